This is an optimization exercise on Yosys and OpenROAD, whose aim is small area, a short achievable clock period and few clock cycles per item, not a production implementation.
At most, simulation tests tie the RTL to the original design; equivalence was not proved.
Runs are listed by start time; runs that overlapped did not see each other's results, and the first one shown may already differ from the original design.
The series may have gaps, and a smaller design here may also do less where the tests do not look.
Only the layout flow was run in runs 3, 8 to 10 and 17; the RTL was not checked for function there.

`config.mk`:
```
export PLATFORM = sky130hd
export DESIGN_NAME = muldiv_top
export DESIGN_NICKNAME = muldiv_top
export VERILOG_FILES = /design/flow/design.v
export SDC_FILE = /design/flow/constraint.sdc
export NUM_CORES = 4
export LEC_CHECK = 0
export ABC_AREA = 1
export CAP_MARGIN = 20
export CORE_MARGIN = 2
export CORE_UTILIZATION = 40
export SLEW_MARGIN = 20
```
`constraint.sdc`:
```
create_clock -name core_clock -period 10.0 [get_ports {clk}]
set_input_delay 2.0000 -clock core_clock [delete_from_list [all_inputs] [get_ports {clk}]]
set_output_delay 2.0000 -clock core_clock [all_outputs]
set_load 0.01 [all_outputs]
```
`design.v`:
```
package muldiv_pkg;
    localparam int XLEN = 32;
    typedef logic [XLEN-1:0] word_t;
    typedef enum logic [3:0] {
        OP_NOP   = 4'd0,
        OP_MULT  = 4'd1,
        OP_MULTU = 4'd2,
        OP_DIV   = 4'd3,
        OP_DIVU  = 4'd4,
        OP_MTHI  = 4'd5,
        OP_MTLO  = 4'd6,
        OP_MFHI  = 4'd7,
        OP_MFLO  = 4'd8
    } muldiv_op_e;
    typedef struct packed {
        logic mul;     
        logic sgn;     
        logic div;     
        logic mthi;
        logic mtlo;
        logic mfhi;
        logic mflo;
    } dec_t;
endpackage
`timescale 1ns/1ps
module stage_reg (
    input  logic                clk,
    input  logic                arst_n_i,
    input  logic                hold_i,
    input  logic                valid_i,
    input  logic [3:0]          op_i,
    input  muldiv_pkg::word_t   a_i,
    input  muldiv_pkg::word_t   b_i,
    output muldiv_pkg::dec_t    dec_o,
    output muldiv_pkg::word_t   a_o,
    output muldiv_pkg::word_t   b_o
);
    always_ff @(posedge clk or negedge arst_n_i) begin
        if (!arst_n_i) begin
            dec_o <= '0;
        end else if (!hold_i) begin
            dec_o.mul  <= valid_i && ((op_i == muldiv_pkg::OP_MULT) || (op_i == muldiv_pkg::OP_MULTU));
            dec_o.sgn  <= valid_i && ((op_i == muldiv_pkg::OP_MULT) || (op_i == muldiv_pkg::OP_DIV));
            dec_o.div  <= valid_i && ((op_i == muldiv_pkg::OP_DIV) || (op_i == muldiv_pkg::OP_DIVU));
            dec_o.mthi <= valid_i && (op_i == muldiv_pkg::OP_MTHI);
            dec_o.mtlo <= valid_i && (op_i == muldiv_pkg::OP_MTLO);
            dec_o.mfhi <= valid_i && (op_i == muldiv_pkg::OP_MFHI);
            dec_o.mflo <= valid_i && (op_i == muldiv_pkg::OP_MFLO);
        end
    end
    always_ff @(posedge clk) begin
        if (!hold_i) begin
            a_o <= a_i;
            b_o <= b_i;
        end
    end
endmodule
`timescale 1ns/1ps
module pipe_control (
    input  logic             clk,
    input  logic             arst_n_i,
    input  logic             stall_i,
    input  muldiv_pkg::dec_t dec_i,
    input  logic             div_quick_i,
    output logic             c_mul_o,
    output logic             c_mthi_o,
    output logic             c_mtlo_o,
    output logic             c_div_o,
    output logic             c_rdhi_o,
    output logic             c_rdlo_o
);
    always_ff @(posedge clk or negedge arst_n_i) begin
        if (!arst_n_i) begin
            c_mul_o  <= 1'b0;
            c_mthi_o <= 1'b0;
            c_mtlo_o <= 1'b0;
            c_div_o  <= 1'b0;
            c_rdhi_o <= 1'b0;
            c_rdlo_o <= 1'b0;
        end else begin
            c_mul_o  <= !stall_i && dec_i.mul;
            c_mthi_o <= !stall_i && dec_i.mthi;
            c_mtlo_o <= !stall_i && dec_i.mtlo;
            c_div_o  <= !stall_i && dec_i.div && div_quick_i;
            c_rdhi_o <= !stall_i && dec_i.mfhi;
            c_rdlo_o <= !stall_i && dec_i.mflo;
        end
    end
endmodule
`timescale 1ns/1ps
module mul_csa (
    input  logic [32:0] a_i,
    input  logic [32:0] b_i,
    output logic [63:0] sum_o,
    output logic [63:0] carry_o
);
    wire bt0_one = b_i[0] ^ 1'b0;
    wire bt0_two = (b_i[1] & ~b_i[0] & ~1'b0) | (~b_i[1] & b_i[0] & 1'b0);
    wire bt0_neg = b_i[1];
    wire bt1_one = b_i[2] ^ b_i[1];
    wire bt1_two = (b_i[3] & ~b_i[2] & ~b_i[1]) | (~b_i[3] & b_i[2] & b_i[1]);
    wire bt1_neg = b_i[3];
    wire bt2_one = b_i[4] ^ b_i[3];
    wire bt2_two = (b_i[5] & ~b_i[4] & ~b_i[3]) | (~b_i[5] & b_i[4] & b_i[3]);
    wire bt2_neg = b_i[5];
    wire bt3_one = b_i[6] ^ b_i[5];
    wire bt3_two = (b_i[7] & ~b_i[6] & ~b_i[5]) | (~b_i[7] & b_i[6] & b_i[5]);
    wire bt3_neg = b_i[7];
    wire bt4_one = b_i[8] ^ b_i[7];
    wire bt4_two = (b_i[9] & ~b_i[8] & ~b_i[7]) | (~b_i[9] & b_i[8] & b_i[7]);
    wire bt4_neg = b_i[9];
    wire bt5_one = b_i[10] ^ b_i[9];
    wire bt5_two = (b_i[11] & ~b_i[10] & ~b_i[9]) | (~b_i[11] & b_i[10] & b_i[9]);
    wire bt5_neg = b_i[11];
    wire bt6_one = b_i[12] ^ b_i[11];
    wire bt6_two = (b_i[13] & ~b_i[12] & ~b_i[11]) | (~b_i[13] & b_i[12] & b_i[11]);
    wire bt6_neg = b_i[13];
    wire bt7_one = b_i[14] ^ b_i[13];
    wire bt7_two = (b_i[15] & ~b_i[14] & ~b_i[13]) | (~b_i[15] & b_i[14] & b_i[13]);
    wire bt7_neg = b_i[15];
    wire bt8_one = b_i[16] ^ b_i[15];
    wire bt8_two = (b_i[17] & ~b_i[16] & ~b_i[15]) | (~b_i[17] & b_i[16] & b_i[15]);
    wire bt8_neg = b_i[17];
    wire bt9_one = b_i[18] ^ b_i[17];
    wire bt9_two = (b_i[19] & ~b_i[18] & ~b_i[17]) | (~b_i[19] & b_i[18] & b_i[17]);
    wire bt9_neg = b_i[19];
    wire bt10_one = b_i[20] ^ b_i[19];
    wire bt10_two = (b_i[21] & ~b_i[20] & ~b_i[19]) | (~b_i[21] & b_i[20] & b_i[19]);
    wire bt10_neg = b_i[21];
    wire bt11_one = b_i[22] ^ b_i[21];
    wire bt11_two = (b_i[23] & ~b_i[22] & ~b_i[21]) | (~b_i[23] & b_i[22] & b_i[21]);
    wire bt11_neg = b_i[23];
    wire bt12_one = b_i[24] ^ b_i[23];
    wire bt12_two = (b_i[25] & ~b_i[24] & ~b_i[23]) | (~b_i[25] & b_i[24] & b_i[23]);
    wire bt12_neg = b_i[25];
    wire bt13_one = b_i[26] ^ b_i[25];
    wire bt13_two = (b_i[27] & ~b_i[26] & ~b_i[25]) | (~b_i[27] & b_i[26] & b_i[25]);
    wire bt13_neg = b_i[27];
    wire bt14_one = b_i[28] ^ b_i[27];
    wire bt14_two = (b_i[29] & ~b_i[28] & ~b_i[27]) | (~b_i[29] & b_i[28] & b_i[27]);
    wire bt14_neg = b_i[29];
    wire bt15_one = b_i[30] ^ b_i[29];
    wire bt15_two = (b_i[31] & ~b_i[30] & ~b_i[29]) | (~b_i[31] & b_i[30] & b_i[29]);
    wire bt15_neg = b_i[31];
    wire bt16_one = b_i[32] ^ b_i[31];
    wire bt16_two = (b_i[32] & ~b_i[32] & ~b_i[31]) | (~b_i[32] & b_i[32] & b_i[31]);
    wire bt16_neg = b_i[32];
    wire pp0_0 = ((bt0_one & a_i[0]) | (bt0_two & 1'b0)) ^ bt0_neg;
    wire pp0_1 = ((bt0_one & a_i[1]) | (bt0_two & a_i[0])) ^ bt0_neg;
    wire pp0_2 = ((bt0_one & a_i[2]) | (bt0_two & a_i[1])) ^ bt0_neg;
    wire pp0_3 = ((bt0_one & a_i[3]) | (bt0_two & a_i[2])) ^ bt0_neg;
    wire pp0_4 = ((bt0_one & a_i[4]) | (bt0_two & a_i[3])) ^ bt0_neg;
    wire pp0_5 = ((bt0_one & a_i[5]) | (bt0_two & a_i[4])) ^ bt0_neg;
    wire pp0_6 = ((bt0_one & a_i[6]) | (bt0_two & a_i[5])) ^ bt0_neg;
    wire pp0_7 = ((bt0_one & a_i[7]) | (bt0_two & a_i[6])) ^ bt0_neg;
    wire pp0_8 = ((bt0_one & a_i[8]) | (bt0_two & a_i[7])) ^ bt0_neg;
    wire pp0_9 = ((bt0_one & a_i[9]) | (bt0_two & a_i[8])) ^ bt0_neg;
    wire pp0_10 = ((bt0_one & a_i[10]) | (bt0_two & a_i[9])) ^ bt0_neg;
    wire pp0_11 = ((bt0_one & a_i[11]) | (bt0_two & a_i[10])) ^ bt0_neg;
    wire pp0_12 = ((bt0_one & a_i[12]) | (bt0_two & a_i[11])) ^ bt0_neg;
    wire pp0_13 = ((bt0_one & a_i[13]) | (bt0_two & a_i[12])) ^ bt0_neg;
    wire pp0_14 = ((bt0_one & a_i[14]) | (bt0_two & a_i[13])) ^ bt0_neg;
    wire pp0_15 = ((bt0_one & a_i[15]) | (bt0_two & a_i[14])) ^ bt0_neg;
    wire pp0_16 = ((bt0_one & a_i[16]) | (bt0_two & a_i[15])) ^ bt0_neg;
    wire pp0_17 = ((bt0_one & a_i[17]) | (bt0_two & a_i[16])) ^ bt0_neg;
    wire pp0_18 = ((bt0_one & a_i[18]) | (bt0_two & a_i[17])) ^ bt0_neg;
    wire pp0_19 = ((bt0_one & a_i[19]) | (bt0_two & a_i[18])) ^ bt0_neg;
    wire pp0_20 = ((bt0_one & a_i[20]) | (bt0_two & a_i[19])) ^ bt0_neg;
    wire pp0_21 = ((bt0_one & a_i[21]) | (bt0_two & a_i[20])) ^ bt0_neg;
    wire pp0_22 = ((bt0_one & a_i[22]) | (bt0_two & a_i[21])) ^ bt0_neg;
    wire pp0_23 = ((bt0_one & a_i[23]) | (bt0_two & a_i[22])) ^ bt0_neg;
    wire pp0_24 = ((bt0_one & a_i[24]) | (bt0_two & a_i[23])) ^ bt0_neg;
    wire pp0_25 = ((bt0_one & a_i[25]) | (bt0_two & a_i[24])) ^ bt0_neg;
    wire pp0_26 = ((bt0_one & a_i[26]) | (bt0_two & a_i[25])) ^ bt0_neg;
    wire pp0_27 = ((bt0_one & a_i[27]) | (bt0_two & a_i[26])) ^ bt0_neg;
    wire pp0_28 = ((bt0_one & a_i[28]) | (bt0_two & a_i[27])) ^ bt0_neg;
    wire pp0_29 = ((bt0_one & a_i[29]) | (bt0_two & a_i[28])) ^ bt0_neg;
    wire pp0_30 = ((bt0_one & a_i[30]) | (bt0_two & a_i[29])) ^ bt0_neg;
    wire pp0_31 = ((bt0_one & a_i[31]) | (bt0_two & a_i[30])) ^ bt0_neg;
    wire pp0_32 = ((bt0_one & a_i[32]) | (bt0_two & a_i[31])) ^ bt0_neg;
    wire pp0_33 = ~(((bt0_one & a_i[32]) | (bt0_two & a_i[32])) ^ bt0_neg);
    wire pp1_0 = ((bt1_one & a_i[0]) | (bt1_two & 1'b0)) ^ bt1_neg;
    wire pp1_1 = ((bt1_one & a_i[1]) | (bt1_two & a_i[0])) ^ bt1_neg;
    wire pp1_2 = ((bt1_one & a_i[2]) | (bt1_two & a_i[1])) ^ bt1_neg;
    wire pp1_3 = ((bt1_one & a_i[3]) | (bt1_two & a_i[2])) ^ bt1_neg;
    wire pp1_4 = ((bt1_one & a_i[4]) | (bt1_two & a_i[3])) ^ bt1_neg;
    wire pp1_5 = ((bt1_one & a_i[5]) | (bt1_two & a_i[4])) ^ bt1_neg;
    wire pp1_6 = ((bt1_one & a_i[6]) | (bt1_two & a_i[5])) ^ bt1_neg;
    wire pp1_7 = ((bt1_one & a_i[7]) | (bt1_two & a_i[6])) ^ bt1_neg;
    wire pp1_8 = ((bt1_one & a_i[8]) | (bt1_two & a_i[7])) ^ bt1_neg;
    wire pp1_9 = ((bt1_one & a_i[9]) | (bt1_two & a_i[8])) ^ bt1_neg;
    wire pp1_10 = ((bt1_one & a_i[10]) | (bt1_two & a_i[9])) ^ bt1_neg;
    wire pp1_11 = ((bt1_one & a_i[11]) | (bt1_two & a_i[10])) ^ bt1_neg;
    wire pp1_12 = ((bt1_one & a_i[12]) | (bt1_two & a_i[11])) ^ bt1_neg;
    wire pp1_13 = ((bt1_one & a_i[13]) | (bt1_two & a_i[12])) ^ bt1_neg;
    wire pp1_14 = ((bt1_one & a_i[14]) | (bt1_two & a_i[13])) ^ bt1_neg;
    wire pp1_15 = ((bt1_one & a_i[15]) | (bt1_two & a_i[14])) ^ bt1_neg;
    wire pp1_16 = ((bt1_one & a_i[16]) | (bt1_two & a_i[15])) ^ bt1_neg;
    wire pp1_17 = ((bt1_one & a_i[17]) | (bt1_two & a_i[16])) ^ bt1_neg;
    wire pp1_18 = ((bt1_one & a_i[18]) | (bt1_two & a_i[17])) ^ bt1_neg;
    wire pp1_19 = ((bt1_one & a_i[19]) | (bt1_two & a_i[18])) ^ bt1_neg;
    wire pp1_20 = ((bt1_one & a_i[20]) | (bt1_two & a_i[19])) ^ bt1_neg;
    wire pp1_21 = ((bt1_one & a_i[21]) | (bt1_two & a_i[20])) ^ bt1_neg;
    wire pp1_22 = ((bt1_one & a_i[22]) | (bt1_two & a_i[21])) ^ bt1_neg;
    wire pp1_23 = ((bt1_one & a_i[23]) | (bt1_two & a_i[22])) ^ bt1_neg;
    wire pp1_24 = ((bt1_one & a_i[24]) | (bt1_two & a_i[23])) ^ bt1_neg;
    wire pp1_25 = ((bt1_one & a_i[25]) | (bt1_two & a_i[24])) ^ bt1_neg;
    wire pp1_26 = ((bt1_one & a_i[26]) | (bt1_two & a_i[25])) ^ bt1_neg;
    wire pp1_27 = ((bt1_one & a_i[27]) | (bt1_two & a_i[26])) ^ bt1_neg;
    wire pp1_28 = ((bt1_one & a_i[28]) | (bt1_two & a_i[27])) ^ bt1_neg;
    wire pp1_29 = ((bt1_one & a_i[29]) | (bt1_two & a_i[28])) ^ bt1_neg;
    wire pp1_30 = ((bt1_one & a_i[30]) | (bt1_two & a_i[29])) ^ bt1_neg;
    wire pp1_31 = ((bt1_one & a_i[31]) | (bt1_two & a_i[30])) ^ bt1_neg;
    wire pp1_32 = ((bt1_one & a_i[32]) | (bt1_two & a_i[31])) ^ bt1_neg;
    wire pp1_33 = ~(((bt1_one & a_i[32]) | (bt1_two & a_i[32])) ^ bt1_neg);
    wire pp2_0 = ((bt2_one & a_i[0]) | (bt2_two & 1'b0)) ^ bt2_neg;
    wire pp2_1 = ((bt2_one & a_i[1]) | (bt2_two & a_i[0])) ^ bt2_neg;
    wire pp2_2 = ((bt2_one & a_i[2]) | (bt2_two & a_i[1])) ^ bt2_neg;
    wire pp2_3 = ((bt2_one & a_i[3]) | (bt2_two & a_i[2])) ^ bt2_neg;
    wire pp2_4 = ((bt2_one & a_i[4]) | (bt2_two & a_i[3])) ^ bt2_neg;
    wire pp2_5 = ((bt2_one & a_i[5]) | (bt2_two & a_i[4])) ^ bt2_neg;
    wire pp2_6 = ((bt2_one & a_i[6]) | (bt2_two & a_i[5])) ^ bt2_neg;
    wire pp2_7 = ((bt2_one & a_i[7]) | (bt2_two & a_i[6])) ^ bt2_neg;
    wire pp2_8 = ((bt2_one & a_i[8]) | (bt2_two & a_i[7])) ^ bt2_neg;
    wire pp2_9 = ((bt2_one & a_i[9]) | (bt2_two & a_i[8])) ^ bt2_neg;
    wire pp2_10 = ((bt2_one & a_i[10]) | (bt2_two & a_i[9])) ^ bt2_neg;
    wire pp2_11 = ((bt2_one & a_i[11]) | (bt2_two & a_i[10])) ^ bt2_neg;
    wire pp2_12 = ((bt2_one & a_i[12]) | (bt2_two & a_i[11])) ^ bt2_neg;
    wire pp2_13 = ((bt2_one & a_i[13]) | (bt2_two & a_i[12])) ^ bt2_neg;
    wire pp2_14 = ((bt2_one & a_i[14]) | (bt2_two & a_i[13])) ^ bt2_neg;
    wire pp2_15 = ((bt2_one & a_i[15]) | (bt2_two & a_i[14])) ^ bt2_neg;
    wire pp2_16 = ((bt2_one & a_i[16]) | (bt2_two & a_i[15])) ^ bt2_neg;
    wire pp2_17 = ((bt2_one & a_i[17]) | (bt2_two & a_i[16])) ^ bt2_neg;
    wire pp2_18 = ((bt2_one & a_i[18]) | (bt2_two & a_i[17])) ^ bt2_neg;
    wire pp2_19 = ((bt2_one & a_i[19]) | (bt2_two & a_i[18])) ^ bt2_neg;
    wire pp2_20 = ((bt2_one & a_i[20]) | (bt2_two & a_i[19])) ^ bt2_neg;
    wire pp2_21 = ((bt2_one & a_i[21]) | (bt2_two & a_i[20])) ^ bt2_neg;
    wire pp2_22 = ((bt2_one & a_i[22]) | (bt2_two & a_i[21])) ^ bt2_neg;
    wire pp2_23 = ((bt2_one & a_i[23]) | (bt2_two & a_i[22])) ^ bt2_neg;
    wire pp2_24 = ((bt2_one & a_i[24]) | (bt2_two & a_i[23])) ^ bt2_neg;
    wire pp2_25 = ((bt2_one & a_i[25]) | (bt2_two & a_i[24])) ^ bt2_neg;
    wire pp2_26 = ((bt2_one & a_i[26]) | (bt2_two & a_i[25])) ^ bt2_neg;
    wire pp2_27 = ((bt2_one & a_i[27]) | (bt2_two & a_i[26])) ^ bt2_neg;
    wire pp2_28 = ((bt2_one & a_i[28]) | (bt2_two & a_i[27])) ^ bt2_neg;
    wire pp2_29 = ((bt2_one & a_i[29]) | (bt2_two & a_i[28])) ^ bt2_neg;
    wire pp2_30 = ((bt2_one & a_i[30]) | (bt2_two & a_i[29])) ^ bt2_neg;
    wire pp2_31 = ((bt2_one & a_i[31]) | (bt2_two & a_i[30])) ^ bt2_neg;
    wire pp2_32 = ((bt2_one & a_i[32]) | (bt2_two & a_i[31])) ^ bt2_neg;
    wire pp2_33 = ~(((bt2_one & a_i[32]) | (bt2_two & a_i[32])) ^ bt2_neg);
    wire pp3_0 = ((bt3_one & a_i[0]) | (bt3_two & 1'b0)) ^ bt3_neg;
    wire pp3_1 = ((bt3_one & a_i[1]) | (bt3_two & a_i[0])) ^ bt3_neg;
    wire pp3_2 = ((bt3_one & a_i[2]) | (bt3_two & a_i[1])) ^ bt3_neg;
    wire pp3_3 = ((bt3_one & a_i[3]) | (bt3_two & a_i[2])) ^ bt3_neg;
    wire pp3_4 = ((bt3_one & a_i[4]) | (bt3_two & a_i[3])) ^ bt3_neg;
    wire pp3_5 = ((bt3_one & a_i[5]) | (bt3_two & a_i[4])) ^ bt3_neg;
    wire pp3_6 = ((bt3_one & a_i[6]) | (bt3_two & a_i[5])) ^ bt3_neg;
    wire pp3_7 = ((bt3_one & a_i[7]) | (bt3_two & a_i[6])) ^ bt3_neg;
    wire pp3_8 = ((bt3_one & a_i[8]) | (bt3_two & a_i[7])) ^ bt3_neg;
    wire pp3_9 = ((bt3_one & a_i[9]) | (bt3_two & a_i[8])) ^ bt3_neg;
    wire pp3_10 = ((bt3_one & a_i[10]) | (bt3_two & a_i[9])) ^ bt3_neg;
    wire pp3_11 = ((bt3_one & a_i[11]) | (bt3_two & a_i[10])) ^ bt3_neg;
    wire pp3_12 = ((bt3_one & a_i[12]) | (bt3_two & a_i[11])) ^ bt3_neg;
    wire pp3_13 = ((bt3_one & a_i[13]) | (bt3_two & a_i[12])) ^ bt3_neg;
    wire pp3_14 = ((bt3_one & a_i[14]) | (bt3_two & a_i[13])) ^ bt3_neg;
    wire pp3_15 = ((bt3_one & a_i[15]) | (bt3_two & a_i[14])) ^ bt3_neg;
    wire pp3_16 = ((bt3_one & a_i[16]) | (bt3_two & a_i[15])) ^ bt3_neg;
    wire pp3_17 = ((bt3_one & a_i[17]) | (bt3_two & a_i[16])) ^ bt3_neg;
    wire pp3_18 = ((bt3_one & a_i[18]) | (bt3_two & a_i[17])) ^ bt3_neg;
    wire pp3_19 = ((bt3_one & a_i[19]) | (bt3_two & a_i[18])) ^ bt3_neg;
    wire pp3_20 = ((bt3_one & a_i[20]) | (bt3_two & a_i[19])) ^ bt3_neg;
    wire pp3_21 = ((bt3_one & a_i[21]) | (bt3_two & a_i[20])) ^ bt3_neg;
    wire pp3_22 = ((bt3_one & a_i[22]) | (bt3_two & a_i[21])) ^ bt3_neg;
    wire pp3_23 = ((bt3_one & a_i[23]) | (bt3_two & a_i[22])) ^ bt3_neg;
    wire pp3_24 = ((bt3_one & a_i[24]) | (bt3_two & a_i[23])) ^ bt3_neg;
    wire pp3_25 = ((bt3_one & a_i[25]) | (bt3_two & a_i[24])) ^ bt3_neg;
    wire pp3_26 = ((bt3_one & a_i[26]) | (bt3_two & a_i[25])) ^ bt3_neg;
    wire pp3_27 = ((bt3_one & a_i[27]) | (bt3_two & a_i[26])) ^ bt3_neg;
    wire pp3_28 = ((bt3_one & a_i[28]) | (bt3_two & a_i[27])) ^ bt3_neg;
    wire pp3_29 = ((bt3_one & a_i[29]) | (bt3_two & a_i[28])) ^ bt3_neg;
    wire pp3_30 = ((bt3_one & a_i[30]) | (bt3_two & a_i[29])) ^ bt3_neg;
    wire pp3_31 = ((bt3_one & a_i[31]) | (bt3_two & a_i[30])) ^ bt3_neg;
    wire pp3_32 = ((bt3_one & a_i[32]) | (bt3_two & a_i[31])) ^ bt3_neg;
    wire pp3_33 = ~(((bt3_one & a_i[32]) | (bt3_two & a_i[32])) ^ bt3_neg);
    wire pp4_0 = ((bt4_one & a_i[0]) | (bt4_two & 1'b0)) ^ bt4_neg;
    wire pp4_1 = ((bt4_one & a_i[1]) | (bt4_two & a_i[0])) ^ bt4_neg;
    wire pp4_2 = ((bt4_one & a_i[2]) | (bt4_two & a_i[1])) ^ bt4_neg;
    wire pp4_3 = ((bt4_one & a_i[3]) | (bt4_two & a_i[2])) ^ bt4_neg;
    wire pp4_4 = ((bt4_one & a_i[4]) | (bt4_two & a_i[3])) ^ bt4_neg;
    wire pp4_5 = ((bt4_one & a_i[5]) | (bt4_two & a_i[4])) ^ bt4_neg;
    wire pp4_6 = ((bt4_one & a_i[6]) | (bt4_two & a_i[5])) ^ bt4_neg;
    wire pp4_7 = ((bt4_one & a_i[7]) | (bt4_two & a_i[6])) ^ bt4_neg;
    wire pp4_8 = ((bt4_one & a_i[8]) | (bt4_two & a_i[7])) ^ bt4_neg;
    wire pp4_9 = ((bt4_one & a_i[9]) | (bt4_two & a_i[8])) ^ bt4_neg;
    wire pp4_10 = ((bt4_one & a_i[10]) | (bt4_two & a_i[9])) ^ bt4_neg;
    wire pp4_11 = ((bt4_one & a_i[11]) | (bt4_two & a_i[10])) ^ bt4_neg;
    wire pp4_12 = ((bt4_one & a_i[12]) | (bt4_two & a_i[11])) ^ bt4_neg;
    wire pp4_13 = ((bt4_one & a_i[13]) | (bt4_two & a_i[12])) ^ bt4_neg;
    wire pp4_14 = ((bt4_one & a_i[14]) | (bt4_two & a_i[13])) ^ bt4_neg;
    wire pp4_15 = ((bt4_one & a_i[15]) | (bt4_two & a_i[14])) ^ bt4_neg;
    wire pp4_16 = ((bt4_one & a_i[16]) | (bt4_two & a_i[15])) ^ bt4_neg;
    wire pp4_17 = ((bt4_one & a_i[17]) | (bt4_two & a_i[16])) ^ bt4_neg;
    wire pp4_18 = ((bt4_one & a_i[18]) | (bt4_two & a_i[17])) ^ bt4_neg;
    wire pp4_19 = ((bt4_one & a_i[19]) | (bt4_two & a_i[18])) ^ bt4_neg;
    wire pp4_20 = ((bt4_one & a_i[20]) | (bt4_two & a_i[19])) ^ bt4_neg;
    wire pp4_21 = ((bt4_one & a_i[21]) | (bt4_two & a_i[20])) ^ bt4_neg;
    wire pp4_22 = ((bt4_one & a_i[22]) | (bt4_two & a_i[21])) ^ bt4_neg;
    wire pp4_23 = ((bt4_one & a_i[23]) | (bt4_two & a_i[22])) ^ bt4_neg;
    wire pp4_24 = ((bt4_one & a_i[24]) | (bt4_two & a_i[23])) ^ bt4_neg;
    wire pp4_25 = ((bt4_one & a_i[25]) | (bt4_two & a_i[24])) ^ bt4_neg;
    wire pp4_26 = ((bt4_one & a_i[26]) | (bt4_two & a_i[25])) ^ bt4_neg;
    wire pp4_27 = ((bt4_one & a_i[27]) | (bt4_two & a_i[26])) ^ bt4_neg;
    wire pp4_28 = ((bt4_one & a_i[28]) | (bt4_two & a_i[27])) ^ bt4_neg;
    wire pp4_29 = ((bt4_one & a_i[29]) | (bt4_two & a_i[28])) ^ bt4_neg;
    wire pp4_30 = ((bt4_one & a_i[30]) | (bt4_two & a_i[29])) ^ bt4_neg;
    wire pp4_31 = ((bt4_one & a_i[31]) | (bt4_two & a_i[30])) ^ bt4_neg;
    wire pp4_32 = ((bt4_one & a_i[32]) | (bt4_two & a_i[31])) ^ bt4_neg;
    wire pp4_33 = ~(((bt4_one & a_i[32]) | (bt4_two & a_i[32])) ^ bt4_neg);
    wire pp5_0 = ((bt5_one & a_i[0]) | (bt5_two & 1'b0)) ^ bt5_neg;
    wire pp5_1 = ((bt5_one & a_i[1]) | (bt5_two & a_i[0])) ^ bt5_neg;
    wire pp5_2 = ((bt5_one & a_i[2]) | (bt5_two & a_i[1])) ^ bt5_neg;
    wire pp5_3 = ((bt5_one & a_i[3]) | (bt5_two & a_i[2])) ^ bt5_neg;
    wire pp5_4 = ((bt5_one & a_i[4]) | (bt5_two & a_i[3])) ^ bt5_neg;
    wire pp5_5 = ((bt5_one & a_i[5]) | (bt5_two & a_i[4])) ^ bt5_neg;
    wire pp5_6 = ((bt5_one & a_i[6]) | (bt5_two & a_i[5])) ^ bt5_neg;
    wire pp5_7 = ((bt5_one & a_i[7]) | (bt5_two & a_i[6])) ^ bt5_neg;
    wire pp5_8 = ((bt5_one & a_i[8]) | (bt5_two & a_i[7])) ^ bt5_neg;
    wire pp5_9 = ((bt5_one & a_i[9]) | (bt5_two & a_i[8])) ^ bt5_neg;
    wire pp5_10 = ((bt5_one & a_i[10]) | (bt5_two & a_i[9])) ^ bt5_neg;
    wire pp5_11 = ((bt5_one & a_i[11]) | (bt5_two & a_i[10])) ^ bt5_neg;
    wire pp5_12 = ((bt5_one & a_i[12]) | (bt5_two & a_i[11])) ^ bt5_neg;
    wire pp5_13 = ((bt5_one & a_i[13]) | (bt5_two & a_i[12])) ^ bt5_neg;
    wire pp5_14 = ((bt5_one & a_i[14]) | (bt5_two & a_i[13])) ^ bt5_neg;
    wire pp5_15 = ((bt5_one & a_i[15]) | (bt5_two & a_i[14])) ^ bt5_neg;
    wire pp5_16 = ((bt5_one & a_i[16]) | (bt5_two & a_i[15])) ^ bt5_neg;
    wire pp5_17 = ((bt5_one & a_i[17]) | (bt5_two & a_i[16])) ^ bt5_neg;
    wire pp5_18 = ((bt5_one & a_i[18]) | (bt5_two & a_i[17])) ^ bt5_neg;
    wire pp5_19 = ((bt5_one & a_i[19]) | (bt5_two & a_i[18])) ^ bt5_neg;
    wire pp5_20 = ((bt5_one & a_i[20]) | (bt5_two & a_i[19])) ^ bt5_neg;
    wire pp5_21 = ((bt5_one & a_i[21]) | (bt5_two & a_i[20])) ^ bt5_neg;
    wire pp5_22 = ((bt5_one & a_i[22]) | (bt5_two & a_i[21])) ^ bt5_neg;
    wire pp5_23 = ((bt5_one & a_i[23]) | (bt5_two & a_i[22])) ^ bt5_neg;
    wire pp5_24 = ((bt5_one & a_i[24]) | (bt5_two & a_i[23])) ^ bt5_neg;
    wire pp5_25 = ((bt5_one & a_i[25]) | (bt5_two & a_i[24])) ^ bt5_neg;
    wire pp5_26 = ((bt5_one & a_i[26]) | (bt5_two & a_i[25])) ^ bt5_neg;
    wire pp5_27 = ((bt5_one & a_i[27]) | (bt5_two & a_i[26])) ^ bt5_neg;
    wire pp5_28 = ((bt5_one & a_i[28]) | (bt5_two & a_i[27])) ^ bt5_neg;
    wire pp5_29 = ((bt5_one & a_i[29]) | (bt5_two & a_i[28])) ^ bt5_neg;
    wire pp5_30 = ((bt5_one & a_i[30]) | (bt5_two & a_i[29])) ^ bt5_neg;
    wire pp5_31 = ((bt5_one & a_i[31]) | (bt5_two & a_i[30])) ^ bt5_neg;
    wire pp5_32 = ((bt5_one & a_i[32]) | (bt5_two & a_i[31])) ^ bt5_neg;
    wire pp5_33 = ~(((bt5_one & a_i[32]) | (bt5_two & a_i[32])) ^ bt5_neg);
    wire pp6_0 = ((bt6_one & a_i[0]) | (bt6_two & 1'b0)) ^ bt6_neg;
    wire pp6_1 = ((bt6_one & a_i[1]) | (bt6_two & a_i[0])) ^ bt6_neg;
    wire pp6_2 = ((bt6_one & a_i[2]) | (bt6_two & a_i[1])) ^ bt6_neg;
    wire pp6_3 = ((bt6_one & a_i[3]) | (bt6_two & a_i[2])) ^ bt6_neg;
    wire pp6_4 = ((bt6_one & a_i[4]) | (bt6_two & a_i[3])) ^ bt6_neg;
    wire pp6_5 = ((bt6_one & a_i[5]) | (bt6_two & a_i[4])) ^ bt6_neg;
    wire pp6_6 = ((bt6_one & a_i[6]) | (bt6_two & a_i[5])) ^ bt6_neg;
    wire pp6_7 = ((bt6_one & a_i[7]) | (bt6_two & a_i[6])) ^ bt6_neg;
    wire pp6_8 = ((bt6_one & a_i[8]) | (bt6_two & a_i[7])) ^ bt6_neg;
    wire pp6_9 = ((bt6_one & a_i[9]) | (bt6_two & a_i[8])) ^ bt6_neg;
    wire pp6_10 = ((bt6_one & a_i[10]) | (bt6_two & a_i[9])) ^ bt6_neg;
    wire pp6_11 = ((bt6_one & a_i[11]) | (bt6_two & a_i[10])) ^ bt6_neg;
    wire pp6_12 = ((bt6_one & a_i[12]) | (bt6_two & a_i[11])) ^ bt6_neg;
    wire pp6_13 = ((bt6_one & a_i[13]) | (bt6_two & a_i[12])) ^ bt6_neg;
    wire pp6_14 = ((bt6_one & a_i[14]) | (bt6_two & a_i[13])) ^ bt6_neg;
    wire pp6_15 = ((bt6_one & a_i[15]) | (bt6_two & a_i[14])) ^ bt6_neg;
    wire pp6_16 = ((bt6_one & a_i[16]) | (bt6_two & a_i[15])) ^ bt6_neg;
    wire pp6_17 = ((bt6_one & a_i[17]) | (bt6_two & a_i[16])) ^ bt6_neg;
    wire pp6_18 = ((bt6_one & a_i[18]) | (bt6_two & a_i[17])) ^ bt6_neg;
    wire pp6_19 = ((bt6_one & a_i[19]) | (bt6_two & a_i[18])) ^ bt6_neg;
    wire pp6_20 = ((bt6_one & a_i[20]) | (bt6_two & a_i[19])) ^ bt6_neg;
    wire pp6_21 = ((bt6_one & a_i[21]) | (bt6_two & a_i[20])) ^ bt6_neg;
    wire pp6_22 = ((bt6_one & a_i[22]) | (bt6_two & a_i[21])) ^ bt6_neg;
    wire pp6_23 = ((bt6_one & a_i[23]) | (bt6_two & a_i[22])) ^ bt6_neg;
    wire pp6_24 = ((bt6_one & a_i[24]) | (bt6_two & a_i[23])) ^ bt6_neg;
    wire pp6_25 = ((bt6_one & a_i[25]) | (bt6_two & a_i[24])) ^ bt6_neg;
    wire pp6_26 = ((bt6_one & a_i[26]) | (bt6_two & a_i[25])) ^ bt6_neg;
    wire pp6_27 = ((bt6_one & a_i[27]) | (bt6_two & a_i[26])) ^ bt6_neg;
    wire pp6_28 = ((bt6_one & a_i[28]) | (bt6_two & a_i[27])) ^ bt6_neg;
    wire pp6_29 = ((bt6_one & a_i[29]) | (bt6_two & a_i[28])) ^ bt6_neg;
    wire pp6_30 = ((bt6_one & a_i[30]) | (bt6_two & a_i[29])) ^ bt6_neg;
    wire pp6_31 = ((bt6_one & a_i[31]) | (bt6_two & a_i[30])) ^ bt6_neg;
    wire pp6_32 = ((bt6_one & a_i[32]) | (bt6_two & a_i[31])) ^ bt6_neg;
    wire pp6_33 = ~(((bt6_one & a_i[32]) | (bt6_two & a_i[32])) ^ bt6_neg);
    wire pp7_0 = ((bt7_one & a_i[0]) | (bt7_two & 1'b0)) ^ bt7_neg;
    wire pp7_1 = ((bt7_one & a_i[1]) | (bt7_two & a_i[0])) ^ bt7_neg;
    wire pp7_2 = ((bt7_one & a_i[2]) | (bt7_two & a_i[1])) ^ bt7_neg;
    wire pp7_3 = ((bt7_one & a_i[3]) | (bt7_two & a_i[2])) ^ bt7_neg;
    wire pp7_4 = ((bt7_one & a_i[4]) | (bt7_two & a_i[3])) ^ bt7_neg;
    wire pp7_5 = ((bt7_one & a_i[5]) | (bt7_two & a_i[4])) ^ bt7_neg;
    wire pp7_6 = ((bt7_one & a_i[6]) | (bt7_two & a_i[5])) ^ bt7_neg;
    wire pp7_7 = ((bt7_one & a_i[7]) | (bt7_two & a_i[6])) ^ bt7_neg;
    wire pp7_8 = ((bt7_one & a_i[8]) | (bt7_two & a_i[7])) ^ bt7_neg;
    wire pp7_9 = ((bt7_one & a_i[9]) | (bt7_two & a_i[8])) ^ bt7_neg;
    wire pp7_10 = ((bt7_one & a_i[10]) | (bt7_two & a_i[9])) ^ bt7_neg;
    wire pp7_11 = ((bt7_one & a_i[11]) | (bt7_two & a_i[10])) ^ bt7_neg;
    wire pp7_12 = ((bt7_one & a_i[12]) | (bt7_two & a_i[11])) ^ bt7_neg;
    wire pp7_13 = ((bt7_one & a_i[13]) | (bt7_two & a_i[12])) ^ bt7_neg;
    wire pp7_14 = ((bt7_one & a_i[14]) | (bt7_two & a_i[13])) ^ bt7_neg;
    wire pp7_15 = ((bt7_one & a_i[15]) | (bt7_two & a_i[14])) ^ bt7_neg;
    wire pp7_16 = ((bt7_one & a_i[16]) | (bt7_two & a_i[15])) ^ bt7_neg;
    wire pp7_17 = ((bt7_one & a_i[17]) | (bt7_two & a_i[16])) ^ bt7_neg;
    wire pp7_18 = ((bt7_one & a_i[18]) | (bt7_two & a_i[17])) ^ bt7_neg;
    wire pp7_19 = ((bt7_one & a_i[19]) | (bt7_two & a_i[18])) ^ bt7_neg;
    wire pp7_20 = ((bt7_one & a_i[20]) | (bt7_two & a_i[19])) ^ bt7_neg;
    wire pp7_21 = ((bt7_one & a_i[21]) | (bt7_two & a_i[20])) ^ bt7_neg;
    wire pp7_22 = ((bt7_one & a_i[22]) | (bt7_two & a_i[21])) ^ bt7_neg;
    wire pp7_23 = ((bt7_one & a_i[23]) | (bt7_two & a_i[22])) ^ bt7_neg;
    wire pp7_24 = ((bt7_one & a_i[24]) | (bt7_two & a_i[23])) ^ bt7_neg;
    wire pp7_25 = ((bt7_one & a_i[25]) | (bt7_two & a_i[24])) ^ bt7_neg;
    wire pp7_26 = ((bt7_one & a_i[26]) | (bt7_two & a_i[25])) ^ bt7_neg;
    wire pp7_27 = ((bt7_one & a_i[27]) | (bt7_two & a_i[26])) ^ bt7_neg;
    wire pp7_28 = ((bt7_one & a_i[28]) | (bt7_two & a_i[27])) ^ bt7_neg;
    wire pp7_29 = ((bt7_one & a_i[29]) | (bt7_two & a_i[28])) ^ bt7_neg;
    wire pp7_30 = ((bt7_one & a_i[30]) | (bt7_two & a_i[29])) ^ bt7_neg;
    wire pp7_31 = ((bt7_one & a_i[31]) | (bt7_two & a_i[30])) ^ bt7_neg;
    wire pp7_32 = ((bt7_one & a_i[32]) | (bt7_two & a_i[31])) ^ bt7_neg;
    wire pp7_33 = ~(((bt7_one & a_i[32]) | (bt7_two & a_i[32])) ^ bt7_neg);
    wire pp8_0 = ((bt8_one & a_i[0]) | (bt8_two & 1'b0)) ^ bt8_neg;
    wire pp8_1 = ((bt8_one & a_i[1]) | (bt8_two & a_i[0])) ^ bt8_neg;
    wire pp8_2 = ((bt8_one & a_i[2]) | (bt8_two & a_i[1])) ^ bt8_neg;
    wire pp8_3 = ((bt8_one & a_i[3]) | (bt8_two & a_i[2])) ^ bt8_neg;
    wire pp8_4 = ((bt8_one & a_i[4]) | (bt8_two & a_i[3])) ^ bt8_neg;
    wire pp8_5 = ((bt8_one & a_i[5]) | (bt8_two & a_i[4])) ^ bt8_neg;
    wire pp8_6 = ((bt8_one & a_i[6]) | (bt8_two & a_i[5])) ^ bt8_neg;
    wire pp8_7 = ((bt8_one & a_i[7]) | (bt8_two & a_i[6])) ^ bt8_neg;
    wire pp8_8 = ((bt8_one & a_i[8]) | (bt8_two & a_i[7])) ^ bt8_neg;
    wire pp8_9 = ((bt8_one & a_i[9]) | (bt8_two & a_i[8])) ^ bt8_neg;
    wire pp8_10 = ((bt8_one & a_i[10]) | (bt8_two & a_i[9])) ^ bt8_neg;
    wire pp8_11 = ((bt8_one & a_i[11]) | (bt8_two & a_i[10])) ^ bt8_neg;
    wire pp8_12 = ((bt8_one & a_i[12]) | (bt8_two & a_i[11])) ^ bt8_neg;
    wire pp8_13 = ((bt8_one & a_i[13]) | (bt8_two & a_i[12])) ^ bt8_neg;
    wire pp8_14 = ((bt8_one & a_i[14]) | (bt8_two & a_i[13])) ^ bt8_neg;
    wire pp8_15 = ((bt8_one & a_i[15]) | (bt8_two & a_i[14])) ^ bt8_neg;
    wire pp8_16 = ((bt8_one & a_i[16]) | (bt8_two & a_i[15])) ^ bt8_neg;
    wire pp8_17 = ((bt8_one & a_i[17]) | (bt8_two & a_i[16])) ^ bt8_neg;
    wire pp8_18 = ((bt8_one & a_i[18]) | (bt8_two & a_i[17])) ^ bt8_neg;
    wire pp8_19 = ((bt8_one & a_i[19]) | (bt8_two & a_i[18])) ^ bt8_neg;
    wire pp8_20 = ((bt8_one & a_i[20]) | (bt8_two & a_i[19])) ^ bt8_neg;
    wire pp8_21 = ((bt8_one & a_i[21]) | (bt8_two & a_i[20])) ^ bt8_neg;
    wire pp8_22 = ((bt8_one & a_i[22]) | (bt8_two & a_i[21])) ^ bt8_neg;
    wire pp8_23 = ((bt8_one & a_i[23]) | (bt8_two & a_i[22])) ^ bt8_neg;
    wire pp8_24 = ((bt8_one & a_i[24]) | (bt8_two & a_i[23])) ^ bt8_neg;
    wire pp8_25 = ((bt8_one & a_i[25]) | (bt8_two & a_i[24])) ^ bt8_neg;
    wire pp8_26 = ((bt8_one & a_i[26]) | (bt8_two & a_i[25])) ^ bt8_neg;
    wire pp8_27 = ((bt8_one & a_i[27]) | (bt8_two & a_i[26])) ^ bt8_neg;
    wire pp8_28 = ((bt8_one & a_i[28]) | (bt8_two & a_i[27])) ^ bt8_neg;
    wire pp8_29 = ((bt8_one & a_i[29]) | (bt8_two & a_i[28])) ^ bt8_neg;
    wire pp8_30 = ((bt8_one & a_i[30]) | (bt8_two & a_i[29])) ^ bt8_neg;
    wire pp8_31 = ((bt8_one & a_i[31]) | (bt8_two & a_i[30])) ^ bt8_neg;
    wire pp8_32 = ((bt8_one & a_i[32]) | (bt8_two & a_i[31])) ^ bt8_neg;
    wire pp8_33 = ~(((bt8_one & a_i[32]) | (bt8_two & a_i[32])) ^ bt8_neg);
    wire pp9_0 = ((bt9_one & a_i[0]) | (bt9_two & 1'b0)) ^ bt9_neg;
    wire pp9_1 = ((bt9_one & a_i[1]) | (bt9_two & a_i[0])) ^ bt9_neg;
    wire pp9_2 = ((bt9_one & a_i[2]) | (bt9_two & a_i[1])) ^ bt9_neg;
    wire pp9_3 = ((bt9_one & a_i[3]) | (bt9_two & a_i[2])) ^ bt9_neg;
    wire pp9_4 = ((bt9_one & a_i[4]) | (bt9_two & a_i[3])) ^ bt9_neg;
    wire pp9_5 = ((bt9_one & a_i[5]) | (bt9_two & a_i[4])) ^ bt9_neg;
    wire pp9_6 = ((bt9_one & a_i[6]) | (bt9_two & a_i[5])) ^ bt9_neg;
    wire pp9_7 = ((bt9_one & a_i[7]) | (bt9_two & a_i[6])) ^ bt9_neg;
    wire pp9_8 = ((bt9_one & a_i[8]) | (bt9_two & a_i[7])) ^ bt9_neg;
    wire pp9_9 = ((bt9_one & a_i[9]) | (bt9_two & a_i[8])) ^ bt9_neg;
    wire pp9_10 = ((bt9_one & a_i[10]) | (bt9_two & a_i[9])) ^ bt9_neg;
    wire pp9_11 = ((bt9_one & a_i[11]) | (bt9_two & a_i[10])) ^ bt9_neg;
    wire pp9_12 = ((bt9_one & a_i[12]) | (bt9_two & a_i[11])) ^ bt9_neg;
    wire pp9_13 = ((bt9_one & a_i[13]) | (bt9_two & a_i[12])) ^ bt9_neg;
    wire pp9_14 = ((bt9_one & a_i[14]) | (bt9_two & a_i[13])) ^ bt9_neg;
    wire pp9_15 = ((bt9_one & a_i[15]) | (bt9_two & a_i[14])) ^ bt9_neg;
    wire pp9_16 = ((bt9_one & a_i[16]) | (bt9_two & a_i[15])) ^ bt9_neg;
    wire pp9_17 = ((bt9_one & a_i[17]) | (bt9_two & a_i[16])) ^ bt9_neg;
    wire pp9_18 = ((bt9_one & a_i[18]) | (bt9_two & a_i[17])) ^ bt9_neg;
    wire pp9_19 = ((bt9_one & a_i[19]) | (bt9_two & a_i[18])) ^ bt9_neg;
    wire pp9_20 = ((bt9_one & a_i[20]) | (bt9_two & a_i[19])) ^ bt9_neg;
    wire pp9_21 = ((bt9_one & a_i[21]) | (bt9_two & a_i[20])) ^ bt9_neg;
    wire pp9_22 = ((bt9_one & a_i[22]) | (bt9_two & a_i[21])) ^ bt9_neg;
    wire pp9_23 = ((bt9_one & a_i[23]) | (bt9_two & a_i[22])) ^ bt9_neg;
    wire pp9_24 = ((bt9_one & a_i[24]) | (bt9_two & a_i[23])) ^ bt9_neg;
    wire pp9_25 = ((bt9_one & a_i[25]) | (bt9_two & a_i[24])) ^ bt9_neg;
    wire pp9_26 = ((bt9_one & a_i[26]) | (bt9_two & a_i[25])) ^ bt9_neg;
    wire pp9_27 = ((bt9_one & a_i[27]) | (bt9_two & a_i[26])) ^ bt9_neg;
    wire pp9_28 = ((bt9_one & a_i[28]) | (bt9_two & a_i[27])) ^ bt9_neg;
    wire pp9_29 = ((bt9_one & a_i[29]) | (bt9_two & a_i[28])) ^ bt9_neg;
    wire pp9_30 = ((bt9_one & a_i[30]) | (bt9_two & a_i[29])) ^ bt9_neg;
    wire pp9_31 = ((bt9_one & a_i[31]) | (bt9_two & a_i[30])) ^ bt9_neg;
    wire pp9_32 = ((bt9_one & a_i[32]) | (bt9_two & a_i[31])) ^ bt9_neg;
    wire pp9_33 = ~(((bt9_one & a_i[32]) | (bt9_two & a_i[32])) ^ bt9_neg);
    wire pp10_0 = ((bt10_one & a_i[0]) | (bt10_two & 1'b0)) ^ bt10_neg;
    wire pp10_1 = ((bt10_one & a_i[1]) | (bt10_two & a_i[0])) ^ bt10_neg;
    wire pp10_2 = ((bt10_one & a_i[2]) | (bt10_two & a_i[1])) ^ bt10_neg;
    wire pp10_3 = ((bt10_one & a_i[3]) | (bt10_two & a_i[2])) ^ bt10_neg;
    wire pp10_4 = ((bt10_one & a_i[4]) | (bt10_two & a_i[3])) ^ bt10_neg;
    wire pp10_5 = ((bt10_one & a_i[5]) | (bt10_two & a_i[4])) ^ bt10_neg;
    wire pp10_6 = ((bt10_one & a_i[6]) | (bt10_two & a_i[5])) ^ bt10_neg;
    wire pp10_7 = ((bt10_one & a_i[7]) | (bt10_two & a_i[6])) ^ bt10_neg;
    wire pp10_8 = ((bt10_one & a_i[8]) | (bt10_two & a_i[7])) ^ bt10_neg;
    wire pp10_9 = ((bt10_one & a_i[9]) | (bt10_two & a_i[8])) ^ bt10_neg;
    wire pp10_10 = ((bt10_one & a_i[10]) | (bt10_two & a_i[9])) ^ bt10_neg;
    wire pp10_11 = ((bt10_one & a_i[11]) | (bt10_two & a_i[10])) ^ bt10_neg;
    wire pp10_12 = ((bt10_one & a_i[12]) | (bt10_two & a_i[11])) ^ bt10_neg;
    wire pp10_13 = ((bt10_one & a_i[13]) | (bt10_two & a_i[12])) ^ bt10_neg;
    wire pp10_14 = ((bt10_one & a_i[14]) | (bt10_two & a_i[13])) ^ bt10_neg;
    wire pp10_15 = ((bt10_one & a_i[15]) | (bt10_two & a_i[14])) ^ bt10_neg;
    wire pp10_16 = ((bt10_one & a_i[16]) | (bt10_two & a_i[15])) ^ bt10_neg;
    wire pp10_17 = ((bt10_one & a_i[17]) | (bt10_two & a_i[16])) ^ bt10_neg;
    wire pp10_18 = ((bt10_one & a_i[18]) | (bt10_two & a_i[17])) ^ bt10_neg;
    wire pp10_19 = ((bt10_one & a_i[19]) | (bt10_two & a_i[18])) ^ bt10_neg;
    wire pp10_20 = ((bt10_one & a_i[20]) | (bt10_two & a_i[19])) ^ bt10_neg;
    wire pp10_21 = ((bt10_one & a_i[21]) | (bt10_two & a_i[20])) ^ bt10_neg;
    wire pp10_22 = ((bt10_one & a_i[22]) | (bt10_two & a_i[21])) ^ bt10_neg;
    wire pp10_23 = ((bt10_one & a_i[23]) | (bt10_two & a_i[22])) ^ bt10_neg;
    wire pp10_24 = ((bt10_one & a_i[24]) | (bt10_two & a_i[23])) ^ bt10_neg;
    wire pp10_25 = ((bt10_one & a_i[25]) | (bt10_two & a_i[24])) ^ bt10_neg;
    wire pp10_26 = ((bt10_one & a_i[26]) | (bt10_two & a_i[25])) ^ bt10_neg;
    wire pp10_27 = ((bt10_one & a_i[27]) | (bt10_two & a_i[26])) ^ bt10_neg;
    wire pp10_28 = ((bt10_one & a_i[28]) | (bt10_two & a_i[27])) ^ bt10_neg;
    wire pp10_29 = ((bt10_one & a_i[29]) | (bt10_two & a_i[28])) ^ bt10_neg;
    wire pp10_30 = ((bt10_one & a_i[30]) | (bt10_two & a_i[29])) ^ bt10_neg;
    wire pp10_31 = ((bt10_one & a_i[31]) | (bt10_two & a_i[30])) ^ bt10_neg;
    wire pp10_32 = ((bt10_one & a_i[32]) | (bt10_two & a_i[31])) ^ bt10_neg;
    wire pp10_33 = ~(((bt10_one & a_i[32]) | (bt10_two & a_i[32])) ^ bt10_neg);
    wire pp11_0 = ((bt11_one & a_i[0]) | (bt11_two & 1'b0)) ^ bt11_neg;
    wire pp11_1 = ((bt11_one & a_i[1]) | (bt11_two & a_i[0])) ^ bt11_neg;
    wire pp11_2 = ((bt11_one & a_i[2]) | (bt11_two & a_i[1])) ^ bt11_neg;
    wire pp11_3 = ((bt11_one & a_i[3]) | (bt11_two & a_i[2])) ^ bt11_neg;
    wire pp11_4 = ((bt11_one & a_i[4]) | (bt11_two & a_i[3])) ^ bt11_neg;
    wire pp11_5 = ((bt11_one & a_i[5]) | (bt11_two & a_i[4])) ^ bt11_neg;
    wire pp11_6 = ((bt11_one & a_i[6]) | (bt11_two & a_i[5])) ^ bt11_neg;
    wire pp11_7 = ((bt11_one & a_i[7]) | (bt11_two & a_i[6])) ^ bt11_neg;
    wire pp11_8 = ((bt11_one & a_i[8]) | (bt11_two & a_i[7])) ^ bt11_neg;
    wire pp11_9 = ((bt11_one & a_i[9]) | (bt11_two & a_i[8])) ^ bt11_neg;
    wire pp11_10 = ((bt11_one & a_i[10]) | (bt11_two & a_i[9])) ^ bt11_neg;
    wire pp11_11 = ((bt11_one & a_i[11]) | (bt11_two & a_i[10])) ^ bt11_neg;
    wire pp11_12 = ((bt11_one & a_i[12]) | (bt11_two & a_i[11])) ^ bt11_neg;
    wire pp11_13 = ((bt11_one & a_i[13]) | (bt11_two & a_i[12])) ^ bt11_neg;
    wire pp11_14 = ((bt11_one & a_i[14]) | (bt11_two & a_i[13])) ^ bt11_neg;
    wire pp11_15 = ((bt11_one & a_i[15]) | (bt11_two & a_i[14])) ^ bt11_neg;
    wire pp11_16 = ((bt11_one & a_i[16]) | (bt11_two & a_i[15])) ^ bt11_neg;
    wire pp11_17 = ((bt11_one & a_i[17]) | (bt11_two & a_i[16])) ^ bt11_neg;
    wire pp11_18 = ((bt11_one & a_i[18]) | (bt11_two & a_i[17])) ^ bt11_neg;
    wire pp11_19 = ((bt11_one & a_i[19]) | (bt11_two & a_i[18])) ^ bt11_neg;
    wire pp11_20 = ((bt11_one & a_i[20]) | (bt11_two & a_i[19])) ^ bt11_neg;
    wire pp11_21 = ((bt11_one & a_i[21]) | (bt11_two & a_i[20])) ^ bt11_neg;
    wire pp11_22 = ((bt11_one & a_i[22]) | (bt11_two & a_i[21])) ^ bt11_neg;
    wire pp11_23 = ((bt11_one & a_i[23]) | (bt11_two & a_i[22])) ^ bt11_neg;
    wire pp11_24 = ((bt11_one & a_i[24]) | (bt11_two & a_i[23])) ^ bt11_neg;
    wire pp11_25 = ((bt11_one & a_i[25]) | (bt11_two & a_i[24])) ^ bt11_neg;
    wire pp11_26 = ((bt11_one & a_i[26]) | (bt11_two & a_i[25])) ^ bt11_neg;
    wire pp11_27 = ((bt11_one & a_i[27]) | (bt11_two & a_i[26])) ^ bt11_neg;
    wire pp11_28 = ((bt11_one & a_i[28]) | (bt11_two & a_i[27])) ^ bt11_neg;
    wire pp11_29 = ((bt11_one & a_i[29]) | (bt11_two & a_i[28])) ^ bt11_neg;
    wire pp11_30 = ((bt11_one & a_i[30]) | (bt11_two & a_i[29])) ^ bt11_neg;
    wire pp11_31 = ((bt11_one & a_i[31]) | (bt11_two & a_i[30])) ^ bt11_neg;
    wire pp11_32 = ((bt11_one & a_i[32]) | (bt11_two & a_i[31])) ^ bt11_neg;
    wire pp11_33 = ~(((bt11_one & a_i[32]) | (bt11_two & a_i[32])) ^ bt11_neg);
    wire pp12_0 = ((bt12_one & a_i[0]) | (bt12_two & 1'b0)) ^ bt12_neg;
    wire pp12_1 = ((bt12_one & a_i[1]) | (bt12_two & a_i[0])) ^ bt12_neg;
    wire pp12_2 = ((bt12_one & a_i[2]) | (bt12_two & a_i[1])) ^ bt12_neg;
    wire pp12_3 = ((bt12_one & a_i[3]) | (bt12_two & a_i[2])) ^ bt12_neg;
    wire pp12_4 = ((bt12_one & a_i[4]) | (bt12_two & a_i[3])) ^ bt12_neg;
    wire pp12_5 = ((bt12_one & a_i[5]) | (bt12_two & a_i[4])) ^ bt12_neg;
    wire pp12_6 = ((bt12_one & a_i[6]) | (bt12_two & a_i[5])) ^ bt12_neg;
    wire pp12_7 = ((bt12_one & a_i[7]) | (bt12_two & a_i[6])) ^ bt12_neg;
    wire pp12_8 = ((bt12_one & a_i[8]) | (bt12_two & a_i[7])) ^ bt12_neg;
    wire pp12_9 = ((bt12_one & a_i[9]) | (bt12_two & a_i[8])) ^ bt12_neg;
    wire pp12_10 = ((bt12_one & a_i[10]) | (bt12_two & a_i[9])) ^ bt12_neg;
    wire pp12_11 = ((bt12_one & a_i[11]) | (bt12_two & a_i[10])) ^ bt12_neg;
    wire pp12_12 = ((bt12_one & a_i[12]) | (bt12_two & a_i[11])) ^ bt12_neg;
    wire pp12_13 = ((bt12_one & a_i[13]) | (bt12_two & a_i[12])) ^ bt12_neg;
    wire pp12_14 = ((bt12_one & a_i[14]) | (bt12_two & a_i[13])) ^ bt12_neg;
    wire pp12_15 = ((bt12_one & a_i[15]) | (bt12_two & a_i[14])) ^ bt12_neg;
    wire pp12_16 = ((bt12_one & a_i[16]) | (bt12_two & a_i[15])) ^ bt12_neg;
    wire pp12_17 = ((bt12_one & a_i[17]) | (bt12_two & a_i[16])) ^ bt12_neg;
    wire pp12_18 = ((bt12_one & a_i[18]) | (bt12_two & a_i[17])) ^ bt12_neg;
    wire pp12_19 = ((bt12_one & a_i[19]) | (bt12_two & a_i[18])) ^ bt12_neg;
    wire pp12_20 = ((bt12_one & a_i[20]) | (bt12_two & a_i[19])) ^ bt12_neg;
    wire pp12_21 = ((bt12_one & a_i[21]) | (bt12_two & a_i[20])) ^ bt12_neg;
    wire pp12_22 = ((bt12_one & a_i[22]) | (bt12_two & a_i[21])) ^ bt12_neg;
    wire pp12_23 = ((bt12_one & a_i[23]) | (bt12_two & a_i[22])) ^ bt12_neg;
    wire pp12_24 = ((bt12_one & a_i[24]) | (bt12_two & a_i[23])) ^ bt12_neg;
    wire pp12_25 = ((bt12_one & a_i[25]) | (bt12_two & a_i[24])) ^ bt12_neg;
    wire pp12_26 = ((bt12_one & a_i[26]) | (bt12_two & a_i[25])) ^ bt12_neg;
    wire pp12_27 = ((bt12_one & a_i[27]) | (bt12_two & a_i[26])) ^ bt12_neg;
    wire pp12_28 = ((bt12_one & a_i[28]) | (bt12_two & a_i[27])) ^ bt12_neg;
    wire pp12_29 = ((bt12_one & a_i[29]) | (bt12_two & a_i[28])) ^ bt12_neg;
    wire pp12_30 = ((bt12_one & a_i[30]) | (bt12_two & a_i[29])) ^ bt12_neg;
    wire pp12_31 = ((bt12_one & a_i[31]) | (bt12_two & a_i[30])) ^ bt12_neg;
    wire pp12_32 = ((bt12_one & a_i[32]) | (bt12_two & a_i[31])) ^ bt12_neg;
    wire pp12_33 = ~(((bt12_one & a_i[32]) | (bt12_two & a_i[32])) ^ bt12_neg);
    wire pp13_0 = ((bt13_one & a_i[0]) | (bt13_two & 1'b0)) ^ bt13_neg;
    wire pp13_1 = ((bt13_one & a_i[1]) | (bt13_two & a_i[0])) ^ bt13_neg;
    wire pp13_2 = ((bt13_one & a_i[2]) | (bt13_two & a_i[1])) ^ bt13_neg;
    wire pp13_3 = ((bt13_one & a_i[3]) | (bt13_two & a_i[2])) ^ bt13_neg;
    wire pp13_4 = ((bt13_one & a_i[4]) | (bt13_two & a_i[3])) ^ bt13_neg;
    wire pp13_5 = ((bt13_one & a_i[5]) | (bt13_two & a_i[4])) ^ bt13_neg;
    wire pp13_6 = ((bt13_one & a_i[6]) | (bt13_two & a_i[5])) ^ bt13_neg;
    wire pp13_7 = ((bt13_one & a_i[7]) | (bt13_two & a_i[6])) ^ bt13_neg;
    wire pp13_8 = ((bt13_one & a_i[8]) | (bt13_two & a_i[7])) ^ bt13_neg;
    wire pp13_9 = ((bt13_one & a_i[9]) | (bt13_two & a_i[8])) ^ bt13_neg;
    wire pp13_10 = ((bt13_one & a_i[10]) | (bt13_two & a_i[9])) ^ bt13_neg;
    wire pp13_11 = ((bt13_one & a_i[11]) | (bt13_two & a_i[10])) ^ bt13_neg;
    wire pp13_12 = ((bt13_one & a_i[12]) | (bt13_two & a_i[11])) ^ bt13_neg;
    wire pp13_13 = ((bt13_one & a_i[13]) | (bt13_two & a_i[12])) ^ bt13_neg;
    wire pp13_14 = ((bt13_one & a_i[14]) | (bt13_two & a_i[13])) ^ bt13_neg;
    wire pp13_15 = ((bt13_one & a_i[15]) | (bt13_two & a_i[14])) ^ bt13_neg;
    wire pp13_16 = ((bt13_one & a_i[16]) | (bt13_two & a_i[15])) ^ bt13_neg;
    wire pp13_17 = ((bt13_one & a_i[17]) | (bt13_two & a_i[16])) ^ bt13_neg;
    wire pp13_18 = ((bt13_one & a_i[18]) | (bt13_two & a_i[17])) ^ bt13_neg;
    wire pp13_19 = ((bt13_one & a_i[19]) | (bt13_two & a_i[18])) ^ bt13_neg;
    wire pp13_20 = ((bt13_one & a_i[20]) | (bt13_two & a_i[19])) ^ bt13_neg;
    wire pp13_21 = ((bt13_one & a_i[21]) | (bt13_two & a_i[20])) ^ bt13_neg;
    wire pp13_22 = ((bt13_one & a_i[22]) | (bt13_two & a_i[21])) ^ bt13_neg;
    wire pp13_23 = ((bt13_one & a_i[23]) | (bt13_two & a_i[22])) ^ bt13_neg;
    wire pp13_24 = ((bt13_one & a_i[24]) | (bt13_two & a_i[23])) ^ bt13_neg;
    wire pp13_25 = ((bt13_one & a_i[25]) | (bt13_two & a_i[24])) ^ bt13_neg;
    wire pp13_26 = ((bt13_one & a_i[26]) | (bt13_two & a_i[25])) ^ bt13_neg;
    wire pp13_27 = ((bt13_one & a_i[27]) | (bt13_two & a_i[26])) ^ bt13_neg;
    wire pp13_28 = ((bt13_one & a_i[28]) | (bt13_two & a_i[27])) ^ bt13_neg;
    wire pp13_29 = ((bt13_one & a_i[29]) | (bt13_two & a_i[28])) ^ bt13_neg;
    wire pp13_30 = ((bt13_one & a_i[30]) | (bt13_two & a_i[29])) ^ bt13_neg;
    wire pp13_31 = ((bt13_one & a_i[31]) | (bt13_two & a_i[30])) ^ bt13_neg;
    wire pp13_32 = ((bt13_one & a_i[32]) | (bt13_two & a_i[31])) ^ bt13_neg;
    wire pp13_33 = ~(((bt13_one & a_i[32]) | (bt13_two & a_i[32])) ^ bt13_neg);
    wire pp14_0 = ((bt14_one & a_i[0]) | (bt14_two & 1'b0)) ^ bt14_neg;
    wire pp14_1 = ((bt14_one & a_i[1]) | (bt14_two & a_i[0])) ^ bt14_neg;
    wire pp14_2 = ((bt14_one & a_i[2]) | (bt14_two & a_i[1])) ^ bt14_neg;
    wire pp14_3 = ((bt14_one & a_i[3]) | (bt14_two & a_i[2])) ^ bt14_neg;
    wire pp14_4 = ((bt14_one & a_i[4]) | (bt14_two & a_i[3])) ^ bt14_neg;
    wire pp14_5 = ((bt14_one & a_i[5]) | (bt14_two & a_i[4])) ^ bt14_neg;
    wire pp14_6 = ((bt14_one & a_i[6]) | (bt14_two & a_i[5])) ^ bt14_neg;
    wire pp14_7 = ((bt14_one & a_i[7]) | (bt14_two & a_i[6])) ^ bt14_neg;
    wire pp14_8 = ((bt14_one & a_i[8]) | (bt14_two & a_i[7])) ^ bt14_neg;
    wire pp14_9 = ((bt14_one & a_i[9]) | (bt14_two & a_i[8])) ^ bt14_neg;
    wire pp14_10 = ((bt14_one & a_i[10]) | (bt14_two & a_i[9])) ^ bt14_neg;
    wire pp14_11 = ((bt14_one & a_i[11]) | (bt14_two & a_i[10])) ^ bt14_neg;
    wire pp14_12 = ((bt14_one & a_i[12]) | (bt14_two & a_i[11])) ^ bt14_neg;
    wire pp14_13 = ((bt14_one & a_i[13]) | (bt14_two & a_i[12])) ^ bt14_neg;
    wire pp14_14 = ((bt14_one & a_i[14]) | (bt14_two & a_i[13])) ^ bt14_neg;
    wire pp14_15 = ((bt14_one & a_i[15]) | (bt14_two & a_i[14])) ^ bt14_neg;
    wire pp14_16 = ((bt14_one & a_i[16]) | (bt14_two & a_i[15])) ^ bt14_neg;
    wire pp14_17 = ((bt14_one & a_i[17]) | (bt14_two & a_i[16])) ^ bt14_neg;
    wire pp14_18 = ((bt14_one & a_i[18]) | (bt14_two & a_i[17])) ^ bt14_neg;
    wire pp14_19 = ((bt14_one & a_i[19]) | (bt14_two & a_i[18])) ^ bt14_neg;
    wire pp14_20 = ((bt14_one & a_i[20]) | (bt14_two & a_i[19])) ^ bt14_neg;
    wire pp14_21 = ((bt14_one & a_i[21]) | (bt14_two & a_i[20])) ^ bt14_neg;
    wire pp14_22 = ((bt14_one & a_i[22]) | (bt14_two & a_i[21])) ^ bt14_neg;
    wire pp14_23 = ((bt14_one & a_i[23]) | (bt14_two & a_i[22])) ^ bt14_neg;
    wire pp14_24 = ((bt14_one & a_i[24]) | (bt14_two & a_i[23])) ^ bt14_neg;
    wire pp14_25 = ((bt14_one & a_i[25]) | (bt14_two & a_i[24])) ^ bt14_neg;
    wire pp14_26 = ((bt14_one & a_i[26]) | (bt14_two & a_i[25])) ^ bt14_neg;
    wire pp14_27 = ((bt14_one & a_i[27]) | (bt14_two & a_i[26])) ^ bt14_neg;
    wire pp14_28 = ((bt14_one & a_i[28]) | (bt14_two & a_i[27])) ^ bt14_neg;
    wire pp14_29 = ((bt14_one & a_i[29]) | (bt14_two & a_i[28])) ^ bt14_neg;
    wire pp14_30 = ((bt14_one & a_i[30]) | (bt14_two & a_i[29])) ^ bt14_neg;
    wire pp14_31 = ((bt14_one & a_i[31]) | (bt14_two & a_i[30])) ^ bt14_neg;
    wire pp14_32 = ((bt14_one & a_i[32]) | (bt14_two & a_i[31])) ^ bt14_neg;
    wire pp14_33 = ~(((bt14_one & a_i[32]) | (bt14_two & a_i[32])) ^ bt14_neg);
    wire pp15_0 = ((bt15_one & a_i[0]) | (bt15_two & 1'b0)) ^ bt15_neg;
    wire pp15_1 = ((bt15_one & a_i[1]) | (bt15_two & a_i[0])) ^ bt15_neg;
    wire pp15_2 = ((bt15_one & a_i[2]) | (bt15_two & a_i[1])) ^ bt15_neg;
    wire pp15_3 = ((bt15_one & a_i[3]) | (bt15_two & a_i[2])) ^ bt15_neg;
    wire pp15_4 = ((bt15_one & a_i[4]) | (bt15_two & a_i[3])) ^ bt15_neg;
    wire pp15_5 = ((bt15_one & a_i[5]) | (bt15_two & a_i[4])) ^ bt15_neg;
    wire pp15_6 = ((bt15_one & a_i[6]) | (bt15_two & a_i[5])) ^ bt15_neg;
    wire pp15_7 = ((bt15_one & a_i[7]) | (bt15_two & a_i[6])) ^ bt15_neg;
    wire pp15_8 = ((bt15_one & a_i[8]) | (bt15_two & a_i[7])) ^ bt15_neg;
    wire pp15_9 = ((bt15_one & a_i[9]) | (bt15_two & a_i[8])) ^ bt15_neg;
    wire pp15_10 = ((bt15_one & a_i[10]) | (bt15_two & a_i[9])) ^ bt15_neg;
    wire pp15_11 = ((bt15_one & a_i[11]) | (bt15_two & a_i[10])) ^ bt15_neg;
    wire pp15_12 = ((bt15_one & a_i[12]) | (bt15_two & a_i[11])) ^ bt15_neg;
    wire pp15_13 = ((bt15_one & a_i[13]) | (bt15_two & a_i[12])) ^ bt15_neg;
    wire pp15_14 = ((bt15_one & a_i[14]) | (bt15_two & a_i[13])) ^ bt15_neg;
    wire pp15_15 = ((bt15_one & a_i[15]) | (bt15_two & a_i[14])) ^ bt15_neg;
    wire pp15_16 = ((bt15_one & a_i[16]) | (bt15_two & a_i[15])) ^ bt15_neg;
    wire pp15_17 = ((bt15_one & a_i[17]) | (bt15_two & a_i[16])) ^ bt15_neg;
    wire pp15_18 = ((bt15_one & a_i[18]) | (bt15_two & a_i[17])) ^ bt15_neg;
    wire pp15_19 = ((bt15_one & a_i[19]) | (bt15_two & a_i[18])) ^ bt15_neg;
    wire pp15_20 = ((bt15_one & a_i[20]) | (bt15_two & a_i[19])) ^ bt15_neg;
    wire pp15_21 = ((bt15_one & a_i[21]) | (bt15_two & a_i[20])) ^ bt15_neg;
    wire pp15_22 = ((bt15_one & a_i[22]) | (bt15_two & a_i[21])) ^ bt15_neg;
    wire pp15_23 = ((bt15_one & a_i[23]) | (bt15_two & a_i[22])) ^ bt15_neg;
    wire pp15_24 = ((bt15_one & a_i[24]) | (bt15_two & a_i[23])) ^ bt15_neg;
    wire pp15_25 = ((bt15_one & a_i[25]) | (bt15_two & a_i[24])) ^ bt15_neg;
    wire pp15_26 = ((bt15_one & a_i[26]) | (bt15_two & a_i[25])) ^ bt15_neg;
    wire pp15_27 = ((bt15_one & a_i[27]) | (bt15_two & a_i[26])) ^ bt15_neg;
    wire pp15_28 = ((bt15_one & a_i[28]) | (bt15_two & a_i[27])) ^ bt15_neg;
    wire pp15_29 = ((bt15_one & a_i[29]) | (bt15_two & a_i[28])) ^ bt15_neg;
    wire pp15_30 = ((bt15_one & a_i[30]) | (bt15_two & a_i[29])) ^ bt15_neg;
    wire pp15_31 = ((bt15_one & a_i[31]) | (bt15_two & a_i[30])) ^ bt15_neg;
    wire pp15_32 = ((bt15_one & a_i[32]) | (bt15_two & a_i[31])) ^ bt15_neg;
    wire pp15_33 = ~(((bt15_one & a_i[32]) | (bt15_two & a_i[32])) ^ bt15_neg);
    wire pp16_0 = ((bt16_one & a_i[0]) | (bt16_two & 1'b0)) ^ bt16_neg;
    wire pp16_1 = ((bt16_one & a_i[1]) | (bt16_two & a_i[0])) ^ bt16_neg;
    wire pp16_2 = ((bt16_one & a_i[2]) | (bt16_two & a_i[1])) ^ bt16_neg;
    wire pp16_3 = ((bt16_one & a_i[3]) | (bt16_two & a_i[2])) ^ bt16_neg;
    wire pp16_4 = ((bt16_one & a_i[4]) | (bt16_two & a_i[3])) ^ bt16_neg;
    wire pp16_5 = ((bt16_one & a_i[5]) | (bt16_two & a_i[4])) ^ bt16_neg;
    wire pp16_6 = ((bt16_one & a_i[6]) | (bt16_two & a_i[5])) ^ bt16_neg;
    wire pp16_7 = ((bt16_one & a_i[7]) | (bt16_two & a_i[6])) ^ bt16_neg;
    wire pp16_8 = ((bt16_one & a_i[8]) | (bt16_two & a_i[7])) ^ bt16_neg;
    wire pp16_9 = ((bt16_one & a_i[9]) | (bt16_two & a_i[8])) ^ bt16_neg;
    wire pp16_10 = ((bt16_one & a_i[10]) | (bt16_two & a_i[9])) ^ bt16_neg;
    wire pp16_11 = ((bt16_one & a_i[11]) | (bt16_two & a_i[10])) ^ bt16_neg;
    wire pp16_12 = ((bt16_one & a_i[12]) | (bt16_two & a_i[11])) ^ bt16_neg;
    wire pp16_13 = ((bt16_one & a_i[13]) | (bt16_two & a_i[12])) ^ bt16_neg;
    wire pp16_14 = ((bt16_one & a_i[14]) | (bt16_two & a_i[13])) ^ bt16_neg;
    wire pp16_15 = ((bt16_one & a_i[15]) | (bt16_two & a_i[14])) ^ bt16_neg;
    wire pp16_16 = ((bt16_one & a_i[16]) | (bt16_two & a_i[15])) ^ bt16_neg;
    wire pp16_17 = ((bt16_one & a_i[17]) | (bt16_two & a_i[16])) ^ bt16_neg;
    wire pp16_18 = ((bt16_one & a_i[18]) | (bt16_two & a_i[17])) ^ bt16_neg;
    wire pp16_19 = ((bt16_one & a_i[19]) | (bt16_two & a_i[18])) ^ bt16_neg;
    wire pp16_20 = ((bt16_one & a_i[20]) | (bt16_two & a_i[19])) ^ bt16_neg;
    wire pp16_21 = ((bt16_one & a_i[21]) | (bt16_two & a_i[20])) ^ bt16_neg;
    wire pp16_22 = ((bt16_one & a_i[22]) | (bt16_two & a_i[21])) ^ bt16_neg;
    wire pp16_23 = ((bt16_one & a_i[23]) | (bt16_two & a_i[22])) ^ bt16_neg;
    wire pp16_24 = ((bt16_one & a_i[24]) | (bt16_two & a_i[23])) ^ bt16_neg;
    wire pp16_25 = ((bt16_one & a_i[25]) | (bt16_two & a_i[24])) ^ bt16_neg;
    wire pp16_26 = ((bt16_one & a_i[26]) | (bt16_two & a_i[25])) ^ bt16_neg;
    wire pp16_27 = ((bt16_one & a_i[27]) | (bt16_two & a_i[26])) ^ bt16_neg;
    wire pp16_28 = ((bt16_one & a_i[28]) | (bt16_two & a_i[27])) ^ bt16_neg;
    wire pp16_29 = ((bt16_one & a_i[29]) | (bt16_two & a_i[28])) ^ bt16_neg;
    wire pp16_30 = ((bt16_one & a_i[30]) | (bt16_two & a_i[29])) ^ bt16_neg;
    wire pp16_31 = ((bt16_one & a_i[31]) | (bt16_two & a_i[30])) ^ bt16_neg;
    wire s1 = pp0_24 ^ pp1_22;
    wire c2 = pp0_24 & pp1_22;
    wire s3 = pp0_25 ^ pp1_23;
    wire c4 = pp0_25 & pp1_23;
    wire s5 = pp0_26 ^ pp1_24 ^ pp2_22;
    wire c6 = (pp0_26 & pp1_24) | (pp0_26 & pp2_22) | (pp1_24 & pp2_22);
    wire s7 = pp3_20 ^ pp4_18;
    wire c8 = pp3_20 & pp4_18;
    wire s9 = pp0_27 ^ pp1_25 ^ pp2_23;
    wire c10 = (pp0_27 & pp1_25) | (pp0_27 & pp2_23) | (pp1_25 & pp2_23);
    wire s11 = pp3_21 ^ pp4_19;
    wire c12 = pp3_21 & pp4_19;
    wire s13 = pp0_28 ^ pp1_26 ^ pp2_24;
    wire c14 = (pp0_28 & pp1_26) | (pp0_28 & pp2_24) | (pp1_26 & pp2_24);
    wire s15 = pp3_22 ^ pp4_20 ^ pp5_18;
    wire c16 = (pp3_22 & pp4_20) | (pp3_22 & pp5_18) | (pp4_20 & pp5_18);
    wire s17 = pp6_16 ^ pp7_14;
    wire c18 = pp6_16 & pp7_14;
    wire s19 = pp0_29 ^ pp1_27 ^ pp2_25;
    wire c20 = (pp0_29 & pp1_27) | (pp0_29 & pp2_25) | (pp1_27 & pp2_25);
    wire s21 = pp3_23 ^ pp4_21 ^ pp5_19;
    wire c22 = (pp3_23 & pp4_21) | (pp3_23 & pp5_19) | (pp4_21 & pp5_19);
    wire s23 = pp6_17 ^ pp7_15;
    wire c24 = pp6_17 & pp7_15;
    wire s25 = pp0_30 ^ pp1_28 ^ pp2_26;
    wire c26 = (pp0_30 & pp1_28) | (pp0_30 & pp2_26) | (pp1_28 & pp2_26);
    wire s27 = pp3_24 ^ pp4_22 ^ pp5_20;
    wire c28 = (pp3_24 & pp4_22) | (pp3_24 & pp5_20) | (pp4_22 & pp5_20);
    wire s29 = pp6_18 ^ pp7_16 ^ pp8_14;
    wire c30 = (pp6_18 & pp7_16) | (pp6_18 & pp8_14) | (pp7_16 & pp8_14);
    wire s31 = pp9_12 ^ pp10_10;
    wire c32 = pp9_12 & pp10_10;
    wire s33 = pp0_31 ^ pp1_29 ^ pp2_27;
    wire c34 = (pp0_31 & pp1_29) | (pp0_31 & pp2_27) | (pp1_29 & pp2_27);
    wire s35 = pp3_25 ^ pp4_23 ^ pp5_21;
    wire c36 = (pp3_25 & pp4_23) | (pp3_25 & pp5_21) | (pp4_23 & pp5_21);
    wire s37 = pp6_19 ^ pp7_17 ^ pp8_15;
    wire c38 = (pp6_19 & pp7_17) | (pp6_19 & pp8_15) | (pp7_17 & pp8_15);
    wire s39 = pp9_13 ^ pp10_11;
    wire c40 = pp9_13 & pp10_11;
    wire s41 = pp0_32 ^ pp1_30 ^ pp2_28;
    wire c42 = (pp0_32 & pp1_30) | (pp0_32 & pp2_28) | (pp1_30 & pp2_28);
    wire s43 = pp3_26 ^ pp4_24 ^ pp5_22;
    wire c44 = (pp3_26 & pp4_24) | (pp3_26 & pp5_22) | (pp4_24 & pp5_22);
    wire s45 = pp6_20 ^ pp7_18 ^ pp8_16;
    wire c46 = (pp6_20 & pp7_18) | (pp6_20 & pp8_16) | (pp7_18 & pp8_16);
    wire s47 = pp9_14 ^ pp10_12 ^ pp11_10;
    wire c48 = (pp9_14 & pp10_12) | (pp9_14 & pp11_10) | (pp10_12 & pp11_10);
    wire s49 = pp12_8 ^ pp13_6;
    wire c50 = pp12_8 & pp13_6;
    wire s51 = pp0_33 ^ pp1_31 ^ pp2_29;
    wire c52 = (pp0_33 & pp1_31) | (pp0_33 & pp2_29) | (pp1_31 & pp2_29);
    wire s53 = pp3_27 ^ pp4_25 ^ pp5_23;
    wire c54 = (pp3_27 & pp4_25) | (pp3_27 & pp5_23) | (pp4_25 & pp5_23);
    wire s55 = pp6_21 ^ pp7_19 ^ pp8_17;
    wire c56 = (pp6_21 & pp7_19) | (pp6_21 & pp8_17) | (pp7_19 & pp8_17);
    wire s57 = pp9_15 ^ pp10_13 ^ pp11_11;
    wire c58 = (pp9_15 & pp10_13) | (pp9_15 & pp11_11) | (pp10_13 & pp11_11);
    wire s59 = pp12_9 ^ pp13_7 ^ pp14_5;
    wire c60 = (pp12_9 & pp13_7) | (pp12_9 & pp14_5) | (pp13_7 & pp14_5);
    wire s61 = pp1_32 ^ pp2_30 ^ pp3_28;
    wire c62 = (pp1_32 & pp2_30) | (pp1_32 & pp3_28) | (pp2_30 & pp3_28);
    wire s63 = pp4_26 ^ pp5_24 ^ pp6_22;
    wire c64 = (pp4_26 & pp5_24) | (pp4_26 & pp6_22) | (pp5_24 & pp6_22);
    wire s65 = pp7_20 ^ pp8_18 ^ pp9_16;
    wire c66 = (pp7_20 & pp8_18) | (pp7_20 & pp9_16) | (pp8_18 & pp9_16);
    wire s67 = pp10_14 ^ pp11_12 ^ pp12_10;
    wire c68 = (pp10_14 & pp11_12) | (pp10_14 & pp12_10) | (pp11_12 & pp12_10);
    wire s69 = pp13_8 ^ pp14_6;
    wire c70 = pp13_8 & pp14_6;
    wire s71 = pp1_33 ^ pp2_31 ^ pp3_29;
    wire c72 = (pp1_33 & pp2_31) | (pp1_33 & pp3_29) | (pp2_31 & pp3_29);
    wire s73 = pp4_27 ^ pp5_25 ^ pp6_23;
    wire c74 = (pp4_27 & pp5_25) | (pp4_27 & pp6_23) | (pp5_25 & pp6_23);
    wire s75 = pp7_21 ^ pp8_19 ^ pp9_17;
    wire c76 = (pp7_21 & pp8_19) | (pp7_21 & pp9_17) | (pp8_19 & pp9_17);
    wire s77 = pp10_15 ^ pp11_13 ^ pp12_11;
    wire c78 = (pp10_15 & pp11_13) | (pp10_15 & pp12_11) | (pp11_13 & pp12_11);
    wire s79 = pp2_32 ^ pp3_30 ^ pp4_28;
    wire c80 = (pp2_32 & pp3_30) | (pp2_32 & pp4_28) | (pp3_30 & pp4_28);
    wire s81 = pp5_26 ^ pp6_24 ^ pp7_22;
    wire c82 = (pp5_26 & pp6_24) | (pp5_26 & pp7_22) | (pp6_24 & pp7_22);
    wire s83 = pp8_20 ^ pp9_18 ^ pp10_16;
    wire c84 = (pp8_20 & pp9_18) | (pp8_20 & pp10_16) | (pp9_18 & pp10_16);
    wire s85 = pp11_14 ^ pp12_12;
    wire c86 = pp11_14 & pp12_12;
    wire s87 = pp2_33 ^ pp3_31 ^ pp4_29;
    wire c88 = (pp2_33 & pp3_31) | (pp2_33 & pp4_29) | (pp3_31 & pp4_29);
    wire s89 = pp5_27 ^ pp6_25 ^ pp7_23;
    wire c90 = (pp5_27 & pp6_25) | (pp5_27 & pp7_23) | (pp6_25 & pp7_23);
    wire s91 = pp8_21 ^ pp9_19 ^ pp10_17;
    wire c92 = (pp8_21 & pp9_19) | (pp8_21 & pp10_17) | (pp9_19 & pp10_17);
    wire s93 = pp3_32 ^ pp4_30 ^ pp5_28;
    wire c94 = (pp3_32 & pp4_30) | (pp3_32 & pp5_28) | (pp4_30 & pp5_28);
    wire s95 = pp6_26 ^ pp7_24 ^ pp8_22;
    wire c96 = (pp6_26 & pp7_24) | (pp6_26 & pp8_22) | (pp7_24 & pp8_22);
    wire s97 = pp9_20 ^ pp10_18;
    wire c98 = pp9_20 & pp10_18;
    wire s99 = pp3_33 ^ pp4_31 ^ pp5_29;
    wire c100 = (pp3_33 & pp4_31) | (pp3_33 & pp5_29) | (pp4_31 & pp5_29);
    wire s101 = pp6_27 ^ pp7_25 ^ pp8_23;
    wire c102 = (pp6_27 & pp7_25) | (pp6_27 & pp8_23) | (pp7_25 & pp8_23);
    wire s103 = pp4_32 ^ pp5_30 ^ pp6_28;
    wire c104 = (pp4_32 & pp5_30) | (pp4_32 & pp6_28) | (pp5_30 & pp6_28);
    wire s105 = pp7_26 ^ pp8_24;
    wire c106 = pp7_26 & pp8_24;
    wire s107 = pp4_33 ^ pp5_31 ^ pp6_29;
    wire c108 = (pp4_33 & pp5_31) | (pp4_33 & pp6_29) | (pp5_31 & pp6_29);
    wire s109 = pp5_32 ^ pp6_30;
    wire c110 = pp5_32 & pp6_30;
    wire s111 = pp0_16 ^ pp1_14;
    wire c112 = pp0_16 & pp1_14;
    wire s113 = pp0_17 ^ pp1_15;
    wire c114 = pp0_17 & pp1_15;
    wire s115 = pp0_18 ^ pp1_16 ^ pp2_14;
    wire c116 = (pp0_18 & pp1_16) | (pp0_18 & pp2_14) | (pp1_16 & pp2_14);
    wire s117 = pp3_12 ^ pp4_10;
    wire c118 = pp3_12 & pp4_10;
    wire s119 = pp0_19 ^ pp1_17 ^ pp2_15;
    wire c120 = (pp0_19 & pp1_17) | (pp0_19 & pp2_15) | (pp1_17 & pp2_15);
    wire s121 = pp3_13 ^ pp4_11;
    wire c122 = pp3_13 & pp4_11;
    wire s123 = pp0_20 ^ pp1_18 ^ pp2_16;
    wire c124 = (pp0_20 & pp1_18) | (pp0_20 & pp2_16) | (pp1_18 & pp2_16);
    wire s125 = pp3_14 ^ pp4_12 ^ pp5_10;
    wire c126 = (pp3_14 & pp4_12) | (pp3_14 & pp5_10) | (pp4_12 & pp5_10);
    wire s127 = pp6_8 ^ pp7_6;
    wire c128 = pp6_8 & pp7_6;
    wire s129 = pp0_21 ^ pp1_19 ^ pp2_17;
    wire c130 = (pp0_21 & pp1_19) | (pp0_21 & pp2_17) | (pp1_19 & pp2_17);
    wire s131 = pp3_15 ^ pp4_13 ^ pp5_11;
    wire c132 = (pp3_15 & pp4_13) | (pp3_15 & pp5_11) | (pp4_13 & pp5_11);
    wire s133 = pp6_9 ^ pp7_7;
    wire c134 = pp6_9 & pp7_7;
    wire s135 = pp0_22 ^ pp1_20 ^ pp2_18;
    wire c136 = (pp0_22 & pp1_20) | (pp0_22 & pp2_18) | (pp1_20 & pp2_18);
    wire s137 = pp3_16 ^ pp4_14 ^ pp5_12;
    wire c138 = (pp3_16 & pp4_14) | (pp3_16 & pp5_12) | (pp4_14 & pp5_12);
    wire s139 = pp6_10 ^ pp7_8 ^ pp8_6;
    wire c140 = (pp6_10 & pp7_8) | (pp6_10 & pp8_6) | (pp7_8 & pp8_6);
    wire s141 = pp9_4 ^ pp10_2;
    wire c142 = pp9_4 & pp10_2;
    wire s143 = pp0_23 ^ pp1_21 ^ pp2_19;
    wire c144 = (pp0_23 & pp1_21) | (pp0_23 & pp2_19) | (pp1_21 & pp2_19);
    wire s145 = pp3_17 ^ pp4_15 ^ pp5_13;
    wire c146 = (pp3_17 & pp4_15) | (pp3_17 & pp5_13) | (pp4_15 & pp5_13);
    wire s147 = pp6_11 ^ pp7_9 ^ pp8_7;
    wire c148 = (pp6_11 & pp7_9) | (pp6_11 & pp8_7) | (pp7_9 & pp8_7);
    wire s149 = pp9_5 ^ pp10_3;
    wire c150 = pp9_5 & pp10_3;
    wire s151 = pp2_20 ^ pp3_18 ^ pp4_16;
    wire c152 = (pp2_20 & pp3_18) | (pp2_20 & pp4_16) | (pp3_18 & pp4_16);
    wire s153 = pp5_14 ^ pp6_12 ^ pp7_10;
    wire c154 = (pp5_14 & pp6_12) | (pp5_14 & pp7_10) | (pp6_12 & pp7_10);
    wire s155 = pp8_8 ^ pp9_6 ^ pp10_4;
    wire c156 = (pp8_8 & pp9_6) | (pp8_8 & pp10_4) | (pp9_6 & pp10_4);
    wire s157 = pp11_2 ^ pp12_0 ^ bt12_neg;
    wire c158 = (pp11_2 & pp12_0) | (pp11_2 & bt12_neg) | (pp12_0 & bt12_neg);
    wire s159 = pp2_21 ^ pp3_19 ^ pp4_17;
    wire c160 = (pp2_21 & pp3_19) | (pp2_21 & pp4_17) | (pp3_19 & pp4_17);
    wire s161 = pp5_15 ^ pp6_13 ^ pp7_11;
    wire c162 = (pp5_15 & pp6_13) | (pp5_15 & pp7_11) | (pp6_13 & pp7_11);
    wire s163 = pp8_9 ^ pp9_7 ^ pp10_5;
    wire c164 = (pp8_9 & pp9_7) | (pp8_9 & pp10_5) | (pp9_7 & pp10_5);
    wire s165 = pp11_3 ^ pp12_1 ^ s3;
    wire c166 = (pp11_3 & pp12_1) | (pp11_3 & s3) | (pp12_1 & s3);
    wire s167 = pp5_16 ^ pp6_14 ^ pp7_12;
    wire c168 = (pp5_16 & pp6_14) | (pp5_16 & pp7_12) | (pp6_14 & pp7_12);
    wire s169 = pp8_10 ^ pp9_8 ^ pp10_6;
    wire c170 = (pp8_10 & pp9_8) | (pp8_10 & pp10_6) | (pp9_8 & pp10_6);
    wire s171 = pp11_4 ^ pp12_2 ^ pp13_0;
    wire c172 = (pp11_4 & pp12_2) | (pp11_4 & pp13_0) | (pp12_2 & pp13_0);
    wire s173 = bt13_neg ^ s5 ^ s7;
    wire c174 = (bt13_neg & s5) | (bt13_neg & s7) | (s5 & s7);
    wire s175 = pp5_17 ^ pp6_15 ^ pp7_13;
    wire c176 = (pp5_17 & pp6_15) | (pp5_17 & pp7_13) | (pp6_15 & pp7_13);
    wire s177 = pp8_11 ^ pp9_9 ^ pp10_7;
    wire c178 = (pp8_11 & pp9_9) | (pp8_11 & pp10_7) | (pp9_9 & pp10_7);
    wire s179 = pp11_5 ^ pp12_3 ^ pp13_1;
    wire c180 = (pp11_5 & pp12_3) | (pp11_5 & pp13_1) | (pp12_3 & pp13_1);
    wire s181 = s9 ^ s11 ^ c6;
    wire c182 = (s9 & s11) | (s9 & c6) | (s11 & c6);
    wire s183 = pp8_12 ^ pp9_10 ^ pp10_8;
    wire c184 = (pp8_12 & pp9_10) | (pp8_12 & pp10_8) | (pp9_10 & pp10_8);
    wire s185 = pp11_6 ^ pp12_4 ^ pp13_2;
    wire c186 = (pp11_6 & pp12_4) | (pp11_6 & pp13_2) | (pp12_4 & pp13_2);
    wire s187 = pp14_0 ^ bt14_neg ^ s13;
    wire c188 = (pp14_0 & bt14_neg) | (pp14_0 & s13) | (bt14_neg & s13);
    wire s189 = s15 ^ s17 ^ c10;
    wire c190 = (s15 & s17) | (s15 & c10) | (s17 & c10);
    wire s191 = pp8_13 ^ pp9_11 ^ pp10_9;
    wire c192 = (pp8_13 & pp9_11) | (pp8_13 & pp10_9) | (pp9_11 & pp10_9);
    wire s193 = pp11_7 ^ pp12_5 ^ pp13_3;
    wire c194 = (pp11_7 & pp12_5) | (pp11_7 & pp13_3) | (pp12_5 & pp13_3);
    wire s195 = pp14_1 ^ s19 ^ s21;
    wire c196 = (pp14_1 & s19) | (pp14_1 & s21) | (s19 & s21);
    wire s197 = s23 ^ c14 ^ c16;
    wire c198 = (s23 & c14) | (s23 & c16) | (c14 & c16);
    wire s199 = pp11_8 ^ pp12_6 ^ pp13_4;
    wire c200 = (pp11_8 & pp12_6) | (pp11_8 & pp13_4) | (pp12_6 & pp13_4);
    wire s201 = pp14_2 ^ pp15_0 ^ bt15_neg;
    wire c202 = (pp14_2 & pp15_0) | (pp14_2 & bt15_neg) | (pp15_0 & bt15_neg);
    wire s203 = s25 ^ s27 ^ s29;
    wire c204 = (s25 & s27) | (s25 & s29) | (s27 & s29);
    wire s205 = s31 ^ c20 ^ c22;
    wire c206 = (s31 & c20) | (s31 & c22) | (c20 & c22);
    wire s207 = pp11_9 ^ pp12_7 ^ pp13_5;
    wire c208 = (pp11_9 & pp12_7) | (pp11_9 & pp13_5) | (pp12_7 & pp13_5);
    wire s209 = pp14_3 ^ pp15_1 ^ s33;
    wire c210 = (pp14_3 & pp15_1) | (pp14_3 & s33) | (pp15_1 & s33);
    wire s211 = s35 ^ s37 ^ s39;
    wire c212 = (s35 & s37) | (s35 & s39) | (s37 & s39);
    wire s213 = c26 ^ c28 ^ c30;
    wire c214 = (c26 & c28) | (c26 & c30) | (c28 & c30);
    wire s215 = pp14_4 ^ pp15_2 ^ pp16_0;
    wire c216 = (pp14_4 & pp15_2) | (pp14_4 & pp16_0) | (pp15_2 & pp16_0);
    wire s217 = bt16_neg ^ s41 ^ s43;
    wire c218 = (bt16_neg & s41) | (bt16_neg & s43) | (s41 & s43);
    wire s219 = s45 ^ s47 ^ s49;
    wire c220 = (s45 & s47) | (s45 & s49) | (s47 & s49);
    wire s221 = c34 ^ c36 ^ c38;
    wire c222 = (c34 & c36) | (c34 & c38) | (c36 & c38);
    wire s223 = pp15_3 ^ pp16_1 ^ 1'b1;
    wire c224 = (pp15_3 & pp16_1) | (pp15_3 & 1'b1) | (pp16_1 & 1'b1);
    wire s225 = s51 ^ s53 ^ s55;
    wire c226 = (s51 & s53) | (s51 & s55) | (s53 & s55);
    wire s227 = s57 ^ s59 ^ c42;
    wire c228 = (s57 & s59) | (s57 & c42) | (s59 & c42);
    wire s229 = c44 ^ c46 ^ c48;
    wire c230 = (c44 & c46) | (c44 & c48) | (c46 & c48);
    wire s231 = pp15_4 ^ pp16_2 ^ 1'b1;
    wire c232 = (pp15_4 & pp16_2) | (pp15_4 & 1'b1) | (pp16_2 & 1'b1);
    wire s233 = s61 ^ s63 ^ s65;
    wire c234 = (s61 & s63) | (s61 & s65) | (s63 & s65);
    wire s235 = s67 ^ s69 ^ c52;
    wire c236 = (s67 & s69) | (s67 & c52) | (s69 & c52);
    wire s237 = c54 ^ c56 ^ c58;
    wire c238 = (c54 & c56) | (c54 & c58) | (c56 & c58);
    wire s239 = pp13_9 ^ pp14_7 ^ pp15_5;
    wire c240 = (pp13_9 & pp14_7) | (pp13_9 & pp15_5) | (pp14_7 & pp15_5);
    wire s241 = pp16_3 ^ s71 ^ s73;
    wire c242 = (pp16_3 & s71) | (pp16_3 & s73) | (s71 & s73);
    wire s243 = s75 ^ s77 ^ c62;
    wire c244 = (s75 & s77) | (s75 & c62) | (s77 & c62);
    wire s245 = c64 ^ c66 ^ c68;
    wire c246 = (c64 & c66) | (c64 & c68) | (c66 & c68);
    wire s247 = pp13_10 ^ pp14_8 ^ pp15_6;
    wire c248 = (pp13_10 & pp14_8) | (pp13_10 & pp15_6) | (pp14_8 & pp15_6);
    wire s249 = pp16_4 ^ 1'b1 ^ s79;
    wire c250 = (pp16_4 & 1'b1) | (pp16_4 & s79) | (1'b1 & s79);
    wire s251 = s81 ^ s83 ^ s85;
    wire c252 = (s81 & s83) | (s81 & s85) | (s83 & s85);
    wire s253 = c72 ^ c74 ^ c76;
    wire c254 = (c72 & c74) | (c72 & c76) | (c74 & c76);
    wire s255 = pp11_15 ^ pp12_13 ^ pp13_11;
    wire c256 = (pp11_15 & pp12_13) | (pp11_15 & pp13_11) | (pp12_13 & pp13_11);
    wire s257 = pp14_9 ^ pp15_7 ^ pp16_5;
    wire c258 = (pp14_9 & pp15_7) | (pp14_9 & pp16_5) | (pp15_7 & pp16_5);
    wire s259 = s87 ^ s89 ^ s91;
    wire c260 = (s87 & s89) | (s87 & s91) | (s89 & s91);
    wire s261 = c80 ^ c82 ^ c84;
    wire c262 = (c80 & c82) | (c80 & c84) | (c82 & c84);
    wire s263 = pp11_16 ^ pp12_14 ^ pp13_12;
    wire c264 = (pp11_16 & pp12_14) | (pp11_16 & pp13_12) | (pp12_14 & pp13_12);
    wire s265 = pp14_10 ^ pp15_8 ^ pp16_6;
    wire c266 = (pp14_10 & pp15_8) | (pp14_10 & pp16_6) | (pp15_8 & pp16_6);
    wire s267 = 1'b1 ^ s93 ^ s95;
    wire c268 = (1'b1 & s93) | (1'b1 & s95) | (s93 & s95);
    wire s269 = s97 ^ c88 ^ c90;
    wire c270 = (s97 & c88) | (s97 & c90) | (c88 & c90);
    wire s271 = pp9_21 ^ pp10_19 ^ pp11_17;
    wire c272 = (pp9_21 & pp10_19) | (pp9_21 & pp11_17) | (pp10_19 & pp11_17);
    wire s273 = pp12_15 ^ pp13_13 ^ pp14_11;
    wire c274 = (pp12_15 & pp13_13) | (pp12_15 & pp14_11) | (pp13_13 & pp14_11);
    wire s275 = pp15_9 ^ pp16_7 ^ s99;
    wire c276 = (pp15_9 & pp16_7) | (pp15_9 & s99) | (pp16_7 & s99);
    wire s277 = s101 ^ c94 ^ c96;
    wire c278 = (s101 & c94) | (s101 & c96) | (c94 & c96);
    wire s279 = pp9_22 ^ pp10_20 ^ pp11_18;
    wire c280 = (pp9_22 & pp10_20) | (pp9_22 & pp11_18) | (pp10_20 & pp11_18);
    wire s281 = pp12_16 ^ pp13_14 ^ pp14_12;
    wire c282 = (pp12_16 & pp13_14) | (pp12_16 & pp14_12) | (pp13_14 & pp14_12);
    wire s283 = pp15_10 ^ pp16_8 ^ 1'b1;
    wire c284 = (pp15_10 & pp16_8) | (pp15_10 & 1'b1) | (pp16_8 & 1'b1);
    wire s285 = s103 ^ s105 ^ c100;
    wire c286 = (s103 & s105) | (s103 & c100) | (s105 & c100);
    wire s287 = pp7_27 ^ pp8_25 ^ pp9_23;
    wire c288 = (pp7_27 & pp8_25) | (pp7_27 & pp9_23) | (pp8_25 & pp9_23);
    wire s289 = pp10_21 ^ pp11_19 ^ pp12_17;
    wire c290 = (pp10_21 & pp11_19) | (pp10_21 & pp12_17) | (pp11_19 & pp12_17);
    wire s291 = pp13_15 ^ pp14_13 ^ pp15_11;
    wire c292 = (pp13_15 & pp14_13) | (pp13_15 & pp15_11) | (pp14_13 & pp15_11);
    wire s293 = pp16_9 ^ s107 ^ c104;
    wire c294 = (pp16_9 & s107) | (pp16_9 & c104) | (s107 & c104);
    wire s295 = pp7_28 ^ pp8_26 ^ pp9_24;
    wire c296 = (pp7_28 & pp8_26) | (pp7_28 & pp9_24) | (pp8_26 & pp9_24);
    wire s297 = pp10_22 ^ pp11_20 ^ pp12_18;
    wire c298 = (pp10_22 & pp11_20) | (pp10_22 & pp12_18) | (pp11_20 & pp12_18);
    wire s299 = pp13_16 ^ pp14_14 ^ pp15_12;
    wire c300 = (pp13_16 & pp14_14) | (pp13_16 & pp15_12) | (pp14_14 & pp15_12);
    wire s301 = pp16_10 ^ 1'b1 ^ s109;
    wire c302 = (pp16_10 & 1'b1) | (pp16_10 & s109) | (1'b1 & s109);
    wire s303 = pp5_33 ^ pp6_31 ^ pp7_29;
    wire c304 = (pp5_33 & pp6_31) | (pp5_33 & pp7_29) | (pp6_31 & pp7_29);
    wire s305 = pp8_27 ^ pp9_25 ^ pp10_23;
    wire c306 = (pp8_27 & pp9_25) | (pp8_27 & pp10_23) | (pp9_25 & pp10_23);
    wire s307 = pp11_21 ^ pp12_19 ^ pp13_17;
    wire c308 = (pp11_21 & pp12_19) | (pp11_21 & pp13_17) | (pp12_19 & pp13_17);
    wire s309 = pp14_15 ^ pp15_13 ^ pp16_11;
    wire c310 = (pp14_15 & pp15_13) | (pp14_15 & pp16_11) | (pp15_13 & pp16_11);
    wire s311 = pp6_32 ^ pp7_30 ^ pp8_28;
    wire c312 = (pp6_32 & pp7_30) | (pp6_32 & pp8_28) | (pp7_30 & pp8_28);
    wire s313 = pp9_26 ^ pp10_24 ^ pp11_22;
    wire c314 = (pp9_26 & pp10_24) | (pp9_26 & pp11_22) | (pp10_24 & pp11_22);
    wire s315 = pp12_20 ^ pp13_18 ^ pp14_16;
    wire c316 = (pp12_20 & pp13_18) | (pp12_20 & pp14_16) | (pp13_18 & pp14_16);
    wire s317 = pp15_14 ^ pp16_12;
    wire c318 = pp15_14 & pp16_12;
    wire s319 = pp6_33 ^ pp7_31 ^ pp8_29;
    wire c320 = (pp6_33 & pp7_31) | (pp6_33 & pp8_29) | (pp7_31 & pp8_29);
    wire s321 = pp9_27 ^ pp10_25 ^ pp11_23;
    wire c322 = (pp9_27 & pp10_25) | (pp9_27 & pp11_23) | (pp10_25 & pp11_23);
    wire s323 = pp12_21 ^ pp13_19 ^ pp14_17;
    wire c324 = (pp12_21 & pp13_19) | (pp12_21 & pp14_17) | (pp13_19 & pp14_17);
    wire s325 = pp7_32 ^ pp8_30 ^ pp9_28;
    wire c326 = (pp7_32 & pp8_30) | (pp7_32 & pp9_28) | (pp8_30 & pp9_28);
    wire s327 = pp10_26 ^ pp11_24 ^ pp12_22;
    wire c328 = (pp10_26 & pp11_24) | (pp10_26 & pp12_22) | (pp11_24 & pp12_22);
    wire s329 = pp13_20 ^ pp14_18;
    wire c330 = pp13_20 & pp14_18;
    wire s331 = pp7_33 ^ pp8_31 ^ pp9_29;
    wire c332 = (pp7_33 & pp8_31) | (pp7_33 & pp9_29) | (pp8_31 & pp9_29);
    wire s333 = pp10_27 ^ pp11_25 ^ pp12_23;
    wire c334 = (pp10_27 & pp11_25) | (pp10_27 & pp12_23) | (pp11_25 & pp12_23);
    wire s335 = pp8_32 ^ pp9_30 ^ pp10_28;
    wire c336 = (pp8_32 & pp9_30) | (pp8_32 & pp10_28) | (pp9_30 & pp10_28);
    wire s337 = pp11_26 ^ pp12_24;
    wire c338 = pp11_26 & pp12_24;
    wire s339 = pp8_33 ^ pp9_31 ^ pp10_29;
    wire c340 = (pp8_33 & pp9_31) | (pp8_33 & pp10_29) | (pp9_31 & pp10_29);
    wire s341 = pp9_32 ^ pp10_30;
    wire c342 = pp9_32 & pp10_30;
    wire s343 = pp0_10 ^ pp1_8;
    wire c344 = pp0_10 & pp1_8;
    wire s345 = pp0_11 ^ pp1_9;
    wire c346 = pp0_11 & pp1_9;
    wire s347 = pp0_12 ^ pp1_10 ^ pp2_8;
    wire c348 = (pp0_12 & pp1_10) | (pp0_12 & pp2_8) | (pp1_10 & pp2_8);
    wire s349 = pp3_6 ^ pp4_4;
    wire c350 = pp3_6 & pp4_4;
    wire s351 = pp0_13 ^ pp1_11 ^ pp2_9;
    wire c352 = (pp0_13 & pp1_11) | (pp0_13 & pp2_9) | (pp1_11 & pp2_9);
    wire s353 = pp3_7 ^ pp4_5;
    wire c354 = pp3_7 & pp4_5;
    wire s355 = pp0_14 ^ pp1_12 ^ pp2_10;
    wire c356 = (pp0_14 & pp1_12) | (pp0_14 & pp2_10) | (pp1_12 & pp2_10);
    wire s357 = pp3_8 ^ pp4_6 ^ pp5_4;
    wire c358 = (pp3_8 & pp4_6) | (pp3_8 & pp5_4) | (pp4_6 & pp5_4);
    wire s359 = pp6_2 ^ pp7_0;
    wire c360 = pp6_2 & pp7_0;
    wire s361 = pp0_15 ^ pp1_13 ^ pp2_11;
    wire c362 = (pp0_15 & pp1_13) | (pp0_15 & pp2_11) | (pp1_13 & pp2_11);
    wire s363 = pp3_9 ^ pp4_7 ^ pp5_5;
    wire c364 = (pp3_9 & pp4_7) | (pp3_9 & pp5_5) | (pp4_7 & pp5_5);
    wire s365 = pp6_3 ^ pp7_1;
    wire c366 = pp6_3 & pp7_1;
    wire s367 = pp2_12 ^ pp3_10 ^ pp4_8;
    wire c368 = (pp2_12 & pp3_10) | (pp2_12 & pp4_8) | (pp3_10 & pp4_8);
    wire s369 = pp5_6 ^ pp6_4 ^ pp7_2;
    wire c370 = (pp5_6 & pp6_4) | (pp5_6 & pp7_2) | (pp6_4 & pp7_2);
    wire s371 = pp8_0 ^ bt8_neg ^ s111;
    wire c372 = (pp8_0 & bt8_neg) | (pp8_0 & s111) | (bt8_neg & s111);
    wire s373 = pp2_13 ^ pp3_11 ^ pp4_9;
    wire c374 = (pp2_13 & pp3_11) | (pp2_13 & pp4_9) | (pp3_11 & pp4_9);
    wire s375 = pp5_7 ^ pp6_5 ^ pp7_3;
    wire c376 = (pp5_7 & pp6_5) | (pp5_7 & pp7_3) | (pp6_5 & pp7_3);
    wire s377 = pp8_1 ^ s113 ^ c112;
    wire c378 = (pp8_1 & s113) | (pp8_1 & c112) | (s113 & c112);
    wire s379 = pp5_8 ^ pp6_6 ^ pp7_4;
    wire c380 = (pp5_8 & pp6_6) | (pp5_8 & pp7_4) | (pp6_6 & pp7_4);
    wire s381 = pp8_2 ^ pp9_0 ^ bt9_neg;
    wire c382 = (pp8_2 & pp9_0) | (pp8_2 & bt9_neg) | (pp9_0 & bt9_neg);
    wire s383 = s115 ^ s117 ^ c114;
    wire c384 = (s115 & s117) | (s115 & c114) | (s117 & c114);
    wire s385 = pp5_9 ^ pp6_7 ^ pp7_5;
    wire c386 = (pp5_9 & pp6_7) | (pp5_9 & pp7_5) | (pp6_7 & pp7_5);
    wire s387 = pp8_3 ^ pp9_1 ^ s119;
    wire c388 = (pp8_3 & pp9_1) | (pp8_3 & s119) | (pp9_1 & s119);
    wire s389 = s121 ^ c116 ^ c118;
    wire c390 = (s121 & c116) | (s121 & c118) | (c116 & c118);
    wire s391 = pp8_4 ^ pp9_2 ^ pp10_0;
    wire c392 = (pp8_4 & pp9_2) | (pp8_4 & pp10_0) | (pp9_2 & pp10_0);
    wire s393 = bt10_neg ^ s123 ^ s125;
    wire c394 = (bt10_neg & s123) | (bt10_neg & s125) | (s123 & s125);
    wire s395 = s127 ^ c120 ^ c122;
    wire c396 = (s127 & c120) | (s127 & c122) | (c120 & c122);
    wire s397 = pp8_5 ^ pp9_3 ^ pp10_1;
    wire c398 = (pp8_5 & pp9_3) | (pp8_5 & pp10_1) | (pp9_3 & pp10_1);
    wire s399 = s129 ^ s131 ^ s133;
    wire c400 = (s129 & s131) | (s129 & s133) | (s131 & s133);
    wire s401 = c124 ^ c126 ^ c128;
    wire c402 = (c124 & c126) | (c124 & c128) | (c126 & c128);
    wire s403 = pp11_0 ^ bt11_neg ^ s135;
    wire c404 = (pp11_0 & bt11_neg) | (pp11_0 & s135) | (bt11_neg & s135);
    wire s405 = s137 ^ s139 ^ s141;
    wire c406 = (s137 & s139) | (s137 & s141) | (s139 & s141);
    wire s407 = c130 ^ c132 ^ c134;
    wire c408 = (c130 & c132) | (c130 & c134) | (c132 & c134);
    wire s409 = pp11_1 ^ s143 ^ s145;
    wire c410 = (pp11_1 & s143) | (pp11_1 & s145) | (s143 & s145);
    wire s411 = s147 ^ s149 ^ c136;
    wire c412 = (s147 & s149) | (s147 & c136) | (s149 & c136);
    wire s413 = c138 ^ c140 ^ c142;
    wire c414 = (c138 & c140) | (c138 & c142) | (c140 & c142);
    wire s415 = s1 ^ s151 ^ s153;
    wire c416 = (s1 & s151) | (s1 & s153) | (s151 & s153);
    wire s417 = s155 ^ s157 ^ c144;
    wire c418 = (s155 & s157) | (s155 & c144) | (s157 & c144);
    wire s419 = c146 ^ c148 ^ c150;
    wire c420 = (c146 & c148) | (c146 & c150) | (c148 & c150);
    wire s421 = c2 ^ s159 ^ s161;
    wire c422 = (c2 & s159) | (c2 & s161) | (s159 & s161);
    wire s423 = s163 ^ s165 ^ c152;
    wire c424 = (s163 & s165) | (s163 & c152) | (s165 & c152);
    wire s425 = c154 ^ c156 ^ c158;
    wire c426 = (c154 & c156) | (c154 & c158) | (c156 & c158);
    wire s427 = c4 ^ s167 ^ s169;
    wire c428 = (c4 & s167) | (c4 & s169) | (s167 & s169);
    wire s429 = s171 ^ s173 ^ c160;
    wire c430 = (s171 & s173) | (s171 & c160) | (s173 & c160);
    wire s431 = c162 ^ c164 ^ c166;
    wire c432 = (c162 & c164) | (c162 & c166) | (c164 & c166);
    wire s433 = c8 ^ s175 ^ s177;
    wire c434 = (c8 & s175) | (c8 & s177) | (s175 & s177);
    wire s435 = s179 ^ s181 ^ c168;
    wire c436 = (s179 & s181) | (s179 & c168) | (s181 & c168);
    wire s437 = c170 ^ c172 ^ c174;
    wire c438 = (c170 & c172) | (c170 & c174) | (c172 & c174);
    wire s439 = c12 ^ s183 ^ s185;
    wire c440 = (c12 & s183) | (c12 & s185) | (s183 & s185);
    wire s441 = s187 ^ s189 ^ c176;
    wire c442 = (s187 & s189) | (s187 & c176) | (s189 & c176);
    wire s443 = c178 ^ c180 ^ c182;
    wire c444 = (c178 & c180) | (c178 & c182) | (c180 & c182);
    wire s445 = c18 ^ s191 ^ s193;
    wire c446 = (c18 & s191) | (c18 & s193) | (s191 & s193);
    wire s447 = s195 ^ s197 ^ c184;
    wire c448 = (s195 & s197) | (s195 & c184) | (s197 & c184);
    wire s449 = c186 ^ c188 ^ c190;
    wire c450 = (c186 & c188) | (c186 & c190) | (c188 & c190);
    wire s451 = c24 ^ s199 ^ s201;
    wire c452 = (c24 & s199) | (c24 & s201) | (s199 & s201);
    wire s453 = s203 ^ s205 ^ c192;
    wire c454 = (s203 & s205) | (s203 & c192) | (s205 & c192);
    wire s455 = c194 ^ c196 ^ c198;
    wire c456 = (c194 & c196) | (c194 & c198) | (c196 & c198);
    wire s457 = c32 ^ s207 ^ s209;
    wire c458 = (c32 & s207) | (c32 & s209) | (s207 & s209);
    wire s459 = s211 ^ s213 ^ c200;
    wire c460 = (s211 & s213) | (s211 & c200) | (s213 & c200);
    wire s461 = c202 ^ c204 ^ c206;
    wire c462 = (c202 & c204) | (c202 & c206) | (c204 & c206);
    wire s463 = c40 ^ s215 ^ s217;
    wire c464 = (c40 & s215) | (c40 & s217) | (s215 & s217);
    wire s465 = s219 ^ s221 ^ c208;
    wire c466 = (s219 & s221) | (s219 & c208) | (s221 & c208);
    wire s467 = c210 ^ c212 ^ c214;
    wire c468 = (c210 & c212) | (c210 & c214) | (c212 & c214);
    wire s469 = c50 ^ s223 ^ s225;
    wire c470 = (c50 & s223) | (c50 & s225) | (s223 & s225);
    wire s471 = s227 ^ s229 ^ c216;
    wire c472 = (s227 & s229) | (s227 & c216) | (s229 & c216);
    wire s473 = c218 ^ c220 ^ c222;
    wire c474 = (c218 & c220) | (c218 & c222) | (c220 & c222);
    wire s475 = c60 ^ s231 ^ s233;
    wire c476 = (c60 & s231) | (c60 & s233) | (s231 & s233);
    wire s477 = s235 ^ s237 ^ c224;
    wire c478 = (s235 & s237) | (s235 & c224) | (s237 & c224);
    wire s479 = c226 ^ c228 ^ c230;
    wire c480 = (c226 & c228) | (c226 & c230) | (c228 & c230);
    wire s481 = c70 ^ s239 ^ s241;
    wire c482 = (c70 & s239) | (c70 & s241) | (s239 & s241);
    wire s483 = s243 ^ s245 ^ c232;
    wire c484 = (s243 & s245) | (s243 & c232) | (s245 & c232);
    wire s485 = c234 ^ c236 ^ c238;
    wire c486 = (c234 & c236) | (c234 & c238) | (c236 & c238);
    wire s487 = c78 ^ s247 ^ s249;
    wire c488 = (c78 & s247) | (c78 & s249) | (s247 & s249);
    wire s489 = s251 ^ s253 ^ c240;
    wire c490 = (s251 & s253) | (s251 & c240) | (s253 & c240);
    wire s491 = c242 ^ c244 ^ c246;
    wire c492 = (c242 & c244) | (c242 & c246) | (c244 & c246);
    wire s493 = c86 ^ s255 ^ s257;
    wire c494 = (c86 & s255) | (c86 & s257) | (s255 & s257);
    wire s495 = s259 ^ s261 ^ c248;
    wire c496 = (s259 & s261) | (s259 & c248) | (s261 & c248);
    wire s497 = c250 ^ c252 ^ c254;
    wire c498 = (c250 & c252) | (c250 & c254) | (c252 & c254);
    wire s499 = c92 ^ s263 ^ s265;
    wire c500 = (c92 & s263) | (c92 & s265) | (s263 & s265);
    wire s501 = s267 ^ s269 ^ c256;
    wire c502 = (s267 & s269) | (s267 & c256) | (s269 & c256);
    wire s503 = c258 ^ c260 ^ c262;
    wire c504 = (c258 & c260) | (c258 & c262) | (c260 & c262);
    wire s505 = c98 ^ s271 ^ s273;
    wire c506 = (c98 & s271) | (c98 & s273) | (s271 & s273);
    wire s507 = s275 ^ s277 ^ c264;
    wire c508 = (s275 & s277) | (s275 & c264) | (s277 & c264);
    wire s509 = c266 ^ c268 ^ c270;
    wire c510 = (c266 & c268) | (c266 & c270) | (c268 & c270);
    wire s511 = c102 ^ s279 ^ s281;
    wire c512 = (c102 & s279) | (c102 & s281) | (s279 & s281);
    wire s513 = s283 ^ s285 ^ c272;
    wire c514 = (s283 & s285) | (s283 & c272) | (s285 & c272);
    wire s515 = c274 ^ c276 ^ c278;
    wire c516 = (c274 & c276) | (c274 & c278) | (c276 & c278);
    wire s517 = c106 ^ s287 ^ s289;
    wire c518 = (c106 & s287) | (c106 & s289) | (s287 & s289);
    wire s519 = s291 ^ s293 ^ c280;
    wire c520 = (s291 & s293) | (s291 & c280) | (s293 & c280);
    wire s521 = c282 ^ c284 ^ c286;
    wire c522 = (c282 & c284) | (c282 & c286) | (c284 & c286);
    wire s523 = c108 ^ s295 ^ s297;
    wire c524 = (c108 & s295) | (c108 & s297) | (s295 & s297);
    wire s525 = s299 ^ s301 ^ c288;
    wire c526 = (s299 & s301) | (s299 & c288) | (s301 & c288);
    wire s527 = c290 ^ c292 ^ c294;
    wire c528 = (c290 & c292) | (c290 & c294) | (c292 & c294);
    wire s529 = c110 ^ s303 ^ s305;
    wire c530 = (c110 & s303) | (c110 & s305) | (s303 & s305);
    wire s531 = s307 ^ s309 ^ c296;
    wire c532 = (s307 & s309) | (s307 & c296) | (s309 & c296);
    wire s533 = c298 ^ c300 ^ c302;
    wire c534 = (c298 & c300) | (c298 & c302) | (c300 & c302);
    wire s535 = 1'b1 ^ s311 ^ s313;
    wire c536 = (1'b1 & s311) | (1'b1 & s313) | (s311 & s313);
    wire s537 = s315 ^ s317 ^ c304;
    wire c538 = (s315 & s317) | (s315 & c304) | (s317 & c304);
    wire s539 = c306 ^ c308 ^ c310;
    wire c540 = (c306 & c308) | (c306 & c310) | (c308 & c310);
    wire s541 = pp15_15 ^ pp16_13 ^ s319;
    wire c542 = (pp15_15 & pp16_13) | (pp15_15 & s319) | (pp16_13 & s319);
    wire s543 = s321 ^ s323 ^ c312;
    wire c544 = (s321 & s323) | (s321 & c312) | (s323 & c312);
    wire s545 = c314 ^ c316 ^ c318;
    wire c546 = (c314 & c316) | (c314 & c318) | (c316 & c318);
    wire s547 = pp15_16 ^ pp16_14 ^ 1'b1;
    wire c548 = (pp15_16 & pp16_14) | (pp15_16 & 1'b1) | (pp16_14 & 1'b1);
    wire s549 = s325 ^ s327 ^ s329;
    wire c550 = (s325 & s327) | (s325 & s329) | (s327 & s329);
    wire s551 = c320 ^ c322 ^ c324;
    wire c552 = (c320 & c322) | (c320 & c324) | (c322 & c324);
    wire s553 = pp13_21 ^ pp14_19 ^ pp15_17;
    wire c554 = (pp13_21 & pp14_19) | (pp13_21 & pp15_17) | (pp14_19 & pp15_17);
    wire s555 = pp16_15 ^ s331 ^ s333;
    wire c556 = (pp16_15 & s331) | (pp16_15 & s333) | (s331 & s333);
    wire s557 = c326 ^ c328 ^ c330;
    wire c558 = (c326 & c328) | (c326 & c330) | (c328 & c330);
    wire s559 = pp13_22 ^ pp14_20 ^ pp15_18;
    wire c560 = (pp13_22 & pp14_20) | (pp13_22 & pp15_18) | (pp14_20 & pp15_18);
    wire s561 = pp16_16 ^ 1'b1 ^ s335;
    wire c562 = (pp16_16 & 1'b1) | (pp16_16 & s335) | (1'b1 & s335);
    wire s563 = s337 ^ c332 ^ c334;
    wire c564 = (s337 & c332) | (s337 & c334) | (c332 & c334);
    wire s565 = pp11_27 ^ pp12_25 ^ pp13_23;
    wire c566 = (pp11_27 & pp12_25) | (pp11_27 & pp13_23) | (pp12_25 & pp13_23);
    wire s567 = pp14_21 ^ pp15_19 ^ pp16_17;
    wire c568 = (pp14_21 & pp15_19) | (pp14_21 & pp16_17) | (pp15_19 & pp16_17);
    wire s569 = s339 ^ c336 ^ c338;
    wire c570 = (s339 & c336) | (s339 & c338) | (c336 & c338);
    wire s571 = pp11_28 ^ pp12_26 ^ pp13_24;
    wire c572 = (pp11_28 & pp12_26) | (pp11_28 & pp13_24) | (pp12_26 & pp13_24);
    wire s573 = pp14_22 ^ pp15_20 ^ pp16_18;
    wire c574 = (pp14_22 & pp15_20) | (pp14_22 & pp16_18) | (pp15_20 & pp16_18);
    wire s575 = 1'b1 ^ s341 ^ c340;
    wire c576 = (1'b1 & s341) | (1'b1 & c340) | (s341 & c340);
    wire s577 = pp9_33 ^ pp10_31 ^ pp11_29;
    wire c578 = (pp9_33 & pp10_31) | (pp9_33 & pp11_29) | (pp10_31 & pp11_29);
    wire s579 = pp12_27 ^ pp13_25 ^ pp14_23;
    wire c580 = (pp12_27 & pp13_25) | (pp12_27 & pp14_23) | (pp13_25 & pp14_23);
    wire s581 = pp15_21 ^ pp16_19 ^ c342;
    wire c582 = (pp15_21 & pp16_19) | (pp15_21 & c342) | (pp16_19 & c342);
    wire s583 = pp10_32 ^ pp11_30 ^ pp12_28;
    wire c584 = (pp10_32 & pp11_30) | (pp10_32 & pp12_28) | (pp11_30 & pp12_28);
    wire s585 = pp13_26 ^ pp14_24 ^ pp15_22;
    wire c586 = (pp13_26 & pp14_24) | (pp13_26 & pp15_22) | (pp14_24 & pp15_22);
    wire s587 = pp16_20 ^ 1'b1;
    wire c588 = pp16_20 & 1'b1;
    wire s589 = pp10_33 ^ pp11_31 ^ pp12_29;
    wire c590 = (pp10_33 & pp11_31) | (pp10_33 & pp12_29) | (pp11_31 & pp12_29);
    wire s591 = pp13_27 ^ pp14_25 ^ pp15_23;
    wire c592 = (pp13_27 & pp14_25) | (pp13_27 & pp15_23) | (pp14_25 & pp15_23);
    wire s593 = pp11_32 ^ pp12_30 ^ pp13_28;
    wire c594 = (pp11_32 & pp12_30) | (pp11_32 & pp13_28) | (pp12_30 & pp13_28);
    wire s595 = pp14_26 ^ pp15_24;
    wire c596 = pp14_26 & pp15_24;
    wire s597 = pp11_33 ^ pp12_31 ^ pp13_29;
    wire c598 = (pp11_33 & pp12_31) | (pp11_33 & pp13_29) | (pp12_31 & pp13_29);
    wire s599 = pp12_32 ^ pp13_30;
    wire c600 = pp12_32 & pp13_30;
    wire s601 = pp0_6 ^ pp1_4;
    wire c602 = pp0_6 & pp1_4;
    wire s603 = pp0_7 ^ pp1_5;
    wire c604 = pp0_7 & pp1_5;
    wire s605 = pp0_8 ^ pp1_6 ^ pp2_4;
    wire c606 = (pp0_8 & pp1_6) | (pp0_8 & pp2_4) | (pp1_6 & pp2_4);
    wire s607 = pp3_2 ^ pp4_0;
    wire c608 = pp3_2 & pp4_0;
    wire s609 = pp0_9 ^ pp1_7 ^ pp2_5;
    wire c610 = (pp0_9 & pp1_7) | (pp0_9 & pp2_5) | (pp1_7 & pp2_5);
    wire s611 = pp3_3 ^ pp4_1;
    wire c612 = pp3_3 & pp4_1;
    wire s613 = pp2_6 ^ pp3_4 ^ pp4_2;
    wire c614 = (pp2_6 & pp3_4) | (pp2_6 & pp4_2) | (pp3_4 & pp4_2);
    wire s615 = pp5_0 ^ bt5_neg ^ s343;
    wire c616 = (pp5_0 & bt5_neg) | (pp5_0 & s343) | (bt5_neg & s343);
    wire s617 = pp2_7 ^ pp3_5 ^ pp4_3;
    wire c618 = (pp2_7 & pp3_5) | (pp2_7 & pp4_3) | (pp3_5 & pp4_3);
    wire s619 = pp5_1 ^ s345 ^ c344;
    wire c620 = (pp5_1 & s345) | (pp5_1 & c344) | (s345 & c344);
    wire s621 = pp5_2 ^ pp6_0 ^ bt6_neg;
    wire c622 = (pp5_2 & pp6_0) | (pp5_2 & bt6_neg) | (pp6_0 & bt6_neg);
    wire s623 = s347 ^ s349 ^ c346;
    wire c624 = (s347 & s349) | (s347 & c346) | (s349 & c346);
    wire s625 = pp5_3 ^ pp6_1 ^ s351;
    wire c626 = (pp5_3 & pp6_1) | (pp5_3 & s351) | (pp6_1 & s351);
    wire s627 = s353 ^ c348 ^ c350;
    wire c628 = (s353 & c348) | (s353 & c350) | (c348 & c350);
    wire s629 = bt7_neg ^ s355 ^ s357;
    wire c630 = (bt7_neg & s355) | (bt7_neg & s357) | (s355 & s357);
    wire s631 = s359 ^ c352 ^ c354;
    wire c632 = (s359 & c352) | (s359 & c354) | (c352 & c354);
    wire s633 = s361 ^ s363 ^ s365;
    wire c634 = (s361 & s363) | (s361 & s365) | (s363 & s365);
    wire s635 = c356 ^ c358 ^ c360;
    wire c636 = (c356 & c358) | (c356 & c360) | (c358 & c360);
    wire s637 = s367 ^ s369 ^ s371;
    wire c638 = (s367 & s369) | (s367 & s371) | (s369 & s371);
    wire s639 = c362 ^ c364 ^ c366;
    wire c640 = (c362 & c364) | (c362 & c366) | (c364 & c366);
    wire s641 = s373 ^ s375 ^ s377;
    wire c642 = (s373 & s375) | (s373 & s377) | (s375 & s377);
    wire s643 = c368 ^ c370 ^ c372;
    wire c644 = (c368 & c370) | (c368 & c372) | (c370 & c372);
    wire s645 = s379 ^ s381 ^ s383;
    wire c646 = (s379 & s381) | (s379 & s383) | (s381 & s383);
    wire s647 = c374 ^ c376 ^ c378;
    wire c648 = (c374 & c376) | (c374 & c378) | (c376 & c378);
    wire s649 = s385 ^ s387 ^ s389;
    wire c650 = (s385 & s387) | (s385 & s389) | (s387 & s389);
    wire s651 = c380 ^ c382 ^ c384;
    wire c652 = (c380 & c382) | (c380 & c384) | (c382 & c384);
    wire s653 = s391 ^ s393 ^ s395;
    wire c654 = (s391 & s393) | (s391 & s395) | (s393 & s395);
    wire s655 = c386 ^ c388 ^ c390;
    wire c656 = (c386 & c388) | (c386 & c390) | (c388 & c390);
    wire s657 = s397 ^ s399 ^ s401;
    wire c658 = (s397 & s399) | (s397 & s401) | (s399 & s401);
    wire s659 = c392 ^ c394 ^ c396;
    wire c660 = (c392 & c394) | (c392 & c396) | (c394 & c396);
    wire s661 = s403 ^ s405 ^ s407;
    wire c662 = (s403 & s405) | (s403 & s407) | (s405 & s407);
    wire s663 = c398 ^ c400 ^ c402;
    wire c664 = (c398 & c400) | (c398 & c402) | (c400 & c402);
    wire s665 = s409 ^ s411 ^ s413;
    wire c666 = (s409 & s411) | (s409 & s413) | (s411 & s413);
    wire s667 = c404 ^ c406 ^ c408;
    wire c668 = (c404 & c406) | (c404 & c408) | (c406 & c408);
    wire s669 = s415 ^ s417 ^ s419;
    wire c670 = (s415 & s417) | (s415 & s419) | (s417 & s419);
    wire s671 = c410 ^ c412 ^ c414;
    wire c672 = (c410 & c412) | (c410 & c414) | (c412 & c414);
    wire s673 = s421 ^ s423 ^ s425;
    wire c674 = (s421 & s423) | (s421 & s425) | (s423 & s425);
    wire s675 = c416 ^ c418 ^ c420;
    wire c676 = (c416 & c418) | (c416 & c420) | (c418 & c420);
    wire s677 = s427 ^ s429 ^ s431;
    wire c678 = (s427 & s429) | (s427 & s431) | (s429 & s431);
    wire s679 = c422 ^ c424 ^ c426;
    wire c680 = (c422 & c424) | (c422 & c426) | (c424 & c426);
    wire s681 = s433 ^ s435 ^ s437;
    wire c682 = (s433 & s435) | (s433 & s437) | (s435 & s437);
    wire s683 = c428 ^ c430 ^ c432;
    wire c684 = (c428 & c430) | (c428 & c432) | (c430 & c432);
    wire s685 = s439 ^ s441 ^ s443;
    wire c686 = (s439 & s441) | (s439 & s443) | (s441 & s443);
    wire s687 = c434 ^ c436 ^ c438;
    wire c688 = (c434 & c436) | (c434 & c438) | (c436 & c438);
    wire s689 = s445 ^ s447 ^ s449;
    wire c690 = (s445 & s447) | (s445 & s449) | (s447 & s449);
    wire s691 = c440 ^ c442 ^ c444;
    wire c692 = (c440 & c442) | (c440 & c444) | (c442 & c444);
    wire s693 = s451 ^ s453 ^ s455;
    wire c694 = (s451 & s453) | (s451 & s455) | (s453 & s455);
    wire s695 = c446 ^ c448 ^ c450;
    wire c696 = (c446 & c448) | (c446 & c450) | (c448 & c450);
    wire s697 = s457 ^ s459 ^ s461;
    wire c698 = (s457 & s459) | (s457 & s461) | (s459 & s461);
    wire s699 = c452 ^ c454 ^ c456;
    wire c700 = (c452 & c454) | (c452 & c456) | (c454 & c456);
    wire s701 = s463 ^ s465 ^ s467;
    wire c702 = (s463 & s465) | (s463 & s467) | (s465 & s467);
    wire s703 = c458 ^ c460 ^ c462;
    wire c704 = (c458 & c460) | (c458 & c462) | (c460 & c462);
    wire s705 = s469 ^ s471 ^ s473;
    wire c706 = (s469 & s471) | (s469 & s473) | (s471 & s473);
    wire s707 = c464 ^ c466 ^ c468;
    wire c708 = (c464 & c466) | (c464 & c468) | (c466 & c468);
    wire s709 = s475 ^ s477 ^ s479;
    wire c710 = (s475 & s477) | (s475 & s479) | (s477 & s479);
    wire s711 = c470 ^ c472 ^ c474;
    wire c712 = (c470 & c472) | (c470 & c474) | (c472 & c474);
    wire s713 = s481 ^ s483 ^ s485;
    wire c714 = (s481 & s483) | (s481 & s485) | (s483 & s485);
    wire s715 = c476 ^ c478 ^ c480;
    wire c716 = (c476 & c478) | (c476 & c480) | (c478 & c480);
    wire s717 = s487 ^ s489 ^ s491;
    wire c718 = (s487 & s489) | (s487 & s491) | (s489 & s491);
    wire s719 = c482 ^ c484 ^ c486;
    wire c720 = (c482 & c484) | (c482 & c486) | (c484 & c486);
    wire s721 = s493 ^ s495 ^ s497;
    wire c722 = (s493 & s495) | (s493 & s497) | (s495 & s497);
    wire s723 = c488 ^ c490 ^ c492;
    wire c724 = (c488 & c490) | (c488 & c492) | (c490 & c492);
    wire s725 = s499 ^ s501 ^ s503;
    wire c726 = (s499 & s501) | (s499 & s503) | (s501 & s503);
    wire s727 = c494 ^ c496 ^ c498;
    wire c728 = (c494 & c496) | (c494 & c498) | (c496 & c498);
    wire s729 = s505 ^ s507 ^ s509;
    wire c730 = (s505 & s507) | (s505 & s509) | (s507 & s509);
    wire s731 = c500 ^ c502 ^ c504;
    wire c732 = (c500 & c502) | (c500 & c504) | (c502 & c504);
    wire s733 = s511 ^ s513 ^ s515;
    wire c734 = (s511 & s513) | (s511 & s515) | (s513 & s515);
    wire s735 = c506 ^ c508 ^ c510;
    wire c736 = (c506 & c508) | (c506 & c510) | (c508 & c510);
    wire s737 = s517 ^ s519 ^ s521;
    wire c738 = (s517 & s519) | (s517 & s521) | (s519 & s521);
    wire s739 = c512 ^ c514 ^ c516;
    wire c740 = (c512 & c514) | (c512 & c516) | (c514 & c516);
    wire s741 = s523 ^ s525 ^ s527;
    wire c742 = (s523 & s525) | (s523 & s527) | (s525 & s527);
    wire s743 = c518 ^ c520 ^ c522;
    wire c744 = (c518 & c520) | (c518 & c522) | (c520 & c522);
    wire s745 = s529 ^ s531 ^ s533;
    wire c746 = (s529 & s531) | (s529 & s533) | (s531 & s533);
    wire s747 = c524 ^ c526 ^ c528;
    wire c748 = (c524 & c526) | (c524 & c528) | (c526 & c528);
    wire s749 = s535 ^ s537 ^ s539;
    wire c750 = (s535 & s537) | (s535 & s539) | (s537 & s539);
    wire s751 = c530 ^ c532 ^ c534;
    wire c752 = (c530 & c532) | (c530 & c534) | (c532 & c534);
    wire s753 = s541 ^ s543 ^ s545;
    wire c754 = (s541 & s543) | (s541 & s545) | (s543 & s545);
    wire s755 = c536 ^ c538 ^ c540;
    wire c756 = (c536 & c538) | (c536 & c540) | (c538 & c540);
    wire s757 = s547 ^ s549 ^ s551;
    wire c758 = (s547 & s549) | (s547 & s551) | (s549 & s551);
    wire s759 = c542 ^ c544 ^ c546;
    wire c760 = (c542 & c544) | (c542 & c546) | (c544 & c546);
    wire s761 = s553 ^ s555 ^ s557;
    wire c762 = (s553 & s555) | (s553 & s557) | (s555 & s557);
    wire s763 = c548 ^ c550 ^ c552;
    wire c764 = (c548 & c550) | (c548 & c552) | (c550 & c552);
    wire s765 = s559 ^ s561 ^ s563;
    wire c766 = (s559 & s561) | (s559 & s563) | (s561 & s563);
    wire s767 = c554 ^ c556 ^ c558;
    wire c768 = (c554 & c556) | (c554 & c558) | (c556 & c558);
    wire s769 = s565 ^ s567 ^ s569;
    wire c770 = (s565 & s567) | (s565 & s569) | (s567 & s569);
    wire s771 = c560 ^ c562 ^ c564;
    wire c772 = (c560 & c562) | (c560 & c564) | (c562 & c564);
    wire s773 = s571 ^ s573 ^ s575;
    wire c774 = (s571 & s573) | (s571 & s575) | (s573 & s575);
    wire s775 = c566 ^ c568 ^ c570;
    wire c776 = (c566 & c568) | (c566 & c570) | (c568 & c570);
    wire s777 = s577 ^ s579 ^ s581;
    wire c778 = (s577 & s579) | (s577 & s581) | (s579 & s581);
    wire s779 = c572 ^ c574 ^ c576;
    wire c780 = (c572 & c574) | (c572 & c576) | (c574 & c576);
    wire s781 = s583 ^ s585 ^ s587;
    wire c782 = (s583 & s585) | (s583 & s587) | (s585 & s587);
    wire s783 = c578 ^ c580 ^ c582;
    wire c784 = (c578 & c580) | (c578 & c582) | (c580 & c582);
    wire s785 = pp16_21 ^ s589 ^ s591;
    wire c786 = (pp16_21 & s589) | (pp16_21 & s591) | (s589 & s591);
    wire s787 = c584 ^ c586 ^ c588;
    wire c788 = (c584 & c586) | (c584 & c588) | (c586 & c588);
    wire s789 = pp16_22 ^ 1'b1 ^ s593;
    wire c790 = (pp16_22 & 1'b1) | (pp16_22 & s593) | (1'b1 & s593);
    wire s791 = s595 ^ c590 ^ c592;
    wire c792 = (s595 & c590) | (s595 & c592) | (c590 & c592);
    wire s793 = pp14_27 ^ pp15_25 ^ pp16_23;
    wire c794 = (pp14_27 & pp15_25) | (pp14_27 & pp16_23) | (pp15_25 & pp16_23);
    wire s795 = s597 ^ c594 ^ c596;
    wire c796 = (s597 & c594) | (s597 & c596) | (c594 & c596);
    wire s797 = pp14_28 ^ pp15_26 ^ pp16_24;
    wire c798 = (pp14_28 & pp15_26) | (pp14_28 & pp16_24) | (pp15_26 & pp16_24);
    wire s799 = 1'b1 ^ s599 ^ c598;
    wire c800 = (1'b1 & s599) | (1'b1 & c598) | (s599 & c598);
    wire s801 = pp12_33 ^ pp13_31 ^ pp14_29;
    wire c802 = (pp12_33 & pp13_31) | (pp12_33 & pp14_29) | (pp13_31 & pp14_29);
    wire s803 = pp15_27 ^ pp16_25 ^ c600;
    wire c804 = (pp15_27 & pp16_25) | (pp15_27 & c600) | (pp16_25 & c600);
    wire s805 = pp13_32 ^ pp14_30 ^ pp15_28;
    wire c806 = (pp13_32 & pp14_30) | (pp13_32 & pp15_28) | (pp14_30 & pp15_28);
    wire s807 = pp16_26 ^ 1'b1;
    wire c808 = pp16_26 & 1'b1;
    wire s809 = pp13_33 ^ pp14_31 ^ pp15_29;
    wire c810 = (pp13_33 & pp14_31) | (pp13_33 & pp15_29) | (pp14_31 & pp15_29);
    wire s811 = pp14_32 ^ pp15_30;
    wire c812 = pp14_32 & pp15_30;
    wire s813 = pp0_4 ^ pp1_2;
    wire c814 = pp0_4 & pp1_2;
    wire s815 = pp0_5 ^ pp1_3;
    wire c816 = pp0_5 & pp1_3;
    wire s817 = pp2_2 ^ pp3_0 ^ bt3_neg;
    wire c818 = (pp2_2 & pp3_0) | (pp2_2 & bt3_neg) | (pp3_0 & bt3_neg);
    wire s819 = pp2_3 ^ pp3_1 ^ s603;
    wire c820 = (pp2_3 & pp3_1) | (pp2_3 & s603) | (pp3_1 & s603);
    wire s821 = bt4_neg ^ s605 ^ s607;
    wire c822 = (bt4_neg & s605) | (bt4_neg & s607) | (s605 & s607);
    wire s823 = s609 ^ s611 ^ c606;
    wire c824 = (s609 & s611) | (s609 & c606) | (s611 & c606);
    wire s825 = s613 ^ s615 ^ c610;
    wire c826 = (s613 & s615) | (s613 & c610) | (s615 & c610);
    wire s827 = s617 ^ s619 ^ c614;
    wire c828 = (s617 & s619) | (s617 & c614) | (s619 & c614);
    wire s829 = s621 ^ s623 ^ c618;
    wire c830 = (s621 & s623) | (s621 & c618) | (s623 & c618);
    wire s831 = s625 ^ s627 ^ c622;
    wire c832 = (s625 & s627) | (s625 & c622) | (s627 & c622);
    wire s833 = s629 ^ s631 ^ c626;
    wire c834 = (s629 & s631) | (s629 & c626) | (s631 & c626);
    wire s835 = s633 ^ s635 ^ c630;
    wire c836 = (s633 & s635) | (s633 & c630) | (s635 & c630);
    wire s837 = s637 ^ s639 ^ c634;
    wire c838 = (s637 & s639) | (s637 & c634) | (s639 & c634);
    wire s839 = s641 ^ s643 ^ c638;
    wire c840 = (s641 & s643) | (s641 & c638) | (s643 & c638);
    wire s841 = s645 ^ s647 ^ c642;
    wire c842 = (s645 & s647) | (s645 & c642) | (s647 & c642);
    wire s843 = s649 ^ s651 ^ c646;
    wire c844 = (s649 & s651) | (s649 & c646) | (s651 & c646);
    wire s845 = s653 ^ s655 ^ c650;
    wire c846 = (s653 & s655) | (s653 & c650) | (s655 & c650);
    wire s847 = s657 ^ s659 ^ c654;
    wire c848 = (s657 & s659) | (s657 & c654) | (s659 & c654);
    wire s849 = s661 ^ s663 ^ c658;
    wire c850 = (s661 & s663) | (s661 & c658) | (s663 & c658);
    wire s851 = s665 ^ s667 ^ c662;
    wire c852 = (s665 & s667) | (s665 & c662) | (s667 & c662);
    wire s853 = s669 ^ s671 ^ c666;
    wire c854 = (s669 & s671) | (s669 & c666) | (s671 & c666);
    wire s855 = s673 ^ s675 ^ c670;
    wire c856 = (s673 & s675) | (s673 & c670) | (s675 & c670);
    wire s857 = s677 ^ s679 ^ c674;
    wire c858 = (s677 & s679) | (s677 & c674) | (s679 & c674);
    wire s859 = s681 ^ s683 ^ c678;
    wire c860 = (s681 & s683) | (s681 & c678) | (s683 & c678);
    wire s861 = s685 ^ s687 ^ c682;
    wire c862 = (s685 & s687) | (s685 & c682) | (s687 & c682);
    wire s863 = s689 ^ s691 ^ c686;
    wire c864 = (s689 & s691) | (s689 & c686) | (s691 & c686);
    wire s865 = s693 ^ s695 ^ c690;
    wire c866 = (s693 & s695) | (s693 & c690) | (s695 & c690);
    wire s867 = s697 ^ s699 ^ c694;
    wire c868 = (s697 & s699) | (s697 & c694) | (s699 & c694);
    wire s869 = s701 ^ s703 ^ c698;
    wire c870 = (s701 & s703) | (s701 & c698) | (s703 & c698);
    wire s871 = s705 ^ s707 ^ c702;
    wire c872 = (s705 & s707) | (s705 & c702) | (s707 & c702);
    wire s873 = s709 ^ s711 ^ c706;
    wire c874 = (s709 & s711) | (s709 & c706) | (s711 & c706);
    wire s875 = s713 ^ s715 ^ c710;
    wire c876 = (s713 & s715) | (s713 & c710) | (s715 & c710);
    wire s877 = s717 ^ s719 ^ c714;
    wire c878 = (s717 & s719) | (s717 & c714) | (s719 & c714);
    wire s879 = s721 ^ s723 ^ c718;
    wire c880 = (s721 & s723) | (s721 & c718) | (s723 & c718);
    wire s881 = s725 ^ s727 ^ c722;
    wire c882 = (s725 & s727) | (s725 & c722) | (s727 & c722);
    wire s883 = s729 ^ s731 ^ c726;
    wire c884 = (s729 & s731) | (s729 & c726) | (s731 & c726);
    wire s885 = s733 ^ s735 ^ c730;
    wire c886 = (s733 & s735) | (s733 & c730) | (s735 & c730);
    wire s887 = s737 ^ s739 ^ c734;
    wire c888 = (s737 & s739) | (s737 & c734) | (s739 & c734);
    wire s889 = s741 ^ s743 ^ c738;
    wire c890 = (s741 & s743) | (s741 & c738) | (s743 & c738);
    wire s891 = s745 ^ s747 ^ c742;
    wire c892 = (s745 & s747) | (s745 & c742) | (s747 & c742);
    wire s893 = s749 ^ s751 ^ c746;
    wire c894 = (s749 & s751) | (s749 & c746) | (s751 & c746);
    wire s895 = s753 ^ s755 ^ c750;
    wire c896 = (s753 & s755) | (s753 & c750) | (s755 & c750);
    wire s897 = s757 ^ s759 ^ c754;
    wire c898 = (s757 & s759) | (s757 & c754) | (s759 & c754);
    wire s899 = s761 ^ s763 ^ c758;
    wire c900 = (s761 & s763) | (s761 & c758) | (s763 & c758);
    wire s901 = s765 ^ s767 ^ c762;
    wire c902 = (s765 & s767) | (s765 & c762) | (s767 & c762);
    wire s903 = s769 ^ s771 ^ c766;
    wire c904 = (s769 & s771) | (s769 & c766) | (s771 & c766);
    wire s905 = s773 ^ s775 ^ c770;
    wire c906 = (s773 & s775) | (s773 & c770) | (s775 & c770);
    wire s907 = s777 ^ s779 ^ c774;
    wire c908 = (s777 & s779) | (s777 & c774) | (s779 & c774);
    wire s909 = s781 ^ s783 ^ c778;
    wire c910 = (s781 & s783) | (s781 & c778) | (s783 & c778);
    wire s911 = s785 ^ s787 ^ c782;
    wire c912 = (s785 & s787) | (s785 & c782) | (s787 & c782);
    wire s913 = s789 ^ s791 ^ c786;
    wire c914 = (s789 & s791) | (s789 & c786) | (s791 & c786);
    wire s915 = s793 ^ s795 ^ c790;
    wire c916 = (s793 & s795) | (s793 & c790) | (s795 & c790);
    wire s917 = s797 ^ s799 ^ c794;
    wire c918 = (s797 & s799) | (s797 & c794) | (s799 & c794);
    wire s919 = s801 ^ s803 ^ c798;
    wire c920 = (s801 & s803) | (s801 & c798) | (s803 & c798);
    wire s921 = s805 ^ s807 ^ c802;
    wire c922 = (s805 & s807) | (s805 & c802) | (s807 & c802);
    wire s923 = pp16_27 ^ s809 ^ c806;
    wire c924 = (pp16_27 & s809) | (pp16_27 & c806) | (s809 & c806);
    wire s925 = pp16_28 ^ 1'b1 ^ s811;
    wire c926 = (pp16_28 & 1'b1) | (pp16_28 & s811) | (1'b1 & s811);
    wire s927 = pp14_33 ^ pp15_31 ^ pp16_29;
    wire c928 = (pp14_33 & pp15_31) | (pp14_33 & pp16_29) | (pp15_31 & pp16_29);
    wire s929 = pp15_32 ^ pp16_30;
    wire c930 = pp15_32 & pp16_30;
    wire s931 = pp0_2 ^ pp1_0;
    wire c932 = pp0_2 & pp1_0;
    wire s933 = pp0_3 ^ pp1_1;
    wire c934 = pp0_3 & pp1_1;
    wire s935 = pp2_0 ^ bt2_neg ^ s813;
    wire c936 = (pp2_0 & bt2_neg) | (pp2_0 & s813) | (bt2_neg & s813);
    wire s937 = pp2_1 ^ s815 ^ c814;
    wire c938 = (pp2_1 & s815) | (pp2_1 & c814) | (s815 & c814);
    wire s939 = s601 ^ s817 ^ c816;
    wire c940 = (s601 & s817) | (s601 & c816) | (s817 & c816);
    wire s941 = c602 ^ s819 ^ c818;
    wire c942 = (c602 & s819) | (c602 & c818) | (s819 & c818);
    wire s943 = c604 ^ s821 ^ c820;
    wire c944 = (c604 & s821) | (c604 & c820) | (s821 & c820);
    wire s945 = c608 ^ s823 ^ c822;
    wire c946 = (c608 & s823) | (c608 & c822) | (s823 & c822);
    wire s947 = c612 ^ s825 ^ c824;
    wire c948 = (c612 & s825) | (c612 & c824) | (s825 & c824);
    wire s949 = c616 ^ s827 ^ c826;
    wire c950 = (c616 & s827) | (c616 & c826) | (s827 & c826);
    wire s951 = c620 ^ s829 ^ c828;
    wire c952 = (c620 & s829) | (c620 & c828) | (s829 & c828);
    wire s953 = c624 ^ s831 ^ c830;
    wire c954 = (c624 & s831) | (c624 & c830) | (s831 & c830);
    wire s955 = c628 ^ s833 ^ c832;
    wire c956 = (c628 & s833) | (c628 & c832) | (s833 & c832);
    wire s957 = c632 ^ s835 ^ c834;
    wire c958 = (c632 & s835) | (c632 & c834) | (s835 & c834);
    wire s959 = c636 ^ s837 ^ c836;
    wire c960 = (c636 & s837) | (c636 & c836) | (s837 & c836);
    wire s961 = c640 ^ s839 ^ c838;
    wire c962 = (c640 & s839) | (c640 & c838) | (s839 & c838);
    wire s963 = c644 ^ s841 ^ c840;
    wire c964 = (c644 & s841) | (c644 & c840) | (s841 & c840);
    wire s965 = c648 ^ s843 ^ c842;
    wire c966 = (c648 & s843) | (c648 & c842) | (s843 & c842);
    wire s967 = c652 ^ s845 ^ c844;
    wire c968 = (c652 & s845) | (c652 & c844) | (s845 & c844);
    wire s969 = c656 ^ s847 ^ c846;
    wire c970 = (c656 & s847) | (c656 & c846) | (s847 & c846);
    wire s971 = c660 ^ s849 ^ c848;
    wire c972 = (c660 & s849) | (c660 & c848) | (s849 & c848);
    wire s973 = c664 ^ s851 ^ c850;
    wire c974 = (c664 & s851) | (c664 & c850) | (s851 & c850);
    wire s975 = c668 ^ s853 ^ c852;
    wire c976 = (c668 & s853) | (c668 & c852) | (s853 & c852);
    wire s977 = c672 ^ s855 ^ c854;
    wire c978 = (c672 & s855) | (c672 & c854) | (s855 & c854);
    wire s979 = c676 ^ s857 ^ c856;
    wire c980 = (c676 & s857) | (c676 & c856) | (s857 & c856);
    wire s981 = c680 ^ s859 ^ c858;
    wire c982 = (c680 & s859) | (c680 & c858) | (s859 & c858);
    wire s983 = c684 ^ s861 ^ c860;
    wire c984 = (c684 & s861) | (c684 & c860) | (s861 & c860);
    wire s985 = c688 ^ s863 ^ c862;
    wire c986 = (c688 & s863) | (c688 & c862) | (s863 & c862);
    wire s987 = c692 ^ s865 ^ c864;
    wire c988 = (c692 & s865) | (c692 & c864) | (s865 & c864);
    wire s989 = c696 ^ s867 ^ c866;
    wire c990 = (c696 & s867) | (c696 & c866) | (s867 & c866);
    wire s991 = c700 ^ s869 ^ c868;
    wire c992 = (c700 & s869) | (c700 & c868) | (s869 & c868);
    wire s993 = c704 ^ s871 ^ c870;
    wire c994 = (c704 & s871) | (c704 & c870) | (s871 & c870);
    wire s995 = c708 ^ s873 ^ c872;
    wire c996 = (c708 & s873) | (c708 & c872) | (s873 & c872);
    wire s997 = c712 ^ s875 ^ c874;
    wire c998 = (c712 & s875) | (c712 & c874) | (s875 & c874);
    wire s999 = c716 ^ s877 ^ c876;
    wire c1000 = (c716 & s877) | (c716 & c876) | (s877 & c876);
    wire s1001 = c720 ^ s879 ^ c878;
    wire c1002 = (c720 & s879) | (c720 & c878) | (s879 & c878);
    wire s1003 = c724 ^ s881 ^ c880;
    wire c1004 = (c724 & s881) | (c724 & c880) | (s881 & c880);
    wire s1005 = c728 ^ s883 ^ c882;
    wire c1006 = (c728 & s883) | (c728 & c882) | (s883 & c882);
    wire s1007 = c732 ^ s885 ^ c884;
    wire c1008 = (c732 & s885) | (c732 & c884) | (s885 & c884);
    wire s1009 = c736 ^ s887 ^ c886;
    wire c1010 = (c736 & s887) | (c736 & c886) | (s887 & c886);
    wire s1011 = c740 ^ s889 ^ c888;
    wire c1012 = (c740 & s889) | (c740 & c888) | (s889 & c888);
    wire s1013 = c744 ^ s891 ^ c890;
    wire c1014 = (c744 & s891) | (c744 & c890) | (s891 & c890);
    wire s1015 = c748 ^ s893 ^ c892;
    wire c1016 = (c748 & s893) | (c748 & c892) | (s893 & c892);
    wire s1017 = c752 ^ s895 ^ c894;
    wire c1018 = (c752 & s895) | (c752 & c894) | (s895 & c894);
    wire s1019 = c756 ^ s897 ^ c896;
    wire c1020 = (c756 & s897) | (c756 & c896) | (s897 & c896);
    wire s1021 = c760 ^ s899 ^ c898;
    wire c1022 = (c760 & s899) | (c760 & c898) | (s899 & c898);
    wire s1023 = c764 ^ s901 ^ c900;
    wire c1024 = (c764 & s901) | (c764 & c900) | (s901 & c900);
    wire s1025 = c768 ^ s903 ^ c902;
    wire c1026 = (c768 & s903) | (c768 & c902) | (s903 & c902);
    wire s1027 = c772 ^ s905 ^ c904;
    wire c1028 = (c772 & s905) | (c772 & c904) | (s905 & c904);
    wire s1029 = c776 ^ s907 ^ c906;
    wire c1030 = (c776 & s907) | (c776 & c906) | (s907 & c906);
    wire s1031 = c780 ^ s909 ^ c908;
    wire c1032 = (c780 & s909) | (c780 & c908) | (s909 & c908);
    wire s1033 = c784 ^ s911 ^ c910;
    wire c1034 = (c784 & s911) | (c784 & c910) | (s911 & c910);
    wire s1035 = c788 ^ s913 ^ c912;
    wire c1036 = (c788 & s913) | (c788 & c912) | (s913 & c912);
    wire s1037 = c792 ^ s915 ^ c914;
    wire c1038 = (c792 & s915) | (c792 & c914) | (s915 & c914);
    wire s1039 = c796 ^ s917 ^ c916;
    wire c1040 = (c796 & s917) | (c796 & c916) | (s917 & c916);
    wire s1041 = c800 ^ s919 ^ c918;
    wire c1042 = (c800 & s919) | (c800 & c918) | (s919 & c918);
    wire s1043 = c804 ^ s921 ^ c920;
    wire c1044 = (c804 & s921) | (c804 & c920) | (s921 & c920);
    wire s1045 = c808 ^ s923 ^ c922;
    wire c1046 = (c808 & s923) | (c808 & c922) | (s923 & c922);
    wire s1047 = c810 ^ s925 ^ c924;
    wire c1048 = (c810 & s925) | (c810 & c924) | (s925 & c924);
    wire s1049 = c812 ^ s927 ^ c926;
    wire c1050 = (c812 & s927) | (c812 & c926) | (s927 & c926);
    wire s1051 = 1'b1 ^ s929 ^ c928;
    wire c1052 = (1'b1 & s929) | (1'b1 & c928) | (s929 & c928);
    wire s1053 = pp15_33 ^ pp16_31 ^ c930;
    wire c1054 = (pp15_33 & pp16_31) | (pp15_33 & c930) | (pp16_31 & c930);
    assign sum_o[0] = pp0_0;
    assign carry_o[0] = bt0_neg;
    assign sum_o[1] = pp0_1;
    assign carry_o[1] = 1'b0;
    assign sum_o[2] = bt1_neg;
    assign carry_o[2] = s931;
    assign sum_o[3] = s933;
    assign carry_o[3] = c932;
    assign sum_o[4] = s935;
    assign carry_o[4] = c934;
    assign sum_o[5] = s937;
    assign carry_o[5] = c936;
    assign sum_o[6] = s939;
    assign carry_o[6] = c938;
    assign sum_o[7] = s941;
    assign carry_o[7] = c940;
    assign sum_o[8] = s943;
    assign carry_o[8] = c942;
    assign sum_o[9] = s945;
    assign carry_o[9] = c944;
    assign sum_o[10] = s947;
    assign carry_o[10] = c946;
    assign sum_o[11] = s949;
    assign carry_o[11] = c948;
    assign sum_o[12] = s951;
    assign carry_o[12] = c950;
    assign sum_o[13] = s953;
    assign carry_o[13] = c952;
    assign sum_o[14] = s955;
    assign carry_o[14] = c954;
    assign sum_o[15] = s957;
    assign carry_o[15] = c956;
    assign sum_o[16] = s959;
    assign carry_o[16] = c958;
    assign sum_o[17] = s961;
    assign carry_o[17] = c960;
    assign sum_o[18] = s963;
    assign carry_o[18] = c962;
    assign sum_o[19] = s965;
    assign carry_o[19] = c964;
    assign sum_o[20] = s967;
    assign carry_o[20] = c966;
    assign sum_o[21] = s969;
    assign carry_o[21] = c968;
    assign sum_o[22] = s971;
    assign carry_o[22] = c970;
    assign sum_o[23] = s973;
    assign carry_o[23] = c972;
    assign sum_o[24] = s975;
    assign carry_o[24] = c974;
    assign sum_o[25] = s977;
    assign carry_o[25] = c976;
    assign sum_o[26] = s979;
    assign carry_o[26] = c978;
    assign sum_o[27] = s981;
    assign carry_o[27] = c980;
    assign sum_o[28] = s983;
    assign carry_o[28] = c982;
    assign sum_o[29] = s985;
    assign carry_o[29] = c984;
    assign sum_o[30] = s987;
    assign carry_o[30] = c986;
    assign sum_o[31] = s989;
    assign carry_o[31] = c988;
    assign sum_o[32] = s991;
    assign carry_o[32] = c990;
    assign sum_o[33] = s993;
    assign carry_o[33] = c992;
    assign sum_o[34] = s995;
    assign carry_o[34] = c994;
    assign sum_o[35] = s997;
    assign carry_o[35] = c996;
    assign sum_o[36] = s999;
    assign carry_o[36] = c998;
    assign sum_o[37] = s1001;
    assign carry_o[37] = c1000;
    assign sum_o[38] = s1003;
    assign carry_o[38] = c1002;
    assign sum_o[39] = s1005;
    assign carry_o[39] = c1004;
    assign sum_o[40] = s1007;
    assign carry_o[40] = c1006;
    assign sum_o[41] = s1009;
    assign carry_o[41] = c1008;
    assign sum_o[42] = s1011;
    assign carry_o[42] = c1010;
    assign sum_o[43] = s1013;
    assign carry_o[43] = c1012;
    assign sum_o[44] = s1015;
    assign carry_o[44] = c1014;
    assign sum_o[45] = s1017;
    assign carry_o[45] = c1016;
    assign sum_o[46] = s1019;
    assign carry_o[46] = c1018;
    assign sum_o[47] = s1021;
    assign carry_o[47] = c1020;
    assign sum_o[48] = s1023;
    assign carry_o[48] = c1022;
    assign sum_o[49] = s1025;
    assign carry_o[49] = c1024;
    assign sum_o[50] = s1027;
    assign carry_o[50] = c1026;
    assign sum_o[51] = s1029;
    assign carry_o[51] = c1028;
    assign sum_o[52] = s1031;
    assign carry_o[52] = c1030;
    assign sum_o[53] = s1033;
    assign carry_o[53] = c1032;
    assign sum_o[54] = s1035;
    assign carry_o[54] = c1034;
    assign sum_o[55] = s1037;
    assign carry_o[55] = c1036;
    assign sum_o[56] = s1039;
    assign carry_o[56] = c1038;
    assign sum_o[57] = s1041;
    assign carry_o[57] = c1040;
    assign sum_o[58] = s1043;
    assign carry_o[58] = c1042;
    assign sum_o[59] = s1045;
    assign carry_o[59] = c1044;
    assign sum_o[60] = s1047;
    assign carry_o[60] = c1046;
    assign sum_o[61] = s1049;
    assign carry_o[61] = c1048;
    assign sum_o[62] = s1051;
    assign carry_o[62] = c1050;
    assign sum_o[63] = s1053;
    assign carry_o[63] = c1052;
endmodule
`timescale 1ns/1ps
module div_unit (
    input  logic              clk,
    input  logic              arst_n_i,
    input  logic              start_i,       
    input  logic              signed_i,
    input  muldiv_pkg::word_t a_i,
    input  muldiv_pkg::word_t b_i,
    output logic              quick_o,       
    output logic              busy_o,        
    output logic              done_o,        
    output muldiv_pkg::word_t hi_o,          
    output muldiv_pkg::word_t lo_o           
);
    function automatic logic [5:0] lzc32(input logic [31:0] x);
        lzc32 = 6'd32;
        for (int i = 0; i < 32; i++) begin
            if (x[i]) lzc32 = 6'(31 - i);
        end
    endfunction
    logic              a_neg;
    logic              b_neg;
    logic [31:0]       a_mag;
    logic [31:0]       b_mag;
    logic [5:0]        za;
    logic [5:0]        zb;
    logic [4:0]        n;
    logic [4:0]        sh;
    logic              b_zero;
    logic [31:0]       rem_q;
    logic [32:0]       dvs_q;
    logic [31:0]       quo_q;
    logic [3:0]        cnt_q;
    logic              neg_q_q;
    logic              neg_r_q;
    logic [33:0]       diff1;
    logic [31:0]       rem1;
    logic [32:0]       dvs1;
    logic [33:0]       diff2;
    logic [31:0]       rem2;
    assign a_neg  = signed_i & a_i[31];
    assign b_neg  = signed_i & b_i[31];
    assign a_mag  = a_neg ? -a_i : a_i;
    assign b_mag  = b_neg ? -b_i : b_i;
    assign za     = lzc32(a_mag);
    assign zb     = lzc32(b_mag);
    assign b_zero = (b_i == '0);
    assign quick_o = b_zero | (zb < za);
    assign n      = 5'(zb - za);
    assign sh     = n | 5'd1;
    assign diff1 = {2'b00, rem_q} - {1'b0, dvs_q};
    assign rem1  = diff1[33] ? rem_q : diff1[31:0];
    assign dvs1  = dvs_q >> 1;
    assign diff2 = {2'b00, rem1} - {1'b0, dvs1};
    assign rem2  = diff2[33] ? rem1 : diff2[31:0];
    always_ff @(posedge clk or negedge arst_n_i) begin
        if (!arst_n_i) begin
            busy_o <= 1'b0;
            done_o <= 1'b0;
        end else begin
            done_o <= busy_o && (cnt_q == '0);
            if (busy_o) begin
                busy_o <= (cnt_q != '0);
            end else begin
                busy_o <= start_i;
            end
        end
    end
    always_ff @(posedge clk) begin
        if (busy_o) begin
            rem_q <= rem2;
            dvs_q <= dvs_q >> 2;
            quo_q <= {quo_q[29:0], ~diff1[33], ~diff2[33]};
            cnt_q <= cnt_q - 1'b1;
        end else begin
            rem_q   <= a_mag;
            dvs_q   <= {1'b0, b_mag} << sh;
            quo_q   <= {32{b_zero}};
            cnt_q   <= 4'(n >> 1);
            neg_q_q <= signed_i & (a_i[31] ^ b_i[31]) & ~b_zero;
            neg_r_q <= a_neg;
        end
    end
    assign hi_o = neg_r_q ? -rem_q : rem_q;
    assign lo_o = neg_q_q ? -quo_q : quo_q;
endmodule
`timescale 1ns/1ps
module hilo_regs (
    input  logic              clk,
    input  logic              arst_n_i,
    input  logic              we_hi_i,
    input  logic              we_lo_i,
    input  muldiv_pkg::word_t hi_i,
    input  muldiv_pkg::word_t lo_i,
    output muldiv_pkg::word_t hi_o,
    output muldiv_pkg::word_t lo_o
);
    always_ff @(posedge clk or negedge arst_n_i) begin
        if (!arst_n_i) begin
            hi_o <= '0;
            lo_o <= '0;
        end else begin
            if (we_hi_i) begin
                hi_o <= hi_i;
            end
            if (we_lo_i) begin
                lo_o <= lo_i;
            end
        end
    end
endmodule
`timescale 1ns/1ps
module muldiv_top (
    input  logic                   clk,
    input  logic                   arst_n_i,
    input  logic                   op_valid_i,
    input  muldiv_pkg::muldiv_op_e op_i,
    input  muldiv_pkg::word_t      opnd_a_i,
    input  muldiv_pkg::word_t      opnd_b_i,
    output logic                   stall_o,
    output logic                   rd_valid_o,
    output muldiv_pkg::word_t      rd_data_o,
    output muldiv_pkg::word_t      hi_o,
    output muldiv_pkg::word_t      lo_o
);
    muldiv_pkg::dec_t   ir_dec;
    muldiv_pkg::word_t  ir_a;
    muldiv_pkg::word_t  ir_b;
    logic [63:0]        csa_s;
    logic [63:0]        csa_c;
    logic [63:0]        p1_s;
    logic [63:0]        p1_c;
    logic [63:0]        prod;
    logic               div_quick;
    logic               div_busy;
    logic               div_done;
    muldiv_pkg::word_t  div_hi;
    muldiv_pkg::word_t  div_lo;
    logic               c_mul;
    logic               c_mthi;
    logic               c_mtlo;
    logic               c_div;
    logic               c_rdhi;
    logic               c_rdlo;
    logic               we_hi;
    logic               we_lo;
    muldiv_pkg::word_t  hi_d;
    muldiv_pkg::word_t  lo_d;
    muldiv_pkg::word_t  hi_q;
    muldiv_pkg::word_t  lo_q;
    assign stall_o = div_busy;
    stage_reg u_issue (
        .clk      (clk),
        .arst_n_i (arst_n_i),
        .hold_i   (div_busy),
        .valid_i  (op_valid_i),
        .op_i     (op_i),
        .a_i      (opnd_a_i),
        .b_i      (opnd_b_i),
        .dec_o    (ir_dec),
        .a_o      (ir_a),
        .b_o      (ir_b)
    );
    mul_csa u_mul (
        .a_i     ({ir_dec.sgn & ir_a[31], ir_a}),
        .b_i     ({ir_dec.sgn & ir_b[31], ir_b}),
        .sum_o   (csa_s),
        .carry_o (csa_c)
    );
    always_ff @(posedge clk) begin
        p1_s <= csa_s;
        p1_c <= csa_c;
    end
    div_unit u_div (
        .clk      (clk),
        .arst_n_i (arst_n_i),
        .start_i  (ir_dec.div && !div_quick),
        .signed_i (ir_dec.sgn && ir_dec.div),
        .a_i      (ir_a),
        .b_i      (ir_b),
        .quick_o  (div_quick),
        .busy_o   (div_busy),
        .done_o   (div_done),
        .hi_o     (div_hi),
        .lo_o     (div_lo)
    );
    pipe_control u_ctrl (
        .clk         (clk),
        .arst_n_i    (arst_n_i),
        .stall_i     (div_busy),
        .dec_i       (ir_dec),
        .div_quick_i (div_quick),
        .c_mul_o     (c_mul),
        .c_mthi_o    (c_mthi),
        .c_mtlo_o    (c_mtlo),
        .c_div_o     (c_div),
        .c_rdhi_o    (c_rdhi),
        .c_rdlo_o    (c_rdlo)
    );
    assign prod  = p1_s + p1_c;
    assign we_hi = c_mul | c_mthi | c_div | div_done;
    assign we_lo = c_mul | c_mtlo | c_div | div_done;
    assign hi_d  = c_mul ? prod[63:32] : div_hi;
    assign lo_d  = c_mul ? prod[31:0] : (c_mtlo ? div_hi : div_lo);
    hilo_regs u_hilo (
        .clk      (clk),
        .arst_n_i (arst_n_i),
        .we_hi_i  (we_hi),
        .we_lo_i  (we_lo),
        .hi_i     (hi_d),
        .lo_i     (lo_d),
        .hi_o     (hi_q),
        .lo_o     (lo_q)
    );
    assign rd_valid_o = c_rdhi | c_rdlo;
    assign rd_data_o  = c_rdhi ? hi_q : lo_q;
    assign hi_o       = hi_q;
    assign lo_o       = lo_q;
endmodule
```
`run.sh`:
```
#!/bin/bash
# synth_recipe.tcl (not shown) runs the flow's synth.tcl, then flattens the netlist and writes it again
# the make line also repeats each setting of config.mk as NAME=value (left out here)
make -C /OpenROAD-flow-scripts/flow DESIGN_CONFIG=/design/flow/config.mk WORK_HOME=/design/flow/orfs CLKGATE_MAP_FILE= SYNTH_SCRIPT=/design/flow/synth_recipe.tcl finish
```
==> results of run 1 <==
## worst paths after layout
kind                                               start                            to  slack, ns  cells past startpoint
max in group asynchronous                       arst_n_i   u_hilo.lo_o[21]$_DFFE_PN0P_       7.59                      2
worst min-delay path             u_div.dvs_q[17]$_DFF_P_       u_div.dvs_q[15]$_DFF_P_       0.46                      2
worst max-delay path            u_issue.a_o[1]$_DFFE_PN_    u_div.dvs_q[31]$_SDFF_PP0_       2.92                     24
worst min register to register   u_div.dvs_q[17]$_DFF_P_       u_div.dvs_q[15]$_DFF_P_       0.46                      2
worst max register to register  u_issue.a_o[1]$_DFFE_PN_    u_div.dvs_q[31]$_SDFF_PP0_       2.92                     24
min in group asynchronous                       arst_n_i  u_issue.dec_o[4]$_DFFE_PN0N_       1.21                      1
## layer usage
layer  vias up  GRT usage
li1      18430          -
met1     20260     0.4205
met2      2601     0.4716
met3       579    0.08339
met4        16     0.1579
met5         -          0
## worst max-delay path: stages, from the launching register on
cell and delay [ns]:
edfxtp_1 0.51, inv_2 0.67, ha_1 0.35, nand4_2 0.17, nor2_1 0.25, nand2_1 0.10, or4_4 0.46, o21ai_4 0.22
inv_2 0.06, a21oi_2 0.13, a21boi_2 0.21, nand4_1 0.09, nand2_1 0.10, xor2_1 0.64, nand2_1 0.20, o21bai_1 0.27
fa_1 0.48, buf_4 0.23, inv_1 0.59, o21ai_0 0.27, o21ai_0 0.57, inv_1 0.09, nand2_1 0.11, nand3_1 0.10
nand2_1 0.11
## cells by family after synthesis
kind of cell             Yosys count  share of synthesized area
flip-flops                       373                     0.1906
multiplexers                       8                   0.001931
AO/OA/AOI/OAI                   1339                     0.1751
adder cells (fa/ha/maj)          673                     0.2654
XOR/XNOR                         733                     0.1437
AND/OR/NAND/NOR                 1284                     0.1212
buffers and inverters           1205                     0.1020
## registers in the layout, summed over array words and instances, names as in the netlist, 4 cells and up
register / count
p1_s: 64
u_issue.b_o: 32
u_div.quo_q: 32
u_hilo.hi_o: 32
u_issue.a_o: 32
u_div.rem_q: 32
u_div.cnt_q: 4
u_div.dvs_q: 33
u_issue.dec_o: 7
u_hilo.lo_o: 32
p1_c: 63
## metrics by stage
step / cells / setup WS [ns] / area [µm²] / hold WS (ns)
after floorplan: 5615 / 4.317 / 44710 / 0.3967
after global placement: 7019 / 3.019 / 47690 / 0.4411
after detailed placement: 7020 / 3.068 / 47710 / 0.4506
after CTS: 7109 / 3.047 / 49280 / 0.4600
after global routing: 7109 / 2.454 / 49280 / 0.4846
final: 7111 / 2.918 / 49280 / 0.4599
## synthesized netlist by cell type, drive strengths merged, types with 8 or more instances
library cell / number / share of area
dfrtp: 79 / 0.044
o21a: 8 / 0.0013
or2: 14 / 0.0020
nor3: 50 / 0.0063
o21bai: 10 / 0.0017
o21ai: 390 / 0.044
fa: 459 / 0.21
o211ai: 25 / 0.0042
nor2: 263 / 0.022
nor4: 13 / 0.0018
buf: 85 / 0.0080
nand4: 29 / 0.0045
inv: 822 / 0.069
o22ai: 531 / 0.074
o221ai: 40 / 0.0078
a21oi: 244 / 0.028
clkbuf: 275 / 0.023
clkinv: 23 / 0.0019
ha: 214 / 0.060
nand2: 730 / 0.062
xnor2: 57 / 0.011
edfxtp: 66 / 0.044
a21boi: 13 / 0.0023
xor2: 676 / 0.13
dfxtp: 228 / 0.10
a31oi: 50 / 0.0070
nand3: 178 / 0.021
## layout make-up
type	instances	area [µm²]	share of cell area
Antenna cell	2	5.005	0.0001016
Clock buffer	67	1356	0.02752
Clock inverter	22	212.7	0.004316
Inverter	845	3174	0.06441
Multi-Input combinational cell	4037	31640	0.6420
Sequential cell	373	8526	0.1730
Tap cell	1488	1862	0.03778
Timing Repair Buffer	277	2505	0.05083
## cells in the final DEF (no fill, tap or decap), types with 10 or more instances in the layout
cell type        synthesis  layout
fa_1                   459     459
dfrtp_1                 79      77
nand4_1                 26      26
ha_1                   214     214
inv_1                  796     785
nand2_1                722     722
a31oi_1                 50      50
edfxtp_1                66      66
o221ai_1                40      40
o21ai_0                363     363
nor4_1                  13      13
a21oi_1                241     241
clkdlybuf4s50_1          0     167
nand3_1                173     173
xnor2_1                 57      57
o22ai_1                531     531
o21bai_1                10      10
or2_2                   14      14
xor2_1                 675     674
o21ai_1                 26      26
a21boi_0                10      10
clkbuf_16                0      51
inv_2                   26      38
buf_4                    3     109
o211ai_1                25      25
nor3_1                  46      46
clkinv_1                23      21
dfxtp_1                228     228
clkbuf_1               274      14
nor2_1                 260     258
==> out/metrics.csv, run 1 <==
stage;metric;value;unit
drt;totalWireLength;185.3;mm
critical_path;cp.required;10.58;ns
timing;fin_setup_tns;0;ns
logic_synthesis;synth_edf_count;66;
timing;rsz0062_at_grt;no;
critical_path;start_kind;flop;
grt;gr-total-overflow;0;
critical_path;path_max_fanout;35;
cts;worstSkewPairLatency;0.68;ns
drt;dr_total_vias;41880;
grt;grt_pass1_wl;272.2;mm
floorplanning;die_w;338.3;µm
floorplanning;ios;169;
drt;drtIter0Drc;4610;
cts;cts_buffers;48;
floorplanning;dieHeight;338.3;µm
logic_synthesis;ys_seq_area_frac;0.1906;
grt;antenna_found_initial;14;
logic_synthesis;syn_nets;6359;
timing;fin_crit_sh;0.7082;
grt;groute.usage.overall;0.3156;
drt;drc;0;
outcome;status;timing/DRC/antenna clean;
logic_synthesis;syn_area;44710;µm²
placement;dpl.hpwl;135.3;mm
logic_synthesis;synth_flop_cell;dfxtp_1;
timing;slew_headroom;0.2710;
finish;fin_nets;6326;
critical_path;critPathKind;flop to flop;
logic_synthesis;synth.avg_cell_area;7.963;µm²
timing;hold_viol;0;
cts;root_buffer;clkbuf_16;
logic_synthesis;synthArstFlopShare;0.2118;
finish;syn_to_final_growth;10.22;%
grt;grt_start_max_net_pins;67;
drt;wl_met1;74.95;mm
drt;wl_per_cell;26.06;µm
placement;port_buffers;168;
finish;drive_gt1_frac;0.04946;
cts;cts_tree;built;
floorplanning;num_rows;122;
finish;final_core_util;0.4447;
floorplanning;design.die.area;114500;µm²
critical_path;arrival;7.66;ns
worst_hold_path;min_path_type;flop to flop;
cts;cts_buffer_depth;3;
flow_run;maxCapViolations;0;
cts;cts_sinks;373;
timing;setup_violations;0;
timing;max_freq;141.2;MHz
logic_synthesis;synth_warnings;5;
cts;cts_setup_buffers;0;
cts;clkSlewWorstSetupHoldPaths;0.07;ns
drt;postRouteAntennaNets;0;
critical_path;end_kind;flop;
cts;cts_resized;0;
drt;highest_layer;met5;
timing;timing.final.crit_period;7.082;ns
drt;via_per_inst;5.890;
timing;clock_skew;0.05400;ns
logic_synthesis;ys_types;64;
drt;wl_met3;21.44;mm
placement;finalWeightedCongestion;1.005;
floorplanning;core;110800;µm²
logic_synthesis;synth.ff_latch_count;373;
cts;htree_levels;2;
grt;grt_pass1_vias;41240;
timing;slew_violations;0;
drt;met2_length;78.05;mm
floorplanning;start_util;0.4035;
cts;cts_hold_buffers;0;
logic_synthesis;synth_cells;5615;
finish;num-fill-cells;11150;
drt;detail_route.first_pass.iterations;8;
timing;tightest_slew;1.092;ns
Testbench counts, summed over its fixed seeds: cycles 6,856, items 4,800.
Power of run 1 is not shown: default switching activity piles up to over one toggle a cycle in this logic, so the estimate is an artifact.
==> run 2: changes to the inputs <==
--- a/config.mk
+++ b/config.mk
@@ -9,4 +9,5 @@
 export CAP_MARGIN = 20
 export CORE_MARGIN = 2
 export CORE_UTILIZATION = 40
+export SETUP_SLACK_MARGIN = 4.5
 export SLEW_MARGIN = 20
==> out/metrics.csv, run 2 <==
stage;metric;value;unit
finish;fin_nets;6453;
logic_synthesis;synth_warnings;5;
timing;fin_setup_tns;0;ns
finish;syn_to_final_growth;17.61;%
floorplanning;core;110800;µm²
placement;placedCellCount;7018;
critical_path;start_kind;flop;
cts;cts_tree;built;
finish;reg.largest.list;p1_s x64, p1_c x63, u_div.dvs_q x33;
timing;rsz0062_at_grt;no;
timing;timing.final.crit_period;5.420;ns
timing;setup_violations;0;
critical_path;cp.required;10.52;ns
critical_path;r2r_start;u_issue.b_o[9]$_DFFE_PN_;
grt;grt_pass1_vias;41870;
logic_synthesis;synth.avg_cell_area;7.963;µm²
timing;slew_headroom;0.2932;
timing;slew_violations;0;
drt;totalWireLength;193.0;mm
critical_path;r2r_slack;4.58;ns
timing;hold_viol;0;
worst_hold_path;min_path_type;flop to flop;
finish;fin_cells;7238;
timing;clock_skew;0.06495;ns
finish;drive_gt1_frac;0.1110;
critical_path;rr_worst_depth;16;
critical_path;regToRegEndpoint;p1_s[40]$_DFF_P_;
grt;antenna_found_initial;5;
logic_synthesis;synth_edf_count;66;
cts;htree_levels;2;
drt;drc;0;
flow_run;maxCapViolations;0;
drt;via_per_inst;5.944;
logic_synthesis;synth_flop_cell;dfxtp_1;
logic_synthesis;synth_cells;5615;
finish;multiInputGateArea;32930;µm²
logic_synthesis;yosysTopAreaCell;fa_1;
grt;grt_pass1_wl;277.3;mm
critical_path;critPathKind;flop to flop;
logic_synthesis;syn_nets;6359;
logic_synthesis;synthArstFlopShare;0.2118;
logic_synthesis;ys_seq_area_frac;0.1906;
logic_synthesis;syn_area;44710;µm²
drt;detail_route.first_pass.iterations;8;
grt;groute.usage.overall;0.3220;
floorplanning;die_w;338.3;µm
grt;grt_start_max_net_pins;71;
cts;cts_buffers;46;
cts;root_buffer;clkbuf_16;
grt;gr-total-overflow;0;
placement;dpl.hpwl;134.9;mm
floorplanning;num_rows;122;
finish;final_cell_mix;inv_1, nand2_1, xor2_1;
finish;largest_reg_flops;64;
worst_hold_path;hold_depth;2;
finish;final_common_cell;inv_1;
drt;postRouteAntennaNets;0;
floorplanning;start_util;0.4035;
finish;regMostFlops;p1_s;
timing;max_freq;184.5;MHz
logic_synthesis;synth_top_area_frac;0.2055;
drt;dr_total_vias;43030;
logic_synthesis;synth_area_leaders;fa_1, xor2_1, dfxtp_1;
floorplanning;dieHeight;338.3;µm
logic_synthesis;synth_most_common_cell;inv_1;
critical_path;critPathLaunch;u_issue.b_o[9]$_DFFE_PN_;
cts;clkSlewWorstSetupHoldPaths;0.06;ns
finish;final-seq-area;8536;µm²
cts;worstSkewPairLatency;0.69;ns
drt;drtIter0Drc;5483;
timing;tightest_slew;1.060;ns
cts;cts_sinks;373;
critical_path;end_kind;flop;
critical_path;path_max_fanout;32;
critical_path;arrival;5.94;ns
finish;num-fill-cells;10850;
logic_synthesis;ys_top_cells_by_count;inv_1, nand2_1, xor2_1, o22ai_1, fa_1;
outcome;status;timing/DRC/antenna clean;
worst_hold_path;holdCritStartpoint;u_issue.dec_o[3]$_DFFE_PN0N_;
cts;cts_buffer_depth;3;
timing;fin_crit_sh;0.5420;
placement;finalWeightedCongestion;0.9962;
worst_hold_path;hold_end;u_ctrl.c_mthi_o$_DFF_PN0_;
drt;wl_per_cell;26.67;µm
logic_synthesis;synth.ff_latch_count;373;
logic_synthesis;ys_types;64;
floorplanning;ios;169;
placement;port_buffers;168;
floorplanning;design.die.area;114500;µm²
## run 2: cell counts after synthesis
Identical to the previous run, type by type.
## run 2: worst max-delay path: stages (launching register included)
cell and delay (ns):
edfxtp_1 0.46, inv_4 0.15, buf_12 0.19, ha_1 0.30, inv_1 0.11, buf_12 0.22, o22ai_1 0.13, xor2_1 0.25
fa_1 0.50, fa_1 0.58, inv_1 0.08, fa_1 0.52, inv_1 0.06, fa_1 0.48, fa_1 0.56, inv_1 0.06
fa_1 0.56
## run 2: logic make-up (layout without fill, tap and decap cells)
group | after synthesis | after routing | synth area share
compound gates | 1339 | 1339 | 0.1751
simple gates | 1284 | 1285 | 0.1212
buf+inv | 1205 | 1335 | 0.1020
xor+xnor | 733 | 734 | 0.1437
fa+ha+maj | 673 | 673 | 0.2654
flops | 373 | 373 | 0.1906
mux | 8 | 8 | 0.001931
other cells | 0 | 3 | 0
## run 2: routing by layer
layer  up-vias  share of wire  global-route usage
met5         -        0.00048                   0
met4         8          0.060              0.1567
met3       628           0.12             0.08457
met2      2988           0.43              0.4834
met1     20720           0.39              0.4292
li1      18690              -                   -
## run 2: worst max path at each step
stage                              end  slack, ns
2_1_floorplan         p1_s[33]$_DFF_P_       4.51
3_3_place_gp   u_div.dvs_q[16]$_DFF_P_       2.44
3_5_place_dp   u_div.dvs_q[16]$_DFF_P_       2.45
4_1_cts        u_div.dvs_q[13]$_DFF_P_       4.50
5_1_grt        u_div.rem_q[31]$_DFF_P_       4.43
6_report              p1_s[40]$_DFF_P_       4.58
## run 2: per-stage QoR
stage / hold WS (ns) / setup WS, ns / util / area [µm²]
after floorplan: 0.3967 / 4.506 / - / 44720
after global placement: 0.4372 / 2.435 / 0.4304 / 47690
after detailed placement: 0.4335 / 2.445 / 0.4304 / 47690
after CTS: 0.4775 / 4.498 / 0.4557 / 50500
after global routing: 0.4981 / 4.431 / 0.4745 / 52580
final: 0.4788 / 4.580 / 0.4745 / 52590
## run 2: what timing repair did
| action | in CTS | in global routing |
|---|---|---|
| gates cloned | 10 | 12 |
| pin swaps | 12 | 74 |
| hold buffers | 0 | 0 |
| endpoints found under the setup margin | 133 | 101 |
| gates resized for setup | 172 | 323 |
| setup buffers | 34 | 75 |
## run 2: cell type report
cell class,count,share of cell area
multi-input cells,4039,0.6262
repair inverters,9,0.001261
diodes,3,0.0001428
clock inverters,24,0.005996
clock buffers,62,0.02577
well taps,1488,0.03540
repair buffers,395,0.07904
flip-flops and latches,373,0.1623
inverters,845,0.06391
Power of run 2 is left out for the same reason.
==> run 3: changes to the inputs <==
--- a/design.v
+++ b/design.v
@@ -14,7 +14,6 @@
     } muldiv_op_e;
     typedef struct packed {
         logic mul;     
-        logic sgn;     
         logic div;     
         logic mthi;
         logic mtlo;
@@ -32,16 +31,39 @@
     input  muldiv_pkg::word_t   a_i,
     input  muldiv_pkg::word_t   b_i,
     output muldiv_pkg::dec_t    dec_o,
-    output muldiv_pkg::word_t   a_o,
-    output muldiv_pkg::word_t   b_o
+    output logic [32:0]         a_o,       
+    output logic [50:0]         b_o,       
+    output logic                a_neg_o,
+    output logic                b_neg_o
 );
+    logic        is_div;
+    logic        is_sdiv;
+    logic        is_smul;
+    logic        a_neg;
+    logic        b_neg;
+    logic [35:0] bx;
+    logic [16:0] one;
+    logic [16:0] two;
+    logic [16:0] neg;
+    assign is_div  = (op_i == muldiv_pkg::OP_DIV) || (op_i == muldiv_pkg::OP_DIVU);
+    assign is_sdiv = (op_i == muldiv_pkg::OP_DIV);
+    assign is_smul = (op_i == muldiv_pkg::OP_MULT);
+    assign a_neg   = is_sdiv && a_i[31];
+    assign b_neg   = is_sdiv && b_i[31];
+    assign bx = {{3{is_smul & b_i[31]}}, b_i, 1'b0};
+    always_comb begin
+        for (int i = 0; i < 17; i++) begin
+            one[i] = bx[2*i+1] ^ bx[2*i];
+            two[i] = (bx[2*i+2] & ~bx[2*i+1] & ~bx[2*i]) | (~bx[2*i+2] & bx[2*i+1] & bx[2*i]);
+            neg[i] = bx[2*i+2];
+        end
+    end
     always_ff @(posedge clk or negedge arst_n_i) begin
         if (!arst_n_i) begin
             dec_o <= '0;
         end else if (!hold_i) begin
             dec_o.mul  <= valid_i && ((op_i == muldiv_pkg::OP_MULT) || (op_i == muldiv_pkg::OP_MULTU));
-            dec_o.sgn  <= valid_i && ((op_i == muldiv_pkg::OP_MULT) || (op_i == muldiv_pkg::OP_DIV));
-            dec_o.div  <= valid_i && ((op_i == muldiv_pkg::OP_DIV) || (op_i == muldiv_pkg::OP_DIVU));
+            dec_o.div  <= valid_i && is_div;
             dec_o.mthi <= valid_i && (op_i == muldiv_pkg::OP_MTHI);
             dec_o.mtlo <= valid_i && (op_i == muldiv_pkg::OP_MTLO);
             dec_o.mfhi <= valid_i && (op_i == muldiv_pkg::OP_MFHI);
@@ -50,8 +72,10 @@
     end
     always_ff @(posedge clk) begin
         if (!hold_i) begin
-            a_o <= a_i;
-            b_o <= b_i;
+            a_o     <= {is_smul & a_i[31], a_neg ? -a_i : a_i};
+            b_o     <= is_div ? {19'd0, b_neg ? -b_i : b_i} : {neg, two, one};
+            a_neg_o <= a_neg;
+            b_neg_o <= b_neg;
         end
     end
 endmodule
@@ -90,61 +114,63 @@
 `timescale 1ns/1ps
 module mul_csa (
     input  logic [32:0] a_i,
-    input  logic [32:0] b_i,
+    input  logic [16:0] one_i,    
+    input  logic [16:0] two_i,    
+    input  logic [16:0] neg_i,    
     output logic [63:0] sum_o,
     output logic [63:0] carry_o
 );
-    wire bt0_one = b_i[0] ^ 1'b0;
-    wire bt0_two = (b_i[1] & ~b_i[0] & ~1'b0) | (~b_i[1] & b_i[0] & 1'b0);
-    wire bt0_neg = b_i[1];
-    wire bt1_one = b_i[2] ^ b_i[1];
-    wire bt1_two = (b_i[3] & ~b_i[2] & ~b_i[1]) | (~b_i[3] & b_i[2] & b_i[1]);
-    wire bt1_neg = b_i[3];
-    wire bt2_one = b_i[4] ^ b_i[3];
-    wire bt2_two = (b_i[5] & ~b_i[4] & ~b_i[3]) | (~b_i[5] & b_i[4] & b_i[3]);
-    wire bt2_neg = b_i[5];
-    wire bt3_one = b_i[6] ^ b_i[5];
-    wire bt3_two = (b_i[7] & ~b_i[6] & ~b_i[5]) | (~b_i[7] & b_i[6] & b_i[5]);
-    wire bt3_neg = b_i[7];
-    wire bt4_one = b_i[8] ^ b_i[7];
-    wire bt4_two = (b_i[9] & ~b_i[8] & ~b_i[7]) | (~b_i[9] & b_i[8] & b_i[7]);
-    wire bt4_neg = b_i[9];
-    wire bt5_one = b_i[10] ^ b_i[9];
-    wire bt5_two = (b_i[11] & ~b_i[10] & ~b_i[9]) | (~b_i[11] & b_i[10] & b_i[9]);
-    wire bt5_neg = b_i[11];
-    wire bt6_one = b_i[12] ^ b_i[11];
-    wire bt6_two = (b_i[13] & ~b_i[12] & ~b_i[11]) | (~b_i[13] & b_i[12] & b_i[11]);
-    wire bt6_neg = b_i[13];
-    wire bt7_one = b_i[14] ^ b_i[13];
-    wire bt7_two = (b_i[15] & ~b_i[14] & ~b_i[13]) | (~b_i[15] & b_i[14] & b_i[13]);
-    wire bt7_neg = b_i[15];
-    wire bt8_one = b_i[16] ^ b_i[15];
-    wire bt8_two = (b_i[17] & ~b_i[16] & ~b_i[15]) | (~b_i[17] & b_i[16] & b_i[15]);
-    wire bt8_neg = b_i[17];
-    wire bt9_one = b_i[18] ^ b_i[17];
-    wire bt9_two = (b_i[19] & ~b_i[18] & ~b_i[17]) | (~b_i[19] & b_i[18] & b_i[17]);
-    wire bt9_neg = b_i[19];
-    wire bt10_one = b_i[20] ^ b_i[19];
-    wire bt10_two = (b_i[21] & ~b_i[20] & ~b_i[19]) | (~b_i[21] & b_i[20] & b_i[19]);
-    wire bt10_neg = b_i[21];
-    wire bt11_one = b_i[22] ^ b_i[21];
-    wire bt11_two = (b_i[23] & ~b_i[22] & ~b_i[21]) | (~b_i[23] & b_i[22] & b_i[21]);
-    wire bt11_neg = b_i[23];
-    wire bt12_one = b_i[24] ^ b_i[23];
-    wire bt12_two = (b_i[25] & ~b_i[24] & ~b_i[23]) | (~b_i[25] & b_i[24] & b_i[23]);
-    wire bt12_neg = b_i[25];
-    wire bt13_one = b_i[26] ^ b_i[25];
-    wire bt13_two = (b_i[27] & ~b_i[26] & ~b_i[25]) | (~b_i[27] & b_i[26] & b_i[25]);
-    wire bt13_neg = b_i[27];
-    wire bt14_one = b_i[28] ^ b_i[27];
-    wire bt14_two = (b_i[29] & ~b_i[28] & ~b_i[27]) | (~b_i[29] & b_i[28] & b_i[27]);
-    wire bt14_neg = b_i[29];
-    wire bt15_one = b_i[30] ^ b_i[29];
-    wire bt15_two = (b_i[31] & ~b_i[30] & ~b_i[29]) | (~b_i[31] & b_i[30] & b_i[29]);
-    wire bt15_neg = b_i[31];
-    wire bt16_one = b_i[32] ^ b_i[31];
-    wire bt16_two = (b_i[32] & ~b_i[32] & ~b_i[31]) | (~b_i[32] & b_i[32] & b_i[31]);
-    wire bt16_neg = b_i[32];
+    wire bt0_one = one_i[0];
+    wire bt0_two = two_i[0];
+    wire bt0_neg = neg_i[0];
+    wire bt1_one = one_i[1];
+    wire bt1_two = two_i[1];
+    wire bt1_neg = neg_i[1];
+    wire bt2_one = one_i[2];
+    wire bt2_two = two_i[2];
+    wire bt2_neg = neg_i[2];
+    wire bt3_one = one_i[3];
+    wire bt3_two = two_i[3];
+    wire bt3_neg = neg_i[3];
+    wire bt4_one = one_i[4];
+    wire bt4_two = two_i[4];
+    wire bt4_neg = neg_i[4];
+    wire bt5_one = one_i[5];
+    wire bt5_two = two_i[5];
+    wire bt5_neg = neg_i[5];
+    wire bt6_one = one_i[6];
+    wire bt6_two = two_i[6];
+    wire bt6_neg = neg_i[6];
+    wire bt7_one = one_i[7];
+    wire bt7_two = two_i[7];
+    wire bt7_neg = neg_i[7];
+    wire bt8_one = one_i[8];
+    wire bt8_two = two_i[8];
+    wire bt8_neg = neg_i[8];
+    wire bt9_one = one_i[9];
+    wire bt9_two = two_i[9];
+    wire bt9_neg = neg_i[9];
+    wire bt10_one = one_i[10];
+    wire bt10_two = two_i[10];
+    wire bt10_neg = neg_i[10];
+    wire bt11_one = one_i[11];
+    wire bt11_two = two_i[11];
+    wire bt11_neg = neg_i[11];
+    wire bt12_one = one_i[12];
+    wire bt12_two = two_i[12];
+    wire bt12_neg = neg_i[12];
+    wire bt13_one = one_i[13];
+    wire bt13_two = two_i[13];
+    wire bt13_neg = neg_i[13];
+    wire bt14_one = one_i[14];
+    wire bt14_two = two_i[14];
+    wire bt14_neg = neg_i[14];
+    wire bt15_one = one_i[15];
+    wire bt15_two = two_i[15];
+    wire bt15_neg = neg_i[15];
+    wire bt16_one = one_i[16];
+    wire bt16_two = two_i[16];
+    wire bt16_neg = neg_i[16];
     wire pp0_0 = ((bt0_one & a_i[0]) | (bt0_two & 1'b0)) ^ bt0_neg;
     wire pp0_1 = ((bt0_one & a_i[1]) | (bt0_two & a_i[0])) ^ bt0_neg;
     wire pp0_2 = ((bt0_one & a_i[2]) | (bt0_two & a_i[1])) ^ bt0_neg;
@@ -1909,7 +1935,8 @@
     input  logic              clk,
     input  logic              arst_n_i,
     input  logic              start_i,       
-    input  logic              signed_i,
+    input  logic              a_neg_i,       
+    input  logic              b_neg_i,
     input  muldiv_pkg::word_t a_i,
     input  muldiv_pkg::word_t b_i,
     output logic              quick_o,       
@@ -1939,26 +1966,38 @@
     logic [3:0]        cnt_q;
     logic              neg_q_q;
     logic              neg_r_q;
-    logic [33:0]       diff1;
-    logic [31:0]       rem1;
-    logic [32:0]       dvs1;
-    logic [33:0]       diff2;
+    logic [33:0]       e1;
+    logic [33:0]       e2;
+    logic [33:0]       e3;
+    logic [33:0]       t_x;
+    logic [33:0]       t_y;
+    logic [33:0]       t_z;
+    logic [33:0]       t_s;
+    logic [33:0]       t_c;
+    logic              q1;
+    logic              q2;
     logic [31:0]       rem2;
-    assign a_neg  = signed_i & a_i[31];
-    assign b_neg  = signed_i & b_i[31];
-    assign a_mag  = a_neg ? -a_i : a_i;
-    assign b_mag  = b_neg ? -b_i : b_i;
+    assign a_neg  = a_neg_i;
+    assign b_neg  = b_neg_i;
+    assign a_mag  = a_i;
+    assign b_mag  = b_i;
     assign za     = lzc32(a_mag);
     assign zb     = lzc32(b_mag);
     assign b_zero = (b_i == '0);
     assign quick_o = b_zero | (zb < za);
     assign n      = 5'(zb - za);
     assign sh     = n | 5'd1;
-    assign diff1 = {2'b00, rem_q} - {1'b0, dvs_q};
-    assign rem1  = diff1[33] ? rem_q : diff1[31:0];
-    assign dvs1  = dvs_q >> 1;
-    assign diff2 = {2'b00, rem1} - {1'b0, dvs1};
-    assign rem2  = diff2[33] ? rem1 : diff2[31:0];
+    assign e1  = {2'b00, rem_q} - {1'b0, dvs_q};
+    assign e2  = {2'b00, rem_q} - {2'b00, dvs_q[32:1]};
+    assign t_x = {2'b00, rem_q};
+    assign t_y = ~{1'b0, dvs_q};
+    assign t_z = ~{2'b00, dvs_q[32:1]};
+    assign t_s = t_x ^ t_y ^ t_z;
+    assign t_c = (t_x & t_y) | (t_x & t_z) | (t_y & t_z);
+    assign e3  = t_s - ~{t_c[32:0], 1'b1};
+    assign q1  = ~e1[33];
+    assign q2  = q1 ? ~e3[33] : ~e2[33];
+    assign rem2 = q1 ? (q2 ? e3[31:0] : e1[31:0]) : (q2 ? e2[31:0] : rem_q);
     always_ff @(posedge clk or negedge arst_n_i) begin
         if (!arst_n_i) begin
             busy_o <= 1'b0;
@@ -1976,14 +2015,14 @@
         if (busy_o) begin
             rem_q <= rem2;
             dvs_q <= dvs_q >> 2;
-            quo_q <= {quo_q[29:0], ~diff1[33], ~diff2[33]};
+            quo_q <= {quo_q[29:0], q1, q2};
             cnt_q <= cnt_q - 1'b1;
         end else begin
             rem_q   <= a_mag;
             dvs_q   <= {1'b0, b_mag} << sh;
             quo_q   <= {32{b_zero}};
             cnt_q   <= 4'(n >> 1);
-            neg_q_q <= signed_i & (a_i[31] ^ b_i[31]) & ~b_zero;
+            neg_q_q <= (a_neg ^ b_neg) & ~b_zero;
             neg_r_q <= a_neg;
         end
     end
@@ -2030,8 +2069,10 @@
     output muldiv_pkg::word_t      lo_o
 );
     muldiv_pkg::dec_t   ir_dec;
-    muldiv_pkg::word_t  ir_a;
-    muldiv_pkg::word_t  ir_b;
+    logic [32:0]        ir_a;
+    logic [50:0]        ir_b;
+    logic               ir_a_neg;
+    logic               ir_b_neg;
     logic [63:0]        csa_s;
     logic [63:0]        csa_c;
     logic [63:0]        p1_s;
@@ -2065,11 +2106,15 @@
         .b_i      (opnd_b_i),
         .dec_o    (ir_dec),
         .a_o      (ir_a),
-        .b_o      (ir_b)
+        .b_o      (ir_b),
+        .a_neg_o  (ir_a_neg),
+        .b_neg_o  (ir_b_neg)
     );
     mul_csa u_mul (
-        .a_i     ({ir_dec.sgn & ir_a[31], ir_a}),
-        .b_i     ({ir_dec.sgn & ir_b[31], ir_b}),
+        .a_i     (ir_a),
+        .one_i   (ir_b[16:0]),
+        .two_i   (ir_b[33:17]),
+        .neg_i   (ir_b[50:34]),
         .sum_o   (csa_s),
         .carry_o (csa_c)
     );
@@ -2081,9 +2126,10 @@
         .clk      (clk),
         .arst_n_i (arst_n_i),
         .start_i  (ir_dec.div && !div_quick),
-        .signed_i (ir_dec.sgn && ir_dec.div),
-        .a_i      (ir_a),
-        .b_i      (ir_b),
+        .a_neg_i  (ir_a_neg),
+        .b_neg_i  (ir_b_neg),
+        .a_i      (ir_a[31:0]),
+        .b_i      (ir_b[31:0]),
         .quick_o  (div_quick),
         .busy_o   (div_busy),
         .done_o   (div_done),
--- a/config.mk
+++ b/config.mk
@@ -9,5 +9,5 @@
 export CAP_MARGIN = 20
 export CORE_MARGIN = 2
 export CORE_UTILIZATION = 40
-export SETUP_SLACK_MARGIN = 4.5
+export SETUP_SLACK_MARGIN = 5
 export SLEW_MARGIN = 20
==> out/metrics.csv, run 3 <==
stage;metric;value;unit
cts;cts_buffer_depth;3;
floorplanning;num_rows;127;
drt;detail_route.first_pass.iterations;8;
cts;cts_sinks;393;
logic_synthesis;syn_area;48020;µm²
critical_path;end_kind;flop;
critical_path;slowest_stage;edfxtp_1;
floorplanning;core;119500;µm²
timing;max_freq;199.3;MHz
grt;grt_start_max_net_pins;79;
grt;grt_pass1_wl;290.7;mm
worst_hold_path;min_path_type;flop to flop;
logic_synthesis;synth_top_area_frac;0.2051;
logic_synthesis;synth.ff_latch_count;393;
timing;slew_violations;0;
finish;fin_nets;6795;
cts;root_buffer;clkbuf_16;
critical_path;cp.required;10.48;ns
logic_synthesis;synth.avg_cell_area;8.080;µm²
placement;port_buffers;168;
timing;rsz0062_at_grt;no;
timing;fin_setup_tns;0;ns
finish;num-fill-cells;11890;
logic_synthesis;syn_nets;6751;
finish;reg.largest.list;p1_s x64, p1_c x63, u_issue.b_o x50;
finish;final_common_cell;inv_1;
finish;final_cell_mix;inv_1, nand2_1, xor2_1;
drt;highest_layer;met5;
timing;clock_skew;0.02533;ns
logic_synthesis;synth_most_common_cell;inv_1;
cts;clkSlewWorstSetupHoldPaths;0.06;ns
drt;dr_total_vias;45390;
logic_synthesis;synth_flop_cell;dfxtp_1;
logic_synthesis;synth_cells;5943;
finish;regMostFlops;p1_s;
timing;timing.final.crit_period;5.018;ns
timing;setup_violations;0;
finish;syn_to_final_growth;12.76;%
logic_synthesis;ys_types;68;
timing;hold_viol;0;
cts;cts_buffers;50;
floorplanning;die_w;350.5;µm
floorplanning;dieHeight;350.5;µm
drt;wl_met1;78.16;mm
floorplanning;ios;169;
critical_path;critical_path.top_delay_family;adder cells;
critical_path;start_kind;flop;
logic_synthesis;synthArstFlopShare;0.1985;
outcome;status;timing/DRC/antenna clean;
logic_synthesis;synth_edf_count;119;
drt;met2_length;83.43;mm
critical_path;path_cells;inv_1 > buf_4 > o22ai_1 > xor2_1 > fa_1 > inv_1 > fa_1 > fa_1 > fa_1 > fa_1 > inv_1 > fa_1;
critical_path;path_buf_inv;4;
logic_synthesis;synth_area_leaders;fa_1, xor2_1, dfxtp_1;
timing;fin_crit_sh;0.5018;
drt;wl_met3;26.78;mm
drt;via_per_inst;5.934;
drt;drc;0;
drt;wl_per_cell;26.41;µm
logic_synthesis;ys_seq_area_frac;0.1968;
timing;slew_headroom;0.2920;
placement;dpl.hpwl;139.5;mm
cts;htree_levels;2;
drt;totalWireLength;202.0;mm
floorplanning;design.die.area;122800;µm²
logic_synthesis;ys_top_cells_by_count;inv_1, nand2_1, xor2_1, o22ai_1, fa_1;
critical_path;path_max_fanout;33;
flow_run;maxCapViolations;0;
drt;postRouteAntennaNets;0;
grt;antenna_found_initial;9;
grt;groute.usage.overall;0.3186;
finish;drive_gt1_frac;0.06984;
cts;cts_tree;built;
floorplanning;start_util;0.4019;
placement;finalWeightedCongestion;0.9990;
critical_path;cp_common_cell;fa_1;
finish;largest_reg_flops;64;
drt;drtIter0Drc;5663;
grt;gr-total-overflow;0;
logic_synthesis;yosysTopAreaCell;fa_1;
grt;grt_pass1_vias;44630;
logic_synthesis;synth_warnings;5;
critical_path;cpPeakStageDelay;0.61;ns
timing;tightest_slew;1.062;ns
cts;worstSkewPairLatency;0.65;ns
critical_path;critPathKind;flop to flop;
critical_path;arrival;5.50;ns
## run 3: cell count changes in the layout (fill, tap and decap cells not counted), moves of 27 or more
cell / delta
dfxtp_1: -27
xor2_1: +53
a21oi_1: +61
edfxtp_1: +53
o221ai_1: -28
ha_1: +60
fa_1: +37
nor2_1: +93
nand2_1: +34
o21ai_0: +48
## run 3: cell families (layout without fill, tap and decap cells)
group | count (synthesis) | in the layout | share of synthesized area
xor gates and xnor gates | 774 | 774 | 0.1412
other | 0 | 8 | 0
AOI/OAI and AO/OA | 1460 | 1460 | 0.1782
adders and majority gates | 737 | 737 | 0.2689
buffers and inverters | 1199 | 1284 | 0.09505
DFF | 393 | 393 | 0.1968
muxes | 6 | 6 | 0.001407
and+or+nand+nor | 1374 | 1374 | 0.1185
## run 3: tightest hold or removal path, cell delays in order (launching register included)
cell,delay [ns]
dfxtp_2,0.34
nand2_1,0.06
inv_1,0.03
## run 3: path summary, 6_finish.rpt
kind / slack [ns] / cells past startpoint / start / end
max: 4.98 / 12 / u_issue.b_o[26]$_DFFE_PN_ / p1_s[37]$_DFF_P_
min reg2reg: 0.47 / 2 / u_div.dvs_q[2]$_DFF_P_ / u_div.dvs_q[0]$_SDFF_PN0_
min in group asynchronous: 1.24 / 1 / arst_n_i / u_hilo.lo_o[0]$_DFFE_PN0P_
max in group asynchronous: 8.17 / 2 / arst_n_i / u_hilo.lo_o[29]$_DFFE_PN0P_
max reg2reg: 4.98 / 12 / u_issue.b_o[26]$_DFFE_PN_ / p1_s[37]$_DFF_P_
min: 0.47 / 2 / u_div.dvs_q[2]$_DFF_P_ / u_div.dvs_q[0]$_SDFF_PN0_
## run 3: layout make-up
class / count / area [µm²] / area share
flip-flops and latches: 393 / 9455 / 0.1746
multi-input cells: 4351 / 34150 / 0.6306
well taps: 1612 / 2017 / 0.03725
clock inverters: 33 / 329.1 / 0.006077
repair buffers: 353 / 3412 / 0.06301
diodes: 8 / 20.02 / 0.0003697
repair inverters: 5 / 42.54 / 0.0007856
clock buffers: 60 / 1381 / 0.02551
inverters: 833 / 3343 / 0.06174
## run 3: what timing repair did
| item | in CTS | in global routing |
|---|---|---|
| setup buffers | 9 | 64 |
| gates resized for setup | 40 | 128 |
| gates cloned | 1 | 12 |
| pin swaps | 0 | 12 |
| hold buffers | 0 | 0 |
| setup endpoints to repair | 97 | 134 |
| hold endpoints to repair | 0 | 0 |
## run 3: per-layer routing
metal	vias up	global-route usage
li1	19800	-
met1	21800	0.4086
met2	3030	0.4669
met3	755	0.1088
met4	4	0.1781
met5	-	0.009027
## run 3: per-stage QoR
stage          worst slack [ns]  hold slack (ns)  instance area [µm²]  cells  utilization
2_1_floorplan             5.397           0.3462                48020   5943            -
3_3_place_gp              4.306           0.4616                51100   7460       0.4276
3_5_place_dp              4.444           0.4650                51100   7460       0.4276
4_1_cts                   4.930           0.4801                53000   7563       0.4436
5_1_grt                   4.973           0.5072                54140   7643       0.4530
6_report                  4.982           0.4719                54150   7648       0.4532
Power of run 3 is left out for the same reason.
==> run 4: changes to the inputs <==
==> design.v (replaced) <==
package muldiv_pkg;
    localparam int XLEN = 32;
    typedef logic [XLEN-1:0] word_t;
    typedef enum logic [3:0] {
        OP_NOP   = 4'd0,
        OP_MULT  = 4'd1,
        OP_MULTU = 4'd2,
        OP_DIV   = 4'd3,
        OP_DIVU  = 4'd4,
        OP_MTHI  = 4'd5,
        OP_MTLO  = 4'd6,
        OP_MFHI  = 4'd7,
        OP_MFLO  = 4'd8
    } muldiv_op_e;
    typedef struct packed {
        logic mul;     
        logic lng;     
        logic div;     
        logic mthi;
        logic mtlo;
        logic mfhi;
        logic mflo;
    } dec_t;
endpackage
`timescale 1ns/1ps
module stage_reg (
    input  logic                clk,
    input  logic                arst_n_i,
    input  logic                hold_i,
    input  logic                valid_i,
    input  logic [3:0]          op_i,
    input  muldiv_pkg::word_t   a_i,
    input  muldiv_pkg::word_t   b_i,
    output muldiv_pkg::dec_t    dec_o,
    output logic [32:0]         a_o,       
    output logic [50:0]         b_o,       
    output logic                a_neg_o,
    output logic                b_neg_o,
    output logic                lng_d_o    
);
    logic        is_div;
    logic        is_sdiv;
    logic        is_smul;
    logic        is_mul;
    logic        a_short;
    logic        b_short;
    logic        swap;
    logic [31:0] ma;
    logic [31:0] mb;
    logic        a_neg;
    logic        b_neg;
    logic [35:0] bx;
    logic [16:0] one;
    logic [16:0] two;
    logic [16:0] neg;
    assign is_div  = (op_i == muldiv_pkg::OP_DIV) || (op_i == muldiv_pkg::OP_DIVU);
    assign is_sdiv = (op_i == muldiv_pkg::OP_DIV);
    assign is_smul = (op_i == muldiv_pkg::OP_MULT);
    assign is_mul  = (op_i == muldiv_pkg::OP_MULT) || (op_i == muldiv_pkg::OP_MULTU);
    assign a_short = (a_i[31:17] == '0) || (is_smul && (a_i[31:17] == '1));
    assign b_short = (b_i[31:17] == '0) || (is_smul && (b_i[31:17] == '1));
    assign swap    = is_mul && a_short && !b_short;
    assign lng_d_o = valid_i && is_mul && !a_short && !b_short;
    assign ma      = swap ? b_i : a_i;
    assign mb      = swap ? a_i : b_i;
    assign a_neg   = is_sdiv && a_i[31];
    assign b_neg   = is_sdiv && b_i[31];
    assign bx = {{3{is_smul & mb[31]}}, mb, 1'b0};
    always_comb begin
        for (int i = 0; i < 17; i++) begin
            one[i] = bx[2*i+1] ^ bx[2*i];
            two[i] = (bx[2*i+2] & ~bx[2*i+1] & ~bx[2*i]) | (~bx[2*i+2] & bx[2*i+1] & bx[2*i]);
            neg[i] = bx[2*i+2];
        end
    end
    always_ff @(posedge clk or negedge arst_n_i) begin
        if (!arst_n_i) begin
            dec_o <= '0;
        end else if (!hold_i) begin
            dec_o.mul  <= valid_i && ((op_i == muldiv_pkg::OP_MULT) || (op_i == muldiv_pkg::OP_MULTU));
            dec_o.lng  <= lng_d_o;
            dec_o.div  <= valid_i && is_div;
            dec_o.mthi <= valid_i && (op_i == muldiv_pkg::OP_MTHI);
            dec_o.mtlo <= valid_i && (op_i == muldiv_pkg::OP_MTLO);
            dec_o.mfhi <= valid_i && (op_i == muldiv_pkg::OP_MFHI);
            dec_o.mflo <= valid_i && (op_i == muldiv_pkg::OP_MFLO);
        end
    end
    always_ff @(posedge clk) begin
        if (!hold_i) begin
            a_o     <= is_div ? {1'b0, a_neg ? -a_i : a_i} : {is_smul & ma[31], ma};
            b_o     <= is_div ? {19'd0, b_neg ? -b_i : b_i} : {neg, two, one};
            a_neg_o <= a_neg;
            b_neg_o <= b_neg;
        end
    end
endmodule
`timescale 1ns/1ps
module pipe_control (
    input  logic             clk,
    input  logic             arst_n_i,
    input  logic             stall_i,
    input  muldiv_pkg::dec_t dec_i,
    input  logic             div_quick_i,
    output logic             c_mul_o,
    output logic             c_mthi_o,
    output logic             c_mtlo_o,
    output logic             c_div_o,
    output logic             c_rdhi_o,
    output logic             c_rdlo_o
);
    always_ff @(posedge clk or negedge arst_n_i) begin
        if (!arst_n_i) begin
            c_mul_o  <= 1'b0;
            c_mthi_o <= 1'b0;
            c_mtlo_o <= 1'b0;
            c_div_o  <= 1'b0;
            c_rdhi_o <= 1'b0;
            c_rdlo_o <= 1'b0;
        end else begin
            c_mul_o  <= !stall_i && dec_i.mul;
            c_mthi_o <= !stall_i && dec_i.mthi;
            c_mtlo_o <= !stall_i && dec_i.mtlo;
            c_div_o  <= !stall_i && dec_i.div && div_quick_i;
            c_rdhi_o <= !stall_i && dec_i.mfhi;
            c_rdlo_o <= !stall_i && dec_i.mflo;
        end
    end
endmodule
`timescale 1ns/1ps
module mul_csa (
    input  logic [32:0] a_i,
    input  logic [8:0]  one_i,    
    input  logic [8:0]  two_i,    
    input  logic [8:0]  neg_i,    
    input  logic [45:0] fbs_i,    
    input  logic [45:0] fbc_i,
    output logic [63:0] sum_o,
    output logic [63:0] carry_o
);
    wire bt0_one = one_i[0];
    wire bt0_two = two_i[0];
    wire bt0_neg = neg_i[0];
    wire bt1_one = one_i[1];
    wire bt1_two = two_i[1];
    wire bt1_neg = neg_i[1];
    wire bt2_one = one_i[2];
    wire bt2_two = two_i[2];
    wire bt2_neg = neg_i[2];
    wire bt3_one = one_i[3];
    wire bt3_two = two_i[3];
    wire bt3_neg = neg_i[3];
    wire bt4_one = one_i[4];
    wire bt4_two = two_i[4];
    wire bt4_neg = neg_i[4];
    wire bt5_one = one_i[5];
    wire bt5_two = two_i[5];
    wire bt5_neg = neg_i[5];
    wire bt6_one = one_i[6];
    wire bt6_two = two_i[6];
    wire bt6_neg = neg_i[6];
    wire bt7_one = one_i[7];
    wire bt7_two = two_i[7];
    wire bt7_neg = neg_i[7];
    wire bt8_one = one_i[8];
    wire bt8_two = two_i[8];
    wire bt8_neg = neg_i[8];
    wire pp0_0 = ((bt0_one & a_i[0]) | (bt0_two & 1'b0)) ^ bt0_neg;
    wire pp0_1 = ((bt0_one & a_i[1]) | (bt0_two & a_i[0])) ^ bt0_neg;
    wire pp0_2 = ((bt0_one & a_i[2]) | (bt0_two & a_i[1])) ^ bt0_neg;
    wire pp0_3 = ((bt0_one & a_i[3]) | (bt0_two & a_i[2])) ^ bt0_neg;
    wire pp0_4 = ((bt0_one & a_i[4]) | (bt0_two & a_i[3])) ^ bt0_neg;
    wire pp0_5 = ((bt0_one & a_i[5]) | (bt0_two & a_i[4])) ^ bt0_neg;
    wire pp0_6 = ((bt0_one & a_i[6]) | (bt0_two & a_i[5])) ^ bt0_neg;
    wire pp0_7 = ((bt0_one & a_i[7]) | (bt0_two & a_i[6])) ^ bt0_neg;
    wire pp0_8 = ((bt0_one & a_i[8]) | (bt0_two & a_i[7])) ^ bt0_neg;
    wire pp0_9 = ((bt0_one & a_i[9]) | (bt0_two & a_i[8])) ^ bt0_neg;
    wire pp0_10 = ((bt0_one & a_i[10]) | (bt0_two & a_i[9])) ^ bt0_neg;
    wire pp0_11 = ((bt0_one & a_i[11]) | (bt0_two & a_i[10])) ^ bt0_neg;
    wire pp0_12 = ((bt0_one & a_i[12]) | (bt0_two & a_i[11])) ^ bt0_neg;
    wire pp0_13 = ((bt0_one & a_i[13]) | (bt0_two & a_i[12])) ^ bt0_neg;
    wire pp0_14 = ((bt0_one & a_i[14]) | (bt0_two & a_i[13])) ^ bt0_neg;
    wire pp0_15 = ((bt0_one & a_i[15]) | (bt0_two & a_i[14])) ^ bt0_neg;
    wire pp0_16 = ((bt0_one & a_i[16]) | (bt0_two & a_i[15])) ^ bt0_neg;
    wire pp0_17 = ((bt0_one & a_i[17]) | (bt0_two & a_i[16])) ^ bt0_neg;
    wire pp0_18 = ((bt0_one & a_i[18]) | (bt0_two & a_i[17])) ^ bt0_neg;
    wire pp0_19 = ((bt0_one & a_i[19]) | (bt0_two & a_i[18])) ^ bt0_neg;
    wire pp0_20 = ((bt0_one & a_i[20]) | (bt0_two & a_i[19])) ^ bt0_neg;
    wire pp0_21 = ((bt0_one & a_i[21]) | (bt0_two & a_i[20])) ^ bt0_neg;
    wire pp0_22 = ((bt0_one & a_i[22]) | (bt0_two & a_i[21])) ^ bt0_neg;
    wire pp0_23 = ((bt0_one & a_i[23]) | (bt0_two & a_i[22])) ^ bt0_neg;
    wire pp0_24 = ((bt0_one & a_i[24]) | (bt0_two & a_i[23])) ^ bt0_neg;
    wire pp0_25 = ((bt0_one & a_i[25]) | (bt0_two & a_i[24])) ^ bt0_neg;
    wire pp0_26 = ((bt0_one & a_i[26]) | (bt0_two & a_i[25])) ^ bt0_neg;
    wire pp0_27 = ((bt0_one & a_i[27]) | (bt0_two & a_i[26])) ^ bt0_neg;
    wire pp0_28 = ((bt0_one & a_i[28]) | (bt0_two & a_i[27])) ^ bt0_neg;
    wire pp0_29 = ((bt0_one & a_i[29]) | (bt0_two & a_i[28])) ^ bt0_neg;
    wire pp0_30 = ((bt0_one & a_i[30]) | (bt0_two & a_i[29])) ^ bt0_neg;
    wire pp0_31 = ((bt0_one & a_i[31]) | (bt0_two & a_i[30])) ^ bt0_neg;
    wire pp0_32 = ((bt0_one & a_i[32]) | (bt0_two & a_i[31])) ^ bt0_neg;
    wire pp0_33 = ~(((bt0_one & a_i[32]) | (bt0_two & a_i[32])) ^ bt0_neg);
    wire pp1_0 = ((bt1_one & a_i[0]) | (bt1_two & 1'b0)) ^ bt1_neg;
    wire pp1_1 = ((bt1_one & a_i[1]) | (bt1_two & a_i[0])) ^ bt1_neg;
    wire pp1_2 = ((bt1_one & a_i[2]) | (bt1_two & a_i[1])) ^ bt1_neg;
    wire pp1_3 = ((bt1_one & a_i[3]) | (bt1_two & a_i[2])) ^ bt1_neg;
    wire pp1_4 = ((bt1_one & a_i[4]) | (bt1_two & a_i[3])) ^ bt1_neg;
    wire pp1_5 = ((bt1_one & a_i[5]) | (bt1_two & a_i[4])) ^ bt1_neg;
    wire pp1_6 = ((bt1_one & a_i[6]) | (bt1_two & a_i[5])) ^ bt1_neg;
    wire pp1_7 = ((bt1_one & a_i[7]) | (bt1_two & a_i[6])) ^ bt1_neg;
    wire pp1_8 = ((bt1_one & a_i[8]) | (bt1_two & a_i[7])) ^ bt1_neg;
    wire pp1_9 = ((bt1_one & a_i[9]) | (bt1_two & a_i[8])) ^ bt1_neg;
    wire pp1_10 = ((bt1_one & a_i[10]) | (bt1_two & a_i[9])) ^ bt1_neg;
    wire pp1_11 = ((bt1_one & a_i[11]) | (bt1_two & a_i[10])) ^ bt1_neg;
    wire pp1_12 = ((bt1_one & a_i[12]) | (bt1_two & a_i[11])) ^ bt1_neg;
    wire pp1_13 = ((bt1_one & a_i[13]) | (bt1_two & a_i[12])) ^ bt1_neg;
    wire pp1_14 = ((bt1_one & a_i[14]) | (bt1_two & a_i[13])) ^ bt1_neg;
    wire pp1_15 = ((bt1_one & a_i[15]) | (bt1_two & a_i[14])) ^ bt1_neg;
    wire pp1_16 = ((bt1_one & a_i[16]) | (bt1_two & a_i[15])) ^ bt1_neg;
    wire pp1_17 = ((bt1_one & a_i[17]) | (bt1_two & a_i[16])) ^ bt1_neg;
    wire pp1_18 = ((bt1_one & a_i[18]) | (bt1_two & a_i[17])) ^ bt1_neg;
    wire pp1_19 = ((bt1_one & a_i[19]) | (bt1_two & a_i[18])) ^ bt1_neg;
    wire pp1_20 = ((bt1_one & a_i[20]) | (bt1_two & a_i[19])) ^ bt1_neg;
    wire pp1_21 = ((bt1_one & a_i[21]) | (bt1_two & a_i[20])) ^ bt1_neg;
    wire pp1_22 = ((bt1_one & a_i[22]) | (bt1_two & a_i[21])) ^ bt1_neg;
    wire pp1_23 = ((bt1_one & a_i[23]) | (bt1_two & a_i[22])) ^ bt1_neg;
    wire pp1_24 = ((bt1_one & a_i[24]) | (bt1_two & a_i[23])) ^ bt1_neg;
    wire pp1_25 = ((bt1_one & a_i[25]) | (bt1_two & a_i[24])) ^ bt1_neg;
    wire pp1_26 = ((bt1_one & a_i[26]) | (bt1_two & a_i[25])) ^ bt1_neg;
    wire pp1_27 = ((bt1_one & a_i[27]) | (bt1_two & a_i[26])) ^ bt1_neg;
    wire pp1_28 = ((bt1_one & a_i[28]) | (bt1_two & a_i[27])) ^ bt1_neg;
    wire pp1_29 = ((bt1_one & a_i[29]) | (bt1_two & a_i[28])) ^ bt1_neg;
    wire pp1_30 = ((bt1_one & a_i[30]) | (bt1_two & a_i[29])) ^ bt1_neg;
    wire pp1_31 = ((bt1_one & a_i[31]) | (bt1_two & a_i[30])) ^ bt1_neg;
    wire pp1_32 = ((bt1_one & a_i[32]) | (bt1_two & a_i[31])) ^ bt1_neg;
    wire pp1_33 = ~(((bt1_one & a_i[32]) | (bt1_two & a_i[32])) ^ bt1_neg);
    wire pp2_0 = ((bt2_one & a_i[0]) | (bt2_two & 1'b0)) ^ bt2_neg;
    wire pp2_1 = ((bt2_one & a_i[1]) | (bt2_two & a_i[0])) ^ bt2_neg;
    wire pp2_2 = ((bt2_one & a_i[2]) | (bt2_two & a_i[1])) ^ bt2_neg;
    wire pp2_3 = ((bt2_one & a_i[3]) | (bt2_two & a_i[2])) ^ bt2_neg;
    wire pp2_4 = ((bt2_one & a_i[4]) | (bt2_two & a_i[3])) ^ bt2_neg;
    wire pp2_5 = ((bt2_one & a_i[5]) | (bt2_two & a_i[4])) ^ bt2_neg;
    wire pp2_6 = ((bt2_one & a_i[6]) | (bt2_two & a_i[5])) ^ bt2_neg;
    wire pp2_7 = ((bt2_one & a_i[7]) | (bt2_two & a_i[6])) ^ bt2_neg;
    wire pp2_8 = ((bt2_one & a_i[8]) | (bt2_two & a_i[7])) ^ bt2_neg;
    wire pp2_9 = ((bt2_one & a_i[9]) | (bt2_two & a_i[8])) ^ bt2_neg;
    wire pp2_10 = ((bt2_one & a_i[10]) | (bt2_two & a_i[9])) ^ bt2_neg;
    wire pp2_11 = ((bt2_one & a_i[11]) | (bt2_two & a_i[10])) ^ bt2_neg;
    wire pp2_12 = ((bt2_one & a_i[12]) | (bt2_two & a_i[11])) ^ bt2_neg;
    wire pp2_13 = ((bt2_one & a_i[13]) | (bt2_two & a_i[12])) ^ bt2_neg;
    wire pp2_14 = ((bt2_one & a_i[14]) | (bt2_two & a_i[13])) ^ bt2_neg;
    wire pp2_15 = ((bt2_one & a_i[15]) | (bt2_two & a_i[14])) ^ bt2_neg;
    wire pp2_16 = ((bt2_one & a_i[16]) | (bt2_two & a_i[15])) ^ bt2_neg;
    wire pp2_17 = ((bt2_one & a_i[17]) | (bt2_two & a_i[16])) ^ bt2_neg;
    wire pp2_18 = ((bt2_one & a_i[18]) | (bt2_two & a_i[17])) ^ bt2_neg;
    wire pp2_19 = ((bt2_one & a_i[19]) | (bt2_two & a_i[18])) ^ bt2_neg;
    wire pp2_20 = ((bt2_one & a_i[20]) | (bt2_two & a_i[19])) ^ bt2_neg;
    wire pp2_21 = ((bt2_one & a_i[21]) | (bt2_two & a_i[20])) ^ bt2_neg;
    wire pp2_22 = ((bt2_one & a_i[22]) | (bt2_two & a_i[21])) ^ bt2_neg;
    wire pp2_23 = ((bt2_one & a_i[23]) | (bt2_two & a_i[22])) ^ bt2_neg;
    wire pp2_24 = ((bt2_one & a_i[24]) | (bt2_two & a_i[23])) ^ bt2_neg;
    wire pp2_25 = ((bt2_one & a_i[25]) | (bt2_two & a_i[24])) ^ bt2_neg;
    wire pp2_26 = ((bt2_one & a_i[26]) | (bt2_two & a_i[25])) ^ bt2_neg;
    wire pp2_27 = ((bt2_one & a_i[27]) | (bt2_two & a_i[26])) ^ bt2_neg;
    wire pp2_28 = ((bt2_one & a_i[28]) | (bt2_two & a_i[27])) ^ bt2_neg;
    wire pp2_29 = ((bt2_one & a_i[29]) | (bt2_two & a_i[28])) ^ bt2_neg;
    wire pp2_30 = ((bt2_one & a_i[30]) | (bt2_two & a_i[29])) ^ bt2_neg;
    wire pp2_31 = ((bt2_one & a_i[31]) | (bt2_two & a_i[30])) ^ bt2_neg;
    wire pp2_32 = ((bt2_one & a_i[32]) | (bt2_two & a_i[31])) ^ bt2_neg;
    wire pp2_33 = ~(((bt2_one & a_i[32]) | (bt2_two & a_i[32])) ^ bt2_neg);
    wire pp3_0 = ((bt3_one & a_i[0]) | (bt3_two & 1'b0)) ^ bt3_neg;
    wire pp3_1 = ((bt3_one & a_i[1]) | (bt3_two & a_i[0])) ^ bt3_neg;
    wire pp3_2 = ((bt3_one & a_i[2]) | (bt3_two & a_i[1])) ^ bt3_neg;
    wire pp3_3 = ((bt3_one & a_i[3]) | (bt3_two & a_i[2])) ^ bt3_neg;
    wire pp3_4 = ((bt3_one & a_i[4]) | (bt3_two & a_i[3])) ^ bt3_neg;
    wire pp3_5 = ((bt3_one & a_i[5]) | (bt3_two & a_i[4])) ^ bt3_neg;
    wire pp3_6 = ((bt3_one & a_i[6]) | (bt3_two & a_i[5])) ^ bt3_neg;
    wire pp3_7 = ((bt3_one & a_i[7]) | (bt3_two & a_i[6])) ^ bt3_neg;
    wire pp3_8 = ((bt3_one & a_i[8]) | (bt3_two & a_i[7])) ^ bt3_neg;
    wire pp3_9 = ((bt3_one & a_i[9]) | (bt3_two & a_i[8])) ^ bt3_neg;
    wire pp3_10 = ((bt3_one & a_i[10]) | (bt3_two & a_i[9])) ^ bt3_neg;
    wire pp3_11 = ((bt3_one & a_i[11]) | (bt3_two & a_i[10])) ^ bt3_neg;
    wire pp3_12 = ((bt3_one & a_i[12]) | (bt3_two & a_i[11])) ^ bt3_neg;
    wire pp3_13 = ((bt3_one & a_i[13]) | (bt3_two & a_i[12])) ^ bt3_neg;
    wire pp3_14 = ((bt3_one & a_i[14]) | (bt3_two & a_i[13])) ^ bt3_neg;
    wire pp3_15 = ((bt3_one & a_i[15]) | (bt3_two & a_i[14])) ^ bt3_neg;
    wire pp3_16 = ((bt3_one & a_i[16]) | (bt3_two & a_i[15])) ^ bt3_neg;
    wire pp3_17 = ((bt3_one & a_i[17]) | (bt3_two & a_i[16])) ^ bt3_neg;
    wire pp3_18 = ((bt3_one & a_i[18]) | (bt3_two & a_i[17])) ^ bt3_neg;
    wire pp3_19 = ((bt3_one & a_i[19]) | (bt3_two & a_i[18])) ^ bt3_neg;
    wire pp3_20 = ((bt3_one & a_i[20]) | (bt3_two & a_i[19])) ^ bt3_neg;
    wire pp3_21 = ((bt3_one & a_i[21]) | (bt3_two & a_i[20])) ^ bt3_neg;
    wire pp3_22 = ((bt3_one & a_i[22]) | (bt3_two & a_i[21])) ^ bt3_neg;
    wire pp3_23 = ((bt3_one & a_i[23]) | (bt3_two & a_i[22])) ^ bt3_neg;
    wire pp3_24 = ((bt3_one & a_i[24]) | (bt3_two & a_i[23])) ^ bt3_neg;
    wire pp3_25 = ((bt3_one & a_i[25]) | (bt3_two & a_i[24])) ^ bt3_neg;
    wire pp3_26 = ((bt3_one & a_i[26]) | (bt3_two & a_i[25])) ^ bt3_neg;
    wire pp3_27 = ((bt3_one & a_i[27]) | (bt3_two & a_i[26])) ^ bt3_neg;
    wire pp3_28 = ((bt3_one & a_i[28]) | (bt3_two & a_i[27])) ^ bt3_neg;
    wire pp3_29 = ((bt3_one & a_i[29]) | (bt3_two & a_i[28])) ^ bt3_neg;
    wire pp3_30 = ((bt3_one & a_i[30]) | (bt3_two & a_i[29])) ^ bt3_neg;
    wire pp3_31 = ((bt3_one & a_i[31]) | (bt3_two & a_i[30])) ^ bt3_neg;
    wire pp3_32 = ((bt3_one & a_i[32]) | (bt3_two & a_i[31])) ^ bt3_neg;
    wire pp3_33 = ~(((bt3_one & a_i[32]) | (bt3_two & a_i[32])) ^ bt3_neg);
    wire pp4_0 = ((bt4_one & a_i[0]) | (bt4_two & 1'b0)) ^ bt4_neg;
    wire pp4_1 = ((bt4_one & a_i[1]) | (bt4_two & a_i[0])) ^ bt4_neg;
    wire pp4_2 = ((bt4_one & a_i[2]) | (bt4_two & a_i[1])) ^ bt4_neg;
    wire pp4_3 = ((bt4_one & a_i[3]) | (bt4_two & a_i[2])) ^ bt4_neg;
    wire pp4_4 = ((bt4_one & a_i[4]) | (bt4_two & a_i[3])) ^ bt4_neg;
    wire pp4_5 = ((bt4_one & a_i[5]) | (bt4_two & a_i[4])) ^ bt4_neg;
    wire pp4_6 = ((bt4_one & a_i[6]) | (bt4_two & a_i[5])) ^ bt4_neg;
    wire pp4_7 = ((bt4_one & a_i[7]) | (bt4_two & a_i[6])) ^ bt4_neg;
    wire pp4_8 = ((bt4_one & a_i[8]) | (bt4_two & a_i[7])) ^ bt4_neg;
    wire pp4_9 = ((bt4_one & a_i[9]) | (bt4_two & a_i[8])) ^ bt4_neg;
    wire pp4_10 = ((bt4_one & a_i[10]) | (bt4_two & a_i[9])) ^ bt4_neg;
    wire pp4_11 = ((bt4_one & a_i[11]) | (bt4_two & a_i[10])) ^ bt4_neg;
    wire pp4_12 = ((bt4_one & a_i[12]) | (bt4_two & a_i[11])) ^ bt4_neg;
    wire pp4_13 = ((bt4_one & a_i[13]) | (bt4_two & a_i[12])) ^ bt4_neg;
    wire pp4_14 = ((bt4_one & a_i[14]) | (bt4_two & a_i[13])) ^ bt4_neg;
    wire pp4_15 = ((bt4_one & a_i[15]) | (bt4_two & a_i[14])) ^ bt4_neg;
    wire pp4_16 = ((bt4_one & a_i[16]) | (bt4_two & a_i[15])) ^ bt4_neg;
    wire pp4_17 = ((bt4_one & a_i[17]) | (bt4_two & a_i[16])) ^ bt4_neg;
    wire pp4_18 = ((bt4_one & a_i[18]) | (bt4_two & a_i[17])) ^ bt4_neg;
    wire pp4_19 = ((bt4_one & a_i[19]) | (bt4_two & a_i[18])) ^ bt4_neg;
    wire pp4_20 = ((bt4_one & a_i[20]) | (bt4_two & a_i[19])) ^ bt4_neg;
    wire pp4_21 = ((bt4_one & a_i[21]) | (bt4_two & a_i[20])) ^ bt4_neg;
    wire pp4_22 = ((bt4_one & a_i[22]) | (bt4_two & a_i[21])) ^ bt4_neg;
    wire pp4_23 = ((bt4_one & a_i[23]) | (bt4_two & a_i[22])) ^ bt4_neg;
    wire pp4_24 = ((bt4_one & a_i[24]) | (bt4_two & a_i[23])) ^ bt4_neg;
    wire pp4_25 = ((bt4_one & a_i[25]) | (bt4_two & a_i[24])) ^ bt4_neg;
    wire pp4_26 = ((bt4_one & a_i[26]) | (bt4_two & a_i[25])) ^ bt4_neg;
    wire pp4_27 = ((bt4_one & a_i[27]) | (bt4_two & a_i[26])) ^ bt4_neg;
    wire pp4_28 = ((bt4_one & a_i[28]) | (bt4_two & a_i[27])) ^ bt4_neg;
    wire pp4_29 = ((bt4_one & a_i[29]) | (bt4_two & a_i[28])) ^ bt4_neg;
    wire pp4_30 = ((bt4_one & a_i[30]) | (bt4_two & a_i[29])) ^ bt4_neg;
    wire pp4_31 = ((bt4_one & a_i[31]) | (bt4_two & a_i[30])) ^ bt4_neg;
    wire pp4_32 = ((bt4_one & a_i[32]) | (bt4_two & a_i[31])) ^ bt4_neg;
    wire pp4_33 = ~(((bt4_one & a_i[32]) | (bt4_two & a_i[32])) ^ bt4_neg);
    wire pp5_0 = ((bt5_one & a_i[0]) | (bt5_two & 1'b0)) ^ bt5_neg;
    wire pp5_1 = ((bt5_one & a_i[1]) | (bt5_two & a_i[0])) ^ bt5_neg;
    wire pp5_2 = ((bt5_one & a_i[2]) | (bt5_two & a_i[1])) ^ bt5_neg;
    wire pp5_3 = ((bt5_one & a_i[3]) | (bt5_two & a_i[2])) ^ bt5_neg;
    wire pp5_4 = ((bt5_one & a_i[4]) | (bt5_two & a_i[3])) ^ bt5_neg;
    wire pp5_5 = ((bt5_one & a_i[5]) | (bt5_two & a_i[4])) ^ bt5_neg;
    wire pp5_6 = ((bt5_one & a_i[6]) | (bt5_two & a_i[5])) ^ bt5_neg;
    wire pp5_7 = ((bt5_one & a_i[7]) | (bt5_two & a_i[6])) ^ bt5_neg;
    wire pp5_8 = ((bt5_one & a_i[8]) | (bt5_two & a_i[7])) ^ bt5_neg;
    wire pp5_9 = ((bt5_one & a_i[9]) | (bt5_two & a_i[8])) ^ bt5_neg;
    wire pp5_10 = ((bt5_one & a_i[10]) | (bt5_two & a_i[9])) ^ bt5_neg;
    wire pp5_11 = ((bt5_one & a_i[11]) | (bt5_two & a_i[10])) ^ bt5_neg;
    wire pp5_12 = ((bt5_one & a_i[12]) | (bt5_two & a_i[11])) ^ bt5_neg;
    wire pp5_13 = ((bt5_one & a_i[13]) | (bt5_two & a_i[12])) ^ bt5_neg;
    wire pp5_14 = ((bt5_one & a_i[14]) | (bt5_two & a_i[13])) ^ bt5_neg;
    wire pp5_15 = ((bt5_one & a_i[15]) | (bt5_two & a_i[14])) ^ bt5_neg;
    wire pp5_16 = ((bt5_one & a_i[16]) | (bt5_two & a_i[15])) ^ bt5_neg;
    wire pp5_17 = ((bt5_one & a_i[17]) | (bt5_two & a_i[16])) ^ bt5_neg;
    wire pp5_18 = ((bt5_one & a_i[18]) | (bt5_two & a_i[17])) ^ bt5_neg;
    wire pp5_19 = ((bt5_one & a_i[19]) | (bt5_two & a_i[18])) ^ bt5_neg;
    wire pp5_20 = ((bt5_one & a_i[20]) | (bt5_two & a_i[19])) ^ bt5_neg;
    wire pp5_21 = ((bt5_one & a_i[21]) | (bt5_two & a_i[20])) ^ bt5_neg;
    wire pp5_22 = ((bt5_one & a_i[22]) | (bt5_two & a_i[21])) ^ bt5_neg;
    wire pp5_23 = ((bt5_one & a_i[23]) | (bt5_two & a_i[22])) ^ bt5_neg;
    wire pp5_24 = ((bt5_one & a_i[24]) | (bt5_two & a_i[23])) ^ bt5_neg;
    wire pp5_25 = ((bt5_one & a_i[25]) | (bt5_two & a_i[24])) ^ bt5_neg;
    wire pp5_26 = ((bt5_one & a_i[26]) | (bt5_two & a_i[25])) ^ bt5_neg;
    wire pp5_27 = ((bt5_one & a_i[27]) | (bt5_two & a_i[26])) ^ bt5_neg;
    wire pp5_28 = ((bt5_one & a_i[28]) | (bt5_two & a_i[27])) ^ bt5_neg;
    wire pp5_29 = ((bt5_one & a_i[29]) | (bt5_two & a_i[28])) ^ bt5_neg;
    wire pp5_30 = ((bt5_one & a_i[30]) | (bt5_two & a_i[29])) ^ bt5_neg;
    wire pp5_31 = ((bt5_one & a_i[31]) | (bt5_two & a_i[30])) ^ bt5_neg;
    wire pp5_32 = ((bt5_one & a_i[32]) | (bt5_two & a_i[31])) ^ bt5_neg;
    wire pp5_33 = ~(((bt5_one & a_i[32]) | (bt5_two & a_i[32])) ^ bt5_neg);
    wire pp6_0 = ((bt6_one & a_i[0]) | (bt6_two & 1'b0)) ^ bt6_neg;
    wire pp6_1 = ((bt6_one & a_i[1]) | (bt6_two & a_i[0])) ^ bt6_neg;
    wire pp6_2 = ((bt6_one & a_i[2]) | (bt6_two & a_i[1])) ^ bt6_neg;
    wire pp6_3 = ((bt6_one & a_i[3]) | (bt6_two & a_i[2])) ^ bt6_neg;
    wire pp6_4 = ((bt6_one & a_i[4]) | (bt6_two & a_i[3])) ^ bt6_neg;
    wire pp6_5 = ((bt6_one & a_i[5]) | (bt6_two & a_i[4])) ^ bt6_neg;
    wire pp6_6 = ((bt6_one & a_i[6]) | (bt6_two & a_i[5])) ^ bt6_neg;
    wire pp6_7 = ((bt6_one & a_i[7]) | (bt6_two & a_i[6])) ^ bt6_neg;
    wire pp6_8 = ((bt6_one & a_i[8]) | (bt6_two & a_i[7])) ^ bt6_neg;
    wire pp6_9 = ((bt6_one & a_i[9]) | (bt6_two & a_i[8])) ^ bt6_neg;
    wire pp6_10 = ((bt6_one & a_i[10]) | (bt6_two & a_i[9])) ^ bt6_neg;
    wire pp6_11 = ((bt6_one & a_i[11]) | (bt6_two & a_i[10])) ^ bt6_neg;
    wire pp6_12 = ((bt6_one & a_i[12]) | (bt6_two & a_i[11])) ^ bt6_neg;
    wire pp6_13 = ((bt6_one & a_i[13]) | (bt6_two & a_i[12])) ^ bt6_neg;
    wire pp6_14 = ((bt6_one & a_i[14]) | (bt6_two & a_i[13])) ^ bt6_neg;
    wire pp6_15 = ((bt6_one & a_i[15]) | (bt6_two & a_i[14])) ^ bt6_neg;
    wire pp6_16 = ((bt6_one & a_i[16]) | (bt6_two & a_i[15])) ^ bt6_neg;
    wire pp6_17 = ((bt6_one & a_i[17]) | (bt6_two & a_i[16])) ^ bt6_neg;
    wire pp6_18 = ((bt6_one & a_i[18]) | (bt6_two & a_i[17])) ^ bt6_neg;
    wire pp6_19 = ((bt6_one & a_i[19]) | (bt6_two & a_i[18])) ^ bt6_neg;
    wire pp6_20 = ((bt6_one & a_i[20]) | (bt6_two & a_i[19])) ^ bt6_neg;
    wire pp6_21 = ((bt6_one & a_i[21]) | (bt6_two & a_i[20])) ^ bt6_neg;
    wire pp6_22 = ((bt6_one & a_i[22]) | (bt6_two & a_i[21])) ^ bt6_neg;
    wire pp6_23 = ((bt6_one & a_i[23]) | (bt6_two & a_i[22])) ^ bt6_neg;
    wire pp6_24 = ((bt6_one & a_i[24]) | (bt6_two & a_i[23])) ^ bt6_neg;
    wire pp6_25 = ((bt6_one & a_i[25]) | (bt6_two & a_i[24])) ^ bt6_neg;
    wire pp6_26 = ((bt6_one & a_i[26]) | (bt6_two & a_i[25])) ^ bt6_neg;
    wire pp6_27 = ((bt6_one & a_i[27]) | (bt6_two & a_i[26])) ^ bt6_neg;
    wire pp6_28 = ((bt6_one & a_i[28]) | (bt6_two & a_i[27])) ^ bt6_neg;
    wire pp6_29 = ((bt6_one & a_i[29]) | (bt6_two & a_i[28])) ^ bt6_neg;
    wire pp6_30 = ((bt6_one & a_i[30]) | (bt6_two & a_i[29])) ^ bt6_neg;
    wire pp6_31 = ((bt6_one & a_i[31]) | (bt6_two & a_i[30])) ^ bt6_neg;
    wire pp6_32 = ((bt6_one & a_i[32]) | (bt6_two & a_i[31])) ^ bt6_neg;
    wire pp6_33 = ~(((bt6_one & a_i[32]) | (bt6_two & a_i[32])) ^ bt6_neg);
    wire pp7_0 = ((bt7_one & a_i[0]) | (bt7_two & 1'b0)) ^ bt7_neg;
    wire pp7_1 = ((bt7_one & a_i[1]) | (bt7_two & a_i[0])) ^ bt7_neg;
    wire pp7_2 = ((bt7_one & a_i[2]) | (bt7_two & a_i[1])) ^ bt7_neg;
    wire pp7_3 = ((bt7_one & a_i[3]) | (bt7_two & a_i[2])) ^ bt7_neg;
    wire pp7_4 = ((bt7_one & a_i[4]) | (bt7_two & a_i[3])) ^ bt7_neg;
    wire pp7_5 = ((bt7_one & a_i[5]) | (bt7_two & a_i[4])) ^ bt7_neg;
    wire pp7_6 = ((bt7_one & a_i[6]) | (bt7_two & a_i[5])) ^ bt7_neg;
    wire pp7_7 = ((bt7_one & a_i[7]) | (bt7_two & a_i[6])) ^ bt7_neg;
    wire pp7_8 = ((bt7_one & a_i[8]) | (bt7_two & a_i[7])) ^ bt7_neg;
    wire pp7_9 = ((bt7_one & a_i[9]) | (bt7_two & a_i[8])) ^ bt7_neg;
    wire pp7_10 = ((bt7_one & a_i[10]) | (bt7_two & a_i[9])) ^ bt7_neg;
    wire pp7_11 = ((bt7_one & a_i[11]) | (bt7_two & a_i[10])) ^ bt7_neg;
    wire pp7_12 = ((bt7_one & a_i[12]) | (bt7_two & a_i[11])) ^ bt7_neg;
    wire pp7_13 = ((bt7_one & a_i[13]) | (bt7_two & a_i[12])) ^ bt7_neg;
    wire pp7_14 = ((bt7_one & a_i[14]) | (bt7_two & a_i[13])) ^ bt7_neg;
    wire pp7_15 = ((bt7_one & a_i[15]) | (bt7_two & a_i[14])) ^ bt7_neg;
    wire pp7_16 = ((bt7_one & a_i[16]) | (bt7_two & a_i[15])) ^ bt7_neg;
    wire pp7_17 = ((bt7_one & a_i[17]) | (bt7_two & a_i[16])) ^ bt7_neg;
    wire pp7_18 = ((bt7_one & a_i[18]) | (bt7_two & a_i[17])) ^ bt7_neg;
    wire pp7_19 = ((bt7_one & a_i[19]) | (bt7_two & a_i[18])) ^ bt7_neg;
    wire pp7_20 = ((bt7_one & a_i[20]) | (bt7_two & a_i[19])) ^ bt7_neg;
    wire pp7_21 = ((bt7_one & a_i[21]) | (bt7_two & a_i[20])) ^ bt7_neg;
    wire pp7_22 = ((bt7_one & a_i[22]) | (bt7_two & a_i[21])) ^ bt7_neg;
    wire pp7_23 = ((bt7_one & a_i[23]) | (bt7_two & a_i[22])) ^ bt7_neg;
    wire pp7_24 = ((bt7_one & a_i[24]) | (bt7_two & a_i[23])) ^ bt7_neg;
    wire pp7_25 = ((bt7_one & a_i[25]) | (bt7_two & a_i[24])) ^ bt7_neg;
    wire pp7_26 = ((bt7_one & a_i[26]) | (bt7_two & a_i[25])) ^ bt7_neg;
    wire pp7_27 = ((bt7_one & a_i[27]) | (bt7_two & a_i[26])) ^ bt7_neg;
    wire pp7_28 = ((bt7_one & a_i[28]) | (bt7_two & a_i[27])) ^ bt7_neg;
    wire pp7_29 = ((bt7_one & a_i[29]) | (bt7_two & a_i[28])) ^ bt7_neg;
    wire pp7_30 = ((bt7_one & a_i[30]) | (bt7_two & a_i[29])) ^ bt7_neg;
    wire pp7_31 = ((bt7_one & a_i[31]) | (bt7_two & a_i[30])) ^ bt7_neg;
    wire pp7_32 = ((bt7_one & a_i[32]) | (bt7_two & a_i[31])) ^ bt7_neg;
    wire pp7_33 = ~(((bt7_one & a_i[32]) | (bt7_two & a_i[32])) ^ bt7_neg);
    wire pp8_0 = ((bt8_one & a_i[0]) | (bt8_two & 1'b0)) ^ bt8_neg;
    wire pp8_1 = ((bt8_one & a_i[1]) | (bt8_two & a_i[0])) ^ bt8_neg;
    wire pp8_2 = ((bt8_one & a_i[2]) | (bt8_two & a_i[1])) ^ bt8_neg;
    wire pp8_3 = ((bt8_one & a_i[3]) | (bt8_two & a_i[2])) ^ bt8_neg;
    wire pp8_4 = ((bt8_one & a_i[4]) | (bt8_two & a_i[3])) ^ bt8_neg;
    wire pp8_5 = ((bt8_one & a_i[5]) | (bt8_two & a_i[4])) ^ bt8_neg;
    wire pp8_6 = ((bt8_one & a_i[6]) | (bt8_two & a_i[5])) ^ bt8_neg;
    wire pp8_7 = ((bt8_one & a_i[7]) | (bt8_two & a_i[6])) ^ bt8_neg;
    wire pp8_8 = ((bt8_one & a_i[8]) | (bt8_two & a_i[7])) ^ bt8_neg;
    wire pp8_9 = ((bt8_one & a_i[9]) | (bt8_two & a_i[8])) ^ bt8_neg;
    wire pp8_10 = ((bt8_one & a_i[10]) | (bt8_two & a_i[9])) ^ bt8_neg;
    wire pp8_11 = ((bt8_one & a_i[11]) | (bt8_two & a_i[10])) ^ bt8_neg;
    wire pp8_12 = ((bt8_one & a_i[12]) | (bt8_two & a_i[11])) ^ bt8_neg;
    wire pp8_13 = ((bt8_one & a_i[13]) | (bt8_two & a_i[12])) ^ bt8_neg;
    wire pp8_14 = ((bt8_one & a_i[14]) | (bt8_two & a_i[13])) ^ bt8_neg;
    wire pp8_15 = ((bt8_one & a_i[15]) | (bt8_two & a_i[14])) ^ bt8_neg;
    wire pp8_16 = ((bt8_one & a_i[16]) | (bt8_two & a_i[15])) ^ bt8_neg;
    wire pp8_17 = ((bt8_one & a_i[17]) | (bt8_two & a_i[16])) ^ bt8_neg;
    wire pp8_18 = ((bt8_one & a_i[18]) | (bt8_two & a_i[17])) ^ bt8_neg;
    wire pp8_19 = ((bt8_one & a_i[19]) | (bt8_two & a_i[18])) ^ bt8_neg;
    wire pp8_20 = ((bt8_one & a_i[20]) | (bt8_two & a_i[19])) ^ bt8_neg;
    wire pp8_21 = ((bt8_one & a_i[21]) | (bt8_two & a_i[20])) ^ bt8_neg;
    wire pp8_22 = ((bt8_one & a_i[22]) | (bt8_two & a_i[21])) ^ bt8_neg;
    wire pp8_23 = ((bt8_one & a_i[23]) | (bt8_two & a_i[22])) ^ bt8_neg;
    wire pp8_24 = ((bt8_one & a_i[24]) | (bt8_two & a_i[23])) ^ bt8_neg;
    wire pp8_25 = ((bt8_one & a_i[25]) | (bt8_two & a_i[24])) ^ bt8_neg;
    wire pp8_26 = ((bt8_one & a_i[26]) | (bt8_two & a_i[25])) ^ bt8_neg;
    wire pp8_27 = ((bt8_one & a_i[27]) | (bt8_two & a_i[26])) ^ bt8_neg;
    wire pp8_28 = ((bt8_one & a_i[28]) | (bt8_two & a_i[27])) ^ bt8_neg;
    wire pp8_29 = ((bt8_one & a_i[29]) | (bt8_two & a_i[28])) ^ bt8_neg;
    wire pp8_30 = ((bt8_one & a_i[30]) | (bt8_two & a_i[29])) ^ bt8_neg;
    wire pp8_31 = ((bt8_one & a_i[31]) | (bt8_two & a_i[30])) ^ bt8_neg;
    wire pp8_32 = ((bt8_one & a_i[32]) | (bt8_two & a_i[31])) ^ bt8_neg;
    wire pp8_33 = ~(((bt8_one & a_i[32]) | (bt8_two & a_i[32])) ^ bt8_neg);
    wire s1 = pp0_16 ^ pp1_14;
    wire c2 = pp0_16 & pp1_14;
    wire s3 = pp0_17 ^ pp1_15;
    wire c4 = pp0_17 & pp1_15;
    wire s5 = pp0_18 ^ pp1_16 ^ pp2_14;
    wire c6 = (pp0_18 & pp1_16) | (pp0_18 & pp2_14) | (pp1_16 & pp2_14);
    wire s7 = pp3_12 ^ pp4_10;
    wire c8 = pp3_12 & pp4_10;
    wire s9 = pp0_19 ^ pp1_17 ^ pp2_15;
    wire c10 = (pp0_19 & pp1_17) | (pp0_19 & pp2_15) | (pp1_17 & pp2_15);
    wire s11 = pp3_13 ^ pp4_11 ^ pp5_9;
    wire c12 = (pp3_13 & pp4_11) | (pp3_13 & pp5_9) | (pp4_11 & pp5_9);
    wire s13 = pp0_20 ^ pp1_18 ^ pp2_16;
    wire c14 = (pp0_20 & pp1_18) | (pp0_20 & pp2_16) | (pp1_18 & pp2_16);
    wire s15 = pp3_14 ^ pp4_12 ^ pp5_10;
    wire c16 = (pp3_14 & pp4_12) | (pp3_14 & pp5_10) | (pp4_12 & pp5_10);
    wire s17 = pp0_21 ^ pp1_19 ^ pp2_17;
    wire c18 = (pp0_21 & pp1_19) | (pp0_21 & pp2_17) | (pp1_19 & pp2_17);
    wire s19 = pp3_15 ^ pp4_13 ^ pp5_11;
    wire c20 = (pp3_15 & pp4_13) | (pp3_15 & pp5_11) | (pp4_13 & pp5_11);
    wire s21 = pp0_22 ^ pp1_20 ^ pp2_18;
    wire c22 = (pp0_22 & pp1_20) | (pp0_22 & pp2_18) | (pp1_20 & pp2_18);
    wire s23 = pp3_16 ^ pp4_14 ^ pp5_12;
    wire c24 = (pp3_16 & pp4_14) | (pp3_16 & pp5_12) | (pp4_14 & pp5_12);
    wire s25 = pp0_23 ^ pp1_21 ^ pp2_19;
    wire c26 = (pp0_23 & pp1_21) | (pp0_23 & pp2_19) | (pp1_21 & pp2_19);
    wire s27 = pp3_17 ^ pp4_15 ^ pp5_13;
    wire c28 = (pp3_17 & pp4_15) | (pp3_17 & pp5_13) | (pp4_15 & pp5_13);
    wire s29 = pp0_24 ^ pp1_22 ^ pp2_20;
    wire c30 = (pp0_24 & pp1_22) | (pp0_24 & pp2_20) | (pp1_22 & pp2_20);
    wire s31 = pp3_18 ^ pp4_16 ^ pp5_14;
    wire c32 = (pp3_18 & pp4_16) | (pp3_18 & pp5_14) | (pp4_16 & pp5_14);
    wire s33 = pp0_25 ^ pp1_23 ^ pp2_21;
    wire c34 = (pp0_25 & pp1_23) | (pp0_25 & pp2_21) | (pp1_23 & pp2_21);
    wire s35 = pp3_19 ^ pp4_17 ^ pp5_15;
    wire c36 = (pp3_19 & pp4_17) | (pp3_19 & pp5_15) | (pp4_17 & pp5_15);
    wire s37 = pp0_26 ^ pp1_24 ^ pp2_22;
    wire c38 = (pp0_26 & pp1_24) | (pp0_26 & pp2_22) | (pp1_24 & pp2_22);
    wire s39 = pp3_20 ^ pp4_18 ^ pp5_16;
    wire c40 = (pp3_20 & pp4_18) | (pp3_20 & pp5_16) | (pp4_18 & pp5_16);
    wire s41 = pp0_27 ^ pp1_25 ^ pp2_23;
    wire c42 = (pp0_27 & pp1_25) | (pp0_27 & pp2_23) | (pp1_25 & pp2_23);
    wire s43 = pp3_21 ^ pp4_19 ^ pp5_17;
    wire c44 = (pp3_21 & pp4_19) | (pp3_21 & pp5_17) | (pp4_19 & pp5_17);
    wire s45 = pp0_28 ^ pp1_26 ^ pp2_24;
    wire c46 = (pp0_28 & pp1_26) | (pp0_28 & pp2_24) | (pp1_26 & pp2_24);
    wire s47 = pp3_22 ^ pp4_20 ^ pp5_18;
    wire c48 = (pp3_22 & pp4_20) | (pp3_22 & pp5_18) | (pp4_20 & pp5_18);
    wire s49 = pp0_29 ^ pp1_27 ^ pp2_25;
    wire c50 = (pp0_29 & pp1_27) | (pp0_29 & pp2_25) | (pp1_27 & pp2_25);
    wire s51 = pp3_23 ^ pp4_21 ^ pp5_19;
    wire c52 = (pp3_23 & pp4_21) | (pp3_23 & pp5_19) | (pp4_21 & pp5_19);
    wire s53 = pp0_30 ^ pp1_28 ^ pp2_26;
    wire c54 = (pp0_30 & pp1_28) | (pp0_30 & pp2_26) | (pp1_28 & pp2_26);
    wire s55 = pp3_24 ^ pp4_22 ^ pp5_20;
    wire c56 = (pp3_24 & pp4_22) | (pp3_24 & pp5_20) | (pp4_22 & pp5_20);
    wire s57 = pp0_31 ^ pp1_29 ^ pp2_27;
    wire c58 = (pp0_31 & pp1_29) | (pp0_31 & pp2_27) | (pp1_29 & pp2_27);
    wire s59 = pp3_25 ^ pp4_23 ^ pp5_21;
    wire c60 = (pp3_25 & pp4_23) | (pp3_25 & pp5_21) | (pp4_23 & pp5_21);
    wire s61 = pp0_32 ^ pp1_30 ^ pp2_28;
    wire c62 = (pp0_32 & pp1_30) | (pp0_32 & pp2_28) | (pp1_30 & pp2_28);
    wire s63 = pp3_26 ^ pp4_24 ^ pp5_22;
    wire c64 = (pp3_26 & pp4_24) | (pp3_26 & pp5_22) | (pp4_24 & pp5_22);
    wire s65 = pp0_33 ^ pp1_31 ^ pp2_29;
    wire c66 = (pp0_33 & pp1_31) | (pp0_33 & pp2_29) | (pp1_31 & pp2_29);
    wire s67 = pp3_27 ^ pp4_25 ^ pp5_23;
    wire c68 = (pp3_27 & pp4_25) | (pp3_27 & pp5_23) | (pp4_25 & pp5_23);
    wire s69 = pp6_21 ^ pp7_19;
    wire c70 = pp6_21 & pp7_19;
    wire s71 = pp1_32 ^ pp2_30 ^ pp3_28;
    wire c72 = (pp1_32 & pp2_30) | (pp1_32 & pp3_28) | (pp2_30 & pp3_28);
    wire s73 = pp4_26 ^ pp5_24 ^ pp6_22;
    wire c74 = (pp4_26 & pp5_24) | (pp4_26 & pp6_22) | (pp5_24 & pp6_22);
    wire s75 = pp7_20 ^ pp8_18;
    wire c76 = pp7_20 & pp8_18;
    wire s77 = pp1_33 ^ pp2_31 ^ pp3_29;
    wire c78 = (pp1_33 & pp2_31) | (pp1_33 & pp3_29) | (pp2_31 & pp3_29);
    wire s79 = pp4_27 ^ pp5_25 ^ pp6_23;
    wire c80 = (pp4_27 & pp5_25) | (pp4_27 & pp6_23) | (pp5_25 & pp6_23);
    wire s81 = pp2_32 ^ pp3_30 ^ pp4_28;
    wire c82 = (pp2_32 & pp3_30) | (pp2_32 & pp4_28) | (pp3_30 & pp4_28);
    wire s83 = pp5_26 ^ pp6_24;
    wire c84 = pp5_26 & pp6_24;
    wire s85 = pp2_33 ^ pp3_31 ^ pp4_29;
    wire c86 = (pp2_33 & pp3_31) | (pp2_33 & pp4_29) | (pp3_31 & pp4_29);
    wire s87 = pp3_32 ^ pp4_30;
    wire c88 = pp3_32 & pp4_30;
    wire s89 = pp0_10 ^ pp1_8;
    wire c90 = pp0_10 & pp1_8;
    wire s91 = pp0_11 ^ pp1_9;
    wire c92 = pp0_11 & pp1_9;
    wire s93 = pp0_12 ^ pp1_10 ^ pp2_8;
    wire c94 = (pp0_12 & pp1_10) | (pp0_12 & pp2_8) | (pp1_10 & pp2_8);
    wire s95 = pp3_6 ^ pp4_4;
    wire c96 = pp3_6 & pp4_4;
    wire s97 = pp0_13 ^ pp1_11 ^ pp2_9;
    wire c98 = (pp0_13 & pp1_11) | (pp0_13 & pp2_9) | (pp1_11 & pp2_9);
    wire s99 = pp3_7 ^ pp4_5;
    wire c100 = pp3_7 & pp4_5;
    wire s101 = pp0_14 ^ pp1_12 ^ pp2_10;
    wire c102 = (pp0_14 & pp1_12) | (pp0_14 & pp2_10) | (pp1_12 & pp2_10);
    wire s103 = pp3_8 ^ pp4_6 ^ pp5_4;
    wire c104 = (pp3_8 & pp4_6) | (pp3_8 & pp5_4) | (pp4_6 & pp5_4);
    wire s105 = pp6_2 ^ pp7_0;
    wire c106 = pp6_2 & pp7_0;
    wire s107 = pp0_15 ^ pp1_13 ^ pp2_11;
    wire c108 = (pp0_15 & pp1_13) | (pp0_15 & pp2_11) | (pp1_13 & pp2_11);
    wire s109 = pp3_9 ^ pp4_7 ^ pp5_5;
    wire c110 = (pp3_9 & pp4_7) | (pp3_9 & pp5_5) | (pp4_7 & pp5_5);
    wire s111 = pp6_3 ^ pp7_1;
    wire c112 = pp6_3 & pp7_1;
    wire s113 = pp2_12 ^ pp3_10 ^ pp4_8;
    wire c114 = (pp2_12 & pp3_10) | (pp2_12 & pp4_8) | (pp3_10 & pp4_8);
    wire s115 = pp5_6 ^ pp6_4 ^ pp7_2;
    wire c116 = (pp5_6 & pp6_4) | (pp5_6 & pp7_2) | (pp6_4 & pp7_2);
    wire s117 = pp8_0 ^ bt8_neg ^ s1;
    wire c118 = (pp8_0 & bt8_neg) | (pp8_0 & s1) | (bt8_neg & s1);
    wire s119 = pp2_13 ^ pp3_11 ^ pp4_9;
    wire c120 = (pp2_13 & pp3_11) | (pp2_13 & pp4_9) | (pp3_11 & pp4_9);
    wire s121 = pp5_7 ^ pp6_5 ^ pp7_3;
    wire c122 = (pp5_7 & pp6_5) | (pp5_7 & pp7_3) | (pp6_5 & pp7_3);
    wire s123 = pp8_1 ^ s3 ^ c2;
    wire c124 = (pp8_1 & s3) | (pp8_1 & c2) | (s3 & c2);
    wire s125 = pp5_8 ^ pp6_6 ^ pp7_4;
    wire c126 = (pp5_8 & pp6_6) | (pp5_8 & pp7_4) | (pp6_6 & pp7_4);
    wire s127 = pp8_2 ^ fbs_i[0] ^ fbc_i[0];
    wire c128 = (pp8_2 & fbs_i[0]) | (pp8_2 & fbc_i[0]) | (fbs_i[0] & fbc_i[0]);
    wire s129 = s5 ^ s7 ^ c4;
    wire c130 = (s5 & s7) | (s5 & c4) | (s7 & c4);
    wire s131 = pp6_7 ^ pp7_5 ^ pp8_3;
    wire c132 = (pp6_7 & pp7_5) | (pp6_7 & pp8_3) | (pp7_5 & pp8_3);
    wire s133 = fbs_i[1] ^ fbc_i[1] ^ s9;
    wire c134 = (fbs_i[1] & fbc_i[1]) | (fbs_i[1] & s9) | (fbc_i[1] & s9);
    wire s135 = s11 ^ c6 ^ c8;
    wire c136 = (s11 & c6) | (s11 & c8) | (c6 & c8);
    wire s137 = pp6_8 ^ pp7_6 ^ pp8_4;
    wire c138 = (pp6_8 & pp7_6) | (pp6_8 & pp8_4) | (pp7_6 & pp8_4);
    wire s139 = fbs_i[2] ^ fbc_i[2] ^ s13;
    wire c140 = (fbs_i[2] & fbc_i[2]) | (fbs_i[2] & s13) | (fbc_i[2] & s13);
    wire s141 = s15 ^ c10 ^ c12;
    wire c142 = (s15 & c10) | (s15 & c12) | (c10 & c12);
    wire s143 = pp6_9 ^ pp7_7 ^ pp8_5;
    wire c144 = (pp6_9 & pp7_7) | (pp6_9 & pp8_5) | (pp7_7 & pp8_5);
    wire s145 = fbs_i[3] ^ fbc_i[3] ^ s17;
    wire c146 = (fbs_i[3] & fbc_i[3]) | (fbs_i[3] & s17) | (fbc_i[3] & s17);
    wire s147 = s19 ^ c14 ^ c16;
    wire c148 = (s19 & c14) | (s19 & c16) | (c14 & c16);
    wire s149 = pp6_10 ^ pp7_8 ^ pp8_6;
    wire c150 = (pp6_10 & pp7_8) | (pp6_10 & pp8_6) | (pp7_8 & pp8_6);
    wire s151 = fbs_i[4] ^ fbc_i[4] ^ s21;
    wire c152 = (fbs_i[4] & fbc_i[4]) | (fbs_i[4] & s21) | (fbc_i[4] & s21);
    wire s153 = s23 ^ c18 ^ c20;
    wire c154 = (s23 & c18) | (s23 & c20) | (c18 & c20);
    wire s155 = pp6_11 ^ pp7_9 ^ pp8_7;
    wire c156 = (pp6_11 & pp7_9) | (pp6_11 & pp8_7) | (pp7_9 & pp8_7);
    wire s157 = fbs_i[5] ^ fbc_i[5] ^ s25;
    wire c158 = (fbs_i[5] & fbc_i[5]) | (fbs_i[5] & s25) | (fbc_i[5] & s25);
    wire s159 = s27 ^ c22 ^ c24;
    wire c160 = (s27 & c22) | (s27 & c24) | (c22 & c24);
    wire s161 = pp6_12 ^ pp7_10 ^ pp8_8;
    wire c162 = (pp6_12 & pp7_10) | (pp6_12 & pp8_8) | (pp7_10 & pp8_8);
    wire s163 = fbs_i[6] ^ fbc_i[6] ^ s29;
    wire c164 = (fbs_i[6] & fbc_i[6]) | (fbs_i[6] & s29) | (fbc_i[6] & s29);
    wire s165 = s31 ^ c26 ^ c28;
    wire c166 = (s31 & c26) | (s31 & c28) | (c26 & c28);
    wire s167 = pp6_13 ^ pp7_11 ^ pp8_9;
    wire c168 = (pp6_13 & pp7_11) | (pp6_13 & pp8_9) | (pp7_11 & pp8_9);
    wire s169 = fbs_i[7] ^ fbc_i[7] ^ s33;
    wire c170 = (fbs_i[7] & fbc_i[7]) | (fbs_i[7] & s33) | (fbc_i[7] & s33);
    wire s171 = s35 ^ c30 ^ c32;
    wire c172 = (s35 & c30) | (s35 & c32) | (c30 & c32);
    wire s173 = pp6_14 ^ pp7_12 ^ pp8_10;
    wire c174 = (pp6_14 & pp7_12) | (pp6_14 & pp8_10) | (pp7_12 & pp8_10);
    wire s175 = fbs_i[8] ^ fbc_i[8] ^ s37;
    wire c176 = (fbs_i[8] & fbc_i[8]) | (fbs_i[8] & s37) | (fbc_i[8] & s37);
    wire s177 = s39 ^ c34 ^ c36;
    wire c178 = (s39 & c34) | (s39 & c36) | (c34 & c36);
    wire s179 = pp6_15 ^ pp7_13 ^ pp8_11;
    wire c180 = (pp6_15 & pp7_13) | (pp6_15 & pp8_11) | (pp7_13 & pp8_11);
    wire s181 = fbs_i[9] ^ fbc_i[9] ^ s41;
    wire c182 = (fbs_i[9] & fbc_i[9]) | (fbs_i[9] & s41) | (fbc_i[9] & s41);
    wire s183 = s43 ^ c38 ^ c40;
    wire c184 = (s43 & c38) | (s43 & c40) | (c38 & c40);
    wire s185 = pp6_16 ^ pp7_14 ^ pp8_12;
    wire c186 = (pp6_16 & pp7_14) | (pp6_16 & pp8_12) | (pp7_14 & pp8_12);
    wire s187 = fbs_i[10] ^ fbc_i[10] ^ s45;
    wire c188 = (fbs_i[10] & fbc_i[10]) | (fbs_i[10] & s45) | (fbc_i[10] & s45);
    wire s189 = s47 ^ c42 ^ c44;
    wire c190 = (s47 & c42) | (s47 & c44) | (c42 & c44);
    wire s191 = pp6_17 ^ pp7_15 ^ pp8_13;
    wire c192 = (pp6_17 & pp7_15) | (pp6_17 & pp8_13) | (pp7_15 & pp8_13);
    wire s193 = fbs_i[11] ^ fbc_i[11] ^ s49;
    wire c194 = (fbs_i[11] & fbc_i[11]) | (fbs_i[11] & s49) | (fbc_i[11] & s49);
    wire s195 = s51 ^ c46 ^ c48;
    wire c196 = (s51 & c46) | (s51 & c48) | (c46 & c48);
    wire s197 = pp6_18 ^ pp7_16 ^ pp8_14;
    wire c198 = (pp6_18 & pp7_16) | (pp6_18 & pp8_14) | (pp7_16 & pp8_14);
    wire s199 = fbs_i[12] ^ fbc_i[12] ^ s53;
    wire c200 = (fbs_i[12] & fbc_i[12]) | (fbs_i[12] & s53) | (fbc_i[12] & s53);
    wire s201 = s55 ^ c50 ^ c52;
    wire c202 = (s55 & c50) | (s55 & c52) | (c50 & c52);
    wire s203 = pp6_19 ^ pp7_17 ^ pp8_15;
    wire c204 = (pp6_19 & pp7_17) | (pp6_19 & pp8_15) | (pp7_17 & pp8_15);
    wire s205 = fbs_i[13] ^ fbc_i[13] ^ s57;
    wire c206 = (fbs_i[13] & fbc_i[13]) | (fbs_i[13] & s57) | (fbc_i[13] & s57);
    wire s207 = s59 ^ c54 ^ c56;
    wire c208 = (s59 & c54) | (s59 & c56) | (c54 & c56);
    wire s209 = pp6_20 ^ pp7_18 ^ pp8_16;
    wire c210 = (pp6_20 & pp7_18) | (pp6_20 & pp8_16) | (pp7_18 & pp8_16);
    wire s211 = fbs_i[14] ^ fbc_i[14] ^ s61;
    wire c212 = (fbs_i[14] & fbc_i[14]) | (fbs_i[14] & s61) | (fbc_i[14] & s61);
    wire s213 = s63 ^ c58 ^ c60;
    wire c214 = (s63 & c58) | (s63 & c60) | (c58 & c60);
    wire s215 = pp8_17 ^ fbs_i[15] ^ fbc_i[15];
    wire c216 = (pp8_17 & fbs_i[15]) | (pp8_17 & fbc_i[15]) | (fbs_i[15] & fbc_i[15]);
    wire s217 = 1'b1 ^ s65 ^ s67;
    wire c218 = (1'b1 & s65) | (1'b1 & s67) | (s65 & s67);
    wire s219 = s69 ^ c62 ^ c64;
    wire c220 = (s69 & c62) | (s69 & c64) | (c62 & c64);
    wire s221 = fbs_i[16] ^ fbc_i[16] ^ 1'b1;
    wire c222 = (fbs_i[16] & fbc_i[16]) | (fbs_i[16] & 1'b1) | (fbc_i[16] & 1'b1);
    wire s223 = s71 ^ s73 ^ s75;
    wire c224 = (s71 & s73) | (s71 & s75) | (s73 & s75);
    wire s225 = c66 ^ c68 ^ c70;
    wire c226 = (c66 & c68) | (c66 & c70) | (c68 & c70);
    wire s227 = pp7_21 ^ pp8_19 ^ fbs_i[17];
    wire c228 = (pp7_21 & pp8_19) | (pp7_21 & fbs_i[17]) | (pp8_19 & fbs_i[17]);
    wire s229 = fbc_i[17] ^ s77 ^ s79;
    wire c230 = (fbc_i[17] & s77) | (fbc_i[17] & s79) | (s77 & s79);
    wire s231 = c72 ^ c74 ^ c76;
    wire c232 = (c72 & c74) | (c72 & c76) | (c74 & c76);
    wire s233 = pp7_22 ^ pp8_20 ^ fbs_i[18];
    wire c234 = (pp7_22 & pp8_20) | (pp7_22 & fbs_i[18]) | (pp8_20 & fbs_i[18]);
    wire s235 = fbc_i[18] ^ 1'b1 ^ s81;
    wire c236 = (fbc_i[18] & 1'b1) | (fbc_i[18] & s81) | (1'b1 & s81);
    wire s237 = s83 ^ c78 ^ c80;
    wire c238 = (s83 & c78) | (s83 & c80) | (c78 & c80);
    wire s239 = pp5_27 ^ pp6_25 ^ pp7_23;
    wire c240 = (pp5_27 & pp6_25) | (pp5_27 & pp7_23) | (pp6_25 & pp7_23);
    wire s241 = pp8_21 ^ fbs_i[19] ^ fbc_i[19];
    wire c242 = (pp8_21 & fbs_i[19]) | (pp8_21 & fbc_i[19]) | (fbs_i[19] & fbc_i[19]);
    wire s243 = s85 ^ c82 ^ c84;
    wire c244 = (s85 & c82) | (s85 & c84) | (c82 & c84);
    wire s245 = pp5_28 ^ pp6_26 ^ pp7_24;
    wire c246 = (pp5_28 & pp6_26) | (pp5_28 & pp7_24) | (pp6_26 & pp7_24);
    wire s247 = pp8_22 ^ fbs_i[20] ^ fbc_i[20];
    wire c248 = (pp8_22 & fbs_i[20]) | (pp8_22 & fbc_i[20]) | (fbs_i[20] & fbc_i[20]);
    wire s249 = 1'b1 ^ s87 ^ c86;
    wire c250 = (1'b1 & s87) | (1'b1 & c86) | (s87 & c86);
    wire s251 = pp3_33 ^ pp4_31 ^ pp5_29;
    wire c252 = (pp3_33 & pp4_31) | (pp3_33 & pp5_29) | (pp4_31 & pp5_29);
    wire s253 = pp6_27 ^ pp7_25 ^ pp8_23;
    wire c254 = (pp6_27 & pp7_25) | (pp6_27 & pp8_23) | (pp7_25 & pp8_23);
    wire s255 = fbs_i[21] ^ fbc_i[21] ^ c88;
    wire c256 = (fbs_i[21] & fbc_i[21]) | (fbs_i[21] & c88) | (fbc_i[21] & c88);
    wire s257 = pp4_32 ^ pp5_30 ^ pp6_28;
    wire c258 = (pp4_32 & pp5_30) | (pp4_32 & pp6_28) | (pp5_30 & pp6_28);
    wire s259 = pp7_26 ^ pp8_24 ^ fbs_i[22];
    wire c260 = (pp7_26 & pp8_24) | (pp7_26 & fbs_i[22]) | (pp8_24 & fbs_i[22]);
    wire s261 = fbc_i[22] ^ 1'b1;
    wire c262 = fbc_i[22] & 1'b1;
    wire s263 = pp4_33 ^ pp5_31 ^ pp6_29;
    wire c264 = (pp4_33 & pp5_31) | (pp4_33 & pp6_29) | (pp5_31 & pp6_29);
    wire s265 = pp7_27 ^ pp8_25 ^ fbs_i[23];
    wire c266 = (pp7_27 & pp8_25) | (pp7_27 & fbs_i[23]) | (pp8_25 & fbs_i[23]);
    wire s267 = pp5_32 ^ pp6_30 ^ pp7_28;
    wire c268 = (pp5_32 & pp6_30) | (pp5_32 & pp7_28) | (pp6_30 & pp7_28);
    wire s269 = pp8_26 ^ fbs_i[24];
    wire c270 = pp8_26 & fbs_i[24];
    wire s271 = pp5_33 ^ pp6_31 ^ pp7_29;
    wire c272 = (pp5_33 & pp6_31) | (pp5_33 & pp7_29) | (pp6_31 & pp7_29);
    wire s273 = pp6_32 ^ pp7_30;
    wire c274 = pp6_32 & pp7_30;
    wire s275 = pp0_6 ^ pp1_4;
    wire c276 = pp0_6 & pp1_4;
    wire s277 = pp0_7 ^ pp1_5;
    wire c278 = pp0_7 & pp1_5;
    wire s279 = pp0_8 ^ pp1_6 ^ pp2_4;
    wire c280 = (pp0_8 & pp1_6) | (pp0_8 & pp2_4) | (pp1_6 & pp2_4);
    wire s281 = pp3_2 ^ pp4_0;
    wire c282 = pp3_2 & pp4_0;
    wire s283 = pp0_9 ^ pp1_7 ^ pp2_5;
    wire c284 = (pp0_9 & pp1_7) | (pp0_9 & pp2_5) | (pp1_7 & pp2_5);
    wire s285 = pp3_3 ^ pp4_1;
    wire c286 = pp3_3 & pp4_1;
    wire s287 = pp2_6 ^ pp3_4 ^ pp4_2;
    wire c288 = (pp2_6 & pp3_4) | (pp2_6 & pp4_2) | (pp3_4 & pp4_2);
    wire s289 = pp5_0 ^ bt5_neg ^ s89;
    wire c290 = (pp5_0 & bt5_neg) | (pp5_0 & s89) | (bt5_neg & s89);
    wire s291 = pp2_7 ^ pp3_5 ^ pp4_3;
    wire c292 = (pp2_7 & pp3_5) | (pp2_7 & pp4_3) | (pp3_5 & pp4_3);
    wire s293 = pp5_1 ^ s91 ^ c90;
    wire c294 = (pp5_1 & s91) | (pp5_1 & c90) | (s91 & c90);
    wire s295 = pp5_2 ^ pp6_0 ^ bt6_neg;
    wire c296 = (pp5_2 & pp6_0) | (pp5_2 & bt6_neg) | (pp6_0 & bt6_neg);
    wire s297 = s93 ^ s95 ^ c92;
    wire c298 = (s93 & s95) | (s93 & c92) | (s95 & c92);
    wire s299 = pp5_3 ^ pp6_1 ^ s97;
    wire c300 = (pp5_3 & pp6_1) | (pp5_3 & s97) | (pp6_1 & s97);
    wire s301 = s99 ^ c94 ^ c96;
    wire c302 = (s99 & c94) | (s99 & c96) | (c94 & c96);
    wire s303 = bt7_neg ^ s101 ^ s103;
    wire c304 = (bt7_neg & s101) | (bt7_neg & s103) | (s101 & s103);
    wire s305 = s105 ^ c98 ^ c100;
    wire c306 = (s105 & c98) | (s105 & c100) | (c98 & c100);
    wire s307 = s107 ^ s109 ^ s111;
    wire c308 = (s107 & s109) | (s107 & s111) | (s109 & s111);
    wire s309 = c102 ^ c104 ^ c106;
    wire c310 = (c102 & c104) | (c102 & c106) | (c104 & c106);
    wire s311 = s113 ^ s115 ^ s117;
    wire c312 = (s113 & s115) | (s113 & s117) | (s115 & s117);
    wire s313 = c108 ^ c110 ^ c112;
    wire c314 = (c108 & c110) | (c108 & c112) | (c110 & c112);
    wire s315 = s119 ^ s121 ^ s123;
    wire c316 = (s119 & s121) | (s119 & s123) | (s121 & s123);
    wire s317 = c114 ^ c116 ^ c118;
    wire c318 = (c114 & c116) | (c114 & c118) | (c116 & c118);
    wire s319 = s125 ^ s127 ^ s129;
    wire c320 = (s125 & s127) | (s125 & s129) | (s127 & s129);
    wire s321 = c120 ^ c122 ^ c124;
    wire c322 = (c120 & c122) | (c120 & c124) | (c122 & c124);
    wire s323 = s131 ^ s133 ^ s135;
    wire c324 = (s131 & s133) | (s131 & s135) | (s133 & s135);
    wire s325 = c126 ^ c128 ^ c130;
    wire c326 = (c126 & c128) | (c126 & c130) | (c128 & c130);
    wire s327 = s137 ^ s139 ^ s141;
    wire c328 = (s137 & s139) | (s137 & s141) | (s139 & s141);
    wire s329 = c132 ^ c134 ^ c136;
    wire c330 = (c132 & c134) | (c132 & c136) | (c134 & c136);
    wire s331 = s143 ^ s145 ^ s147;
    wire c332 = (s143 & s145) | (s143 & s147) | (s145 & s147);
    wire s333 = c138 ^ c140 ^ c142;
    wire c334 = (c138 & c140) | (c138 & c142) | (c140 & c142);
    wire s335 = s149 ^ s151 ^ s153;
    wire c336 = (s149 & s151) | (s149 & s153) | (s151 & s153);
    wire s337 = c144 ^ c146 ^ c148;
    wire c338 = (c144 & c146) | (c144 & c148) | (c146 & c148);
    wire s339 = s155 ^ s157 ^ s159;
    wire c340 = (s155 & s157) | (s155 & s159) | (s157 & s159);
    wire s341 = c150 ^ c152 ^ c154;
    wire c342 = (c150 & c152) | (c150 & c154) | (c152 & c154);
    wire s343 = s161 ^ s163 ^ s165;
    wire c344 = (s161 & s163) | (s161 & s165) | (s163 & s165);
    wire s345 = c156 ^ c158 ^ c160;
    wire c346 = (c156 & c158) | (c156 & c160) | (c158 & c160);
    wire s347 = s167 ^ s169 ^ s171;
    wire c348 = (s167 & s169) | (s167 & s171) | (s169 & s171);
    wire s349 = c162 ^ c164 ^ c166;
    wire c350 = (c162 & c164) | (c162 & c166) | (c164 & c166);
    wire s351 = s173 ^ s175 ^ s177;
    wire c352 = (s173 & s175) | (s173 & s177) | (s175 & s177);
    wire s353 = c168 ^ c170 ^ c172;
    wire c354 = (c168 & c170) | (c168 & c172) | (c170 & c172);
    wire s355 = s179 ^ s181 ^ s183;
    wire c356 = (s179 & s181) | (s179 & s183) | (s181 & s183);
    wire s357 = c174 ^ c176 ^ c178;
    wire c358 = (c174 & c176) | (c174 & c178) | (c176 & c178);
    wire s359 = s185 ^ s187 ^ s189;
    wire c360 = (s185 & s187) | (s185 & s189) | (s187 & s189);
    wire s361 = c180 ^ c182 ^ c184;
    wire c362 = (c180 & c182) | (c180 & c184) | (c182 & c184);
    wire s363 = s191 ^ s193 ^ s195;
    wire c364 = (s191 & s193) | (s191 & s195) | (s193 & s195);
    wire s365 = c186 ^ c188 ^ c190;
    wire c366 = (c186 & c188) | (c186 & c190) | (c188 & c190);
    wire s367 = s197 ^ s199 ^ s201;
    wire c368 = (s197 & s199) | (s197 & s201) | (s199 & s201);
    wire s369 = c192 ^ c194 ^ c196;
    wire c370 = (c192 & c194) | (c192 & c196) | (c194 & c196);
    wire s371 = s203 ^ s205 ^ s207;
    wire c372 = (s203 & s205) | (s203 & s207) | (s205 & s207);
    wire s373 = c198 ^ c200 ^ c202;
    wire c374 = (c198 & c200) | (c198 & c202) | (c200 & c202);
    wire s375 = s209 ^ s211 ^ s213;
    wire c376 = (s209 & s211) | (s209 & s213) | (s211 & s213);
    wire s377 = c204 ^ c206 ^ c208;
    wire c378 = (c204 & c206) | (c204 & c208) | (c206 & c208);
    wire s379 = s215 ^ s217 ^ s219;
    wire c380 = (s215 & s217) | (s215 & s219) | (s217 & s219);
    wire s381 = c210 ^ c212 ^ c214;
    wire c382 = (c210 & c212) | (c210 & c214) | (c212 & c214);
    wire s383 = s221 ^ s223 ^ s225;
    wire c384 = (s221 & s223) | (s221 & s225) | (s223 & s225);
    wire s385 = c216 ^ c218 ^ c220;
    wire c386 = (c216 & c218) | (c216 & c220) | (c218 & c220);
    wire s387 = s227 ^ s229 ^ s231;
    wire c388 = (s227 & s229) | (s227 & s231) | (s229 & s231);
    wire s389 = c222 ^ c224 ^ c226;
    wire c390 = (c222 & c224) | (c222 & c226) | (c224 & c226);
    wire s391 = s233 ^ s235 ^ s237;
    wire c392 = (s233 & s235) | (s233 & s237) | (s235 & s237);
    wire s393 = c228 ^ c230 ^ c232;
    wire c394 = (c228 & c230) | (c228 & c232) | (c230 & c232);
    wire s395 = s239 ^ s241 ^ s243;
    wire c396 = (s239 & s241) | (s239 & s243) | (s241 & s243);
    wire s397 = c234 ^ c236 ^ c238;
    wire c398 = (c234 & c236) | (c234 & c238) | (c236 & c238);
    wire s399 = s245 ^ s247 ^ s249;
    wire c400 = (s245 & s247) | (s245 & s249) | (s247 & s249);
    wire s401 = c240 ^ c242 ^ c244;
    wire c402 = (c240 & c242) | (c240 & c244) | (c242 & c244);
    wire s403 = s251 ^ s253 ^ s255;
    wire c404 = (s251 & s253) | (s251 & s255) | (s253 & s255);
    wire s405 = c246 ^ c248 ^ c250;
    wire c406 = (c246 & c248) | (c246 & c250) | (c248 & c250);
    wire s407 = s257 ^ s259 ^ s261;
    wire c408 = (s257 & s259) | (s257 & s261) | (s259 & s261);
    wire s409 = c252 ^ c254 ^ c256;
    wire c410 = (c252 & c254) | (c252 & c256) | (c254 & c256);
    wire s411 = fbc_i[23] ^ s263 ^ s265;
    wire c412 = (fbc_i[23] & s263) | (fbc_i[23] & s265) | (s263 & s265);
    wire s413 = c258 ^ c260 ^ c262;
    wire c414 = (c258 & c260) | (c258 & c262) | (c260 & c262);
    wire s415 = fbc_i[24] ^ 1'b1 ^ s267;
    wire c416 = (fbc_i[24] & 1'b1) | (fbc_i[24] & s267) | (1'b1 & s267);
    wire s417 = s269 ^ c264 ^ c266;
    wire c418 = (s269 & c264) | (s269 & c266) | (c264 & c266);
    wire s419 = pp8_27 ^ fbs_i[25] ^ fbc_i[25];
    wire c420 = (pp8_27 & fbs_i[25]) | (pp8_27 & fbc_i[25]) | (fbs_i[25] & fbc_i[25]);
    wire s421 = s271 ^ c268 ^ c270;
    wire c422 = (s271 & c268) | (s271 & c270) | (c268 & c270);
    wire s423 = pp8_28 ^ fbs_i[26] ^ fbc_i[26];
    wire c424 = (pp8_28 & fbs_i[26]) | (pp8_28 & fbc_i[26]) | (fbs_i[26] & fbc_i[26]);
    wire s425 = 1'b1 ^ s273 ^ c272;
    wire c426 = (1'b1 & s273) | (1'b1 & c272) | (s273 & c272);
    wire s427 = pp6_33 ^ pp7_31 ^ pp8_29;
    wire c428 = (pp6_33 & pp7_31) | (pp6_33 & pp8_29) | (pp7_31 & pp8_29);
    wire s429 = fbs_i[27] ^ fbc_i[27] ^ c274;
    wire c430 = (fbs_i[27] & fbc_i[27]) | (fbs_i[27] & c274) | (fbc_i[27] & c274);
    wire s431 = pp7_32 ^ pp8_30 ^ fbs_i[28];
    wire c432 = (pp7_32 & pp8_30) | (pp7_32 & fbs_i[28]) | (pp8_30 & fbs_i[28]);
    wire s433 = fbc_i[28] ^ 1'b1;
    wire c434 = fbc_i[28] & 1'b1;
    wire s435 = pp7_33 ^ pp8_31 ^ fbs_i[29];
    wire c436 = (pp7_33 & pp8_31) | (pp7_33 & fbs_i[29]) | (pp8_31 & fbs_i[29]);
    wire s437 = pp8_32 ^ fbs_i[30];
    wire c438 = pp8_32 & fbs_i[30];
    wire s439 = pp0_4 ^ pp1_2;
    wire c440 = pp0_4 & pp1_2;
    wire s441 = pp0_5 ^ pp1_3;
    wire c442 = pp0_5 & pp1_3;
    wire s443 = pp2_2 ^ pp3_0 ^ bt3_neg;
    wire c444 = (pp2_2 & pp3_0) | (pp2_2 & bt3_neg) | (pp3_0 & bt3_neg);
    wire s445 = pp2_3 ^ pp3_1 ^ s277;
    wire c446 = (pp2_3 & pp3_1) | (pp2_3 & s277) | (pp3_1 & s277);
    wire s447 = bt4_neg ^ s279 ^ s281;
    wire c448 = (bt4_neg & s279) | (bt4_neg & s281) | (s279 & s281);
    wire s449 = s283 ^ s285 ^ c280;
    wire c450 = (s283 & s285) | (s283 & c280) | (s285 & c280);
    wire s451 = s287 ^ s289 ^ c284;
    wire c452 = (s287 & s289) | (s287 & c284) | (s289 & c284);
    wire s453 = s291 ^ s293 ^ c288;
    wire c454 = (s291 & s293) | (s291 & c288) | (s293 & c288);
    wire s455 = s295 ^ s297 ^ c292;
    wire c456 = (s295 & s297) | (s295 & c292) | (s297 & c292);
    wire s457 = s299 ^ s301 ^ c296;
    wire c458 = (s299 & s301) | (s299 & c296) | (s301 & c296);
    wire s459 = s303 ^ s305 ^ c300;
    wire c460 = (s303 & s305) | (s303 & c300) | (s305 & c300);
    wire s461 = s307 ^ s309 ^ c304;
    wire c462 = (s307 & s309) | (s307 & c304) | (s309 & c304);
    wire s463 = s311 ^ s313 ^ c308;
    wire c464 = (s311 & s313) | (s311 & c308) | (s313 & c308);
    wire s465 = s315 ^ s317 ^ c312;
    wire c466 = (s315 & s317) | (s315 & c312) | (s317 & c312);
    wire s467 = s319 ^ s321 ^ c316;
    wire c468 = (s319 & s321) | (s319 & c316) | (s321 & c316);
    wire s469 = s323 ^ s325 ^ c320;
    wire c470 = (s323 & s325) | (s323 & c320) | (s325 & c320);
    wire s471 = s327 ^ s329 ^ c324;
    wire c472 = (s327 & s329) | (s327 & c324) | (s329 & c324);
    wire s473 = s331 ^ s333 ^ c328;
    wire c474 = (s331 & s333) | (s331 & c328) | (s333 & c328);
    wire s475 = s335 ^ s337 ^ c332;
    wire c476 = (s335 & s337) | (s335 & c332) | (s337 & c332);
    wire s477 = s339 ^ s341 ^ c336;
    wire c478 = (s339 & s341) | (s339 & c336) | (s341 & c336);
    wire s479 = s343 ^ s345 ^ c340;
    wire c480 = (s343 & s345) | (s343 & c340) | (s345 & c340);
    wire s481 = s347 ^ s349 ^ c344;
    wire c482 = (s347 & s349) | (s347 & c344) | (s349 & c344);
    wire s483 = s351 ^ s353 ^ c348;
    wire c484 = (s351 & s353) | (s351 & c348) | (s353 & c348);
    wire s485 = s355 ^ s357 ^ c352;
    wire c486 = (s355 & s357) | (s355 & c352) | (s357 & c352);
    wire s487 = s359 ^ s361 ^ c356;
    wire c488 = (s359 & s361) | (s359 & c356) | (s361 & c356);
    wire s489 = s363 ^ s365 ^ c360;
    wire c490 = (s363 & s365) | (s363 & c360) | (s365 & c360);
    wire s491 = s367 ^ s369 ^ c364;
    wire c492 = (s367 & s369) | (s367 & c364) | (s369 & c364);
    wire s493 = s371 ^ s373 ^ c368;
    wire c494 = (s371 & s373) | (s371 & c368) | (s373 & c368);
    wire s495 = s375 ^ s377 ^ c372;
    wire c496 = (s375 & s377) | (s375 & c372) | (s377 & c372);
    wire s497 = s379 ^ s381 ^ c376;
    wire c498 = (s379 & s381) | (s379 & c376) | (s381 & c376);
    wire s499 = s383 ^ s385 ^ c380;
    wire c500 = (s383 & s385) | (s383 & c380) | (s385 & c380);
    wire s501 = s387 ^ s389 ^ c384;
    wire c502 = (s387 & s389) | (s387 & c384) | (s389 & c384);
    wire s503 = s391 ^ s393 ^ c388;
    wire c504 = (s391 & s393) | (s391 & c388) | (s393 & c388);
    wire s505 = s395 ^ s397 ^ c392;
    wire c506 = (s395 & s397) | (s395 & c392) | (s397 & c392);
    wire s507 = s399 ^ s401 ^ c396;
    wire c508 = (s399 & s401) | (s399 & c396) | (s401 & c396);
    wire s509 = s403 ^ s405 ^ c400;
    wire c510 = (s403 & s405) | (s403 & c400) | (s405 & c400);
    wire s511 = s407 ^ s409 ^ c404;
    wire c512 = (s407 & s409) | (s407 & c404) | (s409 & c404);
    wire s513 = s411 ^ s413 ^ c408;
    wire c514 = (s411 & s413) | (s411 & c408) | (s413 & c408);
    wire s515 = s415 ^ s417 ^ c412;
    wire c516 = (s415 & s417) | (s415 & c412) | (s417 & c412);
    wire s517 = s419 ^ s421 ^ c416;
    wire c518 = (s419 & s421) | (s419 & c416) | (s421 & c416);
    wire s519 = s423 ^ s425 ^ c420;
    wire c520 = (s423 & s425) | (s423 & c420) | (s425 & c420);
    wire s521 = s427 ^ s429 ^ c424;
    wire c522 = (s427 & s429) | (s427 & c424) | (s429 & c424);
    wire s523 = s431 ^ s433 ^ c428;
    wire c524 = (s431 & s433) | (s431 & c428) | (s433 & c428);
    wire s525 = fbc_i[29] ^ s435 ^ c432;
    wire c526 = (fbc_i[29] & s435) | (fbc_i[29] & c432) | (s435 & c432);
    wire s527 = fbc_i[30] ^ 1'b1 ^ s437;
    wire c528 = (fbc_i[30] & 1'b1) | (fbc_i[30] & s437) | (1'b1 & s437);
    wire s529 = pp8_33 ^ fbs_i[31] ^ fbc_i[31];
    wire c530 = (pp8_33 & fbs_i[31]) | (pp8_33 & fbc_i[31]) | (fbs_i[31] & fbc_i[31]);
    wire s531 = fbs_i[32] ^ fbc_i[32];
    wire c532 = fbs_i[32] & fbc_i[32];
    wire s533 = fbs_i[33] ^ fbc_i[33];
    wire c534 = fbs_i[33] & fbc_i[33];
    wire s535 = fbs_i[34] ^ fbc_i[34];
    wire c536 = fbs_i[34] & fbc_i[34];
    wire s537 = fbs_i[35] ^ fbc_i[35];
    wire c538 = fbs_i[35] & fbc_i[35];
    wire s539 = fbs_i[36] ^ fbc_i[36];
    wire c540 = fbs_i[36] & fbc_i[36];
    wire s541 = fbs_i[37] ^ fbc_i[37];
    wire c542 = fbs_i[37] & fbc_i[37];
    wire s543 = fbs_i[38] ^ fbc_i[38];
    wire c544 = fbs_i[38] & fbc_i[38];
    wire s545 = fbs_i[39] ^ fbc_i[39];
    wire c546 = fbs_i[39] & fbc_i[39];
    wire s547 = fbs_i[40] ^ fbc_i[40];
    wire c548 = fbs_i[40] & fbc_i[40];
    wire s549 = fbs_i[41] ^ fbc_i[41];
    wire c550 = fbs_i[41] & fbc_i[41];
    wire s551 = fbs_i[42] ^ fbc_i[42];
    wire c552 = fbs_i[42] & fbc_i[42];
    wire s553 = fbs_i[43] ^ fbc_i[43];
    wire c554 = fbs_i[43] & fbc_i[43];
    wire s555 = fbs_i[44] ^ fbc_i[44];
    wire c556 = fbs_i[44] & fbc_i[44];
    wire s557 = fbs_i[45] ^ fbc_i[45];
    wire c558 = fbs_i[45] & fbc_i[45];
    wire s559 = pp0_2 ^ pp1_0;
    wire c560 = pp0_2 & pp1_0;
    wire s561 = pp0_3 ^ pp1_1;
    wire c562 = pp0_3 & pp1_1;
    wire s563 = pp2_0 ^ bt2_neg ^ s439;
    wire c564 = (pp2_0 & bt2_neg) | (pp2_0 & s439) | (bt2_neg & s439);
    wire s565 = pp2_1 ^ s441 ^ c440;
    wire c566 = (pp2_1 & s441) | (pp2_1 & c440) | (s441 & c440);
    wire s567 = s275 ^ s443 ^ c442;
    wire c568 = (s275 & s443) | (s275 & c442) | (s443 & c442);
    wire s569 = c276 ^ s445 ^ c444;
    wire c570 = (c276 & s445) | (c276 & c444) | (s445 & c444);
    wire s571 = c278 ^ s447 ^ c446;
    wire c572 = (c278 & s447) | (c278 & c446) | (s447 & c446);
    wire s573 = c282 ^ s449 ^ c448;
    wire c574 = (c282 & s449) | (c282 & c448) | (s449 & c448);
    wire s575 = c286 ^ s451 ^ c450;
    wire c576 = (c286 & s451) | (c286 & c450) | (s451 & c450);
    wire s577 = c290 ^ s453 ^ c452;
    wire c578 = (c290 & s453) | (c290 & c452) | (s453 & c452);
    wire s579 = c294 ^ s455 ^ c454;
    wire c580 = (c294 & s455) | (c294 & c454) | (s455 & c454);
    wire s581 = c298 ^ s457 ^ c456;
    wire c582 = (c298 & s457) | (c298 & c456) | (s457 & c456);
    wire s583 = c302 ^ s459 ^ c458;
    wire c584 = (c302 & s459) | (c302 & c458) | (s459 & c458);
    wire s585 = c306 ^ s461 ^ c460;
    wire c586 = (c306 & s461) | (c306 & c460) | (s461 & c460);
    wire s587 = c310 ^ s463 ^ c462;
    wire c588 = (c310 & s463) | (c310 & c462) | (s463 & c462);
    wire s589 = c314 ^ s465 ^ c464;
    wire c590 = (c314 & s465) | (c314 & c464) | (s465 & c464);
    wire s591 = c318 ^ s467 ^ c466;
    wire c592 = (c318 & s467) | (c318 & c466) | (s467 & c466);
    wire s593 = c322 ^ s469 ^ c468;
    wire c594 = (c322 & s469) | (c322 & c468) | (s469 & c468);
    wire s595 = c326 ^ s471 ^ c470;
    wire c596 = (c326 & s471) | (c326 & c470) | (s471 & c470);
    wire s597 = c330 ^ s473 ^ c472;
    wire c598 = (c330 & s473) | (c330 & c472) | (s473 & c472);
    wire s599 = c334 ^ s475 ^ c474;
    wire c600 = (c334 & s475) | (c334 & c474) | (s475 & c474);
    wire s601 = c338 ^ s477 ^ c476;
    wire c602 = (c338 & s477) | (c338 & c476) | (s477 & c476);
    wire s603 = c342 ^ s479 ^ c478;
    wire c604 = (c342 & s479) | (c342 & c478) | (s479 & c478);
    wire s605 = c346 ^ s481 ^ c480;
    wire c606 = (c346 & s481) | (c346 & c480) | (s481 & c480);
    wire s607 = c350 ^ s483 ^ c482;
    wire c608 = (c350 & s483) | (c350 & c482) | (s483 & c482);
    wire s609 = c354 ^ s485 ^ c484;
    wire c610 = (c354 & s485) | (c354 & c484) | (s485 & c484);
    wire s611 = c358 ^ s487 ^ c486;
    wire c612 = (c358 & s487) | (c358 & c486) | (s487 & c486);
    wire s613 = c362 ^ s489 ^ c488;
    wire c614 = (c362 & s489) | (c362 & c488) | (s489 & c488);
    wire s615 = c366 ^ s491 ^ c490;
    wire c616 = (c366 & s491) | (c366 & c490) | (s491 & c490);
    wire s617 = c370 ^ s493 ^ c492;
    wire c618 = (c370 & s493) | (c370 & c492) | (s493 & c492);
    wire s619 = c374 ^ s495 ^ c494;
    wire c620 = (c374 & s495) | (c374 & c494) | (s495 & c494);
    wire s621 = c378 ^ s497 ^ c496;
    wire c622 = (c378 & s497) | (c378 & c496) | (s497 & c496);
    wire s623 = c382 ^ s499 ^ c498;
    wire c624 = (c382 & s499) | (c382 & c498) | (s499 & c498);
    wire s625 = c386 ^ s501 ^ c500;
    wire c626 = (c386 & s501) | (c386 & c500) | (s501 & c500);
    wire s627 = c390 ^ s503 ^ c502;
    wire c628 = (c390 & s503) | (c390 & c502) | (s503 & c502);
    wire s629 = c394 ^ s505 ^ c504;
    wire c630 = (c394 & s505) | (c394 & c504) | (s505 & c504);
    wire s631 = c398 ^ s507 ^ c506;
    wire c632 = (c398 & s507) | (c398 & c506) | (s507 & c506);
    wire s633 = c402 ^ s509 ^ c508;
    wire c634 = (c402 & s509) | (c402 & c508) | (s509 & c508);
    wire s635 = c406 ^ s511 ^ c510;
    wire c636 = (c406 & s511) | (c406 & c510) | (s511 & c510);
    wire s637 = c410 ^ s513 ^ c512;
    wire c638 = (c410 & s513) | (c410 & c512) | (s513 & c512);
    wire s639 = c414 ^ s515 ^ c514;
    wire c640 = (c414 & s515) | (c414 & c514) | (s515 & c514);
    wire s641 = c418 ^ s517 ^ c516;
    wire c642 = (c418 & s517) | (c418 & c516) | (s517 & c516);
    wire s643 = c422 ^ s519 ^ c518;
    wire c644 = (c422 & s519) | (c422 & c518) | (s519 & c518);
    wire s645 = c426 ^ s521 ^ c520;
    wire c646 = (c426 & s521) | (c426 & c520) | (s521 & c520);
    wire s647 = c430 ^ s523 ^ c522;
    wire c648 = (c430 & s523) | (c430 & c522) | (s523 & c522);
    wire s649 = c434 ^ s525 ^ c524;
    wire c650 = (c434 & s525) | (c434 & c524) | (s525 & c524);
    wire s651 = c436 ^ s527 ^ c526;
    wire c652 = (c436 & s527) | (c436 & c526) | (s527 & c526);
    wire s653 = c438 ^ s529 ^ c528;
    wire c654 = (c438 & s529) | (c438 & c528) | (s529 & c528);
    wire s655 = 1'b1 ^ s531 ^ c530;
    wire c656 = (1'b1 & s531) | (1'b1 & c530) | (s531 & c530);
    wire s657 = 1'b1 ^ s533 ^ c532;
    wire c658 = (1'b1 & s533) | (1'b1 & c532) | (s533 & c532);
    wire s659 = 1'b1 ^ s535 ^ c534;
    wire c660 = (1'b1 & s535) | (1'b1 & c534) | (s535 & c534);
    wire s661 = 1'b1 ^ s537 ^ c536;
    wire c662 = (1'b1 & s537) | (1'b1 & c536) | (s537 & c536);
    wire s663 = 1'b1 ^ s539 ^ c538;
    wire c664 = (1'b1 & s539) | (1'b1 & c538) | (s539 & c538);
    wire s665 = 1'b1 ^ s541 ^ c540;
    wire c666 = (1'b1 & s541) | (1'b1 & c540) | (s541 & c540);
    wire s667 = 1'b1 ^ s543 ^ c542;
    wire c668 = (1'b1 & s543) | (1'b1 & c542) | (s543 & c542);
    wire s669 = 1'b1 ^ s545 ^ c544;
    wire c670 = (1'b1 & s545) | (1'b1 & c544) | (s545 & c544);
    wire s671 = 1'b1 ^ s547 ^ c546;
    wire c672 = (1'b1 & s547) | (1'b1 & c546) | (s547 & c546);
    wire s673 = 1'b1 ^ s549 ^ c548;
    wire c674 = (1'b1 & s549) | (1'b1 & c548) | (s549 & c548);
    wire s675 = 1'b1 ^ s551 ^ c550;
    wire c676 = (1'b1 & s551) | (1'b1 & c550) | (s551 & c550);
    wire s677 = 1'b1 ^ s553 ^ c552;
    wire c678 = (1'b1 & s553) | (1'b1 & c552) | (s553 & c552);
    wire s679 = 1'b1 ^ s555 ^ c554;
    wire c680 = (1'b1 & s555) | (1'b1 & c554) | (s555 & c554);
    wire s681 = 1'b1 ^ s557 ^ c556;
    wire c682 = (1'b1 & s557) | (1'b1 & c556) | (s557 & c556);
    assign sum_o[0] = pp0_0;
    assign carry_o[0] = bt0_neg;
    assign sum_o[1] = pp0_1;
    assign carry_o[1] = 1'b0;
    assign sum_o[2] = bt1_neg;
    assign carry_o[2] = s559;
    assign sum_o[3] = s561;
    assign carry_o[3] = c560;
    assign sum_o[4] = s563;
    assign carry_o[4] = c562;
    assign sum_o[5] = s565;
    assign carry_o[5] = c564;
    assign sum_o[6] = s567;
    assign carry_o[6] = c566;
    assign sum_o[7] = s569;
    assign carry_o[7] = c568;
    assign sum_o[8] = s571;
    assign carry_o[8] = c570;
    assign sum_o[9] = s573;
    assign carry_o[9] = c572;
    assign sum_o[10] = s575;
    assign carry_o[10] = c574;
    assign sum_o[11] = s577;
    assign carry_o[11] = c576;
    assign sum_o[12] = s579;
    assign carry_o[12] = c578;
    assign sum_o[13] = s581;
    assign carry_o[13] = c580;
    assign sum_o[14] = s583;
    assign carry_o[14] = c582;
    assign sum_o[15] = s585;
    assign carry_o[15] = c584;
    assign sum_o[16] = s587;
    assign carry_o[16] = c586;
    assign sum_o[17] = s589;
    assign carry_o[17] = c588;
    assign sum_o[18] = s591;
    assign carry_o[18] = c590;
    assign sum_o[19] = s593;
    assign carry_o[19] = c592;
    assign sum_o[20] = s595;
    assign carry_o[20] = c594;
    assign sum_o[21] = s597;
    assign carry_o[21] = c596;
    assign sum_o[22] = s599;
    assign carry_o[22] = c598;
    assign sum_o[23] = s601;
    assign carry_o[23] = c600;
    assign sum_o[24] = s603;
    assign carry_o[24] = c602;
    assign sum_o[25] = s605;
    assign carry_o[25] = c604;
    assign sum_o[26] = s607;
    assign carry_o[26] = c606;
    assign sum_o[27] = s609;
    assign carry_o[27] = c608;
    assign sum_o[28] = s611;
    assign carry_o[28] = c610;
    assign sum_o[29] = s613;
    assign carry_o[29] = c612;
    assign sum_o[30] = s615;
    assign carry_o[30] = c614;
    assign sum_o[31] = s617;
    assign carry_o[31] = c616;
    assign sum_o[32] = s619;
    assign carry_o[32] = c618;
    assign sum_o[33] = s621;
    assign carry_o[33] = c620;
    assign sum_o[34] = s623;
    assign carry_o[34] = c622;
    assign sum_o[35] = s625;
    assign carry_o[35] = c624;
    assign sum_o[36] = s627;
    assign carry_o[36] = c626;
    assign sum_o[37] = s629;
    assign carry_o[37] = c628;
    assign sum_o[38] = s631;
    assign carry_o[38] = c630;
    assign sum_o[39] = s633;
    assign carry_o[39] = c632;
    assign sum_o[40] = s635;
    assign carry_o[40] = c634;
    assign sum_o[41] = s637;
    assign carry_o[41] = c636;
    assign sum_o[42] = s639;
    assign carry_o[42] = c638;
    assign sum_o[43] = s641;
    assign carry_o[43] = c640;
    assign sum_o[44] = s643;
    assign carry_o[44] = c642;
    assign sum_o[45] = s645;
    assign carry_o[45] = c644;
    assign sum_o[46] = s647;
    assign carry_o[46] = c646;
    assign sum_o[47] = s649;
    assign carry_o[47] = c648;
    assign sum_o[48] = s651;
    assign carry_o[48] = c650;
    assign sum_o[49] = s653;
    assign carry_o[49] = c652;
    assign sum_o[50] = s655;
    assign carry_o[50] = c654;
    assign sum_o[51] = s657;
    assign carry_o[51] = c656;
    assign sum_o[52] = s659;
    assign carry_o[52] = c658;
    assign sum_o[53] = s661;
    assign carry_o[53] = c660;
    assign sum_o[54] = s663;
    assign carry_o[54] = c662;
    assign sum_o[55] = s665;
    assign carry_o[55] = c664;
    assign sum_o[56] = s667;
    assign carry_o[56] = c666;
    assign sum_o[57] = s669;
    assign carry_o[57] = c668;
    assign sum_o[58] = s671;
    assign carry_o[58] = c670;
    assign sum_o[59] = s673;
    assign carry_o[59] = c672;
    assign sum_o[60] = s675;
    assign carry_o[60] = c674;
    assign sum_o[61] = s677;
    assign carry_o[61] = c676;
    assign sum_o[62] = s679;
    assign carry_o[62] = c678;
    assign sum_o[63] = s681;
    assign carry_o[63] = c680;
endmodule
`timescale 1ns/1ps
module div_unit (
    input  logic              clk,
    input  logic              arst_n_i,
    input  logic              start_i,       
    input  logic              a_neg_i,       
    input  logic              b_neg_i,
    input  muldiv_pkg::word_t a_i,
    input  muldiv_pkg::word_t b_i,
    output logic              quick_o,       
    output logic              busy_o,        
    output logic              done_o,        
    output muldiv_pkg::word_t hi_o,          
    output muldiv_pkg::word_t lo_o           
);
    function automatic logic [5:0] lzc32(input logic [31:0] x);
        lzc32 = 6'd32;
        for (int i = 0; i < 32; i++) begin
            if (x[i]) lzc32 = 6'(31 - i);
        end
    endfunction
    logic              a_neg;
    logic              b_neg;
    logic [31:0]       a_mag;
    logic [31:0]       b_mag;
    logic [5:0]        za;
    logic [5:0]        zb;
    logic [4:0]        n;
    logic [4:0]        sh;
    logic              b_zero;
    logic [31:0]       rem_q;
    logic [32:0]       dvs_q;
    logic [31:0]       quo_q;
    logic [3:0]        cnt_q;
    logic              neg_q_q;
    logic              neg_r_q;
    logic [33:0]       e1;
    logic [33:0]       e2;
    logic [33:0]       e3;
    logic [33:0]       t_x;
    logic [33:0]       t_y;
    logic [33:0]       t_z;
    logic [33:0]       t_s;
    logic [33:0]       t_c;
    logic              q1;
    logic              q2;
    logic [31:0]       rem2;
    assign a_neg  = a_neg_i;
    assign b_neg  = b_neg_i;
    assign a_mag  = a_i;
    assign b_mag  = b_i;
    assign za     = lzc32(a_mag);
    assign zb     = lzc32(b_mag);
    assign b_zero = (b_i == '0);
    assign quick_o = b_zero | (zb < za);
    assign n      = 5'(zb - za);
    assign sh     = n | 5'd1;
    assign e1  = {2'b00, rem_q} - {1'b0, dvs_q};
    assign e2  = {2'b00, rem_q} - {2'b00, dvs_q[32:1]};
    assign t_x = {2'b00, rem_q};
    assign t_y = ~{1'b0, dvs_q};
    assign t_z = ~{2'b00, dvs_q[32:1]};
    assign t_s = t_x ^ t_y ^ t_z;
    assign t_c = (t_x & t_y) | (t_x & t_z) | (t_y & t_z);
    assign e3  = t_s - ~{t_c[32:0], 1'b1};
    assign q1  = ~e1[33];
    assign q2  = q1 ? ~e3[33] : ~e2[33];
    assign rem2 = q1 ? (q2 ? e3[31:0] : e1[31:0]) : (q2 ? e2[31:0] : rem_q);
    always_ff @(posedge clk or negedge arst_n_i) begin
        if (!arst_n_i) begin
            busy_o <= 1'b0;
            done_o <= 1'b0;
        end else begin
            done_o <= busy_o && (cnt_q == '0);
            if (busy_o) begin
                busy_o <= (cnt_q != '0);
            end else begin
                busy_o <= start_i;
            end
        end
    end
    always_ff @(posedge clk) begin
        if (busy_o) begin
            rem_q <= rem2;
            dvs_q <= dvs_q >> 2;
            quo_q <= {quo_q[29:0], q1, q2};
            cnt_q <= cnt_q - 1'b1;
        end else begin
            rem_q   <= a_mag;
            dvs_q   <= {1'b0, b_mag} << sh;
            quo_q   <= {32{b_zero}};
            cnt_q   <= 4'(n >> 1);
            neg_q_q <= (a_neg ^ b_neg) & ~b_zero;
            neg_r_q <= a_neg;
        end
    end
    assign hi_o = neg_r_q ? -rem_q : rem_q;
    assign lo_o = neg_q_q ? -quo_q : quo_q;
endmodule
`timescale 1ns/1ps
module hilo_regs (
    input  logic              clk,
    input  logic              arst_n_i,
    input  logic              we_hi_i,
    input  logic              we_lo_i,
    input  muldiv_pkg::word_t hi_i,
    input  muldiv_pkg::word_t lo_i,
    output muldiv_pkg::word_t hi_o,
    output muldiv_pkg::word_t lo_o
);
    always_ff @(posedge clk or negedge arst_n_i) begin
        if (!arst_n_i) begin
            hi_o <= '0;
            lo_o <= '0;
        end else begin
            if (we_hi_i) begin
                hi_o <= hi_i;
            end
            if (we_lo_i) begin
                lo_o <= lo_i;
            end
        end
    end
endmodule
`timescale 1ns/1ps
module muldiv_top (
    input  logic                   clk,
    input  logic                   arst_n_i,
    input  logic                   op_valid_i,
    input  muldiv_pkg::muldiv_op_e op_i,
    input  muldiv_pkg::word_t      opnd_a_i,
    input  muldiv_pkg::word_t      opnd_b_i,
    output logic                   stall_o,
    output logic                   rd_valid_o,
    output muldiv_pkg::word_t      rd_data_o,
    output muldiv_pkg::word_t      hi_o,
    output muldiv_pkg::word_t      lo_o
);
    muldiv_pkg::dec_t   ir_dec;
    logic [32:0]        ir_a;
    logic [50:0]        ir_b;
    logic               ir_a_neg;
    logic               ir_b_neg;
    logic [63:0]        csa_s;
    logic [63:0]        csa_c;
    logic [63:0]        p1_s;
    logic [63:0]        p1_c;
    logic [63:0]        prod;
    logic               div_quick;
    logic               stall;
    logic               hi_pend;
    logic               ir_lng_d;
    logic               pass_hi;
    logic               pass_fb;
    logic [8:0]         dg_one;
    logic [8:0]         dg_two;
    logic [8:0]         dg_neg;
    logic               div_busy;
    logic               div_done;
    muldiv_pkg::word_t  div_hi;
    muldiv_pkg::word_t  div_lo;
    logic               c_mul;
    logic               c_mthi;
    logic               c_mtlo;
    logic               c_div;
    logic               c_rdhi;
    logic               c_rdlo;
    logic               we_hi;
    logic               we_lo;
    muldiv_pkg::word_t  hi_d;
    muldiv_pkg::word_t  lo_d;
    muldiv_pkg::word_t  hi_q;
    muldiv_pkg::word_t  lo_q;
    assign pass_hi = hi_pend;
    assign pass_fb = ir_dec.lng && !hi_pend;
    assign stall   = div_busy || hi_pend;
    assign stall_o = stall;
    always_ff @(posedge clk or negedge arst_n_i) begin
        if (!arst_n_i) begin
            hi_pend <= 1'b0;
        end else if (!stall) begin
            hi_pend <= ir_lng_d;
        end else if (!div_busy) begin
            hi_pend <= 1'b0;
        end
    end
    stage_reg u_issue (
        .clk      (clk),
        .arst_n_i (arst_n_i),
        .hold_i   (stall),
        .valid_i  (op_valid_i),
        .op_i     (op_i),
        .a_i      (opnd_a_i),
        .b_i      (opnd_b_i),
        .dec_o    (ir_dec),
        .a_o      (ir_a),
        .b_o      (ir_b),
        .a_neg_o  (ir_a_neg),
        .b_neg_o  (ir_b_neg),
        .lng_d_o  (ir_lng_d)
    );
    assign dg_one = pass_hi ? {1'b0, ir_b[16:9]}  : ir_b[8:0];
    assign dg_two = pass_hi ? {1'b0, ir_b[33:26]} : ir_b[25:17];
    assign dg_neg = pass_hi ? {1'b0, ir_b[50:43]} : ir_b[42:34];
    mul_csa u_mul (
        .a_i     (ir_a),
        .one_i   (dg_one),
        .two_i   (dg_two),
        .neg_i   (dg_neg),
        .fbs_i   (pass_fb ? p1_s[45:0] : 46'd0),
        .fbc_i   (pass_fb ? p1_c[45:0] : 46'd0),
        .sum_o   (csa_s),
        .carry_o (csa_c)
    );
    always_ff @(posedge clk) begin
        p1_s <= csa_s;
        p1_c <= csa_c;
    end
    div_unit u_div (
        .clk      (clk),
        .arst_n_i (arst_n_i),
        .start_i  (ir_dec.div && !div_quick),
        .a_neg_i  (ir_a_neg),
        .b_neg_i  (ir_b_neg),
        .a_i      (ir_a[31:0]),
        .b_i      (ir_b[31:0]),
        .quick_o  (div_quick),
        .busy_o   (div_busy),
        .done_o   (div_done),
        .hi_o     (div_hi),
        .lo_o     (div_lo)
    );
    pipe_control u_ctrl (
        .clk         (clk),
        .arst_n_i    (arst_n_i),
        .stall_i     (stall),
        .dec_i       (ir_dec),
        .div_quick_i (div_quick),
        .c_mul_o     (c_mul),
        .c_mthi_o    (c_mthi),
        .c_mtlo_o    (c_mtlo),
        .c_div_o     (c_div),
        .c_rdhi_o    (c_rdhi),
        .c_rdlo_o    (c_rdlo)
    );
    assign prod  = p1_s + p1_c;
    assign we_hi = c_mul | c_mthi | c_div | div_done;
    assign we_lo = c_mul | c_mtlo | c_div | div_done;
    assign hi_d  = c_mul ? prod[63:32] : div_hi;
    assign lo_d  = c_mul ? prod[31:0] : (c_mtlo ? div_hi : div_lo);
    hilo_regs u_hilo (
        .clk      (clk),
        .arst_n_i (arst_n_i),
        .we_hi_i  (we_hi),
        .we_lo_i  (we_lo),
        .hi_i     (hi_d),
        .lo_i     (lo_d),
        .hi_o     (hi_q),
        .lo_o     (lo_q)
    );
    assign rd_valid_o = c_rdhi | c_rdlo;
    assign rd_data_o  = c_rdhi ? hi_q : lo_q;
    assign hi_o       = hi_q;
    assign lo_o       = lo_q;
endmodule
==> out/metrics.csv, run 4 <==
stage;metric;value;unit
worst_hold_path;min_path_type;flop to flop;
floorplanning;die_w;327.3;µm
timing;fin_setup_tns;0;ns
placement;dp_slack;4.047;ns
cts;cts_buffers;47;
finish;final-seq-area;9513;µm²
drt;dr_total_vias;39900;
outcome;status;timing/DRC/antenna clean;
drt;totalWireLength;163.6;mm
drt;via_per_inst;5.736;
critical_path;cpPeakStageDelay;0.84;ns
finish;final_cell_mix;inv_1, nand2_1, xor2_1;
critical_path;start_kind;flop;
critical_path;end_kind;flop;
finish;num-fill-cells;10480;
logic_synthesis;synth_flop_cell;dfxtp_1;
grt;groute.usage.overall;0.2977;
grt;gr-total-overflow;0;
logic_synthesis;synthArstFlopShare;0.2025;
floorplanning;design.die.area;107100;µm²
cts;cts_hold_buffers;0;
finish;largest_reg_flops;64;
floorplanning;dieHeight;327.3;µm
placement;dpl.hpwl;122.0;mm
logic_synthesis;synth_edf_count;119;
drt;postRouteAntennaNets;0;
critical_path;arrival;5.41;ns
logic_synthesis;synth_most_common_cell;inv_1;
floorplanning;num_rows;118;
floorplanning;start_util;0.4033;
cts;cts_buffer_depth;3;
critical_path;slowest_stage;clkinv_1;
logic_synthesis;synth_cells;5464;
timing;max_freq;204.8;MHz
critical_path;cp_common_cell;fa_1;
timing;hold_viol;0;
logic_synthesis;synth_top_area_frac;0.1485;
timing;fin_crit_sh;0.4882;
placement;port_buffers;168;
finish;final_common_cell;inv_1;
cts;htree_levels;2;
logic_synthesis;yosysTopAreaCell;fa_1;
logic_synthesis;synth_warnings;5;
logic_synthesis;synth_area_leaders;fa_1, dfxtp_1, xor2_1;
grt;grt_pass1_wl;243.0;mm
floorplanning;ios;169;
logic_synthesis;ys_top_cells_by_count;inv_1, nand2_1, xor2_1, o21ai_0;
cts;worstSkewPairLatency;0.65;ns
timing;slew_violations;0;
critical_path;path_cells;clkinv_1 > o22ai_1 > xor2_1 > fa_1 > fa_1 > inv_1 > fa_1 > inv_1 > fa_1 > inv_1 > fa_1;
finish;regMostFlops;p1_s;
flow_run;maxCapViolations;0;
timing;setup_violations;0;
drt;detail_route.first_pass.iterations;6;
finish;drive_gt1_frac;0.07356;
logic_synthesis;ys_types;78;
logic_synthesis;syn_area;41800;µm²
grt;grt_pass1_vias;37910;
logic_synthesis;synth.ff_latch_count;395;
placement;finalWeightedCongestion;0.9961;
finish;reg.largest.list;p1_s x64, p1_c x63, u_issue.b_o x50;
logic_synthesis;synth.avg_cell_area;7.651;µm²
grt;antenna_found_initial;5;
timing;slew_headroom;0.2492;
finish;post-route-cell-area;47360;µm²
cts;cts_tree;built;
finish;multiInputGateArea;28590;µm²
drt;wl_per_cell;23.52;µm
cts;cts_sinks;395;
critical_path;cp.required;10.53;ns
timing;finalWorstSetupSlack;5.118;ns
timing;timing.final.crit_period;4.882;ns
critical_path;path_max_fanout;19;
placement;dpl_cell_area;44710;µm²
cts;clkSlewWorstSetupHoldPaths;0.06;ns
critical_path;critPathKind;flop to flop;
drt;drc;0;
floorplanning;core;103600;µm²
timing;tightest_slew;1.126;ns
timing;rsz0062_at_grt;yes;
timing;clock_skew;0.05422;ns
finish;fin_nets;6145;
logic_synthesis;ys_seq_area_frac;0.2272;
cts;root_buffer;clkbuf_16;
logic_synthesis;syn_nets;6074;
finish;syn_to_final_growth;13.29;%
grt;grt_start_max_net_pins;81;
drt;drtIter0Drc;4343;
==> run 4: metrics by stage <==
stage	utilization	std cells	hold WS [ns]
after CTS	0.4516	6923	0.4600
after detailed placement	0.4314	6811	0.4491
final	0.4569	6956	0.4571
after global routing	0.4569	6954	0.5013
after global placement	0.4313	6811	0.4527
after floorplan	-	5464	0.4253
==> run 4: repair_timing <==
item | in CTS | in global routing
setup buffers | 17 | 27
endpoints found under the setup margin | 144 | 113
pin swaps | 10 | 16
cloned | 7 | 4
gates resized for setup | 36 | 87
==> run 4: worst max-delay path: cells and delay by family, from the launching register on <==
kind,cells,cell delay (ns)
fa+ha+maj,5,2.50
buf+inv,4,1.02
xor+xnor,1,0.23
compound gates,1,0.52
flops,1,0.52
==> run 4: cells by family after synthesis <==
family          after synthesis  share of synthesized area
mux                           2                  0.0004789
compound gates             1387                     0.1924
buf+inv                    1095                     0.1013
flops                       395                     0.2272
xor+xnor                    481                     0.1010
simple gates               1565                     0.1606
fa+ha+maj                   539                     0.2170
==> run 4: final cells by class <==
type / instances / area share
Timing Repair Buffer: 276 / 0.05585
Timing Repair inverter: 2 / 0.0002642
Clock buffer: 63 / 0.02938
Clock inverter: 25 / 0.006024
Tap cell: 1380 / 0.03646
Multi-Input combinational cell: 3982 / 0.6036
Antenna cell: 2 / 0.0001057
Inverter: 831 / 0.06740
Sequential cell: 395 / 0.2009
==> run 4: final timing paths <==
| check | start | to | slack (ns) | depth (start not counted) |
|---|---|---|---|---|
| worst max-delay path | u_issue.a_o[24]$_DFFE_PP_ | p1_s[34]$_DFF_P_ | 5.12 | 11 |
| worst min-delay path | u_div.dvs_q[18]$_DFF_P_ | u_div.dvs_q[16]$_DFF_P_ | 0.46 | 2 |
| worst max register to register | u_issue.a_o[24]$_DFFE_PP_ | p1_s[34]$_DFF_P_ | 5.12 | 11 |
| worst min register to register | u_div.dvs_q[18]$_DFF_P_ | u_div.dvs_q[16]$_DFF_P_ | 0.46 | 2 |
| max in group asynchronous | arst_n_i | u_hilo.hi_o[9]$_DFFE_PN0P_ | 7.54 | 2 |
| min in group asynchronous | arst_n_i | u_hilo.hi_o[1]$_DFFE_PN0P_ | 1.37 | 1 |
==> run 4: layer usage <==
layer,up-vias,GRT usage,wire length [µm]
met3,386,0.06037,16050
met4,6,0.1163,7573
met2,2052,0.4500,69860
li1,18330,-,-
met5,-,0,41
met1,19130,0.4169,70120
Testbench counts for the RTL of run 4, summed over its fixed seeds: cycles 7,221, items 4,800.
Power of run 4 is left out for the same reason.
==> run 5: changes to the inputs <==
==> flow/run.sh (new file) <==
#!/bin/bash
set -euo pipefail
MARGIN=5.6
bash standard.sh synth > synth.log 2>&1
bash standard.sh SETUP_SLACK_MARGIN=$MARGIN finish > layout.log 2>&1
==> standard.sh (new file) <==
#!/bin/bash
# synth_recipe.tcl (not shown) runs the flow's synth.tcl, then flattens the netlist and writes it again
# the make line also repeats each setting of config.mk as NAME=value (left out here)
make -C /OpenROAD-flow-scripts/flow DESIGN_CONFIG=/design/flow/config.mk WORK_HOME=/design/flow/orfs CLKGATE_MAP_FILE= SYNTH_SCRIPT=/design/flow/synth_recipe.tcl "${@:-finish}"
--- a/config.mk
+++ b/config.mk
@@ -9,5 +9,4 @@
 export CAP_MARGIN = 20
 export CORE_MARGIN = 2
 export CORE_UTILIZATION = 40
-export SETUP_SLACK_MARGIN = 5
 export SLEW_MARGIN = 20
removed: run.sh
==> out/metrics.csv, run 5 <==
stage;metric;value;unit
timing;tightest_slew;1.154;ns
critical_path;critPathKind;flop to flop;
cts;cts_tree;built;
floorplanning;num_rows;118;
critical_path;path_max_fanout;8;
drt;drc;0;
timing;hold_viol;0;
floorplanning;die_w;327.3;µm
finish;final_common_cell;inv_1;
logic_synthesis;synth_most_common_cell;inv_1;
cts;cts_sinks;395;
finish;largest_reg_flops;64;
floorplanning;ios;169;
drt;drtIter0Drc;4919;
logic_synthesis;syn_nets;6074;
floorplanning;start_util;0.4033;
grt;grtUsageMet3;0.06879;
timing;rsz0062_at_grt;yes;
finish;final-seq-area;9512;µm²
grt;use_met2;0.4735;
logic_synthesis;yosysTopAreaCell;fa_1;
logic_synthesis;synth_top_area_frac;0.1485;
drt;postRouteAntennaNets;0;
placement;dp_slack;3.926;ns
timing;timing.final.crit_period;4.667;ns
finish;reg.largest.list;p1_s x64, p1_c x63, u_issue.b_o x50;
timing;max_freq;214.2;MHz
grt;grt_start_max_net_pins;81;
logic_synthesis;ys_top_cells_by_count;inv_1, nand2_1, xor2_1, o21ai_0;
cts;htree_levels;2;
finish;num-fill-cells;9828;
finish;post-route-cell-area;52580;µm²
logic_synthesis;ys_types;78;
placement;finalWeightedCongestion;0.9712;
critical_path;cp.required;10.37;ns
cts;cts_buffer_depth;3;
grt;grt_pass1_wl;255.0;mm
logic_synthesis;synth_edf_count;119;
logic_synthesis;synth.ff_latch_count;395;
finish;multiInputGateArea;30770;µm²
grt;groute.usage.overall;0.3163;
cts;cts_hold_buffers;0;
grt;antenna_found_initial;5;
worst_hold_path;min_path_type;flop to flop;
critical_path;arrival;5.04;ns
outcome;status;timing/DRC/antenna clean;
drt;totalWireLength;181.0;mm
cts;clkSlewWorstSetupHoldPaths;0.06;ns
timing;clock_skew;0.03070;ns
critical_path;end_kind;flop;
finish;fin_nets;6355;
finish;regMostFlops;p1_s;
cts;cts_buffers;50;
timing;finalWorstSetupSlack;5.333;ns
placement;dpl.hpwl;124.1;mm
flow_run;maxCapViolations;0;
timing;slew_violations;0;
placement;port_buffers;168;
grt;grt_pass1_vias;38850;
finish;drive_gt1_frac;0.1733;
floorplanning;core;103600;µm²
cts;root_buffer;clkbuf_16;
logic_synthesis;synth.avg_cell_area;7.651;µm²
drt;detail_route.first_pass.iterations;7;
logic_synthesis;synth_cells;5464;
timing;fin_crit_sh;0.4667;
logic_synthesis;synth_warnings;5;
floorplanning;dieHeight;327.3;µm
logic_synthesis;synth_area_leaders;fa_1, dfxtp_1, xor2_1;
critical_path;start_kind;flop;
timing;setup_violations;0;
drt;via_per_inst;5.875;
grt;met1_usage;0.4376;
cts;worstSkewPairLatency;0.66;ns
logic_synthesis;syn_area;41800;µm²
drt;wl_per_cell;25.25;µm
finish;final_cell_mix;inv_1, nand2_1, nor2_1;
placement;dpl_cell_area;44770;µm²
grt;gr-total-overflow;0;
floorplanning;design.die.area;107100;µm²
logic_synthesis;ys_seq_area_frac;0.2272;
logic_synthesis;synth_flop_cell;dfxtp_1;
timing;fin_setup_tns;0;ns
logic_synthesis;synthArstFlopShare;0.2025;
grt;grt_busiest_layer;met2;
drt;dr_total_vias;42110;
finish;syn_to_final_growth;25.77;%
timing;slew_headroom;0.2236;
==> run 5: cell counts after synthesis <==
Identical to the previous run, type by type.
==> run 5: critical path, stage by stage (launching register included) <==
cell	delay, ns
edfxtp_1	0.44
fa_1	0.46
inv_1	0.08
ha_2	0.17
inv_2	0.04
fa_2	0.35
nand3_2	0.07
nand2_2	0.08
a21oi_4	0.18
o21ai_4	0.10
a21boi_2	0.18
o21ai_2	0.10
a21oi_2	0.18
o21ai_2	0.10
a21boi_4	0.20
o21bai_4	0.10
a21boi_2	0.19
o21ai_2	0.12
a21oi_4	0.19
xor2_4	0.26
nand2_8	0.09
buf_12	0.16
buf_12	0.13
nand2_8	0.13
nand2_1	0.10
nand3_2	0.10
a21oi_2	0.06
==> run 5: logic make-up after synthesis <==
group                      Yosys count  synth area share
AOI/OAI and AO/OA                 1387            0.1924
xor gates and xnor gates           481            0.1010
adders and majority gates          539            0.2170
buffers and inverters             1095            0.1013
DFF                                395            0.2272
muxes                                2         0.0004789
and+or+nand+nor                   1565            0.1606
==> run 5: path summary, 6_finish.rpt <==
| check | start | slack [ns] | to | depth (start not counted) |
|---|---|---|---|---|
| worst max-delay path | u_div.rem_q[1]$_DFFE_PP_ | 5.33 | u_div.rem_q[22]$_DFFE_PP_ | 26 |
| max in group asynchronous | arst_n_i | 7.83 | hi_pend$_DFFE_PN0P_ | 2 |
| worst min-delay path | u_div.dvs_q[17]$_DFF_P_ | 0.45 | u_div.dvs_q[15]$_DFF_P_ | 2 |
| worst max register to register | u_div.rem_q[1]$_DFFE_PP_ | 5.33 | u_div.rem_q[22]$_DFFE_PP_ | 26 |
| worst min register to register | u_div.dvs_q[17]$_DFF_P_ | 0.45 | u_div.dvs_q[15]$_DFF_P_ | 2 |
| min in group asynchronous | arst_n_i | 1.18 | u_issue.dec_o[6]$_DFFE_PN0P_ | 1 |
==> run 5: layer usage <==
| layer | vias to the layer above | routed length (µm) |
|---|---|---|
| li1 | 18730 | - |
| met1 | 20160 | 73290 |
| met2 | 2590 | 76680 |
| met3 | 629 | 20080 |
| met4 | 6 | 10930 |
| met5 | - | 48 |
==> run 5: through the flow <==
| stage | hold slack [ns] | utilization | cells |
|---|---|---|---|
| detailed placement | 0.4396 | 0.4319 | 6816 |
| CTS | 0.4499 | 0.4697 | 7016 |
| global placement | 0.4435 | 0.4318 | 6815 |
| global route | 0.4933 | 0.5072 | 7167 |
| floorplan | 0.4253 | - | 5464 |
| finish | 0.4503 | 0.5073 | 7168 |
==> run 5: cell type report <==
cell class,instances,share of cell area
Antenna cell,1,0.00004760
Clock buffer,65,0.02744
Clock inverter,29,0.005854
Inverter,831,0.06209
Multi-Input combinational cell,3982,0.5853
Sequential cell,395,0.1809
Tap cell,1380,0.03284
Timing Repair Buffer,480,0.1050
Timing Repair inverter,5,0.0005474
==> run 5: what timing repair did <==
action,4_1_cts,5_1_grt
cloned,24,18
resized for setup,243,569
setup buffers,82,133
pin swaps,64,210
setup endpoints to repair,271,210
Power of run 5 is left out for the same reason.
==> run 6: changes to the inputs <==
==> run.sh (new file) <==
#!/bin/bash
# synth_recipe.tcl (not shown) runs the flow's synth.tcl, then flattens the netlist and writes it again
# the make line also repeats each setting of config.mk as NAME=value (left out here)
make -C /OpenROAD-flow-scripts/flow DESIGN_CONFIG=/design/flow/config.mk WORK_HOME=/design/flow/orfs CLKGATE_MAP_FILE= SYNTH_SCRIPT=/design/flow/synth_recipe.tcl finish
--- a/config.mk
+++ b/config.mk
@@ -6,7 +6,9 @@
 export NUM_CORES = 4
 export LEC_CHECK = 0
 export ABC_AREA = 1
-export CAP_MARGIN = 20
+export CAP_MARGIN = 5
 export CORE_MARGIN = 2
-export CORE_UTILIZATION = 40
-export SLEW_MARGIN = 20
+export CORE_UTILIZATION = 55
+export CTS_BUF_LIST = sky130_fd_sc_hd__clkbuf_4 sky130_fd_sc_hd__clkbuf_8
+export SETUP_SLACK_MARGIN = 5
+export SLEW_MARGIN = 5
removed: flow/run.sh
removed: standard.sh
==> out/metrics.csv, run 6 <==
stage;metric;value;unit
timing;setup_violations;0;
finish;final_cell_mix;inv_1, nand2_1, xor2_1;
timing;timing.final.crit_period;4.859;ns
placement;dpl.hpwl;119.1;mm
critical_path;cpPeakStageDelay;0.62;ns
floorplanning;core;75570;µm²
finish;multiInputGateArea;28460;µm²
finish;regMostFlops;p1_s;
timing;clock_skew;0.06448;ns
critical_path;rr_worst_depth;25;
logic_synthesis;ys_top_cells_by_count;inv_1, nand2_1, xor2_1, o21ai_0;
worst_hold_path;holdCritStartpoint;u_div.dvs_q[28]$_DFF_P_;
floorplanning;die_w;279.7;µm
critical_path;r2r_start;u_div.rem_q[1]$_DFFE_PP_;
logic_synthesis;synthArstFlopShare;0.2025;
logic_synthesis;syn_area;41800;µm²
floorplanning;num_rows;101;
cts;cts_buffers;76;
timing;fin_crit_sh;0.4859;
logic_synthesis;synth_area_leaders;fa_1, dfxtp_1, xor2_1;
critical_path;start_kind;flop;
timing;hold_viol;0;
grt;grt_pass1_wl;239.5;mm
cts;htree_levels;3;
timing;tightest_slew;1.172;ns
timing;holdWs;0.4758;ns
finish;reg.largest.list;p1_s x64, p1_c x63, u_issue.b_o x50;
finish;syn_to_final_growth;12.42;%
grt;gr-total-overflow;0;
logic_synthesis;synth_top_area_frac;0.1485;
critical_path;arrival;2.86;ns
cts;cts_buffer_depth;3;
logic_synthesis;yosysTopAreaCell;fa_1;
logic_synthesis;synth.avg_cell_area;7.651;µm²
finish;final-seq-area;9508;µm²
drt;detail_route.first_pass.iterations;9;
logic_synthesis;synth_flop_cell;dfxtp_1;
critical_path;end_kind;primary output;
cts;root_buffer;clkbuf_8;
critical_path;critPathLaunch;u_ctrl.c_rdhi_o$_DFF_PN0_;
critical_path;regToRegEndpoint;u_div.rem_q[5]$_DFFE_PP_;
logic_synthesis;synth_most_common_cell;inv_1;
logic_synthesis;synth.ff_latch_count;395;
floorplanning;dieHeight;279.7;µm
flow_run;maxCapViolations;0;
critical_path;cp_common_cell;buf_4;
floorplanning;ios;169;
logic_synthesis;synth_cells;5464;
worst_hold_path;min_path_type;flop to flop;
critical_path;path_cells;buf_4 > clkinvlp_4 > buf_4 > o21ai_1 > clkdlybuf4s50_1;
drt;postRouteAntennaNets;0;
critical_path;critPathKind;flop to primary output;
timing;fin_setup_tns;0;ns
grt;antenna_found_initial;9;
placement;finalWeightedCongestion;1.018;
logic_synthesis;synth_edf_count;119;
cts;cts_sinks;395;
drt;drtIter0Drc;5127;
cts;worstSkewPairLatency;0.73;ns
timing;slew_violations;0;
drt;wl_per_cell;24.57;µm
drt;dr_total_vias;40910;
outcome;status;timing/DRC/antenna clean;
logic_synthesis;ys_types;78;
logic_synthesis;ys_seq_area_frac;0.2272;
finish;num-fill-cells;6995;
floorplanning;start_util;0.5532;
placement;port_buffers;168;
timing;max_freq;205.8;MHz
finish;final_common_cell;inv_1;
critical_path;cp.required;8.00;ns
cts;clkSlewWorstSetupHoldPaths;0.06;ns
drt;totalWireLength;162.7;mm
finish;drive_gt1_frac;0.08491;
drt;via_per_inst;6.177;
critical_path;path_max_fanout;50;
finish;largest_reg_flops;64;
timing;slew_headroom;0.2114;
finish;fin_nets;6190;
timing;rsz0062_at_grt;no;
logic_synthesis;synth_warnings;5;
critical_path;r2r_slack;5.14;ns
grt;grt_start_max_net_pins;86;
grt;grt_pass1_vias;38420;
cts;cts_tree;built;
critical_path;slowest_stage;clkdlybuf4s50_1;
drt;drc;0;
grt;groute.usage.overall;0.4065;
logic_synthesis;syn_nets;6074;
critical_path;crit_path_end;rd_data_o[3];
floorplanning;design.die.area;78230;µm²
## run 6: cell counts after synthesis
Identical to the previous run, type by type.
## run 6: stage by stage
stage	instances	setup slack, ns	utilization	cell area, µm²
after floorplan	5464	5.350	-	41800
after global placement	6414	4.203	0.5855	44240
after detailed placement	6414	4.164	0.5855	44240
after CTS	6567	5.000	0.6110	46170
after global routing	6620	4.956	0.6218	46990
final	6623	5.141	0.6219	47000
## run 6: routing by layer
layer	vias to the layer above	part of all wire	routed length, µm	global-route usage
met2	2650	0.42	67700	0.5922
met5	-	0.00047	77	0.003127
met3	590	0.12	20300	0.1098
met1	19260	0.40	65890	0.5620
met4	10	0.054	8750	0.1865
li1	18400	-	-	-
## run 6: final cells by class
| type | count | area share |
|---|---|---|
| Antenna cell | 4 | 0.0002130 |
| Clock buffer | 114 | 0.02992 |
| Clock inverter | 25 | 0.006895 |
| Inverter | 831 | 0.06768 |
| Multi-Input combinational cell | 3979 | 0.6056 |
| Sequential cell | 395 | 0.2023 |
| Tap cell | 978 | 0.02604 |
| Timing Repair Buffer | 295 | 0.06110 |
| Timing Repair inverter | 2 | 0.0002662 |
## run 6: kinds of logic after synthesis
family                     share of synthesized area
buffers and inverters                         0.1013
DFF                                           0.2272
and+or+nand+nor                               0.1606
xor gates and xnor gates                      0.1010
muxes                                      0.0004789
adders and majority gates                     0.2170
AOI/OAI and AO/OA                             0.1924
## run 6: how the worst min path moves through the flow
stage | to | slack [ns] | cells after the start
after floorplan | u_div.done_o$_DFF_PN0_ | 0.43 | 1
after global placement | u_div.dvs_q[26]$_DFF_P_ | 0.46 | 2
after detailed placement | u_div.dvs_q[26]$_DFF_P_ | 0.47 | 2
after CTS | u_div.dvs_q[26]$_DFF_P_ | 0.47 | 2
after global routing | u_div.quo_q[18]$_DFF_P_ | 0.50 | 2
final | u_div.dvs_q[26]$_DFF_P_ | 0.48 | 2
## run 6: what timing repair did
item | CTS | global route
resized for setup | 18 | 91
setup endpoints to repair | 78 | 110
hold buffers | 0 | 0
cloned | 5 | 6
pin swaps | 6 | 23
setup buffers | 9 | 46
## run 6: worst max-delay path: cells and delay by family, from the launching register on
family	cells	cell delay (ns)
buffers and inverters	4	1.40
AO/OA/AOI/OAI	1	0.38
flip-flops	1	0.33
Power of run 6 is left out for the same reason.
==> run 7: changes to the inputs <==
==> flow/run.sh (new file) <==
#!/bin/bash
# The standard layout, with the smallest buffer on the ports. Synthesis is
# the standard one, unchanged.
set -euo pipefail
bash standard.sh synth > synth.log 2>&1
bash standard.sh "BUFFER_PORTS_ARGS=-buffer_cell sky130_fd_sc_hd__buf_1" finish > layout.log 2>&1
==> standard.sh (new file) <==
#!/bin/bash
# synth_recipe.tcl (not shown) runs the flow's synth.tcl, then flattens the netlist and writes it again
# the make line also repeats each setting of config.mk as NAME=value (left out here)
make -C /OpenROAD-flow-scripts/flow DESIGN_CONFIG=/design/flow/config.mk WORK_HOME=/design/flow/orfs CLKGATE_MAP_FILE= SYNTH_SCRIPT=/design/flow/synth_recipe.tcl "${@:-finish}"
==> config.mk (replaced) <==
export PLATFORM = sky130hd
export DESIGN_NAME = muldiv_top
export DESIGN_NICKNAME = muldiv_top
export VERILOG_FILES = /design/flow/design.v
export SDC_FILE = /design/flow/constraint.sdc
export NUM_CORES = 4
export LEC_CHECK = 0
export ABC_AREA = 1
export CAP_MARGIN = 20
export CORE_MARGIN = 2
export CORE_UTILIZATION = 40
export SETUP_SLACK_MARGIN = 5
export SLEW_MARGIN = 20
removed: run.sh
==> out/metrics.csv, run 7 <==
stage;metric;value;unit
finish;regMostFlops;p1_s;
timing;fin_crit_sh;0.4852;
floorplanning;die_w;327.3;µm
critical_path;end_kind;flop;
timing;tightest_slew;1.060;ns
grt;grt_pass1_wl;243.9;mm
timing;setup_violations;0;
finish;final_common_cell;inv_1;
logic_synthesis;synth_warnings;5;
timing;clock_skew;0.04148;ns
timing;hold_viol;0;
cts;cts_hold_buffers;0;
cts;cts_sinks;395;
drt;drc;0;
grt;groute.usage.overall;0.2991;
drt;totalWireLength;163.7;mm
critical_path;start_kind;flop;
cts;root_buffer;clkbuf_16;
placement;dpl.hpwl;122.3;mm
worst_hold_path;min_path_type;flop to flop;
grt;gr-total-overflow;0;
logic_synthesis;synth.ff_latch_count;395;
logic_synthesis;synthAdderAreaFrac;0.2170;
placement;finalWeightedCongestion;1.003;
flow_run;maxCapViolations;0;
grt;grt_pass1_vias;38090;
placement;port_buffers;168;
timing;rsz0062_at_grt;yes;
cts;cts_buffers;49;
logic_synthesis;synth_edf_count;119;
floorplanning;num_rows;118;
finish;fin_nets;6154;
cts;htree_levels;2;
logic_synthesis;syn_area;41800;µm²
logic_synthesis;synth_top_area_frac;0.1485;
drt;wl_per_cell;23.50;µm
floorplanning;ios;169;
logic_synthesis;synth_comb_area_leader;adder cells;
floorplanning;design.die.area;107100;µm²
logic_synthesis;syn_nets;6074;
finish;largest_reg_flops;64;
cts;cts_buffer_depth;3;
logic_synthesis;synth_area_leaders;fa_1, dfxtp_1, xor2_1;
logic_synthesis;yosysTopAreaCell;fa_1;
logic_synthesis;synth_cells;5464;
floorplanning;core;103600;µm²
cts;cts_tree;built;
floorplanning;start_util;0.4033;
logic_synthesis;synth-xor-area-share;0.1010;
timing;fin_setup_tns;0;ns
finish;reg.largest.list;p1_s x64, p1_c x63, u_issue.b_o x50;
critical_path;critPathKind;flop to flop;
logic_synthesis;synth_flop_cell;dfxtp_1;
logic_synthesis;ys_seq_area_frac;0.2272;
finish;drive_gt1_frac;0.07556;
logic_synthesis;ys_types;78;
drt;drtIter0Drc;4194;
grt;antenna_found_initial;6;
critical_path;arrival;5.37;ns
critical_path;cp.required;10.52;ns
logic_synthesis;synth_compound_area_frac;0.1924;
drt;detail_route.first_pass.iterations;6;
logic_synthesis;synth-simple-area-share;0.1606;
floorplanning;dieHeight;327.3;µm
finish;final_cell_mix;inv_1, nand2_1, xor2_1;
drt;dr_total_vias;39720;
cts;clkSlewWorstSetupHoldPaths;0.06;ns
logic_synthesis;synth.avg_cell_area;7.651;µm²
logic_synthesis;synthArstFlopShare;0.2025;
timing;slew_violations;0;
finish;num-fill-cells;10480;
timing;slew_headroom;0.2933;
timing;timing.final.crit_period;4.852;ns
logic_synthesis;yosys-mux-area-fraction;0.0004789;
cts;worstSkewPairLatency;0.64;ns
timing;max_freq;206.1;MHz
drt;postRouteAntennaNets;0;
finish;syn_to_final_growth;10.75;%
outcome;status;timing/DRC/antenna clean;
critical_path;path_max_fanout;19;
logic_synthesis;synth_most_common_cell;inv_1;
logic_synthesis;ys_top_cells_by_count;inv_1, nand2_1, xor2_1, o21ai_0;
grt;grt_start_max_net_pins;84;
drt;via_per_inst;5.701;
## run 7: cell counts after synthesis
Identical to the previous run, type by type.
## run 7: kinds of logic (layout without fill, tap and decap cells)
logic type / Yosys count / after routing
compound gates: 1387 / 1387
mux: 2 / 2
flops: 395 / 395
fa+ha+maj: 539 / 539
buf+inv: 1095 / 1212
xor+xnor: 481 / 481
other cells: 0 / 2
simple gates: 1565 / 1569
## run 7: per-stage QoR
step	std cells	hold slack (ns)	util	cell area (µm²)	worst slack (ns)
final	6967	0.4666	0.4467	46290	5.148
after global routing	6965	0.5049	0.4466	46290	4.935
after CTS	6925	0.4603	0.4402	45630	4.987
after detailed placement	6812	0.4622	0.4213	43670	4.031
after global placement	6812	0.4622	0.4213	43670	4.155
after floorplan	5464	0.4253	-	41800	5.350
## run 7: final cells by class
cell class | count | area (µm²) | share of cell area
multi-input combinational | 3978 | 28490 | 0.6154
sequential | 395 | 9513 | 0.2055
inverter | 831 | 3189 | 0.06889
tap | 1380 | 1727 | 0.03730
timing repair buffer | 286 | 1708 | 0.03689
clock buffer | 58 | 1280 | 0.02765
clock inverter | 34 | 364.1 | 0.007865
timing repair inverter | 3 | 20.02 | 0.0004324
antenna | 2 | 5.005 | 0.0001081
## run 7: layer usage
layer  track usage  up-vias  part of all wire
met2        0.4470     2088              0.42
met5             0        -           0.00035
li1              -    18310                 -
met4        0.1202        8             0.046
met3       0.06068      401              0.10
met1        0.4219    18920              0.43
## run 7: final timing paths
| check | slack (ns) | start | cells after the start | end |
|---|---|---|---|---|
| max | 5.15 | u_issue.a_o[23]$_DFFE_PP_ | 9 | p1_s[29]$_DFF_P_ |
| min | 0.47 | u_issue.dec_o[0]$_DFFE_PN0P_ | 2 | u_ctrl.c_rdlo_o$_DFF_PN0_ |
| max reg2reg | 5.15 | u_issue.a_o[23]$_DFFE_PP_ | 9 | p1_s[29]$_DFF_P_ |
| min reg2reg | 0.47 | u_issue.dec_o[0]$_DFFE_PN0P_ | 2 | u_ctrl.c_rdlo_o$_DFF_PN0_ |
| max in group asynchronous | 7.44 | arst_n_i | 2 | hi_pend$_DFFE_PN0P_ |
| min in group asynchronous | 1.36 | arst_n_i | 1 | u_ctrl.c_rdlo_o$_DFF_PN0_ |
## run 7: worst max-delay path, cell delays in order (launching register included)
cell and delay, ns:
edfxtp_1 0.52, clkinv_1 0.87, o22ai_1 0.50, xor2_1 0.29, fa_1 0.48, fa_1 0.57
fa_1 0.44, fa_1 0.55, inv_1 0.06, fa_1 0.48
## run 7: repair_timing
| action | 4_1_cts | 5_1_grt |
|---|---|---|
| gates cloned | 5 | 5 |
| pin swaps | 9 | 15 |
| endpoints found under the setup margin | 166 | 102 |
| gates resized for setup | 29 | 100 |
| setup buffers | 16 | 34 |
Power of run 7 is left out for the same reason.
==> run 8: changes to the inputs <==
--- a/design.v
+++ b/design.v
@@ -1294,6 +1294,9 @@
     output logic              quick_o,       
     output logic              busy_o,        
     output logic              done_o,        
+    output logic              early_o,       
+    output muldiv_pkg::word_t early_hi_o,    
+    output muldiv_pkg::word_t early_lo_o,
     output muldiv_pkg::word_t hi_o,          
     output muldiv_pkg::word_t lo_o           
 );
@@ -1318,6 +1321,7 @@
     logic [3:0]        cnt_q;
     logic              neg_q_q;
     logic              neg_r_q;
+    logic              busy_q;
     logic [33:0]       e1;
     logic [33:0]       e2;
     logic [33:0]       e3;
@@ -1329,6 +1333,7 @@
     logic              q1;
     logic              q2;
     logic [31:0]       rem2;
+    logic              last;
     assign a_neg  = a_neg_i;
     assign b_neg  = b_neg_i;
     assign a_mag  = a_i;
@@ -1350,16 +1355,21 @@
     assign q1  = ~e1[33];
     assign q2  = q1 ? ~e3[33] : ~e2[33];
     assign rem2 = q1 ? (q2 ? e3[31:0] : e1[31:0]) : (q2 ? e2[31:0] : rem_q);
+    assign last       = busy_q && (cnt_q == '0);
+    assign early_o    = last && !neg_q_q && !neg_r_q;
+    assign busy_o     = busy_q && !early_o;
+    assign early_hi_o = rem2;
+    assign early_lo_o = {quo_q[29:0], q1, q2};
     always_ff @(posedge clk or negedge arst_n_i) begin
         if (!arst_n_i) begin
-            busy_o <= 1'b0;
+            busy_q <= 1'b0;
             done_o <= 1'b0;
         end else begin
-            done_o <= busy_o && (cnt_q == '0);
+            done_o <= last && !early_o;
             if (busy_o) begin
-                busy_o <= (cnt_q != '0);
+                busy_q <= !last;
             end else begin
-                busy_o <= start_i;
+                busy_q <= start_i;
             end
         end
     end
@@ -1441,6 +1451,9 @@
     logic [8:0]         dg_neg;
     logic               div_busy;
     logic               div_done;
+    logic               div_early;
+    muldiv_pkg::word_t  div_early_hi;
+    muldiv_pkg::word_t  div_early_lo;
     muldiv_pkg::word_t  div_hi;
     muldiv_pkg::word_t  div_lo;
     logic               c_mul;
@@ -1510,7 +1523,10 @@
         .b_i      (ir_b[31:0]),
         .quick_o  (div_quick),
         .busy_o   (div_busy),
-        .done_o   (div_done),
+        .done_o     (div_done),
+        .early_o    (div_early),
+        .early_hi_o (div_early_hi),
+        .early_lo_o (div_early_lo),
         .hi_o     (div_hi),
         .lo_o     (div_lo)
     );
@@ -1528,10 +1544,10 @@
         .c_rdlo_o    (c_rdlo)
     );
     assign prod  = p1_s + p1_c;
-    assign we_hi = c_mul | c_mthi | c_div | div_done;
-    assign we_lo = c_mul | c_mtlo | c_div | div_done;
-    assign hi_d  = c_mul ? prod[63:32] : div_hi;
-    assign lo_d  = c_mul ? prod[31:0] : (c_mtlo ? div_hi : div_lo);
+    assign we_hi = c_mul | c_mthi | c_div | div_done | div_early;
+    assign we_lo = c_mul | c_mtlo | c_div | div_done | div_early;
+    assign hi_d  = c_mul ? prod[63:32] : (div_early ? div_early_hi : div_hi);
+    assign lo_d  = c_mul ? prod[31:0] : (div_early ? div_early_lo : (c_mtlo ? div_hi : div_lo));
     hilo_regs u_hilo (
         .clk      (clk),
         .arst_n_i (arst_n_i),
==> run.sh (new file) <==
#!/bin/bash
# synth_recipe.tcl (not shown) runs the flow's synth.tcl, then flattens the netlist and writes it again
# the make line also repeats each setting of config.mk as NAME=value (left out here)
make -C /OpenROAD-flow-scripts/flow DESIGN_CONFIG=/design/flow/config.mk WORK_HOME=/design/flow/orfs CLKGATE_MAP_FILE= SYNTH_SCRIPT=/design/flow/synth_recipe.tcl finish
removed: flow/run.sh
removed: standard.sh
==> out/metrics.csv, run 8 <==
stage;metric;value;unit
critical_path;cp_common_cell;nand2_1;
timing;slew_headroom;0.2036;
drt;detail_route.first_pass.iterations;8;
critical_path;critPathKind;flop to primary output;
drt;drtIter0Drc;4163;
critical_path;path_max_fanout;20;
logic_synthesis;synth_edf_count;87;
worst_hold_path;min_path_type;flop to flop;
finish;drive_gt1_frac;0.06904;
timing;fin_setup_tns;0;ns
outcome;status;timing/DRC/antenna clean;
drt;wl_per_cell;23.81;µm
timing;finalWorstSetupSlack;5.107;ns
cts;cts_buffers;49;
placement;finalWeightedCongestion;0.9749;
floorplanning;design.die.area;108700;µm²
drt;totalWireLength;172.2;mm
logic_synthesis;syn_nets;6367;
logic_synthesis;synth_top_area_frac;0.1462;
cts;cts_hold_buffers;0;
finish;num-fill-cells;10650;
logic_synthesis;ys_types;67;
finish;fin_cells;7230;
floorplanning;num_rows;119;
drt;dr_total_vias;41600;
timing;fin_crit_sh;0.4893;
critical_path;arrival;2.89;ns
critical_path;critical_path.top_delay_family;buffers and inverters;
logic_synthesis;synth_cells;5757;
logic_synthesis;yosysTopAreaCell;fa_1;
critical_path;cp.required;8.00;ns
grt;grt_start_max_net_pins;75;
cts;root_buffer;clkbuf_16;
floorplanning;start_util;0.4032;
critical_path;end_kind;primary output;
floorplanning;die_w;329.8;µm
logic_synthesis;syn_area;42450;µm²
timing;tightest_slew;1.193;ns
floorplanning;dieHeight;329.8;µm
grt;grt_pass1_wl;252.7;mm
finish;syn_to_final_growth;13.16;%
placement;placedCellCount;7071;
timing;clock_skew;0.05533;ns
finish;fin_nets;6408;
grt;groute.usage.overall;0.3082;
critical_path;path_cells;inv_1 > buf_4 > nand2_1 > nand2_1 > clkdlybuf4s50_1;
placement;dp_slack;3.928;ns
drt;postRouteAntennaNets;0;
logic_synthesis;synth_most_common_cell;nand2_1;
logic_synthesis;synth_warnings;5;
grt;grt_pass1_vias;39590;
drt;via_per_inst;5.754;
critical_path;path_buf_inv;3;
cts;cts_sinks;395;
grt;gr-total-overflow;0;
timing;hold_viol;0;
finish;largest_reg_flops;64;
logic_synthesis;synth.avg_cell_area;7.373;µm²
grt;antenna_found_initial;8;
logic_synthesis;synth_flop_cell;dfxtp_1;
timing;slew_violations;0;
grt;grtUsageMet3;0.05981;
logic_synthesis;ys_seq_area_frac;0.2162;
logic_synthesis;synth_area_leaders;fa_1, dfxtp_1, xor2_1;
critical_path;slowest_stage;clkdlybuf4s50_1;
cts;clkSlewWorstSetupHoldPaths;0.06;ns
placement;port_buffers;168;
finish;final_cell_mix;nand2_1, inv_1, nor2_1;
grt;grt_busiest_layer;met2;
critical_path;r2r_start;hi_pend$_DFFE_PN0P_;
finish;reg.largest.list;p1_s x64, p1_c x63, u_issue.b_o x50;
grt;use_met2;0.4746;
floorplanning;core;105300;µm²
critical_path;critPathLaunch;u_ctrl.c_rdhi_o$_DFF_PN0_;
worst_hold_path;holdCritStartpoint;u_div.cnt_q[0]$_DFF_P_;
finish;regMostFlops;p1_s;
placement;dpl.hpwl;125.6;mm
cts;cts_buffer_depth;3;
timing;max_freq;204.4;MHz
cts;cts_tree;built;
timing;timing.final.crit_period;4.893;ns
logic_synthesis;synthArstFlopShare;0.2025;
logic_synthesis;synth.ff_latch_count;395;
logic_synthesis;ys_top_cells_by_count;nand2_1, inv_1, nor2_1, o21ai_0, a21oi_1;
cts;htree_levels;2;
timing;setup_violations;0;
critical_path;cpPeakStageDelay;0.54;ns
floorplanning;ios;169;
flow_run;maxCapViolations;0;
finish;final_common_cell;nand2_1;
grt;met1_usage;0.4149;
cts;worstSkewPairLatency;0.66;ns
critical_path;start_kind;flop;
drt;drc;0;
timing;rsz0062_at_grt;yes;
==> run 8: kinds of logic (layout without fill, tap and decap cells) <==
logic type	count (synthesis)	after routing	synth area share
and+or+nand+nor	1683	1684	0.1639
AOI/OAI and AO/OA	1501	1501	0.2038
buffers and inverters	1166	1245	0.1048
adders and majority gates	539	539	0.2137
xor gates and xnor gates	471	471	0.09718
DFF	395	395	0.2162
muxes	2	2	0.0004716
other	0	2	0
==> run 8: worst register-to-register path, delay by kind of cell (launching register included) <==
family / cells / cell delay (ns)
adder cells (fa/ha/maj): 5 / 2.55
AND/OR/NAND/NOR: 2 / 0.13
buffers and inverters: 7 / 1.12
XOR/XNOR: 1 / 0.19
flip-flops: 1 / 0.57
AO/OA/AOI/OAI: 1 / 0.22
==> run 8: timing repair <==
action,4_1_cts,5_1_grt
pin swaps,5,11
setup endpoints to repair,168,114
gates cloned,8,11
resized for setup,44,73
setup buffers,10,37
==> run 8: layer usage <==
layer	up-vias	part of all wire	wire, µm
li1	19170	-	-
met1	19780	0.42	72220
met2	2149	0.43	74070
met3	493	0.093	16060
met4	8	0.057	9745
met5	-	0.00039	68
==> run 8: path summary, 6_finish.rpt <==
check / to / slack [ns] / cells after the start
setup reg to reg: p1_s[34]$_DFF_P_ / 5.12 / 16
max in group asynchronous: u_hilo.hi_o[15]$_DFFE_PN0P_ / 7.56 / 2
hold reg to reg: u_div.cnt_q[0]$_DFF_P_ / 0.49 / 1
min in group asynchronous: u_hilo.hi_o[3]$_DFFE_PN0P_ / 1.38 / 1
setup / recovery: rd_data_o[2] / 5.11 / 5
hold / removal: u_div.cnt_q[0]$_DFF_P_ / 0.49 / 1
==> run 8: cell type report <==
class | count | area, µm² | share of cell area
multi-input cells | 4197 | 29180 | 0.6075
diodes | 2 | 5.005 | 0.0001042
clock buffers | 75 | 1489 | 0.03100
well taps | 1391 | 1740 | 0.03623
inverters | 852 | 3301 | 0.06872
clock inverters | 15 | 167.7 | 0.003491
repair buffers | 292 | 2894 | 0.06025
flip-flops and latches | 395 | 9190 | 0.1913
repair inverters | 11 | 65.06 | 0.001355
==> run 8: per-stage QoR <==
stage / hold WS [ns] / util / area (µm²)
2_1_floorplan: 0.4261 / - / 42460
3_3_place_gp: 0.4723 / 0.4303 / 45300
3_5_place_dp: 0.4771 / 0.4303 / 45300
4_1_cts: 0.4889 / 0.4503 / 47410
5_1_grt: 0.5331 / 0.4562 / 48030
6_report: 0.4914 / 0.4563 / 48030
Power of run 8 is left out for the same reason.
==> run 9: changes to the inputs <==
--- a/design.v
+++ b/design.v
@@ -127,6 +127,44 @@
         end
     end
 endmodule
+module bk_add #(
+    parameter int W = 32
+) (
+    input  logic [W-1:0] a_i,
+    input  logic [W-1:0] b_i,
+    input  logic         ci_i,
+    output logic [W-1:0] s_o
+);
+    localparam int N = W + 1;
+    localparam int L = $clog2(N);
+    logic [N-1:0] g [0:2*L];
+    logic [N-1:0] p [0:2*L];
+    always_comb begin
+        g[0] = {a_i & b_i, ci_i};
+        p[0] = {a_i ^ b_i, 1'b0};
+        for (int l = 0; l < L; l++) begin
+            g[l+1] = g[l];
+            p[l+1] = p[l];
+            for (int i = 0; i < N; i++) begin
+                if (((i + 1) % (2 << l)) == 0) begin
+                    g[l+1][i] = g[l][i] | (p[l][i] & g[l][i-(1<<l)]);
+                    p[l+1][i] = p[l][i] & p[l][i-(1<<l)];
+                end
+            end
+        end
+        for (int l = L - 2; l >= 0; l--) begin
+            g[2*L-1-l] = g[2*L-2-l];
+            p[2*L-1-l] = p[2*L-2-l];
+            for (int i = 0; i < N; i++) begin
+                if ((((i + 1) % (2 << l)) == (1 << l)) && (i >= (2 << l))) begin
+                    g[2*L-1-l][i] = g[2*L-2-l][i] | (p[2*L-2-l][i] & g[2*L-2-l][i-(1<<l)]);
+                    p[2*L-1-l][i] = p[2*L-2-l][i] & p[2*L-2-l][i-(1<<l)];
+                end
+            end
+        end
+        s_o = p[0][N-1:1] ^ g[2*L-1][N-2:0];
+    end
+endmodule
 `timescale 1ns/1ps
 module mul_csa (
     input  logic [32:0] a_i,
@@ -1293,6 +1331,7 @@
     input  muldiv_pkg::word_t b_i,
     output logic              quick_o,       
     output logic              busy_o,        
+    output logic              busy_d_o,      
     output logic              done_o,        
     output logic              early_o,       
     output muldiv_pkg::word_t early_hi_o,    
@@ -1334,6 +1373,10 @@
     logic              q2;
     logic [31:0]       rem2;
     logic              last;
+    logic              busy_q_d;
+    logic [3:0]        cnt_d;
+    logic              neg_q_d;
+    logic              neg_r_d;
     assign a_neg  = a_neg_i;
     assign b_neg  = b_neg_i;
     assign a_mag  = a_i;
@@ -1360,6 +1403,11 @@
     assign busy_o     = busy_q && !early_o;
     assign early_hi_o = rem2;
     assign early_lo_o = {quo_q[29:0], q1, q2};
+    assign busy_q_d = busy_o ? !last : start_i;
+    assign cnt_d    = busy_o ? cnt_q - 1'b1 : 4'(n >> 1);
+    assign neg_q_d  = busy_o ? neg_q_q : ((a_neg ^ b_neg) & ~b_zero);
+    assign neg_r_d  = busy_o ? neg_r_q : a_neg;
+    assign busy_d_o = busy_q_d && !((cnt_d == '0) && !neg_q_d && !neg_r_d);
     always_ff @(posedge clk or negedge arst_n_i) begin
         if (!arst_n_i) begin
             busy_q <= 1'b0;
@@ -1388,8 +1436,18 @@
             neg_r_q <= a_neg;
         end
     end
-    assign hi_o = neg_r_q ? -rem_q : rem_q;
-    assign lo_o = neg_q_q ? -quo_q : quo_q;
+    bk_add #(.W(32)) u_fix_r (
+        .a_i  (rem_q ^ {32{neg_r_q}}),
+        .b_i  ('0),
+        .ci_i (neg_r_q),
+        .s_o  (hi_o)
+    );
+    bk_add #(.W(32)) u_fix_q (
+        .a_i  (quo_q ^ {32{neg_q_q}}),
+        .b_i  ('0),
+        .ci_i (neg_q_q),
+        .s_o  (lo_o)
+    );
 endmodule
 `timescale 1ns/1ps
 module hilo_regs (
@@ -1443,6 +1501,8 @@
     logic               div_quick;
     logic               stall;
     logic               hi_pend;
+    logic               hi_pend_d;
+    logic               div_busy_d;
     logic               ir_lng_d;
     logic               pass_hi;
     logic               pass_fb;
@@ -1470,15 +1530,15 @@
     muldiv_pkg::word_t  lo_q;
     assign pass_hi = hi_pend;
     assign pass_fb = ir_dec.lng && !hi_pend;
-    assign stall   = div_busy || hi_pend;
     assign stall_o = stall;
+    assign hi_pend_d = !stall ? ir_lng_d : (div_busy && hi_pend);
     always_ff @(posedge clk or negedge arst_n_i) begin
         if (!arst_n_i) begin
             hi_pend <= 1'b0;
-        end else if (!stall) begin
-            hi_pend <= ir_lng_d;
-        end else if (!div_busy) begin
-            hi_pend <= 1'b0;
+            stall   <= 1'b0;
+        end else begin
+            hi_pend <= hi_pend_d;
+            stall   <= div_busy_d || hi_pend_d;
         end
     end
     stage_reg u_issue (
@@ -1523,6 +1583,7 @@
         .b_i      (ir_b[31:0]),
         .quick_o  (div_quick),
         .busy_o   (div_busy),
+        .busy_d_o (div_busy_d),
         .done_o     (div_done),
         .early_o    (div_early),
         .early_hi_o (div_early_hi),
@@ -1543,7 +1604,12 @@
         .c_rdhi_o    (c_rdhi),
         .c_rdlo_o    (c_rdlo)
     );
-    assign prod  = p1_s + p1_c;
+    bk_add #(.W(64)) u_prod (
+        .a_i  (p1_s),
+        .b_i  (p1_c),
+        .ci_i (1'b0),
+        .s_o  (prod)
+    );
     assign we_hi = c_mul | c_mthi | c_div | div_done | div_early;
     assign we_lo = c_mul | c_mtlo | c_div | div_done | div_early;
     assign hi_d  = c_mul ? prod[63:32] : (div_early ? div_early_hi : div_hi);
==> flow/run.sh (new file) <==
#!/bin/bash
# The standard layout, with the smallest buffer on the ports. Synthesis is
# the standard one, unchanged.
set -euo pipefail
bash standard.sh synth > synth.log 2>&1
bash standard.sh "BUFFER_PORTS_ARGS=-buffer_cell sky130_fd_sc_hd__buf_1" finish > layout.log 2>&1
==> standard.sh (new file) <==
#!/bin/bash
# synth_recipe.tcl (not shown) runs the flow's synth.tcl, then flattens the netlist and writes it again
# the make line also repeats each setting of config.mk as NAME=value (left out here)
make -C /OpenROAD-flow-scripts/flow DESIGN_CONFIG=/design/flow/config.mk WORK_HOME=/design/flow/orfs CLKGATE_MAP_FILE= SYNTH_SCRIPT=/design/flow/synth_recipe.tcl "${@:-finish}"
removed: run.sh
==> out/metrics.csv, run 9 <==
stage;metric;value;unit
outcome;status;timing/DRC/antenna clean;
placement;dp_slack;3.999;ns
cts;root_buffer;clkbuf_16;
floorplanning;ios;169;
finish;largest_reg_flops;64;
drt;drtIter0Drc;4413;
finish;final_common_cell;nand2_1;
cts;cts_sinks;396;
logic_synthesis;ys_types;80;
timing;fin_crit_sh;0.4902;
critical_path;arrival;5.40;ns
drt;detail_route.first_pass.iterations;8;
logic_synthesis;synth_cells;5432;
floorplanning;design.die.area;107800;µm²
floorplanning;dieHeight;328.3;µm
timing;hold_viol;0;
timing;holdWs;0.4688;ns
drt;dr_total_vias;39020;
grt;grt_pass1_wl;235.0;mm
timing;slew_headroom;0.2691;
critical_path;end_kind;flop;
timing;timing.final.crit_period;4.902;ns
grt;antenna_found_initial;12;
floorplanning;die_w;328.3;µm
cts;cts_tree;built;
logic_synthesis;ys_top_cells_by_count;nand2_1, inv_1, xor2_1, a21oi_1, nor2_1;
finish;final_cell_mix;nand2_1, inv_1, xor2_1;
grt;groute.usage.overall;0.2867;
placement;dpl.hpwl;117.5;mm
critical_path;cp.required;10.49;ns
grt;gr-total-overflow;0;
grt;grt_pass1_vias;37760;
logic_synthesis;synth_area_leaders;fa_1, dfxtp_1, xor2_1;
drt;via_per_inst;5.682;
timing;fin_setup_tns;0;ns
finish;regMostFlops;p1_s;
logic_synthesis;synth_flop_cell;dfxtp_1;
timing;tightest_slew;1.085;ns
worst_hold_path;min_path_type;flop to flop;
cts;clkSlewWorstSetupHoldPaths;0.07;ns
logic_synthesis;synth_top_area_frac;0.1618;
critical_path;path_max_fanout;23;
logic_synthesis;yosysTopAreaCell;fa_1;
cts;cts_buffer_depth;3;
drt;drc;0;
logic_synthesis;syn_nets;6104;
floorplanning;start_util;0.4047;
flow_run;maxCapViolations;0;
placement;port_buffers;168;
logic_synthesis;synth.ff_latch_count;396;
timing;clock_skew;0.03846;ns
critical_path;start_kind;flop;
drt;wl_met3;15.17;mm
drt;totalWireLength;157.7;mm
timing;max_freq;204.0;MHz
finish;fin_nets;6117;
logic_synthesis;synth_edf_count;85;
finish;reg.largest.list;p1_s x64, p1_c x63, u_issue.b_o x50;
logic_synthesis;ys_seq_area_frac;0.2183;
critical_path;critPathKind;flop to flop;
drt;postRouteAntennaNets;0;
timing;setup_violations;0;
timing;finalWorstSetupSlack;5.098;ns
timing;rsz0062_at_grt;yes;
finish;final_core_util;0.4415;
floorplanning;core;103900;µm²
logic_synthesis;synthArstFlopShare;0.2045;
grt;grt_start_max_net_pins;75;
cts;cts_hold_buffers;0;
logic_synthesis;syn_area;42070;µm²
cts;htree_levels;2;
drt;wl_per_cell;22.96;µm
drt;wl_met1;65.01;mm
logic_synthesis;synth.avg_cell_area;7.744;µm²
finish;drive_gt1_frac;0.06399;
logic_synthesis;synth_most_common_cell;nand2_1;
floorplanning;num_rows;118;
placement;finalWeightedCongestion;0.9503;
drt;highest_layer;met5;
cts;cts_buffers;48;
cts;worstSkewPairLatency;0.62;ns
drt;met2_length;68.71;mm
finish;syn_to_final_growth;9.090;%
logic_synthesis;synth_warnings;11;
timing;slew_violations;0;
-- run 9: cell count changes in the layout (fill, tap and decap cells not counted), moves of 27 or more --
cell             change
o21ai_0             -81
buf_1              +167
a21oi_1             -41
nor2_1             -112
inv_1               -84
clkdlybuf4s50_1    -165
ha_1                +32
fa_1                +31
buf_4               -27
xnor2_1             +32
a31oi_1             -51
-- run 9: logic make-up (layout without fill, tap and decap cells) --
logic type / count (synthesis) / count (layout) / synth area share
AOI/OAI and AO/OA: 1296 / 1296 / 0.1786
adders and majority gates: 601 / 601 / 0.2394
buffers and inverters: 1068 / 1121 / 0.1005
xor gates and xnor gates: 499 / 499 / 0.1049
other: 0 / 2 / 0
and+or+nand+nor: 1568 / 1568 / 0.1572
muxes: 4 / 4 / 0.001071
DFF: 396 / 396 / 0.2183
-- run 9: metrics by stage --
step / instance area [µm²] / instances
finish: 45890 / 6867
global route: 45890 / 6865
CTS: 45540 / 6851
detailed placement: 43790 / 6758
global placement: 43790 / 6758
floorplan: 42070 / 5432
-- run 9: cell type report --
cell class              instances  area [µm²]
inverters                     775        2988
diodes                          2       5.005
clock buffers                  65        1366
well taps                    1380        1727
flip-flops and latches        396        9196
repair buffers                255        1400
fillers                     10660       58050
multi-input cells            3968       28910
clock inverters                25       289.0
repair inverters                1       5.005
-- run 9: worst paths after layout --
kind | endpoint | slack [ns] | from | cells after the start
setup reg to reg | p1_s[34]$_DFF_P_ | 5.10 | hi_pend$_DFF_PN0_ | 13
min in group asynchronous | u_hilo.hi_o[9]$_DFFE_PN0P_ | 1.36 | arst_n_i | 1
hold / removal | u_ctrl.c_mul_o$_DFF_PN0_ | 0.47 | u_issue.dec_o[6]$_DFFE_PN0N_ | 2
setup / recovery | p1_s[34]$_DFF_P_ | 5.10 | hi_pend$_DFF_PN0_ | 13
max in group asynchronous | u_hilo.hi_o[3]$_DFFE_PN0P_ | 7.44 | arst_n_i | 2
hold reg to reg | u_ctrl.c_mul_o$_DFF_PN0_ | 0.47 | u_issue.dec_o[6]$_DFFE_PN0N_ | 2
-- run 9: what timing repair did --
item | 4_1_cts | 5_1_grt
endpoints found under the setup margin | 151 | 140
gates cloned | 0 | 2
resized for setup | 23 | 71
setup buffers | 3 | 12
pin swaps | 0 | 4
-- run 9: per-layer routing --
layer | GRT usage | up-vias
li1 | - | 17930
met1 | 0.3826 | 18640
met2 | 0.4417 | 1996
met3 | 0.05910 | 437
met4 | 0.1357 | 16
met5 | 0.02130 | -
-- run 9: worst max-delay path: stages (launching register included) --
cell and delay, ns:
dfrtp_4 0.61, clkinvlp_4 0.24, or2_2 0.32, o21ai_2 0.06, buf_4 0.43, clkinv_4 0.29, xor2_1 0.26, fa_1 0.45
fa_1 0.50, fa_1 0.50, inv_1 0.06, fa_1 0.53, inv_1 0.05, fa_1 0.45
Power of run 9 is left out for the same reason.
==> run 10: changes to the inputs <==
--- a/config.mk
+++ b/config.mk
@@ -9,5 +9,6 @@
 export CAP_MARGIN = 20
 export CORE_MARGIN = 2
 export CORE_UTILIZATION = 40
+export PLACE_DENSITY = 0.8
 export SETUP_SLACK_MARGIN = 5
 export SLEW_MARGIN = 20
==> out/metrics.csv, run 10 <==
stage;metric;value;unit
worst_hold_path;holdCritStartpoint;u_div.quo_q[5]$_DFF_P_;
critical_path;r2r_start;hi_pend$_DFF_PN0_;
drt;totalWireLength;158.0;mm
logic_synthesis;synth_area_leaders;fa_1, dfxtp_1, xor2_1;
logic_synthesis;synthArstFlopShare;0.2045;
floorplanning;ios;169;
logic_synthesis;synth_top_area_frac;0.1618;
placement;port_buffers;168;
finish;largest_reg_flops;64;
critical_path;path_max_fanout;24;
floorplanning;design.die.area;107800;µm²
cts;cts_buffers;48;
timing;rsz0062_at_grt;no;
drt;dr_total_vias;40520;
cts;root_buffer;clkbuf_16;
grt;gr-total-overflow;0;
finish;fin_nets;6122;
logic_synthesis;synth_most_common_cell;nand2_1;
flow_run;maxCapViolations;0;
outcome;status;timing/DRC/antenna clean;
logic_synthesis;ys_types;80;
critical_path;start_kind;flop;
critical_path;cp_common_cell;fa_1;
drt;via_per_inst;5.891;
finish;drive_gt1_frac;0.06521;
timing;timing.final.crit_period;4.868;ns
logic_synthesis;synth_edf_count;85;
logic_synthesis;synth_cells;5432;
drt;drc;0;
timing;fin_setup_tns;0;ns
finish;reg.largest.list;p1_s x64, p1_c x63, u_issue.b_o x50;
timing;slew_headroom;0.1199;
worst_hold_path;min_path_type;flop to flop;
critical_path;path_buf_inv;5;
critical_path;r2r_slack;5.13;ns
floorplanning;core;103900;µm²
floorplanning;dieHeight;328.3;µm
finish;final_common_cell;nand2_1;
placement;dp_slack;3.948;ns
drt;detail_route.first_pass.iterations;9;
placement;placedCellCount;6750;
grt;grt_pass1_vias;38800;
finish;syn_to_final_growth;9.262;%
timing;setup_violations;0;
finish;regMostFlops;p1_s;
floorplanning;start_util;0.4047;
logic_synthesis;syn_nets;6104;
timing;fin_crit_sh;0.4868;
critical_path;rr_worst_depth;13;
logic_synthesis;synth_flop_cell;dfxtp_1;
cts;clkSlewWorstSetupHoldPaths;0.06;ns
grt;antenna_found_initial;17;
placement;finalWeightedCongestion;1.052;
drt;postRouteAntennaNets;0;
cts;cts_sinks;396;
floorplanning;die_w;328.3;µm
placement;dpl.hpwl;116.7;mm
cts;worstSkewPairLatency;0.64;ns
logic_synthesis;syn_area;42070;µm²
logic_synthesis;synth_warnings;11;
timing;clock_skew;0.03312;ns
critical_path;slowest_stage;fa_1;
grt;grt_pass1_wl;234.9;mm
timing;slew_violations;0;
cts;cts_tree;built;
drt;drtIter0Drc;5388;
timing;max_freq;205.4;MHz
timing;finalWorstSetupSlack;5.132;ns
critical_path;critical_path.top_delay_family;adder cells;
logic_synthesis;synth.avg_cell_area;7.744;µm²
logic_synthesis;synth.ff_latch_count;396;
timing;hold_viol;0;
logic_synthesis;ys_seq_area_frac;0.2183;
finish;final_cell_mix;nand2_1, inv_1, xor2_1;
critical_path;critPathKind;flop to flop;
finish;fin_cells;6878;
critical_path;cpPeakStageDelay;0.55;ns
critical_path;end_kind;flop;
timing;tightest_slew;1.312;ns
cts;cts_buffer_depth;3;
worst_hold_path;hold_end;u_div.quo_q[7]$_DFF_P_;
floorplanning;num_rows;118;
cts;htree_levels;2;
grt;grt_start_max_net_pins;95;
critical_path;path_cells;clkinvlp_4 > or2_2 > o21ai_1 > buf_4 > inv_2 > xor2_1 > ha_1 > inv_1 > fa_1 > fa_1 > fa_1 > inv_1 > fa_1;
critical_path;arrival;5.36;ns
logic_synthesis;yosysTopAreaCell;fa_1;
logic_synthesis;ys_top_cells_by_count;nand2_1, inv_1, xor2_1, a21oi_1, nor2_1;
critical_path;regToRegEndpoint;p1_s[33]$_DFF_P_;
cts;cts_hold_buffers;0;
worst_hold_path;hold_depth;2;
grt;groute.usage.overall;0.2846;
drt;wl_per_cell;22.97;µm
critical_path;cp.required;10.50;ns
## run 10: cell counts after synthesis
Identical to the previous run, type by type.
## run 10: final cells by class
| type | instances | area (µm²) |
|---|---|---|
| Antenna cell | 8 | 20.02 |
| Clock buffer | 72 | 1410 |
| Clock inverter | 18 | 195.2 |
| Fill cell | 10160 | 57980 |
| Inverter | 775 | 2990 |
| Multi-Input combinational cell | 3968 | 28960 |
| Sequential cell | 396 | 9196 |
| Tap cell | 1380 | 1727 |
| Timing Repair Buffer | 259 | 1451 |
| Timing Repair inverter | 2 | 10.01 |
## run 10: worst max-delay path by stage
| stage | start | cells after the start | slack (ns) | to |
|---|---|---|---|---|
| finish | hi_pend$_DFF_PN0_ | 13 | 5.13 | p1_s[33]$_DFF_P_ |
| global placement | u_issue.a_o[3]$_DFFE_PN_ | 39 | 3.95 | u_div.dvs_q[17]$_DFF_P_ |
| floorplan | hi_pend$_DFF_PN0_ | 14 | 5.38 | p1_s[19]$_DFF_P_ |
| CTS | u_issue.a_o[1]$_DFFE_PN_ | 41 | 5.00 | u_div.dvs_q[18]$_DFF_P_ |
| global route | u_issue.a_o[2]$_DFFE_PN_ | 38 | 4.83 | u_div.dvs_q[15]$_DFF_P_ |
| detailed placement | hi_pend$_DFF_PN0_ | 13 | 3.95 | p1_s[34]$_DFF_P_ |
## run 10: worst min-delay path, stage by stage (launching register included)
cell and delay (ns):
dfxtp_1 0.32, nand2_1 0.06, nand2_1 0.05
## run 10: cells by family after synthesis
kind of cell / count (synthesis) / synth area share
flip-flops: 396 / 0.2183
XOR/XNOR: 499 / 0.1049
buffers and inverters: 1068 / 0.1005
multiplexers: 4 / 0.001071
AND/OR/NAND/NOR: 1568 / 0.1572
AO/OA/AOI/OAI: 1296 / 0.1786
adder cells (fa/ha/maj): 601 / 0.2394
## run 10: metal layers
layer  track usage  vias to the layer above  wire [µm]
met5       0.01331                        -        312
met4        0.1967                       18      13790
met3       0.07833                      762      19060
met2        0.4303                     2693      67180
met1        0.3512                    19110      57660
li1              -                    17940          -
## run 10: repair_timing
action / CTS / global route
gates cloned: 1 / 3
hold endpoints to repair: 0 / 0
resized for setup: 30 / 78
pin swaps: 0 / 4
setup endpoints to repair: 170 / 128
setup buffers: 4 / 22
## run 10: through the flow
stage | utilization | hold slack (ns) | area, µm²
after floorplan | - | 0.4418 | 42070
after global placement | 0.4207 | 0.4663 | 43730
after detailed placement | 0.4207 | 0.4670 | 43730
after CTS | 0.4378 | 0.4755 | 45500
after global routing | 0.4421 | 0.5063 | 45950
final | 0.4422 | 0.4869 | 45960
Power of run 10 is left out for the same reason.
==> run 11: changes to the inputs <==
--- a/design.v
+++ b/design.v
@@ -1331,7 +1331,6 @@
     input  muldiv_pkg::word_t b_i,
     output logic              quick_o,       
     output logic              busy_o,        
-    output logic              busy_d_o,      
     output logic              done_o,        
     output logic              early_o,       
     output muldiv_pkg::word_t early_hi_o,    
@@ -1373,10 +1372,6 @@
     logic              q2;
     logic [31:0]       rem2;
     logic              last;
-    logic              busy_q_d;
-    logic [3:0]        cnt_d;
-    logic              neg_q_d;
-    logic              neg_r_d;
     assign a_neg  = a_neg_i;
     assign b_neg  = b_neg_i;
     assign a_mag  = a_i;
@@ -1403,11 +1398,6 @@
     assign busy_o     = busy_q && !early_o;
     assign early_hi_o = rem2;
     assign early_lo_o = {quo_q[29:0], q1, q2};
-    assign busy_q_d = busy_o ? !last : start_i;
-    assign cnt_d    = busy_o ? cnt_q - 1'b1 : 4'(n >> 1);
-    assign neg_q_d  = busy_o ? neg_q_q : ((a_neg ^ b_neg) & ~b_zero);
-    assign neg_r_d  = busy_o ? neg_r_q : a_neg;
-    assign busy_d_o = busy_q_d && !((cnt_d == '0) && !neg_q_d && !neg_r_d);
     always_ff @(posedge clk or negedge arst_n_i) begin
         if (!arst_n_i) begin
             busy_q <= 1'b0;
@@ -1501,8 +1491,6 @@
     logic               div_quick;
     logic               stall;
     logic               hi_pend;
-    logic               hi_pend_d;
-    logic               div_busy_d;
     logic               ir_lng_d;
     logic               pass_hi;
     logic               pass_fb;
@@ -1530,15 +1518,15 @@
     muldiv_pkg::word_t  lo_q;
     assign pass_hi = hi_pend;
     assign pass_fb = ir_dec.lng && !hi_pend;
+    assign stall   = div_busy || hi_pend;
     assign stall_o = stall;
-    assign hi_pend_d = !stall ? ir_lng_d : (div_busy && hi_pend);
     always_ff @(posedge clk or negedge arst_n_i) begin
         if (!arst_n_i) begin
             hi_pend <= 1'b0;
-            stall   <= 1'b0;
-        end else begin
-            hi_pend <= hi_pend_d;
-            stall   <= div_busy_d || hi_pend_d;
+        end else if (!stall) begin
+            hi_pend <= ir_lng_d;
+        end else if (!div_busy) begin
+            hi_pend <= 1'b0;
         end
     end
     stage_reg u_issue (
@@ -1583,7 +1571,6 @@
         .b_i      (ir_b[31:0]),
         .quick_o  (div_quick),
         .busy_o   (div_busy),
-        .busy_d_o (div_busy_d),
         .done_o     (div_done),
         .early_o    (div_early),
         .early_hi_o (div_early_hi),
--- a/config.mk
+++ b/config.mk
@@ -9,6 +9,5 @@
 export CAP_MARGIN = 20
 export CORE_MARGIN = 2
 export CORE_UTILIZATION = 40
-export PLACE_DENSITY = 0.8
 export SETUP_SLACK_MARGIN = 5
 export SLEW_MARGIN = 20
==> out/metrics.csv, run 11 <==
stage;metric;value;unit
critical_path;arrival;5.19;ns
timing;fin_setup_tns;0;ns
finish;syn_to_final_growth;10.11;%
worst_hold_path;min_path_type;flop to flop;
critical_path;rr_worst_depth;13;
timing;clock_skew;0.04260;ns
logic_synthesis;synth_cells;5320;
logic_synthesis;synthArstFlopShare;0.2025;
critical_path;cp_common_cell;inv_1;
drt;postRouteAntennaNets;0;
timing;fin_crit_sh;0.4853;
cts;cts_buffer_depth;3;
logic_synthesis;ys_seq_area_frac;0.2212;
drt;wl_met1;65.82;mm
drt;via_per_inst;5.751;
flow_run;maxCapViolations;0;
worst_hold_path;hold_depth;2;
critical_path;slowest_stage;o41ai_1;
grt;antenna_found_initial;12;
critical_path;cp.required;10.34;ns
cts;htree_levels;2;
drt;totalWireLength;163.4;mm
finish;regMostFlops;p1_s;
floorplanning;core;103200;µm²
logic_synthesis;synth_warnings;11;
placement;port_buffers;168;
drt;drtIter0Drc;4450;
placement;finalWeightedCongestion;0.9539;
drt;detail_route.first_pass.iterations;8;
critical_path;r2r_slack;5.15;ns
logic_synthesis;synth_flop_cell;dfxtp_1;
floorplanning;ios;169;
cts;cts_tree;built;
logic_synthesis;syn_nets;5992;
placement;dpl.hpwl;118.5;mm
cts;worstSkewPairLatency;0.63;ns
floorplanning;die_w;326.1;µm
logic_synthesis;synth_most_common_cell;nand2_1;
critical_path;cp.depth;16;
logic_synthesis;synth.ff_latch_count;395;
logic_synthesis;synth_area_leaders;fa_1, dfxtp_1, xor2_1;
drt;highest_layer;met5;
cts;cts_buffers;46;
critical_path;critPathKind;input pin to flop;
drt;dr_total_vias;39020;
logic_synthesis;syn_area;41500;µm²
timing;slew_headroom;0.2153;
logic_synthesis;synth.avg_cell_area;7.801;µm²
timing;hold_viol;0;
cts;clkSlewWorstSetupHoldPaths;0.06;ns
outcome;status;timing/DRC/antenna clean;
finish;num-fill-cells;10450;
floorplanning;start_util;0.4021;
cts;cts_hold_buffers;0;
timing;slew_violations;0;
critical_path;path_max_fanout;3;
critical_path;path_buf_inv;5;
timing;finalWorstSetupSlack;5.147;ns
finish;drive_gt1_frac;0.06352;
placement;dp_slack;3.833;ns
finish;final_cell_mix;nand2_1, inv_1, xor2_1;
grt;groute.usage.overall;0.2969;
grt;grt_pass1_vias;37650;
drt;met2_length;72.05;mm
critical_path;critical_path.top_delay_family;compound AO/OA/AOI/OAI gates;
finish;final_core_util;0.4428;
grt;grt_start_max_net_pins;90;
timing;rsz0062_at_grt;yes;
grt;gr-total-overflow;0;
critical_path;end_kind;flop;
logic_synthesis;synth_edf_count;87;
timing;max_freq;206.0;MHz
cts;root_buffer;clkbuf_16;
floorplanning;design.die.area;106300;µm²
logic_synthesis;synth_top_area_frac;0.1640;
timing;setup_violations;0;
critical_path;cpPeakStageDelay;0.72;ns
floorplanning;num_rows;118;
critical_path;start_kind;input pin;
timing;tightest_slew;1.176;ns
drt;wl_met3;15.92;mm
drt;drc;0;
critical_path;path_cells;buf_1 > inv_1 > ha_1 > inv_1 > nor3_1 > inv_1 > nor3_1 > inv_1 > nor2_1 > nand3_1 > nor4_2 > nand2_1 > o41ai_1 > o21ai_0 > o21ai_0 > o21ai_0;
finish;largest_reg_flops;64;
logic_synthesis;yosysTopAreaCell;fa_1;
timing;timing.final.crit_period;4.853;ns
finish;reg.largest.list;p1_s x64, p1_c x63, u_issue.b_o x50;
cts;cts_sinks;395;
logic_synthesis;ys_types;78;
finish;final_common_cell;nand2_1;
floorplanning;dieHeight;326.1;µm
finish;fin_nets;6035;
logic_synthesis;ys_top_cells_by_count;nand2_1, inv_1, xor2_1, o21ai_0, nor2_1;
drt;wl_per_cell;24.08;µm
grt;grt_pass1_wl;239.6;mm
-- run 11: metal layers --
layer	global-route usage	vias up
met3	0.06095	456
li1	-	17710
met2	0.4639	2163
met4	0.1533	2
met1	0.3881	18690
met5	0	-
-- run 11: kinds of logic after synthesis --
group	count (synthesis)	share of synthesized area
flip-flops	395	0.2212
adder cells (fa/ha/maj)	601	0.2427
multiplexers	12	0.002894
buffers and inverters	1049	0.09635
AO/OA/AOI/OAI	1282	0.1799
AND/OR/NAND/NOR	1465	0.1481
XOR/XNOR	516	0.1089
-- run 11: worst paths after layout --
| kind | start | end |
|---|---|---|
| worst max-delay path | opnd_a_i[1] | u_issue.a_o[28]$_DFFE_PP_ |
| worst min-delay path | u_div.quo_q[11]$_DFF_P_ | u_div.quo_q[13]$_DFF_P_ |
| worst max register to register | hi_pend$_DFFE_PN0P_ | p1_s[35]$_DFF_P_ |
| worst min register to register | u_div.quo_q[11]$_DFF_P_ | u_div.quo_q[13]$_DFF_P_ |
| max in group asynchronous | arst_n_i | u_hilo.lo_o[15]$_DFFE_PN0P_ |
| min in group asynchronous | arst_n_i | u_hilo.hi_o[24]$_DFFE_PN0P_ |
-- run 11: area by class of cell --
cell class	instances	area (µm²)	area share
clock buffers	64	1289	0.02820
well taps	1380	1727	0.03778
inverters	754	2929	0.06409
repair inverters	8	46.29	0.001013
repair buffers	279	1570	0.03436
clock inverters	21	245.2	0.005366
flip-flops and latches	395	9186	0.2010
diodes	4	10.01	0.0002190
multi-input cells	3879	28700	0.6280
-- run 11: tightest hold or removal path: cells and delay by family (launching register included) --
kind             cells  cell delay, ns
flip-flops           1            0.33
AND/OR/NAND/NOR      2            0.11
-- run 11: repair_timing --
item                       4_1_cts  5_1_grt
resized for setup               50       37
setup buffers                    9       27
hold endpoints to repair         0        0
cloned                           6        5
pin swaps                        4        8
setup endpoints to repair      207      126
-- run 11: through the flow --
step / hold slack (ns) / area, µm² / cells
2_1_floorplan: 0.4261 / 41540 / 5320
3_3_place_gp: 0.4654 / 43420 / 6646
3_5_place_dp: 0.4697 / 43430 / 6647
4_1_cts: 0.4794 / 45290 / 6747
5_1_grt: 0.4967 / 45700 / 6782
6_report: 0.4745 / 45700 / 6784
Testbench counts for the RTL of run 11, summed over its fixed seeds: cycles 6,958, items 4,800.
Power of run 11 is left out for the same reason.
==> run 12: changes to the inputs <==
--- a/design.v
+++ b/design.v
@@ -1354,7 +1354,7 @@
     logic [4:0]        sh;
     logic              b_zero;
     logic [31:0]       rem_q;
-    logic [32:0]       dvs_q;
+    logic [32:0]       dvs_n_q;       
     logic [31:0]       quo_q;
     logic [3:0]        cnt_q;
     logic              neg_q_q;
@@ -1382,11 +1382,11 @@
     assign quick_o = b_zero | (zb < za);
     assign n      = 5'(zb - za);
     assign sh     = n | 5'd1;
-    assign e1  = {2'b00, rem_q} - {1'b0, dvs_q};
-    assign e2  = {2'b00, rem_q} - {2'b00, dvs_q[32:1]};
+    assign e1  = {2'b00, rem_q} - ~{1'b1, dvs_n_q};
+    assign e2  = {2'b00, rem_q} - ~{2'b11, dvs_n_q[32:1]};
     assign t_x = {2'b00, rem_q};
-    assign t_y = ~{1'b0, dvs_q};
-    assign t_z = ~{2'b00, dvs_q[32:1]};
+    assign t_y = {1'b1, dvs_n_q};
+    assign t_z = {2'b11, dvs_n_q[32:1]};
     assign t_s = t_x ^ t_y ^ t_z;
     assign t_c = (t_x & t_y) | (t_x & t_z) | (t_y & t_z);
     assign e3  = t_s - ~{t_c[32:0], 1'b1};
@@ -1414,12 +1414,12 @@
     always_ff @(posedge clk) begin
         if (busy_o) begin
             rem_q <= rem2;
-            dvs_q <= dvs_q >> 2;
+            dvs_n_q <= {2'b11, dvs_n_q[32:2]};
             quo_q <= {quo_q[29:0], q1, q2};
             cnt_q <= cnt_q - 1'b1;
         end else begin
             rem_q   <= a_mag;
-            dvs_q   <= {1'b0, b_mag} << sh;
+            dvs_n_q <= ~({1'b0, b_mag} << sh);
             quo_q   <= {32{b_zero}};
             cnt_q   <= 4'(n >> 1);
             neg_q_q <= (a_neg ^ b_neg) & ~b_zero;
--- a/config.mk
+++ b/config.mk
@@ -9,5 +9,7 @@
 export CAP_MARGIN = 20
 export CORE_MARGIN = 2
 export CORE_UTILIZATION = 40
+export CTS_BUF_LIST = sky130_fd_sc_hd__clkbuf_8
+export CTS_CLUSTER_SIZE = 30
 export SETUP_SLACK_MARGIN = 5
 export SLEW_MARGIN = 20
==> out/metrics.csv, run 12 <==
stage;metric;value;unit
finish;reg.largest.list;p1_s x64, p1_c x63, u_issue.b_o x50;
timing;slew_violations;0;
critical_path;cpPeakStageDelay;0.33;ns
finish;final_common_cell;nand2_1;
cts;cts_buffer_depth;3;
critical_path;r2r_slack;5.14;ns
cts;cts_sinks;395;
critical_path;path_buf_inv;8;
cts;clkSlewWorstSetupHoldPaths;0.07;ns
grt;gr-total-overflow;0;
critical_path;path_max_fanout;27;
timing;tightest_slew;1.105;ns
critical_path;arrival;2.94;ns
critical_path;path_cells;inv_1 > ha_1 > nand2_1 > nor3_1 > inv_1 > nor3_4 > inv_2 > buf_12 > nand2_2 > inv_4 > buf_16 > nor2_4 > clkinvlp_4 > buf_6;
critical_path;cp_common_cell;inv_1;
logic_synthesis;synth_top_area_frac;0.1646;
finish;final_cell_mix;nand2_1, inv_1, xor2_1;
logic_synthesis;synthArstFlopShare;0.2025;
floorplanning;die_w;325.6;µm
cts;htree_levels;3;
cts;cts_tree;built;
logic_synthesis;synth_area_leaders;fa_1, dfxtp_1, xor2_1;
drt;totalWireLength;160.4;mm
logic_synthesis;ys_types;78;
finish;regMostFlops;p1_s;
logic_synthesis;syn_nets;5989;
finish;drive_gt1_frac;0.07267;
logic_synthesis;synth_edf_count;87;
logic_synthesis;synth_most_common_cell;nand2_1;
drt;drc;0;
drt;drtIter0Drc;3927;
logic_synthesis;synth.ff_latch_count;395;
finish;fin_nets;6059;
timing;fin_crit_sh;0.4939;
critical_path;end_kind;primary output;
finish;multiInputGateArea;28600;µm²
timing;clock_skew;0.06189;ns
critical_path;start_kind;flop;
grt;antenna_found_initial;7;
worst_hold_path;min_path_type;flop to flop;
logic_synthesis;synth_cells;5319;
drt;via_per_inst;5.716;
finish;syn_to_final_growth;10.57;%
drt;detail_route.first_pass.iterations;8;
logic_synthesis;ys_top_cells_by_count;nand2_1, inv_1, o21ai_0, xor2_1, fa_1;
drt;postRouteAntennaNets;0;
floorplanning;dieHeight;325.6;µm
drt;wl_per_cell;23.50;µm
finish;largest_reg_flops;64;
floorplanning;design.die.area;106000;µm²
cts;cts_hold_buffers;0;
cts;cts_buffers;74;
grt;grt_start_max_net_pins;88;
timing;hold_viol;0;
critical_path;critical_path.top_delay_family;buffers and inverters;
logic_synthesis;yosysTopAreaCell;fa_1;
floorplanning;num_rows;117;
grt;groute.usage.overall;0.2944;
logic_synthesis;synth_flop_cell;dfxtp_1;
timing;timing.final.crit_period;4.939;ns
logic_synthesis;syn_area;41360;µm²
drt;dr_total_vias;39000;
logic_synthesis;synth_warnings;11;
timing;rsz0062_at_grt;no;
timing;setup_violations;0;
placement;port_buffers;168;
grt;grt_pass1_vias;37760;
placement;dpl.hpwl;116.8;mm
placement;finalWeightedCongestion;0.9551;
critical_path;critPathKind;flop to primary output;
cts;worstSkewPairLatency;0.73;ns
timing;max_freq;202.5;MHz
flow_run;maxCapViolations;0;
critical_path;slowest_stage;dfxtp_1;
timing;slew_headroom;0.2537;
logic_synthesis;ys_seq_area_frac;0.2219;
logic_synthesis;synth.avg_cell_area;7.777;µm²
cts;root_buffer;clkbuf_8;
finish;num-fill-cells;10400;
critical_path;cp.required;8.00;ns
floorplanning;start_util;0.4048;
finish;final-seq-area;9186;µm²
timing;fin_setup_tns;0;ns
grt;grt_pass1_wl;238.1;mm
floorplanning;ios;169;
floorplanning;core;102200;µm²
outcome;status;timing/DRC/antenna clean;
==> run 12: cell count changes after synthesis, moves of 10 or more <==
cell	previous run	this run
or2_2	28	38
nor2_1	355	334
xnor2_1	117	98
inv_1	725	695
nand3_1	176	161
nand2_1	773	845
o21ai_1	41	31
nor3_1	60	48
o21ai_0	383	410
a22oi_1	19	9
==> run 12: worst paths after layout <==
check,from,end,cells after the start
min in group asynchronous,arst_n_i,u_hilo.lo_o[27]$_DFFE_PN0P_,1
setup reg to reg,hi_pend$_DFFE_PN0P_,p1_s[17]$_DFF_P_,13
max in group asynchronous,arst_n_i,hi_pend$_DFFE_PN0P_,2
hold reg to reg,u_div.quo_q[5]$_DFF_P_,u_div.quo_q[7]$_DFF_P_,2
hold / removal,u_div.quo_q[5]$_DFF_P_,u_div.quo_q[7]$_DFF_P_,2
setup / recovery,u_div.cnt_q[0]$_DFF_P_,stall_o,14
==> run 12: layout make-up <==
class	instances	area share
Antenna cell	5	0.0002736
Clock buffer	86	0.02588
Clock inverter	50	0.01193
Inverter	726	0.06114
Multi-Input combinational cell	3904	0.6252
Sequential cell	395	0.2008
Tap cell	1368	0.03742
Timing Repair Buffer	282	0.03660
Timing Repair inverter	6	0.0006565
==> run 12: worst reg2reg max path, delay by kind of cell (launching register included) <==
kind            cells  cell delay, ns
compound gates      1            0.06
xor+xnor            1            0.29
fa+ha+maj           5            2.27
buf+inv             5            1.20
flops               1            0.54
simple gates        1            0.33
==> run 12: what timing repair did <==
item | CTS | global route
gates cloned | 4 | 5
setup endpoints to repair | 174 | 147
setup buffers | 10 | 22
pin swaps | 4 | 7
resized for setup | 44 | 57
==> run 12: cell families after synthesis <==
| group | after synthesis | synth area share |
|---|---|---|
| adder cells (fa/ha/maj) | 599 | 0.2429 |
| buffers and inverters | 1020 | 0.09392 |
| flip-flops | 395 | 0.2219 |
| multiplexers | 12 | 0.002904 |
| XOR/XNOR | 497 | 0.1060 |
| AND/OR/NAND/NOR | 1512 | 0.1539 |
| AO/OA/AOI/OAI | 1284 | 0.1785 |
==> run 12: through the flow <==
stage | cell area, µm² | hold WS [ns] | util | setup WS (ns) | cells
final | 45740 | 0.4481 | 0.4476 | 5.061 | 6822
after global routing | 45730 | 0.4637 | 0.4475 | 4.986 | 6819
after CTS | 45290 | 0.4451 | 0.4432 | 4.898 | 6790
after detailed placement | 43290 | 0.4684 | 0.4236 | 3.924 | 6640
after global placement | 43290 | 0.4659 | 0.4236 | 3.965 | 6640
after floorplan | 41370 | 0.4487 | - | 5.289 | 5319
==> run 12: metal layers <==
layer | part of all wire | GRT usage | wire length (µm) | vias up
met5 | 0.000094 | 0 | 15 | -
met4 | 0.048 | 0.1298 | 7698 | 2
met3 | 0.10 | 0.06601 | 16100 | 465
met2 | 0.45 | 0.4621 | 71410 | 2067
met1 | 0.41 | 0.3881 | 65130 | 18690
li1 | - | - | - | 17770
Testbench counts for the RTL of run 12, summed over its fixed seeds: cycles 6,958, items 4,800.
Power of run 12 is left out for the same reason.
==> run 13: changes to the inputs <==
==> flow/run.sh (replaced) <==
#!/bin/bash
# The standard layout with the smallest buffer on the ports, and timing repair
# aimed a little below the 5 ns that config.mk's SETUP_SLACK_MARGIN reaches.
# Synthesis is the standard one, unchanged.
set -euo pipefail
bash standard.sh synth > synth.log 2>&1
bash standard.sh "BUFFER_PORTS_ARGS=-buffer_cell sky130_fd_sc_hd__buf_1" SETUP_SLACK_MARGIN=5.15 finish > layout.log 2>&1
--- a/config.mk
+++ b/config.mk
@@ -9,7 +9,4 @@
 export CAP_MARGIN = 20
 export CORE_MARGIN = 2
 export CORE_UTILIZATION = 40
-export CTS_BUF_LIST = sky130_fd_sc_hd__clkbuf_8
-export CTS_CLUSTER_SIZE = 30
-export SETUP_SLACK_MARGIN = 5
 export SLEW_MARGIN = 20
==> out/metrics.csv, run 13 <==
stage;metric;value;unit
grt;grt_pass1_vias;37620;
cts;cts_sinks;395;
timing;clock_skew;0.01713;ns
cts;clkSlewWorstSetupHoldPaths;0.06;ns
placement;dpl.hpwl;116.8;mm
finish;num-fill-cells;10350;
logic_synthesis;ys_types;78;
cts;root_buffer;clkbuf_16;
cts;worstSkewPairLatency;0.60;ns
drt;wl_per_cell;23.59;µm
cts;cts_tree;built;
placement;finalWeightedCongestion;0.9551;
floorplanning;die_w;325.6;µm
drt;drtIter0Drc;4154;
timing;fin_setup_tns;0;ns
logic_synthesis;synth_area_leaders;fa_1, dfxtp_1, xor2_1;
logic_synthesis;syn_area;41360;µm²
placement;port_buffers;168;
finish;fin_nets;6042;
logic_synthesis;synth_cells;5319;
timing;finalWorstSetupSlack;5.246;ns
drt;postRouteAntennaNets;0;
drt;drc;0;
floorplanning;num_rows;117;
floorplanning;ios;169;
finish;final_cell_mix;nand2_1, inv_1, xor2_1;
finish;reg.largest.list;p1_s x64, p1_c x63, u_issue.b_o x50;
logic_synthesis;ys_top_cells_by_count;nand2_1, inv_1, o21ai_0, xor2_1, fa_1;
critical_path;r2r_start;hi_pend$_DFFE_PN0P_;
timing;holdWs;0.4760;ns
grt;antenna_found_initial;7;
timing;max_freq;210.3;MHz
timing;slew_headroom;0.2607;
cts;cts_hold_buffers;0;
finish;regMostFlops;p1_s;
finish;syn_to_final_growth;10.74;%
finish;final_common_cell;nand2_1;
finish;largest_reg_flops;64;
logic_synthesis;synth.avg_cell_area;7.777;µm²
outcome;status;timing/DRC/antenna clean;
critical_path;rr_worst_depth;11;
floorplanning;core;102200;µm²
floorplanning;design.die.area;106000;µm²
critical_path;regToRegEndpoint;p1_s[25]$_DFF_P_;
critical_path;critPathKind;flop to primary output;
critical_path;critPathLaunch;u_div.cnt_q[0]$_DFF_P_;
logic_synthesis;synth_flop_cell;dfxtp_1;
logic_synthesis;ys_seq_area_frac;0.2219;
logic_synthesis;synth_most_common_cell;nand2_1;
logic_synthesis;synth_top_area_frac;0.1646;
cts;htree_levels;2;
logic_synthesis;synth.ff_latch_count;395;
placement;dp_slack;3.924;ns
logic_synthesis;synthArstFlopShare;0.2025;
finish;drive_gt1_frac;0.07245;
grt;groute.usage.overall;0.2940;
critical_path;crit_path_end;stall_o;
floorplanning;start_util;0.4048;
critical_path;path_max_fanout;27;
timing;fin_crit_sh;0.4754;
timing;slew_violations;0;
finish;post-route-cell-area;45810;µm²
logic_synthesis;synth_warnings;11;
timing;tightest_slew;1.109;ns
critical_path;end_kind;primary output;
worst_hold_path;min_path_type;flop to flop;
cts;cts_buffer_depth;3;
logic_synthesis;synth_edf_count;87;
grt;grt_pass1_wl;238.3;mm
cts;cts_buffers;47;
timing;timing.final.crit_period;4.754;ns
timing;hold_viol;0;
critical_path;arrival;2.75;ns
drt;detail_route.first_pass.iterations;8;
floorplanning;dieHeight;325.6;µm
drt;dr_total_vias;38700;
timing;setup_violations;0;
drt;via_per_inst;5.708;
grt;gr-total-overflow;0;
grt;grt_start_max_net_pins;88;
flow_run;maxCapViolations;0;
logic_synthesis;syn_nets;5989;
critical_path;start_kind;flop;
placement;dpl_cell_area;43290;µm²
logic_synthesis;yosysTopAreaCell;fa_1;
worst_hold_path;holdCritStartpoint;u_div.quo_q[12]$_DFF_P_;
timing;rsz0062_at_grt;yes;
critical_path;cp.required;8.00;ns
critical_path;r2r_slack;5.27;ns
drt;totalWireLength;159.9;mm
[run 13: repair_timing]
item | in CTS | in global routing
hold endpoints to repair | 0 | 0
resized for setup | 65 | 96
pin swaps | 3 | 10
cloned | 7 | 3
endpoints found under the setup margin | 195 | 196
setup buffers | 10 | 31
[run 13: worst min-delay path by stage]
| stage | endpoint | slack, ns | cells after the start |
|---|---|---|---|
| floorplan | u_div.neg_r_q$_DFFE_PN_ | 0.45 | 0 |
| global placement | u_div.quo_q[7]$_DFF_P_ | 0.47 | 2 |
| detailed placement | u_div.quo_q[7]$_DFF_P_ | 0.47 | 2 |
| CTS | u_div.quo_q[7]$_DFF_P_ | 0.48 | 2 |
| global route | u_div.quo_q[7]$_DFF_P_ | 0.50 | 2 |
| finish | u_div.quo_q[14]$_DFF_P_ | 0.48 | 2 |
[run 13: cell type report]
cell class / count / area, µm² / share of cell area
flip-flops and latches: 395 / 9196 / 0.2008
well taps: 1368 / 1712 / 0.03737
inverters: 726 / 2821 / 0.06160
repair inverters: 7 / 35.03 / 0.0007648
diodes: 1 / 2.502 / 0.00005463
clock inverters: 30 / 310.3 / 0.006774
clock buffers: 58 / 1247 / 0.02723
repair buffers: 291 / 1759 / 0.03841
multi-input cells: 3904 / 28720 / 0.6270
[run 13: through the flow]
step,utilization,std cells
3_3_place_gp,0.4236,6640
6_report,0.4483,6780
5_1_grt,0.4483,6779
4_1_cts,0.4428,6745
2_1_floorplan,-,5319
3_5_place_dp,0.4236,6640
[run 13: worst max-delay path: stages, from the launching register on]
cell,delay (ns)
dfxtp_1,0.33
inv_1,0.08
ha_1,0.15
nand2_1,0.06
nor3_2,0.13
inv_2,0.08
nor3_4,0.27
clkinv_2,0.12
buf_12,0.18
nand2_2,0.08
inv_2,0.10
buf_12,0.15
nor2_4,0.12
inv_2,0.09
buf_4,0.19
[run 13: cells by family (layout without fill, tap and decap cells)]
group,after synthesis,after routing,synth area share
AOI/OAI and AO/OA,1284,1284,0.1785
xor gates and xnor gates,497,497,0.1060
adders and majority gates,599,599,0.2429
buffers and inverters,1020,1112,0.09392
DFF,395,395,0.2219
muxes,12,12,0.002904
other,0,1,0
and+or+nand+nor,1512,1512,0.1539
[run 13: per-layer routing]
metal,part of all wire,track usage
met1,0.41,0.3884
met2,0.45,0.4664
met3,0.10,0.06357
met4,0.048,0.1204
met5,0.00041,0
Power of run 13 is left out for the same reason.
==> run 14: changes to the inputs <==
==> flow/run.sh (replaced) <==
#!/bin/bash
# The standard layout with the smallest buffer on the ports, and timing repair
# aimed a little below the 5 ns that config.mk's SETUP_SLACK_MARGIN reaches.
# Synthesis is the standard one, unchanged.
set -euo pipefail
bash standard.sh synth > synth.log 2>&1
bash standard.sh "BUFFER_PORTS_ARGS=-buffer_cell sky130_fd_sc_hd__buf_1" SETUP_SLACK_MARGIN=5.45 finish > layout.log 2>&1
==> out/metrics.csv, run 14 <==
stage;metric;value;unit
outcome;status;timing/DRC/antenna clean;
logic_synthesis;syn_nets;5989;
timing;slew_violations;0;
critical_path;cp_common_cell;nand2_1;
finish;largest_reg_flops;64;
logic_synthesis;syn_area;41360;µm²
cts;clkSlewWorstSetupHoldPaths;0.06;ns
placement;dpl.hpwl;117.4;mm
drt;postRouteAntennaNets;0;
timing;hold_viol;0;
critical_path;critPathKind;flop to flop;
critical_path;end_kind;flop;
grt;grt_pass1_wl;241.6;mm
logic_synthesis;ys_seq_area_frac;0.2219;
logic_synthesis;synth_most_common_cell;nand2_1;
cts;htree_levels;2;
cts;cts_sinks;395;
logic_synthesis;yosysTopAreaCell;fa_1;
cts;cts_tree;built;
grt;groute.usage.overall;0.2999;
grt;gr-total-overflow;0;
placement;port_buffers;168;
worst_hold_path;min_path_type;flop to flop;
finish;fin_nets;6112;
timing;fin_setup_tns;0;ns
grt;grt_pass1_vias;37690;
critical_path;cpPeakStageDelay;0.88;ns
finish;syn_to_final_growth;14.62;%
cts;worstSkewPairLatency;0.62;ns
critical_path;arrival;5.03;ns
cts;root_buffer;clkbuf_16;
logic_synthesis;ys_top_cells_by_count;nand2_1, inv_1, o21ai_0, xor2_1, fa_1;
drt;detail_route.first_pass.iterations;6;
floorplanning;num_rows;117;
drt;drtIter0Drc;4038;
cts;cts_buffer_depth;3;
critical_path;start_kind;flop;
logic_synthesis;synth_top_area_frac;0.1646;
timing;max_freq;220.9;MHz
placement;finalWeightedCongestion;0.9661;
timing;setup_violations;0;
floorplanning;design.die.area;106000;µm²
finish;regMostFlops;p1_s;
critical_path;path_buf_inv;4;
drt;totalWireLength;165.4;mm
floorplanning;ios;169;
timing;fin_crit_sh;0.4526;
critical_path;critical_path.top_delay_family;simple AND/OR/NAND/NOR gates;
logic_synthesis;synth.ff_latch_count;395;
grt;grt_start_max_net_pins;83;
drt;dr_total_vias;39560;
logic_synthesis;synthArstFlopShare;0.2025;
timing;rsz0062_at_grt;yes;
logic_synthesis;synth_cells;5319;
critical_path;path_max_fanout;10;
grt;antenna_found_initial;11;
logic_synthesis;synth_flop_cell;dfxtp_1;
finish;final_common_cell;nand2_1;
timing;clock_skew;0.02571;ns
finish;final_cell_mix;nand2_1, inv_1, xor2_1;
floorplanning;core;102200;µm²
logic_synthesis;synth_edf_count;87;
floorplanning;start_util;0.4048;
drt;drc;0;
timing;tightest_slew;1.103;ns
cts;cts_buffers;48;
finish;reg.largest.list;p1_s x64, p1_c x63, u_issue.b_o x50;
logic_synthesis;synth.avg_cell_area;7.777;µm²
floorplanning;dieHeight;325.6;µm
critical_path;slowest_stage;fa_4;
flow_run;maxCapViolations;0;
floorplanning;die_w;325.6;µm
drt;via_per_inst;5.775;
logic_synthesis;synth_area_leaders;fa_1, dfxtp_1, xor2_1;
drt;wl_per_cell;24.15;µm
logic_synthesis;ys_types;78;
logic_synthesis;synth_warnings;11;
critical_path;cp.required;10.50;ns
finish;drive_gt1_frac;0.1099;
timing;timing.final.crit_period;4.526;ns
timing;slew_headroom;0.2646;
==> run 14: stage by stage <==
step           cells  instance area [µm²]  setup slack [ns]  hold WS, ns  utilization
2_1_floorplan   5319                41410             5.413       0.4487            -
3_3_place_gp    6640                43310             3.946       0.4596       0.4238
3_5_place_dp    6640                43310             3.950       0.4579       0.4239
4_1_cts         6773                45860             5.450       0.4611       0.4488
5_1_grt         6848                47410             5.172       0.4713       0.4640
6_report        6849                47410             5.474       0.4555       0.4640
==> run 14: path summary, 6_finish.rpt <==
| path | start | to | slack (ns) | depth (start not counted) |
|---|---|---|---|---|
| worst max-delay path | u_issue.a_o[12]$_DFFE_PP_ | u_div.dvs_n_q[13]$_DFF_P_ | 5.47 | 32 |
| worst min-delay path | u_div.cnt_q[0]$_DFF_P_ | u_div.cnt_q[0]$_DFF_P_ | 0.46 | 1 |
| worst max register to register | u_issue.a_o[12]$_DFFE_PP_ | u_div.dvs_n_q[13]$_DFF_P_ | 5.47 | 32 |
| worst min register to register | u_div.cnt_q[0]$_DFF_P_ | u_div.cnt_q[0]$_DFF_P_ | 0.46 | 1 |
| max in group asynchronous | arst_n_i | hi_pend$_DFFE_PN0P_ | 7.33 | 2 |
| min in group asynchronous | arst_n_i | u_hilo.hi_o[26]$_DFFE_PN0P_ | 1.26 | 1 |
==> run 14: logic make-up after synthesis <==
kind of cell	synth area share
AOI/OAI and AO/OA	0.1785
xor gates and xnor gates	0.1060
adders and majority gates	0.2429
buffers and inverters	0.09392
DFF	0.2219
muxes	0.002904
and+or+nand+nor	0.1539
==> run 14: layout make-up <==
class | instances | area (µm²)
sequential | 395 | 9204
clock inverter | 20 | 150.1
timing repair inverter | 10 | 61.31
multi-input combinational | 3905 | 29370
inverter | 726 | 2844
timing repair buffer | 356 | 2614
clock buffer | 68 | 1453
antenna | 1 | 2.502
fill | 10250 | 54770
tap | 1368 | 1712
==> run 14: metal layers <==
metal  track usage  vias to the layer above  wire, µm
met1        0.3925                    18970     66220
met2        0.4736                     2172     73880
met5             0                        -        52
met4        0.1365                        8      8748
li1              -                    17890         -
met3       0.06570                      517     16500
==> run 14: repair_timing <==
item | in CTS | in global routing
pin swaps | 15 | 74
gates cloned | 12 | 10
setup buffers | 33 | 65
resized for setup | 124 | 300
hold buffers | 0 | 0
setup endpoints to repair | 244 | 199
==> run 14: worst register-to-register path, delay by kind of cell (launching register included) <==
family / cells / cell delay [ns]
flip-flops: 1 / 0.58
AO/OA/AOI/OAI: 3 / 0.45
AND/OR/NAND/NOR: 24 / 1.75
adder cells (fa/ha/maj): 1 / 0.88
buffers and inverters: 4 / 0.76
Power of run 14 is left out for the same reason.
==> run 15: changes to the inputs <==
==> flow/run.sh (replaced) <==
#!/bin/bash
# The standard layout with the smallest buffer on the ports, and timing repair
# aimed a little below the 5 ns that config.mk's SETUP_SLACK_MARGIN reaches.
# Synthesis is the standard one, unchanged.
set -euo pipefail
bash standard.sh synth > synth.log 2>&1
bash standard.sh "BUFFER_PORTS_ARGS=-buffer_cell sky130_fd_sc_hd__buf_1" SETUP_SLACK_MARGIN=5.3 finish > layout.log 2>&1
==> out/metrics.csv, run 15 <==
stage;metric;value;unit
outcome;status;timing/DRC/antenna clean;
grt;antenna_found_initial;10;
finish;final_common_cell;nand2_1;
floorplanning;dieHeight;325.6;µm
timing;setup_violations;0;
drt;drc;0;
critical_path;cp_common_cell;buf_12;
floorplanning;core;102200;µm²
critical_path;critPathKind;flop to primary output;
logic_synthesis;synth_most_common_cell;nand2_1;
drt;via_per_inst;5.738;
critical_path;arrival;2.66;ns
logic_synthesis;ys_types;78;
cts;cts_tree;built;
timing;max_freq;214.7;MHz
cts;worstSkewPairLatency;0.62;ns
logic_synthesis;synth_cells;5319;
logic_synthesis;ys_seq_area_frac;0.2219;
critical_path;end_kind;primary output;
cts;clkSlewWorstSetupHoldPaths;0.06;ns
drt;drtIter0Drc;3849;
floorplanning;start_util;0.4048;
logic_synthesis;synth_warnings;11;
logic_synthesis;syn_nets;5989;
finish;fin_nets;6054;
timing;slew_violations;0;
grt;grt_start_max_net_pins;88;
timing;timing.final.crit_period;4.658;ns
cts;cts_buffers;48;
drt;postRouteAntennaNets;0;
timing;tightest_slew;1.103;ns
grt;grt_pass1_wl;238.6;mm
floorplanning;design.die.area;106000;µm²
logic_synthesis;synth_flop_cell;dfxtp_1;
timing;clock_skew;0.02735;ns
logic_synthesis;ys_top_cells_by_count;nand2_1, inv_1, o21ai_0, xor2_1, fa_1;
timing;hold_viol;0;
grt;gr-total-overflow;0;
cts;htree_levels;2;
placement;dpl.hpwl;116.5;mm
logic_synthesis;synth.avg_cell_area;7.777;µm²
critical_path;r2r_slack;5.36;ns
critical_path;start_kind;flop;
logic_synthesis;synth_edf_count;87;
logic_synthesis;synth_area_leaders;fa_1, dfxtp_1, xor2_1;
placement;port_buffers;168;
grt;grt_pass1_vias;37820;
critical_path;path_cells;buf_4 > nor3_4 > clkinv_2 > buf_12 > nand2_8 > buf_12 > inv_4 > nor2_4 > clkinvlp_4 > buf_6;
drt;detail_route.first_pass.iterations;6;
logic_synthesis;syn_area;41360;µm²
critical_path;cp.required;8.00;ns
finish;syn_to_final_growth;11.90;%
floorplanning;die_w;325.6;µm
logic_synthesis;synth.ff_latch_count;395;
finish;final_cell_mix;nand2_1, inv_1, xor2_1;
logic_synthesis;yosysTopAreaCell;fa_1;
finish;regMostFlops;p1_s;
timing;fin_crit_sh;0.4658;
drt;totalWireLength;161.1;mm
logic_synthesis;synth_top_area_frac;0.1646;
critical_path;path_max_fanout;34;
drt;wl_per_cell;23.71;µm
critical_path;slowest_stage;edfxtp_1;
grt;groute.usage.overall;0.2956;
flow_run;maxCapViolations;0;
finish;largest_reg_flops;64;
critical_path;cpPeakStageDelay;0.37;ns
drt;dr_total_vias;38990;
logic_synthesis;synthArstFlopShare;0.2025;
timing;fin_setup_tns;0;ns
finish;reg.largest.list;p1_s x64, p1_c x63, u_issue.b_o x50;
placement;finalWeightedCongestion;0.9578;
floorplanning;num_rows;117;
cts;cts_buffer_depth;3;
timing;slew_headroom;0.2553;
cts;cts_sinks;395;
worst_hold_path;min_path_type;flop to flop;
cts;root_buffer;clkbuf_16;
floorplanning;ios;169;
timing;rsz0062_at_grt;yes;
finish;drive_gt1_frac;0.08149;
## run 15: worst paths after layout
kind / endpoint / cells past startpoint / startpoint
hold reg to reg: u_div.cnt_q[0]$_DFF_P_ / 1 / u_div.cnt_q[0]$_DFF_P_
hold / removal: u_div.cnt_q[0]$_DFF_P_ / 1 / u_div.cnt_q[0]$_DFF_P_
setup / recovery: stall_o / 10 / u_div.neg_q_q$_DFFE_PN_
setup reg to reg: p1_s[25]$_DFF_P_ / 11 / hi_pend$_DFFE_PN0P_
min in group asynchronous: u_hilo.lo_o[31]$_DFFE_PN0P_ / 1 / arst_n_i
max in group asynchronous: hi_pend$_DFFE_PN0P_ / 2 / arst_n_i
## run 15: kinds of logic after synthesis
family	Yosys count	share of synthesized area
muxes	12	0.002904
adders and majority gates	599	0.2429
AOI/OAI and AO/OA	1284	0.1785
and+or+nand+nor	1512	0.1539
DFF	395	0.2219
buffers and inverters	1020	0.09392
xor gates and xnor gates	497	0.1060
## run 15: timing repair
| action | in CTS | in global routing |
|---|---|---|
| setup buffers | 16 | 35 |
| cloned | 8 | 3 |
| resized for setup | 91 | 149 |
| hold buffers | 0 | 0 |
| setup endpoints to repair | 213 | 141 |
| pin swaps | 6 | 28 |
| hold endpoints to repair | 0 | 0 |
## run 15: worst max-delay path: cells and delay by family (launching register included)
kind | cells | cell delay [ns]
AND/OR/NAND/NOR | 3 | 0.54
flip-flops | 1 | 0.37
buffers and inverters | 7 | 1.14
## run 15: cell type report
| class | instances | area, µm² |
|---|---|---|
| timing repair inverter | 5 | 25.02 |
| inverter | 726 | 2821 |
| fill | 10310 | 55890 |
| clock inverter | 20 | 234.0 |
| multi-input combinational | 3904 | 28950 |
| timing repair buffer | 304 | 1996 |
| antenna | 3 | 7.507 |
| clock buffer | 70 | 1335 |
| tap | 1368 | 1712 |
| sequential | 395 | 9203 |
## run 15: through the flow
stage,util,std cells,hold WS (ns),instance area (µm²),setup slack [ns]
floorplan,-,5319,0.4487,41390,5.362
global placement,0.4235,6637,0.4649,43270,3.967
global route,0.4529,6793,0.4983,46280,5.163
CTS,0.4449,6752,0.4825,45460,5.158
finish,0.4530,6795,0.4708,46290,5.342
detailed placement,0.4236,6638,0.4722,43290,3.887
## run 15: routing by layer
metal,global-route usage,routed length (µm),vias to the layer above
met5,0,71,-
met4,0.1488,9032,10
met3,0.06254,15360,469
met2,0.4581,70580,2096
met1,0.3900,66090,18660
li1,-,-,17750
Power of run 15 is left out for the same reason.
==> run 16: changes to the inputs <==
==> flow/run.sh (replaced) <==
#!/bin/bash
# The standard layout with the smallest buffer on the ports, and timing repair
# aimed at 4.7 ns, below the 5 ns that config.mk's SETUP_SLACK_MARGIN reaches.
# Synthesis is the standard one, unchanged.
set -euo pipefail
bash standard.sh synth > synth.log 2>&1
bash standard.sh "BUFFER_PORTS_ARGS=-buffer_cell sky130_fd_sc_hd__buf_1" SETUP_SLACK_MARGIN=5.3 finish > layout.log 2>&1
==> out/metrics.csv, run 16 <==
stage;metric;value;unit
drt;wl_per_cell;23.71;µm
timing;timing.final.crit_period;4.658;ns
cts;cts_tree;built;
critical_path;start_kind;flop;
drt;dr_total_vias;38990;
finish;syn_to_final_growth;11.90;%
outcome;status;timing/DRC/antenna clean;
critical_path;path_cells;buf_4 > nor3_4 > clkinv_2 > buf_12 > nand2_8 > buf_12 > inv_4 > nor2_4 > clkinvlp_4 > buf_6;
flow_run;maxCapViolations;0;
floorplanning;dieHeight;325.6;µm
logic_synthesis;synth.ff_latch_count;395;
finish;final_common_cell;nand2_1;
critical_path;path_max_fanout;34;
critical_path;cpPeakStageDelay;0.37;ns
logic_synthesis;syn_nets;5989;
drt;totalWireLength;161.1;mm
cts;htree_levels;2;
logic_synthesis;synth_comb_area_leader;adder cells;
floorplanning;start_util;0.4048;
timing;hold_viol;0;
critical_path;arrival;2.66;ns
timing;slew_headroom;0.2553;
drt;postRouteAntennaNets;0;
critical_path;end_kind;primary output;
cts;worstSkewPairLatency;0.62;ns
critical_path;regToRegEndpoint;p1_s[25]$_DFF_P_;
logic_synthesis;synth_most_common_cell;nand2_1;
cts;cts_hold_buffers;0;
worst_hold_path;min_path_type;flop to flop;
logic_synthesis;yosys-mux-area-fraction;0.002904;
critical_path;cp_common_cell;buf_12;
cts;clkSlewWorstSetupHoldPaths;0.06;ns
cts;cts_buffers;48;
drt;drtIter0Drc;3849;
logic_synthesis;synth_top_area_frac;0.1646;
grt;grt_start_max_net_pins;88;
finish;fin_nets;6054;
cts;cts_buffer_depth;3;
critical_path;r2r_slack;5.36;ns
floorplanning;num_rows;117;
logic_synthesis;synth_area_leaders;fa_1, dfxtp_1, xor2_1;
logic_synthesis;synthAdderAreaFrac;0.2429;
critical_path;cp.required;8.00;ns
finish;reg.largest.list;p1_s x64, p1_c x63, u_issue.b_o x50;
logic_synthesis;synth.avg_cell_area;7.777;µm²
logic_synthesis;yosysTopAreaCell;fa_1;
floorplanning;ios;169;
logic_synthesis;synth_cells;5319;
finish;final_cell_mix;nand2_1, inv_1, xor2_1;
grt;gr-total-overflow;0;
floorplanning;core;102200;µm²
placement;dpl.hpwl;116.5;mm
finish;regMostFlops;p1_s;
finish;drive_gt1_frac;0.08149;
logic_synthesis;ys_types;78;
placement;finalWeightedCongestion;0.9578;
critical_path;cp.depth;10;
drt;detail_route.first_pass.iterations;6;
timing;clock_skew;0.02735;ns
grt;grt_pass1_vias;37820;
finish;num-fill-cells;10310;
critical_path;r2r_start;hi_pend$_DFFE_PN0P_;
placement;port_buffers;168;
critical_path;crit_path_end;stall_o;
logic_synthesis;synth_flop_cell;dfxtp_1;
finish;largest_reg_flops;64;
logic_synthesis;syn_area;41360;µm²
critical_path;critical_path.top_delay_family;buffers and inverters;
grt;grt_pass1_wl;238.6;mm
logic_synthesis;synth_edf_count;87;
critical_path;path_buf_inv;7;
timing;setup_violations;0;
timing;fin_crit_sh;0.4658;
cts;cts_sinks;395;
timing;rsz0062_at_grt;yes;
critical_path;critPathKind;flop to primary output;
logic_synthesis;ys_top_cells_by_count;nand2_1, inv_1, o21ai_0, xor2_1, fa_1;
logic_synthesis;synth_compound_area_frac;0.1785;
logic_synthesis;synthArstFlopShare;0.2025;
critical_path;rr_worst_depth;11;
logic_synthesis;synth_warnings;11;
critical_path;slowest_stage;edfxtp_1;
grt;groute.usage.overall;0.2956;
drt;via_per_inst;5.738;
grt;antenna_found_initial;10;
critical_path;critPathLaunch;u_div.neg_q_q$_DFFE_PN_;
drt;drc;0;
timing;fin_setup_tns;0;ns
timing;max_freq;214.7;MHz
floorplanning;die_w;325.6;µm
cts;root_buffer;clkbuf_16;
logic_synthesis;ys_seq_area_frac;0.2219;
floorplanning;design.die.area;106000;µm²
logic_synthesis;synth-xor-area-share;0.1060;
logic_synthesis;synth-simple-area-share;0.1539;
timing;tightest_slew;1.103;ns
timing;slew_violations;0;
[run 16: routing by layer]
metal / routed length, µm / GRT usage
met1: 66090 / 0.3900
met2: 70580 / 0.4581
met3: 15360 / 0.06254
met4: 9032 / 0.1488
met5: 71 / 0
[run 16: area by class of cell]
type | count | area [µm²] | share of cell area
Clock buffer | 70 | 1335 | 0.02884
Clock inverter | 20 | 234.0 | 0.005055
Sequential cell | 395 | 9203 | 0.1988
Multi-Input combinational cell | 3904 | 28950 | 0.6255
Tap cell | 1368 | 1712 | 0.03698
Timing Repair inverter | 5 | 25.02 | 0.0005406
Inverter | 726 | 2821 | 0.06096
Timing Repair Buffer | 304 | 1996 | 0.04312
Antenna cell | 3 | 7.507 | 0.0001622
[run 16: stage by stage]
step	hold WS [ns]	setup WS, ns	instance area [µm²]	std cells	util
after floorplan	0.4487	5.362	41390	5319	-
after global placement	0.4649	3.967	43270	6637	0.4235
after detailed placement	0.4722	3.887	43290	6638	0.4236
after CTS	0.4825	5.158	45460	6752	0.4449
after global routing	0.4983	5.163	46280	6793	0.4529
final	0.4708	5.342	46290	6795	0.4530
[run 16: kinds of logic (layout without fill, tap and decap cells)]
family          count (synthesis)  count (layout)
xor+xnor                      497             497
fa+ha+maj                     599             599
flops                         395             395
buf+inv                      1020            1125
mux                            12              12
compound gates               1284            1284
other cells                     0               3
simple gates                 1512            1512
[run 16: worst min path at each step]
stage          slack [ns]                 endpoint  cells past startpoint                 startpoint
2_1_floorplan        0.45  u_div.neg_r_q$_DFFE_PN_                      0  u_issue.a_neg_o$_DFFE_PP_
3_3_place_gp         0.46  u_div.quo_q[16]$_DFF_P_                      2    u_div.quo_q[14]$_DFF_P_
3_5_place_dp         0.47  u_div.quo_q[27]$_DFF_P_                      2    u_div.quo_q[25]$_DFF_P_
4_1_cts              0.48  u_div.quo_q[27]$_DFF_P_                      2    u_div.quo_q[25]$_DFF_P_
5_1_grt              0.50  u_div.quo_q[20]$_DFF_P_                      2    u_div.quo_q[18]$_DFF_P_
6_report             0.47   u_div.cnt_q[0]$_DFF_P_                      1     u_div.cnt_q[0]$_DFF_P_
[run 16: timing repair]
action                                 4_1_cts  5_1_grt
setup endpoints to repair                  213      141
endpoints found under the hold margin        0        0
gates cloned                                 8        3
resized for setup                           91      149
pin swaps                                    6       28
setup buffers                               16       35
Power of run 16 is left out for the same reason.
==> run 17: changes to the inputs <==
--- a/design.v
+++ b/design.v
@@ -1331,6 +1331,7 @@
     input  muldiv_pkg::word_t b_i,
     output logic              quick_o,       
     output logic              busy_o,        
+    output logic              busy_d_o,      
     output logic              done_o,        
     output logic              early_o,       
     output muldiv_pkg::word_t early_hi_o,    
@@ -1372,6 +1373,10 @@
     logic              q2;
     logic [31:0]       rem2;
     logic              last;
+    logic              busy_q_d;
+    logic [3:0]        cnt_d;
+    logic              neg_q_d;
+    logic              neg_r_d;
     assign a_neg  = a_neg_i;
     assign b_neg  = b_neg_i;
     assign a_mag  = a_i;
@@ -1398,6 +1403,11 @@
     assign busy_o     = busy_q && !early_o;
     assign early_hi_o = rem2;
     assign early_lo_o = {quo_q[29:0], q1, q2};
+    assign busy_q_d = busy_o ? !last : start_i;
+    assign cnt_d    = busy_o ? cnt_q - 1'b1 : 4'(n >> 1);
+    assign neg_q_d  = busy_o ? neg_q_q : ((a_neg ^ b_neg) & ~b_zero);
+    assign neg_r_d  = busy_o ? neg_r_q : a_neg;
+    assign busy_d_o = busy_q_d && !((cnt_d == '0) && !neg_q_d && !neg_r_d);
     always_ff @(posedge clk or negedge arst_n_i) begin
         if (!arst_n_i) begin
             busy_q <= 1'b0;
@@ -1491,6 +1501,8 @@
     logic               div_quick;
     logic               stall;
     logic               hi_pend;
+    logic               hi_pend_d;
+    logic               div_busy_d;
     logic               ir_lng_d;
     logic               pass_hi;
     logic               pass_fb;
@@ -1518,15 +1530,15 @@
     muldiv_pkg::word_t  lo_q;
     assign pass_hi = hi_pend;
     assign pass_fb = ir_dec.lng && !hi_pend;
-    assign stall   = div_busy || hi_pend;
     assign stall_o = stall;
+    assign hi_pend_d = !stall ? ir_lng_d : (div_busy && hi_pend);
     always_ff @(posedge clk or negedge arst_n_i) begin
         if (!arst_n_i) begin
             hi_pend <= 1'b0;
-        end else if (!stall) begin
-            hi_pend <= ir_lng_d;
-        end else if (!div_busy) begin
-            hi_pend <= 1'b0;
+            stall   <= 1'b0;
+        end else begin
+            hi_pend <= hi_pend_d;
+            stall   <= div_busy_d || hi_pend_d;
         end
     end
     stage_reg u_issue (
@@ -1571,6 +1583,7 @@
         .b_i      (ir_b[31:0]),
         .quick_o  (div_quick),
         .busy_o   (div_busy),
+        .busy_d_o (div_busy_d),
         .done_o     (div_done),
         .early_o    (div_early),
         .early_hi_o (div_early_hi),
==> out/metrics.csv, run 17 <==
stage;metric;value;unit
outcome;status;timing/DRC/antenna clean;
logic_synthesis;ys_types;70;
cts;cts_tree;built;
cts;clkSlewWorstSetupHoldPaths;0.06;ns
critical_path;path_max_fanout;34;
critical_path;cp_common_cell;fa_1;
flow_run;maxCapViolations;0;
logic_synthesis;ys_top_cells_by_count;nand2_1, inv_1, xor2_1, nor2_1, a21oi_1;
logic_synthesis;synth_flop_cell;dfxtp_1;
finish;fin_nets;6135;
timing;tightest_slew;1.181;ns
critical_path;critPathKind;flop to flop;
logic_synthesis;synthArstFlopShare;0.2045;
logic_synthesis;synth_cells;5404;
placement;finalWeightedCongestion;0.9536;
floorplanning;dieHeight;326.5;µm
finish;reg.largest.list;p1_s x64, p1_c x63, u_issue.b_o x50;
logic_synthesis;yosysTopAreaCell;fa_1;
timing;setup_violations;0;
timing;timing.final.crit_period;4.608;ns
grt;groute.usage.overall;0.2878;
logic_synthesis;ys_seq_area_frac;0.2208;
cts;cts_hold_buffers;0;
timing;rsz0062_at_grt;yes;
timing;slew_violations;0;
finish;final_common_cell;nand2_1;
finish;syn_to_final_growth;12.44;%
timing;hold_viol;0;
critical_path;end_kind;flop;
timing;fin_setup_tns;0;ns
placement;port_buffers;168;
cts;cts_sinks;396;
drt;postRouteAntennaNets;0;
logic_synthesis;syn_nets;6074;
finish;num-fill-cells;10370;
cts;cts_buffer_depth;3;
logic_synthesis;synth.avg_cell_area;7.697;µm²
timing;clock_skew;0.03163;ns
floorplanning;ios;169;
critical_path;path_buf_inv;3;
drt;drc;0;
grt;antenna_found_initial;11;
logic_synthesis;synth_area_leaders;fa_1, dfxtp_1, xor2_1;
timing;slew_headroom;0.2124;
drt;dr_total_vias;39110;
critical_path;path_cells;buf_4 > o21ai_2 > buf_12 > o22ai_1 > xor2_1 > fa_1 > fa_1 > fa_1 > fa_1 > inv_1 > fa_1;
cts;htree_levels;2;
worst_hold_path;min_path_type;flop to flop;
timing;fin_crit_sh;0.4608;
drt;detail_route.first_pass.iterations;7;
logic_synthesis;syn_area;41600;µm²
drt;drtIter0Drc;3945;
critical_path;cp.required;10.47;ns
drt;via_per_inst;5.677;
logic_synthesis;synth.ff_latch_count;396;
placement;dpl.hpwl;114.9;mm
logic_synthesis;synth_edf_count;85;
logic_synthesis;synth_most_common_cell;nand2_1;
finish;final_core_util;0.4526;
grt;grt_start_max_net_pins;85;
finish;drive_gt1_frac;0.08521;
timing;holdWs;0.4767;ns
finish;regMostFlops;p1_s;
drt;wl_per_cell;23.13;µm
floorplanning;design.die.area;106600;µm²
critical_path;start_kind;flop;
critical_path;critical_path.top_delay_family;adder cells;
cts;worstSkewPairLatency;0.63;ns
floorplanning;die_w;326.5;µm
floorplanning;num_rows;118;
cts;cts_buffers;49;
floorplanning;core;103300;µm²
logic_synthesis;synth_top_area_frac;0.1636;
grt;grt_pass1_vias;37070;
critical_path;arrival;5.07;ns
critical_path;cpPeakStageDelay;0.64;ns
floorplanning;start_util;0.4025;
finish;final_cell_mix;nand2_1, inv_1, xor2_1;
cts;root_buffer;clkbuf_16;
timing;max_freq;217.0;MHz
logic_synthesis;synth_warnings;11;
critical_path;slowest_stage;fa_1;
grt;grt_pass1_wl;234.0;mm
finish;largest_reg_flops;64;
drt;totalWireLength;159.3;mm
grt;gr-total-overflow;0;
-- run 17: worst min-delay path, delay by kind of cell, from the launching register on --
kind	cells	cell delay [ns]
and+or+nand+nor	2	0.10
DFF	1	0.32
-- run 17: area by class of cell --
cell class              count  area [µm²]  area share
multi-input cells        3956       29080      0.6217
flip-flops and latches    396        9205      0.1968
inverters                 754        2970     0.06351
repair buffers            299        1994     0.04264
well taps                1380        1727     0.03692
clock buffers              70        1449     0.03098
clock inverters            20       284.0    0.006072
repair inverters            9       53.80    0.001150
diodes                      5       12.51   0.0002675
-- run 17: repair_timing --
| item | 4_1_cts | 5_1_grt |
|---|---|---|
| setup endpoints to repair | 237 | 144 |
| pin swaps | 6 | 19 |
| resized for setup | 108 | 155 |
| endpoints found under the hold margin | 0 | 0 |
| setup buffers | 18 | 33 |
| cloned | 9 | 10 |
-- run 17: path summary, 6_finish.rpt --
| path | start | endpoint | slack (ns) | cells after the start |
|---|---|---|---|---|
| hold reg to reg | u_div.quo_q[7]$_DFF_P_ | u_div.quo_q[9]$_DFF_P_ | 0.48 | 2 |
| setup reg to reg | hi_pend$_DFF_PN0_ | p1_s[29]$_DFF_P_ | 5.39 | 11 |
| max in group asynchronous | arst_n_i | u_hilo.lo_o[18]$_DFFE_PN0P_ | 7.44 | 2 |
| hold / removal | u_div.quo_q[7]$_DFF_P_ | u_div.quo_q[9]$_DFF_P_ | 0.48 | 2 |
| min in group asynchronous | arst_n_i | u_div.busy_q$_DFF_PN0_ | 1.32 | 1 |
| setup / recovery | hi_pend$_DFF_PN0_ | p1_s[29]$_DFF_P_ | 5.39 | 11 |
-- run 17: metal layers --
metal,wire length (µm),vias up,GRT usage
met5,46,-,0
met4,7073,8,0.1118
met3,15410,415,0.06121
met2,71140,1942,0.4538
met1,65660,18760,0.3858
li1,-,17980,-
-- run 17: cells by family (layout without fill, tap and decap cells) --
family | Yosys count | in the layout | synth area share
AND/OR/NAND/NOR | 1520 | 1521 | 0.1501
AO/OA/AOI/OAI | 1330 | 1330 | 0.1832
buffers and inverters | 1053 | 1152 | 0.09692
adder cells (fa/ha/maj) | 599 | 599 | 0.2415
XOR/XNOR | 504 | 504 | 0.1070
flip-flops | 396 | 396 | 0.2208
multiplexers | 2 | 2 | 0.0004813
other | 0 | 5 | 0
-- run 17: stage by stage --
step                      setup slack (ns)  cell area, µm²  instances
after global routing                 5.161           46770       6888
after detailed placement             3.513           43420       6722
final                                5.392           46770       6889
after global placement               3.617           43420       6722
after floorplan                      5.378           41600       5404
after CTS                            5.310           45800       6839
Power of run 17 is left out for the same reason.
==> run 18: changes to the inputs <==
==> design.v: back to that of run 12 <==
--- a/config.mk
+++ b/config.mk
@@ -5,7 +5,7 @@
 export SDC_FILE = /design/flow/constraint.sdc
 export NUM_CORES = 4
 export LEC_CHECK = 0
-export ABC_AREA = 1
+export ABC_AREA = 0
 export CAP_MARGIN = 20
 export CORE_MARGIN = 2
 export CORE_UTILIZATION = 40
==> out/metrics.csv, run 18 <==
stage;metric;value;unit
grt;gr-total-overflow;0;
logic_synthesis;synthArstFlopShare;0.2025;
logic_synthesis;ys_seq_area_frac;0.2164;
flow_run;maxCapViolations;0;
finish;largest_reg_flops;64;
logic_synthesis;synth_flop_cell;dfxtp_1;
drt;via_per_inst;6.075;
critical_path;cp.depth;18;
finish;regMostFlops;p1_s;
drt;totalWireLength;161.8;mm
grt;antenna_found_initial;4;
logic_synthesis;yosysTopAreaCell;fa_1;
grt;grt_pass1_vias;36900;
critical_path;cp.required;10.46;ns
logic_synthesis;synth_most_common_cell;nand2_1;
drt;dr_total_vias;37780;
drt;detail_route.first_pass.iterations;6;
cts;htree_levels;2;
drt;postRouteAntennaNets;0;
timing;tightest_slew;0.9439;ns
critical_path;path_buf_inv;5;
logic_synthesis;synth.ff_latch_count;395;
logic_synthesis;ys_top_cells_by_count;nand2_1, inv_1, fa_1, xnor2_1, clkbuf_1;
finish;drive_gt1_frac;0.07770;
critical_path;critPathKind;flop to flop;
drt;drtIter0Drc;3780;
critical_path;cpPeakStageDelay;0.49;ns
critical_path;cp_common_cell;buf_4;
grt;grt_pass1_wl;239.9;mm
logic_synthesis;synth_area_leaders;fa_1, dfxtp_1, ha_1;
critical_path;arrival;5.17;ns
critical_path;slowest_stage;o32ai_1;
floorplanning;design.die.area;108700;µm²
critical_path;r2r_slack;5.30;ns
cts;worstSkewPairLatency;0.62;ns
floorplanning;die_w;329.7;µm
logic_synthesis;ys_types;93;
timing;rsz0062_at_grt;yes;
critical_path;path_cells;fa_1 > inv_1 > ha_1 > inv_1 > fa_2 > a211oi_2 > o211ai_1 > a41oi_4 > o21ai_2 > o211ai_2 > buf_4 > buf_4 > o31ai_4 > buf_4 > o21ai_2 > a211oi_1 > o32ai_1 > o21ai_0;
finish;syn_to_final_growth;9.735;%
worst_hold_path;hold_depth;1;
finish;reg.largest.list;p1_s x64, p1_c x63, u_issue.b_o x50;
finish;num-fill-cells;10280;
floorplanning;core;105300;µm²
drt;drc;0;
grt;grt_start_max_net_pins;90;
worst_hold_path;min_path_type;flop to flop;
timing;fin_crit_sh;0.4704;
floorplanning;num_rows;119;
critical_path;critPathLaunch;u_div.dvs_n_q[2]$_DFF_P_;
cts;root_buffer;clkbuf_16;
placement;dpl.hpwl;117.1;mm
critical_path;end_kind;flop;
critical_path;start_kind;flop;
logic_synthesis;syn_area;42420;µm²
logic_synthesis;syn_nets;5467;
timing;timing.final.crit_period;4.704;ns
critical_path;critical_path.top_delay_family;compound AO/OA/AOI/OAI gates;
cts;clkSlewWorstSetupHoldPaths;0.06;ns
placement;port_buffers;168;
timing;slew_violations;0;
cts;cts_sinks;395;
timing;hold_viol;0;
critical_path;rr_worst_depth;18;
critical_path;regToRegEndpoint;u_div.rem_q[23]$_DFF_P_;
floorplanning;ios;169;
outcome;status;timing/DRC/antenna clean;
cts;cts_buffer_depth;3;
finish;final_cell_mix;nand2_1, inv_1, fa_1;
timing;clock_skew;0.01976;ns
logic_synthesis;synth.avg_cell_area;8.844;µm²
cts;cts_buffers;48;
finish;final_common_cell;nand2_1;
critical_path;r2r_start;u_div.dvs_n_q[2]$_DFF_P_;
logic_synthesis;synth_edf_count;87;
floorplanning;dieHeight;329.7;µm
critical_path;path_max_fanout;6;
critical_path;crit_path_end;u_div.rem_q[23]$_DFF_P_;
floorplanning;start_util;0.4030;
cts;cts_tree;built;
drt;wl_per_cell;26.01;µm
cts;cts_hold_buffers;0;
timing;max_freq;212.6;MHz
logic_synthesis;synth_top_area_frac;0.1604;
placement;finalWeightedCongestion;0.9904;
logic_synthesis;synth_cells;4797;
timing;fin_setup_tns;0;ns
grt;groute.usage.overall;0.2924;
timing;slew_headroom;0.3707;
timing;setup_violations;0;
finish;fin_nets;5458;
logic_synthesis;synth_warnings;11;
[run 18: cell types whose count changed after synthesis, moves of 164 or more]
cell	change
xor2_1	-164
nand2_1	-494
o22ai_1	-306
xnor2_1	+226
a22oi_1	+290
inv_1	-367
[run 18: cell type report]
| class | count | area (µm²) | share of cell area |
|---|---|---|---|
| diodes | 2 | 5.005 | 0.0001075 |
| clock inverters | 19 | 239.0 | 0.005133 |
| multi-input cells | 3711 | 31070 | 0.6675 |
| clock buffers | 69 | 1371 | 0.02946 |
| repair buffers | 277 | 1588 | 0.03411 |
| inverters | 355 | 1348 | 0.02895 |
| well taps | 1391 | 1740 | 0.03738 |
| flip-flops and latches | 395 | 9190 | 0.1974 |
[run 18: routing by layer]
metal  up-vias  wire (µm)  part of all wire  global-route usage
met5         -         68           0.00042            0.003478
met4         6       7949             0.049              0.1250
met3       442      15650             0.097             0.06203
met2      2016      72600              0.45              0.4643
met1     18510      65520              0.40              0.3845
li1      16810          -                 -                   -
[run 18: worst reg2reg max path: stages (launching register included)]
cell and delay (ns):
dfxtp_2 0.42, fa_1 0.45, inv_1 0.07, ha_1 0.18
inv_1 0.07, fa_2 0.39, a211oi_2 0.30, o211ai_1 0.19
a41oi_4 0.37, o21ai_2 0.15, o211ai_2 0.18, buf_4 0.18
buf_4 0.13, o31ai_4 0.07, buf_4 0.19, o21ai_2 0.41
a211oi_1 0.15, o32ai_1 0.49, o21ai_0 0.16
[run 18: kinds of logic (layout without fill, tap and decap cells)]
kind of cell / Yosys count / count (layout) / share of synthesized area
adders and majority gates: 599 / 599 / 0.2368
and+or+nand+nor: 1057 / 1058 / 0.1199
muxes: 169 / 169 / 0.04223
buffers and inverters: 692 / 720 / 0.06179
AOI/OAI and AO/OA: 1324 / 1324 / 0.2071
xor gates and xnor gates: 561 / 561 / 0.1158
other: 0 / 2 / 0
DFF: 395 / 395 / 0.2164
[run 18: through the flow]
step	worst slack (ns)	cell area (µm²)	util	hold WS [ns]	std cells
5_1_grt	5.220	46550	0.4422	0.4744	6217
4_1_cts	5.309	46210	0.4390	0.4586	6205
6_report	5.296	46550	0.4423	0.4620	6219
2_1_floorplan	4.867	42490	-	0.4265	4797
3_3_place_gp	4.318	44410	0.4219	0.4515	6111
3_5_place_dp	4.325	44410	0.4219	0.4559	6111
[run 18: worst min-delay path by stage]
| stage | startpoint | endpoint | slack, ns |
|---|---|---|---|
| 2_1_floorplan | u_div.quo_q[0]$_DFF_P_ | u_div.quo_q[2]$_DFF_P_ | 0.43 |
| 3_3_place_gp | u_div.quo_q[0]$_DFF_P_ | u_div.quo_q[2]$_DFF_P_ | 0.45 |
| 3_5_place_dp | u_div.quo_q[0]$_DFF_P_ | u_div.quo_q[2]$_DFF_P_ | 0.46 |
| 4_1_cts | u_div.quo_q[0]$_DFF_P_ | u_div.quo_q[2]$_DFF_P_ | 0.46 |
| 5_1_grt | u_div.quo_q[0]$_DFF_P_ | u_div.quo_q[2]$_DFF_P_ | 0.47 |
| 6_report | u_div.quo_q[0]$_DFF_P_ | u_div.quo_q[2]$_DFF_P_ | 0.46 |
[run 18: what timing repair did]
| item | CTS | global route |
|---|---|---|
| pin swaps | 3 | 11 |
| resized for setup | 38 | 52 |
| endpoints found under the setup margin | 197 | 155 |
| cloned | 0 | 2 |
| setup buffers | 6 | 10 |
Testbench counts for the RTL of run 18, summed over its fixed seeds: cycles 6,958, items 4,800.
Power of run 18 is left out for the same reason.

## afterwards: timing with drivers on the ports
Ports are ideal in the flow. The routed layouts listed here were re-timed in OpenROAD. Step 1, drivers: a clkbuf_16 drives clk and a buf_2 each remaining input, both assumed. Step 2 times the ports against the registers' clock, not the clock port: input delays grow and output delays shrink by t, the midpoint of the rising clock arrivals with the driver on. a / b / c = ideal / step 1 / step 2; a / b = the first two.
run | t, ns | setup slack, ns | latest minus earliest clock arrival (ns) | slew at the worst register clock pin (ns)
run 1 | 0.724 | 2.918 / 2.918 / 2.918 | 0.056 / 0.056 | 0.08 / 0.08
run 2 | 0.722 | 4.580 / 4.580 / 4.580 | 0.065 / 0.065 | 0.07 / 0.07
run 3 | 0.714 | 4.982 / 4.982 / 4.685 | 0.027 / 0.027 | 0.07 / 0.07
run 4 | 0.694 | 5.118 / 5.118 / 4.564 | 0.063 / 0.063 | 0.07 / 0.07
run 5 | 0.716 | 5.333 / 5.333 / 4.970 | 0.035 / 0.034 | 0.07 / 0.07
run 6 | 0.765 | 5.141 / 5.075 / 4.443 | 0.066 / 0.066 | 0.07 / 0.07
run 7 | 0.699 | 5.148 / 5.148 / 4.609 | 0.041 / 0.041 | 0.07 / 0.07
run 8 | 0.713 | 5.107 / 5.030 / 4.543 | 0.055 / 0.056 | 0.07 / 0.07
run 9 | 0.673 | 5.098 / 5.098 / 4.593 | 0.039 / 0.038 | 0.07 / 0.07
run 10 | 0.690 | 5.132 / 5.132 / 4.674 | 0.034 / 0.033 | 0.07 / 0.07
run 11 | 0.681 | 5.147 / 5.124 / 4.516 | 0.043 / 0.043 | 0.07 / 0.07
run 12 | 0.769 | 5.061 / 4.989 / 4.420 | 0.062 / 0.062 | 0.07 / 0.07
run 13 | 0.665 | 5.246 / 5.177 / 4.755 | 0.017 / 0.017 | 0.07 / 0.07
run 14 | 0.676 | 5.474 / 5.474 / 4.939 | 0.026 / 0.026 | 0.07 / 0.07
run 15 | 0.669 | 5.342 / 5.274 / 4.842 | 0.027 / 0.027 | 0.07 / 0.07
run 16 | 0.669 | 5.342 / 5.274 / 4.842 | 0.027 / 0.027 | 0.07 / 0.07
run 17 | 0.684 | 5.392 / 5.392 / 4.841 | 0.032 / 0.032 | 0.07 / 0.07
run 18 | 0.685 | 5.296 / 5.296 / 4.697 | 0.020 / 0.020 | 0.07 / 0.07
After both steps setup and hold are still met in every run listed. For run 6, which loses most, drivers alone change the setup slack by -0.066 ns; drivers and shift together by -0.698 ns.
